What follows belongs to an exercise in optimizing a design on an open flow for small area and a short achievable clock period; a production flow would make more cautious choices. At most, simulation tests tie the RTL to the original design; equivalence was not proved. Runs are listed by start time; runs that overlapped did not see each other's results, and the first one shown may already differ from the original design. Some runs may be left out. An edit can pass the tests and still lose a function that they never use. For runs 2, 5, 6, 9, 17, 21, 26 and 27, only the layout was checked, not whether the RTL still works. Power and IR drop assume default switching activity.

==> flow/design.v <==
package iq_demod_pkg;
  localparam int DEF_IN_W  = 24;
  localparam int DEF_CAR_W = 24;
  localparam int DEF_DECIM = 10;
  localparam int DEF_OUT_W = 24;
  localparam int DEF_SHIFT = 24;
  localparam int WIDE_W = 128;
  function automatic integer acc_width(input integer in_w, input integer car_w, input integer decim);
    acc_width = in_w + car_w + $clog2(decim);
  endfunction
  function automatic logic out_of_range(input logic signed [WIDE_W-1:0] x, input integer out_w);
    logic signed [WIDE_W-1:0] one;
    logic signed [WIDE_W-1:0] maxv;
    logic signed [WIDE_W-1:0] minv;
    one  = {{(WIDE_W-1){1'b0}}, 1'b1};
    maxv = (one <<< (out_w - 1)) - one;
    minv = -(one <<< (out_w - 1));
    out_of_range = (x > maxv) || (x < minv);
  endfunction
  function automatic logic signed [WIDE_W-1:0] sat_trunc(input logic signed [WIDE_W-1:0] x,
                                                         input integer out_w);
    logic signed [WIDE_W-1:0] one;
    logic signed [WIDE_W-1:0] maxv;
    logic signed [WIDE_W-1:0] minv;
    one  = {{(WIDE_W-1){1'b0}}, 1'b1};
    maxv = (one <<< (out_w - 1)) - one;
    minv = -(one <<< (out_w - 1));
    if (x > maxv)      sat_trunc = maxv;
    else if (x < minv) sat_trunc = minv;
    else               sat_trunc = x;
  endfunction
endpackage
import iq_demod_pkg::*;
module iq_integrate_dump
#(
  parameter int PROD_W = 48,
  parameter int ACC_W  = 52,
  parameter int OUT_W  = 24,
  parameter int SHIFT  = 24
) (
  input  logic                     clk,
  input  logic                     reset_n,
  input  logic                     vld_i,
  input  logic                     sop_i,
  input  logic                     dump_i,
  input  logic signed [PROD_W-1:0] prod_i,
  output logic signed [OUT_W-1:0]  data_o,
  output logic                     ovf_o
);
  logic signed [ACC_W-1:0]  acc_q, acc_d;
  logic signed [ACC_W-1:0]  prod_ext;
  logic signed [ACC_W-1:0]  sum_p2;
  logic signed [ACC_W-1:0]  shifted_p2;
  logic signed [WIDE_W-1:0] shifted_wide_p2;
  logic signed [OUT_W-1:0]  data_q, data_d;
  logic                     ovf_q, ovf_d;
  logic                     oor_p2;
  logic signed [WIDE_W-1:0] sat_p2;
  localparam logic signed [WIDE_W-1:0] ONE_W = {{(WIDE_W-1){1'b0}}, 1'b1};
  localparam logic signed [WIDE_W-1:0] MAXV  = (ONE_W <<< (OUT_W - 1)) - ONE_W;
  localparam logic signed [WIDE_W-1:0] MINV  = -(ONE_W <<< (OUT_W - 1));
  assign prod_ext        = {{(ACC_W-PROD_W){prod_i[PROD_W-1]}}, prod_i};
  assign sum_p2          = acc_q + prod_ext;
  assign shifted_p2      = sum_p2 >>> SHIFT;
  assign shifted_wide_p2 = {{(WIDE_W-ACC_W){shifted_p2[ACC_W-1]}}, shifted_p2};
  assign oor_p2 = (shifted_wide_p2 > MAXV) || (shifted_wide_p2 < MINV);
  assign sat_p2 = (shifted_wide_p2 > MAXV) ? MAXV :
                  (shifted_wide_p2 < MINV) ? MINV : shifted_wide_p2;
  always_comb begin
    acc_d  = acc_q;
    data_d = data_q;
    ovf_d  = ovf_q;
    if (vld_i) begin
      if (sop_i) begin
        acc_d = prod_ext;
      end else if (dump_i) begin
        acc_d  = '0;
        data_d = OUT_W'(sat_p2);
        if (oor_p2) ovf_d = 1'b1;
      end else begin
        acc_d = sum_p2;
      end
    end
  end
  always_ff @(posedge clk) begin
    if (!reset_n) begin
      acc_q  <= '0;
      data_q <= '0;
      ovf_q  <= 1'b0;
    end else begin
      acc_q  <= acc_d;
      data_q <= data_d;
      ovf_q  <= ovf_d;
    end
  end
  assign data_o = data_q;
  assign ovf_o  = ovf_q;
endmodule
import iq_demod_pkg::*;
module iq_demod_lpf
#(
  parameter int IN_W  = iq_demod_pkg::DEF_IN_W,
  parameter int CAR_W = iq_demod_pkg::DEF_CAR_W,
  parameter int DECIM = iq_demod_pkg::DEF_DECIM,
  parameter int OUT_W = iq_demod_pkg::DEF_OUT_W,
  parameter int SHIFT = iq_demod_pkg::DEF_SHIFT
) (
  input  logic                    clk,
  input  logic                    reset_n,
  input  logic                    sample_en,
  input  logic                    sym_start,
  input  logic signed [IN_W-1:0]  y_in,
  input  logic signed [CAR_W-1:0] i_car,
  input  logic signed [CAR_W-1:0] q_car,
  output logic signed [OUT_W-1:0] i_out,
  output logic signed [OUT_W-1:0] q_out,
  output logic                    out_valid,
  output logic                    overflow
);
  localparam int ACC_W  = IN_W + CAR_W + $clog2(DECIM);   
  localparam int PROD_W = IN_W + CAR_W;
  localparam int CNT_W  = $clog2(DECIM);
  logic signed [PROD_W-1:0] y_ext, i_ext, q_ext;
  logic signed [PROD_W-1:0] prod_i_p1_q, prod_q_p1_q;
  logic                     vld_p1_q, sop_p1_q;
  logic [CNT_W-1:0]         cnt_q, cnt_d;
  logic                     dump_p1;
  logic                     out_valid_q, out_valid_d;
  logic                     ovf_i, ovf_q;
  assign y_ext = {{CAR_W{y_in[IN_W-1]}}, y_in};
  assign i_ext = {{IN_W{i_car[CAR_W-1]}}, i_car};
  assign q_ext = {{IN_W{q_car[CAR_W-1]}}, q_car};
  always_ff @(posedge clk) begin
    if (sample_en) begin
      prod_i_p1_q <= y_ext * i_ext;
      prod_q_p1_q <= y_ext * q_ext;
    end
  end
  always_ff @(posedge clk) begin
    if (!reset_n) begin
      vld_p1_q <= 1'b0;
      sop_p1_q <= 1'b0;
    end else begin
      vld_p1_q <= sample_en;
      sop_p1_q <= sample_en & sym_start;
    end
  end
  assign dump_p1 = (cnt_q == CNT_W'(DECIM - 1));
  always_comb begin
    cnt_d       = cnt_q;
    out_valid_d = 1'b0;
    if (vld_p1_q) begin
      if (sop_p1_q) begin
        cnt_d = CNT_W'(1);
      end else if (dump_p1) begin
        cnt_d       = '0;
        out_valid_d = 1'b1;
      end else begin
        cnt_d = cnt_q + CNT_W'(1);
      end
    end
  end
  always_ff @(posedge clk) begin
    if (!reset_n) begin
      cnt_q       <= '0;
      out_valid_q <= 1'b0;
    end else begin
      cnt_q       <= cnt_d;
      out_valid_q <= out_valid_d;
    end
  end
  iq_integrate_dump #(
    .PROD_W (PROD_W),
    .ACC_W  (ACC_W),
    .OUT_W  (OUT_W),
    .SHIFT  (SHIFT)
  ) u_int_i (
    .clk     (clk),
    .reset_n (reset_n),
    .vld_i   (vld_p1_q),
    .sop_i   (sop_p1_q),
    .dump_i  (dump_p1),
    .prod_i  (prod_i_p1_q),
    .data_o  (i_out),
    .ovf_o   (ovf_i)
  );
  iq_integrate_dump #(
    .PROD_W (PROD_W),
    .ACC_W  (ACC_W),
    .OUT_W  (OUT_W),
    .SHIFT  (SHIFT)
  ) u_int_q (
    .clk     (clk),
    .reset_n (reset_n),
    .vld_i   (vld_p1_q),
    .sop_i   (sop_p1_q),
    .dump_i  (dump_p1),
    .prod_i  (prod_q_p1_q),
    .data_o  (q_out),
    .ovf_o   (ovf_q)
  );
  assign out_valid = out_valid_q;
  assign overflow  = ovf_i | ovf_q;
endmodule
==> flow/run.sh <==
#!/bin/bash
# synth_recipe.tcl (not shown) runs the flow's synth.tcl, then flattens the netlist and writes it again
# the make line also repeats each setting of config.mk as NAME=value (left out here)
make -C /OpenROAD-flow-scripts/flow DESIGN_CONFIG=/design/flow/config.mk WORK_HOME=/design/flow/orfs CLKGATE_MAP_FILE= SYNTH_SCRIPT=/design/flow/synth_recipe.tcl finish
==> flow/config.mk <==
export PLATFORM = sky130hd
export DESIGN_NAME = iq_demod_lpf
export DESIGN_NICKNAME = iq_demod_lpf
export VERILOG_FILES = /design/flow/design.v
export SDC_FILE = /design/flow/constraint.sdc
export NUM_CORES = 4
export LEC_CHECK = 0
export CAP_MARGIN = 20
export CORE_MARGIN = 2
export CORE_UTILIZATION = 40
export PLACE_DENSITY = 0.6
export SLEW_MARGIN = 20
==> flow/constraint.sdc <==
create_clock -name core_clock -period 10.5 [get_ports {clk}]
set_input_delay 2.1000 -clock core_clock [delete_from_list [all_inputs] [get_ports {clk}]]
set_output_delay 2.1000 -clock core_clock [all_outputs]
set_load 0.01 [all_outputs]
==> summary.txt, run 1 <==
status complete, no violations; clock latency on the worst-skew pair 0.59 ns; die width 382 um; Core Region 142000 sq um; share of cells above drive strength 1 4.42%; TritonCTS buffer count 28; Avg Inst Size Synth 9.19 sq um; CTS max path bufs 3; Setup Total Neg Slack 0 ns; worst min-delay path category flip-flop to flip-flop; register area share after synthesis 10.7%; Final Max Slew Viols 0; R2R Path Start prod_i_p1_q[0]; count leader, synth inv_1; Die Ht 382 um; Critical Path Fanout Max 15; Final Hold Fails 0; Starting Density 40.4%; CP required 10.83 ns; Data arrival, critical path 9.93 ns; Clock transition at path regs 0.06 ns; Setup Skew 0.0131 ns; Via Count 42400; Primary FF master, synth dfxtp_1; TritonCTS clock tree built; crit path time final 9.60 ns; Die ar. 146000 sq um; ys async rst share 0%; H-tree depth 1; synthesis-to-layout area growth 7.65%; largest net degree at the start of global routing 74; Synth top area share 42.5%; CP Capture Type flip-flop; global route overflow 0; Detail Placement HPWL 129 mm; FMAX 0.104 GHz; I/O pin total 126; wire length per cell 19.2 um; PostCTS Resize Cnt 0; HP Start u_int_q.ovf_q; # hold bufs at CTS 0; Cell variety after synth 102; synthesized flop and latch total 257; Final setup viols 0; Post-synth EDFFs 96; maxcap violations 0; fin nets 7845; DRT iter0 DRCs 2592; first-pass GRT wire length 253 mm; yosys warns 2; ANT nets after route 0; port bufs 125; cell taking the most area after synthesis fa_1; Post-Syn Instances 6226; synth cell count leaders inv_1, fa_1, nand2_1; Root Driver clkbuf_16; max_slew headroom 28.7%; global-route usage over all layers 21.8%; Setup Fix Bufs, Post-CTS 0; Pre-Repair DR Iteration Count 5; Critical Path Source i_car[6]; Post-Syn Area 57200 sq um; final wirelength 156 mm; number of cell rows 138; Mapped Nets 7890; startpoint class of the critical path primary input; Least-Margin Pin Slew 1.07 ns; Worst Path Class, Setup primary input to flip-flop; CTS Sinks 257; DRC 0; Final Cycle Share 91.4%; number of global-route vias before repair 45300; top cells by area, synth fa_1, ha_1, inv_1; RSZ-0062 raised after global routing no; GP Congestion 0.914; initial antenna violation count 20; vias per std cell 5.24
==> layout make-up <==
class	count	area, sq um
tap	1890	2360
timing repair buffer	259	2240
inverter	1223	4590
clock inverter	18	231
antenna	7	17.5
multi-input combinational	4412	45200
sequential	257	6110
clock buffer	34	818
fill	13800	80100
==> critical path: stages <==
cell and delay (ns):
clkdlybuf4s50_1 0.78, buf_4 0.36, and2_1 0.18, fa_1 0.45, fa_1 0.54, inv_1 0.05
fa_1 0.47, inv_1 0.05, fa_1 0.50, inv_1 0.06, fa_1 0.53, inv_1 0.05
fa_1 0.49, fa_1 0.41, ha_1 0.37, o21ai_0 0.22, a21oi_1 0.09, o21ai_0 0.15
a32oi_1 0.09, o21a_1 0.16, a311oi_2 0.56, o311a_1 0.30, a21oi_1 0.15, a211oi_1 0.47
o21ai_1 0.15, xor2_1 0.16
==> registers in the layout (all words and copies together), names as in the netlist <==
signal          count
vld_p1_q            1
prod_i_p1_q        48
u_int_i.data_q     24
u_int_q.data_q     24
out_valid_q         1
u_int_q.acc_q      52
cnt_q               4
prod_q_p1_q        48
u_int_i.acc_q      52
u_int_i.ovf_q       1
u_int_q.ovf_q       1
sop_p1_q            1
==> path summary, 6_finish.rpt <==
check             slack (ns)  depth (start not counted)                  to
hold reg to reg         0.46                          1       u_int_q.ovf_q
hold / removal          0.46                          1       u_int_q.ovf_q
setup / recovery        0.90                         26     prod_i_p1_q[46]
setup reg to reg        5.99                         14  u_int_i.data_q[16]
==> kinds of logic (layout without fill, tap and decap cells) <==
logic type      after synthesis  count (layout)  synth area share [%]
simple gates               1737            1737                  14.8
xor+xnor                    199             199                  3.08
flops                       257             257                  10.7
compound gates              885             885                  10.4
mux                           3               3                0.0525
fa+ha+maj                  1588            1588                  50.7
other cells                   0               7                     0
buf+inv                    1557            1534                  10.3
==> stage by stage <==
stage,setup WS (ns),instances,cell area [sq um],utilization (%),hold slack [ns]
3_3_place_gp,0.503,8041,60600,42.7,0.446
3_5_place_dp,0.342,8041,60600,42.7,0.447
4_1_cts,0.966,8093,61600,43.5,0.462
2_1_floorplan,1.35,6226,57200,-,0.432
5_1_grt,0.456,8098,61600,43.5,0.488
6_report,0.899,8100,61600,43.5,0.459
==> cells in the final DEF (no fill, tap or decap), drive strengths merged, types with 39 or more instances in the layout <==
cell type,n
clkdlybuf4s50,99
xor2,66
edfxtp,96
nand4,39
ha,372
a21o,113
a21oi,264
nor3,74
nor2,231
fa,1216
a221oi,53
nand2,697
inv,1229
xnor2,133
o21ai,195
buf,160
and2,562
dfxtp,161
==> layer usage <==
metal | track usage [%] | up-vias | share of wire, %
met3 | 2.71 | 164 | 6.0
met2 | 36.2 | 1089 | 47
li1 | - | 19200 | -
met1 | 31.1 | 22000 | 45
met5 | 0 | - | 0.086
met4 | 3.66 | 24 | 1.5
Power of run 1 is not shown: default switching activity piles up to over one toggle a cycle in this logic, so the estimate is an artifact.
==> run 2, diff against run 1 <==
==> flow/design.v (replaced) <==
package iq_demod_pkg;
  localparam int DEF_IN_W  = 24;
  localparam int DEF_CAR_W = 24;
  localparam int DEF_DECIM = 10;
  localparam int DEF_OUT_W = 24;
  localparam int DEF_SHIFT = 24;
endpackage
module iq_integrate_dump (
  input  logic                clk,
  input  logic                reset_n,
  input  logic                vld_i,    
  input  logic                clr_i,    
  input  logic                dump_i,   
  input  logic [96:0]        prod_i,
  output logic signed [23:0] data_o,
  output logic                ovf_o
);
  logic [50:0] acc_q, acc_e, ra, rb, sum;
  logic signed [23:0] data_q, sat;
  logic ovf_q, oor;
  logic s1, c2, s3, c4, s5, c6, s7, c8, s9, c10, s11, c12, s13, c14, s15, c16, s17, c18, s19, c20, s21, c22, s23, c24, s25, c26, s27, c28, s29, c30, s31, c32, s33, c34, s35, c36, s37, c38, s39, c40, s41, c42, s43, c44, s45, c46, s47, c48, s49, c50, s51, c52, s53, c54, s55, c56, s57, c58, s59, c60, s61, c62, s63, c64, s65, c66, s67, c68, s69, c70, s71, c72, s73, c74, s75, c76, s77, c78, s79, c80, s81, c82, s83, c84, s85, c86, s87, c88, s89, c90, s91, c92, s93, c94, s95, c96, s97, c98, s99, c100, s101, c102;
  assign acc_e = acc_q & {51{~clr_i}};
  assign s1 = prod_i[0] ^ prod_i[1];
  assign c2 = prod_i[0] & prod_i[1];
  assign s3 = prod_i[2] ^ acc_e[1];
  assign c4 = prod_i[2] & acc_e[1];
  assign s5 = prod_i[3] ^ prod_i[4] ^ acc_e[2];
  assign c6 = (prod_i[3] & prod_i[4]) | (acc_e[2] & (prod_i[3] ^ prod_i[4]));
  assign s7 = prod_i[5] ^ prod_i[6] ^ acc_e[3];
  assign c8 = (prod_i[5] & prod_i[6]) | (acc_e[3] & (prod_i[5] ^ prod_i[6]));
  assign s9 = prod_i[7] ^ prod_i[8] ^ acc_e[4];
  assign c10 = (prod_i[7] & prod_i[8]) | (acc_e[4] & (prod_i[7] ^ prod_i[8]));
  assign s11 = prod_i[10] ^ prod_i[9] ^ acc_e[5];
  assign c12 = (prod_i[10] & prod_i[9]) | (acc_e[5] & (prod_i[10] ^ prod_i[9]));
  assign s13 = prod_i[11] ^ prod_i[12] ^ acc_e[6];
  assign c14 = (prod_i[11] & prod_i[12]) | (acc_e[6] & (prod_i[11] ^ prod_i[12]));
  assign s15 = prod_i[13] ^ prod_i[14] ^ acc_e[7];
  assign c16 = (prod_i[13] & prod_i[14]) | (acc_e[7] & (prod_i[13] ^ prod_i[14]));
  assign s17 = prod_i[15] ^ prod_i[16] ^ acc_e[8];
  assign c18 = (prod_i[15] & prod_i[16]) | (acc_e[8] & (prod_i[15] ^ prod_i[16]));
  assign s19 = prod_i[17] ^ prod_i[18] ^ acc_e[9];
  assign c20 = (prod_i[17] & prod_i[18]) | (acc_e[9] & (prod_i[17] ^ prod_i[18]));
  assign s21 = prod_i[19] ^ prod_i[20] ^ acc_e[10];
  assign c22 = (prod_i[19] & prod_i[20]) | (acc_e[10] & (prod_i[19] ^ prod_i[20]));
  assign s23 = prod_i[21] ^ prod_i[22] ^ acc_e[11];
  assign c24 = (prod_i[21] & prod_i[22]) | (acc_e[11] & (prod_i[21] ^ prod_i[22]));
  assign s25 = prod_i[23] ^ prod_i[24] ^ acc_e[12];
  assign c26 = (prod_i[23] & prod_i[24]) | (acc_e[12] & (prod_i[23] ^ prod_i[24]));
  assign s27 = prod_i[25] ^ prod_i[26] ^ acc_e[13];
  assign c28 = (prod_i[25] & prod_i[26]) | (acc_e[13] & (prod_i[25] ^ prod_i[26]));
  assign s29 = prod_i[27] ^ prod_i[28] ^ acc_e[14];
  assign c30 = (prod_i[27] & prod_i[28]) | (acc_e[14] & (prod_i[27] ^ prod_i[28]));
  assign s31 = prod_i[29] ^ prod_i[30] ^ acc_e[15];
  assign c32 = (prod_i[29] & prod_i[30]) | (acc_e[15] & (prod_i[29] ^ prod_i[30]));
  assign s33 = prod_i[31] ^ prod_i[32] ^ acc_e[16];
  assign c34 = (prod_i[31] & prod_i[32]) | (acc_e[16] & (prod_i[31] ^ prod_i[32]));
  assign s35 = prod_i[33] ^ prod_i[34] ^ acc_e[17];
  assign c36 = (prod_i[33] & prod_i[34]) | (acc_e[17] & (prod_i[33] ^ prod_i[34]));
  assign s37 = prod_i[35] ^ prod_i[36] ^ acc_e[18];
  assign c38 = (prod_i[35] & prod_i[36]) | (acc_e[18] & (prod_i[35] ^ prod_i[36]));
  assign s39 = prod_i[37] ^ prod_i[38] ^ acc_e[19];
  assign c40 = (prod_i[37] & prod_i[38]) | (acc_e[19] & (prod_i[37] ^ prod_i[38]));
  assign s41 = prod_i[39] ^ prod_i[40] ^ acc_e[20];
  assign c42 = (prod_i[39] & prod_i[40]) | (acc_e[20] & (prod_i[39] ^ prod_i[40]));
  assign s43 = prod_i[41] ^ prod_i[42] ^ acc_e[21];
  assign c44 = (prod_i[41] & prod_i[42]) | (acc_e[21] & (prod_i[41] ^ prod_i[42]));
  assign s45 = prod_i[43] ^ prod_i[44] ^ acc_e[22];
  assign c46 = (prod_i[43] & prod_i[44]) | (acc_e[22] & (prod_i[43] ^ prod_i[44]));
  assign s47 = prod_i[45] ^ prod_i[46] ^ acc_e[23];
  assign c48 = (prod_i[45] & prod_i[46]) | (acc_e[23] & (prod_i[45] ^ prod_i[46]));
  assign s49 = prod_i[47] ^ prod_i[48] ^ acc_e[24];
  assign c50 = (prod_i[47] & prod_i[48]) | (acc_e[24] & (prod_i[47] ^ prod_i[48]));
  assign s51 = prod_i[49] ^ prod_i[50] ^ acc_e[25];
  assign c52 = (prod_i[49] & prod_i[50]) | (acc_e[25] & (prod_i[49] ^ prod_i[50]));
  assign s53 = prod_i[51] ^ prod_i[52] ^ acc_e[26];
  assign c54 = (prod_i[51] & prod_i[52]) | (acc_e[26] & (prod_i[51] ^ prod_i[52]));
  assign s55 = prod_i[53] ^ prod_i[54] ^ acc_e[27];
  assign c56 = (prod_i[53] & prod_i[54]) | (acc_e[27] & (prod_i[53] ^ prod_i[54]));
  assign s57 = prod_i[55] ^ prod_i[56] ^ acc_e[28];
  assign c58 = (prod_i[55] & prod_i[56]) | (acc_e[28] & (prod_i[55] ^ prod_i[56]));
  assign s59 = prod_i[57] ^ prod_i[58] ^ acc_e[29];
  assign c60 = (prod_i[57] & prod_i[58]) | (acc_e[29] & (prod_i[57] ^ prod_i[58]));
  assign s61 = prod_i[59] ^ prod_i[60] ^ acc_e[30];
  assign c62 = (prod_i[59] & prod_i[60]) | (acc_e[30] & (prod_i[59] ^ prod_i[60]));
  assign s63 = prod_i[61] ^ prod_i[62] ^ acc_e[31];
  assign c64 = (prod_i[61] & prod_i[62]) | (acc_e[31] & (prod_i[61] ^ prod_i[62]));
  assign s65 = prod_i[63] ^ prod_i[64] ^ acc_e[32];
  assign c66 = (prod_i[63] & prod_i[64]) | (acc_e[32] & (prod_i[63] ^ prod_i[64]));
  assign s67 = prod_i[65] ^ prod_i[66] ^ acc_e[33];
  assign c68 = (prod_i[65] & prod_i[66]) | (acc_e[33] & (prod_i[65] ^ prod_i[66]));
  assign s69 = prod_i[67] ^ prod_i[68] ^ acc_e[34];
  assign c70 = (prod_i[67] & prod_i[68]) | (acc_e[34] & (prod_i[67] ^ prod_i[68]));
  assign s71 = prod_i[69] ^ prod_i[70] ^ acc_e[35];
  assign c72 = (prod_i[69] & prod_i[70]) | (acc_e[35] & (prod_i[69] ^ prod_i[70]));
  assign s73 = prod_i[71] ^ prod_i[72] ^ acc_e[36];
  assign c74 = (prod_i[71] & prod_i[72]) | (acc_e[36] & (prod_i[71] ^ prod_i[72]));
  assign s75 = prod_i[73] ^ prod_i[74] ^ acc_e[37];
  assign c76 = (prod_i[73] & prod_i[74]) | (acc_e[37] & (prod_i[73] ^ prod_i[74]));
  assign s77 = prod_i[75] ^ prod_i[76] ^ acc_e[38];
  assign c78 = (prod_i[75] & prod_i[76]) | (acc_e[38] & (prod_i[75] ^ prod_i[76]));
  assign s79 = prod_i[77] ^ prod_i[78] ^ acc_e[39];
  assign c80 = (prod_i[77] & prod_i[78]) | (acc_e[39] & (prod_i[77] ^ prod_i[78]));
  assign s81 = prod_i[79] ^ prod_i[80] ^ acc_e[40];
  assign c82 = (prod_i[79] & prod_i[80]) | (acc_e[40] & (prod_i[79] ^ prod_i[80]));
  assign s83 = prod_i[81] ^ prod_i[82] ^ acc_e[41];
  assign c84 = (prod_i[81] & prod_i[82]) | (acc_e[41] & (prod_i[81] ^ prod_i[82]));
  assign s85 = prod_i[83] ^ prod_i[84] ^ acc_e[42];
  assign c86 = (prod_i[83] & prod_i[84]) | (acc_e[42] & (prod_i[83] ^ prod_i[84]));
  assign s87 = prod_i[85] ^ prod_i[86] ^ acc_e[43];
  assign c88 = (prod_i[85] & prod_i[86]) | (acc_e[43] & (prod_i[85] ^ prod_i[86]));
  assign s89 = prod_i[87] ^ prod_i[88] ^ acc_e[44];
  assign c90 = (prod_i[87] & prod_i[88]) | (acc_e[44] & (prod_i[87] ^ prod_i[88]));
  assign s91 = prod_i[89] ^ prod_i[90] ^ acc_e[45];
  assign c92 = (prod_i[89] & prod_i[90]) | (acc_e[45] & (prod_i[89] ^ prod_i[90]));
  assign s93 = prod_i[91] ^ prod_i[92] ^ acc_e[46];
  assign c94 = (prod_i[91] & prod_i[92]) | (acc_e[46] & (prod_i[91] ^ prod_i[92]));
  assign s95 = prod_i[93] ^ acc_e[47];
  assign c96 = prod_i[93] & acc_e[47];
  assign s97 = prod_i[94] ^ acc_e[48];
  assign c98 = prod_i[94] & acc_e[48];
  assign s99 = prod_i[95] ^ acc_e[49];
  assign c100 = prod_i[95] & acc_e[49];
  assign s101 = prod_i[96] ^ acc_e[50];
  assign c102 = prod_i[96] & acc_e[50];
  assign ra = {c100, c98, c96, s95, c92, c90, c88, c86, c84, c82, c80, c78, c76, c74, c72, c70, c68, c66, c64, c62, c60, c58, c56, c54, c52, c50, c48, c46, c44, c42, c40, c38, c36, c34, c32, c30, c28, c26, c24, c22, c20, c18, c16, c14, c12, c10, c8, c6, c4, c2, acc_e[0]};
  assign rb = {s101, s99, s97, c94, s93, s91, s89, s87, s85, s83, s81, s79, s77, s75, s73, s71, s69, s67, s65, s63, s61, s59, s57, s55, s53, s51, s49, s47, s45, s43, s41, s39, s37, s35, s33, s31, s29, s27, s25, s23, s21, s19, s17, s15, s13, s11, s9, s7, s5, s3, s1};
  logic g1, p2, g3, p4, g5, p6, g7, p8, g9, p10, g11, p12, g13, p14, g15, p16, g17, p18, g19, p20, g21, p22, g23, p24, g25, p26, g27, p28, g29, p30, g31, p32, g33, p34, g35, p36, g37, p38, g39, p40, g41, p42, g43, p44, g45, p46, g47, p48, g49, p50, g51, p52, g53, p54, g55, p56, g57, p58, g59, p60, g61, p62, g63, p64, g65, p66, g67, p68, g69, p70, g71, p72, g73, p74, g75, p76, g77, p78, g79, p80, g81, p82, g83, p84, g85, p86, g87, p88, g89, p90, g91, p92, g93, p94, g95, p96, g97, p98, g99, p100, g101, p102, G103, P104, G105, P106, G107, P108, G109, P110, G111, P112, G113, P114, G115, P116, G117, P118, G119, P120, G121, P122, G123, P124, G125, P126, G127, P128, G129, P130, G131, P132, G133, P134, G135, P136, G137, P138, G139, P140, G141, P142, G143, P144, G145, P146, G147, P148, G149, P150, G151, P152, G153, P154, G155, P156, G157, P158, G159, P160, G161, P162, G163, P164, G165, P166, G167, P168, G169, P170, G171, P172, G173, P174, G175, P176, G177, P178, G179, P180, G181, P182, G183, P184, G185, P186, G187, P188, G189, P190, G191, P192, G193, P194, G195, P196, G197, P198, G199, P200, G201, P202, G203, P204, G205, P206, G207, P208, G209, P210, G211, P212, G213, P214, G215, P216, G217, P218, G219, P220, G221, P222, G223, P224, G225, P226, G227, P228, G229, P230, G231, P232, G233, P234, G235, P236, G237, P238, G239, P240, G241, P242, G243, P244, G245, P246, G247, P248, G249, P250, G251, P252, G253, P254, G255, P256, G257, P258, G259, P260, G261, P262, G263, P264, G265, P266, G267, P268, G269, P270, G271, P272, G273, P274, G275, P276, G277, P278, G279, P280, G281, P282, G283, P284, G285, P286, G287, P288, G289, P290, G291, P292, G293, P294, G295, P296, G297, P298, G299, P300, G301, P302, G303, P304, G305, P306, G307, P308, G309, P310, G311, P312, G313, P314, G315, P316, G317, P318, G319, P320, G321, P322, G323, P324, G325, P326, G327, P328, G329, P330, G331, P332, G333, P334, G335, P336, G337, P338, G339, P340, G341, P342, G343, P344, G345, P346, G347, P348, G349, P350, G351, P352, G353, P354, G355, P356, G357, P358, G359, P360, G361, P362, G363, P364, G365, P366, G367, P368, G369, P370, G371, P372, G373, P374, y375, y376, y377, y378, y379, y380, y381, y382, y383, y384, y385, y386, y387, y388, y389, y390, y391, y392, y393, y394, y395, y396, y397, y398, y399, y400, y401, y402, y403, y404, y405, y406, y407, y408, y409, y410, y411, y412, y413, y414, y415, y416, y417, y418, y419, y420, y421, y422, y423, y424;
  assign g1 = ra[0] & rb[0];
  assign p2 = ra[0] ^ rb[0];
  assign g3 = ra[1] & rb[1];
  assign p4 = ra[1] ^ rb[1];
  assign g5 = ra[2] & rb[2];
  assign p6 = ra[2] ^ rb[2];
  assign g7 = ra[3] & rb[3];
  assign p8 = ra[3] ^ rb[3];
  assign g9 = ra[4] & rb[4];
  assign p10 = ra[4] ^ rb[4];
  assign g11 = ra[5] & rb[5];
  assign p12 = ra[5] ^ rb[5];
  assign g13 = ra[6] & rb[6];
  assign p14 = ra[6] ^ rb[6];
  assign g15 = ra[7] & rb[7];
  assign p16 = ra[7] ^ rb[7];
  assign g17 = ra[8] & rb[8];
  assign p18 = ra[8] ^ rb[8];
  assign g19 = ra[9] & rb[9];
  assign p20 = ra[9] ^ rb[9];
  assign g21 = ra[10] & rb[10];
  assign p22 = ra[10] ^ rb[10];
  assign g23 = ra[11] & rb[11];
  assign p24 = ra[11] ^ rb[11];
  assign g25 = ra[12] & rb[12];
  assign p26 = ra[12] ^ rb[12];
  assign g27 = ra[13] & rb[13];
  assign p28 = ra[13] ^ rb[13];
  assign g29 = ra[14] & rb[14];
  assign p30 = ra[14] ^ rb[14];
  assign g31 = ra[15] & rb[15];
  assign p32 = ra[15] ^ rb[15];
  assign g33 = ra[16] & rb[16];
  assign p34 = ra[16] ^ rb[16];
  assign g35 = ra[17] & rb[17];
  assign p36 = ra[17] ^ rb[17];
  assign g37 = ra[18] & rb[18];
  assign p38 = ra[18] ^ rb[18];
  assign g39 = ra[19] & rb[19];
  assign p40 = ra[19] ^ rb[19];
  assign g41 = ra[20] & rb[20];
  assign p42 = ra[20] ^ rb[20];
  assign g43 = ra[21] & rb[21];
  assign p44 = ra[21] ^ rb[21];
  assign g45 = ra[22] & rb[22];
  assign p46 = ra[22] ^ rb[22];
  assign g47 = ra[23] & rb[23];
  assign p48 = ra[23] ^ rb[23];
  assign g49 = ra[24] & rb[24];
  assign p50 = ra[24] ^ rb[24];
  assign g51 = ra[25] & rb[25];
  assign p52 = ra[25] ^ rb[25];
  assign g53 = ra[26] & rb[26];
  assign p54 = ra[26] ^ rb[26];
  assign g55 = ra[27] & rb[27];
  assign p56 = ra[27] ^ rb[27];
  assign g57 = ra[28] & rb[28];
  assign p58 = ra[28] ^ rb[28];
  assign g59 = ra[29] & rb[29];
  assign p60 = ra[29] ^ rb[29];
  assign g61 = ra[30] & rb[30];
  assign p62 = ra[30] ^ rb[30];
  assign g63 = ra[31] & rb[31];
  assign p64 = ra[31] ^ rb[31];
  assign g65 = ra[32] & rb[32];
  assign p66 = ra[32] ^ rb[32];
  assign g67 = ra[33] & rb[33];
  assign p68 = ra[33] ^ rb[33];
  assign g69 = ra[34] & rb[34];
  assign p70 = ra[34] ^ rb[34];
  assign g71 = ra[35] & rb[35];
  assign p72 = ra[35] ^ rb[35];
  assign g73 = ra[36] & rb[36];
  assign p74 = ra[36] ^ rb[36];
  assign g75 = ra[37] & rb[37];
  assign p76 = ra[37] ^ rb[37];
  assign g77 = ra[38] & rb[38];
  assign p78 = ra[38] ^ rb[38];
  assign g79 = ra[39] & rb[39];
  assign p80 = ra[39] ^ rb[39];
  assign g81 = ra[40] & rb[40];
  assign p82 = ra[40] ^ rb[40];
  assign g83 = ra[41] & rb[41];
  assign p84 = ra[41] ^ rb[41];
  assign g85 = ra[42] & rb[42];
  assign p86 = ra[42] ^ rb[42];
  assign g87 = ra[43] & rb[43];
  assign p88 = ra[43] ^ rb[43];
  assign g89 = ra[44] & rb[44];
  assign p90 = ra[44] ^ rb[44];
  assign g91 = ra[45] & rb[45];
  assign p92 = ra[45] ^ rb[45];
  assign g93 = ra[46] & rb[46];
  assign p94 = ra[46] ^ rb[46];
  assign g95 = ra[47] & rb[47];
  assign p96 = ra[47] ^ rb[47];
  assign g97 = ra[48] & rb[48];
  assign p98 = ra[48] ^ rb[48];
  assign g99 = ra[49] & rb[49];
  assign p100 = ra[49] ^ rb[49];
  assign g101 = ra[50] & rb[50];
  assign p102 = ra[50] ^ rb[50];
  assign G103 = g3 | (p4 & g1);
  assign P104 = p4 & p2;
  assign G105 = g7 | (p8 & g5);
  assign P106 = p8 & p6;
  assign G107 = g11 | (p12 & g9);
  assign P108 = p12 & p10;
  assign G109 = g15 | (p16 & g13);
  assign P110 = p16 & p14;
  assign G111 = g19 | (p20 & g17);
  assign P112 = p20 & p18;
  assign G113 = g23 | (p24 & g21);
  assign P114 = p24 & p22;
  assign G115 = g27 | (p28 & g25);
  assign P116 = p28 & p26;
  assign G117 = g31 | (p32 & g29);
  assign P118 = p32 & p30;
  assign G119 = g35 | (p36 & g33);
  assign P120 = p36 & p34;
  assign G121 = g39 | (p40 & g37);
  assign P122 = p40 & p38;
  assign G123 = g43 | (p44 & g41);
  assign P124 = p44 & p42;
  assign G125 = g47 | (p48 & g45);
  assign P126 = p48 & p46;
  assign G127 = g51 | (p52 & g49);
  assign P128 = p52 & p50;
  assign G129 = g55 | (p56 & g53);
  assign P130 = p56 & p54;
  assign G131 = g59 | (p60 & g57);
  assign P132 = p60 & p58;
  assign G133 = g63 | (p64 & g61);
  assign P134 = p64 & p62;
  assign G135 = g67 | (p68 & g65);
  assign P136 = p68 & p66;
  assign G137 = g71 | (p72 & g69);
  assign P138 = p72 & p70;
  assign G139 = g75 | (p76 & g73);
  assign P140 = p76 & p74;
  assign G141 = g79 | (p80 & g77);
  assign P142 = p80 & p78;
  assign G143 = g83 | (p84 & g81);
  assign P144 = p84 & p82;
  assign G145 = g87 | (p88 & g85);
  assign P146 = p88 & p86;
  assign G147 = g91 | (p92 & g89);
  assign P148 = p92 & p90;
  assign G149 = g95 | (p96 & g93);
  assign P150 = p96 & p94;
  assign G151 = g99 | (p100 & g97);
  assign P152 = p100 & p98;
  assign G153 = g5 | (p6 & G103);
  assign P154 = p6 & P104;
  assign G155 = G105 | (P106 & G103);
  assign P156 = P106 & P104;
  assign G157 = g13 | (p14 & G107);
  assign P158 = p14 & P108;
  assign G159 = G109 | (P110 & G107);
  assign P160 = P110 & P108;
  assign G161 = g21 | (p22 & G111);
  assign P162 = p22 & P112;
  assign G163 = G113 | (P114 & G111);
  assign P164 = P114 & P112;
  assign G165 = g29 | (p30 & G115);
  assign P166 = p30 & P116;
  assign G167 = G117 | (P118 & G115);
  assign P168 = P118 & P116;
  assign G169 = g37 | (p38 & G119);
  assign P170 = p38 & P120;
  assign G171 = G121 | (P122 & G119);
  assign P172 = P122 & P120;
  assign G173 = g45 | (p46 & G123);
  assign P174 = p46 & P124;
  assign G175 = G125 | (P126 & G123);
  assign P176 = P126 & P124;
  assign G177 = g53 | (p54 & G127);
  assign P178 = p54 & P128;
  assign G179 = G129 | (P130 & G127);
  assign P180 = P130 & P128;
  assign G181 = g61 | (p62 & G131);
  assign P182 = p62 & P132;
  assign G183 = G133 | (P134 & G131);
  assign P184 = P134 & P132;
  assign G185 = g69 | (p70 & G135);
  assign P186 = p70 & P136;
  assign G187 = G137 | (P138 & G135);
  assign P188 = P138 & P136;
  assign G189 = g77 | (p78 & G139);
  assign P190 = p78 & P140;
  assign G191 = G141 | (P142 & G139);
  assign P192 = P142 & P140;
  assign G193 = g85 | (p86 & G143);
  assign P194 = p86 & P144;
  assign G195 = G145 | (P146 & G143);
  assign P196 = P146 & P144;
  assign G197 = g93 | (p94 & G147);
  assign P198 = p94 & P148;
  assign G199 = G149 | (P150 & G147);
  assign P200 = P150 & P148;
  assign G201 = g101 | (p102 & G151);
  assign P202 = p102 & P152;
  assign G203 = g9 | (p10 & G155);
  assign P204 = p10 & P156;
  assign G205 = G107 | (P108 & G155);
  assign P206 = P108 & P156;
  assign G207 = G157 | (P158 & G155);
  assign P208 = P158 & P156;
  assign G209 = G159 | (P160 & G155);
  assign P210 = P160 & P156;
  assign G211 = g25 | (p26 & G163);
  assign P212 = p26 & P164;
  assign G213 = G115 | (P116 & G163);
  assign P214 = P116 & P164;
  assign G215 = G165 | (P166 & G163);
  assign P216 = P166 & P164;
  assign G217 = G167 | (P168 & G163);
  assign P218 = P168 & P164;
  assign G219 = g41 | (p42 & G171);
  assign P220 = p42 & P172;
  assign G221 = G123 | (P124 & G171);
  assign P222 = P124 & P172;
  assign G223 = G173 | (P174 & G171);
  assign P224 = P174 & P172;
  assign G225 = G175 | (P176 & G171);
  assign P226 = P176 & P172;
  assign G227 = g57 | (p58 & G179);
  assign P228 = p58 & P180;
  assign G229 = G131 | (P132 & G179);
  assign P230 = P132 & P180;
  assign G231 = G181 | (P182 & G179);
  assign P232 = P182 & P180;
  assign G233 = G183 | (P184 & G179);
  assign P234 = P184 & P180;
  assign G235 = g73 | (p74 & G187);
  assign P236 = p74 & P188;
  assign G237 = G139 | (P140 & G187);
  assign P238 = P140 & P188;
  assign G239 = G189 | (P190 & G187);
  assign P240 = P190 & P188;
  assign G241 = G191 | (P192 & G187);
  assign P242 = P192 & P188;
  assign G243 = g89 | (p90 & G195);
  assign P244 = p90 & P196;
  assign G245 = G147 | (P148 & G195);
  assign P246 = P148 & P196;
  assign G247 = G197 | (P198 & G195);
  assign P248 = P198 & P196;
  assign G249 = G199 | (P200 & G195);
  assign P250 = P200 & P196;
  assign G251 = g17 | (p18 & G209);
  assign P252 = p18 & P210;
  assign G253 = G111 | (P112 & G209);
  assign P254 = P112 & P210;
  assign G255 = G161 | (P162 & G209);
  assign P256 = P162 & P210;
  assign G257 = G163 | (P164 & G209);
  assign P258 = P164 & P210;
  assign G259 = G211 | (P212 & G209);
  assign P260 = P212 & P210;
  assign G261 = G213 | (P214 & G209);
  assign P262 = P214 & P210;
  assign G263 = G215 | (P216 & G209);
  assign P264 = P216 & P210;
  assign G265 = G217 | (P218 & G209);
  assign P266 = P218 & P210;
  assign G267 = g49 | (p50 & G225);
  assign P268 = p50 & P226;
  assign G269 = G127 | (P128 & G225);
  assign P270 = P128 & P226;
  assign G271 = G177 | (P178 & G225);
  assign P272 = P178 & P226;
  assign G273 = G179 | (P180 & G225);
  assign P274 = P180 & P226;
  assign G275 = G227 | (P228 & G225);
  assign P276 = P228 & P226;
  assign G277 = G229 | (P230 & G225);
  assign P278 = P230 & P226;
  assign G279 = G231 | (P232 & G225);
  assign P280 = P232 & P226;
  assign G281 = G233 | (P234 & G225);
  assign P282 = P234 & P226;
  assign G283 = g81 | (p82 & G241);
  assign P284 = p82 & P242;
  assign G285 = G143 | (P144 & G241);
  assign P286 = P144 & P242;
  assign G287 = G193 | (P194 & G241);
  assign P288 = P194 & P242;
  assign G289 = G195 | (P196 & G241);
  assign P290 = P196 & P242;
  assign G291 = G243 | (P244 & G241);
  assign P292 = P244 & P242;
  assign G293 = G245 | (P246 & G241);
  assign P294 = P246 & P242;
  assign G295 = G247 | (P248 & G241);
  assign P296 = P248 & P242;
  assign G297 = G249 | (P250 & G241);
  assign P298 = P250 & P242;
  assign G299 = g33 | (p34 & G265);
  assign P300 = p34 & P266;
  assign G301 = G119 | (P120 & G265);
  assign P302 = P120 & P266;
  assign G303 = G169 | (P170 & G265);
  assign P304 = P170 & P266;
  assign G305 = G171 | (P172 & G265);
  assign P306 = P172 & P266;
  assign G307 = G219 | (P220 & G265);
  assign P308 = P220 & P266;
  assign G309 = G221 | (P222 & G265);
  assign P310 = P222 & P266;
  assign G311 = G223 | (P224 & G265);
  assign P312 = P224 & P266;
  assign G313 = G225 | (P226 & G265);
  assign P314 = P226 & P266;
  assign G315 = G267 | (P268 & G265);
  assign P316 = P268 & P266;
  assign G317 = G269 | (P270 & G265);
  assign P318 = P270 & P266;
  assign G319 = G271 | (P272 & G265);
  assign P320 = P272 & P266;
  assign G321 = G273 | (P274 & G265);
  assign P322 = P274 & P266;
  assign G323 = G275 | (P276 & G265);
  assign P324 = P276 & P266;
  assign G325 = G277 | (P278 & G265);
  assign P326 = P278 & P266;
  assign G327 = G279 | (P280 & G265);
  assign P328 = P280 & P266;
  assign G329 = G281 | (P282 & G265);
  assign P330 = P282 & P266;
  assign G331 = g97 | (p98 & G297);
  assign P332 = p98 & P298;
  assign G333 = G151 | (P152 & G297);
  assign P334 = P152 & P298;
  assign G335 = G201 | (P202 & G297);
  assign P336 = P202 & P298;
  assign G337 = g65 | (p66 & G329);
  assign P338 = p66 & P330;
  assign G339 = G135 | (P136 & G329);
  assign P340 = P136 & P330;
  assign G341 = G185 | (P186 & G329);
  assign P342 = P186 & P330;
  assign G343 = G187 | (P188 & G329);
  assign P344 = P188 & P330;
  assign G345 = G235 | (P236 & G329);
  assign P346 = P236 & P330;
  assign G347 = G237 | (P238 & G329);
  assign P348 = P238 & P330;
  assign G349 = G239 | (P240 & G329);
  assign P350 = P240 & P330;
  assign G351 = G241 | (P242 & G329);
  assign P352 = P242 & P330;
  assign G353 = G283 | (P284 & G329);
  assign P354 = P284 & P330;
  assign G355 = G285 | (P286 & G329);
  assign P356 = P286 & P330;
  assign G357 = G287 | (P288 & G329);
  assign P358 = P288 & P330;
  assign G359 = G289 | (P290 & G329);
  assign P360 = P290 & P330;
  assign G361 = G291 | (P292 & G329);
  assign P362 = P292 & P330;
  assign G363 = G293 | (P294 & G329);
  assign P364 = P294 & P330;
  assign G365 = G295 | (P296 & G329);
  assign P366 = P296 & P330;
  assign G367 = G297 | (P298 & G329);
  assign P368 = P298 & P330;
  assign G369 = G331 | (P332 & G329);
  assign P370 = P332 & P330;
  assign G371 = G333 | (P334 & G329);
  assign P372 = P334 & P330;
  assign G373 = G335 | (P336 & G329);
  assign P374 = P336 & P330;
  assign y375 = p4 ^ g1;
  assign y376 = p6 ^ G103;
  assign y377 = p8 ^ G153;
  assign y378 = p10 ^ G155;
  assign y379 = p12 ^ G203;
  assign y380 = p14 ^ G205;
  assign y381 = p16 ^ G207;
  assign y382 = p18 ^ G209;
  assign y383 = p20 ^ G251;
  assign y384 = p22 ^ G253;
  assign y385 = p24 ^ G255;
  assign y386 = p26 ^ G257;
  assign y387 = p28 ^ G259;
  assign y388 = p30 ^ G261;
  assign y389 = p32 ^ G263;
  assign y390 = p34 ^ G265;
  assign y391 = p36 ^ G299;
  assign y392 = p38 ^ G301;
  assign y393 = p40 ^ G303;
  assign y394 = p42 ^ G305;
  assign y395 = p44 ^ G307;
  assign y396 = p46 ^ G309;
  assign y397 = p48 ^ G311;
  assign y398 = p50 ^ G313;
  assign y399 = p52 ^ G315;
  assign y400 = p54 ^ G317;
  assign y401 = p56 ^ G319;
  assign y402 = p58 ^ G321;
  assign y403 = p60 ^ G323;
  assign y404 = p62 ^ G325;
  assign y405 = p64 ^ G327;
  assign y406 = p66 ^ G329;
  assign y407 = p68 ^ G337;
  assign y408 = p70 ^ G339;
  assign y409 = p72 ^ G341;
  assign y410 = p74 ^ G343;
  assign y411 = p76 ^ G345;
  assign y412 = p78 ^ G347;
  assign y413 = p80 ^ G349;
  assign y414 = p82 ^ G351;
  assign y415 = p84 ^ G353;
  assign y416 = p86 ^ G355;
  assign y417 = p88 ^ G357;
  assign y418 = p90 ^ G359;
  assign y419 = p92 ^ G361;
  assign y420 = p94 ^ G363;
  assign y421 = p96 ^ G365;
  assign y422 = p98 ^ G367;
  assign y423 = p100 ^ G369;
  assign y424 = p102 ^ G371;
  assign sum = {y424, y423, y422, y421, y420, y419, y418, y417, y416, y415, y414, y413, y412, y411, y410, y409, y408, y407, y406, y405, y404, y403, y402, y401, y400, y399, y398, y397, y396, y395, y394, y393, y392, y391, y390, y389, y388, y387, y386, y385, y384, y383, y382, y381, y380, y379, y378, y377, y376, y375, p2};
  assign oor = ~((sum[50:47] == 4'b0000) || (sum[50:47] == 4'b1111));
  assign sat = oor ? {sum[50], {23{~sum[50]}}} : sum[47:24];
  always_ff @(posedge clk) begin
    if (vld_i) acc_q <= sum;
    if (!reset_n) begin
      data_q <= '0;
      ovf_q  <= 1'b0;
    end else if (dump_i) begin
      data_q <= sat;
      if (oor) ovf_q <= 1'b1;
    end
  end
  assign data_o = data_q;
  assign ovf_o  = ovf_q;
endmodule
import iq_demod_pkg::*;
module iq_demod_lpf
#(
  parameter int IN_W  = iq_demod_pkg::DEF_IN_W,
  parameter int CAR_W = iq_demod_pkg::DEF_CAR_W,
  parameter int DECIM = iq_demod_pkg::DEF_DECIM,
  parameter int OUT_W = iq_demod_pkg::DEF_OUT_W,
  parameter int SHIFT = iq_demod_pkg::DEF_SHIFT
) (
  input  logic                    clk,
  input  logic                    reset_n,
  input  logic                    sample_en,
  input  logic                    sym_start,
  input  logic signed [IN_W-1:0]  y_in,
  input  logic signed [CAR_W-1:0] i_car,
  input  logic signed [CAR_W-1:0] q_car,
  output logic signed [OUT_W-1:0] i_out,
  output logic signed [OUT_W-1:0] q_out,
  output logic                    out_valid,
  output logic                    overflow
);
  localparam int NB = 97;   
  logic [24:0]   ye;
  logic [11:0]   one, two, neg;
  logic [NB-1:0] rows_i, rows_q, prod_i_q, prod_q_q;
  logic          vld_q, sop_q, zero_q, clr_q, out_valid_q, dump, zero_d;
  logic [3:0]    cnt_q;
  logic          ovf_i, ovf_q;
  assign ye = {y_in, 1'b0};
  always_comb begin
    for (int k = 0; k < 12; k++) begin
      one[k] = ye[2*k+1] ^ ye[2*k];
      two[k] = (ye[2*k+2] & ~ye[2*k+1] & ~ye[2*k]) | (~ye[2*k+2] & ye[2*k+1] & ye[2*k]);
      neg[k] = ye[2*k+2];
    end
  end
  iq_mix_tree u_mix_i (.x(i_car), .one(one), .two(two), .neg(neg), .rows_o(rows_i));
  iq_mix_tree u_mix_q (.x(q_car), .one(one), .two(two), .neg(neg), .rows_o(rows_q));
  always_ff @(posedge clk) begin
    prod_i_q <= rows_i;
    prod_q_q <= rows_q;
  end
  always_ff @(posedge clk) begin
    if (!reset_n) begin
      vld_q <= 1'b0;
      sop_q <= 1'b0;
    end else begin
      vld_q <= sample_en;
      sop_q <= sample_en & sym_start;
    end
  end
  assign dump = vld_q & ~sop_q & (cnt_q == 4'd9);
  always_ff @(posedge clk) begin
    if (!reset_n) begin
      cnt_q       <= '0;
      out_valid_q <= 1'b0;
    end else begin
      out_valid_q <= dump;
      if (vld_q) begin
        if (sop_q)     cnt_q <= 4'd1;
        else if (dump) cnt_q <= '0;
        else           cnt_q <= cnt_q + 4'd1;
      end
    end
  end
  assign zero_d = ~reset_n | dump | (zero_q & ~vld_q);
  always_ff @(posedge clk) begin
    zero_q <= zero_d;
    clr_q  <= zero_d | (sample_en & sym_start);
  end
  iq_integrate_dump u_int_i (.clk(clk), .reset_n(reset_n), .vld_i(vld_q), .clr_i(clr_q),
    .dump_i(dump), .prod_i(prod_i_q), .data_o(i_out), .ovf_o(ovf_i));
  iq_integrate_dump u_int_q (.clk(clk), .reset_n(reset_n), .vld_i(vld_q), .clr_i(clr_q),
    .dump_i(dump), .prod_i(prod_q_q), .data_o(q_out), .ovf_o(ovf_q));
  assign out_valid = out_valid_q;
  assign overflow  = ovf_i | ovf_q;
endmodule
module iq_mix_tree (
  input  logic [23:0] x,
  input  logic [11:0] one,
  input  logic [11:0] two,
  input  logic [11:0] neg,
  output logic [96:0] rows_o
);
  logic b1, b2, b3, b4, b5, b6, b7, b8, b9, b10, b11, b12, b13, b14, b15, b16, b17, b18, b19, b20, b21, b22, b23, b24, b25, e26, b27, b28, b29, b30, b31, b32, b33, b34, b35, b36, b37, b38, b39, b40, b41, b42, b43, b44, b45, b46, b47, b48, b49, b50, b51, e52, b53, b54, b55, b56, b57, b58, b59, b60, b61, b62, b63, b64, b65, b66, b67, b68, b69, b70, b71, b72, b73, b74, b75, b76, b77, e78, b79, b80, b81, b82, b83, b84, b85, b86, b87, b88, b89, b90, b91, b92, b93, b94, b95, b96, b97, b98, b99, b100, b101, b102, b103, e104, b105, b106, b107, b108, b109, b110, b111, b112, b113, b114, b115, b116, b117, b118, b119, b120, b121, b122, b123, b124, b125, b126, b127, b128, b129, e130, b131, b132, b133, b134, b135, b136, b137, b138, b139, b140, b141, b142, b143, b144, b145, b146, b147, b148, b149, b150, b151, b152, b153, b154, b155, e156, b157, b158, b159, b160, b161, b162, b163, b164, b165, b166, b167, b168, b169, b170, b171, b172, b173, b174, b175, b176, b177, b178, b179, b180, b181, e182, b183, b184, b185, b186, b187, b188, b189, b190, b191, b192, b193, b194, b195, b196, b197, b198, b199, b200, b201, b202, b203, b204, b205, b206, b207, e208, b209, b210, b211, b212, b213, b214, b215, b216, b217, b218, b219, b220, b221, b222, b223, b224, b225, b226, b227, b228, b229, b230, b231, b232, b233, e234, b235, b236, b237, b238, b239, b240, b241, b242, b243, b244, b245, b246, b247, b248, b249, b250, b251, b252, b253, b254, b255, b256, b257, b258, b259, e260, b261, b262, b263, b264, b265, b266, b267, b268, b269, b270, b271, b272, b273, b274, b275, b276, b277, b278, b279, b280, b281, b282, b283, b284, b285, e286, b287, b288, b289, b290, b291, b292, b293, b294, b295, b296, b297, b298, b299, b300, b301, b302, b303, b304, b305, b306, b307, b308, b309, b310, b311, e312, s313, c314, s315, c316, s317, c318, s319, c320, s321, c322, s323, c324, s325, c326, s327, c328, s329, c330, s331, c332, s333, c334, s335, c336, s337, c338, s339, c340, s341, c342, s343, c344, s345, c346, s347, c348, s349, c350, s351, c352, s353, c354, s355, c356, s357, c358, s359, c360, s361, c362, s363, c364, s365, c366, s367, c368, s369, c370, s371, c372, s373, c374, s375, c376, s377, c378, s379, c380, s381, c382, s383, c384, s385, c386, s387, c388, s389, c390, s391, c392, s393, c394, s395, c396, s397, c398, s399, c400, s401, c402, s403, c404, s405, c406, s407, c408, s409, c410, s411, c412, s413, c414, s415, c416, s417, c418, s419, c420, s421, c422, s423, c424, s425, c426, s427, c428, s429, c430, s431, c432, s433, c434, s435, c436, s437, c438, s439, c440, s441, c442, s443, c444, s445, c446, s447, c448, s449, c450, s451, c452, s453, c454, s455, c456, s457, c458, s459, c460, s461, c462, s463, c464, s465, c466, s467, c468, s469, c470, s471, c472, s473, c474, s475, c476, s477, c478, s479, c480, s481, c482, s483, c484, s485, c486, s487, c488, s489, c490, s491, c492, s493, c494, s495, c496, s497, c498, s499, c500, s501, c502, s503, c504, s505, c506, s507, c508, s509, c510, s511, c512, s513, c514, s515, c516, s517, c518, s519, c520, s521, c522, s523, c524, s525, c526, s527, c528, s529, c530, s531, c532, s533, c534, s535, c536, s537, c538, s539, c540, s541, c542, s543, c544, s545, c546, s547, c548, s549, c550, s551, c552, s553, c554, s555, c556, s557, c558, s559, c560, s561, c562, s563, c564, s565, c566, s567, c568, s569, c570, s571, c572, s573, c574, s575, c576, s577, c578, s579, c580, s581, c582, s583, c584, s585, c586, s587, c588, s589, c590, s591, c592, s593, c594, s595, c596, s597, c598, s599, c600, s601, c602, s603, c604, s605, c606, s607, c608, s609, c610, s611, c612, s613, c614, s615, c616, s617, c618, s619, c620, s621, c622, s623, c624, s625, c626, s627, c628, s629, c630, s631, c632, s633, c634, s635, c636, s637, c638, s639, c640, s641, c642, s643, c644, s645, c646, s647, c648, s649, c650, s651, c652, s653, c654, s655, c656, s657, c658, s659, c660, s661, c662, s663, c664, s665, c666, s667, c668, s669, c670, s671, c672, s673, c674, s675, c676, s677, c678, s679, c680, s681, c682, s683, c684, s685, c686, s687, c688, s689, c690, s691, c692, s693, c694, s695, c696, s697, c698, s699, c700, s701, c702, s703, c704, s705, c706, s707, c708, s709, c710, s711, c712, s713, c714, s715, c716, s717, c718, s719, c720, s721, c722, s723, c724, s725, c726, s727, c728, s729, c730, s731, c732, s733, c734, s735, c736, s737, c738, s739, c740, s741, c742, s743, c744, s745, c746, s747, c748, s749, c750, s751, c752, s753, c754, s755, c756, s757, c758, s759, c760, s761, c762, s763, c764, s765, c766, s767, c768, s769, c770, s771, c772, s773, c774, s775, c776, s777, c778, s779, c780, s781, c782, s783, c784, s785, c786, s787, c788, s789, c790, s791, c792, s793, c794, s795, c796, s797, c798, s799, c800, s801, c802, s803, c804, s805, c806, s807, c808, s809, c810, s811, c812, s813, c814, s815, c816, s817, c818, s819, c820, s821, c822, s823, c824, s825, c826, s827, c828, s829, c830, s831, c832, s833, c834, s835, c836, s837, c838, s839, c840;
  assign b1 = (one[0] & x[0]) ^ neg[0];
  assign b2 = ((one[0] & x[1]) | (two[0] & x[0])) ^ neg[0];
  assign b3 = ((one[0] & x[2]) | (two[0] & x[1])) ^ neg[0];
  assign b4 = ((one[0] & x[3]) | (two[0] & x[2])) ^ neg[0];
  assign b5 = ((one[0] & x[4]) | (two[0] & x[3])) ^ neg[0];
  assign b6 = ((one[0] & x[5]) | (two[0] & x[4])) ^ neg[0];
  assign b7 = ((one[0] & x[6]) | (two[0] & x[5])) ^ neg[0];
  assign b8 = ((one[0] & x[7]) | (two[0] & x[6])) ^ neg[0];
  assign b9 = ((one[0] & x[8]) | (two[0] & x[7])) ^ neg[0];
  assign b10 = ((one[0] & x[9]) | (two[0] & x[8])) ^ neg[0];
  assign b11 = ((one[0] & x[10]) | (two[0] & x[9])) ^ neg[0];
  assign b12 = ((one[0] & x[11]) | (two[0] & x[10])) ^ neg[0];
  assign b13 = ((one[0] & x[12]) | (two[0] & x[11])) ^ neg[0];
  assign b14 = ((one[0] & x[13]) | (two[0] & x[12])) ^ neg[0];
  assign b15 = ((one[0] & x[14]) | (two[0] & x[13])) ^ neg[0];
  assign b16 = ((one[0] & x[15]) | (two[0] & x[14])) ^ neg[0];
  assign b17 = ((one[0] & x[16]) | (two[0] & x[15])) ^ neg[0];
  assign b18 = ((one[0] & x[17]) | (two[0] & x[16])) ^ neg[0];
  assign b19 = ((one[0] & x[18]) | (two[0] & x[17])) ^ neg[0];
  assign b20 = ((one[0] & x[19]) | (two[0] & x[18])) ^ neg[0];
  assign b21 = ((one[0] & x[20]) | (two[0] & x[19])) ^ neg[0];
  assign b22 = ((one[0] & x[21]) | (two[0] & x[20])) ^ neg[0];
  assign b23 = ((one[0] & x[22]) | (two[0] & x[21])) ^ neg[0];
  assign b24 = ((one[0] & x[23]) | (two[0] & x[22])) ^ neg[0];
  assign b25 = ((one[0] & x[23]) | (two[0] & x[23])) ^ neg[0];
  assign e26 = ~b25;
  assign b27 = (one[1] & x[0]) ^ neg[1];
  assign b28 = ((one[1] & x[1]) | (two[1] & x[0])) ^ neg[1];
  assign b29 = ((one[1] & x[2]) | (two[1] & x[1])) ^ neg[1];
  assign b30 = ((one[1] & x[3]) | (two[1] & x[2])) ^ neg[1];
  assign b31 = ((one[1] & x[4]) | (two[1] & x[3])) ^ neg[1];
  assign b32 = ((one[1] & x[5]) | (two[1] & x[4])) ^ neg[1];
  assign b33 = ((one[1] & x[6]) | (two[1] & x[5])) ^ neg[1];
  assign b34 = ((one[1] & x[7]) | (two[1] & x[6])) ^ neg[1];
  assign b35 = ((one[1] & x[8]) | (two[1] & x[7])) ^ neg[1];
  assign b36 = ((one[1] & x[9]) | (two[1] & x[8])) ^ neg[1];
  assign b37 = ((one[1] & x[10]) | (two[1] & x[9])) ^ neg[1];
  assign b38 = ((one[1] & x[11]) | (two[1] & x[10])) ^ neg[1];
  assign b39 = ((one[1] & x[12]) | (two[1] & x[11])) ^ neg[1];
  assign b40 = ((one[1] & x[13]) | (two[1] & x[12])) ^ neg[1];
  assign b41 = ((one[1] & x[14]) | (two[1] & x[13])) ^ neg[1];
  assign b42 = ((one[1] & x[15]) | (two[1] & x[14])) ^ neg[1];
  assign b43 = ((one[1] & x[16]) | (two[1] & x[15])) ^ neg[1];
  assign b44 = ((one[1] & x[17]) | (two[1] & x[16])) ^ neg[1];
  assign b45 = ((one[1] & x[18]) | (two[1] & x[17])) ^ neg[1];
  assign b46 = ((one[1] & x[19]) | (two[1] & x[18])) ^ neg[1];
  assign b47 = ((one[1] & x[20]) | (two[1] & x[19])) ^ neg[1];
  assign b48 = ((one[1] & x[21]) | (two[1] & x[20])) ^ neg[1];
  assign b49 = ((one[1] & x[22]) | (two[1] & x[21])) ^ neg[1];
  assign b50 = ((one[1] & x[23]) | (two[1] & x[22])) ^ neg[1];
  assign b51 = ((one[1] & x[23]) | (two[1] & x[23])) ^ neg[1];
  assign e52 = ~b51;
  assign b53 = (one[2] & x[0]) ^ neg[2];
  assign b54 = ((one[2] & x[1]) | (two[2] & x[0])) ^ neg[2];
  assign b55 = ((one[2] & x[2]) | (two[2] & x[1])) ^ neg[2];
  assign b56 = ((one[2] & x[3]) | (two[2] & x[2])) ^ neg[2];
  assign b57 = ((one[2] & x[4]) | (two[2] & x[3])) ^ neg[2];
  assign b58 = ((one[2] & x[5]) | (two[2] & x[4])) ^ neg[2];
  assign b59 = ((one[2] & x[6]) | (two[2] & x[5])) ^ neg[2];
  assign b60 = ((one[2] & x[7]) | (two[2] & x[6])) ^ neg[2];
  assign b61 = ((one[2] & x[8]) | (two[2] & x[7])) ^ neg[2];
  assign b62 = ((one[2] & x[9]) | (two[2] & x[8])) ^ neg[2];
  assign b63 = ((one[2] & x[10]) | (two[2] & x[9])) ^ neg[2];
  assign b64 = ((one[2] & x[11]) | (two[2] & x[10])) ^ neg[2];
  assign b65 = ((one[2] & x[12]) | (two[2] & x[11])) ^ neg[2];
  assign b66 = ((one[2] & x[13]) | (two[2] & x[12])) ^ neg[2];
  assign b67 = ((one[2] & x[14]) | (two[2] & x[13])) ^ neg[2];
  assign b68 = ((one[2] & x[15]) | (two[2] & x[14])) ^ neg[2];
  assign b69 = ((one[2] & x[16]) | (two[2] & x[15])) ^ neg[2];
  assign b70 = ((one[2] & x[17]) | (two[2] & x[16])) ^ neg[2];
  assign b71 = ((one[2] & x[18]) | (two[2] & x[17])) ^ neg[2];
  assign b72 = ((one[2] & x[19]) | (two[2] & x[18])) ^ neg[2];
  assign b73 = ((one[2] & x[20]) | (two[2] & x[19])) ^ neg[2];
  assign b74 = ((one[2] & x[21]) | (two[2] & x[20])) ^ neg[2];
  assign b75 = ((one[2] & x[22]) | (two[2] & x[21])) ^ neg[2];
  assign b76 = ((one[2] & x[23]) | (two[2] & x[22])) ^ neg[2];
  assign b77 = ((one[2] & x[23]) | (two[2] & x[23])) ^ neg[2];
  assign e78 = ~b77;
  assign b79 = (one[3] & x[0]) ^ neg[3];
  assign b80 = ((one[3] & x[1]) | (two[3] & x[0])) ^ neg[3];
  assign b81 = ((one[3] & x[2]) | (two[3] & x[1])) ^ neg[3];
  assign b82 = ((one[3] & x[3]) | (two[3] & x[2])) ^ neg[3];
  assign b83 = ((one[3] & x[4]) | (two[3] & x[3])) ^ neg[3];
  assign b84 = ((one[3] & x[5]) | (two[3] & x[4])) ^ neg[3];
  assign b85 = ((one[3] & x[6]) | (two[3] & x[5])) ^ neg[3];
  assign b86 = ((one[3] & x[7]) | (two[3] & x[6])) ^ neg[3];
  assign b87 = ((one[3] & x[8]) | (two[3] & x[7])) ^ neg[3];
  assign b88 = ((one[3] & x[9]) | (two[3] & x[8])) ^ neg[3];
  assign b89 = ((one[3] & x[10]) | (two[3] & x[9])) ^ neg[3];
  assign b90 = ((one[3] & x[11]) | (two[3] & x[10])) ^ neg[3];
  assign b91 = ((one[3] & x[12]) | (two[3] & x[11])) ^ neg[3];
  assign b92 = ((one[3] & x[13]) | (two[3] & x[12])) ^ neg[3];
  assign b93 = ((one[3] & x[14]) | (two[3] & x[13])) ^ neg[3];
  assign b94 = ((one[3] & x[15]) | (two[3] & x[14])) ^ neg[3];
  assign b95 = ((one[3] & x[16]) | (two[3] & x[15])) ^ neg[3];
  assign b96 = ((one[3] & x[17]) | (two[3] & x[16])) ^ neg[3];
  assign b97 = ((one[3] & x[18]) | (two[3] & x[17])) ^ neg[3];
  assign b98 = ((one[3] & x[19]) | (two[3] & x[18])) ^ neg[3];
  assign b99 = ((one[3] & x[20]) | (two[3] & x[19])) ^ neg[3];
  assign b100 = ((one[3] & x[21]) | (two[3] & x[20])) ^ neg[3];
  assign b101 = ((one[3] & x[22]) | (two[3] & x[21])) ^ neg[3];
  assign b102 = ((one[3] & x[23]) | (two[3] & x[22])) ^ neg[3];
  assign b103 = ((one[3] & x[23]) | (two[3] & x[23])) ^ neg[3];
  assign e104 = ~b103;
  assign b105 = (one[4] & x[0]) ^ neg[4];
  assign b106 = ((one[4] & x[1]) | (two[4] & x[0])) ^ neg[4];
  assign b107 = ((one[4] & x[2]) | (two[4] & x[1])) ^ neg[4];
  assign b108 = ((one[4] & x[3]) | (two[4] & x[2])) ^ neg[4];
  assign b109 = ((one[4] & x[4]) | (two[4] & x[3])) ^ neg[4];
  assign b110 = ((one[4] & x[5]) | (two[4] & x[4])) ^ neg[4];
  assign b111 = ((one[4] & x[6]) | (two[4] & x[5])) ^ neg[4];
  assign b112 = ((one[4] & x[7]) | (two[4] & x[6])) ^ neg[4];
  assign b113 = ((one[4] & x[8]) | (two[4] & x[7])) ^ neg[4];
  assign b114 = ((one[4] & x[9]) | (two[4] & x[8])) ^ neg[4];
  assign b115 = ((one[4] & x[10]) | (two[4] & x[9])) ^ neg[4];
  assign b116 = ((one[4] & x[11]) | (two[4] & x[10])) ^ neg[4];
  assign b117 = ((one[4] & x[12]) | (two[4] & x[11])) ^ neg[4];
  assign b118 = ((one[4] & x[13]) | (two[4] & x[12])) ^ neg[4];
  assign b119 = ((one[4] & x[14]) | (two[4] & x[13])) ^ neg[4];
  assign b120 = ((one[4] & x[15]) | (two[4] & x[14])) ^ neg[4];
  assign b121 = ((one[4] & x[16]) | (two[4] & x[15])) ^ neg[4];
  assign b122 = ((one[4] & x[17]) | (two[4] & x[16])) ^ neg[4];
  assign b123 = ((one[4] & x[18]) | (two[4] & x[17])) ^ neg[4];
  assign b124 = ((one[4] & x[19]) | (two[4] & x[18])) ^ neg[4];
  assign b125 = ((one[4] & x[20]) | (two[4] & x[19])) ^ neg[4];
  assign b126 = ((one[4] & x[21]) | (two[4] & x[20])) ^ neg[4];
  assign b127 = ((one[4] & x[22]) | (two[4] & x[21])) ^ neg[4];
  assign b128 = ((one[4] & x[23]) | (two[4] & x[22])) ^ neg[4];
  assign b129 = ((one[4] & x[23]) | (two[4] & x[23])) ^ neg[4];
  assign e130 = ~b129;
  assign b131 = (one[5] & x[0]) ^ neg[5];
  assign b132 = ((one[5] & x[1]) | (two[5] & x[0])) ^ neg[5];
  assign b133 = ((one[5] & x[2]) | (two[5] & x[1])) ^ neg[5];
  assign b134 = ((one[5] & x[3]) | (two[5] & x[2])) ^ neg[5];
  assign b135 = ((one[5] & x[4]) | (two[5] & x[3])) ^ neg[5];
  assign b136 = ((one[5] & x[5]) | (two[5] & x[4])) ^ neg[5];
  assign b137 = ((one[5] & x[6]) | (two[5] & x[5])) ^ neg[5];
  assign b138 = ((one[5] & x[7]) | (two[5] & x[6])) ^ neg[5];
  assign b139 = ((one[5] & x[8]) | (two[5] & x[7])) ^ neg[5];
  assign b140 = ((one[5] & x[9]) | (two[5] & x[8])) ^ neg[5];
  assign b141 = ((one[5] & x[10]) | (two[5] & x[9])) ^ neg[5];
  assign b142 = ((one[5] & x[11]) | (two[5] & x[10])) ^ neg[5];
  assign b143 = ((one[5] & x[12]) | (two[5] & x[11])) ^ neg[5];
  assign b144 = ((one[5] & x[13]) | (two[5] & x[12])) ^ neg[5];
  assign b145 = ((one[5] & x[14]) | (two[5] & x[13])) ^ neg[5];
  assign b146 = ((one[5] & x[15]) | (two[5] & x[14])) ^ neg[5];
  assign b147 = ((one[5] & x[16]) | (two[5] & x[15])) ^ neg[5];
  assign b148 = ((one[5] & x[17]) | (two[5] & x[16])) ^ neg[5];
  assign b149 = ((one[5] & x[18]) | (two[5] & x[17])) ^ neg[5];
  assign b150 = ((one[5] & x[19]) | (two[5] & x[18])) ^ neg[5];
  assign b151 = ((one[5] & x[20]) | (two[5] & x[19])) ^ neg[5];
  assign b152 = ((one[5] & x[21]) | (two[5] & x[20])) ^ neg[5];
  assign b153 = ((one[5] & x[22]) | (two[5] & x[21])) ^ neg[5];
  assign b154 = ((one[5] & x[23]) | (two[5] & x[22])) ^ neg[5];
  assign b155 = ((one[5] & x[23]) | (two[5] & x[23])) ^ neg[5];
  assign e156 = ~b155;
  assign b157 = (one[6] & x[0]) ^ neg[6];
  assign b158 = ((one[6] & x[1]) | (two[6] & x[0])) ^ neg[6];
  assign b159 = ((one[6] & x[2]) | (two[6] & x[1])) ^ neg[6];
  assign b160 = ((one[6] & x[3]) | (two[6] & x[2])) ^ neg[6];
  assign b161 = ((one[6] & x[4]) | (two[6] & x[3])) ^ neg[6];
  assign b162 = ((one[6] & x[5]) | (two[6] & x[4])) ^ neg[6];
  assign b163 = ((one[6] & x[6]) | (two[6] & x[5])) ^ neg[6];
  assign b164 = ((one[6] & x[7]) | (two[6] & x[6])) ^ neg[6];
  assign b165 = ((one[6] & x[8]) | (two[6] & x[7])) ^ neg[6];
  assign b166 = ((one[6] & x[9]) | (two[6] & x[8])) ^ neg[6];
  assign b167 = ((one[6] & x[10]) | (two[6] & x[9])) ^ neg[6];
  assign b168 = ((one[6] & x[11]) | (two[6] & x[10])) ^ neg[6];
  assign b169 = ((one[6] & x[12]) | (two[6] & x[11])) ^ neg[6];
  assign b170 = ((one[6] & x[13]) | (two[6] & x[12])) ^ neg[6];
  assign b171 = ((one[6] & x[14]) | (two[6] & x[13])) ^ neg[6];
  assign b172 = ((one[6] & x[15]) | (two[6] & x[14])) ^ neg[6];
  assign b173 = ((one[6] & x[16]) | (two[6] & x[15])) ^ neg[6];
  assign b174 = ((one[6] & x[17]) | (two[6] & x[16])) ^ neg[6];
  assign b175 = ((one[6] & x[18]) | (two[6] & x[17])) ^ neg[6];
  assign b176 = ((one[6] & x[19]) | (two[6] & x[18])) ^ neg[6];
  assign b177 = ((one[6] & x[20]) | (two[6] & x[19])) ^ neg[6];
  assign b178 = ((one[6] & x[21]) | (two[6] & x[20])) ^ neg[6];
  assign b179 = ((one[6] & x[22]) | (two[6] & x[21])) ^ neg[6];
  assign b180 = ((one[6] & x[23]) | (two[6] & x[22])) ^ neg[6];
  assign b181 = ((one[6] & x[23]) | (two[6] & x[23])) ^ neg[6];
  assign e182 = ~b181;
  assign b183 = (one[7] & x[0]) ^ neg[7];
  assign b184 = ((one[7] & x[1]) | (two[7] & x[0])) ^ neg[7];
  assign b185 = ((one[7] & x[2]) | (two[7] & x[1])) ^ neg[7];
  assign b186 = ((one[7] & x[3]) | (two[7] & x[2])) ^ neg[7];
  assign b187 = ((one[7] & x[4]) | (two[7] & x[3])) ^ neg[7];
  assign b188 = ((one[7] & x[5]) | (two[7] & x[4])) ^ neg[7];
  assign b189 = ((one[7] & x[6]) | (two[7] & x[5])) ^ neg[7];
  assign b190 = ((one[7] & x[7]) | (two[7] & x[6])) ^ neg[7];
  assign b191 = ((one[7] & x[8]) | (two[7] & x[7])) ^ neg[7];
  assign b192 = ((one[7] & x[9]) | (two[7] & x[8])) ^ neg[7];
  assign b193 = ((one[7] & x[10]) | (two[7] & x[9])) ^ neg[7];
  assign b194 = ((one[7] & x[11]) | (two[7] & x[10])) ^ neg[7];
  assign b195 = ((one[7] & x[12]) | (two[7] & x[11])) ^ neg[7];
  assign b196 = ((one[7] & x[13]) | (two[7] & x[12])) ^ neg[7];
  assign b197 = ((one[7] & x[14]) | (two[7] & x[13])) ^ neg[7];
  assign b198 = ((one[7] & x[15]) | (two[7] & x[14])) ^ neg[7];
  assign b199 = ((one[7] & x[16]) | (two[7] & x[15])) ^ neg[7];
  assign b200 = ((one[7] & x[17]) | (two[7] & x[16])) ^ neg[7];
  assign b201 = ((one[7] & x[18]) | (two[7] & x[17])) ^ neg[7];
  assign b202 = ((one[7] & x[19]) | (two[7] & x[18])) ^ neg[7];
  assign b203 = ((one[7] & x[20]) | (two[7] & x[19])) ^ neg[7];
  assign b204 = ((one[7] & x[21]) | (two[7] & x[20])) ^ neg[7];
  assign b205 = ((one[7] & x[22]) | (two[7] & x[21])) ^ neg[7];
  assign b206 = ((one[7] & x[23]) | (two[7] & x[22])) ^ neg[7];
  assign b207 = ((one[7] & x[23]) | (two[7] & x[23])) ^ neg[7];
  assign e208 = ~b207;
  assign b209 = (one[8] & x[0]) ^ neg[8];
  assign b210 = ((one[8] & x[1]) | (two[8] & x[0])) ^ neg[8];
  assign b211 = ((one[8] & x[2]) | (two[8] & x[1])) ^ neg[8];
  assign b212 = ((one[8] & x[3]) | (two[8] & x[2])) ^ neg[8];
  assign b213 = ((one[8] & x[4]) | (two[8] & x[3])) ^ neg[8];
  assign b214 = ((one[8] & x[5]) | (two[8] & x[4])) ^ neg[8];
  assign b215 = ((one[8] & x[6]) | (two[8] & x[5])) ^ neg[8];
  assign b216 = ((one[8] & x[7]) | (two[8] & x[6])) ^ neg[8];
  assign b217 = ((one[8] & x[8]) | (two[8] & x[7])) ^ neg[8];
  assign b218 = ((one[8] & x[9]) | (two[8] & x[8])) ^ neg[8];
  assign b219 = ((one[8] & x[10]) | (two[8] & x[9])) ^ neg[8];
  assign b220 = ((one[8] & x[11]) | (two[8] & x[10])) ^ neg[8];
  assign b221 = ((one[8] & x[12]) | (two[8] & x[11])) ^ neg[8];
  assign b222 = ((one[8] & x[13]) | (two[8] & x[12])) ^ neg[8];
  assign b223 = ((one[8] & x[14]) | (two[8] & x[13])) ^ neg[8];
  assign b224 = ((one[8] & x[15]) | (two[8] & x[14])) ^ neg[8];
  assign b225 = ((one[8] & x[16]) | (two[8] & x[15])) ^ neg[8];
  assign b226 = ((one[8] & x[17]) | (two[8] & x[16])) ^ neg[8];
  assign b227 = ((one[8] & x[18]) | (two[8] & x[17])) ^ neg[8];
  assign b228 = ((one[8] & x[19]) | (two[8] & x[18])) ^ neg[8];
  assign b229 = ((one[8] & x[20]) | (two[8] & x[19])) ^ neg[8];
  assign b230 = ((one[8] & x[21]) | (two[8] & x[20])) ^ neg[8];
  assign b231 = ((one[8] & x[22]) | (two[8] & x[21])) ^ neg[8];
  assign b232 = ((one[8] & x[23]) | (two[8] & x[22])) ^ neg[8];
  assign b233 = ((one[8] & x[23]) | (two[8] & x[23])) ^ neg[8];
  assign e234 = ~b233;
  assign b235 = (one[9] & x[0]) ^ neg[9];
  assign b236 = ((one[9] & x[1]) | (two[9] & x[0])) ^ neg[9];
  assign b237 = ((one[9] & x[2]) | (two[9] & x[1])) ^ neg[9];
  assign b238 = ((one[9] & x[3]) | (two[9] & x[2])) ^ neg[9];
  assign b239 = ((one[9] & x[4]) | (two[9] & x[3])) ^ neg[9];
  assign b240 = ((one[9] & x[5]) | (two[9] & x[4])) ^ neg[9];
  assign b241 = ((one[9] & x[6]) | (two[9] & x[5])) ^ neg[9];
  assign b242 = ((one[9] & x[7]) | (two[9] & x[6])) ^ neg[9];
  assign b243 = ((one[9] & x[8]) | (two[9] & x[7])) ^ neg[9];
  assign b244 = ((one[9] & x[9]) | (two[9] & x[8])) ^ neg[9];
  assign b245 = ((one[9] & x[10]) | (two[9] & x[9])) ^ neg[9];
  assign b246 = ((one[9] & x[11]) | (two[9] & x[10])) ^ neg[9];
  assign b247 = ((one[9] & x[12]) | (two[9] & x[11])) ^ neg[9];
  assign b248 = ((one[9] & x[13]) | (two[9] & x[12])) ^ neg[9];
  assign b249 = ((one[9] & x[14]) | (two[9] & x[13])) ^ neg[9];
  assign b250 = ((one[9] & x[15]) | (two[9] & x[14])) ^ neg[9];
  assign b251 = ((one[9] & x[16]) | (two[9] & x[15])) ^ neg[9];
  assign b252 = ((one[9] & x[17]) | (two[9] & x[16])) ^ neg[9];
  assign b253 = ((one[9] & x[18]) | (two[9] & x[17])) ^ neg[9];
  assign b254 = ((one[9] & x[19]) | (two[9] & x[18])) ^ neg[9];
  assign b255 = ((one[9] & x[20]) | (two[9] & x[19])) ^ neg[9];
  assign b256 = ((one[9] & x[21]) | (two[9] & x[20])) ^ neg[9];
  assign b257 = ((one[9] & x[22]) | (two[9] & x[21])) ^ neg[9];
  assign b258 = ((one[9] & x[23]) | (two[9] & x[22])) ^ neg[9];
  assign b259 = ((one[9] & x[23]) | (two[9] & x[23])) ^ neg[9];
  assign e260 = ~b259;
  assign b261 = (one[10] & x[0]) ^ neg[10];
  assign b262 = ((one[10] & x[1]) | (two[10] & x[0])) ^ neg[10];
  assign b263 = ((one[10] & x[2]) | (two[10] & x[1])) ^ neg[10];
  assign b264 = ((one[10] & x[3]) | (two[10] & x[2])) ^ neg[10];
  assign b265 = ((one[10] & x[4]) | (two[10] & x[3])) ^ neg[10];
  assign b266 = ((one[10] & x[5]) | (two[10] & x[4])) ^ neg[10];
  assign b267 = ((one[10] & x[6]) | (two[10] & x[5])) ^ neg[10];
  assign b268 = ((one[10] & x[7]) | (two[10] & x[6])) ^ neg[10];
  assign b269 = ((one[10] & x[8]) | (two[10] & x[7])) ^ neg[10];
  assign b270 = ((one[10] & x[9]) | (two[10] & x[8])) ^ neg[10];
  assign b271 = ((one[10] & x[10]) | (two[10] & x[9])) ^ neg[10];
  assign b272 = ((one[10] & x[11]) | (two[10] & x[10])) ^ neg[10];
  assign b273 = ((one[10] & x[12]) | (two[10] & x[11])) ^ neg[10];
  assign b274 = ((one[10] & x[13]) | (two[10] & x[12])) ^ neg[10];
  assign b275 = ((one[10] & x[14]) | (two[10] & x[13])) ^ neg[10];
  assign b276 = ((one[10] & x[15]) | (two[10] & x[14])) ^ neg[10];
  assign b277 = ((one[10] & x[16]) | (two[10] & x[15])) ^ neg[10];
  assign b278 = ((one[10] & x[17]) | (two[10] & x[16])) ^ neg[10];
  assign b279 = ((one[10] & x[18]) | (two[10] & x[17])) ^ neg[10];
  assign b280 = ((one[10] & x[19]) | (two[10] & x[18])) ^ neg[10];
  assign b281 = ((one[10] & x[20]) | (two[10] & x[19])) ^ neg[10];
  assign b282 = ((one[10] & x[21]) | (two[10] & x[20])) ^ neg[10];
  assign b283 = ((one[10] & x[22]) | (two[10] & x[21])) ^ neg[10];
  assign b284 = ((one[10] & x[23]) | (two[10] & x[22])) ^ neg[10];
  assign b285 = ((one[10] & x[23]) | (two[10] & x[23])) ^ neg[10];
  assign e286 = ~b285;
  assign b287 = (one[11] & x[0]) ^ neg[11];
  assign b288 = ((one[11] & x[1]) | (two[11] & x[0])) ^ neg[11];
  assign b289 = ((one[11] & x[2]) | (two[11] & x[1])) ^ neg[11];
  assign b290 = ((one[11] & x[3]) | (two[11] & x[2])) ^ neg[11];
  assign b291 = ((one[11] & x[4]) | (two[11] & x[3])) ^ neg[11];
  assign b292 = ((one[11] & x[5]) | (two[11] & x[4])) ^ neg[11];
  assign b293 = ((one[11] & x[6]) | (two[11] & x[5])) ^ neg[11];
  assign b294 = ((one[11] & x[7]) | (two[11] & x[6])) ^ neg[11];
  assign b295 = ((one[11] & x[8]) | (two[11] & x[7])) ^ neg[11];
  assign b296 = ((one[11] & x[9]) | (two[11] & x[8])) ^ neg[11];
  assign b297 = ((one[11] & x[10]) | (two[11] & x[9])) ^ neg[11];
  assign b298 = ((one[11] & x[11]) | (two[11] & x[10])) ^ neg[11];
  assign b299 = ((one[11] & x[12]) | (two[11] & x[11])) ^ neg[11];
  assign b300 = ((one[11] & x[13]) | (two[11] & x[12])) ^ neg[11];
  assign b301 = ((one[11] & x[14]) | (two[11] & x[13])) ^ neg[11];
  assign b302 = ((one[11] & x[15]) | (two[11] & x[14])) ^ neg[11];
  assign b303 = ((one[11] & x[16]) | (two[11] & x[15])) ^ neg[11];
  assign b304 = ((one[11] & x[17]) | (two[11] & x[16])) ^ neg[11];
  assign b305 = ((one[11] & x[18]) | (two[11] & x[17])) ^ neg[11];
  assign b306 = ((one[11] & x[19]) | (two[11] & x[18])) ^ neg[11];
  assign b307 = ((one[11] & x[20]) | (two[11] & x[19])) ^ neg[11];
  assign b308 = ((one[11] & x[21]) | (two[11] & x[20])) ^ neg[11];
  assign b309 = ((one[11] & x[22]) | (two[11] & x[21])) ^ neg[11];
  assign b310 = ((one[11] & x[23]) | (two[11] & x[22])) ^ neg[11];
  assign b311 = ((one[11] & x[23]) | (two[11] & x[23])) ^ neg[11];
  assign e312 = ~b311;
  assign s313 = neg[8] ^ b113;
  assign c314 = neg[8] & b113;
  assign s315 = b114 ^ b138;
  assign c316 = b114 & b138;
  assign s317 = neg[9] ^ b115 ^ b139;
  assign c318 = (neg[9] & b115) | (b139 & (neg[9] ^ b115));
  assign s319 = b163 ^ b187;
  assign c320 = b163 & b187;
  assign s321 = b116 ^ b140 ^ b164;
  assign c322 = (b116 & b140) | (b164 & (b116 ^ b140));
  assign s323 = b188 ^ b20;
  assign c324 = b188 & b20;
  assign s325 = neg[10] ^ b117 ^ b141;
  assign c326 = (neg[10] & b117) | (b141 & (neg[10] ^ b117));
  assign s327 = b165 ^ b189 ^ b21;
  assign c328 = (b165 & b189) | (b21 & (b165 ^ b189));
  assign s329 = b213 ^ b237;
  assign c330 = b213 & b237;
  assign s331 = b118 ^ b142 ^ b166;
  assign c332 = (b118 & b142) | (b166 & (b118 ^ b142));
  assign s333 = b190 ^ b214 ^ b22;
  assign c334 = (b190 & b214) | (b22 & (b190 ^ b214));
  assign s335 = b238 ^ b262;
  assign c336 = b238 & b262;
  assign s337 = neg[11] ^ b119 ^ b143;
  assign c338 = (neg[11] & b119) | (b143 & (neg[11] ^ b119));
  assign s339 = b167 ^ b191 ^ b215;
  assign c340 = (b167 & b191) | (b215 & (b167 ^ b191));
  assign s341 = b23 ^ b239 ^ b263;
  assign c342 = (b23 & b239) | (b263 & (b23 ^ b239));
  assign s343 = b287 ^ b47;
  assign c344 = b287 & b47;
  assign s345 = b120 ^ b144 ^ b168;
  assign c346 = (b120 & b144) | (b168 & (b120 ^ b144));
  assign s347 = b192 ^ b216 ^ b24;
  assign c348 = (b192 & b216) | (b24 & (b192 ^ b216));
  assign s349 = b240 ^ b264 ^ b288;
  assign c350 = (b240 & b264) | (b288 & (b240 ^ b264));
  assign s351 = b48 ^ b72;
  assign c352 = b48 & b72;
  assign s353 = 1'b1 ^ b121 ^ b145;
  assign c354 = (1'b1 & b121) | (b145 & (1'b1 ^ b121));
  assign s355 = b169 ^ b193 ^ b217;
  assign c356 = (b169 & b193) | (b217 & (b169 ^ b193));
  assign s357 = b241 ^ b265 ^ b289;
  assign c358 = (b241 & b265) | (b289 & (b241 ^ b265));
  assign s359 = b49 ^ b73 ^ b97;
  assign c360 = (b49 & b73) | (b97 & (b49 ^ b73));
  assign s361 = 1'b1 ^ b122 ^ b146;
  assign c362 = (1'b1 & b122) | (b146 & (1'b1 ^ b122));
  assign s363 = b170 ^ b194 ^ b218;
  assign c364 = (b170 & b194) | (b218 & (b170 ^ b194));
  assign s365 = b242 ^ b266 ^ b290;
  assign c366 = (b242 & b266) | (b290 & (b242 ^ b266));
  assign s367 = b50 ^ b74;
  assign c368 = b50 & b74;
  assign s369 = b123 ^ b147 ^ b171;
  assign c370 = (b123 & b147) | (b171 & (b123 ^ b147));
  assign s371 = b195 ^ b219 ^ b243;
  assign c372 = (b195 & b219) | (b243 & (b195 ^ b219));
  assign s373 = b267 ^ b291 ^ b75;
  assign c374 = (b267 & b291) | (b75 & (b267 ^ b291));
  assign s375 = 1'b1 ^ b100 ^ b124;
  assign c376 = (1'b1 & b100) | (b124 & (1'b1 ^ b100));
  assign s377 = b148 ^ b172 ^ b196;
  assign c378 = (b148 & b172) | (b196 & (b148 ^ b172));
  assign s379 = b220 ^ b244;
  assign c380 = b220 & b244;
  assign s381 = b101 ^ b125 ^ b149;
  assign c382 = (b101 & b125) | (b149 & (b101 ^ b125));
  assign s383 = b173 ^ b197 ^ b221;
  assign c384 = (b173 & b197) | (b221 & (b173 ^ b197));
  assign s385 = 1'b1 ^ b102 ^ b126;
  assign c386 = (1'b1 & b102) | (b126 & (1'b1 ^ b102));
  assign s387 = b150 ^ b174;
  assign c388 = b150 & b174;
  assign s389 = b127 ^ b151 ^ b175;
  assign c390 = (b127 & b151) | (b175 & (b127 ^ b151));
  assign s391 = 1'b1 ^ b128;
  assign c392 = 1'b1 & b128;
  assign s393 = neg[5] ^ b107;
  assign c394 = neg[5] & b107;
  assign s395 = b108 ^ b12;
  assign c396 = b108 & b12;
  assign s397 = neg[6] ^ b109 ^ b13;
  assign c398 = (neg[6] & b109) | (b13 & (neg[6] ^ b109));
  assign s399 = b133 ^ b157;
  assign c400 = b133 & b157;
  assign s401 = b110 ^ b134 ^ b14;
  assign c402 = (b110 & b134) | (b14 & (b110 ^ b134));
  assign s403 = b158 ^ b38;
  assign c404 = b158 & b38;
  assign s405 = neg[7] ^ b111 ^ b135;
  assign c406 = (neg[7] & b111) | (b135 & (neg[7] ^ b111));
  assign s407 = b15 ^ b159 ^ b183;
  assign c408 = (b15 & b159) | (b183 & (b15 ^ b159));
  assign s409 = b39 ^ b63;
  assign c410 = b39 & b63;
  assign s411 = b112 ^ b136 ^ b16;
  assign c412 = (b112 & b136) | (b16 & (b112 ^ b136));
  assign s413 = b160 ^ b184 ^ b40;
  assign c414 = (b160 & b184) | (b40 & (b160 ^ b184));
  assign s415 = b64 ^ b88;
  assign c416 = b64 & b88;
  assign s417 = b137 ^ b161 ^ b17;
  assign c418 = (b137 & b161) | (b17 & (b137 ^ b161));
  assign s419 = b185 ^ b209 ^ b41;
  assign c420 = (b185 & b209) | (b41 & (b185 ^ b209));
  assign s421 = b65 ^ b89 ^ s313;
  assign c422 = (b65 & b89) | (s313 & (b65 ^ b89));
  assign s423 = b162 ^ b18 ^ b186;
  assign c424 = (b162 & b18) | (b186 & (b162 ^ b18));
  assign s425 = b210 ^ b42 ^ b66;
  assign c426 = (b210 & b42) | (b66 & (b210 ^ b42));
  assign s427 = b90 ^ c314 ^ s315;
  assign c428 = (b90 & c314) | (s315 & (b90 ^ c314));
  assign s429 = b19 ^ b211 ^ b235;
  assign c430 = (b19 & b211) | (b235 & (b19 ^ b211));
  assign s431 = b43 ^ b67 ^ b91;
  assign c432 = (b43 & b67) | (b91 & (b43 ^ b67));
  assign s433 = c316 ^ s319 ^ s317;
  assign c434 = (c316 & s319) | (s317 & (c316 ^ s319));
  assign s435 = b212 ^ b236 ^ b44;
  assign c436 = (b212 & b236) | (b44 & (b212 ^ b236));
  assign s437 = b68 ^ b92 ^ c320;
  assign c438 = (b68 & b92) | (c320 & (b68 ^ b92));
  assign s439 = s323 ^ c318 ^ s321;
  assign c440 = (s323 & c318) | (s321 & (s323 ^ c318));
  assign s441 = b261 ^ b45 ^ b69;
  assign c442 = (b261 & b45) | (b69 & (b261 ^ b45));
  assign s443 = b93 ^ c324 ^ s329;
  assign c444 = (b93 & c324) | (s329 & (b93 ^ c324));
  assign s445 = c322 ^ s325 ^ s327;
  assign c446 = (c322 & s325) | (s327 & (c322 ^ s325));
  assign s447 = b46 ^ b70 ^ b94;
  assign c448 = (b46 & b70) | (b94 & (b46 ^ b70));
  assign s449 = c330 ^ s335 ^ c326;
  assign c450 = (c330 & s335) | (c326 & (c330 ^ s335));
  assign s451 = c328 ^ s331 ^ s333;
  assign c452 = (c328 & s331) | (s333 & (c328 ^ s331));
  assign s453 = b71 ^ b95 ^ c336;
  assign c454 = (b71 & b95) | (c336 & (b71 ^ b95));
  assign s455 = s343 ^ c332 ^ c334;
  assign c456 = (s343 & c332) | (c334 & (s343 ^ c332));
  assign s457 = s337 ^ s339 ^ s341;
  assign c458 = (s337 & s339) | (s341 & (s337 ^ s339));
  assign s459 = b96 ^ c344 ^ s351;
  assign c460 = (b96 & c344) | (s351 & (b96 ^ c344));
  assign s461 = c338 ^ c340 ^ c342;
  assign c462 = (c338 & c340) | (c342 & (c338 ^ c340));
  assign s463 = s345 ^ s347 ^ s349;
  assign c464 = (s345 & s347) | (s349 & (s345 ^ s347));
  assign s465 = e26 ^ c352 ^ c346;
  assign c466 = (e26 & c352) | (c346 & (e26 ^ c352));
  assign s467 = c348 ^ c350 ^ s353;
  assign c468 = (c348 & c350) | (s353 & (c348 ^ c350));
  assign s469 = s355 ^ s357 ^ s359;
  assign c470 = (s355 & s357) | (s359 & (s355 ^ s357));
  assign s471 = b98 ^ s367 ^ c354;
  assign c472 = (b98 & s367) | (c354 & (b98 ^ s367));
  assign s473 = c356 ^ c358 ^ c360;
  assign c474 = (c356 & c358) | (c360 & (c356 ^ c358));
  assign s475 = s361 ^ s363 ^ s365;
  assign c476 = (s361 & s363) | (s365 & (s361 ^ s363));
  assign s477 = b99 ^ e52 ^ c368;
  assign c478 = (b99 & e52) | (c368 & (b99 ^ e52));
  assign s479 = c362 ^ c364 ^ c366;
  assign c480 = (c362 & c364) | (c366 & (c362 ^ c364));
  assign s481 = s369 ^ s371 ^ s373;
  assign c482 = (s369 & s371) | (s373 & (s369 ^ s371));
  assign s483 = b268 ^ b292 ^ b76;
  assign c484 = (b268 & b292) | (b76 & (b268 ^ b292));
  assign s485 = s379 ^ c370 ^ c372;
  assign c486 = (s379 & c370) | (c372 & (s379 ^ c370));
  assign s487 = c374 ^ s375 ^ s377;
  assign c488 = (c374 & s375) | (s377 & (c374 ^ s375));
  assign s489 = b245 ^ b269 ^ b293;
  assign c490 = (b245 & b269) | (b293 & (b245 ^ b269));
  assign s491 = e78 ^ c380 ^ c376;
  assign c492 = (e78 & c380) | (c376 & (e78 ^ c380));
  assign s493 = c378 ^ s381 ^ s383;
  assign c494 = (c378 & s381) | (s383 & (c378 ^ s381));
  assign s495 = b198 ^ b222 ^ b246;
  assign c496 = (b198 & b222) | (b246 & (b198 ^ b222));
  assign s497 = b270 ^ b294 ^ s387;
  assign c498 = (b270 & b294) | (s387 & (b270 ^ b294));
  assign s499 = c382 ^ c384 ^ s385;
  assign c500 = (c382 & c384) | (s385 & (c382 ^ c384));
  assign s501 = b199 ^ b223 ^ b247;
  assign c502 = (b199 & b223) | (b247 & (b199 ^ b223));
  assign s503 = b271 ^ b295 ^ e104;
  assign c504 = (b271 & b295) | (e104 & (b271 ^ b295));
  assign s505 = c388 ^ c386 ^ s389;
  assign c506 = (c388 & c386) | (s389 & (c388 ^ c386));
  assign s507 = b152 ^ b176 ^ b200;
  assign c508 = (b152 & b176) | (b200 & (b152 ^ b176));
  assign s509 = b224 ^ b248 ^ b272;
  assign c510 = (b224 & b248) | (b272 & (b224 ^ b248));
  assign s511 = b296 ^ s391 ^ c390;
  assign c512 = (b296 & s391) | (c390 & (b296 ^ s391));
  assign s513 = b153 ^ b177 ^ b201;
  assign c514 = (b153 & b177) | (b201 & (b153 ^ b177));
  assign s515 = b225 ^ b249 ^ b273;
  assign c516 = (b225 & b249) | (b273 & (b225 ^ b249));
  assign s517 = b297 ^ e130 ^ c392;
  assign c518 = (b297 & e130) | (c392 & (b297 ^ e130));
  assign s519 = 1'b1 ^ b154 ^ b178;
  assign c520 = (1'b1 & b154) | (b178 & (1'b1 ^ b154));
  assign s521 = b202 ^ b226 ^ b250;
  assign c522 = (b202 & b226) | (b250 & (b202 ^ b226));
  assign s523 = b274 ^ b298;
  assign c524 = b274 & b298;
  assign s525 = b179 ^ b203 ^ b227;
  assign c526 = (b179 & b203) | (b227 & (b179 ^ b203));
  assign s527 = b251 ^ b275 ^ b299;
  assign c528 = (b251 & b275) | (b299 & (b251 ^ b275));
  assign s529 = 1'b1 ^ b180 ^ b204;
  assign c530 = (1'b1 & b180) | (b204 & (1'b1 ^ b180));
  assign s531 = b228 ^ b252;
  assign c532 = b228 & b252;
  assign s533 = b205 ^ b229 ^ b253;
  assign c534 = (b205 & b229) | (b253 & (b205 ^ b229));
  assign s535 = 1'b1 ^ b206;
  assign c536 = 1'b1 & b206;
  assign s537 = neg[3] ^ b31;
  assign c538 = neg[3] & b31;
  assign s539 = b32 ^ b56;
  assign c540 = b32 & b56;
  assign s541 = neg[4] ^ b105 ^ b33;
  assign c542 = (neg[4] & b105) | (b33 & (neg[4] ^ b105));
  assign s543 = b57 ^ b81;
  assign c544 = b57 & b81;
  assign s545 = b10 ^ b106 ^ b34;
  assign c546 = (b10 & b106) | (b34 & (b10 ^ b106));
  assign s547 = b58 ^ b82;
  assign c548 = b58 & b82;
  assign s549 = b11 ^ b131 ^ b35;
  assign c550 = (b11 & b131) | (b35 & (b11 ^ b131));
  assign s551 = b59 ^ b83 ^ s393;
  assign c552 = (b59 & b83) | (s393 & (b59 ^ b83));
  assign s553 = b132 ^ b36 ^ b60;
  assign c554 = (b132 & b36) | (b60 & (b132 ^ b36));
  assign s555 = b84 ^ c394 ^ s395;
  assign c556 = (b84 & c394) | (s395 & (b84 ^ c394));
  assign s557 = b37 ^ b61 ^ b85;
  assign c558 = (b37 & b61) | (b85 & (b37 ^ b61));
  assign s559 = c396 ^ s399 ^ s397;
  assign c560 = (c396 & s399) | (s397 & (c396 ^ s399));
  assign s561 = b62 ^ b86 ^ c400;
  assign c562 = (b62 & b86) | (c400 & (b62 ^ b86));
  assign s563 = s403 ^ c398 ^ s401;
  assign c564 = (s403 & c398) | (s401 & (s403 ^ c398));
  assign s565 = b87 ^ c404 ^ s409;
  assign c566 = (b87 & c404) | (s409 & (b87 ^ c404));
  assign s567 = c402 ^ s405 ^ s407;
  assign c568 = (c402 & s405) | (s407 & (c402 ^ s405));
  assign s569 = c410 ^ s415 ^ c406;
  assign c570 = (c410 & s415) | (c406 & (c410 ^ s415));
  assign s571 = c408 ^ s411 ^ s413;
  assign c572 = (c408 & s411) | (s413 & (c408 ^ s411));
  assign s573 = c416 ^ c412 ^ c414;
  assign c574 = (c416 & c412) | (c414 & (c416 ^ c412));
  assign s575 = s417 ^ s419 ^ s421;
  assign c576 = (s417 & s419) | (s421 & (s417 ^ s419));
  assign s577 = c418 ^ c420 ^ s423;
  assign c578 = (c418 & c420) | (s423 & (c418 ^ c420));
  assign s579 = s425 ^ c422 ^ s427;
  assign c580 = (s425 & c422) | (s427 & (s425 ^ c422));
  assign s581 = c424 ^ c426 ^ s429;
  assign c582 = (c424 & c426) | (s429 & (c424 ^ c426));
  assign s583 = s431 ^ c428 ^ s433;
  assign c584 = (s431 & c428) | (s433 & (s431 ^ c428));
  assign s585 = c430 ^ c432 ^ s435;
  assign c586 = (c430 & c432) | (s435 & (c430 ^ c432));
  assign s587 = s437 ^ c434 ^ s439;
  assign c588 = (s437 & c434) | (s439 & (s437 ^ c434));
  assign s589 = c436 ^ s441 ^ c438;
  assign c590 = (c436 & s441) | (c438 & (c436 ^ s441));
  assign s591 = s443 ^ c440 ^ s445;
  assign c592 = (s443 & c440) | (s445 & (s443 ^ c440));
  assign s593 = c442 ^ s447 ^ c444;
  assign c594 = (c442 & s447) | (c444 & (c442 ^ s447));
  assign s595 = c446 ^ s449 ^ s451;
  assign c596 = (c446 & s449) | (s451 & (c446 ^ s449));
  assign s597 = c448 ^ s453 ^ c450;
  assign c598 = (c448 & s453) | (c450 & (c448 ^ s453));
  assign s599 = c452 ^ s455 ^ s457;
  assign c600 = (c452 & s455) | (s457 & (c452 ^ s455));
  assign s601 = c454 ^ c456 ^ s459;
  assign c602 = (c454 & c456) | (s459 & (c454 ^ c456));
  assign s603 = c458 ^ s461 ^ s463;
  assign c604 = (c458 & s461) | (s463 & (c458 ^ s461));
  assign s605 = c460 ^ c462 ^ c464;
  assign c606 = (c460 & c462) | (c464 & (c460 ^ c462));
  assign s607 = s465 ^ s467 ^ s469;
  assign c608 = (s465 & s467) | (s469 & (s465 ^ s467));
  assign s609 = c466 ^ c468 ^ c470;
  assign c610 = (c466 & c468) | (c470 & (c466 ^ c468));
  assign s611 = s471 ^ s473 ^ s475;
  assign c612 = (s471 & s473) | (s475 & (s471 ^ s473));
  assign s613 = s477 ^ c472 ^ c474;
  assign c614 = (s477 & c472) | (c474 & (s477 ^ c472));
  assign s615 = c476 ^ s479 ^ s481;
  assign c616 = (c476 & s479) | (s481 & (c476 ^ s479));
  assign s617 = s483 ^ c478 ^ c480;
  assign c618 = (s483 & c478) | (c480 & (s483 ^ c478));
  assign s619 = c482 ^ s485 ^ s487;
  assign c620 = (c482 & s485) | (s487 & (c482 ^ s485));
  assign s621 = c484 ^ s489 ^ c486;
  assign c622 = (c484 & s489) | (c486 & (c484 ^ s489));
  assign s623 = c488 ^ s491 ^ s493;
  assign c624 = (c488 & s491) | (s493 & (c488 ^ s491));
  assign s625 = c490 ^ s495 ^ c492;
  assign c626 = (c490 & s495) | (c492 & (c490 ^ s495));
  assign s627 = s497 ^ c494 ^ s499;
  assign c628 = (s497 & c494) | (s499 & (s497 ^ c494));
  assign s629 = c496 ^ s501 ^ s503;
  assign c630 = (c496 & s501) | (s503 & (c496 ^ s501));
  assign s631 = c498 ^ c500 ^ s505;
  assign c632 = (c498 & c500) | (s505 & (c498 ^ c500));
  assign s633 = c502 ^ c504 ^ s507;
  assign c634 = (c502 & c504) | (s507 & (c502 ^ c504));
  assign s635 = s509 ^ c506 ^ s511;
  assign c636 = (s509 & c506) | (s511 & (s509 ^ c506));
  assign s637 = c508 ^ c510 ^ s513;
  assign c638 = (c508 & c510) | (s513 & (c508 ^ c510));
  assign s639 = s515 ^ s517 ^ c512;
  assign c640 = (s515 & s517) | (c512 & (s515 ^ s517));
  assign s641 = s523 ^ c514 ^ c516;
  assign c642 = (s523 & c514) | (c516 & (s523 ^ c514));
  assign s643 = s519 ^ s521 ^ c518;
  assign c644 = (s519 & s521) | (c518 & (s519 ^ s521));
  assign s645 = e156 ^ c524 ^ c520;
  assign c646 = (e156 & c524) | (c520 & (e156 ^ c524));
  assign s647 = c522 ^ s525 ^ s527;
  assign c648 = (c522 & s525) | (s527 & (c522 ^ s525));
  assign s649 = b276 ^ b300 ^ s531;
  assign c650 = (b276 & b300) | (s531 & (b276 ^ b300));
  assign s651 = c526 ^ c528 ^ s529;
  assign c652 = (c526 & c528) | (s529 & (c526 ^ c528));
  assign s653 = b277 ^ b301 ^ e182;
  assign c654 = (b277 & b301) | (e182 & (b277 ^ b301));
  assign s655 = c532 ^ c530 ^ s533;
  assign c656 = (c532 & c530) | (s533 & (c532 ^ c530));
  assign s657 = b230 ^ b254 ^ b278;
  assign c658 = (b230 & b254) | (b278 & (b230 ^ b254));
  assign s659 = b302 ^ s535 ^ c534;
  assign c660 = (b302 & s535) | (c534 & (b302 ^ s535));
  assign s661 = b231 ^ b255 ^ b279;
  assign c662 = (b231 & b255) | (b279 & (b231 ^ b255));
  assign s663 = b303 ^ e208 ^ c536;
  assign c664 = (b303 & e208) | (c536 & (b303 ^ e208));
  assign s665 = 1'b1 ^ b232 ^ b256;
  assign c666 = (1'b1 & b232) | (b256 & (1'b1 ^ b232));
  assign s667 = b280 ^ b304;
  assign c668 = b280 & b304;
  assign s669 = b257 ^ b281 ^ b305;
  assign c670 = (b257 & b281) | (b305 & (b257 ^ b281));
  assign s671 = 1'b1 ^ b258;
  assign c672 = 1'b1 & b258;
  assign s673 = neg[2] ^ b29;
  assign c674 = neg[2] & b29;
  assign s675 = b30 ^ b54;
  assign c676 = b30 & b54;
  assign s677 = b55 ^ b7 ^ b79;
  assign c678 = (b55 & b7) | (b79 & (b55 ^ b7));
  assign s679 = b8 ^ b80 ^ c538;
  assign c680 = (b8 & b80) | (c538 & (b8 ^ b80));
  assign s681 = b9 ^ c540 ^ s543;
  assign c682 = (b9 & c540) | (s543 & (b9 ^ c540));
  assign s683 = c544 ^ s547 ^ c542;
  assign c684 = (c544 & s547) | (c542 & (c544 ^ s547));
  assign s685 = c548 ^ c546 ^ s549;
  assign c686 = (c548 & c546) | (s549 & (c548 ^ c546));
  assign s687 = c550 ^ s553 ^ c552;
  assign c688 = (c550 & s553) | (c552 & (c550 ^ s553));
  assign s689 = c554 ^ s557 ^ c556;
  assign c690 = (c554 & s557) | (c556 & (c554 ^ s557));
  assign s691 = c558 ^ s561 ^ c560;
  assign c692 = (c558 & s561) | (c560 & (c558 ^ s561));
  assign s693 = c562 ^ s565 ^ c564;
  assign c694 = (c562 & s565) | (c564 & (c562 ^ s565));
  assign s695 = c566 ^ c568 ^ s569;
  assign c696 = (c566 & c568) | (s569 & (c566 ^ c568));
  assign s697 = c570 ^ c572 ^ s573;
  assign c698 = (c570 & c572) | (s573 & (c570 ^ c572));
  assign s699 = c574 ^ s577 ^ c576;
  assign c700 = (c574 & s577) | (c576 & (c574 ^ s577));
  assign s701 = c578 ^ s581 ^ c580;
  assign c702 = (c578 & s581) | (c580 & (c578 ^ s581));
  assign s703 = c582 ^ s585 ^ c584;
  assign c704 = (c582 & s585) | (c584 & (c582 ^ s585));
  assign s705 = c586 ^ s589 ^ c588;
  assign c706 = (c586 & s589) | (c588 & (c586 ^ s589));
  assign s707 = c590 ^ s593 ^ c592;
  assign c708 = (c590 & s593) | (c592 & (c590 ^ s593));
  assign s709 = c594 ^ s597 ^ c596;
  assign c710 = (c594 & s597) | (c596 & (c594 ^ s597));
  assign s711 = c598 ^ s601 ^ c600;
  assign c712 = (c598 & s601) | (c600 & (c598 ^ s601));
  assign s713 = c602 ^ c604 ^ s605;
  assign c714 = (c602 & c604) | (s605 & (c602 ^ c604));
  assign s715 = c606 ^ c608 ^ s609;
  assign c716 = (c606 & c608) | (s609 & (c606 ^ c608));
  assign s717 = c610 ^ s613 ^ c612;
  assign c718 = (c610 & s613) | (c612 & (c610 ^ s613));
  assign s719 = c614 ^ s617 ^ c616;
  assign c720 = (c614 & s617) | (c616 & (c614 ^ s617));
  assign s721 = c618 ^ s621 ^ c620;
  assign c722 = (c618 & s621) | (c620 & (c618 ^ s621));
  assign s723 = c622 ^ s625 ^ c624;
  assign c724 = (c622 & s625) | (c624 & (c622 ^ s625));
  assign s725 = s629 ^ c626 ^ c628;
  assign c726 = (s629 & c626) | (c628 & (s629 ^ c626));
  assign s727 = c630 ^ s633 ^ c632;
  assign c728 = (c630 & s633) | (c632 & (c630 ^ s633));
  assign s729 = c634 ^ s637 ^ c636;
  assign c730 = (c634 & s637) | (c636 & (c634 ^ s637));
  assign s731 = c638 ^ s641 ^ s643;
  assign c732 = (c638 & s641) | (s643 & (c638 ^ s641));
  assign s733 = c642 ^ s645 ^ c644;
  assign c734 = (c642 & s645) | (c644 & (c642 ^ s645));
  assign s735 = c646 ^ s649 ^ c648;
  assign c736 = (c646 & s649) | (c648 & (c646 ^ s649));
  assign s737 = s653 ^ c650 ^ c652;
  assign c738 = (s653 & c650) | (c652 & (s653 ^ c650));
  assign s739 = c654 ^ s657 ^ c656;
  assign c740 = (c654 & s657) | (c656 & (c654 ^ s657));
  assign s741 = c658 ^ s661 ^ s663;
  assign c742 = (c658 & s661) | (s663 & (c658 ^ s661));
  assign s743 = s667 ^ c662 ^ s665;
  assign c744 = (s667 & c662) | (s665 & (s667 ^ c662));
  assign s745 = e234 ^ c668 ^ c666;
  assign c746 = (e234 & c668) | (c666 & (e234 ^ c668));
  assign s747 = b282 ^ b306 ^ s671;
  assign c748 = (b282 & b306) | (s671 & (b282 ^ b306));
  assign s749 = b283 ^ b307 ^ e260;
  assign c750 = (b283 & b307) | (e260 & (b283 ^ b307));
  assign s751 = 1'b1 ^ b284;
  assign c752 = 1'b1 & b284;
  assign s753 = neg[1] ^ b27;
  assign c754 = neg[1] & b27;
  assign s755 = b28 ^ b4;
  assign c756 = b28 & b4;
  assign s757 = b5 ^ b53 ^ s673;
  assign c758 = (b5 & b53) | (s673 & (b5 ^ b53));
  assign s759 = b6 ^ c674 ^ s675;
  assign c760 = (b6 & c674) | (s675 & (b6 ^ c674));
  assign s761 = c676 ^ s537 ^ s677;
  assign c762 = (c676 & s537) | (s677 & (c676 ^ s537));
  assign s763 = s539 ^ c678 ^ s679;
  assign c764 = (s539 & c678) | (s679 & (s539 ^ c678));
  assign s765 = s541 ^ c680 ^ s681;
  assign c766 = (s541 & c680) | (s681 & (s541 ^ c680));
  assign s767 = s545 ^ c682 ^ s683;
  assign c768 = (s545 & c682) | (s683 & (s545 ^ c682));
  assign s769 = c684 ^ s551 ^ s685;
  assign c770 = (c684 & s551) | (s685 & (c684 ^ s551));
  assign s771 = s555 ^ c686 ^ s687;
  assign c772 = (s555 & c686) | (s687 & (s555 ^ c686));
  assign s773 = s559 ^ c688 ^ s689;
  assign c774 = (s559 & c688) | (s689 & (s559 ^ c688));
  assign s775 = s563 ^ c690 ^ s691;
  assign c776 = (s563 & c690) | (s691 & (s563 ^ c690));
  assign s777 = s567 ^ c692 ^ s693;
  assign c778 = (s567 & c692) | (s693 & (s567 ^ c692));
  assign s779 = s571 ^ c694 ^ s695;
  assign c780 = (s571 & c694) | (s695 & (s571 ^ c694));
  assign s781 = c696 ^ s575 ^ s697;
  assign c782 = (c696 & s575) | (s697 & (c696 ^ s575));
  assign s783 = c698 ^ s579 ^ s699;
  assign c784 = (c698 & s579) | (s699 & (c698 ^ s579));
  assign s785 = s583 ^ c700 ^ s701;
  assign c786 = (s583 & c700) | (s701 & (s583 ^ c700));
  assign s787 = s587 ^ c702 ^ s703;
  assign c788 = (s587 & c702) | (s703 & (s587 ^ c702));
  assign s789 = s591 ^ c704 ^ s705;
  assign c790 = (s591 & c704) | (s705 & (s591 ^ c704));
  assign s791 = s595 ^ c706 ^ s707;
  assign c792 = (s595 & c706) | (s707 & (s595 ^ c706));
  assign s793 = s599 ^ c708 ^ s709;
  assign c794 = (s599 & c708) | (s709 & (s599 ^ c708));
  assign s795 = s603 ^ c710 ^ s711;
  assign c796 = (s603 & c710) | (s711 & (s603 ^ c710));
  assign s797 = s607 ^ c712 ^ s713;
  assign c798 = (s607 & c712) | (s713 & (s607 ^ c712));
  assign s799 = s611 ^ c714 ^ s715;
  assign c800 = (s611 & c714) | (s715 & (s611 ^ c714));
  assign s801 = s615 ^ c716 ^ s717;
  assign c802 = (s615 & c716) | (s717 & (s615 ^ c716));
  assign s803 = s619 ^ c718 ^ s719;
  assign c804 = (s619 & c718) | (s719 & (s619 ^ c718));
  assign s805 = s623 ^ c720 ^ s721;
  assign c806 = (s623 & c720) | (s721 & (s623 ^ c720));
  assign s807 = s627 ^ c722 ^ s723;
  assign c808 = (s627 & c722) | (s723 & (s627 ^ c722));
  assign s809 = s631 ^ c724 ^ s725;
  assign c810 = (s631 & c724) | (s725 & (s631 ^ c724));
  assign s811 = s635 ^ c726 ^ s727;
  assign c812 = (s635 & c726) | (s727 & (s635 ^ c726));
  assign s813 = s639 ^ c728 ^ s729;
  assign c814 = (s639 & c728) | (s729 & (s639 ^ c728));
  assign s815 = c640 ^ s731 ^ c730;
  assign c816 = (c640 & s731) | (c730 & (c640 ^ s731));
  assign s817 = s647 ^ c732 ^ s733;
  assign c818 = (s647 & c732) | (s733 & (s647 ^ c732));
  assign s819 = s651 ^ c734 ^ s735;
  assign c820 = (s651 & c734) | (s735 & (s651 ^ c734));
  assign s821 = s655 ^ c736 ^ s737;
  assign c822 = (s655 & c736) | (s737 & (s655 ^ c736));
  assign s823 = s659 ^ c738 ^ s739;
  assign c824 = (s659 & c738) | (s739 & (s659 ^ c738));
  assign s825 = c660 ^ s741 ^ c740;
  assign c826 = (c660 & s741) | (c740 & (c660 ^ s741));
  assign s827 = c664 ^ s743 ^ c742;
  assign c828 = (c664 & s743) | (c742 & (c664 ^ s743));
  assign s829 = s669 ^ c744 ^ s745;
  assign c830 = (s669 & c744) | (s745 & (s669 ^ c744));
  assign s831 = c670 ^ c746 ^ s747;
  assign c832 = (c670 & c746) | (s747 & (c670 ^ c746));
  assign s833 = c672 ^ s749 ^ c748;
  assign c834 = (c672 & s749) | (c748 & (c672 ^ s749));
  assign s835 = b308 ^ s751 ^ c750;
  assign c836 = (b308 & s751) | (c750 & (b308 ^ s751));
  assign s837 = b309 ^ e286 ^ c752;
  assign c838 = (b309 & e286) | (c752 & (b309 ^ e286));
  assign s839 = 1'b1 ^ b310;
  assign c840 = 1'b1 & b310;
  assign rows_o = {1'b1, 1'b1, 1'b1, 1'b1, c840, e312, s839, c838, s837, c836, s835, c834, s833, c832, s831, c830, s829, c828, s827, c826, s825, c824, s823, c822, s821, c820, s819, c818, s817, c816, s815, c814, s813, c812, s811, c810, s809, c808, s807, c806, s805, c804, s803, c802, s801, c800, s799, c798, s797, c796, s795, c794, s793, c792, s791, c790, s789, c788, s787, c786, s785, c784, s783, c782, s781, c780, s779, c778, s777, c776, s775, c774, s773, c772, s771, c770, s769, c768, s767, c766, s765, c764, s763, c762, s761, c760, s759, c758, s757, c756, s755, c754, s753, b3, b2, b1, neg[0]};
endmodule
--- a/flow/config.mk
+++ b/flow/config.mk
@@ -5,6 +5,7 @@
 export SDC_FILE = /design/flow/constraint.sdc
 export NUM_CORES = 4
 export LEC_CHECK = 0
+export ABC_AREA = 1
 export CAP_MARGIN = 20
 export CORE_MARGIN = 2
 export CORE_UTILIZATION = 40
==> run 2 against run 1 <==
Still clean on timing, DRC and antenna. Count of clock-buffer cells in the layout increased by 27. Setup slack improved by 2.4 ns. Die area decreased by 32%. Critical path type unchanged. Critical endpoint is now prod_q_q[42].
==> summary.txt, run 2 <==
filler cell count 9361 (-32%); R2R Path Start clr_q; Starting Density 40.3% (-0.089 points); CP required 10.97 ns (+0.14 ns); # hold bufs at CTS 0 (unchanged); initial antenna violation count 2 (-90%); RSZ-0062 raised after global routing no; crit path time final 7.17 ns (-2.43 ns); Final setup viols 0 (unchanged); Data arrival, critical path 7.64 ns (-2.29 ns); maxcap violations 0 (unchanged); Via Count 30800 (-27%); vias per std cell 5.44 (+3.8%); clock latency on the worst-skew pair 0.61 ns (+0.02 ns); startpoint class of the critical path primary input; first-pass GRT wire length 186 mm (-26%); Setup Skew 0.0252 ns (+0.0121 ns); Clk pwr share 11.4%; Pre-Repair DR Iteration Count 8 (+3); adder-cell share of the synthesized area 33.8% (-17 points); Clock transition at path regs 0.06 ns (about the same); Critical Path Source y_in[9]; Post-Syn Area 38900 sq um (-32%); HP Start u_int_i.data_q[0]; Post-Syn Instances 4409 (-29%); most common cell after layout, fill and taps aside inv_1; Simple-Gate Fraction of Synth Area 9.93% (-4.9 points); global route overflow 0 (unchanged); top cells by area, synth fa_1, xor2_1, dfxtp_1; worst min-delay path category flip-flop to flip-flop; Least-Margin Pin Slew 1.20 ns (+0.135 ns); max_slew headroom 19.6% (-9.1 points); final wirelength 118 mm (-24%); Avg Inst Size Synth 8.81 sq um (-4.2%); CTS Sinks 346 (+35%); status complete, no violations; mux cell area share after synthesis 0% (-0.052 points); top flop regs prod_i_q x93, prod_q_q x92; Final Cycle Share 68.3% (-23 points); ANT nets after route 0 (unchanged); Final Max Slew Viols 0 (unchanged); yosys warns 2 (unchanged); wire length per cell 20.8 um (+8.2%); compound-cell area share of the yosys netlist 10.9% (+0.52 points); fin nets 5158 (-34%); Die Ht 316 um (-17%); post-place setup slack 2.78 ns (+2.44 ns); register area share after synthesis 20.5% (+9.8 points); number of cell rows 114 (-17%); Setup Fix Bufs, Post-CTS 0 (unchanged); largest net degree at the start of global routing 51 (-31%); number of global-route vias before repair 31700 (-30%); Net Sw Power 0.00647 W; Post-synth EDFFs 102 (+6.3%); Detail Placement HPWL 81.7 mm (-36%); synthesis-to-layout area growth 9.96%; CP Capture Type flip-flop; synthesized flop and latch total 346 (+35%); most flop-heavy register prod_i_q; DRT iter0 DRCs 2992 (+15%); TritonCTS buffer count 42 (+50%); max reg flops 93; global-route usage over all layers 24.1% (+2.3 points); Worst Hold Path EP u_int_i.data_q[0]; Core Region 96400 sq um (-32%); cell taking the most area after synthesis fa_1; FF-to-FF path depth 25 (+11); Setup Total Neg Slack 0 ns (unchanged); ys async rst share 0% (unchanged); setup ws final 3.33 ns (+2.43 ns); WHS Path Cells 2 (+1); PostCTS Resize Cnt 0 (unchanged); I/O pin total 126 (unchanged); count leader, synth inv_1; combinational share of power 69.0%; maximum VDD drop 150 uV; share of cells above drive strength 1 5.17% (+0.75 points); Primary FF master, synth dfxtp_1; Mapped Nets 5207 (-34%); most frequent cells in the layout inv_1, xor2_1, nand2_1; Cell variety after synth 41 (-60%); Sw Ratio 49.0%; Reg power frac 19.6%; Worst Path Class, Setup primary input to flip-flop; Final Hold Fails 0 (unchanged); XOR/XNOR Fraction of Synth Area 14.2% (+11 points); internal power 0.00675 W; total leakage power 20.2 nW; FMAX 0.139 GHz (+34%); Critical Path Fanout Max 30 (+15); Die ar. 99600 sq um (-32%); TritonCTS clock tree built; setup slack on the worst flop-to-flop path 5.58 ns (-0.41 ns); PwrDens 310 nW/um^2; DRC 0 (unchanged); Synth top area share 28.2% (-14 points); H-tree depth 2 (+1); die width 316 um (-17%); synth cell count leaders inv_1, xor2_1, nand2_1; largest family of logic cells by synthesized area adder cells; Reg2Reg Capture Point u_int_i.data_q[10]; GP Congestion 0.907 (-0.82%); Root Driver clkbuf_16; CTS max path bufs 3 (unchanged); port bufs 125 (unchanged)
run 2: through the flow:
stage          utilization, %  instances  area (sq um)  hold WS (ns)  power [W]
4_1_cts                  44.2       5665         42600         0.451     0.0133
3_5_place_dp             42.7       5587         41200         0.438     0.0117
6_report                 44.3       5671         42700         0.448     0.0132
2_1_floorplan               -       4409         38900         0.423    0.00927
5_1_grt                  44.3       5670         42700         0.463     0.0149
3_3_place_gp             42.7       5586         41200         0.435     0.0115
run 2: logic make-up after synthesis:
family	count (synthesis)
AO/OA/AOI/OAI	686
flip-flops	346
XOR/XNOR	631
adder cells (fa/ha/maj)	722
buffers and inverters	1080
AND/OR/NAND/NOR	944
run 2: routing by layer:
metal,GRT usage [%],wire length [um],up-vias
met5,0,13,-
met4,10.8,5550,2
met3,7.01,13300,360
met2,36.4,50800,1663
met1,32.1,48400,14900
li1,-,-,13900
run 2: worst max path at each step:
stage                   end  slack [ns]
2_1_floorplan  prod_i_q[46]        4.46
3_3_place_gp   prod_i_q[50]        2.65
3_5_place_dp   prod_q_q[46]        2.78
4_1_cts        prod_q_q[46]        3.39
5_1_grt        prod_q_q[42]        3.26
6_report       prod_q_q[42]        3.33
run 2: area by class of cell:
type / count / area, sq um / share of cell area (%)
clock buffer: 61 / 1200 / 2.82
timing repair buffer: 209 / 1930 / 4.51
tap: 1276 / 1600 / 3.74
clock inverter: 17 / 209 / 0.489
multi-input combinational: 2983 / 26900 / 63.0
sequential: 346 / 7960 / 18.6
antenna: 1 / 2.50 / 0.00586
inverter: 778 / 2920 / 6.84
run 2: power by group through the flow:
| stage | sequential, W | clock (W) | combinational (W) |
|---|---|---|---|
| 6_report | 0.00260 | 0.00151 | 0.00912 |
| 3_3_place_gp | 0.00263 | 0 | 0.00887 |
| 4_1_cts | 0.00261 | 0.00155 | 0.00917 |
| 5_1_grt | 0.00267 | 0.00161 | 0.0106 |
| 3_5_place_dp | 0.00263 | 0 | 0.00906 |
| 2_1_floorplan | 0.00257 | 0 | 0.00669 |
run 2: worst max-delay path, stage by stage:
cell and delay, ns:
clkdlybuf4s50_1 0.80, inv_1 0.29, buf_4 0.54, nand2_1 0.20, o21ai_4 0.37, buf_4 0.44
o22ai_1 0.13, xor2_1 0.20, fa_1 0.55, inv_1 0.06, fa_1 0.49, inv_1 0.05
fa_1 0.37, inv_1 0.13, fa_1 0.42, inv_1 0.07, fa_1 0.40
--- run 3: outline of the changes from run 2 ---
flow/design.v: 1494 -> 1494 lines; modules unchanged: 0
  iq_integrate_dump: edited, 560 -> 648 lines, shown in part
  iq_demod_lpf: edited, 76 -> 76 lines
  iq_mix_tree: edited, 850 -> 762 lines, not shown
==> module iq_integrate_dump as of run 3, first 21 of 648 lines <==
module iq_integrate_dump (
  input  logic                clk,
  input  logic                reset_n,
  input  logic                vld_i,    
  input  logic                clr_i,    
  input  logic                dump_i,   
  input  logic [137:0]        prod_i,
  output logic signed [23:0] data_o,
  output logic                ovf_o
);
  logic [50:0] acc_q, acc_e, ra, rb, sum;
  logic signed [23:0] data_q, sat;
  logic ovf_q, oor;
  logic s1, c2, s3, c4, s5, c6, s7, c8, s9, c10, s11, c12, s13, c14, s15, c16, s17, c18, s19, c20, s21, c22, s23, c24, s25, c26, s27, c28, s29, c30, s31, c32, s33, c34, s35, c36, s37, c38, s39, c40, s41, c42, s43, c44, s45, c46, s47, c48, s49, c50, s51, c52, s53, c54, s55, c56, s57, c58, s59, c60, s61, c62, s63, c64, s65, c66, s67, c68, s69, c70, s71, c72, s73, c74, s75, c76, s77, c78, s79, c80, s81, c82, s83, c84, s85, c86, s87, c88, s89, c90, s91, c92, s93, c94, s95, c96, s97, c98, s99, c100, s101, c102, s103, c104, s105, c106, s107, c108, s109, c110, s111, c112, s113, c114, s115, c116, s117, c118, s119, c120, s121, c122, s123, c124, s125, c126, s127, c128, s129, c130, s131, c132, s133, c134, s135, c136, s137, c138, s139, c140, s141, c142, s143, c144, s145, c146, s147, c148, s149, c150, s151, c152, s153, c154, s155, c156, s157, c158, s159, c160, s161, c162, s163, c164, s165, c166, s167, c168, s169, c170, s171, c172, s173, c174, s175, c176, s177, c178, s179, c180, s181, c182, s183, c184, s185, c186, s187, c188, s189, c190;
  assign acc_e = acc_q & {51{~clr_i}};
  assign s1 = prod_i[0] ^ prod_i[1];
  assign c2 = prod_i[0] & prod_i[1];
  assign s3 = prod_i[2] ^ acc_e[1];
  assign c4 = prod_i[2] & acc_e[1];
  assign s5 = prod_i[3] ^ prod_i[4] ^ prod_i[5];
  assign c6 = (prod_i[3] & prod_i[4]) | (prod_i[5] & (prod_i[3] ^ prod_i[4]));
==> module iq_demod_lpf, changes in run 3 <==
@@ -18,7 +18,7 @@
   output logic                    out_valid,
   output logic                    overflow
 );
-  localparam int NB = 97;   
+  localparam int NB = 138;   
   logic [24:0]   ye;
   logic [11:0]   one, two, neg;
   logic [NB-1:0] rows_i, rows_q, prod_i_q, prod_q_q;
==> run 3 against run 2 <==
Still clean. Critical path depth down 4. Sequential cell count up 79. Global-route usage down 1.3 points. Clock skew down 0.0028 ns. Synthesized area up 6.8%. Wire length up 2.3%. Final area up 6.7%. Via count up 4.0%. Setup slack better by 0.91 ns. Sequential share of layout area up 2.3 points. Critical endpoint is now prod_q_q[73]. Largest cell class unchanged.
==> summary.txt, run 3 <==
Final Max Slew Viols 0 (unchanged); most common cell after layout, fill and taps aside inv_1; Post-Syn Instances 4745 (+7.6%); crit path time final 6.27 ns (-0.905 ns); die width 326 um (+3.3%); global-route usage over all layers 22.8% (-1.3 points); final wirelength 121 mm (+2.3%); clock latency on the worst-skew pair 0.62 ns (about the same); filler cell count 10100 (+7.6%); Final setup viols 0 (unchanged); status complete, no violations; DRC 0 (unchanged); most frequent CP cell fa_1; H-tree depth 2 (unchanged); Mapped Nets 5545 (+6.5%); max incr delay on CP 0.51 ns (-0.29 ns); CTS Sinks 425 (+23%); Post-Syn Area 41500 sq um (+6.8%); GP Congestion 0.898 (-0.94%); Die ar. 106000 sq um (+6.7%); R2R Path Start clr_q; Core Region 103000 sq um (+7.0%); initial antenna violation count 5 (+3); Setup Total Neg Slack 0 ns (unchanged); Starting Density 40.2% (-0.10 points); Critical Path Source y_in[17]; TritonCTS clock tree built; HP Start u_int_q.data_q[3]; count leader, synth inv_1; # hold bufs at CTS 0 (unchanged); yosys warns 2 (unchanged); port bufs 125 (unchanged); Root Driver clkbuf_16; DRT iter0 DRCs 2766 (-7.6%); fin nets 5507 (+6.8%); CTS max path bufs 3 (unchanged); worst min-delay path category flip-flop to flip-flop; hold slack 0.449 ns (+0.000989 ns); synth cell count leaders inv_1, nand2_1, xor2_1; Least-Margin Pin Slew 1.19 ns (-0.0194 ns); startpoint class of the critical path primary input; number of global-route vias before repair 32900 (+3.6%); synthesized flop and latch total 425 (+23%); RSZ-0062 raised after global routing no; synthesis-to-layout area growth 9.87% (about the same); cells along the critical path buf_2 -> buf_4 -> nor2_1 -> nor2_1 -> inv_2 -> buf_4 -> o22ai_1 -> xor2_1 -> fa_1 -> fa_1 -> inv_1 -> fa_1 -> fa_1; Final Cycle Share 59.7% (-8.6 points); Die Ht 326 um (+3.3%); Pre-Repair DR Iteration Count 6 (-2); most flop-heavy register prod_i_q; cell taking the most area after synthesis fa_1; largest net degree at the start of global routing 51 (unchanged); ANT nets after route 0 (unchanged); global route overflow 0 (unchanged); Critical Path Fanout Max 25 (-17%); Via Count 32100 (+4.0%); share of cells above drive strength 1 5.58% (+0.41 points); top cells by area, synth fa_1, dfxtp_1, xor2_1; TritonCTS buffer count 50 (+19%); Primary FF master, synth dfxtp_1; ys async rst share 0% (unchanged); CP required 11.00 ns (+0.03 ns); vias per std cell 5.23 (-3.8%); Post-synth EDFFs 102 (unchanged); Avg Inst Size Synth 8.74 sq um (-0.81%); max reg flops 133 (+43%); I/O pin total 126 (unchanged); Clock transition at path regs 0.06 ns (about the same); CP Capture Type flip-flop; max_slew headroom 20.9% (+1.3 points); Setup Fix Bufs, Post-CTS 0 (unchanged); Crit-path slowest cell fa_1; FMAX 0.159 GHz (+14%); Synth top area share 26.4% (-1.9 points); final core occ 44.2% (-0.15 points); number of cell rows 118 (+3.5%); Worst Path Class, Setup primary input to flip-flop; most frequent cells in the layout inv_1, nand2_1, xor2_1; top flop regs prod_i_q x133, prod_q_q x131; Detail Placement HPWL 84.3 mm (+3.1%); Data arrival, critical path 6.77 ns (-0.87 ns); first-pass GRT wire length 191 mm (+2.4%); wire length per cell 19.7 um (-5.4%); maxcap violations 0 (unchanged); Cell variety after synth 38 (-7.3%); PostCTS Resize Cnt 0 (unchanged); register area share after synthesis 23.0% (+2.5 points); Setup Skew 0.0224 ns (-0.00282 ns); Final Hold Fails 0 (unchanged)
-- run 3: changes by cell type after synthesis, moves of 7 or more --
cell      previous run  this run
inv_1              763      1004
dfxtp_1            244       323
nor2_1             195       143
nand2_1            592       641
clkbuf_1           198       218
buf_1               80        66
buf_6                5        14
nand3_2              2        11
buf_4                8         0
xor2_1             611       618
-- run 3: cells by family (layout without fill, tap and decap cells) --
family / Yosys count / count (layout) / synth area share [%]
XOR/XNOR: 634 / 634 / 13.4
AND/OR/NAND/NOR: 946 / 946 / 9.38
AO/OA/AOI/OAI: 687 / 687 / 10.2
buffers and inverters: 1329 / 1333 / 12.3
other: 0 / 1 / 0
flip-flops: 425 / 425 / 23.0
adder cells (fa/ha/maj): 724 / 724 / 31.7
-- run 3: layer usage --
layer,GRT usage [%],share of wire (%),wire (um),vias to the layer above
li1,-,-,-,14700
met1,30.4,42,50200,15500
met2,35.7,44,53500,1548
met3,5.61,10,12200,372
met4,8.84,4.0,4780,8
met5,0,0.044,53,-
-- run 3: per-stage QoR --
step / cell area [sq um] / worst slack (ns) / instances
6_report: 45600 / 4.23 / 6130
4_1_cts: 45600 / 4.38 / 6128
5_1_grt: 45600 / 4.18 / 6130
3_5_place_dp: 44000 / 3.72 / 6034
3_3_place_gp: 44000 / 3.78 / 6034
2_1_floorplan: 41500 / 4.92 / 4745
-- run 3: worst paths after layout --
kind                        to  slack, ns  cells past startpoint
min reg2reg  u_int_q.data_q[3]       0.45                      2
max reg2reg      u_int_i.ovf_q       5.27                     24
min          u_int_q.data_q[3]       0.45                      2
max               prod_q_q[73]       4.23                     13
-- run 3: worst max-delay path, delay by kind of cell --
family                     cells  cell delay (ns)
xor gates and xnor gates       1             0.23
and+or+nand+nor                2             0.67
buffers and inverters          5             1.74
adders and majority gates      4             1.80
AOI/OAI and AO/OA              1             0.19
-- run 3: area by class of cell --
type | count | area [sq um] | area share [%]
diodes | 1 | 2.50 | 0.00549
clock buffers | 72 | 1460 | 3.19
clock inverters | 22 | 146 | 0.321
inverters | 1024 | 3840 | 8.43
multi-input cells | 2991 | 27000 | 59.2
flip-flops and latches | 425 | 9530 | 20.9
well taps | 1380 | 1730 | 3.79
repair buffers | 215 | 1880 | 4.12
Power of run 3 is not shown: the default activity estimate is doubtful for this run.
==> run 4, diff against run 3 <==
--- a/flow/config.mk
+++ b/flow/config.mk
@@ -10,4 +10,5 @@
 export CORE_MARGIN = 2
 export CORE_UTILIZATION = 40
 export PLACE_DENSITY = 0.6
+export SETUP_SLACK_MARGIN = 4
 export SLEW_MARGIN = 20
==> run 4 against run 3 <==
Critical path depth unchanged. Sequential cell count unchanged. Non-clock buffer count unchanged. Worst hold slack unchanged. Maximum frequency unchanged. Final area unchanged. Register-to-register slack about the same. Wire length unchanged. Global-route usage unchanged.
==> summary.txt, run 4 <==
synthesized flop and latch total 425 (unchanged); Final Cycle Share 59.7% (unchanged); final wirelength 121 mm (unchanged); wire length per cell 19.7 um (unchanged); register area share after synthesis 23.0% (unchanged); R2R Path Start clr_q; max reg flops 133 (unchanged); number of cell rows 118 (unchanged); worst min-delay path category flip-flop to flip-flop; largest net degree at the start of global routing 51 (unchanged); share of cells above drive strength 1 5.58% (unchanged); Post-synth EDFFs 102 (unchanged); filler cell count 10100 (unchanged); Critical Path Source y_in[17]; cells along the critical path buf_2 -> buf_4 -> nor2_1 -> nor2_1 -> inv_2 -> buf_4 -> o22ai_1 -> xor2_1 -> fa_1 -> fa_1 -> inv_1 -> fa_1 -> fa_1; CP Depth 13 (unchanged); ANT nets after route 0 (unchanged); Core Region 103000 sq um (unchanged); Top delay family on crit path adder cells; initial antenna violation count 5 (unchanged); Final Hold Fails 0 (unchanged); I/O pin total 126 (unchanged); Setup Skew 0.0224 ns (unchanged); crit path time final 6.27 ns (unchanged); # hold bufs at CTS 0 (unchanged); WHS Path Cells 2 (unchanged); PostCTS Resize Cnt 0 (unchanged); max_slew headroom 20.9% (unchanged); port bufs 125 (unchanged); CP required 11.00 ns (about the same); most flop-heavy register prod_i_q; first-pass GRT wire length 191 mm (unchanged); Reg2Reg Capture Point u_int_i.ovf_q; GP Congestion 0.898 (unchanged); placed inst area 44000 sq um (unchanged); global route overflow 0 (unchanged); setup slack on the worst flop-to-flop path 5.27 ns (about the same); H-tree depth 2 (unchanged); most frequent cells in the layout inv_1, nand2_1, xor2_1; Root Driver clkbuf_16; Critical Path Fanout Max 25 (unchanged); cell taking the most area after synthesis fa_1; DRT iter0 DRCs 2766 (unchanged); synth cell count leaders inv_1, nand2_1, xor2_1; top cells by area, synth fa_1, dfxtp_1, xor2_1; post-route cell area 45600 sq um (unchanged); Cell variety after synth 38 (unchanged); maxcap violations 0 (unchanged); FMAX 0.159 GHz (unchanged); fin nets 5507 (unchanged); clock latency on the worst-skew pair 0.62 ns (about the same); final core occ 44.2% (unchanged); CTS max path bufs 3 (unchanged); DRC 0 (unchanged); Mapped Nets 5545 (unchanged); die width 326 um (unchanged); Setup Total Neg Slack 0 ns (unchanged); TritonCTS clock tree built; Clock transition at path regs 0.06 ns (about the same); placed cells 6034 (unchanged); TritonCTS buffer count 50 (unchanged); HP Start u_int_q.data_q[3]; CP Capture Type flip-flop; number of global-route vias before repair 32900 (unchanged); Crit-path slowest cell fa_1; Die Ht 326 um (unchanged); count leader, synth inv_1; Final Max Slew Viols 0 (unchanged); Synth top area share 26.4% (unchanged); Starting Density 40.2% (unchanged); Pre-Repair DR Iteration Count 6 (unchanged); RSZ-0062 raised after global routing no; max incr delay on CP 0.51 ns (about the same); Least-Margin Pin Slew 1.19 ns (unchanged); Post-Syn Area 41500 sq um (unchanged); top flop regs prod_i_q x133, prod_q_q x131; Detail Placement HPWL 84.3 mm (unchanged); Avg Inst Size Synth 8.74 sq um (unchanged); FF-to-FF path depth 24 (unchanged); startpoint class of the critical path primary input; Worst Path Class, Setup primary input to flip-flop; CTS Sinks 425 (unchanged); synthesis-to-layout area growth 9.87% (unchanged); Final setup viols 0 (unchanged); most frequent CP cell fa_1; Data arrival, critical path 6.77 ns (about the same); Setup Fix Bufs, Post-CTS 0 (unchanged); Worst Hold Path EP u_int_q.data_q[3]; most common cell after layout, fill and taps aside inv_1; Via Count 32100 (unchanged); non-filler cells, final 6130 (unchanged); WP buf/inv 5 (unchanged); ys async rst share 0% (unchanged); Post-Syn Instances 4745 (unchanged); Die ar. 106000 sq um (unchanged); global-route usage over all layers 22.8% (unchanged); status complete, no violations; yosys warns 2 (unchanged); Primary FF master, synth dfxtp_1; vias per std cell 5.23 (unchanged)
## run 4: cell counts after synthesis
Identical to the previous run, type by type.
## run 4: layer usage
layer / global-route usage, % / share of wire (%) / vias to the layer above
met1: 30.4 / 42 / 15500
met2: 35.7 / 44 / 1548
met4: 8.84 / 4.0 / 8
li1: - / - / 14700
met3: 5.61 / 10 / 372
met5: 0 / 0.044 / -
## run 4: cell type report
cell class	instances	area [sq um]	share of cell area [%]
Antenna cell	1	2.50	0.00549
Clock buffer	72	1460	3.19
Clock inverter	22	146	0.321
Inverter	1024	3840	8.43
Multi-Input combinational cell	2991	27000	59.2
Sequential cell	425	9530	20.9
Tap cell	1380	1730	3.79
Timing Repair Buffer	215	1880	4.12
## run 4: cells by family after synthesis
family,after synthesis,synth area share [%]
AOI/OAI and AO/OA,687,10.2
and+or+nand+nor,946,9.38
DFF,425,23.0
xor gates and xnor gates,634,13.4
adders and majority gates,724,31.7
buffers and inverters,1329,12.3
## run 4: tightest hold or removal path, delay by kind of cell, from the launching register on
family           cells  cell delay (ns)
flip-flops           1             0.31
AND/OR/NAND/NOR      2             0.10
## run 4: worst max path at each step
stage	to	slack, ns
after global placement	prod_q_q[73]	3.78
final	prod_q_q[73]	4.23
after CTS	prod_q_q[79]	4.38
after floorplan	prod_q_q[73]	4.92
after global routing	prod_q_q[73]	4.18
after detailed placement	prod_q_q[79]	3.72
## run 4: stage by stage
step	hold slack (ns)	setup slack (ns)
2_1_floorplan	0.423	4.92
3_3_place_gp	0.437	3.78
3_5_place_dp	0.439	3.72
4_1_cts	0.453	4.38
5_1_grt	0.467	4.18
6_report	0.449	4.23
Power of run 4 is not shown: the default activity estimate is doubtful for this run.
==> run 5, diff against run 4 <==
--- a/flow/design.v
+++ b/flow/design.v
@@ -15,203 +15,202 @@
   output logic signed [23:0] data_o,
   output logic                ovf_o
 );
-  logic [50:0] acc_q, acc_e, ra, rb, sum;
+  logic [50:0] acc_q, ra, rb, sum;
   logic signed [23:0] data_q, sat;
   logic ovf_q, oor;
   logic s1, c2, s3, c4, s5, c6, s7, c8, s9, c10, s11, c12, s13, c14, s15, c16, s17, c18, s19, c20, s21, c22, s23, c24, s25, c26, s27, c28, s29, c30, s31, c32, s33, c34, s35, c36, s37, c38, s39, c40, s41, c42, s43, c44, s45, c46, s47, c48, s49, c50, s51, c52, s53, c54, s55, c56, s57, c58, s59, c60, s61, c62, s63, c64, s65, c66, s67, c68, s69, c70, s71, c72, s73, c74, s75, c76, s77, c78, s79, c80, s81, c82, s83, c84, s85, c86, s87, c88, s89, c90, s91, c92, s93, c94, s95, c96, s97, c98, s99, c100, s101, c102, s103, c104, s105, c106, s107, c108, s109, c110, s111, c112, s113, c114, s115, c116, s117, c118, s119, c120, s121, c122, s123, c124, s125, c126, s127, c128, s129, c130, s131, c132, s133, c134, s135, c136, s137, c138, s139, c140, s141, c142, s143, c144, s145, c146, s147, c148, s149, c150, s151, c152, s153, c154, s155, c156, s157, c158, s159, c160, s161, c162, s163, c164, s165, c166, s167, c168, s169, c170, s171, c172, s173, c174, s175, c176, s177, c178, s179, c180, s181, c182, s183, c184, s185, c186, s187, c188, s189, c190;
-  assign acc_e = acc_q & {51{~clr_i}};
-  assign s1 = prod_i[0] ^ prod_i[1];
-  assign c2 = prod_i[0] & prod_i[1];
-  assign s3 = prod_i[2] ^ acc_e[1];
-  assign c4 = prod_i[2] & acc_e[1];
-  assign s5 = prod_i[3] ^ prod_i[4] ^ prod_i[5];
-  assign c6 = (prod_i[3] & prod_i[4]) | (prod_i[5] & (prod_i[3] ^ prod_i[4]));
-  assign s7 = acc_e[2] ^ c4;
-  assign c8 = acc_e[2] & c4;
-  assign s9 = prod_i[6] ^ prod_i[7] ^ acc_e[3];
-  assign c10 = (prod_i[6] & prod_i[7]) | (acc_e[3] & (prod_i[6] ^ prod_i[7]));
+  assign s1 = acc_q[0] ^ prod_i[0];
+  assign c2 = acc_q[0] & prod_i[0];
+  assign s3 = acc_q[1] ^ prod_i[2];
+  assign c4 = acc_q[1] & prod_i[2];
+  assign s5 = acc_q[2] ^ prod_i[3] ^ prod_i[4];
+  assign c6 = (acc_q[2] & prod_i[3]) | (prod_i[4] & (acc_q[2] ^ prod_i[3]));
+  assign s7 = prod_i[5] ^ c4;
+  assign c8 = prod_i[5] & c4;
+  assign s9 = acc_q[3] ^ prod_i[6] ^ prod_i[7];
+  assign c10 = (acc_q[3] & prod_i[6]) | (prod_i[7] & (acc_q[3] ^ prod_i[6]));
   assign s11 = c6 ^ c8;
   assign c12 = c6 & c8;
-  assign s13 = prod_i[10] ^ prod_i[8] ^ prod_i[9];
-  assign c14 = (prod_i[10] & prod_i[8]) | (prod_i[9] & (prod_i[10] ^ prod_i[8]));
-  assign s15 = acc_e[4] ^ s13 ^ c10;
-  assign c16 = (acc_e[4] & s13) | (c10 & (acc_e[4] ^ s13));
-  assign s17 = prod_i[11] ^ prod_i[12] ^ prod_i[13];
-  assign c18 = (prod_i[11] & prod_i[12]) | (prod_i[13] & (prod_i[11] ^ prod_i[12]));
-  assign s19 = acc_e[5] ^ c14 ^ s17;
-  assign c20 = (acc_e[5] & c14) | (s17 & (acc_e[5] ^ c14));
-  assign s21 = prod_i[14] ^ prod_i[15] ^ prod_i[16];
-  assign c22 = (prod_i[14] & prod_i[15]) | (prod_i[16] & (prod_i[14] ^ prod_i[15]));
-  assign s23 = acc_e[6] ^ c18 ^ s21;
-  assign c24 = (acc_e[6] & c18) | (s21 & (acc_e[6] ^ c18));
-  assign s25 = prod_i[17] ^ prod_i[18] ^ prod_i[19];
-  assign c26 = (prod_i[17] & prod_i[18]) | (prod_i[19] & (prod_i[17] ^ prod_i[18]));
-  assign s27 = acc_e[7] ^ c22 ^ s25;
-  assign c28 = (acc_e[7] & c22) | (s25 & (acc_e[7] ^ c22));
-  assign s29 = prod_i[20] ^ prod_i[21] ^ prod_i[22];
-  assign c30 = (prod_i[20] & prod_i[21]) | (prod_i[22] & (prod_i[20] ^ prod_i[21]));
-  assign s31 = acc_e[8] ^ c26 ^ s29;
-  assign c32 = (acc_e[8] & c26) | (s29 & (acc_e[8] ^ c26));
-  assign s33 = prod_i[23] ^ prod_i[24] ^ prod_i[25];
-  assign c34 = (prod_i[23] & prod_i[24]) | (prod_i[25] & (prod_i[23] ^ prod_i[24]));
-  assign s35 = acc_e[9] ^ c30 ^ s33;
-  assign c36 = (acc_e[9] & c30) | (s33 & (acc_e[9] ^ c30));
-  assign s37 = prod_i[26] ^ prod_i[27] ^ prod_i[28];
-  assign c38 = (prod_i[26] & prod_i[27]) | (prod_i[28] & (prod_i[26] ^ prod_i[27]));
-  assign s39 = acc_e[10] ^ c34 ^ s37;
-  assign c40 = (acc_e[10] & c34) | (s37 & (acc_e[10] ^ c34));
-  assign s41 = prod_i[29] ^ prod_i[30] ^ prod_i[31];
-  assign c42 = (prod_i[29] & prod_i[30]) | (prod_i[31] & (prod_i[29] ^ prod_i[30]));
-  assign s43 = acc_e[11] ^ c38 ^ s41;
-  assign c44 = (acc_e[11] & c38) | (s41 & (acc_e[11] ^ c38));
-  assign s45 = prod_i[32] ^ prod_i[33] ^ prod_i[34];
-  assign c46 = (prod_i[32] & prod_i[33]) | (prod_i[34] & (prod_i[32] ^ prod_i[33]));
-  assign s47 = acc_e[12] ^ c42 ^ s45;
-  assign c48 = (acc_e[12] & c42) | (s45 & (acc_e[12] ^ c42));
-  assign s49 = prod_i[35] ^ prod_i[36] ^ prod_i[37];
-  assign c50 = (prod_i[35] & prod_i[36]) | (prod_i[37] & (prod_i[35] ^ prod_i[36]));
-  assign s51 = acc_e[13] ^ c46 ^ s49;
-  assign c52 = (acc_e[13] & c46) | (s49 & (acc_e[13] ^ c46));
-  assign s53 = prod_i[38] ^ prod_i[39] ^ prod_i[40];
-  assign c54 = (prod_i[38] & prod_i[39]) | (prod_i[40] & (prod_i[38] ^ prod_i[39]));
-  assign s55 = acc_e[14] ^ c50 ^ s53;
-  assign c56 = (acc_e[14] & c50) | (s53 & (acc_e[14] ^ c50));
-  assign s57 = prod_i[41] ^ prod_i[42] ^ prod_i[43];
-  assign c58 = (prod_i[41] & prod_i[42]) | (prod_i[43] & (prod_i[41] ^ prod_i[42]));
-  assign s59 = acc_e[15] ^ c54 ^ s57;
-  assign c60 = (acc_e[15] & c54) | (s57 & (acc_e[15] ^ c54));
-  assign s61 = prod_i[44] ^ prod_i[45] ^ prod_i[46];
-  assign c62 = (prod_i[44] & prod_i[45]) | (prod_i[46] & (prod_i[44] ^ prod_i[45]));
-  assign s63 = acc_e[16] ^ c58 ^ s61;
-  assign c64 = (acc_e[16] & c58) | (s61 & (acc_e[16] ^ c58));
-  assign s65 = prod_i[47] ^ prod_i[48] ^ prod_i[49];
-  assign c66 = (prod_i[47] & prod_i[48]) | (prod_i[49] & (prod_i[47] ^ prod_i[48]));
-  assign s67 = acc_e[17] ^ c62 ^ s65;
-  assign c68 = (acc_e[17] & c62) | (s65 & (acc_e[17] ^ c62));
-  assign s69 = prod_i[50] ^ prod_i[51] ^ prod_i[52];
-  assign c70 = (prod_i[50] & prod_i[51]) | (prod_i[52] & (prod_i[50] ^ prod_i[51]));
-  assign s71 = acc_e[18] ^ c66 ^ s69;
-  assign c72 = (acc_e[18] & c66) | (s69 & (acc_e[18] ^ c66));
-  assign s73 = prod_i[53] ^ prod_i[54] ^ prod_i[55];
-  assign c74 = (prod_i[53] & prod_i[54]) | (prod_i[55] & (prod_i[53] ^ prod_i[54]));
-  assign s75 = acc_e[19] ^ c70 ^ s73;
-  assign c76 = (acc_e[19] & c70) | (s73 & (acc_e[19] ^ c70));
-  assign s77 = prod_i[56] ^ prod_i[57] ^ prod_i[58];
-  assign c78 = (prod_i[56] & prod_i[57]) | (prod_i[58] & (prod_i[56] ^ prod_i[57]));
-  assign s79 = acc_e[20] ^ c74 ^ s77;
-  assign c80 = (acc_e[20] & c74) | (s77 & (acc_e[20] ^ c74));
-  assign s81 = prod_i[59] ^ prod_i[60] ^ prod_i[61];
-  assign c82 = (prod_i[59] & prod_i[60]) | (prod_i[61] & (prod_i[59] ^ prod_i[60]));
-  assign s83 = acc_e[21] ^ c78 ^ s81;
-  assign c84 = (acc_e[21] & c78) | (s81 & (acc_e[21] ^ c78));
-  assign s85 = prod_i[62] ^ prod_i[63] ^ prod_i[64];
-  assign c86 = (prod_i[62] & prod_i[63]) | (prod_i[64] & (prod_i[62] ^ prod_i[63]));
-  assign s87 = acc_e[22] ^ c82 ^ s85;
-  assign c88 = (acc_e[22] & c82) | (s85 & (acc_e[22] ^ c82));
-  assign s89 = prod_i[65] ^ prod_i[66] ^ prod_i[67];
-  assign c90 = (prod_i[65] & prod_i[66]) | (prod_i[67] & (prod_i[65] ^ prod_i[66]));
-  assign s91 = acc_e[23] ^ c86 ^ s89;
-  assign c92 = (acc_e[23] & c86) | (s89 & (acc_e[23] ^ c86));
-  assign s93 = prod_i[68] ^ prod_i[69] ^ prod_i[70];
-  assign c94 = (prod_i[68] & prod_i[69]) | (prod_i[70] & (prod_i[68] ^ prod_i[69]));
-  assign s95 = acc_e[24] ^ c90 ^ s93;
-  assign c96 = (acc_e[24] & c90) | (s93 & (acc_e[24] ^ c90));
-  assign s97 = prod_i[71] ^ prod_i[72] ^ prod_i[73];
-  assign c98 = (prod_i[71] & prod_i[72]) | (prod_i[73] & (prod_i[71] ^ prod_i[72]));
-  assign s99 = acc_e[25] ^ c94 ^ s97;
-  assign c100 = (acc_e[25] & c94) | (s97 & (acc_e[25] ^ c94));
-  assign s101 = prod_i[74] ^ prod_i[75] ^ prod_i[76];
-  assign c102 = (prod_i[74] & prod_i[75]) | (prod_i[76] & (prod_i[74] ^ prod_i[75]));
-  assign s103 = acc_e[26] ^ c98 ^ s101;
-  assign c104 = (acc_e[26] & c98) | (s101 & (acc_e[26] ^ c98));
-  assign s105 = prod_i[77] ^ prod_i[78] ^ prod_i[79];
-  assign c106 = (prod_i[77] & prod_i[78]) | (prod_i[79] & (prod_i[77] ^ prod_i[78]));
-  assign s107 = acc_e[27] ^ c102 ^ s105;
-  assign c108 = (acc_e[27] & c102) | (s105 & (acc_e[27] ^ c102));
-  assign s109 = prod_i[80] ^ prod_i[81] ^ prod_i[82];
-  assign c110 = (prod_i[80] & prod_i[81]) | (prod_i[82] & (prod_i[80] ^ prod_i[81]));
-  assign s111 = acc_e[28] ^ c106 ^ s109;
-  assign c112 = (acc_e[28] & c106) | (s109 & (acc_e[28] ^ c106));
-  assign s113 = prod_i[83] ^ prod_i[84] ^ prod_i[85];
-  assign c114 = (prod_i[83] & prod_i[84]) | (prod_i[85] & (prod_i[83] ^ prod_i[84]));
-  assign s115 = acc_e[29] ^ c110 ^ s113;
-  assign c116 = (acc_e[29] & c110) | (s113 & (acc_e[29] ^ c110));
-  assign s117 = prod_i[86] ^ prod_i[87] ^ prod_i[88];
-  assign c118 = (prod_i[86] & prod_i[87]) | (prod_i[88] & (prod_i[86] ^ prod_i[87]));
-  assign s119 = acc_e[30] ^ c114 ^ s117;
-  assign c120 = (acc_e[30] & c114) | (s117 & (acc_e[30] ^ c114));
-  assign s121 = prod_i[89] ^ prod_i[90] ^ prod_i[91];
-  assign c122 = (prod_i[89] & prod_i[90]) | (prod_i[91] & (prod_i[89] ^ prod_i[90]));
-  assign s123 = acc_e[31] ^ c118 ^ s121;
-  assign c124 = (acc_e[31] & c118) | (s121 & (acc_e[31] ^ c118));
-  assign s125 = prod_i[92] ^ prod_i[93] ^ prod_i[94];
-  assign c126 = (prod_i[92] & prod_i[93]) | (prod_i[94] & (prod_i[92] ^ prod_i[93]));
-  assign s127 = acc_e[32] ^ c122 ^ s125;
-  assign c128 = (acc_e[32] & c122) | (s125 & (acc_e[32] ^ c122));
-  assign s129 = prod_i[95] ^ prod_i[96] ^ prod_i[97];
-  assign c130 = (prod_i[95] & prod_i[96]) | (prod_i[97] & (prod_i[95] ^ prod_i[96]));
-  assign s131 = acc_e[33] ^ c126 ^ s129;
-  assign c132 = (acc_e[33] & c126) | (s129 & (acc_e[33] ^ c126));
-  assign s133 = prod_i[100] ^ prod_i[98] ^ prod_i[99];
-  assign c134 = (prod_i[100] & prod_i[98]) | (prod_i[99] & (prod_i[100] ^ prod_i[98]));
-  assign s135 = acc_e[34] ^ c130 ^ s133;
-  assign c136 = (acc_e[34] & c130) | (s133 & (acc_e[34] ^ c130));
-  assign s137 = prod_i[101] ^ prod_i[102] ^ prod_i[103];
-  assign c138 = (prod_i[101] & prod_i[102]) | (prod_i[103] & (prod_i[101] ^ prod_i[102]));
-  assign s139 = acc_e[35] ^ c134 ^ s137;
-  assign c140 = (acc_e[35] & c134) | (s137 & (acc_e[35] ^ c134));
-  assign s141 = prod_i[104] ^ prod_i[105] ^ prod_i[106];
-  assign c142 = (prod_i[104] & prod_i[105]) | (prod_i[106] & (prod_i[104] ^ prod_i[105]));
-  assign s143 = acc_e[36] ^ c138 ^ s141;
-  assign c144 = (acc_e[36] & c138) | (s141 & (acc_e[36] ^ c138));
-  assign s145 = prod_i[107] ^ prod_i[108] ^ prod_i[109];
-  assign c146 = (prod_i[107] & prod_i[108]) | (prod_i[109] & (prod_i[107] ^ prod_i[108]));
-  assign s147 = acc_e[37] ^ c142 ^ s145;
-  assign c148 = (acc_e[37] & c142) | (s145 & (acc_e[37] ^ c142));
-  assign s149 = prod_i[110] ^ prod_i[111] ^ prod_i[112];
-  assign c150 = (prod_i[110] & prod_i[111]) | (prod_i[112] & (prod_i[110] ^ prod_i[111]));
-  assign s151 = acc_e[38] ^ c146 ^ s149;
-  assign c152 = (acc_e[38] & c146) | (s149 & (acc_e[38] ^ c146));
-  assign s153 = prod_i[113] ^ prod_i[114] ^ prod_i[115];
-  assign c154 = (prod_i[113] & prod_i[114]) | (prod_i[115] & (prod_i[113] ^ prod_i[114]));
-  assign s155 = acc_e[39] ^ c150 ^ s153;
-  assign c156 = (acc_e[39] & c150) | (s153 & (acc_e[39] ^ c150));
-  assign s157 = prod_i[116] ^ prod_i[117] ^ prod_i[118];
-  assign c158 = (prod_i[116] & prod_i[117]) | (prod_i[118] & (prod_i[116] ^ prod_i[117]));
-  assign s159 = acc_e[40] ^ c154 ^ s157;
-  assign c160 = (acc_e[40] & c154) | (s157 & (acc_e[40] ^ c154));
-  assign s161 = prod_i[119] ^ prod_i[120] ^ prod_i[121];
-  assign c162 = (prod_i[119] & prod_i[120]) | (prod_i[121] & (prod_i[119] ^ prod_i[120]));
-  assign s163 = acc_e[41] ^ c158 ^ s161;
-  assign c164 = (acc_e[41] & c158) | (s161 & (acc_e[41] ^ c158));
-  assign s165 = prod_i[122] ^ prod_i[123] ^ prod_i[124];
-  assign c166 = (prod_i[122] & prod_i[123]) | (prod_i[124] & (prod_i[122] ^ prod_i[123]));
-  assign s167 = acc_e[42] ^ c162 ^ s165;
-  assign c168 = (acc_e[42] & c162) | (s165 & (acc_e[42] ^ c162));
-  assign s169 = prod_i[125] ^ prod_i[126] ^ prod_i[127];
-  assign c170 = (prod_i[125] & prod_i[126]) | (prod_i[127] & (prod_i[125] ^ prod_i[126]));
-  assign s171 = acc_e[43] ^ c166 ^ s169;
-  assign c172 = (acc_e[43] & c166) | (s169 & (acc_e[43] ^ c166));
-  assign s173 = prod_i[128] ^ prod_i[129] ^ prod_i[130];
-  assign c174 = (prod_i[128] & prod_i[129]) | (prod_i[130] & (prod_i[128] ^ prod_i[129]));
-  assign s175 = acc_e[44] ^ c170 ^ s173;
-  assign c176 = (acc_e[44] & c170) | (s173 & (acc_e[44] ^ c170));
-  assign s177 = prod_i[131] ^ prod_i[132] ^ acc_e[45];
-  assign c178 = (prod_i[131] & prod_i[132]) | (acc_e[45] & (prod_i[131] ^ prod_i[132]));
+  assign s13 = acc_q[4] ^ prod_i[10] ^ prod_i[8];
+  assign c14 = (acc_q[4] & prod_i[10]) | (prod_i[8] & (acc_q[4] ^ prod_i[10]));
+  assign s15 = prod_i[9] ^ c10 ^ s13;
+  assign c16 = (prod_i[9] & c10) | (s13 & (prod_i[9] ^ c10));
+  assign s17 = acc_q[5] ^ prod_i[11] ^ prod_i[12];
+  assign c18 = (acc_q[5] & prod_i[11]) | (prod_i[12] & (acc_q[5] ^ prod_i[11]));
+  assign s19 = prod_i[13] ^ c14 ^ s17;
+  assign c20 = (prod_i[13] & c14) | (s17 & (prod_i[13] ^ c14));
+  assign s21 = acc_q[6] ^ prod_i[14] ^ prod_i[15];
+  assign c22 = (acc_q[6] & prod_i[14]) | (prod_i[15] & (acc_q[6] ^ prod_i[14]));
+  assign s23 = prod_i[16] ^ c18 ^ s21;
+  assign c24 = (prod_i[16] & c18) | (s21 & (prod_i[16] ^ c18));
+  assign s25 = acc_q[7] ^ prod_i[17] ^ prod_i[18];
+  assign c26 = (acc_q[7] & prod_i[17]) | (prod_i[18] & (acc_q[7] ^ prod_i[17]));
+  assign s27 = prod_i[19] ^ c22 ^ s25;
+  assign c28 = (prod_i[19] & c22) | (s25 & (prod_i[19] ^ c22));
+  assign s29 = acc_q[8] ^ prod_i[20] ^ prod_i[21];
+  assign c30 = (acc_q[8] & prod_i[20]) | (prod_i[21] & (acc_q[8] ^ prod_i[20]));
+  assign s31 = prod_i[22] ^ c26 ^ s29;
+  assign c32 = (prod_i[22] & c26) | (s29 & (prod_i[22] ^ c26));
+  assign s33 = acc_q[9] ^ prod_i[23] ^ prod_i[24];
+  assign c34 = (acc_q[9] & prod_i[23]) | (prod_i[24] & (acc_q[9] ^ prod_i[23]));
+  assign s35 = prod_i[25] ^ c30 ^ s33;
+  assign c36 = (prod_i[25] & c30) | (s33 & (prod_i[25] ^ c30));
+  assign s37 = acc_q[10] ^ prod_i[26] ^ prod_i[27];
+  assign c38 = (acc_q[10] & prod_i[26]) | (prod_i[27] & (acc_q[10] ^ prod_i[26]));
+  assign s39 = prod_i[28] ^ c34 ^ s37;
+  assign c40 = (prod_i[28] & c34) | (s37 & (prod_i[28] ^ c34));
+  assign s41 = acc_q[11] ^ prod_i[29] ^ prod_i[30];
+  assign c42 = (acc_q[11] & prod_i[29]) | (prod_i[30] & (acc_q[11] ^ prod_i[29]));
+  assign s43 = prod_i[31] ^ c38 ^ s41;
+  assign c44 = (prod_i[31] & c38) | (s41 & (prod_i[31] ^ c38));
+  assign s45 = acc_q[12] ^ prod_i[32] ^ prod_i[33];
+  assign c46 = (acc_q[12] & prod_i[32]) | (prod_i[33] & (acc_q[12] ^ prod_i[32]));
+  assign s47 = prod_i[34] ^ c42 ^ s45;
+  assign c48 = (prod_i[34] & c42) | (s45 & (prod_i[34] ^ c42));
+  assign s49 = acc_q[13] ^ prod_i[35] ^ prod_i[36];
+  assign c50 = (acc_q[13] & prod_i[35]) | (prod_i[36] & (acc_q[13] ^ prod_i[35]));
+  assign s51 = prod_i[37] ^ c46 ^ s49;
+  assign c52 = (prod_i[37] & c46) | (s49 & (prod_i[37] ^ c46));
+  assign s53 = acc_q[14] ^ prod_i[38] ^ prod_i[39];
+  assign c54 = (acc_q[14] & prod_i[38]) | (prod_i[39] & (acc_q[14] ^ prod_i[38]));
+  assign s55 = prod_i[40] ^ c50 ^ s53;
+  assign c56 = (prod_i[40] & c50) | (s53 & (prod_i[40] ^ c50));
+  assign s57 = acc_q[15] ^ prod_i[41] ^ prod_i[42];
+  assign c58 = (acc_q[15] & prod_i[41]) | (prod_i[42] & (acc_q[15] ^ prod_i[41]));
+  assign s59 = prod_i[43] ^ c54 ^ s57;
+  assign c60 = (prod_i[43] & c54) | (s57 & (prod_i[43] ^ c54));
+  assign s61 = acc_q[16] ^ prod_i[44] ^ prod_i[45];
+  assign c62 = (acc_q[16] & prod_i[44]) | (prod_i[45] & (acc_q[16] ^ prod_i[44]));
+  assign s63 = prod_i[46] ^ c58 ^ s61;
+  assign c64 = (prod_i[46] & c58) | (s61 & (prod_i[46] ^ c58));
+  assign s65 = acc_q[17] ^ prod_i[47] ^ prod_i[48];
+  assign c66 = (acc_q[17] & prod_i[47]) | (prod_i[48] & (acc_q[17] ^ prod_i[47]));
+  assign s67 = prod_i[49] ^ c62 ^ s65;
+  assign c68 = (prod_i[49] & c62) | (s65 & (prod_i[49] ^ c62));
+  assign s69 = acc_q[18] ^ prod_i[50] ^ prod_i[51];
+  assign c70 = (acc_q[18] & prod_i[50]) | (prod_i[51] & (acc_q[18] ^ prod_i[50]));
+  assign s71 = prod_i[52] ^ c66 ^ s69;
+  assign c72 = (prod_i[52] & c66) | (s69 & (prod_i[52] ^ c66));
+  assign s73 = acc_q[19] ^ prod_i[53] ^ prod_i[54];
+  assign c74 = (acc_q[19] & prod_i[53]) | (prod_i[54] & (acc_q[19] ^ prod_i[53]));
+  assign s75 = prod_i[55] ^ c70 ^ s73;
+  assign c76 = (prod_i[55] & c70) | (s73 & (prod_i[55] ^ c70));
+  assign s77 = acc_q[20] ^ prod_i[56] ^ prod_i[57];
+  assign c78 = (acc_q[20] & prod_i[56]) | (prod_i[57] & (acc_q[20] ^ prod_i[56]));
+  assign s79 = prod_i[58] ^ c74 ^ s77;
+  assign c80 = (prod_i[58] & c74) | (s77 & (prod_i[58] ^ c74));
+  assign s81 = acc_q[21] ^ prod_i[59] ^ prod_i[60];
+  assign c82 = (acc_q[21] & prod_i[59]) | (prod_i[60] & (acc_q[21] ^ prod_i[59]));
+  assign s83 = prod_i[61] ^ c78 ^ s81;
+  assign c84 = (prod_i[61] & c78) | (s81 & (prod_i[61] ^ c78));
+  assign s85 = acc_q[22] ^ prod_i[62] ^ prod_i[63];
+  assign c86 = (acc_q[22] & prod_i[62]) | (prod_i[63] & (acc_q[22] ^ prod_i[62]));
+  assign s87 = prod_i[64] ^ c82 ^ s85;
+  assign c88 = (prod_i[64] & c82) | (s85 & (prod_i[64] ^ c82));
+  assign s89 = acc_q[23] ^ prod_i[65] ^ prod_i[66];
+  assign c90 = (acc_q[23] & prod_i[65]) | (prod_i[66] & (acc_q[23] ^ prod_i[65]));
+  assign s91 = prod_i[67] ^ c86 ^ s89;
+  assign c92 = (prod_i[67] & c86) | (s89 & (prod_i[67] ^ c86));
+  assign s93 = acc_q[24] ^ prod_i[68] ^ prod_i[69];
+  assign c94 = (acc_q[24] & prod_i[68]) | (prod_i[69] & (acc_q[24] ^ prod_i[68]));
+  assign s95 = prod_i[70] ^ c90 ^ s93;
+  assign c96 = (prod_i[70] & c90) | (s93 & (prod_i[70] ^ c90));
+  assign s97 = acc_q[25] ^ prod_i[71] ^ prod_i[72];
+  assign c98 = (acc_q[25] & prod_i[71]) | (prod_i[72] & (acc_q[25] ^ prod_i[71]));
+  assign s99 = prod_i[73] ^ c94 ^ s97;
+  assign c100 = (prod_i[73] & c94) | (s97 & (prod_i[73] ^ c94));
+  assign s101 = acc_q[26] ^ prod_i[74] ^ prod_i[75];
+  assign c102 = (acc_q[26] & prod_i[74]) | (prod_i[75] & (acc_q[26] ^ prod_i[74]));
+  assign s103 = prod_i[76] ^ c98 ^ s101;
+  assign c104 = (prod_i[76] & c98) | (s101 & (prod_i[76] ^ c98));
+  assign s105 = acc_q[27] ^ prod_i[77] ^ prod_i[78];
+  assign c106 = (acc_q[27] & prod_i[77]) | (prod_i[78] & (acc_q[27] ^ prod_i[77]));
+  assign s107 = prod_i[79] ^ c102 ^ s105;
+  assign c108 = (prod_i[79] & c102) | (s105 & (prod_i[79] ^ c102));
+  assign s109 = acc_q[28] ^ prod_i[80] ^ prod_i[81];
+  assign c110 = (acc_q[28] & prod_i[80]) | (prod_i[81] & (acc_q[28] ^ prod_i[80]));
+  assign s111 = prod_i[82] ^ c106 ^ s109;
+  assign c112 = (prod_i[82] & c106) | (s109 & (prod_i[82] ^ c106));
+  assign s113 = acc_q[29] ^ prod_i[83] ^ prod_i[84];
+  assign c114 = (acc_q[29] & prod_i[83]) | (prod_i[84] & (acc_q[29] ^ prod_i[83]));
+  assign s115 = prod_i[85] ^ c110 ^ s113;
+  assign c116 = (prod_i[85] & c110) | (s113 & (prod_i[85] ^ c110));
+  assign s117 = acc_q[30] ^ prod_i[86] ^ prod_i[87];
+  assign c118 = (acc_q[30] & prod_i[86]) | (prod_i[87] & (acc_q[30] ^ prod_i[86]));
+  assign s119 = prod_i[88] ^ c114 ^ s117;
+  assign c120 = (prod_i[88] & c114) | (s117 & (prod_i[88] ^ c114));
+  assign s121 = acc_q[31] ^ prod_i[89] ^ prod_i[90];
+  assign c122 = (acc_q[31] & prod_i[89]) | (prod_i[90] & (acc_q[31] ^ prod_i[89]));
+  assign s123 = prod_i[91] ^ c118 ^ s121;
+  assign c124 = (prod_i[91] & c118) | (s121 & (prod_i[91] ^ c118));
+  assign s125 = acc_q[32] ^ prod_i[92] ^ prod_i[93];
+  assign c126 = (acc_q[32] & prod_i[92]) | (prod_i[93] & (acc_q[32] ^ prod_i[92]));
+  assign s127 = prod_i[94] ^ c122 ^ s125;
+  assign c128 = (prod_i[94] & c122) | (s125 & (prod_i[94] ^ c122));
+  assign s129 = acc_q[33] ^ prod_i[95] ^ prod_i[96];
+  assign c130 = (acc_q[33] & prod_i[95]) | (prod_i[96] & (acc_q[33] ^ prod_i[95]));
+  assign s131 = prod_i[97] ^ c126 ^ s129;
+  assign c132 = (prod_i[97] & c126) | (s129 & (prod_i[97] ^ c126));
+  assign s133 = acc_q[34] ^ prod_i[100] ^ prod_i[98];
+  assign c134 = (acc_q[34] & prod_i[100]) | (prod_i[98] & (acc_q[34] ^ prod_i[100]));
+  assign s135 = prod_i[99] ^ c130 ^ s133;
+  assign c136 = (prod_i[99] & c130) | (s133 & (prod_i[99] ^ c130));
+  assign s137 = acc_q[35] ^ prod_i[101] ^ prod_i[102];
+  assign c138 = (acc_q[35] & prod_i[101]) | (prod_i[102] & (acc_q[35] ^ prod_i[101]));
+  assign s139 = prod_i[103] ^ c134 ^ s137;
+  assign c140 = (prod_i[103] & c134) | (s137 & (prod_i[103] ^ c134));
+  assign s141 = acc_q[36] ^ prod_i[104] ^ prod_i[105];
+  assign c142 = (acc_q[36] & prod_i[104]) | (prod_i[105] & (acc_q[36] ^ prod_i[104]));
+  assign s143 = prod_i[106] ^ c138 ^ s141;
+  assign c144 = (prod_i[106] & c138) | (s141 & (prod_i[106] ^ c138));
+  assign s145 = acc_q[37] ^ prod_i[107] ^ prod_i[108];
+  assign c146 = (acc_q[37] & prod_i[107]) | (prod_i[108] & (acc_q[37] ^ prod_i[107]));
+  assign s147 = prod_i[109] ^ c142 ^ s145;
+  assign c148 = (prod_i[109] & c142) | (s145 & (prod_i[109] ^ c142));
+  assign s149 = acc_q[38] ^ prod_i[110] ^ prod_i[111];
+  assign c150 = (acc_q[38] & prod_i[110]) | (prod_i[111] & (acc_q[38] ^ prod_i[110]));
+  assign s151 = prod_i[112] ^ c146 ^ s149;
+  assign c152 = (prod_i[112] & c146) | (s149 & (prod_i[112] ^ c146));
+  assign s153 = acc_q[39] ^ prod_i[113] ^ prod_i[114];
+  assign c154 = (acc_q[39] & prod_i[113]) | (prod_i[114] & (acc_q[39] ^ prod_i[113]));
+  assign s155 = prod_i[115] ^ c150 ^ s153;
+  assign c156 = (prod_i[115] & c150) | (s153 & (prod_i[115] ^ c150));
+  assign s157 = acc_q[40] ^ prod_i[116] ^ prod_i[117];
+  assign c158 = (acc_q[40] & prod_i[116]) | (prod_i[117] & (acc_q[40] ^ prod_i[116]));
+  assign s159 = prod_i[118] ^ c154 ^ s157;
+  assign c160 = (prod_i[118] & c154) | (s157 & (prod_i[118] ^ c154));
+  assign s161 = acc_q[41] ^ prod_i[119] ^ prod_i[120];
+  assign c162 = (acc_q[41] & prod_i[119]) | (prod_i[120] & (acc_q[41] ^ prod_i[119]));
+  assign s163 = prod_i[121] ^ c158 ^ s161;
+  assign c164 = (prod_i[121] & c158) | (s161 & (prod_i[121] ^ c158));
+  assign s165 = acc_q[42] ^ prod_i[122] ^ prod_i[123];
+  assign c166 = (acc_q[42] & prod_i[122]) | (prod_i[123] & (acc_q[42] ^ prod_i[122]));
+  assign s167 = prod_i[124] ^ c162 ^ s165;
+  assign c168 = (prod_i[124] & c162) | (s165 & (prod_i[124] ^ c162));
+  assign s169 = acc_q[43] ^ prod_i[125] ^ prod_i[126];
+  assign c170 = (acc_q[43] & prod_i[125]) | (prod_i[126] & (acc_q[43] ^ prod_i[125]));
+  assign s171 = prod_i[127] ^ c166 ^ s169;
+  assign c172 = (prod_i[127] & c166) | (s169 & (prod_i[127] ^ c166));
+  assign s173 = acc_q[44] ^ prod_i[128] ^ prod_i[129];
+  assign c174 = (acc_q[44] & prod_i[128]) | (prod_i[129] & (acc_q[44] ^ prod_i[128]));
+  assign s175 = prod_i[130] ^ c170 ^ s173;
+  assign c176 = (prod_i[130] & c170) | (s173 & (prod_i[130] ^ c170));
+  assign s177 = acc_q[45] ^ prod_i[131] ^ prod_i[132];
+  assign c178 = (acc_q[45] & prod_i[131]) | (prod_i[132] & (acc_q[45] ^ prod_i[131]));
   assign s179 = c174 ^ s177;
   assign c180 = c174 & s177;
-  assign s181 = prod_i[133] ^ acc_e[46] ^ c178;
-  assign c182 = (prod_i[133] & acc_e[46]) | (c178 & (prod_i[133] ^ acc_e[46]));
-  assign s183 = prod_i[134] ^ acc_e[47];
-  assign c184 = prod_i[134] & acc_e[47];
-  assign s185 = prod_i[135] ^ acc_e[48];
-  assign c186 = prod_i[135] & acc_e[48];
-  assign s187 = prod_i[136] ^ acc_e[49];
-  assign c188 = prod_i[136] & acc_e[49];
-  assign s189 = prod_i[137] ^ acc_e[50];
-  assign c190 = prod_i[137] & acc_e[50];
-  assign ra = {c188, c186, c184, s183, c180, c176, c172, c168, c164, c160, c156, c152, c148, c144, c140, c136, c132, c128, c124, c120, c116, c112, c108, c104, c100, c96, c92, c88, c84, c80, c76, c72, c68, c64, c60, c56, c52, c48, c44, c40, c36, c32, c28, c24, c20, c16, c12, s9, s5, c2, acc_e[0]};
-  assign rb = {s189, s187, s185, c182, s181, s179, s175, s171, s167, s163, s159, s155, s151, s147, s143, s139, s135, s131, s127, s123, s119, s115, s111, s107, s103, s99, s95, s91, s87, s83, s79, s75, s71, s67, s63, s59, s55, s51, s47, s43, s39, s35, s31, s27, s23, s19, s15, s11, s7, s3, s1};
+  assign s181 = acc_q[46] ^ prod_i[133] ^ c178;
+  assign c182 = (acc_q[46] & prod_i[133]) | (c178 & (acc_q[46] ^ prod_i[133]));
+  assign s183 = acc_q[47] ^ prod_i[134];
+  assign c184 = acc_q[47] & prod_i[134];
+  assign s185 = acc_q[48] ^ prod_i[135];
+  assign c186 = acc_q[48] & prod_i[135];
+  assign s187 = acc_q[49] ^ prod_i[136];
+  assign c188 = acc_q[49] & prod_i[136];
+  assign s189 = acc_q[50] ^ prod_i[137];
+  assign c190 = acc_q[50] & prod_i[137];
+  assign ra = {c188, c186, c184, s183, c180, s179, c172, c168, c164, c160, c156, c152, c148, c144, c140, c136, c132, c128, c124, c120, c116, c112, c108, c104, c100, c96, c92, c88, c84, c80, c76, c72, c68, c64, c60, c56, c52, c48, c44, c40, c36, c32, c28, c24, c20, c16, c12, s9, s5, c2, prod_i[1]};
+  assign rb = {s189, s187, s185, c182, s181, c176, s175, s171, s167, s163, s159, s155, s151, s147, s143, s139, s135, s131, s127, s123, s119, s115, s111, s107, s103, s99, s95, s91, s87, s83, s79, s75, s71, s67, s63, s59, s55, s51, s47, s43, s39, s35, s31, s27, s23, s19, s15, s11, s7, s3, s1};
   logic g1, p2, g3, p4, g5, p6, g7, p8, g9, p10, g11, p12, g13, p14, g15, p16, g17, p18, g19, p20, g21, p22, g23, p24, g25, p26, g27, p28, g29, p30, g31, p32, g33, p34, g35, p36, g37, p38, g39, p40, g41, p42, g43, p44, g45, p46, g47, p48, g49, p50, g51, p52, g53, p54, g55, p56, g57, p58, g59, p60, g61, p62, g63, p64, g65, p66, g67, p68, g69, p70, g71, p72, g73, p74, g75, p76, g77, p78, g79, p80, g81, p82, g83, p84, g85, p86, g87, p88, g89, p90, g91, p92, g93, p94, g95, p96, g97, p98, g99, p100, g101, p102, G103, P104, G105, P106, G107, P108, G109, P110, G111, P112, G113, P114, G115, P116, G117, P118, G119, P120, G121, P122, G123, P124, G125, P126, G127, P128, G129, P130, G131, P132, G133, P134, G135, P136, G137, P138, G139, P140, G141, P142, G143, P144, G145, P146, G147, P148, G149, P150, G151, P152, G153, P154, G155, P156, G157, P158, G159, P160, G161, P162, G163, P164, G165, P166, G167, P168, G169, P170, G171, P172, G173, P174, G175, P176, G177, P178, G179, P180, G181, P182, G183, P184, G185, P186, G187, P188, G189, P190, G191, P192, G193, P194, G195, P196, G197, P198, G199, P200, G201, P202, G203, P204, G205, P206, G207, P208, G209, P210, G211, P212, G213, P214, G215, P216, G217, P218, G219, P220, G221, P222, G223, P224, G225, P226, G227, P228, G229, P230, G231, P232, G233, P234, G235, P236, G237, P238, G239, P240, G241, P242, G243, P244, G245, P246, G247, P248, G249, P250, G251, P252, G253, P254, G255, P256, G257, P258, G259, P260, G261, P262, G263, P264, G265, P266, G267, P268, G269, P270, G271, P272, G273, P274, G275, P276, G277, P278, G279, P280, G281, P282, G283, P284, G285, P286, G287, P288, G289, P290, G291, P292, G293, P294, G295, P296, G297, P298, G299, P300, G301, P302, G303, P304, G305, P306, G307, P308, G309, P310, G311, P312, G313, P314, G315, P316, G317, P318, G319, P320, G321, P322, G323, P324, G325, P326, G327, P328, G329, P330, G331, P332, G333, P334, G335, P336, G337, P338, G339, P340, G341, P342, G343, P344, G345, P346, G347, P348, G349, P350, G351, P352, G353, P354, G355, P356, G357, P358, G359, P360, G361, P362, G363, P364, G365, P366, G367, P368, G369, P370, G371, P372, G373, P374, y375, y376, y377, y378, y379, y380, y381, y382, y383, y384, y385, y386, y387, y388, y389, y390, y391, y392, y393, y394, y395, y396, y397, y398, y399, y400, y401, y402, y403, y404, y405, y406, y407, y408, y409, y410, y411, y412, y413, y414, y415, y416, y417, y418, y419, y420, y421, y422, y423, y424;
   assign g1 = ra[0] & rb[0];
   assign p2 = ra[0] ^ rb[0];
@@ -641,7 +640,8 @@
   assign oor = ~((sum[50:47] == 4'b0000) || (sum[50:47] == 4'b1111));
   assign sat = oor ? {sum[50], {23{~sum[50]}}} : sum[47:24];
   always_ff @(posedge clk) begin
-    if (vld_i) acc_q <= sum;
+    if (clr_i)      acc_q <= '0;
+    else if (vld_i) acc_q <= sum;
     if (!reset_n) begin
       data_q <= '0;
       ovf_q  <= 1'b0;
@@ -678,7 +678,7 @@
   logic [24:0]   ye;
   logic [11:0]   one, two, neg;
   logic [NB-1:0] rows_i, rows_q, prod_i_q, prod_q_q;
-  logic          vld_q, sop_q, zero_q, clr_q, out_valid_q, dump, zero_d;
+  logic          vld_q, sop_q, out_valid_q, dump, clr;
   logic [3:0]    cnt_q;
   logic          ovf_i, ovf_q;
   assign ye = {y_in, 1'b0};
@@ -718,14 +718,10 @@
       end
     end
   end
-  assign zero_d = ~reset_n | dump | (zero_q & ~vld_q);
-  always_ff @(posedge clk) begin
-    zero_q <= zero_d;
-    clr_q  <= zero_d | (sample_en & sym_start);
-  end
-  iq_integrate_dump u_int_i (.clk(clk), .reset_n(reset_n), .vld_i(vld_q), .clr_i(clr_q),
+  assign clr = ~reset_n | dump | (sample_en & sym_start);
+  iq_integrate_dump u_int_i (.clk(clk), .reset_n(reset_n), .vld_i(vld_q), .clr_i(clr),
     .dump_i(dump), .prod_i(prod_i_q), .data_o(i_out), .ovf_o(ovf_i));
-  iq_integrate_dump u_int_q (.clk(clk), .reset_n(reset_n), .vld_i(vld_q), .clr_i(clr_q),
+  iq_integrate_dump u_int_q (.clk(clk), .reset_n(reset_n), .vld_i(vld_q), .clr_i(clr),
     .dump_i(dump), .prod_i(prod_q_q), .data_o(q_out), .ovf_o(ovf_q));
   assign out_valid = out_valid_q;
   assign overflow  = ovf_i | ovf_q;
--- a/flow/config.mk
+++ b/flow/config.mk
@@ -10,5 +10,5 @@
 export CORE_MARGIN = 2
 export CORE_UTILIZATION = 40
 export PLACE_DENSITY = 0.6
-export SETUP_SLACK_MARGIN = 4
+export SETUP_SLACK_MARGIN = 5
 export SLEW_MARGIN = 20
==> run 5 against run 4 <==
Via count is 4.5% higher. Setup slack better by 0.84 ns. Register-to-register slack better by 1.2 ns. Final area is 1.6% higher. Synthesized area is 0.68% higher.
==> summary.txt, run 5 <==
most common cell after layout, fill and taps aside inv_1; startpoint class of the critical path primary input; DRT iter0 DRCs 3280 (+19%); final wirelength 126 mm (+4.2%); register area share after synthesis 20.3% (-2.7 points); CTS max path bufs 3 (unchanged); die width 327 um (+0.33%); Avg Inst Size Synth 8.28 sq um (-5.3%); max reg flops 133 (unchanged); TritonCTS buffer count 50 (unchanged); synth cell count leaders inv_1, nand2_1, xor2_1; TritonCTS clock tree built; Primary FF master, synth dfxtp_1; I/O pin total 126 (unchanged); CTS Sinks 423 (-0.47%); crit path time final 5.43 ns (-0.835 ns); most frequent cells in the layout inv_1, nand2_1, xor2_1; initial antenna violation count 2 (-3); ys async rst share 0% (unchanged); status complete, no violations; synthesized flop and latch total 423 (-0.47%); Post-Syn Instances 5044 (+6.3%); Least-Margin Pin Slew 1.20 ns (+0.0107 ns); maxcap violations 0 (unchanged); top cells by area, synth fa_1, dfxtp_1, xor2_1; Die ar. 107000 sq um (+0.67%); clock latency on the worst-skew pair 0.64 ns (+0.02 ns); Final Cycle Share 51.8% (-8.0 points); synthesis-to-layout area growth 10.9%; CP Capture Type flip-flop; Critical Path Fanout Max 23 (-8.0%); port bufs 125 (unchanged); Starting Density 40.3% (+0.16 points); placed cells 6316 (+4.7%); Pre-Repair DR Iteration Count 6 (unchanged); Data arrival, critical path 5.95 ns (-0.82 ns); Core Region 103000 sq um (+0.29%); top flop regs prod_i_q x133, prod_q_q x131; count leader, synth inv_1; H-tree depth 2 (unchanged); share of cells above drive strength 1 5.99% (+0.41 points); Post-synth EDFFs 0 (-100%); Final setup viols 0 (unchanged); Cell variety after synth 36 (-5.3%); non-filler cells, final 6425 (+4.8%); yosys warns 2 (unchanged); Setup Total Neg Slack 0 ns (unchanged); Final Hold Fails 0 (unchanged); global-route usage over all layers 23.6% (+0.77 points); Final Max Slew Viols 0 (unchanged); Setup Skew 0.0266 ns (+0.00419 ns); Multi-input gate area 27900 sq um (+3.5%); max_slew headroom 20.3% (-0.63 points); number of cell rows 118 (unchanged); Die Ht 327 um (+0.33%); RSZ-0062 raised after global routing no; filler cell count 10000 (-0.56%); wire length per cell 19.6 um (-0.62%); CP required 11.01 ns (about the same); FMAX 0.184 GHz (+15%); Synth top area share 26.2% (-0.18 points); first-pass GRT wire length 197 mm (+3.4%); Detail Placement HPWL 86.1 mm (+2.2%); Root Driver clkbuf_16; DRC 0 (unchanged); GP Congestion 0.925 (+3.0%); fin nets 5804 (+5.4%); Clock transition at path regs 0.07 ns (about the same); worst min-delay path category flip-flop to flip-flop; number of global-route vias before repair 34100 (+3.7%); global route overflow 0 (unchanged); Mapped Nets 5844 (+5.4%); cell taking the most area after synthesis fa_1; flip-flop and latch area 8470 sq um (-11%); Worst Path Class, Setup primary input to flip-flop; vias per std cell 5.21 (-0.34%); Via Count 33500 (+4.5%); most flop-heavy register prod_i_q; Post-Syn Area 41800 sq um (+0.68%); ANT nets after route 0 (unchanged); largest net degree at the start of global routing 72 (+41%)
run 5: area by class of cell:
class / count / share of cell area, %
Multi-Input combinational cell: 3144 / 60.3
Timing Repair inverter: 1 / 0.0108
Tap cell: 1380 / 3.73
Antenna cell: 1 / 0.00540
Clock inverter: 25 / 0.597
Clock buffer: 67 / 3.04
Sequential cell: 423 / 18.3
Timing Repair Buffer: 227 / 4.61
Inverter: 1157 / 9.45
run 5: logic make-up after synthesis:
group / share of synthesized area, %
AO/OA/AOI/OAI: 12.3
AND/OR/NAND/NOR: 9.21
buffers and inverters: 13.6
adder cells (fa/ha/maj): 31.5
XOR/XNOR: 13.1
flip-flops: 20.3
run 5: path summary, 6_finish.rpt:
kind / startpoint / to / slack (ns) / cells after the start
worst min register to register: u_int_q.data_q[2] / u_int_q.data_q[2] / 0.45 / 2
worst max register to register: prod_i_q[17] / u_int_i.data_q[11] / 6.42 / 23
worst min-delay path: u_int_q.data_q[2] / u_int_q.data_q[2] / 0.45 / 2
worst max-delay path: y_in[13] / prod_q_q[73] / 5.07 / 13
run 5: worst max-delay path: stages:
cell,delay (ns)
clkdlybuf4s50_1,0.45
buf_12,0.19
inv_2,0.18
nand2_1,0.18
o21ai_4,0.11
buf_4,0.33
o22ai_1,0.13
xor2_1,0.22
fa_1,0.54
fa_1,0.55
inv_1,0.05
fa_1,0.39
fa_1,0.47
run 5: through the flow:
| stage | utilization [%] | worst slack [ns] | hold WS (ns) | instance area (sq um) |
|---|---|---|---|---|
| 2_1_floorplan | - | 5.00 | 0.439 | 41800 |
| 4_1_cts | 44.5 | 4.98 | 0.453 | 46100 |
| 6_report | 44.8 | 5.07 | 0.449 | 46300 |
| 3_3_place_gp | 42.7 | 3.79 | 0.439 | 44200 |
| 3_5_place_dp | 42.7 | 3.73 | 0.439 | 44200 |
| 5_1_grt | 44.8 | 4.99 | 0.474 | 46300 |
run 5: routing by layer:
layer	vias up	part of all wire (%)	global-route usage, %
met4	2	5.0	11.4
met5	-	0.11	0.932
met1	16000	42	30.4
li1	15500	-	-
met2	1568	44	37.1
met3	431	9.2	5.70
run 5: what timing repair did:
action | in CTS | in global routing
cloned | 5 | 1
hold buffers | 0 | 0
gates resized for setup | 49 | 43
setup endpoints to repair | 76 | 54
setup buffers | 3 | 7
pin swaps | 7 | 4
Power of run 5 is not shown: the default activity estimate is doubtful for this run.
==> run 6: too many edits to list; what changed since run 5 <==
flow/design.v: 1490 -> 1490 lines; modules unchanged: 0
  iq_integrate_dump: edited, 648 -> 728 lines, shown in part
  iq_demod_lpf: edited, 72 -> 72 lines
  iq_mix_tree: edited, 762 -> 682 lines, not shown
==> module iq_integrate_dump as of run 6, first 13 of 728 lines <==
module iq_integrate_dump (
  input  logic                clk,
  input  logic                reset_n,
  input  logic                vld_i,    
  input  logic                clr_i,    
  input  logic                dump_i,   
  input  logic [174:0]        prod_i,
  output logic signed [23:0] data_o,
  output logic                ovf_o
);
  logic [50:0] acc_q, ra, rb, sum;
  logic signed [23:0] data_q, sat;
  logic ovf_q, oor;
==> module iq_demod_lpf, changes in run 6 <==
@@ -18,7 +18,7 @@
   output logic                    out_valid,
   output logic                    overflow
 );
-  localparam int NB = 138;   
+  localparam int NB = 175;   
   logic [24:0]   ye;
   logic [11:0]   one, two, neg;
   logic [NB-1:0] rows_i, rows_q, prod_i_q, prod_q_q;
==> run 6 against run 5 <==
Still clean. Non-clock buffer count shrank 11. Clock skew shrank 0.011 ns. Synthesized area grew 2.6%. Critical path type unchanged. Critical endpoint is now prod_q_q[106]. Highest routed layer unchanged.
==> summary.txt, run 6 <==
status complete, no violations; Pre-Repair DR Iteration Count 7 (+1); Reg2Reg Capture Point u_int_i.data_q[16]; Synth top area share 25.4% (-0.76 points); Detail Placement HPWL 88.0 mm (+2.2%); Data arrival, critical path 6.00 ns (+0.05 ns); CTS max path bufs 3 (unchanged); global route overflow 0 (unchanged); CTS Sinks 494 (+17%); most common cell after layout, fill and taps aside inv_1; Core Region 107000 sq um (+3.0%); WHS Path Cells 2 (unchanged); FMAX 0.182 GHz (-0.92%); worst min-delay path category flip-flop to flip-flop; DRT iter0 DRCs 2849 (-13%); TritonCTS buffer count 57 (+14%); first-pass GRT wire length 207 mm (+5.3%); largest net degree at the start of global routing 60 (-17%); wire length per cell 20.8 um (+6.1%); Die Ht 331 um (+1.3%); Avg Inst Size Synth 8.58 sq um (+3.6%); Least-Margin Pin Slew 1.22 ns (+0.0199 ns); yosys warns 2 (unchanged); I/O pin total 126 (unchanged); crit path time final 5.48 ns (+0.0505 ns); CP required 11.02 ns (about the same); Final Hold Fails 0 (unchanged); final wirelength 133 mm (+5.6%); CP Capture Type flip-flop; maxcap violations 0 (unchanged); cell taking the most area after synthesis fa_1; HP Start u_int_q.data_q[18]; Final Cycle Share 52.2% (+0.48 points); max reg flops 169 (+27%); global-route usage over all layers 24.2% (+0.63 points); synthesized flop and latch total 494 (+17%); ys async rst share 0% (unchanged); most frequent cells in the layout inv_1, nand2_1, xor2_1; number of cell rows 120 (+1.7%); top flop regs prod_i_q x169, prod_q_q x166; max_slew headroom 18.8% (-1.4 points); most flop-heavy register prod_i_q; Cell variety after synth 39 (+8.3%); Worst Hold Path EP u_int_q.data_q[18]; Critical Path Fanout Max 34 (+48%); Root Driver clkbuf_16; count leader, synth inv_1; initial antenna violation count 6 (+4); Setup Skew 0.0160 ns (-0.0106 ns); Starting Density 40.2% (-0.15 points); Final Max Slew Viols 0 (unchanged); ANT nets after route 0 (unchanged); number of global-route vias before repair 35000 (+2.7%); Primary FF master, synth dfxtp_1; port bufs 125 (unchanged); Mapped Nets 5797 (-0.80%); Final setup viols 0 (unchanged); Die ar. 110000 sq um (+2.6%); FF-to-FF path depth 21 (-8.7%); clock latency on the worst-skew pair 0.65 ns (about the same); GP Congestion 0.882 (-4.6%); Setup Total Neg Slack 0 ns (unchanged); synthesis-to-layout area growth 10.9% (about the same); setup slack on the worst flop-to-flop path 5.96 ns (-0.46 ns); synth cell count leaders inv_1, nand2_1, xor2_1; filler cell count 10400 (+3.9%); hold slack 0.449 ns (-0.000471 ns); # hold bufs at CTS 0 (unchanged); Post-Syn Instances 4995 (-0.97%); die width 331 um (+1.3%); top cells by area, synth fa_1, dfxtp_1, xor2_1; Post-synth EDFFs 0 (unchanged); register area share after synthesis 23.1% (+2.8 points); R2R Path Start prod_i_q[80]; TritonCTS clock tree built; final core occ 44.6% (-0.19 points); fin nets 5750 (-0.93%); DRC 0 (unchanged); share of cells above drive strength 1 6.33% (+0.35 points); Via Count 33900 (+1.2%); startpoint class of the critical path primary input; Clock transition at path regs 0.06 ns (about the same); post-route cell area 47500 sq um (+2.6%); Worst Path Class, Setup primary input to flip-flop; RSZ-0062 raised after global routing no; Post-Syn Area 42900 sq um (+2.6%); H-tree depth 2 (unchanged); placed inst area 45300 sq um (+2.5%); vias per std cell 5.30 (+1.8%)
[run 6: changes by cell type after synthesis, moves of 5 or more]
cell      before  now
nand3_2        4   23
nand3_1      129  109
inv_1       1138  996
buf_6         14    9
buf_1         71   76
a21oi_1      151  133
clkbuf_1     230  224
nand2_1      634  622
nor2_1       121  168
dfxtp_1      423  494
[run 6: per-layer routing]
layer / track usage, % / vias up / routed length (um)
li1: - / 15500 / -
met1: 31.9 / 16400 / 55600
met2: 38.5 / 1617 / 58600
met3: 5.25 / 408 / 12700
met4: 10.3 / 4 / 5750
met5: 0 / - / 27
[run 6: cell families after synthesis]
group,Yosys count,synth area share (%)
buf+inv,1339,12.0
simple gates,973,9.63
compound gates,837,11.7
fa+ha+maj,726,30.7
xor+xnor,626,12.8
flops,494,23.1
[run 6: area by class of cell]
| type | count | area, sq um | share of cell area, % |
|---|---|---|---|
| multi-input combinational | 3166 | 28000 | 59.0 |
| sequential | 494 | 9890 | 20.8 |
| timing repair buffer | 216 | 1960 | 4.13 |
| clock buffer | 79 | 1690 | 3.56 |
| tap | 1403 | 1760 | 3.70 |
| clock inverter | 21 | 349 | 0.735 |
| antenna | 1 | 2.50 | 0.00527 |
| inverter | 1013 | 3830 | 8.05 |
[run 6: worst max-delay path, cell delays in order]
cell and delay [ns]:
buf_2 0.10, buf_6 0.24, inv_2 0.44, nand2_1 0.41, o21ai_4 0.34, buf_4 0.46
o22ai_1 0.14, xor2_1 0.19, fa_1 0.54, fa_1 0.52, inv_1 0.05, fa_1 0.43
[run 6: what timing repair did]
action,4_1_cts,5_1_grt
gates cloned,3,1
endpoints found under the hold margin,0,0
setup endpoints to repair,81,43
pin swaps,4,1
gates resized for setup,11,13
setup buffers,1,2
[run 6: stage by stage]
stage / setup WS [ns] / cells
detailed placement: 3.80 / 6282
CTS: 5.03 / 6386
finish: 5.02 / 6393
floorplan: 5.32 / 4995
global placement: 3.81 / 6280
global route: 5.01 / 6392
[run 6: how the worst max path moves through the flow]
stage,startpoint,to,slack (ns),depth (start not counted)
after floorplan,y_in[9],prod_i_q[98],5.32,12
after global placement,y_in[15],prod_q_q[90],3.81,12
after detailed placement,y_in[15],prod_i_q[98],3.80,12
after CTS,y_in[7],prod_q_q[106],5.03,12
after global routing,y_in[7],prod_q_q[106],5.01,12
final,y_in[7],prod_q_q[106],5.02,12
Power of run 6 is left out: the tool's default activity adds up to more than one toggle a clock period on the data nets, which glitch-free logic cannot reach.
==> run 7, diff against run 6 <==
==> flow/design.v: back to that of run 3 <==
==> run 7 against run 6 <==
Still clean on timing, DRC and antenna. Count of clock-buffer cells in the layout fell by 3. Sequential cell count fell by 69. Sequential share of layout area fell by 0.17 points. Worst hold slack improved by 0.0016 ns. Global-route usage fell by 0.57 points. Critical path depth fell by 1. Register-to-register slack got worse by 0.37 ns. Setup slack improved by 0.029 ns. Largest cell class unchanged. Highest routed layer unchanged.
==> summary.txt, run 7 <==
number of global-route vias before repair 33800 (-3.4%); CP required 10.99 ns (-0.03 ns); antenna diode count 0 (-1); maxcap violations 0 (unchanged); max reg flops 133 (-21%); fin nets 5516 (-4.1%); DRC 0 (unchanged); global-route usage over all layers 23.6% (-0.57 points); top cells by area, synth fa_1, dfxtp_1, xor2_1; wire length per cell 20.2 um (-2.6%); Least-Margin Pin Slew 1.23 ns (+0.0125 ns); I/O pin total 126 (unchanged); vias per std cell 5.27 (-0.67%); yosys warns 2 (unchanged); CTS Sinks 425 (-14%); Final Max Slew Viols 0 (unchanged); most frequent cells in the layout inv_1, nand2_1, xor2_1; ANT nets after route 0 (unchanged); Setup Total Neg Slack 0 ns (unchanged); CTS max path bufs 3 (unchanged); DRT iter0 DRCs 3126 (+9.7%); share of cells above drive strength 1 6.09% (-0.24 points); TritonCTS clock tree built; number of cell rows 118 (-1.7%); final wirelength 124 mm (-6.4%); synth cell count leaders inv_1, nand2_1, xor2_1; H-tree depth 2 (unchanged); cells along the critical path clkdlybuf4s50_1 -> inv_1 -> o22ai_1 -> xor2_1 -> fa_1 -> inv_1 -> fa_1 -> inv_1 -> fa_1 -> inv_1 -> fa_1; Die ar. 106000 sq um (-3.2%); register area share after synthesis 23.0% (-0.10 points); worst min-delay path category flip-flop to flip-flop; max incr delay on CP 0.90 ns (+0.36 ns); Starting Density 40.2% (about the same); GP Congestion 0.910 (+3.2%); Pre-Repair DR Iteration Count 6 (-1); GR Layer Usage met1 30.9% (-1.0 points); Die Ht 326 um (-1.6%); initial antenna violation count 2 (-4); Data arrival, critical path 5.95 ns (-0.05 ns); setup slack on the worst flop-to-flop path 5.59 ns (-0.37 ns); synthesized flop and latch total 425 (-14%); Critical Path Source q_car[10]; FF-to-FF path depth 24 (+14%); Clock transition at path regs 0.06 ns (about the same); Final setup viols 0 (unchanged); placed inst area 43900 sq um (-2.9%); Critical Path Fanout Max 24 (-29%); ys async rst share 0% (unchanged); post-route cell area 46200 sq um (-2.8%); status complete, no violations; Avg Inst Size Synth 8.74 sq um (+1.9%); Synth top area share 26.4% (+0.94 points); cell taking the most area after synthesis fa_1; count leader, synth inv_1; final core occ 44.7% (+0.18 points); port bufs 125 (unchanged); Root Driver clkbuf_16; most common cell after layout, fill and taps aside inv_1; top flop regs prod_i_q x133, prod_q_q x131; crit path time final 5.46 ns (-0.0285 ns); Cell variety after synth 38 (-2.6%); Worst Path Class, Setup primary input to flip-flop; most flop-heavy register prod_i_q; Mapped Nets 5545 (-4.3%); met3 Use GR 5.69% (+0.44 points); Reg2Reg Capture Point u_int_i.ovf_q; die width 326 um (-1.6%); Post-Syn Instances 4745 (-5.0%); clock latency on the worst-skew pair 0.65 ns (about the same); RSZ-0062 raised after global routing yes; max_slew headroom 18.0% (-0.83 points); Final Hold Fails 0 (unchanged); GRT busiest layer met2; Post-Syn Area 41500 sq um (-3.2%); worst setup path end prod_q_q[64]; first-pass GRT wire length 197 mm (-5.2%); synthesis-to-layout area growth 11.3%; met2 Resource Use GR 36.9% (-1.6 points); Post-synth EDFFs 102 (+102); Primary FF master, synth dfxtp_1; Via Count 32300 (-4.6%); Final Cycle Share 52.0% (-0.27 points); FMAX 0.183 GHz (+0.52%); R2R Path Start clr_q; startpoint class of the critical path primary input; Core Region 103000 sq um (-3.2%); Crit-path slowest cell inv_1; global route overflow 0 (unchanged); Detail Placement HPWL 83.2 mm (-5.4%); Setup Skew 0.0433 ns (+0.0273 ns); largest net degree at the start of global routing 51 (-15%); CP Capture Type flip-flop; TritonCTS buffer count 52 (-8.8%)
[run 7: cell types whose count changed in the layout (fill, tap and decap cells not counted), moves of 20 or more]
cell,previous run,this run
a21oi_1,133,63
dfxtp_1,493,321
edfxtp_1,0,102
nand2_1,616,636
nor2_1,161,131
o21ai_0,86,20
[run 7: repair_timing]
action                     CTS  global route
resized for setup           61            52
setup endpoints to repair  150            69
setup buffers                1             7
pin swaps                    4             3
cloned                       4             0
hold buffers                 0             0
[run 7: final cells by class]
cell class	count	area (sq um)
clock buffer	76	1530
sequential	425	9530
tap	1380	1730
multi-input combinational	2995	27100
fill	9948	57000
clock inverter	21	240
inverter	1024	3890
timing repair buffer	218	2130
[run 7: worst min path at each step]
stage / start / endpoint / slack (ns) / cells after the start
final: u_int_q.data_q[1] / u_int_q.data_q[1] / 0.45 / 2
after global routing: u_int_q.data_q[0] / u_int_q.data_q[0] / 0.47 / 2
after CTS: u_int_i.data_q[16] / u_int_i.data_q[16] / 0.45 / 2
after detailed placement: u_int_i.data_q[16] / u_int_i.data_q[16] / 0.44 / 2
after global placement: u_int_i.data_q[14] / u_int_i.data_q[14] / 0.44 / 2
after floorplan: zero_q / zero_q / 0.42 / 2
[run 7: cell families after synthesis]
logic type / synth area share [%]
AO/OA/AOI/OAI: 10.2
XOR/XNOR: 13.4
adder cells (fa/ha/maj): 31.7
buffers and inverters: 12.3
flip-flops: 23.0
AND/OR/NAND/NOR: 9.38
[run 7: critical path, delay by kind of cell]
kind | cells | cell delay (ns)
XOR/XNOR | 1 | 0.22
adder cells (fa/ha/maj) | 4 | 1.82
buffers and inverters | 5 | 1.55
AO/OA/AOI/OAI | 1 | 0.24
[run 7: per-stage QoR]
step,instances,setup WS [ns],hold slack [ns]
finish,6139,5.04,0.450
CTS,6132,4.99,0.453
floorplan,4745,5.01,0.423
detailed placement,6030,3.17,0.439
global route,6139,4.96,0.473
global placement,6028,3.25,0.437
[run 7: layer usage]
metal	up-vias	part of all wire [%]
met5	-	0.0064
met4	2	4.8
met1	15600	41
met3	397	9.8
met2	1609	44
li1	14700	-
Power of run 7 is not shown: the default activity estimate is doubtful for this run.
==> run 8, diff against run 7 <==
==> flow/flow/run.sh (new file) <==
#!/bin/bash
set -euo pipefail
bash standard.sh SETUP_SLACK_MARGIN=6 finish > layout.log 2>&1
==> flow/standard.sh (new file) <==
#!/bin/bash
# synth_recipe.tcl (not shown) runs the flow's synth.tcl, then flattens the netlist and writes it again
# the make line also repeats each setting of config.mk as NAME=value (left out here)
make -C /OpenROAD-flow-scripts/flow DESIGN_CONFIG=/design/flow/config.mk WORK_HOME=/design/flow/orfs CLKGATE_MAP_FILE= SYNTH_SCRIPT=/design/flow/synth_recipe.tcl "${@:-finish}"
--- a/flow/config.mk
+++ b/flow/config.mk
@@ -10,5 +10,4 @@
 export CORE_MARGIN = 2
 export CORE_UTILIZATION = 40
 export PLACE_DENSITY = 0.6
-export SETUP_SLACK_MARGIN = 5
 export SLEW_MARGIN = 20
removed: flow/run.sh
==> run 8 against run 7 <==
Still clean. Final cell count increased by 4.7%. Setup slack improved by 0.54 ns. Utilization increased by 6.7 points. Sequential cell count unchanged. Synthesized cell count unchanged. First-iteration DRC count increased by 46%. Final area increased by 15%. Synthesized area unchanged.
==> summary.txt, run 8 <==
Final Max Slew Viols 0 (unchanged); largest net degree at the start of global routing 51 (unchanged); cell taking the most area after synthesis fa_1; synth cell count leaders inv_1, nand2_1, xor2_1; wire length per cell 24.6 um (+21%); max reg flops 133 (unchanged); ANT nets after route 0 (unchanged); Primary FF master, synth dfxtp_1; hold slack 0.449 ns (-0.00141 ns); WHS Path Cells 2 (unchanged); H-tree depth 2 (unchanged); most common cell after layout, fill and taps aside inv_1; register area share after synthesis 23.0% (unchanged); Root Driver clkbuf_16; yosys warns 2 (unchanged); Setup Skew 0.0417 ns (-0.00159 ns); R2R Path Start clr_q; Pre-Repair DR Iteration Count 16 (+10); most frequent CP cell inv_2; GP Congestion 0.882 (-3.1%); CP required 11.02 ns (+0.03 ns); port bufs 125 (unchanged); FF-to-FF path depth 26 (+8.3%); DRT iter0 DRCs 4549 (+46%); Setup Total Neg Slack 0 ns (unchanged); startpoint class of the critical path primary input; setup ws final 5.58 ns (+0.539 ns); top flop regs prod_i_q x133, prod_q_q x131; Synth top area share 26.4% (unchanged); clock latency on the worst-skew pair 0.67 ns (+0.02 ns); Reg2Reg Capture Point u_int_i.data_q[6]; Die ar. 106000 sq um (unchanged); filler cell count 9097 (-8.6%); global-route usage over all layers 28.7% (+5.1 points); most frequent cells in the layout inv_1, nand2_1, xor2_1; Final setup viols 0 (unchanged); Via Count 36500 (+13%); Post-Syn Instances 4745 (unchanged); Worst Hold Path EP zero_q; Multi-input gate area 29000 sq um (+7.0%); DRC 0 (unchanged); Detail Placement HPWL 83.8 mm (+0.64%); Die Ht 326 um (unchanged); flip-flop and latch area 9530 sq um (unchanged); crit path time final 4.92 ns (-0.539 ns); I/O pin total 126 (unchanged); most flop-heavy register prod_i_q; Post-Syn Area 41500 sq um (unchanged); # hold bufs at CTS 0 (unchanged); TritonCTS buffer count 53 (+1.9%); synthesis-to-layout area growth 28.1%; first-pass GRT wire length 230 mm (+17%); ys async rst share 0% (unchanged); Worst Path Class, Setup primary input to flip-flop; FMAX 0.203 GHz (+11%); Core Region 103000 sq um (unchanged); Least-Margin Pin Slew 0.807 ns (-0.422 ns); RSZ-0062 raised after global routing yes; status complete, no violations; max_slew headroom 46.2% (+28 points); top cells by area, synth fa_1, dfxtp_1, xor2_1; post-place setup slack 3.58 ns (+0.410 ns); number of global-route vias before repair 36800 (+9.0%); cells along the critical path buf_12 -> buf_16 -> clkinv_16 -> o21ai_4 -> buf_6 -> buf_16 -> o22ai_4 -> xor2_1 -> fa_1 -> inv_2 -> fa_1 -> inv_2 -> fa_2 -> inv_2 -> fa_2; synthesized flop and latch total 425 (unchanged); Avg Inst Size Synth 8.74 sq um (unchanged); global route overflow 0 (unchanged); CTS max path bufs 3 (unchanged); die width 326 um (unchanged); Final Cycle Share 46.8% (-5.1 points); Crit-path slowest cell fa_1; Starting Density 40.2% (unchanged); number of cell rows 118 (unchanged); Data arrival, critical path 5.44 ns (-0.51 ns); maxcap violations 0 (unchanged); share of cells above drive strength 1 19.6% (+13 points); count leader, synth inv_1; Cell variety after synth 38 (unchanged); TritonCTS clock tree built; CP Capture Type flip-flop; Final Hold Fails 0 (unchanged); Critical Path Fanout Max 6 (-75%); vias per std cell 5.68 (+7.8%); max incr delay on CP 0.57 ns (-0.33 ns); initial antenna violation count 4 (+2); worst min-delay path category flip-flop to flip-flop; HP Start zero_q; CTS Sinks 425 (unchanged); final wirelength 158 mm (+27%); Clock transition at path regs 0.06 ns (about the same); Post-synth EDFFs 102 (unchanged); Mapped Nets 5545 (unchanged); fin nets 5802 (+5.2%); setup slack on the worst flop-to-flop path 6.24 ns (+0.65 ns)
-- run 8: cell families after synthesis --
kind of cell             after synthesis  share of synthesized area [%]
AO/OA/AOI/OAI                        687                           10.2
XOR/XNOR                             634                           13.4
adder cells (fa/ha/maj)              724                           31.7
buffers and inverters               1329                           12.3
flip-flops                           425                           23.0
AND/OR/NAND/NOR                      946                           9.38
-- run 8: critical path: cells and delay by family --
kind                       cells  cell delay, ns
xor gates and xnor gates       1            0.18
AOI/OAI and AO/OA              2            0.35
buffers and inverters          8            0.91
adders and majority gates      4            1.86
-- run 8: worst max-delay path by stage --
| stage | startpoint | endpoint | slack (ns) |
|---|---|---|---|
| 2_1_floorplan | y_in[19] | prod_i_q[79] | 5.43 |
| 3_3_place_gp | y_in[0] | prod_q_q[67] | 3.65 |
| 3_5_place_dp | y_in[0] | prod_q_q[64] | 3.58 |
| 4_1_cts | y_in[7] | prod_i_q[70] | 5.83 |
| 5_1_grt | y_in[11] | prod_q_q[79] | 5.59 |
| 6_report | y_in[11] | prod_q_q[79] | 5.58 |
-- run 8: stage by stage --
stage	cells	instance area (sq um)	util, %
2_1_floorplan	4745	43000	-
3_3_place_gp	6019	44400	43.1
3_5_place_dp	6021	44500	43.1
4_1_cts	6370	51700	50.1
5_1_grt	6425	53100	51.5
6_report	6428	53100	51.5
-- run 8: area by class of cell --
| cell class | count | share of cell area [%] |
|---|---|---|
| inverters | 1024 | 7.80 |
| diodes | 3 | 0.0141 |
| multi-input cells | 3000 | 54.6 |
| repair buffers | 473 | 12.5 |
| clock buffers | 80 | 3.11 |
| clock inverters | 18 | 0.341 |
| well taps | 1380 | 3.25 |
| flip-flops and latches | 425 | 17.9 |
| repair inverters | 25 | 0.407 |
-- run 8: per-layer routing --
layer  track usage, %  up-vias  wire length, um
li1                 -    15300                -
met2             41.8     2600            64500
met3             11.6      933            22500
met1             36.0    17600            58500
met4             15.9       21            12000
met5             1.46        -              558
-- run 8: repair_timing --
| action | 4_1_cts | 5_1_grt |
|---|---|---|
| cloned | 95 | 8 |
| endpoints found under the setup margin | 333 | 135 |
| setup buffers | 156 | 47 |
| resized for setup | 519 | 213 |
| pin swaps | 85 | 92 |
Power of run 8 is not shown: the default activity estimate is doubtful for this run.
## Run 9: large edit since run 8, in outline
flow/design.v: 1494 -> 1126 lines; modules unchanged: 0
  iq_integrate_dump: edited, 648 -> 474 lines, not shown
  iq_demod_lpf: edited, 76 -> 72 lines
  iq_mix_tree: edited, 762 -> 572 lines, shown in part
==> module iq_demod_lpf, changes in run 9 <==
@@ -22,7 +22,7 @@
   logic [24:0]   ye;
   logic [11:0]   one, two, neg;
   logic [NB-1:0] rows_i, rows_q, prod_i_q, prod_q_q;
-  logic          vld_q, sop_q, zero_q, clr_q, out_valid_q, dump, zero_d;
+  logic          vld_q, sop_q, out_valid_q, dump, clr;
   logic [3:0]    cnt_q;
   logic          ovf_i, ovf_q;
   assign ye = {y_in, 1'b0};
@@ -62,14 +62,10 @@
       end
     end
   end
-  assign zero_d = ~reset_n | dump | (zero_q & ~vld_q);
-  always_ff @(posedge clk) begin
-    zero_q <= zero_d;
-    clr_q  <= zero_d | (sample_en & sym_start);
-  end
-  iq_integrate_dump u_int_i (.clk(clk), .reset_n(reset_n), .vld_i(vld_q), .clr_i(clr_q),
+  assign clr = ~reset_n | dump | (sample_en & sym_start);
+  iq_integrate_dump u_int_i (.clk(clk), .reset_n(reset_n), .vld_i(vld_q), .clr_i(clr),
     .dump_i(dump), .prod_i(prod_i_q), .data_o(i_out), .ovf_o(ovf_i));
-  iq_integrate_dump u_int_q (.clk(clk), .reset_n(reset_n), .vld_i(vld_q), .clr_i(clr_q),
+  iq_integrate_dump u_int_q (.clk(clk), .reset_n(reset_n), .vld_i(vld_q), .clr_i(clr),
     .dump_i(dump), .prod_i(prod_q_q), .data_o(q_out), .ovf_o(ovf_q));
   assign out_valid = out_valid_q;
   assign overflow  = ovf_i | ovf_q;
==> module iq_mix_tree, changes in run 9, first 38 of 631 lines <==
@@ -322,440 +322,250 @@
   assign c314 = neg[8] & b113;
   assign s315 = b114 ^ b138;
   assign c316 = b114 & b138;
-  assign s317 = neg[9] ^ b115 ^ b139;
-  assign c318 = (neg[9] & b115) | (b139 & (neg[9] ^ b115));
+  assign {c318, s317} = {1'b0, neg[9]} + {1'b0, b115} + {1'b0, b139};
   assign s319 = b163 ^ b187;
   assign c320 = b163 & b187;
-  assign s321 = b116 ^ b140 ^ b164;
-  assign c322 = (b116 & b140) | (b164 & (b116 ^ b140));
+  assign {c322, s321} = {1'b0, b116} + {1'b0, b140} + {1'b0, b164};
   assign s323 = b188 ^ b20;
   assign c324 = b188 & b20;
-  assign s325 = neg[10] ^ b117 ^ b141;
-  assign c326 = (neg[10] & b117) | (b141 & (neg[10] ^ b117));
-  assign s327 = b165 ^ b189 ^ b21;
-  assign c328 = (b165 & b189) | (b21 & (b165 ^ b189));
+  assign {c326, s325} = {1'b0, neg[10]} + {1'b0, b117} + {1'b0, b141};
+  assign {c328, s327} = {1'b0, b165} + {1'b0, b189} + {1'b0, b21};
   assign s329 = b213 ^ b237;
   assign c330 = b213 & b237;
-  assign s331 = b118 ^ b142 ^ b166;
-  assign c332 = (b118 & b142) | (b166 & (b118 ^ b142));
-  assign s333 = b190 ^ b214 ^ b22;
-  assign c334 = (b190 & b214) | (b22 & (b190 ^ b214));
+  assign {c332, s331} = {1'b0, b118} + {1'b0, b142} + {1'b0, b166};
+  assign {c334, s333} = {1'b0, b190} + {1'b0, b214} + {1'b0, b22};
   assign s335 = b238 ^ b262;
   assign c336 = b238 & b262;
-  assign s337 = neg[11] ^ b119 ^ b143;
-  assign c338 = (neg[11] & b119) | (b143 & (neg[11] ^ b119));
-  assign s339 = b167 ^ b191 ^ b215;
-  assign c340 = (b167 & b191) | (b215 & (b167 ^ b191));
-  assign s341 = b23 ^ b239 ^ b263;
-  assign c342 = (b23 & b239) | (b263 & (b23 ^ b239));
+  assign {c338, s337} = {1'b0, neg[11]} + {1'b0, b119} + {1'b0, b143};
+  assign {c340, s339} = {1'b0, b167} + {1'b0, b191} + {1'b0, b215};
removed: flow/flow/run.sh
removed: flow/standard.sh
==> flow/run.sh (new file) <==
#!/bin/bash
# synth_recipe.tcl (not shown) runs the flow's synth.tcl, then flattens the netlist and writes it again
# the make line also repeats each setting of config.mk as NAME=value (left out here)
make -C /OpenROAD-flow-scripts/flow DESIGN_CONFIG=/design/flow/config.mk WORK_HOME=/design/flow/orfs CLKGATE_MAP_FILE= SYNTH_SCRIPT=/design/flow/synth_recipe.tcl finish
--- a/flow/config.mk
+++ b/flow/config.mk
@@ -10,4 +10,5 @@
 export CORE_MARGIN = 2
 export CORE_UTILIZATION = 40
 export PLACE_DENSITY = 0.6
+export SETUP_SLACK_MARGIN = 5
 export SLEW_MARGIN = 20
==> run 9 against run 8 <==
First-iteration DRC count decreased by 32%. Setup slack got worse by 0.58 ns. Global-route usage decreased by 4.1 points. Wire length decreased by 20%. Still clean on timing, DRC and antenna. Highest routed layer unchanged.
==> summary.txt, run 9 <==
status complete, no violations; ys async rst share 0% (unchanged); filler cell count 9153 (+0.62%); wire length per cell 22.5 um (-8.5%); Least-Margin Pin Slew 1.19 ns (+0.387 ns); most frequent CP cell fa_1; Starting Density 40.5% (+0.35 points); initial antenna violation count 3 (-1); port bufs 125 (unchanged); top cells by area, synth fa_1, dfxtp_1, xor2_1; GP Congestion 0.894 (+1.3%); DRT iter0 DRCs 3113 (-32%); Root Driver clkbuf_16; vias per std cell 5.56 (-2.1%); TritonCTS clock tree built; Crit-path slowest cell inv_1; Data arrival, critical path 5.99 ns (+0.55 ns); largest net degree at the start of global routing 66 (+29%); Setup Skew 0.0288 ns (-0.0129 ns); number of cell rows 114 (-3.4%); Post-Syn Area 39300 sq um (-5.2%); clock latency on the worst-skew pair 0.62 ns (-0.05 ns); Critical Path Fanout Max 24 (+18); cell taking the most area after synthesis fa_1; worst min-delay path category flip-flop to flip-flop; Core Region 97000 sq um (-6.0%); Final Cycle Share 52.4% (+5.5 points); FMAX 0.182 GHz (-11%); RSZ-0062 raised after global routing yes; Worst Path Class, Setup primary input to flip-flop; yosys warns 2 (unchanged); antenna diode count 0 (-3); synthesis-to-layout area growth 14.3%; maxcap violations 0 (unchanged); cells along the critical path clkdlybuf4s50_1 -> inv_1 -> o22ai_1 -> xor2_1 -> fa_1 -> fa_1 -> fa_1 -> fa_1 -> inv_1; register area share after synthesis 21.5% (-1.4 points); Mapped Nets 5099 (-8.0%); ANT nets after route 0 (unchanged); Final setup viols 0 (unchanged); Primary FF master, synth dfxtp_1; CP required 10.99 ns (-0.03 ns); Detail Placement HPWL 81.7 mm (-2.4%); I/O pin total 126 (unchanged); fin nets 5117 (-12%); Setup Total Neg Slack 0 ns (unchanged); # hold bufs at CTS 0 (unchanged); post-route cell area 45000 sq um (-15%); CTS Sinks 423 (-0.47%); global-route usage over all layers 24.6% (-4.1 points); max reg flops 133 (unchanged); Die Ht 318 um (-2.6%); count leader, synth xor2_1; H-tree depth 2 (unchanged); Final Max Slew Viols 0 (unchanged); Clock transition at path regs 0.07 ns (about the same); setup slack on the worst flop-to-flop path 5.41 ns (-0.83 ns); Synth top area share 29.7% (+3.4 points); Post-synth EDFFs 0 (-100%); share of cells above drive strength 1 9.19% (-10 points); first-pass GRT wire length 193 mm (-16%); global route overflow 0 (unchanged); CP Capture Type flip-flop; most frequent cells in the layout xor2_1, fa_1, inv_1; Final Hold Fails 0 (unchanged); Avg Inst Size Synth 9.23 sq um (+5.6%); non-filler cells, final 5594 (-13%); max incr delay on CP 0.88 ns (+0.31 ns); synth cell count leaders xor2_1, fa_1, inv_1; Die ar. 101000 sq um (-5.1%); Post-Syn Instances 4261 (-10%); max_slew headroom 20.3% (-26 points); synthesized flop and latch total 423 (-0.47%); TritonCTS buffer count 48 (-9.4%); Via Count 31100 (-15%); most common cell after layout, fill and taps aside xor2_1; top flop regs prod_q_q x133, prod_i_q x131; final wirelength 126 mm (-20%); placed cells 5437 (-9.7%); startpoint class of the critical path primary input; Pre-Repair DR Iteration Count 8 (-8); placed inst area 41700 sq um (-6.2%); crit path time final 5.50 ns (+0.583 ns); DRC 0 (unchanged); CTS max path bufs 3 (unchanged); Cell variety after synth 41 (+7.9%); most flop-heavy register prod_q_q; number of global-route vias before repair 32000 (-13%); die width 318 um (-2.6%)
run 9: changes by cell type after synthesis, sizes merged, moves of 18 or more:
cell    before  now
nor2       148   93
edfxtp     102    0
xnor2       16   34
fa         546  584
nand2      669  561
xor2       618  592
a21oi       65  138
inv       1018  603
nand3      119   53
or2          0   20
dfxtp      323  423
run 9: timing repair:
action | CTS | global route
setup endpoints to repair | 127 | 58
resized for setup | 139 | 56
hold endpoints to repair | 0 | 0
gates cloned | 16 | 8
pin swaps | 10 | 9
setup buffers | 15 | 29
run 9: metrics by stage:
step / hold WS (ns) / util (%) / setup WS (ns)
2_1_floorplan: 0.413 / - / 5.00
3_3_place_gp: 0.425 / 43.0 / 3.47
3_5_place_dp: 0.431 / 43.0 / 3.37
4_1_cts: 0.442 / 45.8 / 4.96
5_1_grt: 0.463 / 46.3 / 4.94
6_report: 0.435 / 46.3 / 5.00
run 9: final cells by class:
| type | instances | area [sq um] | share of cell area (%) |
|---|---|---|---|
| Timing Repair Buffer | 279 | 3210 | 7.13 |
| Inverter | 603 | 2330 | 5.18 |
| Sequential cell | 423 | 8470 | 18.8 |
| Timing Repair inverter | 3 | 17.5 | 0.0390 |
| Clock inverter | 24 | 290 | 0.646 |
| Clock buffer | 65 | 1390 | 3.08 |
| Multi-Input combinational cell | 2921 | 27700 | 61.5 |
| Tap cell | 1276 | 1600 | 3.55 |
run 9: worst max-delay path: cells and delay by family:
kind / cells / cell delay, ns
compound gates: 1 / 0.23
buf+inv: 3 / 1.37
xor+xnor: 1 / 0.22
fa+ha+maj: 4 / 2.05
run 9: cell families after synthesis:
family,share of synthesized area (%)
AOI/OAI and AO/OA,12.1
adders and majority gates,35.4
xor gates and xnor gates,13.9
and+or+nand+nor,7.95
buffers and inverters,9.06
DFF,21.5
run 9: worst paths after layout:
path,to,start,cells after the start
setup / recovery,prod_q_q[70],q_car[12],9
hold reg to reg,u_int_i.ovf_q,u_int_i.ovf_q,2
hold / removal,u_int_i.ovf_q,u_int_i.ovf_q,2
setup reg to reg,u_int_q.data_q[12],prod_q_q[17],26
run 9: routing by layer:
layer	vias up	part of all wire, %	global-route usage [%]
li1	13700	-	-
met1	15200	40	32.4
met2	1809	44	38.3
met3	420	11	6.68
met4	4	4.6	9.56
met5	-	0.018	0
Power of run 9 is not shown: the default activity estimate is doubtful for this run.
==> run 10, diff against run 9 <==
--- a/flow/design.v
+++ b/flow/design.v
@@ -467,7 +467,7 @@
   assign sat = oor ? {sum[50], {23{~sum[50]}}} : sum[47:24];
   always_ff @(posedge clk) begin
     if (clr_i)      acc_q <= '0;
-    else if (vld_i) acc_q <= sum;
+    else            acc_q <= sum;
     if (!reset_n) begin
       data_q <= '0;
       ovf_q  <= 1'b0;
@@ -501,18 +501,20 @@
   output logic                    overflow
 );
   localparam int NB = 138;   
+  logic          en;
   logic [24:0]   ye;
   logic [11:0]   one, two, neg;
   logic [NB-1:0] rows_i, rows_q, prod_i_q, prod_q_q;
   logic          vld_q, sop_q, out_valid_q, dump, clr;
   logic [3:0]    cnt_q;
   logic          ovf_i, ovf_q;
+  assign en = sample_en & reset_n;
   assign ye = {y_in, 1'b0};
   always_comb begin
     for (int k = 0; k < 12; k++) begin
-      one[k] = ye[2*k+1] ^ ye[2*k];
-      two[k] = (ye[2*k+2] & ~ye[2*k+1] & ~ye[2*k]) | (~ye[2*k+2] & ye[2*k+1] & ye[2*k]);
-      neg[k] = ye[2*k+2];
+      one[k] = en & (ye[2*k+1] ^ ye[2*k]);
+      two[k] = en & ((ye[2*k+2] & ~ye[2*k+1] & ~ye[2*k]) | (~ye[2*k+2] & ye[2*k+1] & ye[2*k]));
+      neg[k] = en & ye[2*k+2];
     end
   end
   iq_mix_tree u_mix_i (.x(i_car), .one(one), .two(two), .neg(neg), .rows_o(rows_i));
==> run 10 against run 9 <==
Non-clock buffer count down 26. Die area down 1.8%. Register-to-register slack worse by 0.11 ns. Count of clock-buffer cells in the layout up 4. Maximum frequency up 1.1%. Critical path type unchanged.
==> summary.txt, run 10 <==
status complete, no violations; H-tree depth 2 (unchanged); CP required 11.04 ns (+0.05 ns); DRC 0 (unchanged); ys async rst share 0% (unchanged); WHS Path Cells 2 (unchanged); top flop regs prod_q_q x133, prod_i_q x131; maxcap violations 0 (unchanged); global route overflow 0 (unchanged); Mapped Nets 4933 (-3.3%); R2R Path Start prod_q_q[17]; Cell variety after synth 37 (-9.8%); max_slew headroom 22.0% (+1.7 points); crit path time final 5.44 ns (-0.0598 ns); FMAX 0.184 GHz (+1.1%); yosys warns 2 (unchanged); port bufs 125 (unchanged); Final Max Slew Viols 0 (unchanged); Setup Skew 0.0561 ns (+0.0273 ns); Top delay family on crit path adder cells; TritonCTS buffer count 49 (+2.1%); first-pass GRT wire length 190 mm (-1.3%); Final Hold Fails 0 (unchanged); Primary FF master, synth dfxtp_1; # hold bufs at CTS 0 (unchanged); DRT iter0 DRCs 3049 (-2.1%); CTS Sinks 423 (unchanged); Pre-Repair DR Iteration Count 6 (-2); final wirelength 124 mm (-1.3%); Simple-Gate Fraction of Synth Area 6.74% (-1.2 points); most flop-heavy register prod_q_q; compound-cell area share of the yosys netlist 11.1% (-1.0 points); top cells by area, synth fa_1, dfxtp_1, xor2_1; RSZ-0062 raised after global routing no; count leader, synth inv_1; GP Congestion 0.875 (-2.1%); global-route usage over all layers 25.2% (+0.67 points); wire length per cell 23.0 um (+2.1%); FF-to-FF path depth 26 (unchanged); Crit-path slowest cell clkdlybuf4s50_1; Die Ht 315 um (-0.91%); largest net degree at the start of global routing 55 (-17%); flip-flop and latch area 8470 sq um (about the same); max incr delay on CP 0.55 ns (-0.33 ns); synth cell count leaders inv_1, xor2_1, fa_1; Root Driver clkbuf_16; Post-Syn Area 38600 sq um (-1.8%); synthesized flop and latch total 423 (unchanged); number of cell rows 113 (-0.88%); Clock transition at path regs 0.06 ns (about the same); register area share after synthesis 21.9% (+0.40 points); WP buf/inv 3 (unchanged); antenna diode count 0 (unchanged); startpoint class of the critical path primary input; most frequent CP cell fa_1; vias per std cell 5.52 (-0.72%); largest family of logic cells by synthesized area adder cells; Post-Syn Instances 4095 (-3.9%); Avg Inst Size Synth 9.43 sq um (+2.1%); synthesis-to-layout area growth 13.5%; CP Capture Type flip-flop; fin nets 4942 (-3.4%); number of global-route vias before repair 31000 (-3.2%); Core Region 95300 sq um (-1.8%); Starting Density 40.5% (about the same); XOR/XNOR Fraction of Synth Area 14.6% (+0.69 points); Multi-input gate area 26900 sq um (-2.7%); Synth top area share 30.3% (+0.56 points); Detail Placement HPWL 79.3 mm (-2.9%); initial antenna violation count 1 (-2); filler cell count 9059 (-1.0%); I/O pin total 126 (unchanged); cells along the critical path clkdlybuf4s50_1 -> nor2_1 -> nand3b_1 -> buf_12 -> o22ai_1 -> xor2_1 -> fa_1 -> fa_1 -> fa_1 -> fa_1 -> inv_1; HP Start u_int_i.data_q[10]; clock latency on the worst-skew pair 0.65 ns (+0.03 ns); TritonCTS clock tree built; most frequent cells in the layout xor2_1, inv_1, fa_1; Setup Total Neg Slack 0 ns (unchanged); Data arrival, critical path 5.98 ns (about the same); most common cell after layout, fill and taps aside xor2_1; Least-Margin Pin Slew 1.17 ns (-0.0251 ns); die width 315 um (-0.91%); share of cells above drive strength 1 8.06% (-1.1 points); worst min-delay path category flip-flop to flip-flop; cell taking the most area after synthesis fa_1; Reg2Reg Capture Point u_int_q.data_q[0]; CTS max path bufs 3 (unchanged); setup slack on the worst flop-to-flop path 5.30 ns (-0.11 ns); Die ar. 99000 sq um (-1.8%); adder-cell share of the synthesized area 36.1% (+0.66 points); max reg flops 133 (unchanged); Worst Path Class, Setup primary input to flip-flop; Final setup viols 0 (unchanged); Via Count 29800 (-4.0%); mux cell area share after synthesis 0% (unchanged); Critical Path Fanout Max 13 (-46%); Final Cycle Share 51.8% (-0.57 points); ANT nets after route 0 (unchanged); Worst Hold Path EP u_int_i.data_q[10]; Post-synth EDFFs 0 (unchanged)
[run 10: cell types whose count changed in the layout (fill, tap and decap cells not counted), sizes merged, moves of 22 or more]
cell   before  now
nand2     561  373
xor2      592  630
buf       142  120
inv       600  644
nor2       93  184
a21oi     138   67
[run 10: metal layers]
metal	up-vias	wire, um	track usage (%)
met1	14500	50700	34.5
met3	444	14200	5.92
met4	2	6730	12.3
met5	-	13	0
met2	1832	52500	37.5
li1	13000	-	-
[run 10: repair_timing]
item | 4_1_cts | 5_1_grt
cloned | 9 | 4
setup buffers | 19 | 11
resized for setup | 97 | 45
setup endpoints to repair | 148 | 102
pin swaps | 27 | 17
[run 10: worst max path at each step]
| stage | startpoint | to | slack, ns | depth (start not counted) |
|---|---|---|---|---|
| after floorplan | reset_n | prod_i_q[91] | 4.99 | 13 |
| after global placement | reset_n | prod_i_q[70] | 3.18 | 12 |
| after detailed placement | reset_n | prod_i_q[91] | 3.21 | 18 |
| after CTS | reset_n | prod_i_q[91] | 4.91 | 18 |
| after global routing | y_in[13] | prod_i_q[91] | 4.96 | 14 |
| final | y_in[4] | prod_i_q[73] | 5.06 | 11 |
[run 10: layout make-up]
class / instances / area share (%)
Clock buffer: 69 / 3.29
Clock inverter: 20 / 0.503
Inverter: 647 / 5.63
Multi-Input combinational cell: 2729 / 61.4
Sequential cell: 423 / 19.3
Tap cell: 1265 / 3.61
Timing Repair Buffer: 253 / 6.23
Timing Repair inverter: 1 / 0.0171
[run 10: logic make-up (layout without fill, tap and decap cells)]
| kind of cell | Yosys count | after routing |
|---|---|---|
| buffers and inverters | 947 | 990 |
| adder cells (fa/ha/maj) | 762 | 762 |
| AO/OA/AOI/OAI | 691 | 693 |
| XOR/XNOR | 645 | 645 |
| AND/OR/NAND/NOR | 627 | 629 |
| flip-flops | 423 | 423 |
[run 10: stage by stage]
stage / instance area (sq um) / hold slack (ns) / utilization [%] / cells / worst slack (ns)
after floorplan: 38600 / 0.450 / - / 4095 / 4.99
after global placement: 41000 / 0.438 / 43.0 / 5273 / 3.18
after detailed placement: 41000 / 0.438 / 43.0 / 5273 / 3.21
after CTS: 43400 / 0.452 / 45.6 / 5390 / 4.91
after global routing: 43800 / 0.468 / 46.0 / 5407 / 4.96
final: 43800 / 0.449 / 46.0 / 5407 / 5.06
[run 10: tightest hold or removal path, cell delays in order (launching register included)]
cell     delay [ns]
dfxtp_1        0.31
nand2_1        0.06
nand2_1        0.04
Power of run 10 is not shown: the default activity estimate is doubtful for this run.
==> run 11, diff against run 10 <==
==> flow/flow/run.sh (new file) <==
#!/bin/bash
set -euo pipefail
bash standard.sh SETUP_SLACK_MARGIN=5.5 finish > layout.log 2>&1
==> flow/standard.sh (new file) <==
#!/bin/bash
# synth_recipe.tcl (not shown) runs the flow's synth.tcl, then flattens the netlist and writes it again
# the make line also repeats each setting of config.mk as NAME=value (left out here)
make -C /OpenROAD-flow-scripts/flow DESIGN_CONFIG=/design/flow/config.mk WORK_HOME=/design/flow/orfs CLKGATE_MAP_FILE= SYNTH_SCRIPT=/design/flow/synth_recipe.tcl "${@:-finish}"
--- a/flow/config.mk
+++ b/flow/config.mk
@@ -10,5 +10,4 @@
 export CORE_MARGIN = 2
 export CORE_UTILIZATION = 40
 export PLACE_DENSITY = 0.6
-export SETUP_SLACK_MARGIN = 5
 export SLEW_MARGIN = 20
removed: flow/run.sh
==> run 11 against run 10 <==
Still clean. Non-clock buffer count increased by 74. Worst hold slack improved by 0.0011 ns. First-iteration DRC count increased by 23%. Die area unchanged. Global-route usage increased by 1.8 points. Synthesized area unchanged. Sequential cell count unchanged. Synthesized cell count unchanged.
==> summary.txt, run 11 <==
I/O pin total 126 (unchanged); # hold bufs at CTS 0 (unchanged); Pre-Repair DR Iteration Count 7 (+1); Core Region 95300 sq um (unchanged); wire length per cell 24.6 um (+7.3%); placed cells 5268 (-0.095%); initial antenna violation count 3 (+2); fin nets 5024 (+1.7%); combinational share of power 71.7%; Post-Syn Instances 4095 (unchanged); Die Ht 315 um (unchanged); status complete, no violations; Clk pwr share 11.8%; CP required 11.00 ns (-0.04 ns); Sw Ratio 50.7%; synth cell count leaders inv_1, xor2_1, fa_1; RSZ-0062 raised after global routing yes; Post-synth EDFFs 0 (unchanged); cell taking the most area after synthesis fa_1; worst min-delay path category flip-flop to flip-flop; compound-cell area share of the yosys netlist 11.1% (unchanged); Avg Inst Size Synth 9.43 sq um (unchanged); TritonCTS clock tree built; startpoint class of the critical path primary input; mux cell area share after synthesis 0% (unchanged); maxcap violations 0 (unchanged); non-filler cells, final 5490 (+1.5%); Die ar. 99000 sq um (unchanged); Simple-Gate Fraction of Synth Area 6.74% (unchanged); final wirelength 135 mm (+8.9%); FMAX 0.201 GHz (+9.4%); Data arrival, critical path 5.47 ns (-0.51 ns); Least-Margin Pin Slew 0.889 ns (-0.280 ns); Root Driver clkbuf_16; number of global-route vias before repair 32000 (+3.4%); maximum VDD drop 303 uV; Pwr Total 0.0150 W; Starting Density 40.5% (unchanged); most common cell after layout, fill and taps aside xor2_1; Worst Path Class, Setup primary input to flip-flop; Setup Skew 0.0328 ns (-0.0233 ns); most flop-heavy register prod_q_q; ANT nets after route 0 (unchanged); Setup Total Neg Slack 0 ns (unchanged); GP Congestion 0.868 (-0.80%); adder-cell share of the synthesized area 36.1% (unchanged); Primary FF master, synth dfxtp_1; clock latency on the worst-skew pair 0.65 ns (about the same); vias per std cell 5.67 (+2.6%); Reg power frac 16.5%; hold slack 0.450 ns (+0.00111 ns); Clock transition at path regs 0.06 ns (about the same); ys async rst share 0% (unchanged); Final Hold Fails 0 (unchanged); Critical Path Fanout Max 9 (-4); port bufs 125 (unchanged); CP Capture Type flip-flop; final core occ 48.4% (+2.4 points); Final setup viols 0 (unchanged); DRT iter0 DRCs 3763 (+23%); max reg flops 133 (unchanged); crit path time final 4.97 ns (-0.468 ns); Synth top area share 30.3% (unchanged); synthesis-to-layout area growth 19.4%; Cell variety after synth 37 (unchanged); register area share after synthesis 21.9% (unchanged); Via Count 31100 (+4.2%); TritonCTS buffer count 49 (unchanged); Final Cycle Share 47.4% (-4.5 points); Post-Syn Area 38600 sq um (unchanged); synthesized flop and latch total 423 (unchanged); internal power 0.00740 W; number of cell rows 113 (unchanged); Final Max Slew Viols 0 (unchanged); count leader, synth inv_1; H-tree depth 2 (unchanged); Detail Placement HPWL 78.6 mm (-0.89%); PwrDens 326 nW/um^2; XOR/XNOR Fraction of Synth Area 14.6% (unchanged); Mapped Nets 4933 (unchanged); largest family of logic cells by synthesized area adder cells; CTS max path bufs 3 (unchanged); largest net degree at the start of global routing 103 (+87%); global-route usage over all layers 27.1% (+1.8 points); filler cell count 8784 (-3.0%); total leakage power 21.1 nW; share of cells above drive strength 1 13.6% (+5.5 points); DRC 0 (unchanged); Net Sw Power 0.00760 W; CTS Sinks 423 (unchanged); first-pass GRT wire length 202 mm (+5.9%); top cells by area, synth fa_1, dfxtp_1, xor2_1; max_slew headroom 40.8% (+19 points); die width 315 um (unchanged); yosys warns 2 (unchanged); global route overflow 0 (unchanged); most frequent cells in the layout xor2_1, inv_1, fa_1; top flop regs prod_q_q x133, prod_i_q x131
## run 11: cell counts after synthesis
No cell type changed its count.
## run 11: area by class of cell
cell class                      count  area, sq um  area share [%]
Antenna cell                        1         2.50         0.00543
Inverter                          647         2560            5.57
Multi-Input combinational cell   2733        27700            60.1
Clock inverter                     25          260           0.565
Clock buffer                       64         1380            3.00
Timing Repair Buffer              327         4100            8.89
Sequential cell                   423         8470            18.4
Tap cell                         1265         1580            3.43
Timing Repair inverter              5         32.5          0.0706
## run 11: stage by stage
stage,area [sq um],setup slack (ns)
4_1_cts,45100,5.42
3_5_place_dp,41200,3.30
5_1_grt,46100,5.38
3_3_place_gp,41200,3.39
2_1_floorplan,39200,5.37
6_report,46100,5.53
## run 11: layer usage
metal  track usage [%]  wire length (um)  up-vias
met5                 0                27        -
met4              14.0              8110        4
met3              9.01             16900      548
met2              39.7             56500     2120
met1              35.4             53600    15200
li1                  -                 -    13200
## run 11: worst paths after layout
kind                       from            endpoint  slack (ns)  depth (start not counted)
max                     reset_n        prod_i_q[85]        5.53                         16
min          u_int_q.data_q[13]  u_int_q.data_q[13]        0.45                          2
max reg2reg        prod_q_q[17]  u_int_q.data_q[10]        5.72                         26
min reg2reg  u_int_q.data_q[13]  u_int_q.data_q[13]        0.45                          2
## run 11: kinds of logic after synthesis
kind of cell	count (synthesis)
compound gates	691
xor+xnor	645
fa+ha+maj	762
buf+inv	947
flops	423
simple gates	627
## run 11: repair_timing
item | 4_1_cts | 5_1_grt
setup endpoints to repair | 225 | 94
pin swaps | 44 | 56
setup buffers | 61 | 21
gates cloned | 35 | 15
gates resized for setup | 268 | 149
## run 11: worst max-delay path: stages
cell        delay, ns
buf_12           0.12
nand2_8          0.12
inv_16           0.11
nand2_1          0.09
nor2_4           0.13
clkinvlp_4       0.11
buf_4            0.15
buf_12           0.15
buf_12           0.16
o22ai_1          0.18
xor2_1           0.21
fa_1             0.47
fa_1             0.51
fa_2             0.40
inv_2            0.06
fa_1             0.37
## run 11: power groups by stage
| stage | sequential [W] | combinational (W) | clock, W |
|---|---|---|---|
| global placement | 0.00251 | 0.0100 | 0 |
| global route | 0.00254 | 0.0122 | 0.00186 |
| finish | 0.00248 | 0.0108 | 0.00177 |
| detailed placement | 0.00251 | 0.0102 | 0 |
| floorplan | 0.00242 | 0.00747 | 0 |
| CTS | 0.00248 | 0.0105 | 0.00181 |
==> run 12, diff against run 11 <==
--- a/flow/design.v
+++ b/flow/design.v
@@ -11,120 +11,73 @@
   input  logic                vld_i,    
   input  logic                clr_i,    
   input  logic                dump_i,   
-  input  logic [137:0]        prod_i,
+  input  logic [96:0]        prod_i,
   output logic signed [23:0] data_o,
   output logic                ovf_o
 );
   logic [50:0] acc_q, ra, rb, sum;
   logic signed [23:0] data_q, sat;
   logic ovf_q, oor;
-  logic s1, c2, s3, c4, s5, c6, s7, c8, s9, c10, s11, c12, s13, c14, s15, c16, s17, c18, s19, c20, s21, c22, s23, c24, s25, c26, s27, c28, s29, c30, s31, c32, s33, c34, s35, c36, s37, c38, s39, c40, s41, c42, s43, c44, s45, c46, s47, c48, s49, c50, s51, c52, s53, c54, s55, c56, s57, c58, s59, c60, s61, c62, s63, c64, s65, c66, s67, c68, s69, c70, s71, c72, s73, c74, s75, c76, s77, c78, s79, c80, s81, c82, s83, c84, s85, c86, s87, c88, s89, c90, s91, c92, s93, c94, s95, c96, s97, c98, s99, c100, s101, c102, s103, c104, s105, c106, s107, c108, s109, c110, s111, c112, s113, c114, s115, c116, s117, c118, s119, c120, s121, c122, s123, c124, s125, c126, s127, c128, s129, c130, s131, c132, s133, c134, s135, c136, s137, c138, s139, c140, s141, c142, s143, c144, s145, c146, s147, c148, s149, c150, s151, c152, s153, c154, s155, c156, s157, c158, s159, c160, s161, c162, s163, c164, s165, c166, s167, c168, s169, c170, s171, c172, s173, c174, s175, c176, s177, c178, s179, c180, s181, c182, s183, c184, s185, c186, s187, c188, s189, c190;
+  logic s1, c2, s3, c4, s5, c6, s7, c8, s9, c10, s11, c12, s13, c14, s15, c16, s17, c18, s19, c20, s21, c22, s23, c24, s25, c26, s27, c28, s29, c30, s31, c32, s33, c34, s35, c36, s37, c38, s39, c40, s41, c42, s43, c44, s45, c46, s47, c48, s49, c50, s51, c52, s53, c54, s55, c56, s57, c58, s59, c60, s61, c62, s63, c64, s65, c66, s67, c68, s69, c70, s71, c72, s73, c74, s75, c76, s77, c78, s79, c80, s81, c82, s83, c84, s85, c86, s87, c88, s89, c90, s91, c92, s93, c94, s95, c96, s97, c98, s99, c100, s101, c102;
   assign s1 = acc_q[0] ^ prod_i[0];
   assign c2 = acc_q[0] & prod_i[0];
   assign s3 = acc_q[1] ^ prod_i[2];
   assign c4 = acc_q[1] & prod_i[2];
   assign {c6, s5} = {1'b0, acc_q[2]} + {1'b0, prod_i[3]} + {1'b0, prod_i[4]};
-  assign s7 = prod_i[5] ^ c4;
-  assign c8 = prod_i[5] & c4;
-  assign {c10, s9} = {1'b0, acc_q[3]} + {1'b0, prod_i[6]} + {1'b0, prod_i[7]};
-  assign s11 = c6 ^ c8;
-  assign c12 = c6 & c8;
-  assign {c14, s13} = {1'b0, acc_q[4]} + {1'b0, prod_i[10]} + {1'b0, prod_i[8]};
-  assign {c16, s15} = {1'b0, prod_i[9]} + {1'b0, c10} + {1'b0, s13};
-  assign {c18, s17} = {1'b0, acc_q[5]} + {1'b0, prod_i[11]} + {1'b0, prod_i[12]};
-  assign {c20, s19} = {1'b0, prod_i[13]} + {1'b0, c14} + {1'b0, s17};
-  assign {c22, s21} = {1'b0, acc_q[6]} + {1'b0, prod_i[14]} + {1'b0, prod_i[15]};
-  assign {c24, s23} = {1'b0, prod_i[16]} + {1'b0, c18} + {1'b0, s21};
-  assign {c26, s25} = {1'b0, acc_q[7]} + {1'b0, prod_i[17]} + {1'b0, prod_i[18]};
-  assign {c28, s27} = {1'b0, prod_i[19]} + {1'b0, c22} + {1'b0, s25};
-  assign {c30, s29} = {1'b0, acc_q[8]} + {1'b0, prod_i[20]} + {1'b0, prod_i[21]};
-  assign {c32, s31} = {1'b0, prod_i[22]} + {1'b0, c26} + {1'b0, s29};
-  assign {c34, s33} = {1'b0, acc_q[9]} + {1'b0, prod_i[23]} + {1'b0, prod_i[24]};
-  assign {c36, s35} = {1'b0, prod_i[25]} + {1'b0, c30} + {1'b0, s33};
-  assign {c38, s37} = {1'b0, acc_q[10]} + {1'b0, prod_i[26]} + {1'b0, prod_i[27]};
-  assign {c40, s39} = {1'b0, prod_i[28]} + {1'b0, c34} + {1'b0, s37};
-  assign {c42, s41} = {1'b0, acc_q[11]} + {1'b0, prod_i[29]} + {1'b0, prod_i[30]};
-  assign {c44, s43} = {1'b0, prod_i[31]} + {1'b0, c38} + {1'b0, s41};
-  assign {c46, s45} = {1'b0, acc_q[12]} + {1'b0, prod_i[32]} + {1'b0, prod_i[33]};
-  assign {c48, s47} = {1'b0, prod_i[34]} + {1'b0, c42} + {1'b0, s45};
-  assign {c50, s49} = {1'b0, acc_q[13]} + {1'b0, prod_i[35]} + {1'b0, prod_i[36]};
-  assign {c52, s51} = {1'b0, prod_i[37]} + {1'b0, c46} + {1'b0, s49};
-  assign {c54, s53} = {1'b0, acc_q[14]} + {1'b0, prod_i[38]} + {1'b0, prod_i[39]};
-  assign {c56, s55} = {1'b0, prod_i[40]} + {1'b0, c50} + {1'b0, s53};
-  assign {c58, s57} = {1'b0, acc_q[15]} + {1'b0, prod_i[41]} + {1'b0, prod_i[42]};
-  assign {c60, s59} = {1'b0, prod_i[43]} + {1'b0, c54} + {1'b0, s57};
-  assign {c62, s61} = {1'b0, acc_q[16]} + {1'b0, prod_i[44]} + {1'b0, prod_i[45]};
-  assign {c64, s63} = {1'b0, prod_i[46]} + {1'b0, c58} + {1'b0, s61};
-  assign {c66, s65} = {1'b0, acc_q[17]} + {1'b0, prod_i[47]} + {1'b0, prod_i[48]};
-  assign {c68, s67} = {1'b0, prod_i[49]} + {1'b0, c62} + {1'b0, s65};
-  assign {c70, s69} = {1'b0, acc_q[18]} + {1'b0, prod_i[50]} + {1'b0, prod_i[51]};
-  assign {c72, s71} = {1'b0, prod_i[52]} + {1'b0, c66} + {1'b0, s69};
-  assign {c74, s73} = {1'b0, acc_q[19]} + {1'b0, prod_i[53]} + {1'b0, prod_i[54]};
-  assign {c76, s75} = {1'b0, prod_i[55]} + {1'b0, c70} + {1'b0, s73};
-  assign {c78, s77} = {1'b0, acc_q[20]} + {1'b0, prod_i[56]} + {1'b0, prod_i[57]};
-  assign {c80, s79} = {1'b0, prod_i[58]} + {1'b0, c74} + {1'b0, s77};
-  assign {c82, s81} = {1'b0, acc_q[21]} + {1'b0, prod_i[59]} + {1'b0, prod_i[60]};
-  assign {c84, s83} = {1'b0, prod_i[61]} + {1'b0, c78} + {1'b0, s81};
-  assign {c86, s85} = {1'b0, acc_q[22]} + {1'b0, prod_i[62]} + {1'b0, prod_i[63]};
-  assign {c88, s87} = {1'b0, prod_i[64]} + {1'b0, c82} + {1'b0, s85};
-  assign {c90, s89} = {1'b0, acc_q[23]} + {1'b0, prod_i[65]} + {1'b0, prod_i[66]};
-  assign {c92, s91} = {1'b0, prod_i[67]} + {1'b0, c86} + {1'b0, s89};
-  assign {c94, s93} = {1'b0, acc_q[24]} + {1'b0, prod_i[68]} + {1'b0, prod_i[69]};
-  assign {c96, s95} = {1'b0, prod_i[70]} + {1'b0, c90} + {1'b0, s93};
-  assign {c98, s97} = {1'b0, acc_q[25]} + {1'b0, prod_i[71]} + {1'b0, prod_i[72]};
-  assign {c100, s99} = {1'b0, prod_i[73]} + {1'b0, c94} + {1'b0, s97};
-  assign {c102, s101} = {1'b0, acc_q[26]} + {1'b0, prod_i[74]} + {1'b0, prod_i[75]};
-  assign {c104, s103} = {1'b0, prod_i[76]} + {1'b0, c98} + {1'b0, s101};
-  assign {c106, s105} = {1'b0, acc_q[27]} + {1'b0, prod_i[77]} + {1'b0, prod_i[78]};
-  assign {c108, s107} = {1'b0, prod_i[79]} + {1'b0, c102} + {1'b0, s105};
-  assign {c110, s109} = {1'b0, acc_q[28]} + {1'b0, prod_i[80]} + {1'b0, prod_i[81]};
-  assign {c112, s111} = {1'b0, prod_i[82]} + {1'b0, c106} + {1'b0, s109};
-  assign {c114, s113} = {1'b0, acc_q[29]} + {1'b0, prod_i[83]} + {1'b0, prod_i[84]};
-  assign {c116, s115} = {1'b0, prod_i[85]} + {1'b0, c110} + {1'b0, s113};
-  assign {c118, s117} = {1'b0, acc_q[30]} + {1'b0, prod_i[86]} + {1'b0, prod_i[87]};
-  assign {c120, s119} = {1'b0, prod_i[88]} + {1'b0, c114} + {1'b0, s117};
-  assign {c122, s121} = {1'b0, acc_q[31]} + {1'b0, prod_i[89]} + {1'b0, prod_i[90]};
-  assign {c124, s123} = {1'b0, prod_i[91]} + {1'b0, c118} + {1'b0, s121};
-  assign {c126, s125} = {1'b0, acc_q[32]} + {1'b0, prod_i[92]} + {1'b0, prod_i[93]};
-  assign {c128, s127} = {1'b0, prod_i[94]} + {1'b0, c122} + {1'b0, s125};
-  assign {c130, s129} = {1'b0, acc_q[33]} + {1'b0, prod_i[95]} + {1'b0, prod_i[96]};
-  assign {c132, s131} = {1'b0, prod_i[97]} + {1'b0, c126} + {1'b0, s129};
-  assign {c134, s133} = {1'b0, acc_q[34]} + {1'b0, prod_i[100]} + {1'b0, prod_i[98]};
-  assign {c136, s135} = {1'b0, prod_i[99]} + {1'b0, c130} + {1'b0, s133};
-  assign {c138, s137} = {1'b0, acc_q[35]} + {1'b0, prod_i[101]} + {1'b0, prod_i[102]};
-  assign {c140, s139} = {1'b0, prod_i[103]} + {1'b0, c134} + {1'b0, s137};
-  assign {c142, s141} = {1'b0, acc_q[36]} + {1'b0, prod_i[104]} + {1'b0, prod_i[105]};
-  assign {c144, s143} = {1'b0, prod_i[106]} + {1'b0, c138} + {1'b0, s141};
-  assign {c146, s145} = {1'b0, acc_q[37]} + {1'b0, prod_i[107]} + {1'b0, prod_i[108]};
-  assign {c148, s147} = {1'b0, prod_i[109]} + {1'b0, c142} + {1'b0, s145};
-  assign {c150, s149} = {1'b0, acc_q[38]} + {1'b0, prod_i[110]} + {1'b0, prod_i[111]};
-  assign {c152, s151} = {1'b0, prod_i[112]} + {1'b0, c146} + {1'b0, s149};
-  assign {c154, s153} = {1'b0, acc_q[39]} + {1'b0, prod_i[113]} + {1'b0, prod_i[114]};
-  assign {c156, s155} = {1'b0, prod_i[115]} + {1'b0, c150} + {1'b0, s153};
-  assign {c158, s157} = {1'b0, acc_q[40]} + {1'b0, prod_i[116]} + {1'b0, prod_i[117]};
-  assign {c160, s159} = {1'b0, prod_i[118]} + {1'b0, c154} + {1'b0, s157};
-  assign {c162, s161} = {1'b0, acc_q[41]} + {1'b0, prod_i[119]} + {1'b0, prod_i[120]};
-  assign {c164, s163} = {1'b0, prod_i[121]} + {1'b0, c158} + {1'b0, s161};
-  assign {c166, s165} = {1'b0, acc_q[42]} + {1'b0, prod_i[122]} + {1'b0, prod_i[123]};
-  assign {c168, s167} = {1'b0, prod_i[124]} + {1'b0, c162} + {1'b0, s165};
-  assign {c170, s169} = {1'b0, acc_q[43]} + {1'b0, prod_i[125]} + {1'b0, prod_i[126]};
-  assign {c172, s171} = {1'b0, prod_i[127]} + {1'b0, c166} + {1'b0, s169};
-  assign {c174, s173} = {1'b0, acc_q[44]} + {1'b0, prod_i[128]} + {1'b0, prod_i[129]};
-  assign {c176, s175} = {1'b0, prod_i[130]} + {1'b0, c170} + {1'b0, s173};
-  assign {c178, s177} = {1'b0, acc_q[45]} + {1'b0, prod_i[131]} + {1'b0, prod_i[132]};
-  assign s179 = c174 ^ s177;
-  assign c180 = c174 & s177;
-  assign {c182, s181} = {1'b0, acc_q[46]} + {1'b0, prod_i[133]} + {1'b0, c178};
-  assign s183 = acc_q[47] ^ prod_i[134];
-  assign c184 = acc_q[47] & prod_i[134];
-  assign s185 = acc_q[48] ^ prod_i[135];
-  assign c186 = acc_q[48] & prod_i[135];
-  assign s187 = acc_q[49] ^ prod_i[136];
-  assign c188 = acc_q[49] & prod_i[136];
-  assign s189 = acc_q[50] ^ prod_i[137];
-  assign c190 = acc_q[50] & prod_i[137];
-  assign ra = {c188, c186, c184, s183, c180, s179, c172, c168, c164, c160, c156, c152, c148, c144, c140, c136, c132, c128, c124, c120, c116, c112, c108, c104, c100, c96, c92, c88, c84, c80, c76, c72, c68, c64, c60, c56, c52, c48, c44, c40, c36, c32, c28, c24, c20, c16, c12, s9, s5, c2, prod_i[1]};
-  assign rb = {s189, s187, s185, c182, s181, c176, s175, s171, s167, s163, s159, s155, s151, s147, s143, s139, s135, s131, s127, s123, s119, s115, s111, s107, s103, s99, s95, s91, s87, s83, s79, s75, s71, s67, s63, s59, s55, s51, s47, s43, s39, s35, s31, s27, s23, s19, s15, s11, s7, s3, s1};
+  assign {c8, s7} = {1'b0, acc_q[3]} + {1'b0, prod_i[5]} + {1'b0, prod_i[6]};
+  assign {c10, s9} = {1'b0, acc_q[4]} + {1'b0, prod_i[7]} + {1'b0, prod_i[8]};
+  assign {c12, s11} = {1'b0, acc_q[5]} + {1'b0, prod_i[10]} + {1'b0, prod_i[9]};
+  assign {c14, s13} = {1'b0, acc_q[6]} + {1'b0, prod_i[11]} + {1'b0, prod_i[12]};
+  assign {c16, s15} = {1'b0, acc_q[7]} + {1'b0, prod_i[13]} + {1'b0, prod_i[14]};
+  assign {c18, s17} = {1'b0, acc_q[8]} + {1'b0, prod_i[15]} + {1'b0, prod_i[16]};
+  assign {c20, s19} = {1'b0, acc_q[9]} + {1'b0, prod_i[17]} + {1'b0, prod_i[18]};
+  assign {c22, s21} = {1'b0, acc_q[10]} + {1'b0, prod_i[19]} + {1'b0, prod_i[20]};
+  assign {c24, s23} = {1'b0, acc_q[11]} + {1'b0, prod_i[21]} + {1'b0, prod_i[22]};
+  assign {c26, s25} = {1'b0, acc_q[12]} + {1'b0, prod_i[23]} + {1'b0, prod_i[24]};
+  assign {c28, s27} = {1'b0, acc_q[13]} + {1'b0, prod_i[25]} + {1'b0, prod_i[26]};
+  assign {c30, s29} = {1'b0, acc_q[14]} + {1'b0, prod_i[27]} + {1'b0, prod_i[28]};
+  assign {c32, s31} = {1'b0, acc_q[15]} + {1'b0, prod_i[29]} + {1'b0, prod_i[30]};
+  assign {c34, s33} = {1'b0, acc_q[16]} + {1'b0, prod_i[31]} + {1'b0, prod_i[32]};
+  assign {c36, s35} = {1'b0, acc_q[17]} + {1'b0, prod_i[33]} + {1'b0, prod_i[34]};
+  assign {c38, s37} = {1'b0, acc_q[18]} + {1'b0, prod_i[35]} + {1'b0, prod_i[36]};
+  assign {c40, s39} = {1'b0, acc_q[19]} + {1'b0, prod_i[37]} + {1'b0, prod_i[38]};
+  assign {c42, s41} = {1'b0, acc_q[20]} + {1'b0, prod_i[39]} + {1'b0, prod_i[40]};
+  assign {c44, s43} = {1'b0, acc_q[21]} + {1'b0, prod_i[41]} + {1'b0, prod_i[42]};
+  assign {c46, s45} = {1'b0, acc_q[22]} + {1'b0, prod_i[43]} + {1'b0, prod_i[44]};
+  assign {c48, s47} = {1'b0, acc_q[23]} + {1'b0, prod_i[45]} + {1'b0, prod_i[46]};
+  assign {c50, s49} = {1'b0, acc_q[24]} + {1'b0, prod_i[47]} + {1'b0, prod_i[48]};
+  assign {c52, s51} = {1'b0, acc_q[25]} + {1'b0, prod_i[49]} + {1'b0, prod_i[50]};
+  assign {c54, s53} = {1'b0, acc_q[26]} + {1'b0, prod_i[51]} + {1'b0, prod_i[52]};
+  assign {c56, s55} = {1'b0, acc_q[27]} + {1'b0, prod_i[53]} + {1'b0, prod_i[54]};
+  assign {c58, s57} = {1'b0, acc_q[28]} + {1'b0, prod_i[55]} + {1'b0, prod_i[56]};
+  assign {c60, s59} = {1'b0, acc_q[29]} + {1'b0, prod_i[57]} + {1'b0, prod_i[58]};
+  assign {c62, s61} = {1'b0, acc_q[30]} + {1'b0, prod_i[59]} + {1'b0, prod_i[60]};
+  assign {c64, s63} = {1'b0, acc_q[31]} + {1'b0, prod_i[61]} + {1'b0, prod_i[62]};
+  assign {c66, s65} = {1'b0, acc_q[32]} + {1'b0, prod_i[63]} + {1'b0, prod_i[64]};
+  assign {c68, s67} = {1'b0, acc_q[33]} + {1'b0, prod_i[65]} + {1'b0, prod_i[66]};
+  assign {c70, s69} = {1'b0, acc_q[34]} + {1'b0, prod_i[67]} + {1'b0, prod_i[68]};
+  assign {c72, s71} = {1'b0, acc_q[35]} + {1'b0, prod_i[69]} + {1'b0, prod_i[70]};
+  assign {c74, s73} = {1'b0, acc_q[36]} + {1'b0, prod_i[71]} + {1'b0, prod_i[72]};
+  assign {c76, s75} = {1'b0, acc_q[37]} + {1'b0, prod_i[73]} + {1'b0, prod_i[74]};
+  assign {c78, s77} = {1'b0, acc_q[38]} + {1'b0, prod_i[75]} + {1'b0, prod_i[76]};
+  assign {c80, s79} = {1'b0, acc_q[39]} + {1'b0, prod_i[77]} + {1'b0, prod_i[78]};
+  assign {c82, s81} = {1'b0, acc_q[40]} + {1'b0, prod_i[79]} + {1'b0, prod_i[80]};
+  assign {c84, s83} = {1'b0, acc_q[41]} + {1'b0, prod_i[81]} + {1'b0, prod_i[82]};
+  assign {c86, s85} = {1'b0, acc_q[42]} + {1'b0, prod_i[83]} + {1'b0, prod_i[84]};
+  assign {c88, s87} = {1'b0, acc_q[43]} + {1'b0, prod_i[85]} + {1'b0, prod_i[86]};
+  assign {c90, s89} = {1'b0, acc_q[44]} + {1'b0, prod_i[87]} + {1'b0, prod_i[88]};
+  assign {c92, s91} = {1'b0, acc_q[45]} + {1'b0, prod_i[89]} + {1'b0, prod_i[90]};
+  assign {c94, s93} = {1'b0, acc_q[46]} + {1'b0, prod_i[91]} + {1'b0, prod_i[92]};
+  assign s95 = acc_q[47] ^ prod_i[93];
+  assign c96 = acc_q[47] & prod_i[93];
+  assign s97 = acc_q[48] ^ prod_i[94];
+  assign c98 = acc_q[48] & prod_i[94];
+  assign s99 = acc_q[49] ^ prod_i[95];
+  assign c100 = acc_q[49] & prod_i[95];
+  assign s101 = acc_q[50] ^ prod_i[96];
+  assign c102 = acc_q[50] & prod_i[96];
+  assign ra = {c100, c98, c96, s95, c92, c90, c88, c86, c84, c82, c80, c78, c76, c74, c72, c70, c68, c66, c64, c62, c60, c58, c56, c54, c52, c50, c48, c46, c44, c42, c40, c38, c36, c34, c32, c30, c28, c26, c24, c22, c20, c18, c16, c14, c12, c10, c8, c6, c4, c2, prod_i[1]};
+  assign rb = {s101, s99, s97, c94, s93, s91, s89, s87, s85, s83, s81, s79, s77, s75, s73, s71, s69, s67, s65, s63, s61, s59, s57, s55, s53, s51, s49, s47, s45, s43, s41, s39, s37, s35, s33, s31, s29, s27, s25, s23, s21, s19, s17, s15, s13, s11, s9, s7, s5, s3, s1};
   logic g1, p2, g3, p4, g5, p6, g7, p8, g9, p10, g11, p12, g13, p14, g15, p16, g17, p18, g19, p20, g21, p22, g23, p24, g25, p26, g27, p28, g29, p30, g31, p32, g33, p34, g35, p36, g37, p38, g39, p40, g41, p42, g43, p44, g45, p46, g47, p48, g49, p50, g51, p52, g53, p54, g55, p56, g57, p58, g59, p60, g61, p62, g63, p64, g65, p66, g67, p68, g69, p70, g71, p72, g73, p74, g75, p76, g77, p78, g79, p80, g81, p82, g83, p84, g85, p86, g87, p88, g89, p90, g91, p92, g93, p94, g95, p96, g97, p98, g99, p100, g101, p102, G103, P104, G105, P106, G107, P108, G109, P110, G111, P112, G113, P114, G115, P116, G117, P118, G119, P120, G121, P122, G123, P124, G125, P126, G127, P128, G129, P130, G131, P132, G133, P134, G135, P136, G137, P138, G139, P140, G141, P142, G143, P144, G145, P146, G147, P148, G149, P150, G151, P152, G153, P154, G155, P156, G157, P158, G159, P160, G161, P162, G163, P164, G165, P166, G167, P168, G169, P170, G171, P172, G173, P174, G175, P176, G177, P178, G179, P180, G181, P182, G183, P184, G185, P186, G187, P188, G189, P190, G191, P192, G193, P194, G195, P196, G197, P198, G199, P200, G201, P202, G203, P204, G205, P206, G207, P208, G209, P210, G211, P212, G213, P214, G215, P216, G217, P218, G219, P220, G221, P222, G223, P224, G225, P226, G227, P228, G229, P230, G231, P232, G233, P234, G235, P236, G237, P238, G239, P240, G241, P242, G243, P244, G245, P246, G247, P248, G249, P250, G251, P252, G253, P254, G255, P256, G257, P258, G259, P260, G261, P262, G263, P264, G265, P266, G267, P268, G269, P270, G271, P272, G273, P274, G275, P276, G277, P278, G279, P280, G281, P282, G283, P284, G285, P286, y287, y288, y289, y290, y291, y292, y293, y294, y295, y296, y297, y298, y299, y300, y301, y302, y303, y304, y305, y306, y307, y308, y309, y310, y311, y312, y313, y314, y315, y316, y317, y318, y319, y320, y321, y322, y323, y324, y325, y326, y327, y328, y329, y330, y331, y332, y333, y334, y335, y336;
   assign g1 = ra[0] & rb[0];
   assign p2 = ra[0] ^ rb[0];
@@ -500,7 +453,7 @@
   output logic                    out_valid,
   output logic                    overflow
 );
-  localparam int NB = 138;   
+  localparam int NB = 97;   
   logic          en;
   logic [24:0]   ye;
   logic [11:0]   one, two, neg;
@@ -559,9 +512,9 @@
   input  logic [11:0] one,
   input  logic [11:0] two,
   input  logic [11:0] neg,
-  output logic [137:0] rows_o
+  output logic [96:0] rows_o
 );
-  logic b1, b2, b3, b4, b5, b6, b7, b8, b9, b10, b11, b12, b13, b14, b15, b16, b17, b18, b19, b20, b21, b22, b23, b24, b25, e26, b27, b28, b29, b30, b31, b32, b33, b34, b35, b36, b37, b38, b39, b40, b41, b42, b43, b44, b45, b46, b47, b48, b49, b50, b51, e52, b53, b54, b55, b56, b57, b58, b59, b60, b61, b62, b63, b64, b65, b66, b67, b68, b69, b70, b71, b72, b73, b74, b75, b76, b77, e78, b79, b80, b81, b82, b83, b84, b85, b86, b87, b88, b89, b90, b91, b92, b93, b94, b95, b96, b97, b98, b99, b100, b101, b102, b103, e104, b105, b106, b107, b108, b109, b110, b111, b112, b113, b114, b115, b116, b117, b118, b119, b120, b121, b122, b123, b124, b125, b126, b127, b128, b129, e130, b131, b132, b133, b134, b135, b136, b137, b138, b139, b140, b141, b142, b143, b144, b145, b146, b147, b148, b149, b150, b151, b152, b153, b154, b155, e156, b157, b158, b159, b160, b161, b162, b163, b164, b165, b166, b167, b168, b169, b170, b171, b172, b173, b174, b175, b176, b177, b178, b179, b180, b181, e182, b183, b184, b185, b186, b187, b188, b189, b190, b191, b192, b193, b194, b195, b196, b197, b198, b199, b200, b201, b202, b203, b204, b205, b206, b207, e208, b209, b210, b211, b212, b213, b214, b215, b216, b217, b218, b219, b220, b221, b222, b223, b224, b225, b226, b227, b228, b229, b230, b231, b232, b233, e234, b235, b236, b237, b238, b239, b240, b241, b242, b243, b244, b245, b246, b247, b248, b249, b250, b251, b252, b253, b254, b255, b256, b257, b258, b259, e260, b261, b262, b263, b264, b265, b266, b267, b268, b269, b270, b271, b272, b273, b274, b275, b276, b277, b278, b279, b280, b281, b282, b283, b284, b285, e286, b287, b288, b289, b290, b291, b292, b293, b294, b295, b296, b297, b298, b299, b300, b301, b302, b303, b304, b305, b306, b307, b308, b309, b310, b311, e312, s313, c314, s315, c316, s317, c318, s319, c320, s321, c322, s323, c324, s325, c326, s327, c328, s329, c330, s331, c332, s333, c334, s335, c336, s337, c338, s339, c340, s341, c342, s343, c344, s345, c346, s347, c348, s349, c350, s351, c352, s353, c354, s355, c356, s357, c358, s359, c360, s361, c362, s363, c364, s365, c366, s367, c368, s369, c370, s371, c372, s373, c374, s375, c376, s377, c378, s379, c380, s381, c382, s383, c384, s385, c386, s387, c388, s389, c390, s391, c392, s393, c394, s395, c396, s397, c398, s399, c400, s401, c402, s403, c404, s405, c406, s407, c408, s409, c410, s411, c412, s413, c414, s415, c416, s417, c418, s419, c420, s421, c422, s423, c424, s425, c426, s427, c428, s429, c430, s431, c432, s433, c434, s435, c436, s437, c438, s439, c440, s441, c442, s443, c444, s445, c446, s447, c448, s449, c450, s451, c452, s453, c454, s455, c456, s457, c458, s459, c460, s461, c462, s463, c464, s465, c466, s467, c468, s469, c470, s471, c472, s473, c474, s475, c476, s477, c478, s479, c480, s481, c482, s483, c484, s485, c486, s487, c488, s489, c490, s491, c492, s493, c494, s495, c496, s497, c498, s499, c500, s501, c502, s503, c504, s505, c506, s507, c508, s509, c510, s511, c512, s513, c514, s515, c516, s517, c518, s519, c520, s521, c522, s523, c524, s525, c526, s527, c528, s529, c530, s531, c532, s533, c534, s535, c536, s537, c538, s539, c540, s541, c542, s543, c544, s545, c546, s547, c548, s549, c550, s551, c552, s553, c554, s555, c556, s557, c558, s559, c560, s561, c562, s563, c564, s565, c566, s567, c568, s569, c570, s571, c572, s573, c574, s575, c576, s577, c578, s579, c580, s581, c582, s583, c584, s585, c586, s587, c588, s589, c590, s591, c592, s593, c594, s595, c596, s597, c598, s599, c600, s601, c602, s603, c604, s605, c606, s607, c608, s609, c610, s611, c612, s613, c614, s615, c616, s617, c618, s619, c620, s621, c622, s623, c624, s625, c626, s627, c628, s629, c630, s631, c632, s633, c634, s635, c636, s637, c638, s639, c640, s641, c642, s643, c644, s645, c646, s647, c648, s649, c650, s651, c652, s653, c654, s655, c656, s657, c658, s659, c660, s661, c662, s663, c664, s665, c666, s667, c668, s669, c670, s671, c672, s673, c674, s675, c676, s677, c678, s679, c680, s681, c682, s683, c684, s685, c686, s687, c688, s689, c690, s691, c692, s693, c694, s695, c696, s697, c698, s699, c700, s701, c702, s703, c704, s705, c706, s707, c708, s709, c710, s711, c712, s713, c714, s715, c716, s717, c718, s719, c720, s721, c722, s723, c724, s725, c726, s727, c728, s729, c730, s731, c732, s733, c734, s735, c736, s737, c738, s739, c740, s741, c742, s743, c744, s745, c746, s747, c748, s749, c750, s751, c752;
+  logic b1, b2, b3, b4, b5, b6, b7, b8, b9, b10, b11, b12, b13, b14, b15, b16, b17, b18, b19, b20, b21, b22, b23, b24, b25, e26, b27, b28, b29, b30, b31, b32, b33, b34, b35, b36, b37, b38, b39, b40, b41, b42, b43, b44, b45, b46, b47, b48, b49, b50, b51, e52, b53, b54, b55, b56, b57, b58, b59, b60, b61, b62, b63, b64, b65, b66, b67, b68, b69, b70, b71, b72, b73, b74, b75, b76, b77, e78, b79, b80, b81, b82, b83, b84, b85, b86, b87, b88, b89, b90, b91, b92, b93, b94, b95, b96, b97, b98, b99, b100, b101, b102, b103, e104, b105, b106, b107, b108, b109, b110, b111, b112, b113, b114, b115, b116, b117, b118, b119, b120, b121, b122, b123, b124, b125, b126, b127, b128, b129, e130, b131, b132, b133, b134, b135, b136, b137, b138, b139, b140, b141, b142, b143, b144, b145, b146, b147, b148, b149, b150, b151, b152, b153, b154, b155, e156, b157, b158, b159, b160, b161, b162, b163, b164, b165, b166, b167, b168, b169, b170, b171, b172, b173, b174, b175, b176, b177, b178, b179, b180, b181, e182, b183, b184, b185, b186, b187, b188, b189, b190, b191, b192, b193, b194, b195, b196, b197, b198, b199, b200, b201, b202, b203, b204, b205, b206, b207, e208, b209, b210, b211, b212, b213, b214, b215, b216, b217, b218, b219, b220, b221, b222, b223, b224, b225, b226, b227, b228, b229, b230, b231, b232, b233, e234, b235, b236, b237, b238, b239, b240, b241, b242, b243, b244, b245, b246, b247, b248, b249, b250, b251, b252, b253, b254, b255, b256, b257, b258, b259, e260, b261, b262, b263, b264, b265, b266, b267, b268, b269, b270, b271, b272, b273, b274, b275, b276, b277, b278, b279, b280, b281, b282, b283, b284, b285, e286, b287, b288, b289, b290, b291, b292, b293, b294, b295, b296, b297, b298, b299, b300, b301, b302, b303, b304, b305, b306, b307, b308, b309, b310, b311, e312, s313, c314, s315, c316, s317, c318, s319, c320, s321, c322, s323, c324, s325, c326, s327, c328, s329, c330, s331, c332, s333, c334, s335, c336, s337, c338, s339, c340, s341, c342, s343, c344, s345, c346, s347, c348, s349, c350, s351, c352, s353, c354, s355, c356, s357, c358, s359, c360, s361, c362, s363, c364, s365, c366, s367, c368, s369, c370, s371, c372, s373, c374, s375, c376, s377, c378, s379, c380, s381, c382, s383, c384, s385, c386, s387, c388, s389, c390, s391, c392, s393, c394, s395, c396, s397, c398, s399, c400, s401, c402, s403, c404, s405, c406, s407, c408, s409, c410, s411, c412, s413, c414, s415, c416, s417, c418, s419, c420, s421, c422, s423, c424, s425, c426, s427, c428, s429, c430, s431, c432, s433, c434, s435, c436, s437, c438, s439, c440, s441, c442, s443, c444, s445, c446, s447, c448, s449, c450, s451, c452, s453, c454, s455, c456, s457, c458, s459, c460, s461, c462, s463, c464, s465, c466, s467, c468, s469, c470, s471, c472, s473, c474, s475, c476, s477, c478, s479, c480, s481, c482, s483, c484, s485, c486, s487, c488, s489, c490, s491, c492, s493, c494, s495, c496, s497, c498, s499, c500, s501, c502, s503, c504, s505, c506, s507, c508, s509, c510, s511, c512, s513, c514, s515, c516, s517, c518, s519, c520, s521, c522, s523, c524, s525, c526, s527, c528, s529, c530, s531, c532, s533, c534, s535, c536, s537, c538, s539, c540, s541, c542, s543, c544, s545, c546, s547, c548, s549, c550, s551, c552, s553, c554, s555, c556, s557, c558, s559, c560, s561, c562, s563, c564, s565, c566, s567, c568, s569, c570, s571, c572, s573, c574, s575, c576, s577, c578, s579, c580, s581, c582, s583, c584, s585, c586, s587, c588, s589, c590, s591, c592, s593, c594, s595, c596, s597, c598, s599, c600, s601, c602, s603, c604, s605, c606, s607, c608, s609, c610, s611, c612, s613, c614, s615, c616, s617, c618, s619, c620, s621, c622, s623, c624, s625, c626, s627, c628, s629, c630, s631, c632, s633, c634, s635, c636, s637, c638, s639, c640, s641, c642, s643, c644, s645, c646, s647, c648, s649, c650, s651, c652, s653, c654, s655, c656, s657, c658, s659, c660, s661, c662, s663, c664, s665, c666, s667, c668, s669, c670, s671, c672, s673, c674, s675, c676, s677, c678, s679, c680, s681, c682, s683, c684, s685, c686, s687, c688, s689, c690, s691, c692, s693, c694, s695, c696, s697, c698, s699, c700, s701, c702, s703, c704, s705, c706, s707, c708, s709, c710, s711, c712, s713, c714, s715, c716, s717, c718, s719, c720, s721, c722, s723, c724, s725, c726, s727, c728, s729, c730, s731, c732, s733, c734, s735, c736, s737, c738, s739, c740, s741, c742, s743, c744, s745, c746, s747, c748, s749, c750, s751, c752, s753, c754, s755, c756, s757, c758, s759, c760, s761, c762, s763, c764, s765, c766, s767, c768, s769, c770, s771, c772, s773, c774, s775, c776, s777, c778, s779, c780, s781, c782, s783, c784, s785, c786, s787, c788, s789, c790, s791, c792, s793, c794, s795, c796, s797, c798, s799, c800, s801, c802, s803, c804, s805, c806, s807, c808, s809, c810, s811, c812, s813, c814, s815, c816, s817, c818, s819, c820, s821, c822, s823, c824, s825, c826, s827, c828, s829, c830, s831, c832, s833, c834, s835, c836, s837, c838, s839, c840;
   assign b1 = (one[0] & x[0]) ^ neg[0];
   assign b2 = ((one[0] & x[1]) | (two[0] & x[0])) ^ neg[0];
   assign b3 = ((one[0] & x[2]) | (two[0] & x[1])) ^ neg[0];
@@ -1124,5 +1077,52 @@
   assign {c750, s749} = {1'b0, b283} + {1'b0, b307} + {1'b0, e260};
   assign s751 = 1'b1 ^ b284;
   assign c752 = 1'b1 & b284;
-  assign rows_o = {1'b1, 1'b1, 1'b1, 1'b1, e312, b310, 1'b1, c752, e286, b309, s751, c750, b308, s749, c748, c672, s747, c746, c670, s745, c744, s669, s743, c742, c664, s741, c740, c660, s739, c738, s659, s737, c736, s655, s735, c734, s651, s733, c732, s647, s731, c730, c640, s729, c728, s639, s727, c726, s635, s725, c724, s631, s723, c722, s627, s721, c720, s623, s719, c718, s619, s717, c716, s615, s715, c714, s611, s713, c712, s607, s711, c710, s603, s709, c708, s599, s707, c706, s595, s705, c704, s591, s703, c702, s587, s701, c700, s583, s699, c698, s579, s697, c696, s575, s695, c694, s571, s693, c692, s567, s691, c690, s563, s689, c688, s559, s687, c686, s555, s685, c684, s551, s683, c682, s545, s681, c680, s541, s679, c678, s539, s677, c676, s537, s675, c674, b6, s673, b53, b5, b4, b28, b3, b27, neg[1], b2, b1, neg[0]};
+  assign s753 = neg[1] ^ b27;
+  assign c754 = neg[1] & b27;
+  assign s755 = b28 ^ b4;
+  assign c756 = b28 & b4;
+  assign {c758, s757} = {1'b0, b5} + {1'b0, b53} + {1'b0, s673};
+  assign {c760, s759} = {1'b0, b6} + {1'b0, c674} + {1'b0, s675};
+  assign {c762, s761} = {1'b0, c676} + {1'b0, s537} + {1'b0, s677};
+  assign {c764, s763} = {1'b0, s539} + {1'b0, c678} + {1'b0, s679};
+  assign {c766, s765} = {1'b0, s541} + {1'b0, c680} + {1'b0, s681};
+  assign {c768, s767} = {1'b0, s545} + {1'b0, c682} + {1'b0, s683};
+  assign {c770, s769} = {1'b0, c684} + {1'b0, s551} + {1'b0, s685};
+  assign {c772, s771} = {1'b0, s555} + {1'b0, c686} + {1'b0, s687};
+  assign {c774, s773} = {1'b0, s559} + {1'b0, c688} + {1'b0, s689};
+  assign {c776, s775} = {1'b0, s563} + {1'b0, c690} + {1'b0, s691};
+  assign {c778, s777} = {1'b0, s567} + {1'b0, c692} + {1'b0, s693};
+  assign {c780, s779} = {1'b0, s571} + {1'b0, c694} + {1'b0, s695};
+  assign {c782, s781} = {1'b0, c696} + {1'b0, s575} + {1'b0, s697};
+  assign {c784, s783} = {1'b0, c698} + {1'b0, s579} + {1'b0, s699};
+  assign {c786, s785} = {1'b0, s583} + {1'b0, c700} + {1'b0, s701};
+  assign {c788, s787} = {1'b0, s587} + {1'b0, c702} + {1'b0, s703};
+  assign {c790, s789} = {1'b0, s591} + {1'b0, c704} + {1'b0, s705};
+  assign {c792, s791} = {1'b0, s595} + {1'b0, c706} + {1'b0, s707};
+  assign {c794, s793} = {1'b0, s599} + {1'b0, c708} + {1'b0, s709};
+  assign {c796, s795} = {1'b0, s603} + {1'b0, c710} + {1'b0, s711};
+  assign {c798, s797} = {1'b0, s607} + {1'b0, c712} + {1'b0, s713};
+  assign {c800, s799} = {1'b0, s611} + {1'b0, c714} + {1'b0, s715};
+  assign {c802, s801} = {1'b0, s615} + {1'b0, c716} + {1'b0, s717};
+  assign {c804, s803} = {1'b0, s619} + {1'b0, c718} + {1'b0, s719};
+  assign {c806, s805} = {1'b0, s623} + {1'b0, c720} + {1'b0, s721};
+  assign {c808, s807} = {1'b0, s627} + {1'b0, c722} + {1'b0, s723};
+  assign {c810, s809} = {1'b0, s631} + {1'b0, c724} + {1'b0, s725};
+  assign {c812, s811} = {1'b0, s635} + {1'b0, c726} + {1'b0, s727};
+  assign {c814, s813} = {1'b0, s639} + {1'b0, c728} + {1'b0, s729};
+  assign {c816, s815} = {1'b0, c640} + {1'b0, s731} + {1'b0, c730};
+  assign {c818, s817} = {1'b0, s647} + {1'b0, c732} + {1'b0, s733};
+  assign {c820, s819} = {1'b0, s651} + {1'b0, c734} + {1'b0, s735};
+  assign {c822, s821} = {1'b0, s655} + {1'b0, c736} + {1'b0, s737};
+  assign {c824, s823} = {1'b0, s659} + {1'b0, c738} + {1'b0, s739};
+  assign {c826, s825} = {1'b0, c660} + {1'b0, s741} + {1'b0, c740};
+  assign {c828, s827} = {1'b0, c664} + {1'b0, s743} + {1'b0, c742};
+  assign {c830, s829} = {1'b0, s669} + {1'b0, c744} + {1'b0, s745};
+  assign {c832, s831} = {1'b0, c670} + {1'b0, c746} + {1'b0, s747};
+  assign {c834, s833} = {1'b0, c672} + {1'b0, s749} + {1'b0, c748};
+  assign {c836, s835} = {1'b0, b308} + {1'b0, s751} + {1'b0, c750};
+  assign {c838, s837} = {1'b0, b309} + {1'b0, e286} + {1'b0, c752};
+  assign s839 = 1'b1 ^ b310;
+  assign c840 = 1'b1 & b310;
+  assign rows_o = {1'b1, 1'b1, 1'b1, 1'b1, c840, e312, s839, c838, s837, c836, s835, c834, s833, c832, s831, c830, s829, c828, s827, c826, s825, c824, s823, c822, s821, c820, s819, c818, s817, c816, s815, c814, s813, c812, s811, c810, s809, c808, s807, c806, s805, c804, s803, c802, s801, c800, s799, c798, s797, c796, s795, c794, s793, c792, s791, c790, s789, c788, s787, c786, s785, c784, s783, c782, s781, c780, s779, c778, s777, c776, s775, c774, s773, c772, s771, c770, s769, c768, s767, c766, s765, c764, s763, c762, s761, c760, s759, c758, s757, c756, s755, c754, s753, b3, b2, b1, neg[0]};
 endmodule
==> flow/run.sh (new file) <==
#!/bin/bash
# synth_recipe.tcl (not shown) runs the flow's synth.tcl, then flattens the netlist and writes it again
# the make line also repeats each setting of config.mk as NAME=value (left out here)
make -C /OpenROAD-flow-scripts/flow DESIGN_CONFIG=/design/flow/config.mk WORK_HOME=/design/flow/orfs CLKGATE_MAP_FILE= SYNTH_SCRIPT=/design/flow/synth_recipe.tcl finish
--- a/flow/config.mk
+++ b/flow/config.mk
@@ -10,4 +10,5 @@
 export CORE_MARGIN = 2
 export CORE_UTILIZATION = 40
 export PLACE_DENSITY = 0.6
+export SETUP_SLACK_MARGIN = 5
 export SLEW_MARGIN = 20
removed: flow/flow/run.sh
removed: flow/standard.sh
==> run 12 against run 11 <==
Synthesized cell count is 5.5% lower. Total power down 27%. Count of clock-buffer cells in the layout down 3. Worst hold slack barely moved. Utilization decreased by 1.6 points. First-iteration DRC count is 18% lower. Register-to-register slack improved by 0.18 ns. Sequential cell count decreased by 79. Largest cell class unchanged. Largest power group unchanged. Highest routed layer is now met4.
==> summary.txt, run 12 <==
yosys warns 2 (unchanged); Core Region 90300 sq um (-5.3%); Post-Syn Area 36500 sq um (-5.4%); Final Hold Fails 0 (unchanged); Mapped Nets 4705 (-4.6%); global route overflow 0 (unchanged); synthesized flop and latch total 344 (-19%); # hold bufs at CTS 0 (unchanged); Data arrival, critical path 5.96 ns (+0.49 ns); TritonCTS buffer count 40 (-18%); ANT nets after route 0 (unchanged); final wirelength 118 mm (-13%); number of cell rows 110 (-2.7%); setup ws final 5.03 ns (-0.500 ns); top flop regs prod_i_q x93, prod_q_q x92; Worst Path Class, Setup primary input to flip-flop; status complete, no violations; register area share after synthesis 18.9% (-3.1 points); Clock transition at path regs 0.06 ns (about the same); Pre-Repair DR Iteration Count 8 (+1); clock latency on the worst-skew pair 0.60 ns (-0.05 ns); synthesis-to-layout area growth 15.6%; DRT iter0 DRCs 3096 (-18%); maxcap violations 0 (unchanged); top cells by area, synth fa_1, dfxtp_1, xor2_1; cell taking the most area after synthesis fa_1; CP Capture Type flip-flop; wire length per cell 23.0 um (-6.5%); Setup Skew 0.0253 ns (-0.00745 ns); CP required 10.99 ns (about the same); worst min-delay path category flip-flop to flip-flop; port bufs 125 (unchanged); share of cells above drive strength 1 12.6% (-0.95 points); setup slack on the worst flop-to-flop path 5.90 ns (+0.18 ns); count leader, synth xor2_1; first-pass GRT wire length 181 mm (-10%); max reg flops 93 (-30%); total leakage power 18.5 nW (-12%); Post-synth EDFFs 0 (unchanged); Critical Path Fanout Max 28 (+19); Synth top area share 32.1% (+1.8 points); most frequent cells in the layout xor2_1, inv_1, fa_1; Via Count 28700 (-7.6%); maximum VDD drop 133 uV (-56%); CTS Sinks 344 (-19%); Least-Margin Pin Slew 0.795 ns (-0.0941 ns); Final setup viols 0 (unchanged); post-place setup slack 3.12 ns (-0.189 ns); Starting Density 40.5% (-0.042 points); PwrDens 258 nW/um^2 (-21%); DRC 0 (unchanged); Final Cycle Share 52.1% (+4.8 points); global-route usage over all layers 25.0% (-2.0 points); largest net degree at the start of global routing 56 (-46%); CTS max path bufs 3 (unchanged); Root Driver clkbuf_16; die width 306 um (-2.7%); GR Layer Usage met1 32.7% (-2.8 points); Die ar. 93800 sq um (-5.3%); met3 Use GR 6.68% (-2.3 points); Avg Inst Size Synth 9.44 sq um (+0.12%); Primary FF master, synth dfxtp_1; startpoint class of the critical path primary input; Detail Placement HPWL 76.1 mm (-3.2%); most common cell after layout, fill and taps aside xor2_1; ys async rst share 0% (unchanged); synth cell count leaders xor2_1, fa_1, inv_1; crit path time final 5.47 ns (+0.500 ns); I/O pin total 126 (unchanged); RSZ-0062 raised after global routing yes; Setup Total Neg Slack 0 ns (unchanged); fin nets 4769 (-5.1%); Die Ht 306 um (-2.7%); FMAX 0.183 GHz (-9.1%); TritonCTS clock tree built; Cell variety after synth 42 (+14%); Final Max Slew Viols 0 (unchanged); initial antenna violation count 1 (-2); most flop-heavy register prod_i_q; H-tree depth 2 (unchanged); met2 Resource Use GR 39.2% (-0.55 points); number of global-route vias before repair 30000 (-6.3%); vias per std cell 5.59 (-1.3%); max_slew headroom 46.6% (+5.9 points); GP Congestion 0.893 (+2.9%); GRT busiest layer met2; Post-Syn Instances 3871 (-5.5%)
[run 12: cell count changes in the layout (fill, tap and decap cells not counted), sizes merged, moves of 4 or more]
cell         delta
o21bai          -4
ha              -6
nand3          -15
dlygate4sd2     -8
nor2            +7
inv            -61
dfxtp          -79
clkinv          -5
nand2         -117
o211ai          +5
a21oi          +19
bufbuf         -22
a21o           +17
[run 12: where the power goes]
| group | total (W) | internal, W | switching, W |
|---|---|---|---|
| logic | 0.00747 | 0.00297 | 0.00449 |
| registers | 0.00205 | 0.00182 | 0.000233 |
| clock network | 0.00140 | 0.000816 | 0.000580 |
| total | 0.0109 | 0.00561 | 0.00531 |
[run 12: logic make-up (layout without fill, tap and decap cells)]
family | Yosys count | in the layout | synth area share, %
AOI/OAI and AO/OA | 731 | 735 | 12.5
xor gates and xnor gates | 643 | 643 | 15.4
adders and majority gates | 758 | 758 | 38.0
buffers and inverters | 885 | 971 | 9.33
DFF | 344 | 344 | 18.9
other | 0 | 1 | 0
and+or+nand+nor | 510 | 511 | 5.91
[run 12: worst paths after layout]
check / from / cells after the start / endpoint
min reg2reg: u_int_q.data_q[3] / 2 / u_int_q.data_q[3]
max: reset_n / 15 / prod_q_q[50]
min: u_int_q.data_q[3] / 2 / u_int_q.data_q[3]
max reg2reg: prod_i_q[5] / 24 / u_int_i.data_q[14]
[run 12: worst max-delay path: stages]
cell,delay [ns]
buf_6,0.14
nand2_8,0.11
buf_6,0.18
buf_4,0.16
a21oi_4,0.15
o21ai_4,0.09
buf_12,0.18
o22ai_4,0.14
xor2_2,0.23
fa_2,0.50
fa_2,0.41
fa_1,0.57
fa_2,0.44
fa_1,0.48
inv_1,0.04
[run 12: metrics by stage]
step	cells	hold WS, ns	util [%]	total power (W)	instance area (sq um)
after detailed placement	4974	0.439	43.7	0.00947	39400
after CTS	5102	0.452	46.1	0.0110	41600
final	5139	0.450	46.8	0.0109	42200
after global routing	5138	0.475	46.8	0.0122	42200
after global placement	4973	0.435	43.6	0.00939	39400
after floorplan	3871	0.437	-	0.00747	37500
[run 12: routing by layer]
| layer | vias up | wire, um |
|---|---|---|
| li1 | 12500 | - |
| met5 | - | 0 |
| met4 | 0 | 5820 |
| met1 | 14000 | 46600 |
| met3 | 403 | 13700 |
| met2 | 1769 | 52000 |
[run 12: layout make-up]
class                   count  area (sq um)
diodes                      1          2.50
clock buffers              61          1170
clock inverters             8           103
fillers                  8405         48100
inverters                 593          2330
multi-input cells        2647         27200
flip-flops and latches    344          6890
well taps                1176          1470
repair buffers            304          3060
repair inverters            5          37.5
[run 12: timing repair]
action | 4_1_cts | 5_1_grt
resized for setup | 163 | 96
setup buffers | 48 | 26
cloned | 11 | 10
pin swaps | 26 | 24
setup endpoints to repair | 131 | 58
==> run 13, diff against run 12 <==
==> flow/flow/run.sh (new file) <==
#!/bin/bash
set -euo pipefail
bash standard.sh SETUP_SLACK_MARGIN=5.5 "BUFFER_PORTS_ARGS=-buffer_cell sky130_fd_sc_hd__buf_2" finish > layout.log 2>&1
==> flow/standard.sh (new file) <==
#!/bin/bash
# synth_recipe.tcl (not shown) runs the flow's synth.tcl, then flattens the netlist and writes it again
# the make line also repeats each setting of config.mk as NAME=value (left out here)
make -C /OpenROAD-flow-scripts/flow DESIGN_CONFIG=/design/flow/config.mk WORK_HOME=/design/flow/orfs CLKGATE_MAP_FILE= SYNTH_SCRIPT=/design/flow/synth_recipe.tcl "${@:-finish}"
--- a/flow/config.mk
+++ b/flow/config.mk
@@ -10,5 +10,4 @@
 export CORE_MARGIN = 2
 export CORE_UTILIZATION = 40
 export PLACE_DENSITY = 0.6
-export SETUP_SLACK_MARGIN = 5
 export SLEW_MARGIN = 20
removed: flow/run.sh
==> run 13 against run 12 <==
Largest power group unchanged. Largest cell class unchanged. Worst hold slack worse by 0.0033 ns. Register-to-register slack gained 0.03 ns. Global-route usage is 2.3 points higher. Non-clock buffer count increased by 105. Die area unchanged. Total power increased by 2.6%. Combinational power increased by 4.0%. Clock skew fell by 0.00057 ns. Final area grew 7.4%. Sequential power about the same.
==> summary.txt, run 13 <==
Root Driver clkbuf_16; Final Max Slew Viols 0 (unchanged); synthesis-to-layout area growth 24.1%; crit path time final 5.48 ns (+0.00520 ns); Post-Syn Instances 3871 (unchanged); Setup Total Neg Slack 0 ns (unchanged); top cells by area, synth fa_1, dfxtp_1, xor2_1; Starting Density 40.5% (unchanged); Setup Skew 0.0248 ns (-0.000567 ns); status complete, no violations; ANT nets after route 0 (unchanged); RSZ-0062 raised after global routing yes; Detail Placement HPWL 75.8 mm (-0.46%); setup ws final 5.02 ns (-0.00520 ns); number of global-route vias before repair 31700 (+5.6%); global route overflow 0 (unchanged); Core Region 90300 sq um (unchanged); cell taking the most area after synthesis fa_1; Final Hold Fails 0 (unchanged); H-tree depth 2 (unchanged); yosys warns 2 (unchanged); top flop regs prod_i_q x93, prod_q_q x92; Mapped Nets 4705 (unchanged); Data arrival, critical path 5.99 ns (+0.03 ns); register area share after synthesis 18.9% (unchanged); Final setup viols 0 (unchanged); initial antenna violation count 1 (unchanged); FMAX 0.183 GHz (about the same); most frequent cells in the layout xor2_1, inv_1, o22ai_1; Post-Syn Area 36500 sq um (unchanged); global-route usage over all layers 27.3% (+2.3 points); most flop-heavy register prod_i_q; CTS max path bufs 3 (unchanged); CP Capture Type flip-flop; max_slew headroom 41.5% (-5.2 points); Die Ht 306 um (unchanged); DRT iter0 DRCs 4146 (+34%); startpoint class of the critical path primary input; share of cells above drive strength 1 25.7% (+13 points); Post-synth EDFFs 0 (unchanged); CP required 11.01 ns (+0.02 ns); Clock transition at path regs 0.07 ns (about the same); TritonCTS clock tree built; max reg flops 93 (unchanged); fin nets 4885 (+2.4%); final wirelength 131 mm (+11%); Final Cycle Share 52.2% (about the same); port bufs 125 (unchanged); # hold bufs at CTS 0 (unchanged); TritonCTS buffer count 39 (-2.5%); Via Count 30500 (+6.2%); Synth top area share 32.1% (unchanged); CTS Sinks 344 (unchanged); hold slack 0.447 ns (-0.00331 ns); DRC 0 (unchanged); most common cell after layout, fill and taps aside xor2_1; maxcap violations 0 (unchanged); wire length per cell 24.9 um (+8.4%); die width 306 um (unchanged); synthesized flop and latch total 344 (unchanged); Die ar. 93800 sq um (unchanged); GP Congestion 0.893 (about the same); Pre-Repair DR Iteration Count 9 (+1); Least-Margin Pin Slew 0.873 ns (+0.0783 ns); first-pass GRT wire length 195 mm (+7.8%); Avg Inst Size Synth 9.44 sq um (unchanged); PwrDens 247 nW/um^2 (-4.5%); worst min-delay path category flip-flop to flip-flop; maximum VDD drop 135 uV (+1.3%); I/O pin total 126 (unchanged); Worst Path Class, Setup primary input to flip-flop; total leakage power 19.8 nW (+6.9%); vias per std cell 5.81 (+3.8%); post-place setup slack 3.40 ns (+0.281 ns); number of cell rows 110 (unchanged); clock latency on the worst-skew pair 0.60 ns (about the same); synth cell count leaders xor2_1, fa_1, inv_1; antenna diode count 0 (-1); filler cell count 7954 (-5.4%); Critical Path Fanout Max 11 (-61%); largest net degree at the start of global routing 53 (-5.4%); ys async rst share 0% (unchanged); count leader, synth xor2_1; Cell variety after synth 42 (unchanged); Primary FF master, synth dfxtp_1
[run 13: changes by cell type in the layout (fill, tap and decap cells not counted), sizes merged, moves of 5 or more]
cell	change
clkdlybuf4s50	-95
clkbuf	-19
inv	+5
clkinv	+5
bufbuf	+10
buf	+218
dlygate4sd2	-7
[run 13: cells by family (layout without fill, tap and decap cells)]
family	after synthesis	in the layout	synth area share, %
AO/OA/AOI/OAI	731	738	12.5
flip-flops	344	344	18.9
XOR/XNOR	643	643	15.4
AND/OR/NAND/NOR	510	513	5.91
buffers and inverters	885	1083	9.33
adder cells (fa/ha/maj)	758	758	38.0
[run 13: final cells by class]
| cell class | instances | area, sq um | share of cell area [%] |
|---|---|---|---|
| flip-flops and latches | 344 | 6890 | 15.2 |
| clock inverters | 13 | 110 | 0.243 |
| repair buffers | 409 | 4220 | 9.30 |
| repair inverters | 12 | 135 | 0.298 |
| inverters | 593 | 2400 | 5.29 |
| well taps | 1176 | 1470 | 3.24 |
| multi-input cells | 2652 | 29000 | 63.9 |
| clock buffers | 56 | 1170 | 2.58 |
[run 13: worst max-delay path, stage by stage]
cell,delay (ns)
buf_16,0.16
nand2_8,0.15
inv_12,0.12
buf_6,0.10
nand3b_1,0.14
buf_4,0.19
buf_12,0.14
o22ai_1,0.26
xor2_1,0.22
ha_1,0.17
inv_1,0.07
fa_2,0.54
fa_1,0.61
fa_2,0.44
fa_2,0.53
inv_1,0.03
[run 13: per-stage QoR]
| stage | util [%] | total power, W | instance area, sq um | instances |
|---|---|---|---|---|
| 2_1_floorplan | - | 0.00754 | 37900 | 3871 |
| 3_3_place_gp | 43.3 | 0.00938 | 39100 | 4968 |
| 3_5_place_dp | 43.3 | 0.00954 | 39100 | 4968 |
| 4_1_cts | 48.2 | 0.0112 | 43500 | 5187 |
| 5_1_grt | 50.2 | 0.0124 | 45300 | 5255 |
| 6_report | 50.2 | 0.0112 | 45300 | 5255 |
[run 13: final timing paths]
check | from | endpoint | slack [ns] | cells after the start
max | reset_n | prod_q_q[52] | 5.02 | 16
min | u_int_q.data_q[10] | u_int_q.data_q[10] | 0.45 | 2
min reg2reg | u_int_q.data_q[10] | u_int_q.data_q[10] | 0.45 | 2
max reg2reg | prod_i_q[0] | u_int_i.data_q[16] | 5.93 | 25
[run 13: where the power goes]
| part | internal, W | switching [W] |
|---|---|---|
| clock | 0.000801 | 0.000574 |
| combinational | 0.00315 | 0.00463 |
| sequential | 0.00182 | 0.000231 |
[run 13: what timing repair did]
item                       4_1_cts  5_1_grt
pin swaps                      105      142
setup buffers                  105       61
gates resized for setup        320      263
setup endpoints to repair      132      107
cloned                          45        7
[run 13: layer usage]
layer	share of wire [%]	GRT usage, %	vias up
li1	-	-	12800
met4	7.0	14.9	6
met3	14	10.3	684
met5	0.099	0.879	-
met2	42	41.4	2234
met1	37	33.5	14800
==> run 14, diff against run 13 <==
==> flow/run.sh (new file) <==
#!/bin/bash
# synth_recipe.tcl (not shown) runs the flow's synth.tcl, then flattens the netlist and writes it again
# the make line also repeats each setting of config.mk as NAME=value (left out here)
make -C /OpenROAD-flow-scripts/flow DESIGN_CONFIG=/design/flow/config.mk WORK_HOME=/design/flow/orfs CLKGATE_MAP_FILE= SYNTH_SCRIPT=/design/flow/synth_recipe.tcl finish
--- a/flow/config.mk
+++ b/flow/config.mk
@@ -9,5 +9,8 @@
 export CAP_MARGIN = 20
 export CORE_MARGIN = 2
 export CORE_UTILIZATION = 40
+export CTS_BUF_LIST = sky130_fd_sc_hd__clkbuf_8
+export CTS_CLUSTER_SIZE = 24
 export PLACE_DENSITY = 0.6
+export SETUP_SLACK_MARGIN = 5
 export SLEW_MARGIN = 20
removed: flow/flow/run.sh
removed: flow/standard.sh
==> run 14 against run 13 <==
Count of clock-buffer cells in the layout grew 24. Critical endpoint is now prod_q_q[50]. Wire length fell by 12%. Sequential cell count unchanged. Highest routed layer is now met4. Final area decreased by 8.2%. Worst hold slack improved by 0.0025 ns. Clock power up 7%. First-iteration DRC count is 32% lower. Register-to-register slack about the same. Sequential power barely moved. Clock skew rose by 0.032 ns. Sequential share of layout area increased by 1.3 points. Via count decreased by 6.6%.
==> summary.txt, run 14 <==
worst min-delay path category flip-flop to flip-flop; global-route usage over all layers 24.9% (-2.4 points); startpoint class of the critical path primary input; initial antenna violation count 1 (unchanged); number of global-route vias before repair 30200 (-4.7%); ys async rst share 0% (unchanged); status complete, no violations; TritonCTS clock tree built; RSZ-0062 raised after global routing yes; Detail Placement HPWL 76.1 mm (+0.46%); Die ar. 93800 sq um (unchanged); Final Max Slew Viols 0 (unchanged); count leader, synth xor2_1; top cells by area, synth fa_1, dfxtp_1, xor2_1; cell taking the most area after synthesis fa_1; final wirelength 115 mm (-12%); Critical Path Source reset_n; synth cell count leaders xor2_1, fa_1, inv_1; cells along the critical path clkbuf_4 -> nand2_8 -> inv_6 -> nand2_1 -> nor2_4 -> clkinvlp_4 -> buf_6 -> o22ai_4 -> xor2_2 -> fa_2 -> fa_2 -> fa_1 -> fa_2 -> fa_1 -> inv_1; clock latency on the worst-skew pair 0.75 ns (+0.15 ns); Synth top area share 32.1% (unchanged); wire length per cell 22.4 um (-10%); most frequent cells in the layout xor2_1, inv_1, fa_1; Mapped Nets 4705 (unchanged); Cell variety after synth 42 (unchanged); ANT nets after route 0 (unchanged); non-filler cells, final 5136 (-2.3%); max_slew headroom 39.4% (-2.1 points); Reg2Reg Capture Point u_int_i.data_q[14]; Final Hold Fails 0 (unchanged); most common cell after layout, fill and taps aside xor2_1; placed cells 4974 (+0.12%); most frequent CP cell fa_2; most flop-heavy register prod_i_q; PwrDens 262 nW/um^2 (+6.2%); top flop regs prod_i_q x93, prod_q_q x92; Root Driver clkbuf_8; Via Count 28500 (-6.6%); synthesis-to-layout area growth 14.0%; port bufs 125 (unchanged); Post-Syn Area 36500 sq um (unchanged); Worst Path Class, Setup primary input to flip-flop; largest net degree at the start of global routing 56 (+5.7%); I/O pin total 126 (unchanged); CTS Sinks 344 (unchanged); H-tree depth 2 (unchanged); Post-Syn Instances 3871 (unchanged); Pre-Repair DR Iteration Count 7 (-2); setup slack on the worst flop-to-flop path 5.92 ns (about the same); Critical Path Fanout Max 30 (+19); Post-synth EDFFs 0 (unchanged); first-pass GRT wire length 180 mm (-7.6%); CTS max path bufs 3 (unchanged); Clk pwr share 13.4% (+1.1 points); register area share after synthesis 18.9% (unchanged); Crit-path slowest cell fa_1; Starting Density 40.5% (unchanged); vias per std cell 5.55 (-4.5%); Avg Inst Size Synth 9.44 sq um (unchanged); filler cell count 8499 (+6.9%); number of cell rows 110 (unchanged); yosys warns 2 (unchanged); Primary FF master, synth dfxtp_1; placed inst area 39400 sq um (+0.83%); Net Sw Power 0.00532 W (-2.1%); CP Capture Type flip-flop; DRC 0 (unchanged); GP Congestion 0.893 (about the same); Reg power frac 18.8% (+0.5 points); post-route cell area 41600 sq um (-8.2%); Setup Skew 0.0564 ns (+0.0316 ns); Die Ht 306 um (unchanged); DRT iter0 DRCs 2822 (-32%); TritonCTS buffer count 61 (+56%); Core Region 90300 sq um (unchanged); maxcap violations 0 (unchanged); total leakage power 18.3 nW (-7.7%); Final Cycle Share 52.1% (-0.091 points); Data arrival, critical path 6.07 ns (+0.08 ns); Clock transition at path regs 0.06 ns (about the same); Least-Margin Pin Slew 0.909 ns (+0.0361 ns); fin nets 4744 (-2.9%); FMAX 0.183 GHz (+0.18%); Setup Total Neg Slack 0 ns (unchanged); share of cells above drive strength 1 11.9% (-14 points); die width 306 um (unchanged); CP required 11.10 ns (+0.09 ns); maximum VDD drop 136 uV (+0.49%); Sw Ratio 48.7% (+0.20 points); Final setup viols 0 (unchanged); worst setup path end prod_q_q[50]; internal power 0.00560 W (-2.9%); synthesized flop and latch total 344 (unchanged); max incr delay on CP 0.52 ns (-0.09 ns); FF-to-FF path depth 24 (-4.0%); global route overflow 0 (unchanged); R2R Path Start prod_i_q[5]; combinational share of power 67.9% (-1.5 points); max reg flops 93 (unchanged); crit path time final 5.47 ns (-0.00958 ns)
## run 14: per-layer routing
layer	part of all wire [%]	vias to the layer above	wire, um	global-route usage [%]
met3	10	415	12100	6.47
met5	0	-	0	0
met2	44	1570	50900	39.0
met4	5.0	0	5730	11.1
li1	-	12500	-	-
met1	40	14000	46400	32.3
## run 14: worst min path at each step
stage / slack, ns / endpoint / startpoint / cells after the start
2_1_floorplan: 0.44 / cnt_q[2] / vld_q / 1
3_3_place_gp: 0.44 / u_int_i.data_q[18] / u_int_i.data_q[18] / 1
4_1_cts: 0.45 / u_int_q.data_q[1] / u_int_q.data_q[1] / 2
5_1_grt: 0.48 / u_int_i.data_q[7] / u_int_i.data_q[7] / 2
6_report: 0.45 / u_int_i.data_q[20] / u_int_i.data_q[20] / 2
3_5_place_dp: 0.44 / u_int_i.data_q[20] / u_int_i.data_q[20] / 2
## run 14: cell families after synthesis
group           after synthesis  share of synthesized area (%)
fa+ha+maj                   758                           38.0
xor+xnor                    643                           15.4
simple gates                510                           5.91
flops                       344                           18.9
compound gates              731                           12.5
buf+inv                     885                           9.33
## run 14: worst max-delay path, delay by kind of cell
family / cells / cell delay, ns
buffers and inverters: 5 / 0.75
AND/OR/NAND/NOR: 3 / 0.42
XOR/XNOR: 1 / 0.24
adder cells (fa/ha/maj): 5 / 2.28
AO/OA/AOI/OAI: 1 / 0.21
## run 14: layout make-up
| cell class | count | area, sq um | area share (%) |
|---|---|---|---|
| timing repair inverter | 3 | 20.0 | 0.0481 |
| tap | 1176 | 1470 | 3.53 |
| clock inverter | 32 | 334 | 0.802 |
| timing repair buffer | 260 | 2450 | 5.89 |
| inverter | 593 | 2300 | 5.52 |
| antenna | 1 | 2.50 | 0.00601 |
| multi-input combinational | 2647 | 27100 | 65.0 |
| sequential | 344 | 6890 | 16.5 |
| clock buffer | 80 | 1100 | 2.64 |
## run 14: repair_timing
item / 4_1_cts / 5_1_grt
setup buffers: 37 / 4
pin swaps: 22 / 5
setup endpoints to repair: 123 / 60
gates cloned: 8 / 0
resized for setup: 111 / 54
hold buffers: 0 / 0
## run 14: power by group through the flow
stage                     registers [W]  clock network (W)  logic [W]
after global placement          0.00209                  0    0.00730
final                           0.00205            0.00146    0.00741
after detailed placement        0.00208                  0    0.00739
after floorplan                 0.00203                  0    0.00544
after CTS                       0.00206            0.00150    0.00750
after global routing            0.00210            0.00156    0.00856
## run 14: metrics by stage
stage	hold slack (ns)	worst slack (ns)	utilization [%]	total power (W)
final	0.449	5.03	46.1	0.0109
after global routing	0.477	4.94	46.1	0.0122
after CTS	0.452	4.98	46.0	0.0111
after detailed placement	0.439	3.12	43.7	0.00947
after global placement	0.435	3.09	43.6	0.00939
after floorplan	0.437	4.95	-	0.00747
==> run 15, diff against run 14 <==
--- a/flow/config.mk
+++ b/flow/config.mk
@@ -11,6 +11,7 @@
 export CORE_UTILIZATION = 40
 export CTS_BUF_LIST = sky130_fd_sc_hd__clkbuf_8
 export CTS_CLUSTER_SIZE = 24
+export GPL_TIMING_DRIVEN = 1
 export PLACE_DENSITY = 0.6
 export SETUP_SLACK_MARGIN = 5
 export SLEW_MARGIN = 20
==> run 15 against run 14 <==
Still clean. Via count did not move. Final cell count did not move. Setup slack did not move. Final area did not move. Wire length did not move. Maximum frequency did not move. Combinational power barely moved. Non-clock buffer count did not move. Critical path type unchanged.
==> summary.txt, run 15 <==
status complete, no violations; Mapped Nets 4705 (unchanged); Post-synth EDFFs 0 (unchanged); R2R Path Start prod_i_q[5]; final wirelength 115 mm (unchanged); Cell variety after synth 42 (unchanged); Synth top area share 32.1% (unchanged); Core Region 90300 sq um (unchanged); TritonCTS buffer count 61 (unchanged); die width 306 um (unchanged); CTS Sinks 344 (unchanged); number of cell rows 110 (unchanged); synth cell count leaders xor2_1, fa_1, inv_1; filler cell count 8499 (unchanged); I/O pin total 126 (unchanged); most common cell after layout, fill and taps aside xor2_1; Die ar. 93800 sq um (unchanged); wire length per cell 22.4 um (unchanged); Final setup viols 0 (unchanged); PwrDens 262 nW/um^2 (unchanged); synthesized flop and latch total 344 (unchanged); Primary FF master, synth dfxtp_1; Pre-Repair DR Iteration Count 7 (unchanged); port bufs 125 (unchanged); Post-Syn Area 36500 sq um (unchanged); Reg power frac 18.8% (about the same); RSZ-0062 raised after global routing yes; final core occ 46.1% (unchanged); DRT iter0 DRCs 2822 (unchanged); most flop-heavy register prod_i_q; global-route usage over all layers 24.9% (unchanged); Die Ht 306 um (unchanged); # hold bufs at CTS 0 (unchanged); vias per std cell 5.55 (unchanged); HP Start u_int_i.data_q[20]; Clock transition at path regs 0.06 ns (about the same); Final Cycle Share 52.1% (unchanged); share of cells above drive strength 1 11.9% (unchanged); Root Driver clkbuf_8; Pwr Total 0.0109 W (unchanged); Critical Path Fanout Max 30 (unchanged); Setup Total Neg Slack 0 ns (unchanged); internal power 0.00560 W (unchanged); combinational share of power 67.9% (about the same); max_slew headroom 39.4% (unchanged); ANT nets after route 0 (unchanged); initial antenna violation count 1 (unchanged); Post-Syn Instances 3871 (unchanged); post-place setup slack 3.12 ns (unchanged); Avg Inst Size Synth 9.44 sq um (unchanged); most frequent cells in the layout xor2_1, inv_1, fa_1; total leakage power 18.3 nW (unchanged); Data arrival, critical path 6.07 ns (about the same); GP Congestion 0.893 (unchanged); yosys warns 2 (unchanged); TritonCTS clock tree built; flip-flop and latch area 6890 sq um (unchanged); register area share after synthesis 18.9% (unchanged); Top delay family on crit path adder cells; Starting Density 40.5% (unchanged); FMAX 0.183 GHz (unchanged); fin nets 4744 (unchanged); most frequent CP cell fa_2; cell taking the most area after synthesis fa_1; max incr delay on CP 0.52 ns (about the same); DRC 0 (unchanged); Critical Path Source reset_n; Detail Placement HPWL 76.1 mm (unchanged); Via Count 28500 (unchanged); CP required 11.10 ns (about the same); Final Max Slew Viols 0 (unchanged); H-tree depth 2 (unchanged); top cells by area, synth fa_1, dfxtp_1, xor2_1; Least-Margin Pin Slew 0.909 ns (unchanged); Worst Path Class, Setup primary input to flip-flop; Net Sw Power 0.00532 W (unchanged); crit path time final 5.47 ns (unchanged); cells along the critical path clkbuf_4 -> nand2_8 -> inv_6 -> nand2_1 -> nor2_4 -> clkinvlp_4 -> buf_6 -> o22ai_4 -> xor2_2 -> fa_2 -> fa_2 -> fa_1 -> fa_2 -> fa_1 -> inv_1; CTS max path bufs 3 (unchanged); top flop regs prod_i_q x93, prod_q_q x92; startpoint class of the critical path primary input; ys async rst share 0% (unchanged); largest net degree at the start of global routing 56 (unchanged); first-pass GRT wire length 180 mm (unchanged); synthesis-to-layout area growth 14.0% (unchanged); maximum VDD drop 136 uV (unchanged); max reg flops 93 (unchanged); maxcap violations 0 (unchanged); Crit-path slowest cell fa_1; CP Capture Type flip-flop; Multi-input gate area 27100 sq um (unchanged); worst min-delay path category flip-flop to flip-flop; clock latency on the worst-skew pair 0.75 ns (about the same); setup ws final 5.03 ns (unchanged); WP buf/inv 5 (unchanged); number of global-route vias before repair 30200 (unchanged); count leader, synth xor2_1; Setup Skew 0.0564 ns (unchanged); Final Hold Fails 0 (unchanged); Clk pwr share 13.4% (about the same); global route overflow 0 (unchanged); Sw Ratio 48.7% (unchanged)
run 15: cell counts after synthesis:
Identical to the previous run, type by type.
run 15: metrics by stage:
step                      instance area [sq um]  hold slack, ns  instances
after floorplan                           37500           0.437       3871
after global placement                    39400           0.435       4973
after detailed placement                  39400           0.439       4974
after CTS                                 41500           0.452       5131
after global routing                      41600           0.477       5136
final                                     41600           0.449       5136
run 15: logic make-up (layout without fill, tap and decap cells):
kind of cell / Yosys count / in the layout / share of synthesized area, %
AND/OR/NAND/NOR: 510 / 511 / 5.91
adder cells (fa/ha/maj): 758 / 758 / 38.0
flip-flops: 344 / 344 / 18.9
XOR/XNOR: 643 / 643 / 15.4
other: 0 / 1 / 0
buffers and inverters: 885 / 968 / 9.33
AO/OA/AOI/OAI: 731 / 735 / 12.5
run 15: area by class of cell:
cell class                 instances  area share [%]
multi-input combinational       2647            65.0
sequential                       344            16.5
timing repair buffer             260            5.89
inverter                         593            5.52
tap                             1176            3.53
clock buffer                      80            2.64
clock inverter                    32           0.802
timing repair inverter             3          0.0481
antenna                            1         0.00601
run 15: path summary, 6_finish.rpt:
check / to / slack, ns / cells after the start
setup / recovery: prod_q_q[50] / 5.03 / 15
hold / removal: u_int_i.data_q[20] / 0.45 / 2
setup reg to reg: u_int_i.data_q[14] / 5.92 / 24
hold reg to reg: u_int_i.data_q[20] / 0.45 / 2
run 15: timing repair:
| item | in CTS | in global routing |
|---|---|---|
| cloned | 8 | 0 |
| setup endpoints to repair | 123 | 60 |
| resized for setup | 111 | 54 |
| setup buffers | 37 | 4 |
| pin swaps | 22 | 5 |
run 15: power groups by stage:
stage	Sequential, W	Clock (W)	Combinational, W
after global placement	0.00209	0	0.00730
after detailed placement	0.00208	0	0.00739
after floorplan	0.00203	0	0.00544
final	0.00205	0.00146	0.00741
after CTS	0.00206	0.00150	0.00750
after global routing	0.00210	0.00156	0.00856
run 15: tightest hold or removal path, stage by stage, from the launching register on:
cell,delay (ns)
dfxtp_1,0.31
nand2_1,0.06
nand2_1,0.04
run 15: metal layers:
metal  share of wire [%]  up-vias  wire, um  global-route usage, %
li1                    -    12500         -                      -
met3                  10      415     12100                   6.47
met4                 5.0        0      5730                   11.1
met2                  44     1570     50900                   39.0
met5                   0        -         0                      0
met1                  40    14000     46400                   32.3
==> run 16, diff against run 15 <==
--- a/flow/config.mk
+++ b/flow/config.mk
@@ -6,12 +6,11 @@
 export NUM_CORES = 4
 export LEC_CHECK = 0
 export ABC_AREA = 1
-export CAP_MARGIN = 20
+export CAP_MARGIN = 5
 export CORE_MARGIN = 2
 export CORE_UTILIZATION = 40
 export CTS_BUF_LIST = sky130_fd_sc_hd__clkbuf_8
 export CTS_CLUSTER_SIZE = 24
-export GPL_TIMING_DRIVEN = 1
 export PLACE_DENSITY = 0.6
 export SETUP_SLACK_MARGIN = 5
-export SLEW_MARGIN = 20
+export SLEW_MARGIN = 5
==> run 16 against run 15 <==
Setup slack worse by 0.070 ns. Clock power is 11% lower. Total power is 1.5% lower. Final area is 0.42% lower. Count of clock-buffer cells in the layout is 6 lower. Sequential power hardly changed. Utilization is 0.19 points lower. Global-route usage is 0.23 points lower. Critical path type unchanged. Synthesized area stayed put. Sequential share of layout area is 0.069 points higher. Non-clock buffer count is 3 lower. Maximum frequency is 1.3% lower.
==> summary.txt, run 16 <==
most common cell after layout, fill and taps aside xor2_1; ys async rst share 0% (unchanged); global route overflow 0 (unchanged); register area share after synthesis 18.9% (unchanged); Pre-Repair DR Iteration Count 10 (+3); cell taking the most area after synthesis fa_1; wire length per cell 22.4 um (-0.14%); Mapped Nets 4705 (unchanged); FMAX 0.181 GHz (-1.3%); synthesized flop and latch total 344 (unchanged); startpoint class of the critical path primary input; RSZ-0062 raised after global routing yes; Worst Hold Path EP u_int_i.data_q[20]; Die Ht 306 um (unchanged); Data arrival, critical path 6.15 ns (+0.08 ns); Final Max Slew Viols 0 (unchanged); Cell variety after synth 42 (unchanged); largest net degree at the start of global routing 56 (unchanged); FF-to-FF path depth 25 (+4.2%); first-pass GRT wire length 178 mm (-1.0%); most flop-heavy register prod_i_q; Setup Skew 0.0434 ns (-0.0130 ns); Critical Path Fanout Max 24 (-20%); DRC 0 (unchanged); Post-Syn Area 36500 sq um (unchanged); synth cell count leaders xor2_1, fa_1, inv_1; top cells by area, synth fa_1, dfxtp_1, xor2_1; TritonCTS clock tree built; Core Region 90300 sq um (unchanged); Clock transition at path regs 0.07 ns (about the same); total leakage power 18.2 nW (-0.34%); max reg flops 93 (unchanged); vias per std cell 5.55 (about the same); yosys warns 2 (unchanged); Final Hold Fails 0 (unchanged); Root Driver clkbuf_8; share of cells above drive strength 1 11.7% (-0.15 points); synthesis-to-layout area growth 13.5%; Final setup viols 0 (unchanged); hold slack 0.450 ns (+0.000448 ns); Setup Total Neg Slack 0 ns (unchanged); CTS Sinks 344 (unchanged); Synth top area share 32.1% (unchanged); maxcap violations 0 (unchanged); Final Cycle Share 52.7% (+0.67 points); initial antenna violation count 2 (+1); Starting Density 40.5% (unchanged); H-tree depth 2 (unchanged); ANT nets after route 0 (unchanged); status complete, no violations; R2R Path Start prod_i_q[5]; I/O pin total 126 (unchanged); worst min-delay path category flip-flop to flip-flop; global-route usage over all layers 24.6% (-0.23 points); final wirelength 115 mm (-0.12%); Least-Margin Pin Slew 0.821 ns (-0.0881 ns); fin nets 4741 (-0.063%); Avg Inst Size Synth 9.44 sq um (unchanged); Primary FF master, synth dfxtp_1; clock latency on the worst-skew pair 0.73 ns (-0.02 ns); die width 306 um (unchanged); CP Capture Type flip-flop; DRT iter0 DRCs 2676 (-5.2%); WHS Path Cells 2 (unchanged); Detail Placement HPWL 76.2 mm (+0.10%); HP Start u_int_i.data_q[20]; top flop regs prod_i_q x93, prod_q_q x92; setup slack on the worst flop-to-flop path 5.92 ns (about the same); Reg2Reg Capture Point u_int_i.data_q[8]; CTS max path bufs 3 (unchanged); CP required 11.11 ns (about the same); crit path time final 5.54 ns (+0.0704 ns); most frequent cells in the layout xor2_1, inv_1, fa_1; maximum VDD drop 123 uV (-9.8%); max_slew headroom 44.9% (+5.5 points); Via Count 28500 (+0.084%); TritonCTS buffer count 61 (unchanged); Worst Path Class, Setup primary input to flip-flop; Post-Syn Instances 3871 (unchanged); number of cell rows 110 (unchanged); count leader, synth xor2_1; Post-synth EDFFs 0 (unchanged); number of global-route vias before repair 30000 (-0.74%); port bufs 125 (unchanged); PwrDens 259 nW/um^2 (-1.1%); GP Congestion 0.893 (unchanged); Die ar. 93800 sq um (unchanged)
run 16: cell counts after synthesis:
No cell type changed its count.
run 16: where the power goes:
part	internal, W	switching [W]	total [W]	leakage, nW
clock network	0.000692	0.000608	0.00130	0.737
registers	0.00182	0.000235	0.00205	2.85
logic	0.00295	0.00445	0.00740	14.6
total	0.00546	0.00530	0.0108	18.2
run 16: critical path: stages:
cell and delay [ns]:
clkdlybuf4s50_1 0.50, clkinvlp_4 0.57, o22ai_1 0.40, xor2_1 0.20, fa_2 0.50, fa_2 0.36
fa_1 0.53, fa_2 0.44, fa_1 0.49, inv_1 0.04
run 16: per-layer routing:
layer,GRT usage (%),wire [um],vias to the layer above
met4,11.2,5580,0
li1,-,-,12500
met2,38.0,50500,1596
met1,32.3,46500,14000
met3,6.73,12400,440
met5,0,0,-
run 16: cell families (layout without fill, tap and decap cells):
| kind of cell | Yosys count | count (layout) | synth area share (%) |
|---|---|---|---|
| adder cells (fa/ha/maj) | 758 | 758 | 38.0 |
| other | 0 | 2 | 0 |
| AO/OA/AOI/OAI | 731 | 735 | 12.5 |
| flip-flops | 344 | 344 | 18.9 |
| buffers and inverters | 885 | 968 | 9.33 |
| AND/OR/NAND/NOR | 510 | 511 | 5.91 |
| XOR/XNOR | 643 | 643 | 15.4 |
run 16: area by class of cell:
cell class                 count  area [sq um]
timing repair inverter         3          20.0
timing repair buffer         257          2410
tap                         1176          1470
antenna                        2          5.00
sequential                   344          6890
clock inverter                41           259
clock buffer                  74          1020
inverter                     593          2300
fill                        8613         48800
multi-input combinational   2647         27100
run 16: worst max-delay path by stage:
stage / cells after the start / start / end / slack (ns)
final: 10 / q_car[15] / prod_q_q[48] / 4.96
after floorplan: 14 / sample_en / prod_q_q[48] / 4.95
after detailed placement: 15 / reset_n / prod_q_q[50] / 3.10
after global routing: 13 / y_in[21] / prod_q_q[48] / 4.92
after global placement: 15 / reset_n / prod_q_q[50] / 3.09
after CTS: 11 / i_car[23] / prod_i_q[48] / 5.00
run 16: timing repair:
item                       CTS  global route
setup buffers               32             6
pin swaps                   22             4
gates cloned                 7             2
hold buffers                 0             0
gates resized for setup    109            60
setup endpoints to repair  124            53
run 16: stage by stage:
stage	instance area (sq um)	power, W	worst slack (ns)	utilization (%)	cells
floorplan	37500	0.00747	4.95	-	3871
global placement	39400	0.00939	3.09	43.6	4973
detailed placement	39400	0.00949	3.10	43.6	4973
CTS	41300	0.0109	5.00	45.7	5127
global route	41500	0.0121	4.92	45.9	5136
finish	41500	0.0108	4.96	45.9	5137
--- run 17: outline of the changes from run 16 ---
flow/design.v: 1128 -> 1216 lines; modules unchanged: 0
  iq_integrate_dump: edited, 427 -> 562 lines, shown in part
  iq_demod_lpf: edited, 74 -> 74 lines
  iq_mix_tree: edited, 619 -> 572 lines, not shown
==> module iq_integrate_dump as of run 17, first 21 of 562 lines <==
module iq_integrate_dump (
  input  logic                clk,
  input  logic                reset_n,
  input  logic                vld_i,    
  input  logic                clr_i,    
  input  logic                dump_i,   
  input  logic [137:0]        prod_i,
  output logic signed [23:0] data_o,
  output logic                ovf_o
);
  logic [50:0] acc_q, ra, rb, sum;
  logic signed [23:0] data_q, sat;
  logic ovf_q, oor;
  logic s1, c2, s3, c4, s5, c6, s7, c8, s9, c10, s11, c12, s13, c14, s15, c16, s17, c18, s19, c20, s21, c22, s23, c24, s25, c26, s27, c28, s29, c30, s31, c32, s33, c34, s35, c36, s37, c38, s39, c40, s41, c42, s43, c44, s45, c46, s47, c48, s49, c50, s51, c52, s53, c54, s55, c56, s57, c58, s59, c60, s61, c62, s63, c64, s65, c66, s67, c68, s69, c70, s71, c72, s73, c74, s75, c76, s77, c78, s79, c80, s81, c82, s83, c84, s85, c86, s87, c88, s89, c90, s91, c92, s93, c94, s95, c96, s97, c98, s99, c100, s101, c102, s103, c104, s105, c106, s107, c108, s109, c110, s111, c112, s113, c114, s115, c116, s117, c118, s119, c120, s121, c122, s123, c124, s125, c126, s127, c128, s129, c130, s131, c132, s133, c134, s135, c136, s137, c138, s139, c140, s141, c142, s143, c144, s145, c146, s147, c148, s149, c150, s151, c152, s153, c154, s155, c156, s157, c158, s159, c160, s161, c162, s163, c164, s165, c166, s167, c168, s169, c170, s171, c172, s173, c174, s175, c176, s177, c178, s179, c180, s181, c182, s183, c184, s185, c186, s187, c188, s189, c190;
  assign s1 = acc_q[0] ^ prod_i[0];
  assign c2 = acc_q[0] & prod_i[0];
  assign s3 = acc_q[1] ^ prod_i[2];
  assign c4 = acc_q[1] & prod_i[2];
  assign {c6, s5} = {1'b0, acc_q[2]} + {1'b0, prod_i[3]} + {1'b0, prod_i[4]};
  assign s7 = prod_i[5] ^ c4;
  assign c8 = prod_i[5] & c4;
==> module iq_demod_lpf, changes in run 17 <==
@@ -18,7 +18,7 @@
   output logic                    out_valid,
   output logic                    overflow
 );
-  localparam int NB = 97;   
+  localparam int NB = 138;   
   logic          en;
   logic [24:0]   ye;
   logic [11:0]   one, two, neg;
removed: flow/run.sh
==> flow/flow/run.sh (new file) <==
#!/bin/bash
set -euo pipefail
bash standard.sh SETUP_SLACK_MARGIN=5.5 finish > layout.log 2>&1
==> flow/standard.sh (new file) <==
#!/bin/bash
# synth_recipe.tcl (not shown) runs the flow's synth.tcl, then flattens the netlist and writes it again
# the make line also repeats each setting of config.mk as NAME=value (left out here)
make -C /OpenROAD-flow-scripts/flow DESIGN_CONFIG=/design/flow/config.mk WORK_HOME=/design/flow/orfs CLKGATE_MAP_FILE= SYNTH_SCRIPT=/design/flow/synth_recipe.tcl "${@:-finish}"
--- a/flow/config.mk
+++ b/flow/config.mk
@@ -6,11 +6,10 @@
 export NUM_CORES = 4
 export LEC_CHECK = 0
 export ABC_AREA = 1
-export CAP_MARGIN = 5
+export CAP_MARGIN = 20
 export CORE_MARGIN = 2
 export CORE_UTILIZATION = 40
 export CTS_BUF_LIST = sky130_fd_sc_hd__clkbuf_8
 export CTS_CLUSTER_SIZE = 24
 export PLACE_DENSITY = 0.6
-export SETUP_SLACK_MARGIN = 5
-export SLEW_MARGIN = 5
+export SLEW_MARGIN = 20
==> run 17 against run 16 <==
Maximum frequency up 9.7%. Critical endpoint is now prod_q_q[79]. Clock power up 32%. Largest cell class unchanged. Setup slack better by 0.49 ns. Sequential share of layout area up 1.7 points. Final area up 11%. Worst hold slack about the same. Count of clock-buffer cells in the layout up 27. Wire length up 17%.
==> summary.txt, run 17 <==
FMAX 0.198 GHz (+9.7%); GP Congestion 0.924 (+3.4%); Worst Hold Path EP u_int_q.data_q[14]; die width 318 um (+3.9%); compound-cell area share of the yosys netlist 12.5% (+0.055 points); final core occ 47.1% (+1.2 points); Worst Path Class, Setup primary input to flip-flop; cell taking the most area after synthesis fa_1; Crit-path slowest cell clkinvlp_2; share of cells above drive strength 1 13.5% (+1.8 points); Setup Skew 0.0391 ns (-0.00430 ns); Cell variety after synth 43 (+2.4%); top flop regs prod_i_q x132, prod_q_q x132; max_slew headroom 31.6% (-13 points); Mapped Nets 5283 (+12%); most frequent CP cell fa_1; top cells by area, synth fa_1, dfxtp_1, xor2_1; port bufs 125 (unchanged); placed inst area 42100 sq um (+6.8%); Final Max Slew Viols 0 (unchanged); Starting Density 40.2% (-0.23 points); synthesis-to-layout area growth 17.0%; Final Cycle Share 48.1% (-4.7 points); ys async rst share 0% (unchanged); Synth top area share 27.7% (-4.4 points); status complete, no violations; yosys warns 2 (unchanged); hold slack 0.449 ns (-0.000413 ns); met2 Resource Use GR 39.2% (+1.2 points); setup slack on the worst flop-to-flop path 6.41 ns (+0.49 ns); Critical Path Fanout Max 11 (-54%); Die Ht 318 um (+3.9%); PwrDens 316 nW/um^2 (+22%); Via Count 33300 (+17%); synthesized flop and latch total 423 (+23%); final wirelength 135 mm (+17%); Reg2Reg Capture Point u_int_q.data_q[8]; fin nets 5416 (+14%); CTS Sinks 423 (+23%); HP Start u_int_q.data_q[14]; maximum VDD drop 196 uV (+60%); TritonCTS buffer count 76 (+25%); wire length per cell 22.6 um (+0.79%); CP required 11.08 ns (-0.03 ns); crit path time final 5.05 ns (-0.490 ns); Setup Total Neg Slack 0 ns (unchanged); Die ar. 101000 sq um (+8.0%); GR Layer Usage met1 33.3% (+1.0 points); maxcap violations 0 (unchanged); mux cell area share after synthesis 0% (unchanged); Avg Inst Size Synth 8.81 sq um (-6.7%); clock latency on the worst-skew pair 0.73 ns (about the same); post-route cell area 46200 sq um (+11%); H-tree depth 3 (+1); global-route usage over all layers 26.4% (+1.7 points); Final setup viols 0 (unchanged); Least-Margin Pin Slew 1.03 ns (+0.206 ns); Simple-Gate Fraction of Synth Area 9.81% (+3.9 points); Root Driver clkbuf_8; FF-to-FF path depth 22 (-12%); placed cells 5659 (+14%); initial antenna violation count 5 (+3); TritonCTS clock tree built; Data arrival, critical path 5.63 ns (-0.52 ns); total leakage power 21.6 nW (+19%); Final Hold Fails 0 (unchanged); count leader, synth inv_1; register area share after synthesis 21.4% (+2.6 points); vias per std cell 5.58 (+0.43%); Core Region 98100 sq um (+8.7%); RSZ-0062 raised after global routing no; XOR/XNOR Fraction of Synth Area 12.8% (-2.7 points); largest net degree at the start of global routing 61 (+8.9%); R2R Path Start prod_q_q[38]; DRT iter0 DRCs 3660 (+37%); DRC 0 (unchanged); Primary FF master, synth dfxtp_1; I/O pin total 126 (unchanged); cells along the critical path clkdlybuf4s50_1 -> clkinvlp_2 -> o22ai_1 -> xor2_1 -> fa_1 -> fa_1 -> inv_1 -> fa_1; Post-Syn Instances 4483 (+16%); WHS Path Cells 2 (unchanged); first-pass GRT wire length 205 mm (+15%); startpoint class of the critical path primary input; # hold bufs at CTS 0 (unchanged); most frequent cells in the layout inv_1, xor2_1, nand2_1; met3 Use GR 9.12% (+2.4 points); ANT nets after route 0 (unchanged); non-filler cells, final 5968 (+16%); adder-cell share of the synthesized area 33.3% (-4.7 points); global route overflow 0 (unchanged); Post-Syn Area 39500 sq um (+8.1%); most common cell after layout, fill and taps aside inv_1; CP Capture Type flip-flop; CTS max path bufs 3 (unchanged); Clock transition at path regs 0.06 ns (about the same); number of cell rows 115 (+4.5%); Post-synth EDFFs 0 (unchanged); number of global-route vias before repair 33600 (+12%); Detail Placement HPWL 83.3 mm (+9.4%); synth cell count leaders inv_1, xor2_1, nand2_1; largest family of logic cells by synthesized area adder cells; max incr delay on CP 0.71 ns (+0.14 ns); GRT busiest layer met2; Pre-Repair DR Iteration Count 8 (-2); worst min-delay path category flip-flop to flip-flop
-- run 17: cell count changes after synthesis, moves of 32 or more --
cell	previous run	this run
dfxtp_1	344	423
inv_1	575	702
nand2_1	239	558
nand3_1	31	106
o21ai_0	19	57
a21oi_1	79	150
o22ai_1	552	506
xor2_1	630	568
nand2_2	13	45
fa_1	586	546
-- run 17: power by group --
group / total [W] / switching [W] / leakage, nW / internal (W)
Sequential: 0.00243 / 0.000278 / 3.51 / 0.00215
Clock: 0.00171 / 0.000750 / 0.929 / 0.000959
Combinational: 0.0105 / 0.00668 / 17.2 / 0.00378
Total: 0.0146 / 0.00771 / 21.6 / 0.00689
-- run 17: layout make-up --
cell class / instances / area [sq um]
fillers: 9268 / 51900
multi-input cells: 3038 / 27900
flip-flops and latches: 423 / 8470
repair buffers: 337 / 3600
inverters: 717 / 2850
well taps: 1287 / 1610
clock buffers: 101 / 1390
clock inverters: 36 / 275
repair inverters: 23 / 143
diodes: 6 / 15.0
-- run 17: cell families after synthesis --
kind of cell    Yosys count
fa+ha+maj               724
buf+inv                1029
compound gates          813
xor+xnor                575
simple gates            919
flops                   423
-- run 17: what timing repair did --
action	CTS	global route
pin swaps	20	26
resized for setup	193	139
gates cloned	36	11
endpoints found under the setup margin	163	71
setup buffers	92	27
-- run 17: worst max-delay path by stage --
stage                    from           end  slack (ns)  cells after the start
floorplan             reset_n  prod_i_q[73]        5.41                     14
finish               q_car[7]  prod_q_q[79]        5.45                      8
CTS                   y_in[0]  prod_q_q[73]        5.50                     13
global route          reset_n  prod_i_q[70]        5.45                     15
detailed placement  sample_en  prod_q_q[64]        3.62                     10
global placement    sample_en  prod_q_q[85]        3.66                     10
-- run 17: worst max-delay path, delay by kind of cell --
family / cells / cell delay (ns)
xor gates and xnor gates: 1 / 0.23
buffers and inverters: 3 / 1.40
AOI/OAI and AO/OA: 1 / 0.44
adders and majority gates: 3 / 1.45
-- run 17: metrics by stage --
stage,setup slack [ns],power (W)
3_5_place_dp,3.62,0.0128
6_report,5.45,0.0146
2_1_floorplan,5.41,0.0103
5_1_grt,5.45,0.0164
3_3_place_gp,3.66,0.0127
4_1_cts,5.50,0.0147
-- run 17: metal layers --
| layer | up-vias | wire length [um] |
|---|---|---|
| met3 | 630 | 16600 |
| met5 | - | 178 |
| met2 | 2089 | 56600 |
| met4 | 4 | 9580 |
| li1 | 14600 | - |
| met1 | 16000 | 51700 |
==> run 18, diff against run 17 <==
==> flow/design.v: back to that of run 12 <==
==> flow/flow/run.sh (replaced) <==
#!/bin/bash
set -euo pipefail
bash standard.sh SETUP_SLACK_MARGIN=5 RECOVER_POWER=100 finish > layout.log 2>&1
==> run 18 against run 17 <==
The layout now fails its checks (max-capacitance violations, max-slew violations). Die area is 7.4% lower. Setup slack worse by 2.4 ns. Via count is 15% lower. Sequential cell count is 79 lower. Non-clock buffer count is 77 lower. Worst hold slack worse by 0.0057 ns. Critical endpoint is now prod_i_q[36]. Largest power group unchanged.
==> summary.txt, run 18 <==
final wirelength 115 mm (-15%); most frequent cells in the layout xor2_1, inv_1, fa_1; Post-Syn Instances 3871 (-14%); # hold bufs at CTS 0 (unchanged); Least-Margin Pin Slew 2.34 ns (+1.31 ns); Detail Placement HPWL 76.1 mm (-8.7%); Worst Path Class, Setup primary input to flip-flop; Via Count 28400 (-15%); ANT nets after route 0 (unchanged); PwrDens 262 nW/um^2 (-17%); Mapped Nets 4705 (-11%); CP Capture Type flip-flop; Final Max Slew Viols 123 (+123); DRC 0 (unchanged); Root Driver clkbuf_8; CP required 11.10 ns (+0.02 ns); RSZ-0062 raised after global routing yes; synthesized flop and latch total 344 (-19%); initial antenna violation count 1 (-4); Die ar. 93800 sq um (-7.4%); violated checks max-capacitance violations, max-slew violations; largest net degree at the start of global routing 56 (-8.2%); Primary FF master, synth dfxtp_1; yosys warns 2 (unchanged); status failed layout checks; Pre-Repair DR Iteration Count 6 (-2); ys async rst share 0% (unchanged); Clock transition at path regs 0.06 ns (about the same); clock latency on the worst-skew pair 0.75 ns (+0.02 ns); Final setup viols 0 (unchanged); Core Region 90300 sq um (-8.0%); Cell variety after synth 42 (-2.3%); number of global-route vias before repair 30200 (-10%); TritonCTS buffer count 61 (-20%); Avg Inst Size Synth 9.44 sq um (+7.2%); WHS Path Cells 1 (-1); Worst Hold Path EP u_int_q.data_q[12]; Reg power frac 18.9% (+2.3 points); combinational share of power 67.7% (-3.9 points); total leakage power 18.4 nW (-15%); Clk pwr share 13.4% (+1.7 points); vias per std cell 5.53 (-0.84%); CTS Sinks 344 (-19%); max_slew headroom -55.8% (-87 points); filler cell count 8539 (-7.9%); R2R Path Start cnt_q[1]; crit path time final 7.47 ns (+2.42 ns); Starting Density 40.5% (+0.23 points); Net Sw Power 0.00529 W (-31%); count leader, synth xor2_1; Die Ht 306 um (-3.8%); fin nets 4744 (-12%); TritonCTS clock tree built; Post-synth EDFFs 0 (unchanged); synth cell count leaders xor2_1, fa_1, inv_1; Setup Total Neg Slack 0 ns (unchanged); Data arrival, critical path 8.07 ns (+2.44 ns); most common cell after layout, fill and taps aside xor2_1; synthesis-to-layout area growth 13.5%; cell taking the most area after synthesis fa_1; Post-Syn Area 36500 sq um (-7.5%); port bufs 125 (unchanged); share of cells above drive strength 1 10.8% (-2.7 points); setup slack on the worst flop-to-flop path 4.78 ns (-1.63 ns); global-route usage over all layers 24.9% (-1.5 points); maximum VDD drop 136 uV (-31%); I/O pin total 126 (unchanged); die width 306 um (-3.8%); HP Start u_int_q.data_q[12]; global route overflow 0 (unchanged); top cells by area, synth fa_1, dfxtp_1, xor2_1; register area share after synthesis 18.9% (-2.6 points); H-tree depth 2 (-1); Setup Skew 0.0568 ns (+0.0177 ns); top flop regs prod_i_q x93, prod_q_q x92; worst min-delay path category flip-flop to flip-flop; Reg2Reg Capture Point u_int_i.acc_q[12]; wire length per cell 22.4 um (-0.81%); CTS max path bufs 3 (unchanged); Final Cycle Share 71.2% (+23 points); setup ws final 3.03 ns (-2.42 ns); FMAX 0.134 GHz (-32%); internal power 0.00558 W (-19%); most flop-heavy register prod_i_q; Sw Ratio 48.7% (-4.1 points); post-place setup slack 3.12 ns (-0.505 ns); DRT iter0 DRCs 2811 (-23%); maxcap violations 3 (+3); FF-to-FF path depth 11 (-50%); startpoint class of the critical path primary input; Critical Path Fanout Max 20 (+9); GP Congestion 0.893 (-3.3%); max reg flops 93; Final Hold Fails 0 (unchanged); number of cell rows 110 (-4.3%); first-pass GRT wire length 180 mm (-12%); Synth top area share 32.1% (+4.4 points)
==> run 18: worst max path at each step <==
stage	startpoint	to	slack, ns	cells after the start
2_1_floorplan	sample_en	prod_q_q[48]	4.95	14
3_3_place_gp	reset_n	prod_q_q[50]	3.09	15
3_5_place_dp	reset_n	prod_q_q[50]	3.12	13
4_1_cts	y_in[17]	prod_q_q[50]	4.98	13
5_1_grt	reset_n	prod_q_q[50]	2.91	13
6_report	reset_n	prod_i_q[36]	3.03	14
==> run 18: logic make-up (layout without fill, tap and decap cells) <==
logic type,Yosys count,count (layout),synth area share (%)
other,0,2,0
AO/OA/AOI/OAI,731,735,12.5
AND/OR/NAND/NOR,510,511,5.91
buffers and inverters,885,968,9.33
XOR/XNOR,643,643,15.4
adder cells (fa/ha/maj),758,758,38.0
flip-flops,344,344,18.9
==> run 18: repair_timing <==
item	4_1_cts	5_1_grt
gates cloned	8	0
hold endpoints to repair	0	0
setup buffers	37	4
pin swaps	22	5
setup endpoints to repair	123	60
gates resized for setup	111	54
==> run 18: final cells by class <==
| cell class | count | area, sq um | area share, % |
|---|---|---|---|
| clock inverter | 32 | 334 | 0.806 |
| sequential | 344 | 6890 | 16.6 |
| tap | 1176 | 1470 | 3.55 |
| timing repair inverter | 3 | 20.0 | 0.0483 |
| timing repair buffer | 260 | 2390 | 5.77 |
| clock buffer | 80 | 1100 | 2.66 |
| antenna | 2 | 5.00 | 0.0121 |
| inverter | 593 | 2290 | 5.53 |
| multi-input combinational | 2647 | 27000 | 65.0 |
==> run 18: power groups by stage <==
stage | Combinational [W] | Sequential, W | Clock [W]
finish | 0.00736 | 0.00205 | 0.00146
global route | 0.00851 | 0.00210 | 0.00156
CTS | 0.00750 | 0.00206 | 0.00150
detailed placement | 0.00739 | 0.00208 | 0
global placement | 0.00730 | 0.00209 | 0
floorplan | 0.00544 | 0.00203 | 0
==> run 18: stage by stage <==
step / utilization [%] / hold WS (ns) / power, W / std cells / instance area, sq um
6_report: 45.9 / 0.444 / 0.0109 / 5137 / 41500
3_5_place_dp: 43.7 / 0.439 / 0.00947 / 4974 / 39400
4_1_cts: 46.0 / 0.452 / 0.0111 / 5131 / 41500
3_3_place_gp: 43.6 / 0.435 / 0.00939 / 4973 / 39400
2_1_floorplan: - / 0.437 / 0.00747 / 3871 / 37500
5_1_grt: 45.9 / 0.472 / 0.0122 / 5136 / 41500
==> run 18: routing by layer <==
| layer | vias to the layer above | track usage, % | wire length, um |
|---|---|---|---|
| li1 | 12500 | - | - |
| met1 | 13900 | 32.3 | 46200 |
| met2 | 1601 | 39.0 | 51000 |
| met3 | 395 | 6.47 | 12200 |
| met4 | 0 | 11.1 | 5500 |
| met5 | - | 0 | 0 |
==> run 18: worst max-delay path: stages <==
cell and delay, ns:
clkbuf_1 0.21, nand2_1 0.56, clkinvlp_2 0.77, nand3b_1 0.45
clkbuf_1 1.05, o22ai_1 0.21, xor2_1 0.21, ha_1 0.34
fa_1 0.54, inv_1 0.05, fa_1 0.45, fa_1 0.52
fa_1 0.54, inv_1 0.04
==> run 19, diff against run 18 <==
==> flow/flow/run.sh (replaced) <==
#!/bin/bash
set -euo pipefail
bash standard.sh SETUP_SLACK_MARGIN=5 "BUFFER_PORTS_ARGS=-buffer_cell sky130_fd_sc_hd__buf_2" finish > layout.log 2>&1
==> run 19 against run 18 <==
Now clean on timing, DRC and antenna. Utilization fell by 1.1 points. Setup slack gained 2.0 ns. Clock power decreased by 14%. Total power down 1.4%. Count of clock-buffer cells in the layout decreased by 14. Critical endpoint is now prod_q_q[58].
==> summary.txt, run 19 <==
PwrDens 264 nW/um^2 (+0.88%); Setup Total Neg Slack 0 ns (unchanged); crit path time final 5.48 ns (-1.99 ns); RSZ-0062 raised after global routing no; maximum VDD drop 148 uV (+9.1%); first-pass GRT wire length 178 mm (-1.4%); initial antenna violation count 4 (+3); synthesized flop and latch total 344 (unchanged); hold slack 0.445 ns (+0.00173 ns); wire length per cell 22.4 um (about the same); Final Hold Fails 0 (unchanged); global-route usage over all layers 24.5% (-0.32 points); vias per std cell 5.57 (+0.71%); CTS max path bufs 3 (unchanged); CP Depth 14 (unchanged); Via Count 28400 (+0.16%); Critical Path Fanout Max 24 (+20%); Synth top area share 32.1% (unchanged); share of cells above drive strength 1 13.6% (+2.7 points); Top delay family on crit path adder cells; ys async rst share 0% (unchanged); FMAX 0.183 GHz (+36%); number of cell rows 110 (unchanged); top flop regs prod_i_q x93, prod_q_q x92; DRC 0 (unchanged); Final Max Slew Viols 0 (-100%); Cell variety after synth 42 (unchanged); GP Congestion 0.874 (-2.1%); cells along the critical path clkbuf_4 -> nand2_8 -> buf_6 -> a21oi_4 -> o21ai_4 -> buf_4 -> o22ai_1 -> xor2_1 -> fa_2 -> fa_1 -> fa_2 -> fa_1 -> fa_1 -> inv_1; Final setup viols 0 (unchanged); fin nets 4723 (-0.44%); post-place setup slack 3.82 ns (+0.703 ns); filler cell count 8726 (+2.2%); largest net degree at the start of global routing 56 (unchanged); total leakage power 18.1 nW (-1.5%); max incr delay on CP 0.57 ns (-0.48 ns); synth cell count leaders xor2_1, fa_1, inv_1; TritonCTS buffer count 59 (-3.3%); Setup Skew 0.0530 ns (-0.00377 ns); Avg Inst Size Synth 9.44 sq um (unchanged); most flop-heavy register prod_i_q; Clock transition at path regs 0.06 ns (about the same); clock latency on the worst-skew pair 0.74 ns (about the same); H-tree depth 2 (unchanged); # hold bufs at CTS 0 (unchanged); Die ar. 93800 sq um (unchanged); port bufs 125 (unchanged); Pre-Repair DR Iteration Count 8 (+2); Primary FF master, synth dfxtp_1; global route overflow 0 (unchanged); Post-synth EDFFs 0 (unchanged); ANT nets after route 0 (unchanged); Mapped Nets 4705 (unchanged); Core Region 90300 sq um (unchanged); Final Cycle Share 52.2% (-19 points); Detail Placement HPWL 75.4 mm (-0.95%); I/O pin total 126 (unchanged); Starting Density 40.5% (unchanged); number of global-route vias before repair 29900 (-0.98%); top cells by area, synth fa_1, dfxtp_1, xor2_1; max_slew headroom 20.7% (+76 points); FF-to-FF path depth 25 (+14); Post-Syn Instances 3871 (unchanged); Post-Syn Area 36500 sq um (unchanged); TritonCTS clock tree built; WHS Path Cells 1 (unchanged); Worst Path Class, Setup primary input to flip-flop; most frequent cells in the layout xor2_1, inv_1, o22ai_1, fa_1, dfxtp_1; CP required 11.10 ns (about the same); Least-Margin Pin Slew 1.19 ns (-1.15 ns); synthesis-to-layout area growth 10.9%; Die Ht 306 um (unchanged); yosys warns 2 (unchanged); max reg flops 93 (unchanged); CP Capture Type flip-flop; count leader, synth xor2_1; register area share after synthesis 18.9% (unchanged); worst min-delay path category flip-flop to flip-flop; die width 306 um (unchanged); maxcap violations 0 (-3); setup ws final 5.02 ns (+1.99 ns); Data arrival, critical path 6.07 ns (-2.00 ns); CTS Sinks 344 (unchanged); startpoint class of the critical path primary input; most common cell after layout, fill and taps aside xor2_1; Root Driver clkbuf_8; WP buf/inv 4 (-1); most frequent CP cell fa_1; Crit-path slowest cell fa_1; cell taking the most area after synthesis fa_1; status complete, no violations; DRT iter0 DRCs 2819 (+0.28%); final wirelength 114 mm (-0.59%)
[run 19: metrics by stage]
stage                     power [W]  utilization (%)  area (sq um)  instances
after floorplan             0.00747                -         37500       3871
after global placement      0.00937             42.9         38700       4968
after detailed placement    0.00949             42.9         38800       4970
after CTS                    0.0109             44.5         40200       5089
after global routing         0.0120             44.9         40500       5107
final                        0.0107             44.9         40500       5109
[run 19: final timing paths]
kind / from / end / slack (ns)
worst max-delay path: sample_en / prod_q_q[58] / 5.02
worst min-delay path: u_int_q.data_q[12] / u_int_q.data_q[12] / 0.45
worst max register to register: prod_i_q[5] / u_int_i.data_q[7] / 5.80
worst min register to register: u_int_q.data_q[12] / u_int_q.data_q[12] / 0.45
[run 19: power by group]
| group | switching [W] | total, W | leakage [nW] | internal, W |
|---|---|---|---|---|
| clock | 0.000582 | 0.00125 | 0.683 | 0.000672 |
| combinational | 0.00447 | 0.00741 | 14.6 | 0.00294 |
| sequential | 0.000232 | 0.00205 | 2.85 | 0.00182 |
[run 19: per-layer routing]
metal / global-route usage, % / vias up / wire (um)
met1: 32.0 / 13900 / 44900
met3: 6.31 / 403 / 12600
li1: - / 12500 / -
met5: 0 / - / 7
met4: 11.3 / 2 / 5720
met2: 38.3 / 1681 / 51100
[run 19: kinds of logic after synthesis]
group / synth area share, %
xor+xnor: 15.4
buf+inv: 9.33
flops: 18.9
fa+ha+maj: 38.0
compound gates: 12.5
simple gates: 5.91
[run 19: what timing repair did]
action / 4_1_cts / 5_1_grt
setup endpoints to repair: 69 / 42
resized for setup: 22 / 48
pin swaps: 13 / 3
cloned: 7 / 1
setup buffers: 10 / 16
[run 19: cell type report]
cell class,count,area (sq um),share of cell area (%)
antenna,3,7.51,0.0185
clock buffer,66,908,2.24
clock inverter,36,272,0.670
inverter,593,2290,5.64
multi-input combinational,2650,27000,66.7
sequential,344,6890,17.0
tap,1176,1470,3.63
timing repair buffer,241,1650,4.06
==> run 20, diff against run 19 <==
==> flow/flow/run.sh (replaced) <==
#!/bin/bash
set -euo pipefail
bash standard.sh SETUP_SLACK_MARGIN=5 "BUFFER_PORTS_ARGS=-buffer_cell sky130_fd_sc_hd__buf_1" finish > layout.log 2>&1
==> run 20 against run 19 <==
Synthesized area is the same. Register-to-register slack is essentially flat. Setup slack lost 0.0022 ns. Sequential power is essentially flat. Global-route usage grew 0.20 points. Maximum frequency is essentially flat. Critical endpoint is now prod_q_q[48]. Highest routed layer unchanged.
==> summary.txt, run 20 <==
register area share after synthesis 18.9% (unchanged); TritonCTS buffer count 60 (+1.7%); max incr delay on CP 0.81 ns (+0.24 ns); Core Region 90300 sq um (unchanged); Top delay family on crit path adder cells; DRT iter0 DRCs 3112 (+10%); Critical Path Fanout Max 24 (unchanged); startpoint class of the critical path primary input; Multi-input gate area 27000 sq um (about the same); status complete, no violations; die width 306 um (unchanged); max reg flops 93 (unchanged); Post-Syn Instances 3871 (unchanged); initial antenna violation count 4 (unchanged); Die ar. 93800 sq um (unchanged); flip-flop and latch area 6890 sq um (unchanged); most frequent CP cell fa_1; Post-Syn Area 36500 sq um (unchanged); first-pass GRT wire length 180 mm (+1.1%); GP Congestion 0.886 (+1.4%); WP buf/inv 3 (-1); CP required 11.11 ns (about the same); Worst Path Class, Setup primary input to flip-flop; port bufs 125 (unchanged); count leader, synth xor2_1; most flop-heavy register prod_i_q; DRC 0 (unchanged); FMAX 0.182 GHz (about the same); final wirelength 114 mm (+0.14%); Synth top area share 32.1% (unchanged); ys async rst share 0% (unchanged); total leakage power 17.7 nW (-2.2%); I/O pin total 126 (unchanged); crit path time final 5.48 ns (+0.00217 ns); H-tree depth 2 (unchanged); CTS Sinks 344 (unchanged); maxcap violations 0 (unchanged); maximum VDD drop 143 uV (-3.5%); synthesized flop and latch total 344 (unchanged); Mapped Nets 4705 (unchanged); PwrDens 267 nW/um^2 (+1.0%); top flop regs prod_i_q x93, prod_q_q x92; TritonCTS clock tree built; Post-synth EDFFs 0 (unchanged); clock latency on the worst-skew pair 0.71 ns (-0.03 ns); CTS max path bufs 3 (unchanged); CP Capture Type flip-flop; Primary FF master, synth dfxtp_1; largest net degree at the start of global routing 55 (-1.8%); Pre-Repair DR Iteration Count 6 (-2); top cells by area, synth fa_1, dfxtp_1, xor2_1; cell taking the most area after synthesis fa_1; Detail Placement HPWL 74.8 mm (-0.82%); ANT nets after route 0 (unchanged); Avg Inst Size Synth 9.44 sq um (unchanged); Final setup viols 0 (unchanged); global-route usage over all layers 24.7% (+0.20 points); Crit-path slowest cell inv_1; worst min-delay path category flip-flop to flip-flop; fin nets 4717 (-0.13%); Clock transition at path regs 0.07 ns (about the same); number of global-route vias before repair 30100 (+0.75%); Setup Total Neg Slack 0 ns (unchanged); Final Max Slew Viols 0 (unchanged); wire length per cell 22.4 um (+0.12%); Cell variety after synth 42 (unchanged); Die Ht 306 um (unchanged); Data arrival, critical path 6.09 ns (+0.02 ns); max_slew headroom 21.6% (+0.93 points); Least-Margin Pin Slew 1.17 ns (-0.0139 ns); number of cell rows 110 (unchanged); RSZ-0062 raised after global routing no; Final Cycle Share 52.2% (about the same); most common cell after layout, fill and taps aside xor2_1; filler cell count 8643 (-0.95%); Starting Density 40.5% (unchanged); Via Count 28500 (+0.31%); # hold bufs at CTS 0 (unchanged); synthesis-to-layout area growth 10.6%; vias per std cell 5.58 (+0.29%); global route overflow 0 (unchanged); most frequent cells in the layout xor2_1, inv_1, o22ai_1; Root Driver clkbuf_8; Setup Skew 0.0435 ns (-0.00951 ns); Final Hold Fails 0 (unchanged); Pwr Total 0.0108 W (+0.72%); cells along the critical path buf_1 -> inv_1 -> o22ai_1 -> xor2_2 -> fa_1 -> fa_2 -> fa_1 -> fa_2 -> fa_1 -> inv_1; share of cells above drive strength 1 10.7% (-2.9 points); yosys warns 2 (unchanged); synth cell count leaders xor2_1, fa_1, inv_1
-- run 20: cell counts after synthesis --
Identical to the previous run, type by type.
-- run 20: logic make-up after synthesis --
| family | count (synthesis) | share of synthesized area (%) |
|---|---|---|
| compound gates | 731 | 12.5 |
| flops | 344 | 18.9 |
| buf+inv | 885 | 9.33 |
| xor+xnor | 643 | 15.4 |
| simple gates | 510 | 5.91 |
| fa+ha+maj | 758 | 38.0 |
-- run 20: timing repair --
| action | 4_1_cts | 5_1_grt |
|---|---|---|
| setup buffers | 12 | 6 |
| endpoints found under the setup margin | 99 | 54 |
| resized for setup | 35 | 39 |
| pin swaps | 16 | 4 |
| cloned | 10 | 1 |
-- run 20: per-layer routing --
| layer | part of all wire, % | track usage [%] |
|---|---|---|
| met5 | 0.020 | 0 |
| met4 | 4.5 | 10.5 |
| met3 | 11 | 6.72 |
| met2 | 45 | 39.3 |
| met1 | 40 | 31.8 |
-- run 20: power by group --
group / internal (W) / switching (W) / total (W)
clock: 0.000791 / 0.000602 / 0.00139
sequential: 0.00182 / 0.000235 / 0.00205
combinational: 0.00291 / 0.00443 / 0.00734
total: 0.00552 / 0.00527 / 0.0108
-- run 20: final cells by class --
cell class | count | share of cell area [%]
Timing Repair inverter | 1 | 0.0186
Timing Repair Buffer | 231 | 3.36
Sequential cell | 344 | 17.0
Clock inverter | 33 | 0.718
Multi-Input combinational cell | 2652 | 66.9
Antenna cell | 2 | 0.0124
Inverter | 593 | 5.62
Tap cell | 1176 | 3.64
Clock buffer | 78 | 2.66
-- run 20: per-stage QoR --
| stage | util [%] | worst slack, ns | hold slack, ns | cells | instance area, sq um |
|---|---|---|---|---|---|
| floorplan | - | 4.95 | 0.437 | 3871 | 37500 |
| global placement | 42.7 | 3.51 | 0.433 | 4968 | 38600 |
| detailed placement | 42.7 | 3.41 | 0.437 | 4968 | 38600 |
| CTS | 44.6 | 5.00 | 0.454 | 5101 | 40200 |
| global route | 44.7 | 5.00 | 0.469 | 5109 | 40400 |
| finish | 44.8 | 5.02 | 0.448 | 5110 | 40400 |
-- run 20: final timing paths --
check	end	start	cells after the start	slack, ns
worst max-delay path	prod_q_q[48]	q_car[5]	10	5.02
worst min-delay path	u_int_i.data_q[0]	u_int_i.data_q[0]	1	0.45
worst max register to register	u_int_i.data_q[7]	prod_i_q[5]	25	5.79
worst min register to register	u_int_i.data_q[0]	u_int_i.data_q[0]	1	0.45
==> run 21, diff against run 20 <==
--- a/flow/design.v
+++ b/flow/design.v
@@ -455,23 +455,26 @@
 );
   localparam int NB = 97;   
   logic          en;
+  logic [23:0]   xi, xq;
   logic [24:0]   ye;
   logic [11:0]   one, two, neg;
   logic [NB-1:0] rows_i, rows_q, prod_i_q, prod_q_q;
-  logic          vld_q, sop_q, out_valid_q, dump, clr;
+  logic          vld_q, sop_q, out_valid_q, dump, clr, rst_q;
   logic [3:0]    cnt_q;
   logic          ovf_i, ovf_q;
-  assign en = sample_en & reset_n;
+  assign en = sample_en;
+  assign xi = i_car & {24{en}};
+  assign xq = q_car & {24{en}};
   assign ye = {y_in, 1'b0};
   always_comb begin
     for (int k = 0; k < 12; k++) begin
-      one[k] = en & (ye[2*k+1] ^ ye[2*k]);
-      two[k] = en & ((ye[2*k+2] & ~ye[2*k+1] & ~ye[2*k]) | (~ye[2*k+2] & ye[2*k+1] & ye[2*k]));
-      neg[k] = en & ye[2*k+2];
+      one[k] = ye[2*k+1] ^ ye[2*k];
+      two[k] = (ye[2*k+2] & ~ye[2*k+1] & ~ye[2*k]) | (~ye[2*k+2] & ye[2*k+1] & ye[2*k]);
+      neg[k] = ye[2*k+2];
     end
   end
-  iq_mix_tree u_mix_i (.x(i_car), .one(one), .two(two), .neg(neg), .rows_o(rows_i));
-  iq_mix_tree u_mix_q (.x(q_car), .one(one), .two(two), .neg(neg), .rows_o(rows_q));
+  iq_mix_tree u_mix_i (.x(xi), .one(one), .two(two), .neg(neg), .rows_o(rows_i));
+  iq_mix_tree u_mix_q (.x(xq), .one(one), .two(two), .neg(neg), .rows_o(rows_q));
   always_ff @(posedge clk) begin
     prod_i_q <= rows_i;
     prod_q_q <= rows_q;
@@ -499,7 +502,8 @@
       end
     end
   end
-  assign clr = ~reset_n | dump | (sample_en & sym_start);
+  always_ff @(posedge clk) rst_q <= ~reset_n;
+  assign clr = ~reset_n | rst_q | dump | (sample_en & sym_start);
   iq_integrate_dump u_int_i (.clk(clk), .reset_n(reset_n), .vld_i(vld_q), .clr_i(clr),
     .dump_i(dump), .prod_i(prod_i_q), .data_o(i_out), .ovf_o(ovf_i));
   iq_integrate_dump u_int_q (.clk(clk), .reset_n(reset_n), .vld_i(vld_q), .clr_i(clr),
==> flow/flow/run.sh (replaced) <==
#!/bin/bash
set -euo pipefail
bash standard.sh SETUP_SLACK_MARGIN=5 "BUFFER_PORTS_ARGS=-buffer_cell sky130_fd_sc_hd__buf_2" finish > layout.log 2>&1
==> run 21 against run 20 <==
Register-to-register slack improved by 0.19 ns. Final cell count up 2.0%. Wire length grew 0.91%. Critical path depth rose by 6. Via count is 2.0% higher. Global-route usage decreased by 0.057 points. Sequential power up 2%. Worst hold slack better by 0.011 ns. Count of clock-buffer cells in the layout is 3 lower. Total power up 18%. Maximum frequency is 0.79% lower. Die area increased by 0.81%. Critical path type unchanged. Largest power group unchanged.
==> summary.txt, run 21 <==
largest family of logic cells by synthesized area adder cells; Setup Skew 0.0401 ns (-0.00341 ns); global route overflow 0 (unchanged); cell taking the most area after synthesis fa_1; Detail Placement HPWL 77.4 mm (+3.5%); setup slack on the worst flop-to-flop path 5.98 ns (+0.19 ns); Net Sw Power 0.00634 W (+20%); clock latency on the worst-skew pair 0.75 ns (+0.04 ns); Post-Syn Area 36800 sq um (+0.82%); Starting Density 40.2% (-0.22 points); status complete, no violations; DRC 0 (unchanged); Die ar. 94500 sq um (+0.81%); synth cell count leaders fa_1, xor2_1, inv_1; final wirelength 115 mm (+0.91%); Setup Total Neg Slack 0 ns (unchanged); maximum VDD drop 151 uV (+5.8%); count leader, synth fa_1; max reg flops 93 (unchanged); Cell variety after synth 39 (-7.1%); port bufs 125 (unchanged); Clk pwr share 9.7% (-3.2 points); global-route usage over all layers 24.7% (-0.057 points); placed inst area 38900 sq um (+0.93%); # hold bufs at CTS 0 (unchanged); DRT iter0 DRCs 2905 (-6.7%); Via Count 29100 (+2.0%); number of cell rows 111 (+0.91%); Final Hold Fails 0 (unchanged); Root Driver clkbuf_8; mux cell area share after synthesis 0% (unchanged); crit path time final 5.52 ns (+0.0438 ns); vias per std cell 5.59 (about the same); Reg2Reg Capture Point u_int_i.ovf_q; cells along the critical path buf_2 -> buf_12 -> inv_4 -> buf_12 -> nand2_2 -> o21ai_4 -> buf_12 -> o22ai_2 -> xor2_1 -> ha_1 -> fa_1 -> inv_1 -> fa_1 -> fa_1 -> fa_1 -> inv_1; startpoint class of the critical path primary input; TritonCTS buffer count 61 (+1.7%); post-place setup slack 3.24 ns (-0.176 ns); Data arrival, critical path 6.13 ns (+0.04 ns); number of global-route vias before repair 30000 (-0.25%); Pwr Total 0.0127 W (+18%); FMAX 0.181 GHz (-0.79%); setup ws final 4.98 ns (-0.0438 ns); FF-to-FF path depth 24 (-4.0%); TritonCTS clock tree built; internal power 0.00637 W (+15%); yosys warns 2 (unchanged); largest net degree at the start of global routing 60 (+9.1%); top cells by area, synth fa_1, dfxtp_1, xor2_1; worst min-delay path category flip-flop to flip-flop; WHS Path Cells 2 (+1); top flop regs prod_i_q x93, prod_q_q x92; die width 307 um (+0.40%); GP Congestion 0.875 (-1.3%); Critical Path Source y_in[5]; initial antenna violation count 4 (unchanged); Core Region 91500 sq um (+1.4%); Clock transition at path regs 0.06 ns (about the same); share of cells above drive strength 1 14.6% (+3.9 points); RSZ-0062 raised after global routing yes; register area share after synthesis 18.8% (-0.099 points); ys async rst share 0% (unchanged); wire length per cell 22.2 um (-1.0%); maxcap violations 0 (unchanged); CTS max path bufs 3 (unchanged); Final setup viols 0 (unchanged); compound-cell area share of the yosys netlist 13.6% (+1.2 points); most flop-heavy register prod_i_q; Final Cycle Share 52.6% (+0.42 points); combinational share of power 73.7% (+5.6 points); H-tree depth 2 (unchanged); Worst Path Class, Setup primary input to flip-flop; PwrDens 308 nW/um^2 (+15%); worst setup path end prod_q_q[46]; most common cell after layout, fill and taps aside xor2_1; Least-Margin Pin Slew 0.887 ns (-0.287 ns); max incr delay on CP 0.56 ns (-0.25 ns); fin nets 4813 (+2.0%); first-pass GRT wire length 180 mm (+0.14%); CP Capture Type flip-flop; Reg power frac 16.6% (-2.4 points); WP buf/inv 7 (+4); Avg Inst Size Synth 9.26 sq um (-1.9%); Post-Syn Instances 3978 (+2.8%); Synth top area share 31.9% (-0.26 points); Primary FF master, synth dfxtp_1; Crit-path slowest cell fa_1; Die Ht 307 um (+0.40%); synthesis-to-layout area growth 12.0%; adder-cell share of the synthesized area 37.8% (-0.24 points); I/O pin total 126 (unchanged); post-route cell area 41200 sq um (+2.1%); XOR/XNOR Fraction of Synth Area 13.9% (-1.5 points); Critical Path Fanout Max 17 (-29%); Sw Ratio 49.8% (+1.0 points); CTS Sinks 345 (+0.29%); max_slew headroom 40.8% (+19 points); R2R Path Start prod_i_q[0]; Simple-Gate Fraction of Synth Area 6.81% (+0.90 points); ANT nets after route 0 (unchanged); total leakage power 19.0 nW (+7.1%); CP required 11.11 ns (about the same); synthesized flop and latch total 345 (+0.29%); Top delay family on crit path adder cells; Pre-Repair DR Iteration Count 7 (+1); most frequent CP cell fa_1; Final Max Slew Viols 0 (unchanged); CP Depth 16 (+6); most frequent cells in the layout xor2_1, inv_1, fa_1; Mapped Nets 4814 (+2.3%); Post-synth EDFFs 0 (unchanged)
[run 21: cell types whose count changed in the layout (fill, tap and decap cells not counted), sizes merged, moves of 5 or more]
cell	delta
nand3b	-10
nand2	+32
bufinv	-5
nand3	+33
a21o	-17
o22ai	-38
nor2	+34
o21ai	+98
xor2	-60
inv	-31
o211ai	-5
a21oi	+50
[run 21: kinds of logic after synthesis]
logic type,count (synthesis)
flip-flops,345
XOR/XNOR,584
AND/OR/NAND/NOR,602
AO/OA/AOI/OAI,819
buffers and inverters,868
adder cells (fa/ha/maj),760
[run 21: layer usage]
metal / vias to the layer above / part of all wire [%] / GRT usage (%)
met4: 2 / 5.2 / 11.5
li1: 12900 / - / -
met5: - / 0.011 / 0
met2: 1686 / 44 / 37.7
met3: 425 / 11 / 6.27
met1: 14100 / 40 / 32.8
[run 21: timing repair]
action | in CTS | in global routing
gates cloned | 14 | 7
gates resized for setup | 82 | 74
pin swaps | 8 | 4
setup buffers | 12 | 6
endpoints found under the setup margin | 109 | 54
[run 21: worst reg2reg max path, stage by stage, from the launching register on]
cell	delay [ns]
dfxtp_1	0.32
ha_1	0.30
ha_1	0.20
fa_1	0.39
nand2_1	0.08
nand2_1	0.07
nand3_1	0.09
nand2_1	0.16
nand2_1	0.12
nand2_2	0.13
nand2_2	0.10
nand2_2	0.12
inv_1	0.16
o21bai_1	0.14
nand2_1	0.09
nand3_1	0.13
a31o_2	0.25
fa_1	0.37
xor2_1	0.14
inv_1	0.08
or3_1	0.33
nand3_2	0.37
nand2_1	0.16
nand2_1	0.08
o21ai_0	0.07
[run 21: worst min path at each step]
stage                             startpoint            endpoint  slack [ns]
after floorplan                u_int_q.ovf_q       u_int_q.ovf_q        0.45
after global routing      u_int_i.data_q[23]  u_int_i.data_q[23]        0.51
final                     u_int_q.data_q[23]  u_int_q.data_q[23]        0.46
after global placement    u_int_q.data_q[23]  u_int_q.data_q[23]        0.44
after detailed placement  u_int_q.data_q[23]  u_int_q.data_q[23]        0.45
after CTS                 u_int_q.data_q[23]  u_int_q.data_q[23]        0.46
[run 21: power groups by stage]
stage	clock, W	combinational, W	sequential (W)
floorplan	0	0.00717	0.00209
global placement	0	0.00923	0.00214
detailed placement	0	0.00936	0.00214
CTS	0.00129	0.00950	0.00212
global route	0.00135	0.0110	0.00216
finish	0.00124	0.00937	0.00210
[run 21: area by class of cell]
cell class / instances / area (sq um)
repair buffers: 235 / 1990
flip-flops and latches: 345 / 6910
clock buffers: 75 / 1030
inverters: 558 / 2240
multi-input cells: 2775 / 27400
well taps: 1186 / 1480
repair inverters: 1 / 8.76
fillers: 8685 / 50300
diodes: 3 / 7.51
clock inverters: 32 / 160
[run 21: through the flow]
stage	hold WS, ns	util (%)	std cells
after detailed placement	0.447	42.5	5061
after global routing	0.506	45.1	5210
after CTS	0.463	44.5	5194
after global placement	0.443	42.5	5061
final	0.460	45.1	5210
after floorplan	0.449	-	3978
==> run 22, diff against run 21 <==
--- a/flow/design.v
+++ b/flow/design.v
@@ -455,26 +455,23 @@
 );
   localparam int NB = 97;   
   logic          en;
-  logic [23:0]   xi, xq;
   logic [24:0]   ye;
   logic [11:0]   one, two, neg;
   logic [NB-1:0] rows_i, rows_q, prod_i_q, prod_q_q;
-  logic          vld_q, sop_q, out_valid_q, dump, clr, rst_q;
+  logic          vld_q, sop_q, out_valid_q, dump, clr;
   logic [3:0]    cnt_q;
   logic          ovf_i, ovf_q;
-  assign en = sample_en;
-  assign xi = i_car & {24{en}};
-  assign xq = q_car & {24{en}};
+  assign en = sample_en & reset_n;
   assign ye = {y_in, 1'b0};
   always_comb begin
     for (int k = 0; k < 12; k++) begin
-      one[k] = ye[2*k+1] ^ ye[2*k];
-      two[k] = (ye[2*k+2] & ~ye[2*k+1] & ~ye[2*k]) | (~ye[2*k+2] & ye[2*k+1] & ye[2*k]);
-      neg[k] = ye[2*k+2];
+      one[k] = en & (ye[2*k+1] ^ ye[2*k]);
+      two[k] = en & ((ye[2*k+2] & ~ye[2*k+1] & ~ye[2*k]) | (~ye[2*k+2] & ye[2*k+1] & ye[2*k]));
+      neg[k] = en & ye[2*k+2];
     end
   end
-  iq_mix_tree u_mix_i (.x(xi), .one(one), .two(two), .neg(neg), .rows_o(rows_i));
-  iq_mix_tree u_mix_q (.x(xq), .one(one), .two(two), .neg(neg), .rows_o(rows_q));
+  iq_mix_tree u_mix_i (.x(i_car), .one(one), .two(two), .neg(neg), .rows_o(rows_i));
+  iq_mix_tree u_mix_q (.x(q_car), .one(one), .two(two), .neg(neg), .rows_o(rows_q));
   always_ff @(posedge clk) begin
     prod_i_q <= rows_i;
     prod_q_q <= rows_q;
@@ -502,8 +499,7 @@
       end
     end
   end
-  always_ff @(posedge clk) rst_q <= ~reset_n;
-  assign clr = ~reset_n | rst_q | dump | (sample_en & sym_start);
+  assign clr = ~reset_n | dump | (sample_en & sym_start);
   iq_integrate_dump u_int_i (.clk(clk), .reset_n(reset_n), .vld_i(vld_q), .clr_i(clr),
     .dump_i(dump), .prod_i(prod_i_q), .data_o(i_out), .ovf_o(ovf_i));
   iq_integrate_dump u_int_q (.clk(clk), .reset_n(reset_n), .vld_i(vld_q), .clr_i(clr),
==> run 22 against run 21 <==
Wire length fell by 1.0%. Sequential share of layout area rose by 0.25 points. Worst hold slack got worse by 0.014 ns. Sequential power fell by 2%. Final cell count fell by 1.9%. Synthesized area fell by 0.82%. Non-clock buffer count rose by 6. Total power fell by 16%. Global-route usage fell by 0.14 points. Clock power barely moved. Die area fell by 0.81%.
==> summary.txt, run 22 <==
status complete, no violations; Starting Density 40.5% (+0.22 points); Die Ht 306 um (-0.40%); register area share after synthesis 18.9% (+0.099 points); TritonCTS buffer count 59 (-3.3%); startpoint class of the critical path primary input; total leakage power 18.1 nW (-4.6%); number of global-route vias before repair 29900 (-0.50%); H-tree depth 2 (unchanged); combinational share of power 69.2% (-4.5 points); non-filler cells, final 5109 (-1.9%); TritonCTS clock tree built; maximum VDD drop 148 uV (-2.1%); max_slew headroom 20.7% (-20 points); ANT nets after route 0 (unchanged); synthesized flop and latch total 344 (-0.29%); vias per std cell 5.57 (-0.35%); Final Max Slew Viols 0 (unchanged); first-pass GRT wire length 178 mm (-1.2%); Sw Ratio 49.4% (-0.48 points); Mapped Nets 4705 (-2.3%); count leader, synth xor2_1; synth cell count leaders xor2_1, fa_1, inv_1; FMAX 0.183 GHz (+0.84%); Avg Inst Size Synth 9.44 sq um (+1.9%); Final Hold Fails 0 (unchanged); # hold bufs at CTS 0 (unchanged); Clk pwr share 11.7% (+2.0 points); Primary FF master, synth dfxtp_1; Pre-Repair DR Iteration Count 8 (+1); DRT iter0 DRCs 2819 (-3.0%); Data arrival, critical path 6.07 ns (-0.06 ns); die width 306 um (-0.40%); cell taking the most area after synthesis fa_1; Cell variety after synth 42 (+7.7%); Setup Skew 0.0530 ns (+0.0129 ns); filler cell count 8726 (+0.47%); Final setup viols 0 (unchanged); cells along the critical path clkbuf_4 -> nand2_8 -> buf_6 -> a21oi_4 -> o21ai_4 -> buf_4 -> o22ai_1 -> xor2_1 -> fa_2 -> fa_1 -> fa_2 -> fa_1 -> fa_1 -> inv_1; initial antenna violation count 4 (unchanged); RSZ-0062 raised after global routing no; most frequent cells in the layout xor2_1, inv_1, o22ai_1, fa_1, dfxtp_1; global-route usage over all layers 24.5% (-0.14 points); PwrDens 264 nW/um^2 (-14%); top cells by area, synth fa_1, dfxtp_1, xor2_1; Clock transition at path regs 0.06 ns (about the same); yosys warns 2 (unchanged); top flop regs prod_i_q x93, prod_q_q x92; placed cells 4970 (-1.8%); Critical Path Source sample_en; Multi-input gate area 27000 sq um (-1.4%); clock latency on the worst-skew pair 0.74 ns (about the same); DRC 0 (unchanged); synthesis-to-layout area growth 10.9%; Core Region 90300 sq um (-1.4%); Reg power frac 19.1% (+2.5 points); Detail Placement HPWL 75.4 mm (-2.6%); Synth top area share 32.1% (+0.26 points); Net Sw Power 0.00529 W (-17%); Via Count 28400 (-2.3%); I/O pin total 126 (unchanged); most common cell after layout, fill and taps aside xor2_1; Least-Margin Pin Slew 1.19 ns (+0.301 ns); final wirelength 114 mm (-1.0%); WHS Path Cells 1 (-1); max reg flops 93 (unchanged); most frequent CP cell fa_1; flip-flop and latch area 6890 sq um (-0.29%); CTS max path bufs 3 (unchanged); CP required 11.10 ns (about the same); global route overflow 0 (unchanged); internal power 0.00542 W (-15%); largest net degree at the start of global routing 56 (-6.7%); number of cell rows 110 (-0.90%); Post-Syn Area 36500 sq um (-0.82%); Worst Path Class, Setup primary input to flip-flop; worst min-delay path category flip-flop to flip-flop; Post-synth EDFFs 0 (unchanged); max incr delay on CP 0.57 ns (about the same); Post-Syn Instances 3871 (-2.7%); CTS Sinks 344 (-0.29%); Crit-path slowest cell fa_1; Critical Path Fanout Max 24 (+7); GP Congestion 0.874 (about the same); Final Cycle Share 52.2% (-0.44 points); Die ar. 93800 sq um (-0.81%); maxcap violations 0 (unchanged); CP Capture Type flip-flop; port bufs 125 (unchanged); Setup Total Neg Slack 0 ns (unchanged); Pwr Total 0.0107 W (-16%); wire length per cell 22.4 um (+0.92%); crit path time final 5.48 ns (-0.0460 ns); share of cells above drive strength 1 13.6% (-1.0 points); R2R Path Start prod_i_q[5]; HP Start u_int_q.data_q[12]; ys async rst share 0% (unchanged); fin nets 4723 (-1.9%); Root Driver clkbuf_8; FF-to-FF path depth 25 (+4.2%); most flop-heavy register prod_i_q
-- run 22: cell types whose count changed in the layout (fill, tap and decap cells not counted), moves of 20 or more --
cell | before | now
a21oi_1 | 95 | 71
a21oi_2 | 41 | 8
buf_4 | 72 | 96
inv_1 | 553 | 590
nand2_2 | 33 | 13
nand3_1 | 63 | 30
nor2_1 | 205 | 165
o21ai_0 | 104 | 8
o22ai_1 | 474 | 526
xor2_1 | 568 | 620
-- run 22: logic make-up (layout without fill, tap and decap cells) --
family / count (synthesis) / in the layout / share of synthesized area (%)
AND/OR/NAND/NOR: 510 / 511 / 5.91
other: 0 / 3 / 0
buffers and inverters: 885 / 936 / 9.33
adder cells (fa/ha/maj): 758 / 758 / 38.0
AO/OA/AOI/OAI: 731 / 738 / 12.5
flip-flops: 344 / 344 / 18.9
XOR/XNOR: 643 / 643 / 15.4
-- run 22: critical path, delay by kind of cell --
| kind | cells | cell delay (ns) |
|---|---|---|
| simple gates | 1 | 0.14 |
| xor+xnor | 1 | 0.22 |
| buf+inv | 4 | 0.72 |
| fa+ha+maj | 5 | 2.33 |
| compound gates | 3 | 0.51 |
-- run 22: repair_timing --
action                                  CTS  global route
resized for setup                        22            48
gates cloned                              7             1
pin swaps                                13             3
setup buffers                            10            16
endpoints found under the setup margin   69            42
-- run 22: through the flow --
step                hold slack (ns)  utilization (%)  setup WS, ns  cell area, sq um
finish                        0.445             44.9          5.02             40500
global route                  0.462             44.9          5.00             40500
CTS                           0.447             44.5          5.01             40200
detailed placement            0.434             42.9          3.82             38800
global placement              0.432             42.9          3.72             38700
floorplan                     0.437                -          4.95             37500
-- run 22: power by group through the flow --
stage               combinational (W)  clock, W  sequential [W]
floorplan                     0.00544         0         0.00203
global placement              0.00728         0         0.00209
detailed placement            0.00741         0         0.00208
CTS                           0.00749   0.00130         0.00206
global route                  0.00855   0.00135         0.00211
finish                        0.00741   0.00125         0.00205
-- run 22: cell type report --
| class | count | share of cell area, % |
|---|---|---|
| antenna | 3 | 0.0185 |
| clock buffer | 66 | 2.24 |
| clock inverter | 36 | 0.670 |
| inverter | 593 | 5.64 |
| multi-input combinational | 2650 | 66.7 |
| sequential | 344 | 17.0 |
| tap | 1176 | 3.63 |
| timing repair buffer | 241 | 4.06 |
-- run 22: layer usage --
metal | global-route usage, % | wire (um)
met1 | 32.0 | 44900
met5 | 0 | 7
met4 | 11.3 | 5720
met2 | 38.3 | 51100
met3 | 6.31 | 12600
-- run 22: worst paths after layout --
path | endpoint | slack (ns)
max reg2reg | u_int_i.data_q[7] | 5.80
max | prod_q_q[58] | 5.02
min | u_int_q.data_q[12] | 0.45
min reg2reg | u_int_q.data_q[12] | 0.45
==> run 23, diff against run 22 <==
==> flow/design.v: back to that of run 10 <==
==> flow/flow/run.sh (replaced) <==
#!/bin/bash
set -euo pipefail
bash standard.sh SETUP_SLACK_MARGIN=5.5 "BUFFER_PORTS_ARGS=-buffer_cell sky130_fd_sc_hd__buf_2" finish > layout.log 2>&1
==> run 23 against run 22 <==
Still clean on timing, DRC and antenna. Sequential cell count up 79. Die area up 5.6%. Count of clock-buffer cells in the layout up 26. Sequential share of layout area up 2.4 points. Clock skew down 0.0041 ns. Via count up 6.1%. Global-route usage up 0.68 points. Synthesized area up 5.7%. Synthesized cell count up 5.8%. Non-clock buffer count up 15. Critical path depth up 1. Largest cell class unchanged. Highest routed layer unchanged.
==> summary.txt, run 23 <==
Setup Skew 0.0488 ns (-0.00414 ns); Synth top area share 30.3% (-1.8 points); Die ar. 99000 sq um (+5.6%); global route overflow 0 (unchanged); global-route usage over all layers 25.2% (+0.68 points); Root Driver clkbuf_8; clock latency on the worst-skew pair 0.74 ns (about the same); Worst Path Class, Setup primary input to flip-flop; register area share after synthesis 21.9% (+3.1 points); worst min-delay path category flip-flop to flip-flop; Cell variety after synth 37 (-12%); GP Congestion 0.865 (-1.1%); largest net degree at the start of global routing 103 (+84%); CTS Sinks 423 (+23%); Post-synth EDFFs 0 (unchanged); number of cell rows 113 (+2.7%); FF-to-FF path depth 24 (-4.0%); cell taking the most area after synthesis fa_1; Detail Placement HPWL 78.8 mm (+4.5%); Setup Total Neg Slack 0 ns (unchanged); Post-Syn Instances 4095 (+5.8%); crit path time final 5.02 ns (-0.459 ns); startpoint class of the critical path primary input; ANT nets after route 0 (unchanged); most flop-heavy register prod_q_q; Clock transition at path regs 0.06 ns (about the same); TritonCTS buffer count 78 (+32%); most common cell after layout, fill and taps aside inv_1; die width 315 um (+2.8%); port bufs 125 (unchanged); post-place setup slack 3.87 ns (+0.0480 ns); max_slew headroom 24.2% (+3.6 points); Final Hold Fails 0 (unchanged); Final setup viols 0 (unchanged); first-pass GRT wire length 191 mm (+7.3%); Critical Path Fanout Max 14 (-42%); # hold bufs at CTS 0 (unchanged); wire length per cell 22.9 um (+2.2%); CP Capture Type flip-flop; maxcap violations 0 (unchanged); vias per std cell 5.52 (-0.89%); synthesized flop and latch total 423 (+23%); Starting Density 40.5% (+0.042 points); setup ws final 5.48 ns (+0.459 ns); Primary FF master, synth dfxtp_1; Post-Syn Area 38600 sq um (+5.7%); CP required 11.15 ns (+0.05 ns); top cells by area, synth fa_1, dfxtp_1, xor2_1; synthesis-to-layout area growth 13.2%; Final Cycle Share 47.8% (-4.4 points); initial antenna violation count 3 (-1); Multi-input gate area 27300 sq um (+0.93%); count leader, synth inv_1; synth cell count leaders inv_1, xor2_1, fa_1; RSZ-0062 raised after global routing yes; ys async rst share 0% (unchanged); filler cell count 9090 (+4.2%); DRT iter0 DRCs 2927 (+3.8%); CTS max path bufs 3 (unchanged); DRC 0 (unchanged); Mapped Nets 4933 (+4.8%); number of global-route vias before repair 31700 (+6.0%); FMAX 0.199 GHz (+9.1%); I/O pin total 126 (unchanged); WHS Path Cells 2 (+1); fin nets 4980 (+5.4%); Via Count 30200 (+6.1%); Pre-Repair DR Iteration Count 8 (unchanged); top flop regs prod_q_q x133, prod_i_q x131; hold slack 0.447 ns (+0.00121 ns); Core Region 95300 sq um (+5.5%); Final Max Slew Viols 0 (unchanged); most frequent cells in the layout inv_1, xor2_1, fa_1; TritonCTS clock tree built; Avg Inst Size Synth 9.43 sq um (-0.12%); flip-flop and latch area 8470 sq um (+23%); H-tree depth 3 (+1); Data arrival, critical path 5.66 ns (-0.41 ns); Die Ht 315 um (+2.8%); status complete, no violations; share of cells above drive strength 1 13.3% (-0.26 points); yosys warns 2 (unchanged); Least-Margin Pin Slew 1.14 ns (-0.0539 ns); final wirelength 125 mm (+9.4%); max reg flops 133 (+43%)
[run 23: cell count changes in the layout (fill, tap and decap cells not counted), sizes merged, moves of 6 or more]
| cell | change |
|---|---|
| dfxtp | +79 |
| nor2 | -7 |
| clkbuf | +31 |
| nand2 | +119 |
| nand3 | +15 |
| a21o | -17 |
| a21oi | -19 |
| inv | +56 |
| ha | +6 |
| buf | +10 |
[run 23: cell type report]
class | instances | area share [%]
inverters | 647 | 5.75
repair buffers | 256 | 4.79
clock inverters | 49 | 1.02
clock buffers | 92 | 2.90
multi-input cells | 2734 | 62.5
well taps | 1265 | 3.62
repair inverters | 2 | 0.0430
diodes | 2 | 0.0115
flip-flops and latches | 423 | 19.4
[run 23: through the flow]
| stage | util [%] | instances | instance area [sq um] |
|---|---|---|---|
| 3_3_place_gp | 42.6 | 5273 | 40600 |
| 5_1_grt | 45.8 | 5469 | 43700 |
| 3_5_place_dp | 42.6 | 5273 | 40600 |
| 2_1_floorplan | - | 4095 | 39200 |
| 6_report | 45.8 | 5470 | 43700 |
| 4_1_cts | 44.9 | 5430 | 42800 |
[run 23: worst paths after layout]
check,start,to,slack (ns)
setup / recovery,sample_en,prod_i_q[73],5.48
hold / removal,u_int_q.data_q[11],u_int_q.data_q[11],0.45
setup reg to reg,prod_q_q[83],u_int_q.data_q[10],5.73
hold reg to reg,u_int_q.data_q[11],u_int_q.data_q[11],0.45
[run 23: routing by layer]
metal | routed length [um] | global-route usage [%]
met5 | 27 | 0
met2 | 54200 | 38.5
met3 | 13000 | 6.02
met4 | 6890 | 13.0
met1 | 50900 | 33.3
[run 23: kinds of logic after synthesis]
family,Yosys count,synth area share (%)
buffers and inverters,947,9.54
XOR/XNOR,645,14.6
AND/OR/NAND/NOR,627,6.74
AO/OA/AOI/OAI,691,11.1
adder cells (fa/ha/maj),762,36.1
flip-flops,423,21.9
[run 23: critical path, cell delays in order]
cell     delay (ns)
buf_12         0.14
nand2_8        0.14
buf_4          0.19
nor2_4         0.16
buf_12         0.22
inv_6          0.12
buf_6          0.20
xor2_2         0.20
fa_1           0.56
fa_2           0.59
inv_1          0.05
fa_1           0.40
inv_1          0.08
fa_1           0.41
inv_1          0.06
[run 23: timing repair]
action | 4_1_cts | 5_1_grt
gates cloned | 5 | 12
endpoints found under the setup margin | 171 | 83
setup buffers | 11 | 25
resized for setup | 79 | 113
pin swaps | 9 | 23
Power of run 23 is not shown: the default activity estimate is doubtful for this run.
==> run 24, diff against run 23 <==
==> flow/flow/run.sh (replaced) <==
#!/bin/bash
set -euo pipefail
bash standard.sh SETUP_SLACK_MARGIN=5.8 "BUFFER_PORTS_ARGS=-buffer_cell sky130_fd_sc_hd__buf_2" finish > layout.log 2>&1
==> run 24 against run 23 <==
Setup slack improved by 0.067 ns. Final area rose by 6.2%. Register-to-register slack improved by 0.23 ns. Largest cell class unchanged.
==> summary.txt, run 24 <==
status complete, no violations; max reg flops 133 (unchanged); Post-Syn Area 38600 sq um (unchanged); fin nets 5066 (+1.7%); first-pass GRT wire length 198 mm (+3.8%); Setup Total Neg Slack 0 ns (unchanged); Post-Syn Instances 4095 (unchanged); post-route cell area 46400 sq um (+6.2%); register area share after synthesis 21.9% (unchanged); synth cell count leaders inv_1, xor2_1, fa_1; most flop-heavy register prod_q_q; ys async rst share 0% (unchanged); GP Congestion 0.887 (+2.5%); most common cell after layout, fill and taps aside inv_1; vias per std cell 5.60 (+1.4%); startpoint class of the critical path primary input; TritonCTS buffer count 77 (-1.3%); Die ar. 99000 sq um (unchanged); global route overflow 0 (unchanged); port bufs 125 (unchanged); count leader, synth inv_1; Data arrival, critical path 5.55 ns (-0.11 ns); TritonCTS clock tree built; DRT iter0 DRCs 3592 (+23%); worst min-delay path category flip-flop to flip-flop; top cells by area, synth fa_1, dfxtp_1, xor2_1; maxcap violations 0 (unchanged); top flop regs prod_q_q x133, prod_i_q x131; CP required 11.09 ns (-0.06 ns); Setup Skew 0.0378 ns (-0.0110 ns); CTS max path bufs 3 (unchanged); Cell variety after synth 37 (unchanged); Final Hold Fails 0 (unchanged); Mapped Nets 4933 (unchanged); crit path time final 4.95 ns (-0.0666 ns); FMAX 0.202 GHz (+1.3%); Least-Margin Pin Slew 0.856 ns (-0.279 ns); clock latency on the worst-skew pair 0.71 ns (-0.03 ns); Starting Density 40.5% (unchanged); Reg2Reg Capture Point u_int_q.data_q[4]; setup slack on the worst flop-to-flop path 5.96 ns (+0.23 ns); R2R Path Start u_int_q.acc_q[6]; yosys warns 2 (unchanged); largest net degree at the start of global routing 60 (-42%); Core Region 95300 sq um (unchanged); final wirelength 131 mm (+5.2%); Critical Path Fanout Max 6 (-8); Pre-Repair DR Iteration Count 6 (-2); I/O pin total 126 (unchanged); Synth top area share 30.3% (unchanged); Avg Inst Size Synth 9.43 sq um (unchanged); initial antenna violation count 2 (-1); Final Cycle Share 47.2% (-0.63 points); Worst Path Class, Setup primary input to flip-flop; number of cell rows 113 (unchanged); wire length per cell 23.7 um (+3.5%); Die Ht 315 um (unchanged); share of cells above drive strength 1 20.9% (+7.6 points); Via Count 31100 (+3.0%); synthesized flop and latch total 423 (unchanged); synthesis-to-layout area growth 20.2%; die width 315 um (unchanged); cell taking the most area after synthesis fa_1; final core occ 48.7% (+2.8 points); CP Capture Type flip-flop; FF-to-FF path depth 27 (+13%); DRC 0 (unchanged); worst setup path end prod_q_q[91]; hold slack 0.447 ns (+0.000773 ns); Post-synth EDFFs 0 (unchanged); H-tree depth 3 (unchanged); Detail Placement HPWL 79.9 mm (+1.4%); RSZ-0062 raised after global routing yes; most frequent cells in the layout inv_1, xor2_1, fa_1; placed inst area 40800 sq um (+0.51%); Primary FF master, synth dfxtp_1; global-route usage over all layers 26.4% (+1.2 points); number of global-route vias before repair 31900 (+0.78%); Final Max Slew Viols 0 (unchanged); Critical Path Source reset_n; Clock transition at path regs 0.06 ns (about the same); ANT nets after route 0 (unchanged); CTS Sinks 423 (unchanged); Root Driver clkbuf_8; max_slew headroom 42.9% (+19 points); Final setup viols 0 (unchanged)
==> run 24: cell counts after synthesis <==
No cell type changed its count.
==> run 24: cell type report <==
| type | count | area [sq um] |
|---|---|---|
| inverter | 647 | 2530 |
| clock buffer | 101 | 1390 |
| timing repair buffer | 341 | 3430 |
| sequential | 423 | 8470 |
| antenna | 2 | 5.00 |
| timing repair inverter | 3 | 28.8 |
| clock inverter | 40 | 340 |
| tap | 1265 | 1580 |
| multi-input combinational | 2735 | 28600 |
| fill | 8811 | 48900 |
==> run 24: layer usage <==
metal	vias to the layer above	track usage, %	share of wire [%]
li1	13300	-	-
met1	15200	34.7	40
met2	2052	39.1	42
met3	539	8.04	12
met4	2	13.9	5.9
met5	-	0	0.0084
==> run 24: timing repair <==
action | in CTS | in global routing
resized for setup | 261 | 212
endpoints found under the setup margin | 199 | 115
cloned | 27 | 9
setup buffers | 64 | 39
hold buffers | 0 | 0
pin swaps | 77 | 120
==> run 24: cells by family (layout without fill, tap and decap cells) <==
logic type | count (synthesis) | in the layout | share of synthesized area, %
buffers and inverters | 947 | 1132 | 9.54
and+or+nand+nor | 627 | 634 | 6.74
other | 0 | 2 | 0
xor gates and xnor gates | 645 | 645 | 14.6
DFF | 423 | 423 | 21.9
AOI/OAI and AO/OA | 691 | 694 | 11.1
adders and majority gates | 762 | 762 | 36.1
==> run 24: critical path, cell delays in order <==
cell and delay, ns:
buf_12 0.14, nand2_8 0.11, buf_12 0.19, inv_12 0.10
nand3b_1 0.18, buf_4 0.20, buf_8 0.14, buf_16 0.16
o22ai_4 0.17, xor2_2 0.11, fa_1 0.52, inv_1 0.05
fa_1 0.52, inv_1 0.06, fa_2 0.33, inv_2 0.06
fa_1 0.39
==> run 24: worst min-delay path by stage <==
| stage | from | to | slack (ns) | cells after the start |
|---|---|---|---|---|
| after floorplan | u_int_i.ovf_q | u_int_i.ovf_q | 0.45 | 2 |
| after global placement | u_int_i.data_q[17] | u_int_i.data_q[17] | 0.43 | 2 |
| after detailed placement | u_int_i.data_q[17] | u_int_i.data_q[17] | 0.43 | 2 |
| after CTS | u_int_i.data_q[13] | u_int_i.data_q[13] | 0.45 | 2 |
| after global routing | u_int_i.data_q[11] | u_int_i.data_q[11] | 0.46 | 2 |
| final | u_int_i.data_q[16] | u_int_i.data_q[16] | 0.45 | 2 |
==> run 24: through the flow <==
stage | setup slack (ns) | instances
after floorplan | 5.38 | 4095
after global placement | 3.98 | 5273
after detailed placement | 3.91 | 5274
after CTS | 5.68 | 5506
after global routing | 5.53 | 5556
final | 5.55 | 5557
Power of run 24 is not shown: the default activity estimate is doubtful for this run.
==> run 25, diff against run 24 <==
==> flow/flow/run.sh (replaced) <==
#!/bin/bash
set -euo pipefail
bash standard.sh SETUP_SLACK_MARGIN=5.3 "BUFFER_PORTS_ARGS=-buffer_cell sky130_fd_sc_hd__buf_2" finish > layout.log 2>&1
==> run 25 against run 24 <==
Sequential share of layout area rose by 1.5 points. Utilization is 3.7 points lower. Register-to-register slack worse by 0.32 ns. First-iteration DRC count decreased by 26%. Sequential cell count did not move. Die area unchanged. Still clean. Synthesized cell count unchanged. Worst hold slack worse by 0.0013 ns. Largest cell class unchanged. Via count fell by 4.9%. Setup slack got worse by 0.21 ns. Critical path type unchanged. Final area down 7.6%.
==> summary.txt, run 25 <==
H-tree depth 3 (unchanged); startpoint class of the critical path primary input; most common cell after layout, fill and taps aside inv_1; post-place setup slack 3.97 ns (+0.0621 ns); Least-Margin Pin Slew 1.13 ns (+0.271 ns); register area share after synthesis 21.9% (unchanged); FF-to-FF path depth 26 (-3.7%); R2R Path Start prod_q_q[18]; CP Capture Type flip-flop; Core Region 95300 sq um (unchanged); final wirelength 119 mm (-9.7%); XOR/XNOR Fraction of Synth Area 14.6% (unchanged); Setup Skew 0.0558 ns (+0.0179 ns); Final Cycle Share 49.2% (+2.0 points); Via Count 29600 (-4.9%); share of cells above drive strength 1 11.4% (-9.6 points); RSZ-0062 raised after global routing yes; number of global-route vias before repair 30700 (-3.8%); TritonCTS clock tree built; Starting Density 40.5% (unchanged); CP required 11.11 ns (+0.02 ns); Post-Syn Instances 4095 (unchanged); TritonCTS buffer count 78 (+1.3%); Root Driver clkbuf_8; # hold bufs at CTS 0 (unchanged); global route overflow 0 (unchanged); top flop regs prod_q_q x133, prod_i_q x131; worst setup path end prod_q_q[70]; initial antenna violation count 4 (+2); status complete, no violations; GP Congestion 0.880 (-0.73%); Post-Syn Area 38600 sq um (unchanged); setup ws final 5.34 ns (-0.212 ns); Critical Path Source sample_en; yosys warns 2 (unchanged); most frequent CP cell fa_1; CTS max path bufs 3 (unchanged); compound-cell area share of the yosys netlist 11.1% (unchanged); ANT nets after route 0 (unchanged); Cell variety after synth 37 (unchanged); maxcap violations 0 (unchanged); ys async rst share 0% (unchanged); most flop-heavy register prod_q_q; crit path time final 5.16 ns (+0.212 ns); largest family of logic cells by synthesized area adder cells; first-pass GRT wire length 184 mm (-7.0%); Die Ht 315 um (unchanged); vias per std cell 5.43 (-3.0%); synthesis-to-layout area growth 11.0%; setup slack on the worst flop-to-flop path 5.64 ns (-0.32 ns); WP buf/inv 4 (-5); port bufs 125 (unchanged); Pre-Repair DR Iteration Count 8 (+2); I/O pin total 126 (unchanged); largest net degree at the start of global routing 60 (unchanged); Worst Path Class, Setup primary input to flip-flop; Primary FF master, synth dfxtp_1; clock latency on the worst-skew pair 0.74 ns (+0.03 ns); WHS Path Cells 2 (unchanged); Top delay family on crit path adder cells; CP Depth 12 (-5); fin nets 4957 (-2.2%); Reg2Reg Capture Point u_int_q.data_q[1]; Setup Total Neg Slack 0 ns (unchanged); most frequent cells in the layout inv_1, xor2_1, fa_1; Synth top area share 30.3% (unchanged); cell taking the most area after synthesis fa_1; adder-cell share of the synthesized area 36.1% (unchanged); number of cell rows 113 (unchanged); Post-synth EDFFs 0 (unchanged); Crit-path slowest cell fa_1; worst min-delay path category flip-flop to flip-flop; Critical Path Fanout Max 50 (+44); top cells by area, synth fa_1, dfxtp_1, xor2_1; die width 315 um (unchanged); Final Hold Fails 0 (unchanged); synthesized flop and latch total 423 (unchanged); max_slew headroom 24.8% (-18 points); Mapped Nets 4933 (unchanged); Avg Inst Size Synth 9.43 sq um (unchanged); max reg flops 133 (unchanged); mux cell area share after synthesis 0% (unchanged); Data arrival, critical path 5.77 ns (+0.22 ns); Simple-Gate Fraction of Synth Area 6.74% (unchanged); Final Max Slew Viols 0 (unchanged); CTS Sinks 423 (unchanged); placed cells 5274 (unchanged); max incr delay on CP 0.56 ns (+0.04 ns); DRT iter0 DRCs 2660 (-26%); FMAX 0.194 GHz (-4.1%); Die ar. 99000 sq um (unchanged); Clock transition at path regs 0.06 ns (about the same); cells along the critical path buf_4 -> nand2_8 -> clkinv_8 -> nand3b_1 -> buf_6 -> o22ai_1 -> xor2_1 -> fa_1 -> fa_1 -> fa_1 -> fa_1 -> inv_1; Detail Placement HPWL 78.5 mm (-1.8%); Final setup viols 0 (unchanged); non-filler cells, final 5449 (-1.9%); DRC 0 (unchanged); count leader, synth inv_1; global-route usage over all layers 24.1% (-2.3 points); synth cell count leaders inv_1, xor2_1, fa_1; wire length per cell 21.8 um (-7.9%)
[run 25: cell counts after synthesis]
No cell type changed its count.
[run 25: cells by family after synthesis]
logic type,Yosys count
buffers and inverters,947
flip-flops,423
adder cells (fa/ha/maj),762
AO/OA/AOI/OAI,691
AND/OR/NAND/NOR,627
XOR/XNOR,645
[run 25: repair_timing]
item	in CTS	in global routing
cloned	3	7
endpoints found under the setup margin	111	77
gates resized for setup	25	59
setup buffers	10	7
pin swaps	9	8
[run 25: worst reg2reg max path, stage by stage (launching register included)]
cell      delay [ns]
dfxtp_1         0.39
fa_1            0.45
fa_1            0.47
ha_1            0.34
nand2_1         0.09
nor2_1          0.10
nand3_1         0.09
nand2_2         0.14
nand2_1         0.11
nand2_4         0.12
nand2_1         0.08
nand2_2         0.14
inv_1           0.13
o21bai_4        0.21
nand2_1         0.08
nand3_1         0.13
a31oi_1         0.12
fa_1            0.42
xor2_2          0.22
nand3_1         0.17
inv_1           0.14
nand3_4         0.14
nand2_4         0.11
nand2_1         0.06
nand2_1         0.14
nand2_1         0.11
nand2_1         0.09
[run 25: cell type report]
class	instances	area, sq um
Inverter	647	2470
Multi-Input combinational cell	2735	26900
Tap cell	1265	1580
Antenna cell	2	5.00
Fill cell	9142	52400
Clock inverter	45	458
Sequential cell	423	8470
Clock buffer	98	1350
Timing Repair Buffer	234	1600
[run 25: metrics by stage]
step	instance area [sq um]	utilization, %	hold WS [ns]
final	42900	45.0	0.446
after global routing	42900	45.0	0.463
after CTS	42500	44.5	0.450
after detailed placement	40500	42.5	0.435
after global placement	40500	42.5	0.434
after floorplan	38800	-	0.450
[run 25: how the worst min path moves through the flow]
stage,startpoint,to,slack [ns]
after floorplan,u_int_i.ovf_q,u_int_i.ovf_q,0.45
after global placement,u_int_q.data_q[9],u_int_q.data_q[9],0.43
after detailed placement,u_int_i.data_q[17],u_int_i.data_q[17],0.43
after CTS,u_int_q.data_q[12],u_int_q.data_q[12],0.45
after global routing,u_int_q.data_q[21],u_int_q.data_q[21],0.46
final,u_int_i.data_q[17],u_int_i.data_q[17],0.45
[run 25: routing by layer]
metal / vias up / share of wire (%) / track usage [%] / routed length [um]
met1: 14400 / 42 / 32.9 / 49500
met2: 1690 / 43 / 35.7 / 50500
met4: 4 / 4.8 / 10.8 / 5740
li1: 13100 / - / - / -
met3: 395 / 11 / 6.69 / 13000
met5: - / 0.027 / 0 / 32
Power of run 25 is not shown: the default activity estimate is doubtful for this run.
==> run 26, diff against run 25 <==
--- a/flow/design.v
+++ b/flow/design.v
@@ -11,14 +11,14 @@
   input  logic                vld_i,    
   input  logic                clr_i,    
   input  logic                dump_i,   
-  input  logic [137:0]        prod_i,
+  input  logic [174:0]        prod_i,
   output logic signed [23:0] data_o,
   output logic                ovf_o
 );
   logic [50:0] acc_q, ra, rb, sum;
   logic signed [23:0] data_q, sat;
   logic ovf_q, oor;
-  logic s1, c2, s3, c4, s5, c6, s7, c8, s9, c10, s11, c12, s13, c14, s15, c16, s17, c18, s19, c20, s21, c22, s23, c24, s25, c26, s27, c28, s29, c30, s31, c32, s33, c34, s35, c36, s37, c38, s39, c40, s41, c42, s43, c44, s45, c46, s47, c48, s49, c50, s51, c52, s53, c54, s55, c56, s57, c58, s59, c60, s61, c62, s63, c64, s65, c66, s67, c68, s69, c70, s71, c72, s73, c74, s75, c76, s77, c78, s79, c80, s81, c82, s83, c84, s85, c86, s87, c88, s89, c90, s91, c92, s93, c94, s95, c96, s97, c98, s99, c100, s101, c102, s103, c104, s105, c106, s107, c108, s109, c110, s111, c112, s113, c114, s115, c116, s117, c118, s119, c120, s121, c122, s123, c124, s125, c126, s127, c128, s129, c130, s131, c132, s133, c134, s135, c136, s137, c138, s139, c140, s141, c142, s143, c144, s145, c146, s147, c148, s149, c150, s151, c152, s153, c154, s155, c156, s157, c158, s159, c160, s161, c162, s163, c164, s165, c166, s167, c168, s169, c170, s171, c172, s173, c174, s175, c176, s177, c178, s179, c180, s181, c182, s183, c184, s185, c186, s187, c188, s189, c190;
+  logic s1, c2, s3, c4, s5, c6, s7, c8, s9, c10, s11, c12, s13, c14, s15, c16, s17, c18, s19, c20, s21, c22, s23, c24, s25, c26, s27, c28, s29, c30, s31, c32, s33, c34, s35, c36, s37, c38, s39, c40, s41, c42, s43, c44, s45, c46, s47, c48, s49, c50, s51, c52, s53, c54, s55, c56, s57, c58, s59, c60, s61, c62, s63, c64, s65, c66, s67, c68, s69, c70, s71, c72, s73, c74, s75, c76, s77, c78, s79, c80, s81, c82, s83, c84, s85, c86, s87, c88, s89, c90, s91, c92, s93, c94, s95, c96, s97, c98, s99, c100, s101, c102, s103, c104, s105, c106, s107, c108, s109, c110, s111, c112, s113, c114, s115, c116, s117, c118, s119, c120, s121, c122, s123, c124, s125, c126, s127, c128, s129, c130, s131, c132, s133, c134, s135, c136, s137, c138, s139, c140, s141, c142, s143, c144, s145, c146, s147, c148, s149, c150, s151, c152, s153, c154, s155, c156, s157, c158, s159, c160, s161, c162, s163, c164, s165, c166, s167, c168, s169, c170, s171, c172, s173, c174, s175, c176, s177, c178, s179, c180, s181, c182, s183, c184, s185, c186, s187, c188, s189, c190, s191, c192, s193, c194, s195, c196, s197, c198, s199, c200, s201, c202, s203, c204, s205, c206, s207, c208, s209, c210, s211, c212, s213, c214, s215, c216, s217, c218, s219, c220, s221, c222, s223, c224, s225, c226, s227, c228, s229, c230, s231, c232, s233, c234, s235, c236, s237, c238, s239, c240, s241, c242, s243, c244, s245, c246, s247, c248, s249, c250, s251, c252, s253, c254, s255, c256, s257, c258, s259, c260, s261, c262, s263, c264, s265, c266, s267, c268, s269, c270;
   assign s1 = acc_q[0] ^ prod_i[0];
   assign c2 = acc_q[0] & prod_i[0];
   assign s3 = acc_q[1] ^ prod_i[2];
@@ -29,102 +29,145 @@
   assign {c10, s9} = {1'b0, acc_q[3]} + {1'b0, prod_i[6]} + {1'b0, prod_i[7]};
   assign s11 = c6 ^ c8;
   assign c12 = c6 & c8;
-  assign {c14, s13} = {1'b0, acc_q[4]} + {1'b0, prod_i[10]} + {1'b0, prod_i[8]};
-  assign {c16, s15} = {1'b0, prod_i[9]} + {1'b0, c10} + {1'b0, s13};
-  assign {c18, s17} = {1'b0, acc_q[5]} + {1'b0, prod_i[11]} + {1'b0, prod_i[12]};
-  assign {c20, s19} = {1'b0, prod_i[13]} + {1'b0, c14} + {1'b0, s17};
-  assign {c22, s21} = {1'b0, acc_q[6]} + {1'b0, prod_i[14]} + {1'b0, prod_i[15]};
-  assign {c24, s23} = {1'b0, prod_i[16]} + {1'b0, c18} + {1'b0, s21};
-  assign {c26, s25} = {1'b0, acc_q[7]} + {1'b0, prod_i[17]} + {1'b0, prod_i[18]};
-  assign {c28, s27} = {1'b0, prod_i[19]} + {1'b0, c22} + {1'b0, s25};
-  assign {c30, s29} = {1'b0, acc_q[8]} + {1'b0, prod_i[20]} + {1'b0, prod_i[21]};
-  assign {c32, s31} = {1'b0, prod_i[22]} + {1'b0, c26} + {1'b0, s29};
-  assign {c34, s33} = {1'b0, acc_q[9]} + {1'b0, prod_i[23]} + {1'b0, prod_i[24]};
-  assign {c36, s35} = {1'b0, prod_i[25]} + {1'b0, c30} + {1'b0, s33};
-  assign {c38, s37} = {1'b0, acc_q[10]} + {1'b0, prod_i[26]} + {1'b0, prod_i[27]};
-  assign {c40, s39} = {1'b0, prod_i[28]} + {1'b0, c34} + {1'b0, s37};
-  assign {c42, s41} = {1'b0, acc_q[11]} + {1'b0, prod_i[29]} + {1'b0, prod_i[30]};
-  assign {c44, s43} = {1'b0, prod_i[31]} + {1'b0, c38} + {1'b0, s41};
-  assign {c46, s45} = {1'b0, acc_q[12]} + {1'b0, prod_i[32]} + {1'b0, prod_i[33]};
-  assign {c48, s47} = {1'b0, prod_i[34]} + {1'b0, c42} + {1'b0, s45};
-  assign {c50, s49} = {1'b0, acc_q[13]} + {1'b0, prod_i[35]} + {1'b0, prod_i[36]};
-  assign {c52, s51} = {1'b0, prod_i[37]} + {1'b0, c46} + {1'b0, s49};
-  assign {c54, s53} = {1'b0, acc_q[14]} + {1'b0, prod_i[38]} + {1'b0, prod_i[39]};
-  assign {c56, s55} = {1'b0, prod_i[40]} + {1'b0, c50} + {1'b0, s53};
-  assign {c58, s57} = {1'b0, acc_q[15]} + {1'b0, prod_i[41]} + {1'b0, prod_i[42]};
-  assign {c60, s59} = {1'b0, prod_i[43]} + {1'b0, c54} + {1'b0, s57};
-  assign {c62, s61} = {1'b0, acc_q[16]} + {1'b0, prod_i[44]} + {1'b0, prod_i[45]};
-  assign {c64, s63} = {1'b0, prod_i[46]} + {1'b0, c58} + {1'b0, s61};
-  assign {c66, s65} = {1'b0, acc_q[17]} + {1'b0, prod_i[47]} + {1'b0, prod_i[48]};
-  assign {c68, s67} = {1'b0, prod_i[49]} + {1'b0, c62} + {1'b0, s65};
-  assign {c70, s69} = {1'b0, acc_q[18]} + {1'b0, prod_i[50]} + {1'b0, prod_i[51]};
-  assign {c72, s71} = {1'b0, prod_i[52]} + {1'b0, c66} + {1'b0, s69};
-  assign {c74, s73} = {1'b0, acc_q[19]} + {1'b0, prod_i[53]} + {1'b0, prod_i[54]};
-  assign {c76, s75} = {1'b0, prod_i[55]} + {1'b0, c70} + {1'b0, s73};
-  assign {c78, s77} = {1'b0, acc_q[20]} + {1'b0, prod_i[56]} + {1'b0, prod_i[57]};
-  assign {c80, s79} = {1'b0, prod_i[58]} + {1'b0, c74} + {1'b0, s77};
-  assign {c82, s81} = {1'b0, acc_q[21]} + {1'b0, prod_i[59]} + {1'b0, prod_i[60]};
-  assign {c84, s83} = {1'b0, prod_i[61]} + {1'b0, c78} + {1'b0, s81};
-  assign {c86, s85} = {1'b0, acc_q[22]} + {1'b0, prod_i[62]} + {1'b0, prod_i[63]};
-  assign {c88, s87} = {1'b0, prod_i[64]} + {1'b0, c82} + {1'b0, s85};
-  assign {c90, s89} = {1'b0, acc_q[23]} + {1'b0, prod_i[65]} + {1'b0, prod_i[66]};
-  assign {c92, s91} = {1'b0, prod_i[67]} + {1'b0, c86} + {1'b0, s89};
-  assign {c94, s93} = {1'b0, acc_q[24]} + {1'b0, prod_i[68]} + {1'b0, prod_i[69]};
-  assign {c96, s95} = {1'b0, prod_i[70]} + {1'b0, c90} + {1'b0, s93};
-  assign {c98, s97} = {1'b0, acc_q[25]} + {1'b0, prod_i[71]} + {1'b0, prod_i[72]};
-  assign {c100, s99} = {1'b0, prod_i[73]} + {1'b0, c94} + {1'b0, s97};
-  assign {c102, s101} = {1'b0, acc_q[26]} + {1'b0, prod_i[74]} + {1'b0, prod_i[75]};
-  assign {c104, s103} = {1'b0, prod_i[76]} + {1'b0, c98} + {1'b0, s101};
-  assign {c106, s105} = {1'b0, acc_q[27]} + {1'b0, prod_i[77]} + {1'b0, prod_i[78]};
-  assign {c108, s107} = {1'b0, prod_i[79]} + {1'b0, c102} + {1'b0, s105};
-  assign {c110, s109} = {1'b0, acc_q[28]} + {1'b0, prod_i[80]} + {1'b0, prod_i[81]};
-  assign {c112, s111} = {1'b0, prod_i[82]} + {1'b0, c106} + {1'b0, s109};
-  assign {c114, s113} = {1'b0, acc_q[29]} + {1'b0, prod_i[83]} + {1'b0, prod_i[84]};
-  assign {c116, s115} = {1'b0, prod_i[85]} + {1'b0, c110} + {1'b0, s113};
-  assign {c118, s117} = {1'b0, acc_q[30]} + {1'b0, prod_i[86]} + {1'b0, prod_i[87]};
-  assign {c120, s119} = {1'b0, prod_i[88]} + {1'b0, c114} + {1'b0, s117};
-  assign {c122, s121} = {1'b0, acc_q[31]} + {1'b0, prod_i[89]} + {1'b0, prod_i[90]};
-  assign {c124, s123} = {1'b0, prod_i[91]} + {1'b0, c118} + {1'b0, s121};
-  assign {c126, s125} = {1'b0, acc_q[32]} + {1'b0, prod_i[92]} + {1'b0, prod_i[93]};
-  assign {c128, s127} = {1'b0, prod_i[94]} + {1'b0, c122} + {1'b0, s125};
-  assign {c130, s129} = {1'b0, acc_q[33]} + {1'b0, prod_i[95]} + {1'b0, prod_i[96]};
-  assign {c132, s131} = {1'b0, prod_i[97]} + {1'b0, c126} + {1'b0, s129};
-  assign {c134, s133} = {1'b0, acc_q[34]} + {1'b0, prod_i[100]} + {1'b0, prod_i[98]};
-  assign {c136, s135} = {1'b0, prod_i[99]} + {1'b0, c130} + {1'b0, s133};
-  assign {c138, s137} = {1'b0, acc_q[35]} + {1'b0, prod_i[101]} + {1'b0, prod_i[102]};
-  assign {c140, s139} = {1'b0, prod_i[103]} + {1'b0, c134} + {1'b0, s137};
-  assign {c142, s141} = {1'b0, acc_q[36]} + {1'b0, prod_i[104]} + {1'b0, prod_i[105]};
-  assign {c144, s143} = {1'b0, prod_i[106]} + {1'b0, c138} + {1'b0, s141};
-  assign {c146, s145} = {1'b0, acc_q[37]} + {1'b0, prod_i[107]} + {1'b0, prod_i[108]};
-  assign {c148, s147} = {1'b0, prod_i[109]} + {1'b0, c142} + {1'b0, s145};
-  assign {c150, s149} = {1'b0, acc_q[38]} + {1'b0, prod_i[110]} + {1'b0, prod_i[111]};
-  assign {c152, s151} = {1'b0, prod_i[112]} + {1'b0, c146} + {1'b0, s149};
-  assign {c154, s153} = {1'b0, acc_q[39]} + {1'b0, prod_i[113]} + {1'b0, prod_i[114]};
-  assign {c156, s155} = {1'b0, prod_i[115]} + {1'b0, c150} + {1'b0, s153};
-  assign {c158, s157} = {1'b0, acc_q[40]} + {1'b0, prod_i[116]} + {1'b0, prod_i[117]};
-  assign {c160, s159} = {1'b0, prod_i[118]} + {1'b0, c154} + {1'b0, s157};
-  assign {c162, s161} = {1'b0, acc_q[41]} + {1'b0, prod_i[119]} + {1'b0, prod_i[120]};
-  assign {c164, s163} = {1'b0, prod_i[121]} + {1'b0, c158} + {1'b0, s161};
-  assign {c166, s165} = {1'b0, acc_q[42]} + {1'b0, prod_i[122]} + {1'b0, prod_i[123]};
-  assign {c168, s167} = {1'b0, prod_i[124]} + {1'b0, c162} + {1'b0, s165};
-  assign {c170, s169} = {1'b0, acc_q[43]} + {1'b0, prod_i[125]} + {1'b0, prod_i[126]};
-  assign {c172, s171} = {1'b0, prod_i[127]} + {1'b0, c166} + {1'b0, s169};
-  assign {c174, s173} = {1'b0, acc_q[44]} + {1'b0, prod_i[128]} + {1'b0, prod_i[129]};
-  assign {c176, s175} = {1'b0, prod_i[130]} + {1'b0, c170} + {1'b0, s173};
-  assign {c178, s177} = {1'b0, acc_q[45]} + {1'b0, prod_i[131]} + {1'b0, prod_i[132]};
-  assign s179 = c174 ^ s177;
-  assign c180 = c174 & s177;
-  assign {c182, s181} = {1'b0, acc_q[46]} + {1'b0, prod_i[133]} + {1'b0, c178};
-  assign s183 = acc_q[47] ^ prod_i[134];
-  assign c184 = acc_q[47] & prod_i[134];
-  assign s185 = acc_q[48] ^ prod_i[135];
-  assign c186 = acc_q[48] & prod_i[135];
-  assign s187 = acc_q[49] ^ prod_i[136];
-  assign c188 = acc_q[49] & prod_i[136];
-  assign s189 = acc_q[50] ^ prod_i[137];
-  assign c190 = acc_q[50] & prod_i[137];
-  assign ra = {c188, c186, c184, s183, c180, s179, c172, c168, c164, c160, c156, c152, c148, c144, c140, c136, c132, c128, c124, c120, c116, c112, c108, c104, c100, c96, c92, c88, c84, c80, c76, c72, c68, c64, c60, c56, c52, c48, c44, c40, c36, c32, c28, c24, c20, c16, c12, s9, s5, c2, prod_i[1]};
-  assign rb = {s189, s187, s185, c182, s181, c176, s175, s171, s167, s163, s159, s155, s151, s147, s143, s139, s135, s131, s127, s123, s119, s115, s111, s107, s103, s99, s95, s91, s87, s83, s79, s75, s71, s67, s63, s59, s55, s51, s47, s43, s39, s35, s31, s27, s23, s19, s15, s11, s7, s3, s1};
+  assign {c14, s13} = {1'b0, acc_q[4]} + {1'b0, prod_i[10]} + {1'b0, prod_i[11]};
+  assign {c16, s15} = {1'b0, prod_i[8]} + {1'b0, prod_i[9]} + {1'b0, c10};
+  assign s17 = s13 ^ c12;
+  assign c18 = s13 & c12;
+  assign {c20, s19} = {1'b0, acc_q[5]} + {1'b0, prod_i[12]} + {1'b0, prod_i[13]};
+  assign {c22, s21} = {1'b0, prod_i[14]} + {1'b0, c14} + {1'b0, s19};
+  assign s23 = c16 ^ c18;
+  assign c24 = c16 & c18;
+  assign {c26, s25} = {1'b0, acc_q[6]} + {1'b0, prod_i[15]} + {1'b0, prod_i[16]};
+  assign {c28, s27} = {1'b0, prod_i[17]} + {1'b0, prod_i[18]} + {1'b0, c20};
+  assign {c30, s29} = {1'b0, s25} + {1'b0, c22} + {1'b0, s27};
+  assign {c32, s31} = {1'b0, acc_q[7]} + {1'b0, prod_i[19]} + {1'b0, prod_i[20]};
+  assign {c34, s33} = {1'b0, prod_i[21]} + {1'b0, prod_i[22]} + {1'b0, c26};
+  assign {c36, s35} = {1'b0, s31} + {1'b0, c28} + {1'b0, s33};
+  assign {c38, s37} = {1'b0, acc_q[8]} + {1'b0, prod_i[23]} + {1'b0, prod_i[24]};
+  assign {c40, s39} = {1'b0, prod_i[25]} + {1'b0, prod_i[26]} + {1'b0, c32};
+  assign {c42, s41} = {1'b0, s37} + {1'b0, c34} + {1'b0, s39};
+  assign {c44, s43} = {1'b0, acc_q[9]} + {1'b0, prod_i[27]} + {1'b0, prod_i[28]};
+  assign {c46, s45} = {1'b0, prod_i[29]} + {1'b0, prod_i[30]} + {1'b0, c38};
+  assign {c48, s47} = {1'b0, s43} + {1'b0, c40} + {1'b0, s45};
+  assign {c50, s49} = {1'b0, acc_q[10]} + {1'b0, prod_i[31]} + {1'b0, prod_i[32]};
+  assign {c52, s51} = {1'b0, prod_i[33]} + {1'b0, prod_i[34]} + {1'b0, c44};
+  assign {c54, s53} = {1'b0, s49} + {1'b0, c46} + {1'b0, s51};
+  assign {c56, s55} = {1'b0, acc_q[11]} + {1'b0, prod_i[35]} + {1'b0, prod_i[36]};
+  assign {c58, s57} = {1'b0, prod_i[37]} + {1'b0, prod_i[38]} + {1'b0, c50};
+  assign {c60, s59} = {1'b0, s55} + {1'b0, c52} + {1'b0, s57};
+  assign {c62, s61} = {1'b0, acc_q[12]} + {1'b0, prod_i[39]} + {1'b0, prod_i[40]};
+  assign {c64, s63} = {1'b0, prod_i[41]} + {1'b0, prod_i[42]} + {1'b0, c56};
+  assign {c66, s65} = {1'b0, s61} + {1'b0, c58} + {1'b0, s63};
+  assign {c68, s67} = {1'b0, acc_q[13]} + {1'b0, prod_i[43]} + {1'b0, prod_i[44]};
+  assign {c70, s69} = {1'b0, prod_i[45]} + {1'b0, prod_i[46]} + {1'b0, c62};
+  assign {c72, s71} = {1'b0, s67} + {1'b0, c64} + {1'b0, s69};
+  assign {c74, s73} = {1'b0, acc_q[14]} + {1'b0, prod_i[47]} + {1'b0, prod_i[48]};
+  assign {c76, s75} = {1'b0, prod_i[49]} + {1'b0, prod_i[50]} + {1'b0, c68};
+  assign {c78, s77} = {1'b0, s73} + {1'b0, c70} + {1'b0, s75};
+  assign {c80, s79} = {1'b0, acc_q[15]} + {1'b0, prod_i[51]} + {1'b0, prod_i[52]};
+  assign {c82, s81} = {1'b0, prod_i[53]} + {1'b0, prod_i[54]} + {1'b0, c74};
+  assign {c84, s83} = {1'b0, s79} + {1'b0, c76} + {1'b0, s81};
+  assign {c86, s85} = {1'b0, acc_q[16]} + {1'b0, prod_i[55]} + {1'b0, prod_i[56]};
+  assign {c88, s87} = {1'b0, prod_i[57]} + {1'b0, prod_i[58]} + {1'b0, c80};
+  assign {c90, s89} = {1'b0, s85} + {1'b0, c82} + {1'b0, s87};
+  assign {c92, s91} = {1'b0, acc_q[17]} + {1'b0, prod_i[59]} + {1'b0, prod_i[60]};
+  assign {c94, s93} = {1'b0, prod_i[61]} + {1'b0, prod_i[62]} + {1'b0, c86};
+  assign {c96, s95} = {1'b0, s91} + {1'b0, c88} + {1'b0, s93};
+  assign {c98, s97} = {1'b0, acc_q[18]} + {1'b0, prod_i[63]} + {1'b0, prod_i[64]};
+  assign {c100, s99} = {1'b0, prod_i[65]} + {1'b0, prod_i[66]} + {1'b0, c92};
+  assign {c102, s101} = {1'b0, s97} + {1'b0, c94} + {1'b0, s99};
+  assign {c104, s103} = {1'b0, acc_q[19]} + {1'b0, prod_i[67]} + {1'b0, prod_i[68]};
+  assign {c106, s105} = {1'b0, prod_i[69]} + {1'b0, prod_i[70]} + {1'b0, c98};
+  assign {c108, s107} = {1'b0, s103} + {1'b0, c100} + {1'b0, s105};
+  assign {c110, s109} = {1'b0, acc_q[20]} + {1'b0, prod_i[71]} + {1'b0, prod_i[72]};
+  assign {c112, s111} = {1'b0, prod_i[73]} + {1'b0, prod_i[74]} + {1'b0, c104};
+  assign {c114, s113} = {1'b0, s109} + {1'b0, c106} + {1'b0, s111};
+  assign {c116, s115} = {1'b0, acc_q[21]} + {1'b0, prod_i[75]} + {1'b0, prod_i[76]};
+  assign {c118, s117} = {1'b0, prod_i[77]} + {1'b0, prod_i[78]} + {1'b0, c110};
+  assign {c120, s119} = {1'b0, s115} + {1'b0, c112} + {1'b0, s117};
+  assign {c122, s121} = {1'b0, acc_q[22]} + {1'b0, prod_i[79]} + {1'b0, prod_i[80]};
+  assign {c124, s123} = {1'b0, prod_i[81]} + {1'b0, prod_i[82]} + {1'b0, c116};
+  assign {c126, s125} = {1'b0, s121} + {1'b0, c118} + {1'b0, s123};
+  assign {c128, s127} = {1'b0, acc_q[23]} + {1'b0, prod_i[83]} + {1'b0, prod_i[84]};
+  assign {c130, s129} = {1'b0, prod_i[85]} + {1'b0, prod_i[86]} + {1'b0, c122};
+  assign {c132, s131} = {1'b0, s127} + {1'b0, c124} + {1'b0, s129};
+  assign {c134, s133} = {1'b0, acc_q[24]} + {1'b0, prod_i[87]} + {1'b0, prod_i[88]};
+  assign {c136, s135} = {1'b0, prod_i[89]} + {1'b0, prod_i[90]} + {1'b0, c128};
+  assign {c138, s137} = {1'b0, s133} + {1'b0, c130} + {1'b0, s135};
+  assign {c140, s139} = {1'b0, acc_q[25]} + {1'b0, prod_i[91]} + {1'b0, prod_i[92]};
+  assign {c142, s141} = {1'b0, prod_i[93]} + {1'b0, prod_i[94]} + {1'b0, c134};
+  assign {c144, s143} = {1'b0, s139} + {1'b0, c136} + {1'b0, s141};
+  assign {c146, s145} = {1'b0, acc_q[26]} + {1'b0, prod_i[95]} + {1'b0, prod_i[96]};
+  assign {c148, s147} = {1'b0, prod_i[97]} + {1'b0, prod_i[98]} + {1'b0, c140};
+  assign {c150, s149} = {1'b0, s145} + {1'b0, c142} + {1'b0, s147};
+  assign {c152, s151} = {1'b0, acc_q[27]} + {1'b0, prod_i[100]} + {1'b0, prod_i[101]};
+  assign {c154, s153} = {1'b0, prod_i[102]} + {1'b0, prod_i[99]} + {1'b0, c146};
+  assign {c156, s155} = {1'b0, s151} + {1'b0, c148} + {1'b0, s153};
+  assign {c158, s157} = {1'b0, acc_q[28]} + {1'b0, prod_i[103]} + {1'b0, prod_i[104]};
+  assign {c160, s159} = {1'b0, prod_i[105]} + {1'b0, prod_i[106]} + {1'b0, c152};
+  assign {c162, s161} = {1'b0, s157} + {1'b0, c154} + {1'b0, s159};
+  assign {c164, s163} = {1'b0, acc_q[29]} + {1'b0, prod_i[107]} + {1'b0, prod_i[108]};
+  assign {c166, s165} = {1'b0, prod_i[109]} + {1'b0, prod_i[110]} + {1'b0, c158};
+  assign {c168, s167} = {1'b0, s163} + {1'b0, c160} + {1'b0, s165};
+  assign {c170, s169} = {1'b0, acc_q[30]} + {1'b0, prod_i[111]} + {1'b0, prod_i[112]};
+  assign {c172, s171} = {1'b0, prod_i[113]} + {1'b0, prod_i[114]} + {1'b0, c164};
+  assign {c174, s173} = {1'b0, s169} + {1'b0, c166} + {1'b0, s171};
+  assign {c176, s175} = {1'b0, acc_q[31]} + {1'b0, prod_i[115]} + {1'b0, prod_i[116]};
+  assign {c178, s177} = {1'b0, prod_i[117]} + {1'b0, prod_i[118]} + {1'b0, c170};
+  assign {c180, s179} = {1'b0, s175} + {1'b0, c172} + {1'b0, s177};
+  assign {c182, s181} = {1'b0, acc_q[32]} + {1'b0, prod_i[119]} + {1'b0, prod_i[120]};
+  assign {c184, s183} = {1'b0, prod_i[121]} + {1'b0, prod_i[122]} + {1'b0, c176};
+  assign {c186, s185} = {1'b0, s181} + {1'b0, c178} + {1'b0, s183};
+  assign {c188, s187} = {1'b0, acc_q[33]} + {1'b0, prod_i[123]} + {1'b0, prod_i[124]};
+  assign {c190, s189} = {1'b0, prod_i[125]} + {1'b0, prod_i[126]} + {1'b0, c182};
+  assign {c192, s191} = {1'b0, s187} + {1'b0, c184} + {1'b0, s189};
+  assign {c194, s193} = {1'b0, acc_q[34]} + {1'b0, prod_i[127]} + {1'b0, prod_i[128]};
+  assign {c196, s195} = {1'b0, prod_i[129]} + {1'b0, prod_i[130]} + {1'b0, c188};
+  assign {c198, s197} = {1'b0, s193} + {1'b0, c190} + {1'b0, s195};
+  assign {c200, s199} = {1'b0, acc_q[35]} + {1'b0, prod_i[131]} + {1'b0, prod_i[132]};
+  assign {c202, s201} = {1'b0, prod_i[133]} + {1'b0, prod_i[134]} + {1'b0, c194};
+  assign {c204, s203} = {1'b0, s199} + {1'b0, c196} + {1'b0, s201};
+  assign {c206, s205} = {1'b0, acc_q[36]} + {1'b0, prod_i[135]} + {1'b0, prod_i[136]};
+  assign {c208, s207} = {1'b0, prod_i[137]} + {1'b0, prod_i[138]} + {1'b0, c200};
+  assign {c210, s209} = {1'b0, s205} + {1'b0, c202} + {1'b0, s207};
+  assign {c212, s211} = {1'b0, acc_q[37]} + {1'b0, prod_i[139]} + {1'b0, prod_i[140]};
+  assign {c214, s213} = {1'b0, prod_i[141]} + {1'b0, prod_i[142]} + {1'b0, c206};
+  assign {c216, s215} = {1'b0, s211} + {1'b0, c208} + {1'b0, s213};
+  assign {c218, s217} = {1'b0, acc_q[38]} + {1'b0, prod_i[143]} + {1'b0, prod_i[144]};
+  assign {c220, s219} = {1'b0, prod_i[145]} + {1'b0, prod_i[146]} + {1'b0, c212};
+  assign {c222, s221} = {1'b0, s217} + {1'b0, c214} + {1'b0, s219};
+  assign {c224, s223} = {1'b0, acc_q[39]} + {1'b0, prod_i[147]} + {1'b0, prod_i[148]};
+  assign {c226, s225} = {1'b0, prod_i[149]} + {1'b0, prod_i[150]} + {1'b0, c218};
+  assign {c228, s227} = {1'b0, s223} + {1'b0, c220} + {1'b0, s225};
+  assign {c230, s229} = {1'b0, acc_q[40]} + {1'b0, prod_i[151]} + {1'b0, prod_i[152]};
+  assign {c232, s231} = {1'b0, prod_i[153]} + {1'b0, prod_i[154]} + {1'b0, c224};
+  assign {c234, s233} = {1'b0, s229} + {1'b0, c226} + {1'b0, s231};
+  assign {c236, s235} = {1'b0, acc_q[41]} + {1'b0, prod_i[155]} + {1'b0, prod_i[156]};
+  assign {c238, s237} = {1'b0, prod_i[157]} + {1'b0, prod_i[158]} + {1'b0, c230};
+  assign {c240, s239} = {1'b0, s235} + {1'b0, c232} + {1'b0, s237};
+  assign {c242, s241} = {1'b0, acc_q[42]} + {1'b0, prod_i[159]} + {1'b0, prod_i[160]};
+  assign {c244, s243} = {1'b0, prod_i[161]} + {1'b0, prod_i[162]} + {1'b0, c236};
+  assign {c246, s245} = {1'b0, s241} + {1'b0, c238} + {1'b0, s243};
+  assign {c248, s247} = {1'b0, acc_q[43]} + {1'b0, prod_i[163]} + {1'b0, prod_i[164]};
+  assign {c250, s249} = {1'b0, prod_i[165]} + {1'b0, c242} + {1'b0, s247};
+  assign s251 = c244 ^ s249;
+  assign c252 = c244 & s249;
+  assign {c254, s253} = {1'b0, acc_q[44]} + {1'b0, prod_i[166]} + {1'b0, prod_i[167]};
+  assign {c256, s255} = {1'b0, c248} + {1'b0, s253} + {1'b0, c250};
+  assign {c258, s257} = {1'b0, acc_q[45]} + {1'b0, prod_i[168]} + {1'b0, prod_i[169]};
+  assign s259 = c254 ^ s257;
+  assign c260 = c254 & s257;
+  assign {c262, s261} = {1'b0, acc_q[46]} + {1'b0, prod_i[170]} + {1'b0, c258};
+  assign s263 = acc_q[47] ^ prod_i[171];
+  assign c264 = acc_q[47] & prod_i[171];
+  assign s265 = acc_q[48] ^ prod_i[172];
+  assign c266 = acc_q[48] & prod_i[172];
+  assign s267 = acc_q[49] ^ prod_i[173];
+  assign c268 = acc_q[49] & prod_i[173];
+  assign s269 = acc_q[50] ^ prod_i[174];
+  assign c270 = acc_q[50] & prod_i[174];
+  assign ra = {c268, c266, c264, s263, c260, s259, c252, c246, c240, c234, c228, c222, c216, c210, c204, c198, c192, c186, c180, c174, c168, c162, c156, c150, c144, c138, c132, c126, c120, c114, c108, c102, c96, c90, c84, c78, c72, c66, c60, c54, c48, c42, c36, c30, c24, s21, s15, s9, s5, c2, prod_i[1]};
+  assign rb = {s269, s267, s265, c262, s261, c256, s255, s251, s245, s239, s233, s227, s221, s215, s209, s203, s197, s191, s185, s179, s173, s167, s161, s155, s149, s143, s137, s131, s125, s119, s113, s107, s101, s95, s89, s83, s77, s71, s65, s59, s53, s47, s41, s35, s29, s23, s17, s11, s7, s3, s1};
   logic g1, p2, g3, p4, g5, p6, g7, p8, g9, p10, g11, p12, g13, p14, g15, p16, g17, p18, g19, p20, g21, p22, g23, p24, g25, p26, g27, p28, g29, p30, g31, p32, g33, p34, g35, p36, g37, p38, g39, p40, g41, p42, g43, p44, g45, p46, g47, p48, g49, p50, g51, p52, g53, p54, g55, p56, g57, p58, g59, p60, g61, p62, g63, p64, g65, p66, g67, p68, g69, p70, g71, p72, g73, p74, g75, p76, g77, p78, g79, p80, g81, p82, g83, p84, g85, p86, g87, p88, g89, p90, g91, p92, g93, p94, g95, p96, g97, p98, g99, p100, g101, p102, G103, P104, G105, P106, G107, P108, G109, P110, G111, P112, G113, P114, G115, P116, G117, P118, G119, P120, G121, P122, G123, P124, G125, P126, G127, P128, G129, P130, G131, P132, G133, P134, G135, P136, G137, P138, G139, P140, G141, P142, G143, P144, G145, P146, G147, P148, G149, P150, G151, P152, G153, P154, G155, P156, G157, P158, G159, P160, G161, P162, G163, P164, G165, P166, G167, P168, G169, P170, G171, P172, G173, P174, G175, P176, G177, P178, G179, P180, G181, P182, G183, P184, G185, P186, G187, P188, G189, P190, G191, P192, G193, P194, G195, P196, G197, P198, G199, P200, G201, P202, G203, P204, G205, P206, G207, P208, G209, P210, G211, P212, G213, P214, G215, P216, G217, P218, G219, P220, G221, P222, G223, P224, G225, P226, G227, P228, G229, P230, G231, P232, G233, P234, G235, P236, G237, P238, G239, P240, G241, P242, G243, P244, G245, P246, G247, P248, G249, P250, G251, P252, G253, P254, G255, P256, G257, P258, G259, P260, G261, P262, G263, P264, G265, P266, G267, P268, G269, P270, G271, P272, G273, P274, G275, P276, G277, P278, G279, P280, G281, P282, G283, P284, G285, P286, y287, y288, y289, y290, y291, y292, y293, y294, y295, y296, y297, y298, y299, y300, y301, y302, y303, y304, y305, y306, y307, y308, y309, y310, y311, y312, y313, y314, y315, y316, y317, y318, y319, y320, y321, y322, y323, y324, y325, y326, y327, y328, y329, y330, y331, y332, y333, y334, y335, y336;
   assign g1 = ra[0] & rb[0];
   assign p2 = ra[0] ^ rb[0];
@@ -500,7 +543,7 @@
   output logic                    out_valid,
   output logic                    overflow
 );
-  localparam int NB = 138;   
+  localparam int NB = 175;   
   logic          en;
   logic [24:0]   ye;
   logic [11:0]   one, two, neg;
@@ -559,9 +602,9 @@
   input  logic [11:0] one,
   input  logic [11:0] two,
   input  logic [11:0] neg,
-  output logic [137:0] rows_o
+  output logic [174:0] rows_o
 );
-  logic b1, b2, b3, b4, b5, b6, b7, b8, b9, b10, b11, b12, b13, b14, b15, b16, b17, b18, b19, b20, b21, b22, b23, b24, b25, e26, b27, b28, b29, b30, b31, b32, b33, b34, b35, b36, b37, b38, b39, b40, b41, b42, b43, b44, b45, b46, b47, b48, b49, b50, b51, e52, b53, b54, b55, b56, b57, b58, b59, b60, b61, b62, b63, b64, b65, b66, b67, b68, b69, b70, b71, b72, b73, b74, b75, b76, b77, e78, b79, b80, b81, b82, b83, b84, b85, b86, b87, b88, b89, b90, b91, b92, b93, b94, b95, b96, b97, b98, b99, b100, b101, b102, b103, e104, b105, b106, b107, b108, b109, b110, b111, b112, b113, b114, b115, b116, b117, b118, b119, b120, b121, b122, b123, b124, b125, b126, b127, b128, b129, e130, b131, b132, b133, b134, b135, b136, b137, b138, b139, b140, b141, b142, b143, b144, b145, b146, b147, b148, b149, b150, b151, b152, b153, b154, b155, e156, b157, b158, b159, b160, b161, b162, b163, b164, b165, b166, b167, b168, b169, b170, b171, b172, b173, b174, b175, b176, b177, b178, b179, b180, b181, e182, b183, b184, b185, b186, b187, b188, b189, b190, b191, b192, b193, b194, b195, b196, b197, b198, b199, b200, b201, b202, b203, b204, b205, b206, b207, e208, b209, b210, b211, b212, b213, b214, b215, b216, b217, b218, b219, b220, b221, b222, b223, b224, b225, b226, b227, b228, b229, b230, b231, b232, b233, e234, b235, b236, b237, b238, b239, b240, b241, b242, b243, b244, b245, b246, b247, b248, b249, b250, b251, b252, b253, b254, b255, b256, b257, b258, b259, e260, b261, b262, b263, b264, b265, b266, b267, b268, b269, b270, b271, b272, b273, b274, b275, b276, b277, b278, b279, b280, b281, b282, b283, b284, b285, e286, b287, b288, b289, b290, b291, b292, b293, b294, b295, b296, b297, b298, b299, b300, b301, b302, b303, b304, b305, b306, b307, b308, b309, b310, b311, e312, s313, c314, s315, c316, s317, c318, s319, c320, s321, c322, s323, c324, s325, c326, s327, c328, s329, c330, s331, c332, s333, c334, s335, c336, s337, c338, s339, c340, s341, c342, s343, c344, s345, c346, s347, c348, s349, c350, s351, c352, s353, c354, s355, c356, s357, c358, s359, c360, s361, c362, s363, c364, s365, c366, s367, c368, s369, c370, s371, c372, s373, c374, s375, c376, s377, c378, s379, c380, s381, c382, s383, c384, s385, c386, s387, c388, s389, c390, s391, c392, s393, c394, s395, c396, s397, c398, s399, c400, s401, c402, s403, c404, s405, c406, s407, c408, s409, c410, s411, c412, s413, c414, s415, c416, s417, c418, s419, c420, s421, c422, s423, c424, s425, c426, s427, c428, s429, c430, s431, c432, s433, c434, s435, c436, s437, c438, s439, c440, s441, c442, s443, c444, s445, c446, s447, c448, s449, c450, s451, c452, s453, c454, s455, c456, s457, c458, s459, c460, s461, c462, s463, c464, s465, c466, s467, c468, s469, c470, s471, c472, s473, c474, s475, c476, s477, c478, s479, c480, s481, c482, s483, c484, s485, c486, s487, c488, s489, c490, s491, c492, s493, c494, s495, c496, s497, c498, s499, c500, s501, c502, s503, c504, s505, c506, s507, c508, s509, c510, s511, c512, s513, c514, s515, c516, s517, c518, s519, c520, s521, c522, s523, c524, s525, c526, s527, c528, s529, c530, s531, c532, s533, c534, s535, c536, s537, c538, s539, c540, s541, c542, s543, c544, s545, c546, s547, c548, s549, c550, s551, c552, s553, c554, s555, c556, s557, c558, s559, c560, s561, c562, s563, c564, s565, c566, s567, c568, s569, c570, s571, c572, s573, c574, s575, c576, s577, c578, s579, c580, s581, c582, s583, c584, s585, c586, s587, c588, s589, c590, s591, c592, s593, c594, s595, c596, s597, c598, s599, c600, s601, c602, s603, c604, s605, c606, s607, c608, s609, c610, s611, c612, s613, c614, s615, c616, s617, c618, s619, c620, s621, c622, s623, c624, s625, c626, s627, c628, s629, c630, s631, c632, s633, c634, s635, c636, s637, c638, s639, c640, s641, c642, s643, c644, s645, c646, s647, c648, s649, c650, s651, c652, s653, c654, s655, c656, s657, c658, s659, c660, s661, c662, s663, c664, s665, c666, s667, c668, s669, c670, s671, c672, s673, c674, s675, c676, s677, c678, s679, c680, s681, c682, s683, c684, s685, c686, s687, c688, s689, c690, s691, c692, s693, c694, s695, c696, s697, c698, s699, c700, s701, c702, s703, c704, s705, c706, s707, c708, s709, c710, s711, c712, s713, c714, s715, c716, s717, c718, s719, c720, s721, c722, s723, c724, s725, c726, s727, c728, s729, c730, s731, c732, s733, c734, s735, c736, s737, c738, s739, c740, s741, c742, s743, c744, s745, c746, s747, c748, s749, c750, s751, c752;
+  logic b1, b2, b3, b4, b5, b6, b7, b8, b9, b10, b11, b12, b13, b14, b15, b16, b17, b18, b19, b20, b21, b22, b23, b24, b25, e26, b27, b28, b29, b30, b31, b32, b33, b34, b35, b36, b37, b38, b39, b40, b41, b42, b43, b44, b45, b46, b47, b48, b49, b50, b51, e52, b53, b54, b55, b56, b57, b58, b59, b60, b61, b62, b63, b64, b65, b66, b67, b68, b69, b70, b71, b72, b73, b74, b75, b76, b77, e78, b79, b80, b81, b82, b83, b84, b85, b86, b87, b88, b89, b90, b91, b92, b93, b94, b95, b96, b97, b98, b99, b100, b101, b102, b103, e104, b105, b106, b107, b108, b109, b110, b111, b112, b113, b114, b115, b116, b117, b118, b119, b120, b121, b122, b123, b124, b125, b126, b127, b128, b129, e130, b131, b132, b133, b134, b135, b136, b137, b138, b139, b140, b141, b142, b143, b144, b145, b146, b147, b148, b149, b150, b151, b152, b153, b154, b155, e156, b157, b158, b159, b160, b161, b162, b163, b164, b165, b166, b167, b168, b169, b170, b171, b172, b173, b174, b175, b176, b177, b178, b179, b180, b181, e182, b183, b184, b185, b186, b187, b188, b189, b190, b191, b192, b193, b194, b195, b196, b197, b198, b199, b200, b201, b202, b203, b204, b205, b206, b207, e208, b209, b210, b211, b212, b213, b214, b215, b216, b217, b218, b219, b220, b221, b222, b223, b224, b225, b226, b227, b228, b229, b230, b231, b232, b233, e234, b235, b236, b237, b238, b239, b240, b241, b242, b243, b244, b245, b246, b247, b248, b249, b250, b251, b252, b253, b254, b255, b256, b257, b258, b259, e260, b261, b262, b263, b264, b265, b266, b267, b268, b269, b270, b271, b272, b273, b274, b275, b276, b277, b278, b279, b280, b281, b282, b283, b284, b285, e286, b287, b288, b289, b290, b291, b292, b293, b294, b295, b296, b297, b298, b299, b300, b301, b302, b303, b304, b305, b306, b307, b308, b309, b310, b311, e312, s313, c314, s315, c316, s317, c318, s319, c320, s321, c322, s323, c324, s325, c326, s327, c328, s329, c330, s331, c332, s333, c334, s335, c336, s337, c338, s339, c340, s341, c342, s343, c344, s345, c346, s347, c348, s349, c350, s351, c352, s353, c354, s355, c356, s357, c358, s359, c360, s361, c362, s363, c364, s365, c366, s367, c368, s369, c370, s371, c372, s373, c374, s375, c376, s377, c378, s379, c380, s381, c382, s383, c384, s385, c386, s387, c388, s389, c390, s391, c392, s393, c394, s395, c396, s397, c398, s399, c400, s401, c402, s403, c404, s405, c406, s407, c408, s409, c410, s411, c412, s413, c414, s415, c416, s417, c418, s419, c420, s421, c422, s423, c424, s425, c426, s427, c428, s429, c430, s431, c432, s433, c434, s435, c436, s437, c438, s439, c440, s441, c442, s443, c444, s445, c446, s447, c448, s449, c450, s451, c452, s453, c454, s455, c456, s457, c458, s459, c460, s461, c462, s463, c464, s465, c466, s467, c468, s469, c470, s471, c472, s473, c474, s475, c476, s477, c478, s479, c480, s481, c482, s483, c484, s485, c486, s487, c488, s489, c490, s491, c492, s493, c494, s495, c496, s497, c498, s499, c500, s501, c502, s503, c504, s505, c506, s507, c508, s509, c510, s511, c512, s513, c514, s515, c516, s517, c518, s519, c520, s521, c522, s523, c524, s525, c526, s527, c528, s529, c530, s531, c532, s533, c534, s535, c536, s537, c538, s539, c540, s541, c542, s543, c544, s545, c546, s547, c548, s549, c550, s551, c552, s553, c554, s555, c556, s557, c558, s559, c560, s561, c562, s563, c564, s565, c566, s567, c568, s569, c570, s571, c572, s573, c574, s575, c576, s577, c578, s579, c580, s581, c582, s583, c584, s585, c586, s587, c588, s589, c590, s591, c592, s593, c594, s595, c596, s597, c598, s599, c600, s601, c602, s603, c604, s605, c606, s607, c608, s609, c610, s611, c612, s613, c614, s615, c616, s617, c618, s619, c620, s621, c622, s623, c624, s625, c626, s627, c628, s629, c630, s631, c632, s633, c634, s635, c636, s637, c638, s639, c640, s641, c642, s643, c644, s645, c646, s647, c648, s649, c650, s651, c652, s653, c654, s655, c656, s657, c658, s659, c660, s661, c662, s663, c664, s665, c666, s667, c668, s669, c670, s671, c672;
   assign b1 = (one[0] & x[0]) ^ neg[0];
   assign b2 = ((one[0] & x[1]) | (two[0] & x[0])) ^ neg[0];
   assign b3 = ((one[0] & x[2]) | (two[0] & x[1])) ^ neg[0];
@@ -1081,48 +1124,5 @@
   assign {c670, s669} = {1'b0, b257} + {1'b0, b281} + {1'b0, b305};
   assign s671 = 1'b1 ^ b258;
   assign c672 = 1'b1 & b258;
-  assign s673 = neg[2] ^ b29;
-  assign c674 = neg[2] & b29;
-  assign s675 = b30 ^ b54;
-  assign c676 = b30 & b54;
-  assign {c678, s677} = {1'b0, b55} + {1'b0, b7} + {1'b0, b79};
-  assign {c680, s679} = {1'b0, b8} + {1'b0, b80} + {1'b0, c538};
-  assign {c682, s681} = {1'b0, b9} + {1'b0, c540} + {1'b0, s543};
-  assign {c684, s683} = {1'b0, c544} + {1'b0, s547} + {1'b0, c542};
-  assign {c686, s685} = {1'b0, c548} + {1'b0, c546} + {1'b0, s549};
-  assign {c688, s687} = {1'b0, c550} + {1'b0, s553} + {1'b0, c552};
-  assign {c690, s689} = {1'b0, c554} + {1'b0, s557} + {1'b0, c556};
-  assign {c692, s691} = {1'b0, c558} + {1'b0, s561} + {1'b0, c560};
-  assign {c694, s693} = {1'b0, c562} + {1'b0, s565} + {1'b0, c564};
-  assign {c696, s695} = {1'b0, c566} + {1'b0, c568} + {1'b0, s569};
-  assign {c698, s697} = {1'b0, c570} + {1'b0, c572} + {1'b0, s573};
-  assign {c700, s699} = {1'b0, c574} + {1'b0, s577} + {1'b0, c576};
-  assign {c702, s701} = {1'b0, c578} + {1'b0, s581} + {1'b0, c580};
-  assign {c704, s703} = {1'b0, c582} + {1'b0, s585} + {1'b0, c584};
-  assign {c706, s705} = {1'b0, c586} + {1'b0, s589} + {1'b0, c588};
-  assign {c708, s707} = {1'b0, c590} + {1'b0, s593} + {1'b0, c592};
-  assign {c710, s709} = {1'b0, c594} + {1'b0, s597} + {1'b0, c596};
-  assign {c712, s711} = {1'b0, c598} + {1'b0, s601} + {1'b0, c600};
-  assign {c714, s713} = {1'b0, c602} + {1'b0, c604} + {1'b0, s605};
-  assign {c716, s715} = {1'b0, c606} + {1'b0, c608} + {1'b0, s609};
-  assign {c718, s717} = {1'b0, c610} + {1'b0, s613} + {1'b0, c612};
-  assign {c720, s719} = {1'b0, c614} + {1'b0, s617} + {1'b0, c616};
-  assign {c722, s721} = {1'b0, c618} + {1'b0, s621} + {1'b0, c620};
-  assign {c724, s723} = {1'b0, c622} + {1'b0, s625} + {1'b0, c624};
-  assign {c726, s725} = {1'b0, s629} + {1'b0, c626} + {1'b0, c628};
-  assign {c728, s727} = {1'b0, c630} + {1'b0, s633} + {1'b0, c632};
-  assign {c730, s729} = {1'b0, c634} + {1'b0, s637} + {1'b0, c636};
-  assign {c732, s731} = {1'b0, c638} + {1'b0, s641} + {1'b0, s643};
-  assign {c734, s733} = {1'b0, c642} + {1'b0, s645} + {1'b0, c644};
-  assign {c736, s735} = {1'b0, c646} + {1'b0, s649} + {1'b0, c648};
-  assign {c738, s737} = {1'b0, s653} + {1'b0, c650} + {1'b0, c652};
-  assign {c740, s739} = {1'b0, c654} + {1'b0, s657} + {1'b0, c656};
-  assign {c742, s741} = {1'b0, c658} + {1'b0, s661} + {1'b0, s663};
-  assign {c744, s743} = {1'b0, s667} + {1'b0, c662} + {1'b0, s665};
-  assign {c746, s745} = {1'b0, e234} + {1'b0, c668} + {1'b0, c666};
-  assign {c748, s747} = {1'b0, b282} + {1'b0, b306} + {1'b0, s671};
-  assign {c750, s749} = {1'b0, b283} + {1'b0, b307} + {1'b0, e260};
-  assign s751 = 1'b1 ^ b284;
-  assign c752 = 1'b1 & b284;
-  assign rows_o = {1'b1, 1'b1, 1'b1, 1'b1, e312, b310, 1'b1, c752, e286, b309, s751, c750, b308, s749, c748, c672, s747, c746, c670, s745, c744, s669, s743, c742, c664, s741, c740, c660, s739, c738, s659, s737, c736, s655, s735, c734, s651, s733, c732, s647, s731, c730, c640, s729, c728, s639, s727, c726, s635, s725, c724, s631, s723, c722, s627, s721, c720, s623, s719, c718, s619, s717, c716, s615, s715, c714, s611, s713, c712, s607, s711, c710, s603, s709, c708, s599, s707, c706, s595, s705, c704, s591, s703, c702, s587, s701, c700, s583, s699, c698, s579, s697, c696, s575, s695, c694, s571, s693, c692, s567, s691, c690, s563, s689, c688, s559, s687, c686, s555, s685, c684, s551, s683, c682, s545, s681, c680, s541, s679, c678, s539, s677, c676, s537, s675, c674, b6, s673, b53, b5, b4, b28, b3, b27, neg[1], b2, b1, neg[0]};
+  assign rows_o = {1'b1, 1'b1, 1'b1, 1'b1, e312, b310, 1'b1, e286, b309, b308, b284, 1'b1, c672, e260, b307, b283, s671, c670, b306, b282, s669, c668, c666, e234, s667, s665, c664, c662, s663, s661, c660, c658, s659, s657, c656, c654, s655, s653, c652, c650, s651, s649, c648, c646, s647, s645, c644, c642, s643, s641, c640, c638, s639, s637, c636, c634, s635, s633, c632, c630, s631, s629, c628, c626, s627, s625, c624, c622, s623, s621, c620, c618, s619, s617, c616, c614, s615, s613, c612, c610, s611, s609, c608, c606, s607, s605, c604, c602, s603, s601, c600, c598, s599, s597, c596, c594, s595, s593, c592, c590, s591, s589, c588, c586, s587, s585, c584, c582, s583, s581, c580, c578, s579, s577, c576, c574, s575, s573, c572, c570, s571, s569, c568, c566, s567, s565, c564, c562, s563, s561, c560, c558, s559, s557, c556, c554, s555, s553, c552, c550, s551, s549, c548, c546, s547, s545, c544, c542, s543, s541, c540, b9, s539, c538, b80, b8, s537, b79, b7, b55, b6, b54, b30, b53, b5, b29, neg[2], b4, b28, b3, b27, neg[1], b2, b1, neg[0]};
 endmodule
==> flow/flow/run.sh (replaced) <==
#!/bin/bash
set -euo pipefail
bash standard.sh SETUP_SLACK_MARGIN=5.8 "BUFFER_PORTS_ARGS=-buffer_cell sky130_fd_sc_hd__buf_2" finish > layout.log 2>&1
==> run 26 against run 25 <==
Count of clock-buffer cells in the layout increased by 11. Register-to-register slack improved by 0.03 ns. Still clean on timing, DRC and antenna. Utilization increased by 1.4 points. Critical endpoint is now u_int_i.data_q[1]. Final area increased by 12%. Via count increased by 8.8%.
==> summary.txt, run 26 <==
Final Hold Fails 0 (unchanged); top flop regs prod_q_q x168, prod_i_q x167; startpoint class of the critical path flip-flop; Least-Margin Pin Slew 1.14 ns (+0.0152 ns); # hold bufs at CTS 0 (unchanged); synthesis-to-layout area growth 15.2%; die width 327 um (+3.9%); ANT nets after route 0 (unchanged); Die Ht 327 um (+3.9%); FF-to-FF path depth 27 (+3.8%); WP buf/inv 4 (unchanged); yosys warns 2 (unchanged); Worst Path Class, Setup flip-flop to flip-flop; Synth top area share 28.0% (-2.3 points); Data arrival, critical path 5.52 ns (-0.25 ns); Post-Syn Area 41700 sq um (+8.0%); worst min-delay path category flip-flop to flip-flop; FMAX 0.207 GHz (+7.0%); register area share after synthesis 23.7% (+1.8 points); I/O pin total 126 (unchanged); TritonCTS buffer count 86 (+10%); Critical Path Source prod_i_q[107]; CP required 11.19 ns (+0.08 ns); Detail Placement HPWL 84.7 mm (+8.0%); max incr delay on CP 0.59 ns (+0.03 ns); Setup Total Neg Slack 0 ns (unchanged); maxcap violations 0 (unchanged); synth cell count leaders inv_1, xor2_1, fa_1; wire length per cell 21.4 um (-1.8%); Via Count 32200 (+8.8%); crit path time final 4.83 ns (-0.336 ns); Mapped Nets 5430 (+10%); global-route usage over all layers 24.7% (+0.57 points); H-tree depth 3 (unchanged); Clock transition at path regs 0.06 ns (about the same); top cells by area, synth fa_1, dfxtp_1, xor2_1; Primary FF master, synth dfxtp_1; CP Depth 27 (+15); clock latency on the worst-skew pair 0.75 ns (about the same); ys async rst share 0% (unchanged); Multi-input gate area 28200 sq um (+4.7%); number of cell rows 118 (+4.4%); Crit-path slowest cell fa_2; most frequent cells in the layout inv_1, xor2_1, fa_1; Reg2Reg Capture Point u_int_i.data_q[1]; largest net degree at the start of global routing 69 (+15%); cell taking the most area after synthesis fa_1; fin nets 5502 (+11%); most flop-heavy register prod_q_q; flip-flop and latch area 9950 sq um (+18%); Top delay family on crit path adder cells; share of cells above drive strength 1 17.1% (+5.7 points); CTS Sinks 494 (+17%); DRT iter0 DRCs 2911 (+9.4%); most common cell after layout, fill and taps aside inv_1; GP Congestion 0.896 (+1.9%); number of global-route vias before repair 33800 (+10%); global route overflow 0 (unchanged); R2R Path Start prod_i_q[107]; Setup Skew 0.0413 ns (-0.0144 ns); Final Cycle Share 46.0% (-3.2 points); Starting Density 40.3% (-0.23 points); Pre-Repair DR Iteration Count 6 (-2); Root Driver clkbuf_8; Critical Path Fanout Max 6 (-88%); final wirelength 131 mm (+10%); first-pass GRT wire length 202 mm (+9.9%); max reg flops 168 (+26%); Final Max Slew Viols 0 (unchanged); filler cell count 9752 (+6.7%); Core Region 103000 sq um (+8.6%); DRC 0 (unchanged); count leader, synth inv_1; TritonCTS clock tree built; RSZ-0062 raised after global routing yes; worst setup path end u_int_i.data_q[1]; synthesized flop and latch total 494 (+17%); Post-Syn Instances 4590 (+12%); status complete, no violations; port bufs 125 (unchanged); initial antenna violation count 19 (+15); CP Capture Type flip-flop; Die ar. 107000 sq um (+7.9%); vias per std cell 5.25 (-3.2%); Avg Inst Size Synth 9.08 sq um (-3.7%); Cell variety after synth 40 (+8.1%); Final setup viols 0 (unchanged); setup slack on the worst flop-to-flop path 5.67 ns (+0.03 ns); max_slew headroom 23.8% (-1.0 points); Post-synth EDFFs 0 (unchanged); CTS max path bufs 3 (unchanged)
[run 26: cell count changes in the layout (fill, tap and decap cells not counted), moves of 44 or more]
cell | before | now
xor2_1 | 629 | 578
inv_2 | 6 | 50
nand2_2 | 17 | 79
o22ai_1 | 551 | 499
inv_1 | 643 | 995
nand2_1 | 350 | 289
[run 26: through the flow]
step           area, sq um  hold WS (ns)  utilization, %  cells  setup WS (ns)
6_report             48000         0.446            46.4   6127           5.67
5_1_grt              48000         0.463            46.4   6123           5.48
4_1_cts              47200         0.452            45.6   6088           5.69
3_5_place_dp         43500         0.438            42.1   5854           4.03
3_3_place_gp         43500         0.436            42.1   5854           4.05
2_1_floorplan        42100         0.455               -   4590           5.65
[run 26: area by class of cell]
class,count,share of cell area (%)
Multi-Input combinational cell,2758,58.7
Sequential cell,494,20.7
Inverter,1038,8.23
Timing Repair Buffer,284,4.71
Tap cell,1380,3.60
Clock buffer,109,3.13
Clock inverter,49,0.824
Antenna cell,15,0.0782
[run 26: cell families (layout without fill, tap and decap cells)]
family	after synthesis	in the layout	synth area share, %
AOI/OAI and AO/OA	747	747	11.2
xor gates and xnor gates	605	605	12.7
buffers and inverters	1346	1480	12.6
and+or+nand+nor	634	642	6.40
DFF	494	494	23.7
adders and majority gates	764	764	33.4
other	0	15	0
[run 26: timing repair]
action | CTS | global route
gates resized for setup | 258 | 161
setup buffers | 66 | 22
endpoints found under the setup margin | 215 | 77
pin swaps | 105 | 136
gates cloned | 10 | 2
[run 26: worst min-delay path by stage]
stage / from / to / slack, ns / cells past startpoint
5_1_grt: u_int_q.data_q[19] / u_int_q.data_q[19] / 0.46 / 2
2_1_floorplan: u_int_q.ovf_q / u_int_q.ovf_q / 0.45 / 2
4_1_cts: u_int_i.data_q[2] / u_int_i.data_q[2] / 0.45 / 2
3_5_place_dp: u_int_q.data_q[18] / u_int_q.data_q[18] / 0.44 / 2
3_3_place_gp: u_int_q.data_q[18] / u_int_q.data_q[18] / 0.44 / 2
6_report: u_int_i.data_q[3] / u_int_i.data_q[3] / 0.45 / 2
[run 26: tightest hold or removal path: stages (launching register included)]
cell     delay (ns)
dfxtp_1        0.31
nand2_1        0.06
nand2_1        0.04
[run 26: per-layer routing]
layer	wire [um]	part of all wire, %	vias up	track usage (%)
li1	-	-	14400	-
met1	54400	41	15800	32.9
met2	57800	44	1612	38.0
met3	12800	9.7	379	5.91
met4	6120	4.7	8	11.3
met5	56	0.043	-	0
Power of run 26 is not shown: the default activity estimate is doubtful for this run.
==> run 27, diff against run 26 <==
==> flow/flow/run.sh (replaced) <==
#!/bin/bash
set -euo pipefail
bash standard.sh SETUP_SLACK_MARGIN=5.5 "BUFFER_PORTS_ARGS=-buffer_cell sky130_fd_sc_hd__buf_2" finish > layout.log 2>&1
==> run 27 against run 26 <==
Synthesized area is the same. Critical path depth shrank 14. Sequential share of layout area grew 0.37 points. Non-clock buffer count shrank 53. Synthesized cell count is the same. Final cell count shrank 0.85%. Still clean.
==> summary.txt, run 27 <==
ANT nets after route 0 (unchanged); Data arrival, critical path 5.61 ns (+0.09 ns); FF-to-FF path depth 29 (+7.4%); Primary FF master, synth dfxtp_1; most common cell after layout, fill and taps aside inv_1; largest net degree at the start of global routing 88 (+28%); maxcap violations 0 (unchanged); port bufs 125 (unchanged); Root Driver clkbuf_8; number of cell rows 118 (unchanged); Reg2Reg Capture Point u_int_i.data_q[7]; Final Max Slew Viols 0 (unchanged); DRT iter0 DRCs 2860 (-1.8%); top cells by area, synth fa_1, dfxtp_1, xor2_1; WHS Path Cells 2 (unchanged); GP Congestion 0.898 (+0.22%); Final Hold Fails 0 (unchanged); synthesis-to-layout area growth 12.7%; Via Count 32000 (-0.48%); Final Cycle Share 47.4% (+1.4 points); placed cells 5854 (unchanged); Mapped Nets 5430 (unchanged); Setup Total Neg Slack 0 ns (unchanged); vias per std cell 5.27 (+0.38%); top flop regs prod_q_q x168, prod_i_q x167; die width 327 um (unchanged); cell taking the most area after synthesis fa_1; Final setup viols 0 (unchanged); CP Capture Type flip-flop; Die Ht 327 um (unchanged); Post-Syn Area 41700 sq um (unchanged); Least-Margin Pin Slew 1.24 ns (+0.0969 ns); crit path time final 4.98 ns (+0.151 ns); Starting Density 40.3% (unchanged); share of cells above drive strength 1 14.4% (-2.7 points); number of global-route vias before repair 33400 (-1.3%); Worst Hold Path EP u_int_i.data_q[16]; RSZ-0062 raised after global routing yes; synthesized flop and latch total 494 (unchanged); DRC 0 (unchanged); final wirelength 129 mm (-1.3%); Cell variety after synth 40 (unchanged); Pre-Repair DR Iteration Count 6 (unchanged); yosys warns 2 (unchanged); post-place setup slack 3.63 ns (-0.393 ns); Setup Skew 0.0311 ns (-0.0102 ns); HP Start u_int_i.data_q[16]; CTS Sinks 494 (unchanged); TritonCTS clock tree built; most flop-heavy register prod_q_q; I/O pin total 126 (unchanged); Post-Syn Instances 4590 (unchanged); initial antenna violation count 19 (unchanged); max reg flops 168 (unchanged); Post-synth EDFFs 0 (unchanged); Clock transition at path regs 0.06 ns (about the same); startpoint class of the critical path primary input; Synth top area share 28.0% (unchanged); non-filler cells, final 6075 (-0.85%); Detail Placement HPWL 84.4 mm (-0.39%); Critical Path Fanout Max 24 (+18); H-tree depth 3 (unchanged); fin nets 5455 (-0.85%); ys async rst share 0% (unchanged); register area share after synthesis 23.7% (unchanged); Die ar. 107000 sq um (unchanged); TritonCTS buffer count 89 (+3.5%); CTS max path bufs 3 (unchanged); wire length per cell 21.3 um (-0.44%); status complete, no violations; setup ws final 5.52 ns (-0.151 ns); global-route usage over all layers 24.1% (-0.57 points); worst min-delay path category flip-flop to flip-flop; Critical Path Source y_in[5]; most frequent cells in the layout inv_1, xor2_1, fa_1; Worst Path Class, Setup primary input to flip-flop; Core Region 103000 sq um (unchanged); global route overflow 0 (unchanged); CP required 11.14 ns (-0.05 ns); FMAX 0.201 GHz (-3.0%); setup slack on the worst flop-to-flop path 5.67 ns (about the same); R2R Path Start prod_i_q[15]; clock latency on the worst-skew pair 0.74 ns (about the same); count leader, synth inv_1; first-pass GRT wire length 199 mm (-1.5%); Avg Inst Size Synth 9.08 sq um (unchanged); max_slew headroom 17.3% (-6.5 points); synth cell count leaders inv_1, xor2_1, fa_1
run 27: routing by layer:
| metal | up-vias | global-route usage, % | share of wire (%) |
|---|---|---|---|
| met2 | 1637 | 36.8 | 43 |
| met1 | 15700 | 32.4 | 42 |
| met3 | 409 | 5.98 | 9.7 |
| met4 | 14 | 10.9 | 5.1 |
| li1 | 14300 | - | - |
| met5 | - | 0 | 0.073 |
run 27: critical path, cell delays in order:
cell     delay, ns
buf_2         0.13
inv_1         0.31
a21oi_2       0.20
o21ai_4       0.26
buf_4         0.46
o22ai_1       0.15
xor2_1        0.21
fa_1          0.53
inv_1         0.07
fa_1          0.53
inv_1         0.06
fa_1          0.54
inv_1         0.04
run 27: cell type report:
cell class / instances / area (sq um)
Inverter: 1038 / 3930
Timing Repair Buffer: 231 / 1560
Clock buffer: 110 / 1510
Tap cell: 1380 / 1730
Clock inverter: 49 / 434
Multi-Input combinational cell: 2761 / 27900
Sequential cell: 494 / 9910
Antenna cell: 12 / 30.0
Fill cell: 9853 / 56500
run 27: through the flow:
step / area, sq um / utilization (%) / hold slack (ns)
after floorplan: 41800 / - / 0.455
after global routing: 47000 / 45.4 / 0.466
after detailed placement: 43400 / 41.9 / 0.434
after global placement: 43400 / 41.9 / 0.435
after CTS: 46000 / 44.4 / 0.452
final: 47000 / 45.4 / 0.445
run 27: what timing repair did:
action | 4_1_cts | 5_1_grt
gates cloned | 6 | 5
pin swaps | 47 | 110
endpoints found under the setup margin | 202 | 89
gates resized for setup | 95 | 183
hold buffers | 0 | 0
setup buffers | 19 | 20
run 27: logic make-up (layout without fill, tap and decap cells):
logic type / count (synthesis) / in the layout / share of synthesized area [%]
XOR/XNOR: 605 / 605 / 12.7
buffers and inverters: 1346 / 1428 / 12.6
AO/OA/AOI/OAI: 747 / 751 / 11.2
AND/OR/NAND/NOR: 634 / 641 / 6.40
adder cells (fa/ha/maj): 764 / 764 / 33.4
other: 0 / 12 / 0
flip-flops: 494 / 494 / 23.7
run 27: worst max-delay path by stage:
stage                         endpoint  slack [ns]  depth (start not counted)
floorplan                 prod_i_q[90]        5.51                         12
global placement          prod_q_q[90]        3.71                         13
detailed placement        prod_q_q[90]        3.63                         13
CTS                  u_int_i.data_q[3]        5.50                         29
global route        u_int_i.data_q[18]        5.45                         29
finish                    prod_i_q[90]        5.52                         13
Power of run 27 is not shown: the default activity estimate is doubtful for this run.

-- port drivers added, routing unchanged --
The results above use ideal ports. As a check the final layouts listed here were re-extracted and re-timed, cells and wires unchanged. Step 1 assumes that a clkbuf_16 drives the clock port and a buf_2 every other input. Step 2 adds t to the input delays and takes it off the output delays; t is the mean of the earliest and latest rising clock arrival at the registers after step 1. Input paths then give back, and output paths get back, about the clock's delay inside the block. Slacks: ideal ports / drivers / drivers and shift; pairs: ideal ports / drivers.
run	shift t [ns]	slack for setup (ns)	worst setup path at the end	worst register clock-pin slew, ns	worst data-port slew with drivers (ns)
run 1	0.659	0.899 / 0.950 / 0.291	input to register	0.07 / 0.07	0.13
run 2	0.665	3.325 / 3.374 / 2.708	input to register	0.06 / 0.06	0.15
run 3	0.682	4.230 / 4.273 / 3.591	input to register	0.07 / 0.07	0.14
run 4	0.682	4.230 / 4.273 / 3.591	input to register	0.07 / 0.07	0.14
run 5	0.699	5.066 / 5.086 / 4.387	input to register	0.07 / 0.07	0.09
run 6	0.714	5.015 / 5.068 / 4.354	input to register	0.07 / 0.07	0.15
run 7	0.704	5.044 / 5.091 / 4.387	input to register	0.07 / 0.07	0.13
run 8	0.726	5.583 / 5.597 / 4.871	input to register	0.07 / 0.07	0.13
run 9	0.678	5.000 / 5.046 / 4.368	input to register	0.07 / 0.07	0.11
run 10	0.700	5.060 / 5.085 / 4.385	input to register	0.07 / 0.07	0.07
run 11	0.700	5.528 / 5.533 / 4.833	input to register	0.07 / 0.07	0.10
run 12	0.655	5.028 / 4.982 / 4.327	input to register	0.07 / 0.07	0.16
run 13	0.659	5.023 / 5.001 / 4.342	input to register	0.07 / 0.07	0.15
run 14	0.782	5.032 / 5.061 / 4.279	input to register	0.09 / 0.09	0.13
run 15	0.782	5.032 / 5.061 / 4.279	input to register	0.09 / 0.09	0.13
run 16	0.772	4.962 / 5.003 / 4.231	input to register	0.08 / 0.08	0.18
run 17	0.779	5.452 / 5.479 / 4.700	input to register	0.07 / 0.07	0.18
run 18	0.789	3.029 / 3.064 / 2.275	input to register	0.08 / 0.08	0.17
run 19	0.774	5.023 / 5.020 / 4.246	input to register	0.08 / 0.08	0.16
run 20	0.754	5.020 / 5.059 / 4.305	input to register	0.07 / 0.07	0.14
run 21	0.789	4.977 / 4.981 / 4.192	input to register	0.09 / 0.09	0.10
run 22	0.774	5.023 / 5.020 / 4.246	input to register	0.08 / 0.08	0.16
run 23	0.788	5.481 / 5.484 / 4.696	input to register	0.07 / 0.07	0.08
run 24	0.764	5.548 / 5.530 / 4.765	input to register	0.08 / 0.08	0.11
run 25	0.773	5.336 / 5.354 / 4.581	input to register	0.08 / 0.08	0.12
run 26	0.797	5.672 / 5.672 / 5.024	input to register	0.08 / 0.08	0.16
run 27	0.794	5.521 / 5.566 / 4.773	input to register	0.08 / 0.08	0.16
